From an optimization exercise on the open Yosys and OpenROAD flow, aimed at small area, a short achievable clock period and few clock cycles per item; shortcuts taken in it are not production practice.
RTL that was checked went through simulation tests only; none was proved equivalent to the original.
Order is by start time. A run may have started before the one above it ended, and the first run may already hold edits.
The series may have gaps, and a smaller design here may also do less where the tests do not look.
No functional check of the RTL was part of runs 2, 3, 7, 9 and 14.

==> flow/config.mk <==
export PLATFORM = sky130hd
export DESIGN_NAME = muldiv_unit
export DESIGN_NICKNAME = muldiv_unit
export VERILOG_FILES = /design/flow/design.v
export SDC_FILE = /design/flow/constraint.sdc
export NUM_CORES = 4
export LEC_CHECK = 0
export CAP_MARGIN = 20
export CORE_MARGIN = 2
export CORE_UTILIZATION = 40
export SLEW_MARGIN = 20
==> flow/design.v <==
module muldiv_unit #(
    parameter int WIDTH   = 32,
    parameter int MUL_LAT = 5
) (
    input  logic             clk,
    input  logic             reset,
    input  logic [3:0]       op,
    input  logic [WIDTH-1:0] src_a,
    input  logic [WIDTH-1:0] src_b,
    input  logic [1:0]       rd_sel,
    output logic             busy,
    output logic [WIDTH-1:0] result
);
    localparam int CNT_MAX = (MUL_LAT > WIDTH + 1) ? MUL_LAT : WIDTH + 1;
    localparam int CNT_W   = $clog2(CNT_MAX + 1);
    localparam logic [3:0] OP_MULT  = 4'd1;
    localparam logic [3:0] OP_MULTU = 4'd2;
    localparam logic [3:0] OP_DIV   = 4'd3;
    localparam logic [3:0] OP_DIVU  = 4'd4;
    localparam logic [3:0] OP_MADD  = 4'd5;
    localparam logic [3:0] OP_MADDU = 4'd6;
    localparam logic [3:0] OP_MSUB  = 4'd7;
    localparam logic [3:0] OP_MSUBU = 4'd8;
    localparam logic [3:0] OP_MTHI  = 4'd9;
    localparam logic [3:0] OP_MTLO  = 4'd10;
    typedef enum logic [1:0] {IDLE, MUL, DIV, DONE_FIX} state_t;
    state_t             state, next_state;
    logic               flush;
    logic [WIDTH-1:0]   hi, lo, a_reg, b_reg, quo, rem;
    logic [CNT_W-1:0]   count;
    logic               op_signed, mul_add, mul_sub, neg_q, neg_r, div_zero;
    logic               is_mul, is_div, src_signed;
    logic [WIDTH-1:0]   a_mag, b_mag, q_fix, r_fix;
    logic [2*WIDTH-1:0] ext_a, ext_b, product, mul_result;
    logic [WIDTH:0]     shifted, trial;
    assign flush = 1'b0;
    always_comb begin
        is_mul     = 1'b0;
        is_div     = 1'b0;
        src_signed = 1'b0;
        case (op)
            OP_MULT, OP_MADD, OP_MSUB: begin
                is_mul     = 1'b1;
                src_signed = 1'b1;
            end
            OP_MULTU, OP_MADDU, OP_MSUBU: is_mul = 1'b1;
            OP_DIV: begin
                is_div     = 1'b1;
                src_signed = 1'b1;
            end
            OP_DIVU: is_div = 1'b1;
            default: ;
        endcase
    end
    assign a_mag = (src_signed && src_a[WIDTH-1]) ? -src_a : src_a;
    assign b_mag = (src_signed && src_b[WIDTH-1]) ? -src_b : src_b;
    assign ext_a   = op_signed ? {{WIDTH{a_reg[WIDTH-1]}}, a_reg} : {{WIDTH{1'b0}}, a_reg};
    assign ext_b   = op_signed ? {{WIDTH{b_reg[WIDTH-1]}}, b_reg} : {{WIDTH{1'b0}}, b_reg};
    assign product = ext_a * ext_b;
    always_comb begin
        mul_result = product;
        if (mul_add)
            mul_result = {hi, lo} + product;
        else if (mul_sub)
            mul_result = {hi, lo} - product;
    end
    assign shifted = {rem, quo[WIDTH-1]};
    assign trial   = shifted - {1'b0, b_reg};
    assign q_fix   = neg_q ? -quo : quo;
    assign r_fix   = neg_r ? -rem : rem;
    always_ff @(posedge clk or negedge reset) begin
        if (!reset) begin
            state <= IDLE;
            busy  <= 1'b0;
        end else begin
            state <= next_state;
            busy  <= (next_state != IDLE);
        end
    end
    always_comb begin
        next_state = state;
        case (state)
            IDLE: begin
                if (!flush && is_mul)
                    next_state = MUL;
                else if (!flush && is_div)
                    next_state = DIV;
            end
            MUL:      if (flush || count == '0) next_state = IDLE;
            DIV: begin
                if (flush)
                    next_state = IDLE;
                else if (count == '0)
                    next_state = DONE_FIX;
            end
            DONE_FIX: next_state = IDLE;
            default:  next_state = IDLE;
        endcase
    end
    always_ff @(posedge clk or negedge reset) begin
        if (!reset) begin
            hi        <= '0;
            lo        <= '0;
            a_reg     <= '0;
            b_reg     <= '0;
            quo       <= '0;
            rem       <= '0;
            count     <= '0;
            op_signed <= 1'b0;
            mul_add   <= 1'b0;
            mul_sub   <= 1'b0;
            neg_q     <= 1'b0;
            neg_r     <= 1'b0;
            div_zero  <= 1'b0;
        end else if (!flush) begin
            case (state)
                IDLE: begin
                    if (op == OP_MTHI)
                        hi <= src_a;
                    else if (op == OP_MTLO)
                        lo <= src_a;
                    else if (is_mul) begin
                        a_reg     <= src_a;
                        b_reg     <= src_b;
                        op_signed <= src_signed;
                        mul_add   <= (op == OP_MADD) || (op == OP_MADDU);
                        mul_sub   <= (op == OP_MSUB) || (op == OP_MSUBU);
                        count     <= CNT_W'(MUL_LAT - 1);
                    end else if (is_div) begin
                        a_reg    <= src_a;
                        b_reg    <= b_mag;
                        quo      <= a_mag;
                        rem      <= '0;
                        neg_q    <= src_signed && (src_a[WIDTH-1] ^ src_b[WIDTH-1]);
                        neg_r    <= src_signed && src_a[WIDTH-1];
                        div_zero <= (src_b == '0);
                        count    <= CNT_W'(WIDTH - 1);
                    end
                end
                MUL: begin
                    if (count == '0)
                        {hi, lo} <= mul_result;
                    else
                        count <= count - 1'b1;
                end
                DIV: begin
                    if (trial[WIDTH]) begin
                        rem <= shifted[WIDTH-1:0];
                        quo <= {quo[WIDTH-2:0], 1'b0};
                    end else begin
                        rem <= trial[WIDTH-1:0];
                        quo <= {quo[WIDTH-2:0], 1'b1};
                    end
                    if (count != '0)
                        count <= count - 1'b1;
                end
                DONE_FIX: begin
                    if (div_zero) begin
                        hi <= a_reg;
                        lo <= '1;
                    end else begin
                        hi <= r_fix;
                        lo <= q_fix;
                    end
                end
                default: ;
            endcase
        end
    end
    always_comb begin
        result = '0;
        case (rd_sel)
            2'd1:    result = hi;
            2'd2:    result = lo;
            default: result = '0;
        endcase
    end
endmodule
==> flow/run.sh <==
#!/bin/bash
# synth_recipe.tcl (not shown) runs the flow's synth.tcl, then flattens the netlist and writes it again
# the make line also repeats each setting of config.mk as NAME=value (left out here)
make -C /OpenROAD-flow-scripts/flow DESIGN_CONFIG=/design/flow/config.mk WORK_HOME=/design/flow/orfs CLKGATE_MAP_FILE= SYNTH_SCRIPT=/design/flow/synth_recipe.tcl finish
==> flow/constraint.sdc <==
create_clock -name core_clock -period 15.0 [get_ports {clk}]
set_input_delay 3.0000 -clock core_clock [delete_from_list [all_inputs] [get_ports {clk}]]
set_output_delay 3.0000 -clock core_clock [all_outputs]
set_load 0.01 [all_outputs]
==> results.cfg, run 1 <==
[status]
outcome = no timing/DRC/antenna violations

[placement]
dpl_cell_area_um2 = 73700
post-dp-hpwl_um = 200000
io_buffers = 104
gp_congestion = 0.976

[worst_setup_path]
crit_arrival_ns = 13.56
cp_slowest_cell = and2_1
crit_required_ns = 15.56
critPathLaunchType = flip-flop
reg2regPathDepth = 40
end_kind = flip-flop
r2r-end = hi[29]
worstReg2RegStart = op_signed
crit_path_max_incr_delay_ns = 0.88
crit_fanout = 24
reg2reg_slack_ns = 2.00
cpMostUsedCell = fa_1
worst-setup-path-type = reg2reg

[die]
die-area_um2 = 180000
fp.dieW_um = 424
rows = 154
coreArea_um2 = 176000
start_util = 0.401
die_height_um = 424
ios = 105

[synth]
synth_ff_type = dfrtp_1
synth_seq_cells = 207
ys_types = 101
async_reset_ff_frac = 1.00
synthCells = 8154
yosysSeqAreaShare = 0.0735
synth_area_per_cell_um2 = 8.65
synthesis.area_um2 = 70500
yosysWarnings = 1
synth-edff-count = 0

[global_route]
grt_use_total = 0.278
antenna_found_initial = 9
grt_pass1_vias = 61300
grt_overflow = 0
grt_max_degree = 100
grt_pass1_wl_um = 379000

[timing]
maxSlewHeadroom = 0.232
tns_ns = 0
drv_slew = 0
max_slew.worst_pin.slew_ns = 1.15
setup_violations = 0
fmax_ghz = 0.0769
hold_viol = 0
finClkSkew_ns = 0.0461
period_needed_ns = 13.00
rsz0062_at_grt = no
min_period_over_period = 0.866

[clock_tree]
numClockSinks = 207
tritoncts = built
clock-root-buffer = clkbuf_16
clockBufferDepth = 3
clkLatencyLatePin_ns = 0.64
cts_buffers = 27
post-cts-setup-buffer-count = 0
htree_levels = 1
path_clk_slew_ns = 0.09
cts_resized = 0
hold_buffers = 0

[final_layout]
final_nets = 9958
layout_common_cells = inv_1 (1,715), fa_1 (1,436), nand2_1 (886)
postLayoutCellArea_um2 = 74700
final_common_cell = inv_1
area_delta_synth_final_pct = 5.95
drive_gt1_frac = 0.0314

[routing]
drt-total-wl_um = 244000
drtAntennaViolNets = 0
drtIter0Drc = 4351
first_pass_iters = 6
drc_errors = 0
vias = 56600
wire_per_inst_um = 23.6
viasPerCell = 5.48

[job]
maxCapViolCount = 0

[hold_path]
worstHoldPathType = reg2reg
whs_path_depth = 2
whs_endpoint = b_reg[30]
min_from = b_reg[30]
kinds of logic (layout without fill, tap and decap cells):
logic type / Yosys count / in the layout / synth area share
AND/OR/NAND/NOR: 2177 / 2177 / 0.148
buffers and inverters: 2141 / 1981 / 0.115
adder cells (fa/ha/maj): 1914 / 1914 / 0.493
AO/OA/AOI/OAI: 1297 / 1297 / 0.118
XOR/XNOR: 368 / 368 / 0.0459
flip-flops: 207 / 207 / 0.0735
multiplexers: 50 / 50 / 0.00767
other: 0 / 3 / 0
critical path: cells and delay by family, from the launching register on:
family,cells,cell delay [ns]
flops,1,0.33
simple gates,7,2.16
xor+xnor,1,0.25
buf+inv,10,1.16
mux,1,0.24
compound gates,9,2.30
fa+ha+maj,12,6.43
layer usage:
layer,wire length [um],global-route usage
met5,22,0
met4,14500,0.139
met3,12200,0.0192
met2,122000,0.487
met1,95600,0.346
cells in the mapped netlist, types with 108 or more instances:
cell type / n / area, um^2
inv_1: 1715 / 6440
nor2_1: 352 / 1320
fa_1: 1436 / 28700
xor2_1: 108 / 946
nand2_1: 886 / 3330
and2_1: 569 / 3560
o21ai_0: 332 / 1660
dfrtp_1: 207 / 5180
xnor2_1: 259 / 2270
clkbuf_1: 387 / 1450
ha_1: 477 / 5970
a21oi_1: 366 / 1830
per-stage QoR:
step | util | hold slack, ns | setup WS, ns | cells
after floorplan | - | 0.474 | 4.14 | 8154
after global placement | 0.419 | 0.468 | 2.08 | 10300
after detailed placement | 0.419 | 0.478 | 2.08 | 10300
after CTS | 0.425 | 0.493 | 2.02 | 10300
after global routing | 0.425 | 0.533 | 1.21 | 10300
final | 0.425 | 0.495 | 2.00 | 10300
area by class of cell:
type / count / area (um^2)
multi-input cells: 5806 / 57300
diodes: 3 / 7.51
flip-flops and latches: 207 / 5190
clock inverters: 16 / 176
clock buffers: 34 / 762
fillers: 17500 / 101000
repair buffers: 214 / 1900
well taps: 2340 / 2930
inverters: 1717 / 6440
how the worst max path moves through the flow:
| stage | startpoint | to | slack (ns) | depth (start not counted) |
|---|---|---|---|---|
| 4_1_cts | op_signed | hi[29] | 2.02 | 40 |
| 3_3_place_gp | op_signed | hi[29] | 2.08 | 40 |
| 3_5_place_dp | op_signed | hi[29] | 2.08 | 40 |
| 5_1_grt | op_signed | hi[29] | 1.21 | 40 |
| 6_report | op_signed | hi[29] | 2.00 | 40 |
| 2_1_floorplan | op_signed | hi[30] | 4.14 | 42 |
Testbench counts, summed over its fixed seeds: cycles 37,543, items 3,200.
Power of run 1 is left out: the tool's default activity adds up to more than one toggle a clock period on the data nets, which glitch-free logic cannot reach.
==> run 2: changes to the inputs <==
==> flow/design.v (replaced) <==
module muldiv_unit #(
    parameter int WIDTH     = 32,
    parameter int DIV_STEPS = 3
) (
    input  logic             clk,
    input  logic             reset,
    input  logic [3:0]       op,
    input  logic [WIDTH-1:0] src_a,
    input  logic [WIDTH-1:0] src_b,
    input  logic [1:0]       rd_sel,
    output logic             busy,
    output logic [WIDTH-1:0] result
);
    localparam int DW   = WIDTH + DIV_STEPS - 1;                
    localparam int NITR = (WIDTH + DIV_STEPS - 1) / DIV_STEPS;  
    localparam logic [3:0] OP_MULT  = 4'd1;
    localparam logic [3:0] OP_MULTU = 4'd2;
    localparam logic [3:0] OP_DIV   = 4'd3;
    localparam logic [3:0] OP_DIVU  = 4'd4;
    localparam logic [3:0] OP_MADD  = 4'd5;
    localparam logic [3:0] OP_MADDU = 4'd6;
    localparam logic [3:0] OP_MSUB  = 4'd7;
    localparam logic [3:0] OP_MSUBU = 4'd8;
    localparam logic [3:0] OP_MTHI  = 4'd9;
    localparam logic [3:0] OP_MTLO  = 4'd10;
    typedef enum logic [2:0] {IDLE, MUL, ALIGN, DIV, FIX} state_t;
    state_t           state;
    logic [WIDTH-1:0] hi, lo;
    logic [33:0]      x;         
    logic [1:0]       hx;
    logic [DW-1:0]    dv;        
    logic [3:0]       cnt;
    logic             sgn, msub, neg_q, neg_r;
    logic is_mul, is_div, is_sgn, is_acc, is_sub;
    always_comb begin
        is_mul = 1'b0; is_div = 1'b0; is_sgn = 1'b0; is_acc = 1'b0; is_sub = 1'b0;
        case (op)
            OP_MULT:  begin is_mul = 1'b1; is_sgn = 1'b1; end
            OP_MULTU: is_mul = 1'b1;
            OP_MADD:  begin is_mul = 1'b1; is_sgn = 1'b1; is_acc = 1'b1; end
            OP_MADDU: begin is_mul = 1'b1; is_acc = 1'b1; end
            OP_MSUB:  begin is_mul = 1'b1; is_sgn = 1'b1; is_acc = 1'b1; is_sub = 1'b1; end
            OP_MSUBU: begin is_mul = 1'b1; is_acc = 1'b1; is_sub = 1'b1; end
            OP_DIV:   begin is_div = 1'b1; is_sgn = 1'b1; end
            OP_DIVU:  is_div = 1'b1;
            default: ;
        endcase
    end
    logic              last_mul;
    logic [41:0]       mt, cs_s, cs_c, mz;
    logic [33:0]       mh;
    logic [32:0]       mu [8];
    logic [7:0]        mcorr;
    always_comb begin
        logic [32:0] arow;
        logic        flip;
        last_mul = (cnt[1:0] == 2'd0);
        mh = {~hx[1], hx[0], hi};
        for (int j = 0; j < 8; j++) begin
            flip     = (j == 7) && sgn && last_mul;    
            arow     = dv[32:0] ^ {33{flip}};
            mu[j]    = {~(lo[j] & arow[32]), arow[31:0] & {32{lo[j]}}};
            mcorr[j] = lo[j] & (msub ^ flip);
        end
        mz = last_mul ? {x, 8'b0} : 42'h2FF_0000_0000;
    end
    muldiv_csa u_csa (
        .hp(mh), .u0(mu[0]), .u1(mu[1]), .u2(mu[2]), .u3(mu[3]), .u4(mu[4]), .u5(mu[5]),
        .u6(mu[6]), .u7(mu[7]), .corr(mcorr), .z(mz), .s(cs_s), .c(cs_c)
    );
    assign mt = cs_s + cs_c;
    logic [WIDTH-1:0] neg_hi, neg_lo, mag_a, mag_b;
    assign neg_hi = -hi;
    assign neg_lo = -lo;
    assign mag_a  = (sgn && hi[WIDTH-1]) ? neg_hi : hi;
    assign mag_b  = (sgn && lo[WIDTH-1]) ? neg_lo : lo;
    function automatic logic [5:0] clz32(input logic [WIDTH-1:0] v);
        clz32 = 6'd32;
        for (int i = 0; i < WIDTH; i++)
            if (v[i]) clz32 = 6'(WIDTH - 1 - i);
    endfunction
    logic [5:0]  clz_a, clz_b;
    logic [6:0]  sdiff;
    logic [3:0]  nitr;         
    logic [5:0]  shamt;
    logic        q_zero, b_zero;
    always_comb begin
        clz_a  = clz32(mag_a);
        clz_b  = clz32(mag_b);
        b_zero = (lo == '0);
        sdiff  = {1'b0, clz_b} - {1'b0, clz_a};
        q_zero = sdiff[6];
        nitr   = 4'(sdiff[5:0] / DIV_STEPS);
        shamt  = 6'((32'(nitr) + 1) * DIV_STEPS - 1);
    end
    logic [WIDTH-1:0]     dr;
    logic [DIV_STEPS-1:0] dq;
    always_comb begin
        logic [DW:0] t;
        dr = hi;
        for (int j = 0; j < DIV_STEPS; j++) begin
            t = {1'b0, {(DW-WIDTH){1'b0}}, dr} - {1'b0, dv >> j};
            dq[DIV_STEPS-1-j] = ~t[DW];
            if (!t[DW]) dr = t[WIDTH-1:0];
        end
    end
    always_ff @(posedge clk or negedge reset) begin
        if (!reset) begin
            state <= IDLE;
            busy  <= 1'b0;
            hi    <= '0;
            lo    <= '0;
        end else begin
            case (state)
                IDLE: begin
                    if (op == OP_MTHI)
                        hi <= src_a;
                    else if (op == OP_MTLO)
                        lo <= src_a;
                    else if (is_mul) begin
                        lo    <= src_b;
                        hi    <= is_acc ? lo : '0;
                        state <= MUL;
                        busy  <= 1'b1;
                    end else if (is_div) begin
                        hi    <= src_a;
                        lo    <= src_b;
                        state <= ALIGN;
                        busy  <= 1'b1;
                    end
                end
                MUL: begin
                    lo <= {mt[7:0], lo[WIDTH-1:8]};
                    hi <= mt[39:8];
                    if (last_mul) begin
                        state <= IDLE;
                        busy  <= 1'b0;
                    end
                end
                ALIGN: begin
                    if (b_zero) begin
                        lo    <= '1;
                        state <= IDLE;
                        busy  <= 1'b0;
                    end else if (q_zero) begin
                        lo    <= '0;
                        state <= IDLE;
                        busy  <= 1'b0;
                    end else begin
                        hi    <= mag_a;
                        lo    <= '0;
                        state <= DIV;
                    end
                end
                DIV: begin
                    hi <= dr;
                    lo <= {lo[WIDTH-1-DIV_STEPS:0], dq};
                    if (cnt == '0) begin
                        if (neg_q || neg_r)
                            state <= FIX;
                        else begin
                            state <= IDLE;
                            busy  <= 1'b0;
                        end
                    end
                end
                FIX: begin
                    if (neg_r) hi <= neg_hi;
                    if (neg_q) lo <= neg_lo;
                    state <= IDLE;
                    busy  <= 1'b0;
                end
                default: begin
                    state <= IDLE;
                    busy  <= 1'b0;
                end
            endcase
        end
    end
    always_ff @(posedge clk) begin
        case (state)
            IDLE: begin
                if (is_mul) begin
                    x    <= {2'b0, (is_acc ? hi : '0)} + 34'h2_FF00_0000;
                    dv   <= DW'({33{is_sub}} ^ {is_sgn & src_a[WIDTH-1], src_a});
                    hx   <= 2'b0;
                    cnt  <= 4'd3;
                    sgn  <= is_sgn;
                    msub <= is_sub;
                end else if (is_div) begin
                    sgn  <= is_sgn;
                end
            end
            MUL: begin
                hx  <= mt[41:40];
                cnt <= cnt - 1'b1;
            end
            ALIGN: begin
                dv    <= DW'(mag_b) << shamt;
                cnt   <= nitr;
                neg_q <= sgn && (hi[WIDTH-1] ^ lo[WIDTH-1]);
                neg_r <= sgn && hi[WIDTH-1];
            end
            DIV: begin
                dv  <= dv >> DIV_STEPS;
                cnt <= cnt - 1'b1;
            end
            default: ;
        endcase
    end
    always_comb begin
        case (rd_sel)
            2'd1:    result = hi;
            2'd2:    result = lo;
            default: result = '0;
        endcase
    end
endmodule
module muldiv_csa (
    input  logic [33:0] hp,
    input  logic [32:0] u0, u1, u2, u3, u4, u5, u6, u7,
    input  logic [7:0]  corr,
    input  logic [41:0] z,
    output logic [41:0] s,
    output logic [41:0] c
);
    logic hs1;
    logic hc2;
    assign hs1 = hp[7] ^ u0[7];
    assign hc2 = hp[7] & u0[7];
    logic fs3;
    logic fc4;
    assign fs3 = hp[8] ^ u0[8] ^ u1[7];
    assign fc4 = (hp[8] & u0[8]) | (hp[8] & u1[7]) | (u0[8] & u1[7]);
    logic fs5;
    logic fc6;
    assign fs5 = hp[9] ^ u0[9] ^ u1[8];
    assign fc6 = (hp[9] & u0[9]) | (hp[9] & u1[8]) | (u0[9] & u1[8]);
    logic fs7;
    logic fc8;
    assign fs7 = hp[10] ^ u0[10] ^ u1[9];
    assign fc8 = (hp[10] & u0[10]) | (hp[10] & u1[9]) | (u0[10] & u1[9]);
    logic fs9;
    logic fc10;
    assign fs9 = hp[11] ^ u0[11] ^ u1[10];
    assign fc10 = (hp[11] & u0[11]) | (hp[11] & u1[10]) | (u0[11] & u1[10]);
    logic fs11;
    logic fc12;
    assign fs11 = hp[12] ^ u0[12] ^ u1[11];
    assign fc12 = (hp[12] & u0[12]) | (hp[12] & u1[11]) | (u0[12] & u1[11]);
    logic fs13;
    logic fc14;
    assign fs13 = hp[13] ^ u0[13] ^ u1[12];
    assign fc14 = (hp[13] & u0[13]) | (hp[13] & u1[12]) | (u0[13] & u1[12]);
    logic fs15;
    logic fc16;
    assign fs15 = hp[14] ^ u0[14] ^ u1[13];
    assign fc16 = (hp[14] & u0[14]) | (hp[14] & u1[13]) | (u0[14] & u1[13]);
    logic fs17;
    logic fc18;
    assign fs17 = hp[15] ^ u0[15] ^ u1[14];
    assign fc18 = (hp[15] & u0[15]) | (hp[15] & u1[14]) | (u0[15] & u1[14]);
    logic fs19;
    logic fc20;
    assign fs19 = hp[16] ^ u0[16] ^ u1[15];
    assign fc20 = (hp[16] & u0[16]) | (hp[16] & u1[15]) | (u0[16] & u1[15]);
    logic fs21;
    logic fc22;
    assign fs21 = hp[17] ^ u0[17] ^ u1[16];
    assign fc22 = (hp[17] & u0[17]) | (hp[17] & u1[16]) | (u0[17] & u1[16]);
    logic fs23;
    logic fc24;
    assign fs23 = hp[18] ^ u0[18] ^ u1[17];
    assign fc24 = (hp[18] & u0[18]) | (hp[18] & u1[17]) | (u0[18] & u1[17]);
    logic fs25;
    logic fc26;
    assign fs25 = hp[19] ^ u0[19] ^ u1[18];
    assign fc26 = (hp[19] & u0[19]) | (hp[19] & u1[18]) | (u0[19] & u1[18]);
    logic fs27;
    logic fc28;
    assign fs27 = hp[20] ^ u0[20] ^ u1[19];
    assign fc28 = (hp[20] & u0[20]) | (hp[20] & u1[19]) | (u0[20] & u1[19]);
    logic fs29;
    logic fc30;
    assign fs29 = hp[21] ^ u0[21] ^ u1[20];
    assign fc30 = (hp[21] & u0[21]) | (hp[21] & u1[20]) | (u0[21] & u1[20]);
    logic fs31;
    logic fc32;
    assign fs31 = hp[22] ^ u0[22] ^ u1[21];
    assign fc32 = (hp[22] & u0[22]) | (hp[22] & u1[21]) | (u0[22] & u1[21]);
    logic fs33;
    logic fc34;
    assign fs33 = hp[23] ^ u0[23] ^ u1[22];
    assign fc34 = (hp[23] & u0[23]) | (hp[23] & u1[22]) | (u0[23] & u1[22]);
    logic fs35;
    logic fc36;
    assign fs35 = hp[24] ^ u0[24] ^ u1[23];
    assign fc36 = (hp[24] & u0[24]) | (hp[24] & u1[23]) | (u0[24] & u1[23]);
    logic fs37;
    logic fc38;
    assign fs37 = hp[25] ^ u0[25] ^ u1[24];
    assign fc38 = (hp[25] & u0[25]) | (hp[25] & u1[24]) | (u0[25] & u1[24]);
    logic fs39;
    logic fc40;
    assign fs39 = hp[26] ^ u0[26] ^ u1[25];
    assign fc40 = (hp[26] & u0[26]) | (hp[26] & u1[25]) | (u0[26] & u1[25]);
    logic fs41;
    logic fc42;
    assign fs41 = hp[27] ^ u0[27] ^ u1[26];
    assign fc42 = (hp[27] & u0[27]) | (hp[27] & u1[26]) | (u0[27] & u1[26]);
    logic fs43;
    logic fc44;
    assign fs43 = hp[28] ^ u0[28] ^ u1[27];
    assign fc44 = (hp[28] & u0[28]) | (hp[28] & u1[27]) | (u0[28] & u1[27]);
    logic fs45;
    logic fc46;
    assign fs45 = hp[29] ^ u0[29] ^ u1[28];
    assign fc46 = (hp[29] & u0[29]) | (hp[29] & u1[28]) | (u0[29] & u1[28]);
    logic fs47;
    logic fc48;
    assign fs47 = hp[30] ^ u0[30] ^ u1[29];
    assign fc48 = (hp[30] & u0[30]) | (hp[30] & u1[29]) | (u0[30] & u1[29]);
    logic fs49;
    logic fc50;
    assign fs49 = hp[31] ^ u0[31] ^ u1[30];
    assign fc50 = (hp[31] & u0[31]) | (hp[31] & u1[30]) | (u0[31] & u1[30]);
    logic fs51;
    logic fc52;
    assign fs51 = hp[32] ^ u0[32] ^ u1[31];
    assign fc52 = (hp[32] & u0[32]) | (hp[32] & u1[31]) | (u0[32] & u1[31]);
    logic hs53;
    logic hc54;
    assign hs53 = hp[33] ^ u1[32];
    assign hc54 = hp[33] & u1[32];
    logic hs55;
    logic hc56;
    assign hs55 = hp[4] ^ u0[4];
    assign hc56 = hp[4] & u0[4];
    logic fs57;
    logic fc58;
    assign fs57 = hp[5] ^ u0[5] ^ u1[4];
    assign fc58 = (hp[5] & u0[5]) | (hp[5] & u1[4]) | (u0[5] & u1[4]);
    logic hs59;
    logic hc60;
    assign hs59 = u2[3] ^ u3[2];
    assign hc60 = u2[3] & u3[2];
    logic fs61;
    logic fc62;
    assign fs61 = hp[6] ^ u0[6] ^ u1[5];
    assign fc62 = (hp[6] & u0[6]) | (hp[6] & u1[5]) | (u0[6] & u1[5]);
    logic fs63;
    logic fc64;
    assign fs63 = u2[4] ^ u3[3] ^ u4[2];
    assign fc64 = (u2[4] & u3[3]) | (u2[4] & u4[2]) | (u3[3] & u4[2]);
    logic hs65;
    logic hc66;
    assign hs65 = u5[1] ^ u6[0];
    assign hc66 = u5[1] & u6[0];
    logic fs67;
    logic fc68;
    assign fs67 = u1[6] ^ u2[5] ^ u3[4];
    assign fc68 = (u1[6] & u2[5]) | (u1[6] & u3[4]) | (u2[5] & u3[4]);
    logic fs69;
    logic fc70;
    assign fs69 = u4[3] ^ u5[2] ^ u6[1];
    assign fc70 = (u4[3] & u5[2]) | (u4[3] & u6[1]) | (u5[2] & u6[1]);
    logic fs71;
    logic fc72;
    assign fs71 = u7[0] ^ corr[7] ^ hs1;
    assign fc72 = (u7[0] & corr[7]) | (u7[0] & hs1) | (corr[7] & hs1);
    logic fs73;
    logic fc74;
    assign fs73 = u2[6] ^ u3[5] ^ u4[4];
    assign fc74 = (u2[6] & u3[5]) | (u2[6] & u4[4]) | (u3[5] & u4[4]);
    logic fs75;
    logic fc76;
    assign fs75 = u5[3] ^ u6[2] ^ u7[1];
    assign fc76 = (u5[3] & u6[2]) | (u5[3] & u7[1]) | (u6[2] & u7[1]);
    logic fs77;
    logic fc78;
    assign fs77 = z[8] ^ hc2 ^ fs3;
    assign fc78 = (z[8] & hc2) | (z[8] & fs3) | (hc2 & fs3);
    logic fs79;
    logic fc80;
    assign fs79 = u2[7] ^ u3[6] ^ u4[5];
    assign fc80 = (u2[7] & u3[6]) | (u2[7] & u4[5]) | (u3[6] & u4[5]);
    logic fs81;
    logic fc82;
    assign fs81 = u5[4] ^ u6[3] ^ u7[2];
    assign fc82 = (u5[4] & u6[3]) | (u5[4] & u7[2]) | (u6[3] & u7[2]);
    logic fs83;
    logic fc84;
    assign fs83 = z[9] ^ fc4 ^ fs5;
    assign fc84 = (z[9] & fc4) | (z[9] & fs5) | (fc4 & fs5);
    logic fs85;
    logic fc86;
    assign fs85 = u2[8] ^ u3[7] ^ u4[6];
    assign fc86 = (u2[8] & u3[7]) | (u2[8] & u4[6]) | (u3[7] & u4[6]);
    logic fs87;
    logic fc88;
    assign fs87 = u5[5] ^ u6[4] ^ u7[3];
    assign fc88 = (u5[5] & u6[4]) | (u5[5] & u7[3]) | (u6[4] & u7[3]);
    logic fs89;
    logic fc90;
    assign fs89 = z[10] ^ fc6 ^ fs7;
    assign fc90 = (z[10] & fc6) | (z[10] & fs7) | (fc6 & fs7);
    logic fs91;
    logic fc92;
    assign fs91 = u2[9] ^ u3[8] ^ u4[7];
    assign fc92 = (u2[9] & u3[8]) | (u2[9] & u4[7]) | (u3[8] & u4[7]);
    logic fs93;
    logic fc94;
    assign fs93 = u5[6] ^ u6[5] ^ u7[4];
    assign fc94 = (u5[6] & u6[5]) | (u5[6] & u7[4]) | (u6[5] & u7[4]);
    logic fs95;
    logic fc96;
    assign fs95 = z[11] ^ fc8 ^ fs9;
    assign fc96 = (z[11] & fc8) | (z[11] & fs9) | (fc8 & fs9);
    logic fs97;
    logic fc98;
    assign fs97 = u2[10] ^ u3[9] ^ u4[8];
    assign fc98 = (u2[10] & u3[9]) | (u2[10] & u4[8]) | (u3[9] & u4[8]);
    logic fs99;
    logic fc100;
    assign fs99 = u5[7] ^ u6[6] ^ u7[5];
    assign fc100 = (u5[7] & u6[6]) | (u5[7] & u7[5]) | (u6[6] & u7[5]);
    logic fs101;
    logic fc102;
    assign fs101 = z[12] ^ fc10 ^ fs11;
    assign fc102 = (z[12] & fc10) | (z[12] & fs11) | (fc10 & fs11);
    logic fs103;
    logic fc104;
    assign fs103 = u2[11] ^ u3[10] ^ u4[9];
    assign fc104 = (u2[11] & u3[10]) | (u2[11] & u4[9]) | (u3[10] & u4[9]);
    logic fs105;
    logic fc106;
    assign fs105 = u5[8] ^ u6[7] ^ u7[6];
    assign fc106 = (u5[8] & u6[7]) | (u5[8] & u7[6]) | (u6[7] & u7[6]);
    logic fs107;
    logic fc108;
    assign fs107 = z[13] ^ fc12 ^ fs13;
    assign fc108 = (z[13] & fc12) | (z[13] & fs13) | (fc12 & fs13);
    logic fs109;
    logic fc110;
    assign fs109 = u2[12] ^ u3[11] ^ u4[10];
    assign fc110 = (u2[12] & u3[11]) | (u2[12] & u4[10]) | (u3[11] & u4[10]);
    logic fs111;
    logic fc112;
    assign fs111 = u5[9] ^ u6[8] ^ u7[7];
    assign fc112 = (u5[9] & u6[8]) | (u5[9] & u7[7]) | (u6[8] & u7[7]);
    logic fs113;
    logic fc114;
    assign fs113 = z[14] ^ fc14 ^ fs15;
    assign fc114 = (z[14] & fc14) | (z[14] & fs15) | (fc14 & fs15);
    logic fs115;
    logic fc116;
    assign fs115 = u2[13] ^ u3[12] ^ u4[11];
    assign fc116 = (u2[13] & u3[12]) | (u2[13] & u4[11]) | (u3[12] & u4[11]);
    logic fs117;
    logic fc118;
    assign fs117 = u5[10] ^ u6[9] ^ u7[8];
    assign fc118 = (u5[10] & u6[9]) | (u5[10] & u7[8]) | (u6[9] & u7[8]);
    logic fs119;
    logic fc120;
    assign fs119 = z[15] ^ fc16 ^ fs17;
    assign fc120 = (z[15] & fc16) | (z[15] & fs17) | (fc16 & fs17);
    logic fs121;
    logic fc122;
    assign fs121 = u2[14] ^ u3[13] ^ u4[12];
    assign fc122 = (u2[14] & u3[13]) | (u2[14] & u4[12]) | (u3[13] & u4[12]);
    logic fs123;
    logic fc124;
    assign fs123 = u5[11] ^ u6[10] ^ u7[9];
    assign fc124 = (u5[11] & u6[10]) | (u5[11] & u7[9]) | (u6[10] & u7[9]);
    logic fs125;
    logic fc126;
    assign fs125 = z[16] ^ fc18 ^ fs19;
    assign fc126 = (z[16] & fc18) | (z[16] & fs19) | (fc18 & fs19);
    logic fs127;
    logic fc128;
    assign fs127 = u2[15] ^ u3[14] ^ u4[13];
    assign fc128 = (u2[15] & u3[14]) | (u2[15] & u4[13]) | (u3[14] & u4[13]);
    logic fs129;
    logic fc130;
    assign fs129 = u5[12] ^ u6[11] ^ u7[10];
    assign fc130 = (u5[12] & u6[11]) | (u5[12] & u7[10]) | (u6[11] & u7[10]);
    logic fs131;
    logic fc132;
    assign fs131 = z[17] ^ fc20 ^ fs21;
    assign fc132 = (z[17] & fc20) | (z[17] & fs21) | (fc20 & fs21);
    logic fs133;
    logic fc134;
    assign fs133 = u2[16] ^ u3[15] ^ u4[14];
    assign fc134 = (u2[16] & u3[15]) | (u2[16] & u4[14]) | (u3[15] & u4[14]);
    logic fs135;
    logic fc136;
    assign fs135 = u5[13] ^ u6[12] ^ u7[11];
    assign fc136 = (u5[13] & u6[12]) | (u5[13] & u7[11]) | (u6[12] & u7[11]);
    logic fs137;
    logic fc138;
    assign fs137 = z[18] ^ fc22 ^ fs23;
    assign fc138 = (z[18] & fc22) | (z[18] & fs23) | (fc22 & fs23);
    logic fs139;
    logic fc140;
    assign fs139 = u2[17] ^ u3[16] ^ u4[15];
    assign fc140 = (u2[17] & u3[16]) | (u2[17] & u4[15]) | (u3[16] & u4[15]);
    logic fs141;
    logic fc142;
    assign fs141 = u5[14] ^ u6[13] ^ u7[12];
    assign fc142 = (u5[14] & u6[13]) | (u5[14] & u7[12]) | (u6[13] & u7[12]);
    logic fs143;
    logic fc144;
    assign fs143 = z[19] ^ fc24 ^ fs25;
    assign fc144 = (z[19] & fc24) | (z[19] & fs25) | (fc24 & fs25);
    logic fs145;
    logic fc146;
    assign fs145 = u2[18] ^ u3[17] ^ u4[16];
    assign fc146 = (u2[18] & u3[17]) | (u2[18] & u4[16]) | (u3[17] & u4[16]);
    logic fs147;
    logic fc148;
    assign fs147 = u5[15] ^ u6[14] ^ u7[13];
    assign fc148 = (u5[15] & u6[14]) | (u5[15] & u7[13]) | (u6[14] & u7[13]);
    logic fs149;
    logic fc150;
    assign fs149 = z[20] ^ fc26 ^ fs27;
    assign fc150 = (z[20] & fc26) | (z[20] & fs27) | (fc26 & fs27);
    logic fs151;
    logic fc152;
    assign fs151 = u2[19] ^ u3[18] ^ u4[17];
    assign fc152 = (u2[19] & u3[18]) | (u2[19] & u4[17]) | (u3[18] & u4[17]);
    logic fs153;
    logic fc154;
    assign fs153 = u5[16] ^ u6[15] ^ u7[14];
    assign fc154 = (u5[16] & u6[15]) | (u5[16] & u7[14]) | (u6[15] & u7[14]);
    logic fs155;
    logic fc156;
    assign fs155 = z[21] ^ fc28 ^ fs29;
    assign fc156 = (z[21] & fc28) | (z[21] & fs29) | (fc28 & fs29);
    logic fs157;
    logic fc158;
    assign fs157 = u2[20] ^ u3[19] ^ u4[18];
    assign fc158 = (u2[20] & u3[19]) | (u2[20] & u4[18]) | (u3[19] & u4[18]);
    logic fs159;
    logic fc160;
    assign fs159 = u5[17] ^ u6[16] ^ u7[15];
    assign fc160 = (u5[17] & u6[16]) | (u5[17] & u7[15]) | (u6[16] & u7[15]);
    logic fs161;
    logic fc162;
    assign fs161 = z[22] ^ fc30 ^ fs31;
    assign fc162 = (z[22] & fc30) | (z[22] & fs31) | (fc30 & fs31);
    logic fs163;
    logic fc164;
    assign fs163 = u2[21] ^ u3[20] ^ u4[19];
    assign fc164 = (u2[21] & u3[20]) | (u2[21] & u4[19]) | (u3[20] & u4[19]);
    logic fs165;
    logic fc166;
    assign fs165 = u5[18] ^ u6[17] ^ u7[16];
    assign fc166 = (u5[18] & u6[17]) | (u5[18] & u7[16]) | (u6[17] & u7[16]);
    logic fs167;
    logic fc168;
    assign fs167 = z[23] ^ fc32 ^ fs33;
    assign fc168 = (z[23] & fc32) | (z[23] & fs33) | (fc32 & fs33);
    logic fs169;
    logic fc170;
    assign fs169 = u2[22] ^ u3[21] ^ u4[20];
    assign fc170 = (u2[22] & u3[21]) | (u2[22] & u4[20]) | (u3[21] & u4[20]);
    logic fs171;
    logic fc172;
    assign fs171 = u5[19] ^ u6[18] ^ u7[17];
    assign fc172 = (u5[19] & u6[18]) | (u5[19] & u7[17]) | (u6[18] & u7[17]);
    logic fs173;
    logic fc174;
    assign fs173 = z[24] ^ fc34 ^ fs35;
    assign fc174 = (z[24] & fc34) | (z[24] & fs35) | (fc34 & fs35);
    logic fs175;
    logic fc176;
    assign fs175 = u2[23] ^ u3[22] ^ u4[21];
    assign fc176 = (u2[23] & u3[22]) | (u2[23] & u4[21]) | (u3[22] & u4[21]);
    logic fs177;
    logic fc178;
    assign fs177 = u5[20] ^ u6[19] ^ u7[18];
    assign fc178 = (u5[20] & u6[19]) | (u5[20] & u7[18]) | (u6[19] & u7[18]);
    logic fs179;
    logic fc180;
    assign fs179 = z[25] ^ fc36 ^ fs37;
    assign fc180 = (z[25] & fc36) | (z[25] & fs37) | (fc36 & fs37);
    logic fs181;
    logic fc182;
    assign fs181 = u2[24] ^ u3[23] ^ u4[22];
    assign fc182 = (u2[24] & u3[23]) | (u2[24] & u4[22]) | (u3[23] & u4[22]);
    logic fs183;
    logic fc184;
    assign fs183 = u5[21] ^ u6[20] ^ u7[19];
    assign fc184 = (u5[21] & u6[20]) | (u5[21] & u7[19]) | (u6[20] & u7[19]);
    logic fs185;
    logic fc186;
    assign fs185 = z[26] ^ fc38 ^ fs39;
    assign fc186 = (z[26] & fc38) | (z[26] & fs39) | (fc38 & fs39);
    logic fs187;
    logic fc188;
    assign fs187 = u2[25] ^ u3[24] ^ u4[23];
    assign fc188 = (u2[25] & u3[24]) | (u2[25] & u4[23]) | (u3[24] & u4[23]);
    logic fs189;
    logic fc190;
    assign fs189 = u5[22] ^ u6[21] ^ u7[20];
    assign fc190 = (u5[22] & u6[21]) | (u5[22] & u7[20]) | (u6[21] & u7[20]);
    logic fs191;
    logic fc192;
    assign fs191 = z[27] ^ fc40 ^ fs41;
    assign fc192 = (z[27] & fc40) | (z[27] & fs41) | (fc40 & fs41);
    logic fs193;
    logic fc194;
    assign fs193 = u2[26] ^ u3[25] ^ u4[24];
    assign fc194 = (u2[26] & u3[25]) | (u2[26] & u4[24]) | (u3[25] & u4[24]);
    logic fs195;
    logic fc196;
    assign fs195 = u5[23] ^ u6[22] ^ u7[21];
    assign fc196 = (u5[23] & u6[22]) | (u5[23] & u7[21]) | (u6[22] & u7[21]);
    logic fs197;
    logic fc198;
    assign fs197 = z[28] ^ fc42 ^ fs43;
    assign fc198 = (z[28] & fc42) | (z[28] & fs43) | (fc42 & fs43);
    logic fs199;
    logic fc200;
    assign fs199 = u2[27] ^ u3[26] ^ u4[25];
    assign fc200 = (u2[27] & u3[26]) | (u2[27] & u4[25]) | (u3[26] & u4[25]);
    logic fs201;
    logic fc202;
    assign fs201 = u5[24] ^ u6[23] ^ u7[22];
    assign fc202 = (u5[24] & u6[23]) | (u5[24] & u7[22]) | (u6[23] & u7[22]);
    logic fs203;
    logic fc204;
    assign fs203 = z[29] ^ fc44 ^ fs45;
    assign fc204 = (z[29] & fc44) | (z[29] & fs45) | (fc44 & fs45);
    logic fs205;
    logic fc206;
    assign fs205 = u2[28] ^ u3[27] ^ u4[26];
    assign fc206 = (u2[28] & u3[27]) | (u2[28] & u4[26]) | (u3[27] & u4[26]);
    logic fs207;
    logic fc208;
    assign fs207 = u5[25] ^ u6[24] ^ u7[23];
    assign fc208 = (u5[25] & u6[24]) | (u5[25] & u7[23]) | (u6[24] & u7[23]);
    logic fs209;
    logic fc210;
    assign fs209 = z[30] ^ fc46 ^ fs47;
    assign fc210 = (z[30] & fc46) | (z[30] & fs47) | (fc46 & fs47);
    logic fs211;
    logic fc212;
    assign fs211 = u2[29] ^ u3[28] ^ u4[27];
    assign fc212 = (u2[29] & u3[28]) | (u2[29] & u4[27]) | (u3[28] & u4[27]);
    logic fs213;
    logic fc214;
    assign fs213 = u5[26] ^ u6[25] ^ u7[24];
    assign fc214 = (u5[26] & u6[25]) | (u5[26] & u7[24]) | (u6[25] & u7[24]);
    logic fs215;
    logic fc216;
    assign fs215 = z[31] ^ fc48 ^ fs49;
    assign fc216 = (z[31] & fc48) | (z[31] & fs49) | (fc48 & fs49);
    logic fs217;
    logic fc218;
    assign fs217 = u2[30] ^ u3[29] ^ u4[28];
    assign fc218 = (u2[30] & u3[29]) | (u2[30] & u4[28]) | (u3[29] & u4[28]);
    logic fs219;
    logic fc220;
    assign fs219 = u5[27] ^ u6[26] ^ u7[25];
    assign fc220 = (u5[27] & u6[26]) | (u5[27] & u7[25]) | (u6[26] & u7[25]);
    logic fs221;
    logic fc222;
    assign fs221 = z[32] ^ fc50 ^ fs51;
    assign fc222 = (z[32] & fc50) | (z[32] & fs51) | (fc50 & fs51);
    logic fs223;
    logic fc224;
    assign fs223 = u2[31] ^ u3[30] ^ u4[29];
    assign fc224 = (u2[31] & u3[30]) | (u2[31] & u4[29]) | (u3[30] & u4[29]);
    logic fs225;
    logic fc226;
    assign fs225 = u5[28] ^ u6[27] ^ u7[26];
    assign fc226 = (u5[28] & u6[27]) | (u5[28] & u7[26]) | (u6[27] & u7[26]);
    logic fs227;
    logic fc228;
    assign fs227 = z[33] ^ fc52 ^ hs53;
    assign fc228 = (z[33] & fc52) | (z[33] & hs53) | (fc52 & hs53);
    logic fs229;
    logic fc230;
    assign fs229 = u2[32] ^ u3[31] ^ u4[30];
    assign fc230 = (u2[32] & u3[31]) | (u2[32] & u4[30]) | (u3[31] & u4[30]);
    logic fs231;
    logic fc232;
    assign fs231 = u5[29] ^ u6[28] ^ u7[27];
    assign fc232 = (u5[29] & u6[28]) | (u5[29] & u7[27]) | (u6[28] & u7[27]);
    logic hs233;
    logic hc234;
    assign hs233 = z[34] ^ hc54;
    assign hc234 = z[34] & hc54;
    logic fs235;
    logic fc236;
    assign fs235 = u3[32] ^ u4[31] ^ u5[30];
    assign fc236 = (u3[32] & u4[31]) | (u3[32] & u5[30]) | (u4[31] & u5[30]);
    logic hs237;
    logic hc238;
    assign hs237 = u6[29] ^ u7[28];
    assign hc238 = u6[29] & u7[28];
    logic hs239;
    logic hc240;
    assign hs239 = u4[32] ^ u5[31];
    assign hc240 = u4[32] & u5[31];
    logic hs241;
    logic hc242;
    assign hs241 = hp[2] ^ u0[2];
    assign hc242 = hp[2] & u0[2];
    logic fs243;
    logic fc244;
    assign fs243 = hp[3] ^ u0[3] ^ u1[2];
    assign fc244 = (hp[3] & u0[3]) | (hp[3] & u1[2]) | (u0[3] & u1[2]);
    logic hs245;
    logic hc246;
    assign hs245 = u2[1] ^ u3[0];
    assign hc246 = u2[1] & u3[0];
    logic fs247;
    logic fc248;
    assign fs247 = u1[3] ^ u2[2] ^ u3[1];
    assign fc248 = (u1[3] & u2[2]) | (u1[3] & u3[1]) | (u2[2] & u3[1]);
    logic fs249;
    logic fc250;
    assign fs249 = u4[0] ^ corr[4] ^ hs55;
    assign fc250 = (u4[0] & corr[4]) | (u4[0] & hs55) | (corr[4] & hs55);
    logic fs251;
    logic fc252;
    assign fs251 = u4[1] ^ u5[0] ^ corr[5];
    assign fc252 = (u4[1] & u5[0]) | (u4[1] & corr[5]) | (u5[0] & corr[5]);
    logic fs253;
    logic fc254;
    assign fs253 = hc56 ^ fs57 ^ hs59;
    assign fc254 = (hc56 & fs57) | (hc56 & hs59) | (fs57 & hs59);
    logic fs255;
    logic fc256;
    assign fs255 = corr[6] ^ fc58 ^ hc60;
    assign fc256 = (corr[6] & fc58) | (corr[6] & hc60) | (fc58 & hc60);
    logic fs257;
    logic fc258;
    assign fs257 = fs61 ^ fs63 ^ hs65;
    assign fc258 = (fs61 & fs63) | (fs61 & hs65) | (fs63 & hs65);
    logic fs259;
    logic fc260;
    assign fs259 = fc62 ^ fc64 ^ hc66;
    assign fc260 = (fc62 & fc64) | (fc62 & hc66) | (fc64 & hc66);
    logic fs261;
    logic fc262;
    assign fs261 = fs67 ^ fs69 ^ fs71;
    assign fc262 = (fs67 & fs69) | (fs67 & fs71) | (fs69 & fs71);
    logic fs263;
    logic fc264;
    assign fs263 = fc68 ^ fc70 ^ fc72;
    assign fc264 = (fc68 & fc70) | (fc68 & fc72) | (fc70 & fc72);
    logic fs265;
    logic fc266;
    assign fs265 = fs73 ^ fs75 ^ fs77;
    assign fc266 = (fs73 & fs75) | (fs73 & fs77) | (fs75 & fs77);
    logic fs267;
    logic fc268;
    assign fs267 = fc74 ^ fc76 ^ fc78;
    assign fc268 = (fc74 & fc76) | (fc74 & fc78) | (fc76 & fc78);
    logic fs269;
    logic fc270;
    assign fs269 = fs79 ^ fs81 ^ fs83;
    assign fc270 = (fs79 & fs81) | (fs79 & fs83) | (fs81 & fs83);
    logic fs271;
    logic fc272;
    assign fs271 = fc80 ^ fc82 ^ fc84;
    assign fc272 = (fc80 & fc82) | (fc80 & fc84) | (fc82 & fc84);
    logic fs273;
    logic fc274;
    assign fs273 = fs85 ^ fs87 ^ fs89;
    assign fc274 = (fs85 & fs87) | (fs85 & fs89) | (fs87 & fs89);
    logic fs275;
    logic fc276;
    assign fs275 = fc86 ^ fc88 ^ fc90;
    assign fc276 = (fc86 & fc88) | (fc86 & fc90) | (fc88 & fc90);
    logic fs277;
    logic fc278;
    assign fs277 = fs91 ^ fs93 ^ fs95;
    assign fc278 = (fs91 & fs93) | (fs91 & fs95) | (fs93 & fs95);
    logic fs279;
    logic fc280;
    assign fs279 = fc92 ^ fc94 ^ fc96;
    assign fc280 = (fc92 & fc94) | (fc92 & fc96) | (fc94 & fc96);
    logic fs281;
    logic fc282;
    assign fs281 = fs97 ^ fs99 ^ fs101;
    assign fc282 = (fs97 & fs99) | (fs97 & fs101) | (fs99 & fs101);
    logic fs283;
    logic fc284;
    assign fs283 = fc98 ^ fc100 ^ fc102;
    assign fc284 = (fc98 & fc100) | (fc98 & fc102) | (fc100 & fc102);
    logic fs285;
    logic fc286;
    assign fs285 = fs103 ^ fs105 ^ fs107;
    assign fc286 = (fs103 & fs105) | (fs103 & fs107) | (fs105 & fs107);
    logic fs287;
    logic fc288;
    assign fs287 = fc104 ^ fc106 ^ fc108;
    assign fc288 = (fc104 & fc106) | (fc104 & fc108) | (fc106 & fc108);
    logic fs289;
    logic fc290;
    assign fs289 = fs109 ^ fs111 ^ fs113;
    assign fc290 = (fs109 & fs111) | (fs109 & fs113) | (fs111 & fs113);
    logic fs291;
    logic fc292;
    assign fs291 = fc110 ^ fc112 ^ fc114;
    assign fc292 = (fc110 & fc112) | (fc110 & fc114) | (fc112 & fc114);
    logic fs293;
    logic fc294;
    assign fs293 = fs115 ^ fs117 ^ fs119;
    assign fc294 = (fs115 & fs117) | (fs115 & fs119) | (fs117 & fs119);
    logic fs295;
    logic fc296;
    assign fs295 = fc116 ^ fc118 ^ fc120;
    assign fc296 = (fc116 & fc118) | (fc116 & fc120) | (fc118 & fc120);
    logic fs297;
    logic fc298;
    assign fs297 = fs121 ^ fs123 ^ fs125;
    assign fc298 = (fs121 & fs123) | (fs121 & fs125) | (fs123 & fs125);
    logic fs299;
    logic fc300;
    assign fs299 = fc122 ^ fc124 ^ fc126;
    assign fc300 = (fc122 & fc124) | (fc122 & fc126) | (fc124 & fc126);
    logic fs301;
    logic fc302;
    assign fs301 = fs127 ^ fs129 ^ fs131;
    assign fc302 = (fs127 & fs129) | (fs127 & fs131) | (fs129 & fs131);
    logic fs303;
    logic fc304;
    assign fs303 = fc128 ^ fc130 ^ fc132;
    assign fc304 = (fc128 & fc130) | (fc128 & fc132) | (fc130 & fc132);
    logic fs305;
    logic fc306;
    assign fs305 = fs133 ^ fs135 ^ fs137;
    assign fc306 = (fs133 & fs135) | (fs133 & fs137) | (fs135 & fs137);
    logic fs307;
    logic fc308;
    assign fs307 = fc134 ^ fc136 ^ fc138;
    assign fc308 = (fc134 & fc136) | (fc134 & fc138) | (fc136 & fc138);
    logic fs309;
    logic fc310;
    assign fs309 = fs139 ^ fs141 ^ fs143;
    assign fc310 = (fs139 & fs141) | (fs139 & fs143) | (fs141 & fs143);
    logic fs311;
    logic fc312;
    assign fs311 = fc140 ^ fc142 ^ fc144;
    assign fc312 = (fc140 & fc142) | (fc140 & fc144) | (fc142 & fc144);
    logic fs313;
    logic fc314;
    assign fs313 = fs145 ^ fs147 ^ fs149;
    assign fc314 = (fs145 & fs147) | (fs145 & fs149) | (fs147 & fs149);
    logic fs315;
    logic fc316;
    assign fs315 = fc146 ^ fc148 ^ fc150;
    assign fc316 = (fc146 & fc148) | (fc146 & fc150) | (fc148 & fc150);
    logic fs317;
    logic fc318;
    assign fs317 = fs151 ^ fs153 ^ fs155;
    assign fc318 = (fs151 & fs153) | (fs151 & fs155) | (fs153 & fs155);
    logic fs319;
    logic fc320;
    assign fs319 = fc152 ^ fc154 ^ fc156;
    assign fc320 = (fc152 & fc154) | (fc152 & fc156) | (fc154 & fc156);
    logic fs321;
    logic fc322;
    assign fs321 = fs157 ^ fs159 ^ fs161;
    assign fc322 = (fs157 & fs159) | (fs157 & fs161) | (fs159 & fs161);
    logic fs323;
    logic fc324;
    assign fs323 = fc158 ^ fc160 ^ fc162;
    assign fc324 = (fc158 & fc160) | (fc158 & fc162) | (fc160 & fc162);
    logic fs325;
    logic fc326;
    assign fs325 = fs163 ^ fs165 ^ fs167;
    assign fc326 = (fs163 & fs165) | (fs163 & fs167) | (fs165 & fs167);
    logic fs327;
    logic fc328;
    assign fs327 = fc164 ^ fc166 ^ fc168;
    assign fc328 = (fc164 & fc166) | (fc164 & fc168) | (fc166 & fc168);
    logic fs329;
    logic fc330;
    assign fs329 = fs169 ^ fs171 ^ fs173;
    assign fc330 = (fs169 & fs171) | (fs169 & fs173) | (fs171 & fs173);
    logic fs331;
    logic fc332;
    assign fs331 = fc170 ^ fc172 ^ fc174;
    assign fc332 = (fc170 & fc172) | (fc170 & fc174) | (fc172 & fc174);
    logic fs333;
    logic fc334;
    assign fs333 = fs175 ^ fs177 ^ fs179;
    assign fc334 = (fs175 & fs177) | (fs175 & fs179) | (fs177 & fs179);
    logic fs335;
    logic fc336;
    assign fs335 = fc176 ^ fc178 ^ fc180;
    assign fc336 = (fc176 & fc178) | (fc176 & fc180) | (fc178 & fc180);
    logic fs337;
    logic fc338;
    assign fs337 = fs181 ^ fs183 ^ fs185;
    assign fc338 = (fs181 & fs183) | (fs181 & fs185) | (fs183 & fs185);
    logic fs339;
    logic fc340;
    assign fs339 = fc182 ^ fc184 ^ fc186;
    assign fc340 = (fc182 & fc184) | (fc182 & fc186) | (fc184 & fc186);
    logic fs341;
    logic fc342;
    assign fs341 = fs187 ^ fs189 ^ fs191;
    assign fc342 = (fs187 & fs189) | (fs187 & fs191) | (fs189 & fs191);
    logic fs343;
    logic fc344;
    assign fs343 = fc188 ^ fc190 ^ fc192;
    assign fc344 = (fc188 & fc190) | (fc188 & fc192) | (fc190 & fc192);
    logic fs345;
    logic fc346;
    assign fs345 = fs193 ^ fs195 ^ fs197;
    assign fc346 = (fs193 & fs195) | (fs193 & fs197) | (fs195 & fs197);
    logic fs347;
    logic fc348;
    assign fs347 = fc194 ^ fc196 ^ fc198;
    assign fc348 = (fc194 & fc196) | (fc194 & fc198) | (fc196 & fc198);
    logic fs349;
    logic fc350;
    assign fs349 = fs199 ^ fs201 ^ fs203;
    assign fc350 = (fs199 & fs201) | (fs199 & fs203) | (fs201 & fs203);
    logic fs351;
    logic fc352;
    assign fs351 = fc200 ^ fc202 ^ fc204;
    assign fc352 = (fc200 & fc202) | (fc200 & fc204) | (fc202 & fc204);
    logic fs353;
    logic fc354;
    assign fs353 = fs205 ^ fs207 ^ fs209;
    assign fc354 = (fs205 & fs207) | (fs205 & fs209) | (fs207 & fs209);
    logic fs355;
    logic fc356;
    assign fs355 = fc206 ^ fc208 ^ fc210;
    assign fc356 = (fc206 & fc208) | (fc206 & fc210) | (fc208 & fc210);
    logic fs357;
    logic fc358;
    assign fs357 = fs211 ^ fs213 ^ fs215;
    assign fc358 = (fs211 & fs213) | (fs211 & fs215) | (fs213 & fs215);
    logic fs359;
    logic fc360;
    assign fs359 = fc212 ^ fc214 ^ fc216;
    assign fc360 = (fc212 & fc214) | (fc212 & fc216) | (fc214 & fc216);
    logic fs361;
    logic fc362;
    assign fs361 = fs217 ^ fs219 ^ fs221;
    assign fc362 = (fs217 & fs219) | (fs217 & fs221) | (fs219 & fs221);
    logic fs363;
    logic fc364;
    assign fs363 = fc218 ^ fc220 ^ fc222;
    assign fc364 = (fc218 & fc220) | (fc218 & fc222) | (fc220 & fc222);
    logic fs365;
    logic fc366;
    assign fs365 = fs223 ^ fs225 ^ fs227;
    assign fc366 = (fs223 & fs225) | (fs223 & fs227) | (fs225 & fs227);
    logic fs367;
    logic fc368;
    assign fs367 = fc224 ^ fc226 ^ fc228;
    assign fc368 = (fc224 & fc226) | (fc224 & fc228) | (fc226 & fc228);
    logic fs369;
    logic fc370;
    assign fs369 = fs229 ^ fs231 ^ hs233;
    assign fc370 = (fs229 & fs231) | (fs229 & hs233) | (fs231 & hs233);
    logic fs371;
    logic fc372;
    assign fs371 = z[35] ^ fc230 ^ fc232;
    assign fc372 = (z[35] & fc230) | (z[35] & fc232) | (fc230 & fc232);
    logic fs373;
    logic fc374;
    assign fs373 = hc234 ^ fs235 ^ hs237;
    assign fc374 = (hc234 & fs235) | (hc234 & hs237) | (fs235 & hs237);
    logic fs375;
    logic fc376;
    assign fs375 = u6[30] ^ u7[29] ^ z[36];
    assign fc376 = (u6[30] & u7[29]) | (u6[30] & z[36]) | (u7[29] & z[36]);
    logic fs377;
    logic fc378;
    assign fs377 = fc236 ^ hc238 ^ hs239;
    assign fc378 = (fc236 & hc238) | (fc236 & hs239) | (hc238 & hs239);
    logic fs379;
    logic fc380;
    assign fs379 = u5[32] ^ u6[31] ^ u7[30];
    assign fc380 = (u5[32] & u6[31]) | (u5[32] & u7[30]) | (u6[31] & u7[30]);
    logic hs381;
    logic hc382;
    assign hs381 = z[37] ^ hc240;
    assign hc382 = z[37] & hc240;
    logic hs383;
    logic hc384;
    assign hs383 = u6[32] ^ u7[31];
    assign hc384 = u6[32] & u7[31];
    logic hs385;
    logic hc386;
    assign hs385 = hp[1] ^ u0[1];
    assign hc386 = hp[1] & u0[1];
    logic fs387;
    logic fc388;
    assign fs387 = u1[1] ^ u2[0] ^ corr[2];
    assign fc388 = (u1[1] & u2[0]) | (u1[1] & corr[2]) | (u2[0] & corr[2]);
    logic fs389;
    logic fc390;
    assign fs389 = corr[3] ^ hc242 ^ fs243;
    assign fc390 = (corr[3] & hc242) | (corr[3] & fs243) | (hc242 & fs243);
    logic fs391;
    logic fc392;
    assign fs391 = fc244 ^ hc246 ^ fs247;
    assign fc392 = (fc244 & hc246) | (fc244 & fs247) | (hc246 & fs247);
    logic fs393;
    logic fc394;
    assign fs393 = fc248 ^ fc250 ^ fs251;
    assign fc394 = (fc248 & fc250) | (fc248 & fs251) | (fc250 & fs251);
    logic fs395;
    logic fc396;
    assign fs395 = fc252 ^ fc254 ^ fs255;
    assign fc396 = (fc252 & fc254) | (fc252 & fs255) | (fc254 & fs255);
    logic fs397;
    logic fc398;
    assign fs397 = fc256 ^ fc258 ^ fs259;
    assign fc398 = (fc256 & fc258) | (fc256 & fs259) | (fc258 & fs259);
    logic fs399;
    logic fc400;
    assign fs399 = fc260 ^ fc262 ^ fs263;
    assign fc400 = (fc260 & fc262) | (fc260 & fs263) | (fc262 & fs263);
    logic fs401;
    logic fc402;
    assign fs401 = fc264 ^ fc266 ^ fs267;
    assign fc402 = (fc264 & fc266) | (fc264 & fs267) | (fc266 & fs267);
    logic fs403;
    logic fc404;
    assign fs403 = fc268 ^ fc270 ^ fs271;
    assign fc404 = (fc268 & fc270) | (fc268 & fs271) | (fc270 & fs271);
    logic fs405;
    logic fc406;
    assign fs405 = fc272 ^ fc274 ^ fs275;
    assign fc406 = (fc272 & fc274) | (fc272 & fs275) | (fc274 & fs275);
    logic fs407;
    logic fc408;
    assign fs407 = fc276 ^ fc278 ^ fs279;
    assign fc408 = (fc276 & fc278) | (fc276 & fs279) | (fc278 & fs279);
    logic fs409;
    logic fc410;
    assign fs409 = fc280 ^ fc282 ^ fs283;
    assign fc410 = (fc280 & fc282) | (fc280 & fs283) | (fc282 & fs283);
    logic fs411;
    logic fc412;
    assign fs411 = fc284 ^ fc286 ^ fs287;
    assign fc412 = (fc284 & fc286) | (fc284 & fs287) | (fc286 & fs287);
    logic fs413;
    logic fc414;
    assign fs413 = fc288 ^ fc290 ^ fs291;
    assign fc414 = (fc288 & fc290) | (fc288 & fs291) | (fc290 & fs291);
    logic fs415;
    logic fc416;
    assign fs415 = fc292 ^ fc294 ^ fs295;
    assign fc416 = (fc292 & fc294) | (fc292 & fs295) | (fc294 & fs295);
    logic fs417;
    logic fc418;
    assign fs417 = fc296 ^ fc298 ^ fs299;
    assign fc418 = (fc296 & fc298) | (fc296 & fs299) | (fc298 & fs299);
    logic fs419;
    logic fc420;
    assign fs419 = fc300 ^ fc302 ^ fs303;
    assign fc420 = (fc300 & fc302) | (fc300 & fs303) | (fc302 & fs303);
    logic fs421;
    logic fc422;
    assign fs421 = fc304 ^ fc306 ^ fs307;
    assign fc422 = (fc304 & fc306) | (fc304 & fs307) | (fc306 & fs307);
    logic fs423;
    logic fc424;
    assign fs423 = fc308 ^ fc310 ^ fs311;
    assign fc424 = (fc308 & fc310) | (fc308 & fs311) | (fc310 & fs311);
    logic fs425;
    logic fc426;
    assign fs425 = fc312 ^ fc314 ^ fs315;
    assign fc426 = (fc312 & fc314) | (fc312 & fs315) | (fc314 & fs315);
    logic fs427;
    logic fc428;
    assign fs427 = fc316 ^ fc318 ^ fs319;
    assign fc428 = (fc316 & fc318) | (fc316 & fs319) | (fc318 & fs319);
    logic fs429;
    logic fc430;
    assign fs429 = fc320 ^ fc322 ^ fs323;
    assign fc430 = (fc320 & fc322) | (fc320 & fs323) | (fc322 & fs323);
    logic fs431;
    logic fc432;
    assign fs431 = fc324 ^ fc326 ^ fs327;
    assign fc432 = (fc324 & fc326) | (fc324 & fs327) | (fc326 & fs327);
    logic fs433;
    logic fc434;
    assign fs433 = fc328 ^ fc330 ^ fs331;
    assign fc434 = (fc328 & fc330) | (fc328 & fs331) | (fc330 & fs331);
    logic fs435;
    logic fc436;
    assign fs435 = fc332 ^ fc334 ^ fs335;
    assign fc436 = (fc332 & fc334) | (fc332 & fs335) | (fc334 & fs335);
    logic fs437;
    logic fc438;
    assign fs437 = fc336 ^ fc338 ^ fs339;
    assign fc438 = (fc336 & fc338) | (fc336 & fs339) | (fc338 & fs339);
    logic fs439;
    logic fc440;
    assign fs439 = fc340 ^ fc342 ^ fs343;
    assign fc440 = (fc340 & fc342) | (fc340 & fs343) | (fc342 & fs343);
    logic fs441;
    logic fc442;
    assign fs441 = fc344 ^ fc346 ^ fs347;
    assign fc442 = (fc344 & fc346) | (fc344 & fs347) | (fc346 & fs347);
    logic fs443;
    logic fc444;
    assign fs443 = fc348 ^ fc350 ^ fs351;
    assign fc444 = (fc348 & fc350) | (fc348 & fs351) | (fc350 & fs351);
    logic fs445;
    logic fc446;
    assign fs445 = fc352 ^ fc354 ^ fs355;
    assign fc446 = (fc352 & fc354) | (fc352 & fs355) | (fc354 & fs355);
    logic fs447;
    logic fc448;
    assign fs447 = fc356 ^ fc358 ^ fs359;
    assign fc448 = (fc356 & fc358) | (fc356 & fs359) | (fc358 & fs359);
    logic fs449;
    logic fc450;
    assign fs449 = fc360 ^ fc362 ^ fs363;
    assign fc450 = (fc360 & fc362) | (fc360 & fs363) | (fc362 & fs363);
    logic fs451;
    logic fc452;
    assign fs451 = fc364 ^ fc366 ^ fs367;
    assign fc452 = (fc364 & fc366) | (fc364 & fs367) | (fc366 & fs367);
    logic fs453;
    logic fc454;
    assign fs453 = fc368 ^ fc370 ^ fs371;
    assign fc454 = (fc368 & fc370) | (fc368 & fs371) | (fc370 & fs371);
    logic fs455;
    logic fc456;
    assign fs455 = fc372 ^ fc374 ^ fs375;
    assign fc456 = (fc372 & fc374) | (fc372 & fs375) | (fc374 & fs375);
    logic fs457;
    logic fc458;
    assign fs457 = fc376 ^ fc378 ^ fs379;
    assign fc458 = (fc376 & fc378) | (fc376 & fs379) | (fc378 & fs379);
    logic fs459;
    logic fc460;
    assign fs459 = z[38] ^ fc380 ^ hc382;
    assign fc460 = (z[38] & fc380) | (z[38] & hc382) | (fc380 & hc382);
    logic hs461;
    logic hc462;
    assign hs461 = u7[32] ^ z[39];
    assign hc462 = u7[32] & z[39];
    logic hs463;
    logic hc464;
    assign hs463 = hp[0] ^ u0[0];
    assign hc464 = hp[0] & u0[0];
    logic fs465;
    logic fc466;
    assign fs465 = u1[0] ^ corr[1] ^ hs385;
    assign fc466 = (u1[0] & corr[1]) | (u1[0] & hs385) | (corr[1] & hs385);
    logic fs467;
    logic fc468;
    assign fs467 = hs241 ^ hc386 ^ fs387;
    assign fc468 = (hs241 & hc386) | (hs241 & fs387) | (hc386 & fs387);
    logic fs469;
    logic fc470;
    assign fs469 = hs245 ^ fc388 ^ fs389;
    assign fc470 = (hs245 & fc388) | (hs245 & fs389) | (fc388 & fs389);
    logic fs471;
    logic fc472;
    assign fs471 = fs249 ^ fc390 ^ fs391;
    assign fc472 = (fs249 & fc390) | (fs249 & fs391) | (fc390 & fs391);
    logic fs473;
    logic fc474;
    assign fs473 = fs253 ^ fc392 ^ fs393;
    assign fc474 = (fs253 & fc392) | (fs253 & fs393) | (fc392 & fs393);
    logic fs475;
    logic fc476;
    assign fs475 = fs257 ^ fc394 ^ fs395;
    assign fc476 = (fs257 & fc394) | (fs257 & fs395) | (fc394 & fs395);
    logic fs477;
    logic fc478;
    assign fs477 = fs261 ^ fc396 ^ fs397;
    assign fc478 = (fs261 & fc396) | (fs261 & fs397) | (fc396 & fs397);
    logic fs479;
    logic fc480;
    assign fs479 = fs265 ^ fc398 ^ fs399;
    assign fc480 = (fs265 & fc398) | (fs265 & fs399) | (fc398 & fs399);
    logic fs481;
    logic fc482;
    assign fs481 = fs269 ^ fc400 ^ fs401;
    assign fc482 = (fs269 & fc400) | (fs269 & fs401) | (fc400 & fs401);
    logic fs483;
    logic fc484;
    assign fs483 = fs273 ^ fc402 ^ fs403;
    assign fc484 = (fs273 & fc402) | (fs273 & fs403) | (fc402 & fs403);
    logic fs485;
    logic fc486;
    assign fs485 = fs277 ^ fc404 ^ fs405;
    assign fc486 = (fs277 & fc404) | (fs277 & fs405) | (fc404 & fs405);
    logic fs487;
    logic fc488;
    assign fs487 = fs281 ^ fc406 ^ fs407;
    assign fc488 = (fs281 & fc406) | (fs281 & fs407) | (fc406 & fs407);
    logic fs489;
    logic fc490;
    assign fs489 = fs285 ^ fc408 ^ fs409;
    assign fc490 = (fs285 & fc408) | (fs285 & fs409) | (fc408 & fs409);
    logic fs491;
    logic fc492;
    assign fs491 = fs289 ^ fc410 ^ fs411;
    assign fc492 = (fs289 & fc410) | (fs289 & fs411) | (fc410 & fs411);
    logic fs493;
    logic fc494;
    assign fs493 = fs293 ^ fc412 ^ fs413;
    assign fc494 = (fs293 & fc412) | (fs293 & fs413) | (fc412 & fs413);
    logic fs495;
    logic fc496;
    assign fs495 = fs297 ^ fc414 ^ fs415;
    assign fc496 = (fs297 & fc414) | (fs297 & fs415) | (fc414 & fs415);
    logic fs497;
    logic fc498;
    assign fs497 = fs301 ^ fc416 ^ fs417;
    assign fc498 = (fs301 & fc416) | (fs301 & fs417) | (fc416 & fs417);
    logic fs499;
    logic fc500;
    assign fs499 = fs305 ^ fc418 ^ fs419;
    assign fc500 = (fs305 & fc418) | (fs305 & fs419) | (fc418 & fs419);
    logic fs501;
    logic fc502;
    assign fs501 = fs309 ^ fc420 ^ fs421;
    assign fc502 = (fs309 & fc420) | (fs309 & fs421) | (fc420 & fs421);
    logic fs503;
    logic fc504;
    assign fs503 = fs313 ^ fc422 ^ fs423;
    assign fc504 = (fs313 & fc422) | (fs313 & fs423) | (fc422 & fs423);
    logic fs505;
    logic fc506;
    assign fs505 = fs317 ^ fc424 ^ fs425;
    assign fc506 = (fs317 & fc424) | (fs317 & fs425) | (fc424 & fs425);
    logic fs507;
    logic fc508;
    assign fs507 = fs321 ^ fc426 ^ fs427;
    assign fc508 = (fs321 & fc426) | (fs321 & fs427) | (fc426 & fs427);
    logic fs509;
    logic fc510;
    assign fs509 = fs325 ^ fc428 ^ fs429;
    assign fc510 = (fs325 & fc428) | (fs325 & fs429) | (fc428 & fs429);
    logic fs511;
    logic fc512;
    assign fs511 = fs329 ^ fc430 ^ fs431;
    assign fc512 = (fs329 & fc430) | (fs329 & fs431) | (fc430 & fs431);
    logic fs513;
    logic fc514;
    assign fs513 = fs333 ^ fc432 ^ fs433;
    assign fc514 = (fs333 & fc432) | (fs333 & fs433) | (fc432 & fs433);
    logic fs515;
    logic fc516;
    assign fs515 = fs337 ^ fc434 ^ fs435;
    assign fc516 = (fs337 & fc434) | (fs337 & fs435) | (fc434 & fs435);
    logic fs517;
    logic fc518;
    assign fs517 = fs341 ^ fc436 ^ fs437;
    assign fc518 = (fs341 & fc436) | (fs341 & fs437) | (fc436 & fs437);
    logic fs519;
    logic fc520;
    assign fs519 = fs345 ^ fc438 ^ fs439;
    assign fc520 = (fs345 & fc438) | (fs345 & fs439) | (fc438 & fs439);
    logic fs521;
    logic fc522;
    assign fs521 = fs349 ^ fc440 ^ fs441;
    assign fc522 = (fs349 & fc440) | (fs349 & fs441) | (fc440 & fs441);
    logic fs523;
    logic fc524;
    assign fs523 = fs353 ^ fc442 ^ fs443;
    assign fc524 = (fs353 & fc442) | (fs353 & fs443) | (fc442 & fs443);
    logic fs525;
    logic fc526;
    assign fs525 = fs357 ^ fc444 ^ fs445;
    assign fc526 = (fs357 & fc444) | (fs357 & fs445) | (fc444 & fs445);
    logic fs527;
    logic fc528;
    assign fs527 = fs361 ^ fc446 ^ fs447;
    assign fc528 = (fs361 & fc446) | (fs361 & fs447) | (fc446 & fs447);
    logic fs529;
    logic fc530;
    assign fs529 = fs365 ^ fc448 ^ fs449;
    assign fc530 = (fs365 & fc448) | (fs365 & fs449) | (fc448 & fs449);
    logic fs531;
    logic fc532;
    assign fs531 = fs369 ^ fc450 ^ fs451;
    assign fc532 = (fs369 & fc450) | (fs369 & fs451) | (fc450 & fs451);
    logic fs533;
    logic fc534;
    assign fs533 = fs373 ^ fc452 ^ fs453;
    assign fc534 = (fs373 & fc452) | (fs373 & fs453) | (fc452 & fs453);
    logic fs535;
    logic fc536;
    assign fs535 = fs377 ^ fc454 ^ fs455;
    assign fc536 = (fs377 & fc454) | (fs377 & fs455) | (fc454 & fs455);
    logic fs537;
    logic fc538;
    assign fs537 = hs381 ^ fc456 ^ fs457;
    assign fc538 = (hs381 & fc456) | (hs381 & fs457) | (fc456 & fs457);
    logic fs539;
    logic fc540;
    assign fs539 = hs383 ^ fc458 ^ fs459;
    assign fc540 = (hs383 & fc458) | (hs383 & fs459) | (fc458 & fs459);
    logic fs541;
    logic fc542;
    assign fs541 = hc384 ^ fc460 ^ hs461;
    assign fc542 = (hc384 & fc460) | (hc384 & hs461) | (fc460 & hs461);
    logic hs543;
    logic hc544;
    assign hs543 = z[40] ^ hc462;
    assign hc544 = z[40] & hc462;
    assign s = {z[41], fc542, fc540, fc538, fc536, fc534, fc532, fc530, fc528, fc526, fc524, fc522, fc520, fc518, fc516, fc514, fc512, fc510, fc508, fc506, fc504, fc502, fc500, fc498, fc496, fc494, fc492, fc490, fc488, fc486, fc484, fc482, fc480, fc478, fc476, fc474, fc472, fc470, fc468, fc466, hc464, corr[0]};
    assign c = {hc544, hs543, fs541, fs539, fs537, fs535, fs533, fs531, fs529, fs527, fs525, fs523, fs521, fs519, fs517, fs515, fs513, fs511, fs509, fs507, fs505, fs503, fs501, fs499, fs497, fs495, fs493, fs491, fs489, fs487, fs485, fs483, fs481, fs479, fs477, fs475, fs473, fs471, fs469, fs467, fs465, hs463};
endmodule
==> run 2 against run 1 <==
  * Still clean
  * Final area fell by 55%
  * Routed wire length fell by 45%
  * Via count down 45%
==> results.cfg, run 2 <==
[global_route]
antenna_found_initial = 3
grt_overflow = 0
grt_use_total = 0.342
grt_pass1_wl_um = 201000
grt_max_degree = 65
grt_pass1_vias = 30000

[worst_setup_path]
crit_required_ns = 15.33
reg2reg_slack_ns = 2.40
worst-setup-path-type = reg2reg
crit_path_max_incr_delay_ns = 0.79
r2r-end = dv[7]
end_kind = flip-flop
critPathLaunchType = flip-flop
cp_slowest_cell = and2_1
cpMostUsedCell = ha_1
crit_fanout = 35
reg2regPathDepth = 45
worstReg2RegStart = hi[11]
crit_arrival_ns = 12.94

[routing]
wire_per_inst_um = 27.2
first_pass_iters = 6
met2_length_um = 57600
drt-met1-wl_um = 56100
viasPerCell = 6.28
drtIter0Drc = 3806
drc_errors = 0
routed-wl-met3_um = 13500
maxUsedRoutingLayer = met5
vias = 31100
drt-total-wl_um = 135000
drtAntennaViolNets = 0

[synth]
synthCells = 3966
async_reset_ff_frac = 0.469
ys_types = 101
yosysTopAreaCell = fa_1
yosysSeqAreaShare = 0.129
yosysWarnings = 3
yosysMostFrequentCell = nand2_1
synth_seq_cells = 145
yosys-top-cells-area = fa_1 (17%), edfxtp_1 (7.4%), ha_1 (7.4%), nand2_1 (6.2%), dfrtp_1 (5.5%)
synth_top_area_share = 0.168
synthesis.area_um2 = 31000
synth_ff_type = edfxtp_1
synth-edff-count = 77
synth_area_per_cell_um2 = 7.83
synth.top_cells.by_count = nand2_1 (516), nor2_1 (353), inv_1 (322)

[clock_tree]
clock-root-buffer = clkbuf_16
hold_buffers = 0
cts_buffers = 17
post-cts-setup-buffer-count = 0
numClockSinks = 145
clockBufferDepth = 2
cts_resized = 0
path_clk_slew_ns = 0.07
clkLatencyLatePin_ns = 0.51
tritoncts = built
htree_levels = 4

[timing]
tns_ns = 0
finClkSkew_ns = 0.0186
period_needed_ns = 12.60
min_period_over_period = 0.840
setup_violations = 0
fmax_ghz = 0.0793
hold_viol = 0
drv_slew = 0
max_slew.worst_pin.slew_ns = 1.11
holdWs_ns = 0.600
maxSlewHeadroom = 0.253
rsz0062_at_grt = no

[final_layout]
final_common_cell = nand2_1
final_nets = 4419
layout_common_cells = nand2_1 (514), nor2_1 (349), inv_1 (322)
area_delta_synth_final_pct = 8.49
largest_registers = dv: 34 flops, x: 33 flops
max_flop_register = dv
largest_register_ffs = 34
drive_gt1_frac = 0.0631

[die]
ios = 105
die-area_um2 = 79900
start_util = 0.402
fp.dieW_um = 283
coreArea_um2 = 77200
rows = 102
die_height_um = 283

[job]
maxCapViolCount = 0

[hold_path]
min_from = busy
whs_path_depth = 2
worstHoldPathType = reg2reg
whs_endpoint = busy

[placement]
gp_congestion = 1.03
io_buffers = 104
post-dp-hpwl_um = 104000

[status]
outcome = no timing/DRC/antenna violations
-- run 2: worst max-delay path: cells and delay by family (launching register included) --
family,cells,cell delay [ns]
AO/OA/AOI/OAI,16,2.98
XOR/XNOR,1,0.19
adder cells (fa/ha/maj),6,1.98
buffers and inverters,6,1.01
flip-flops,1,0.57
AND/OR/NAND/NOR,16,5.65
-- run 2: cell type report --
type | instances | area, um^2
timing repair buffer | 187 | 1660
clock inverter | 14 | 145
inverter | 326 | 1230
multi-input combinational | 3226 | 24900
clock buffer | 18 | 439
sequential | 145 | 4020
antenna | 3 | 7.51
fill | 7883 | 43500
tap | 1040 | 1300
-- run 2: worst max path at each step --
| stage | start | to | depth (start not counted) |
|---|---|---|---|
| after CTS | hi[11] | dv[7] | 45 |
| after floorplan | hi[1] | dv[30] | 51 |
| after detailed placement | hi[11] | dv[7] | 45 |
| after global placement | hi[11] | dv[2] | 45 |
| after global routing | hi[11] | dv[7] | 45 |
| final | hi[11] | dv[7] | 45 |
-- run 2: through the flow --
step	setup WS, ns	util	instances	cell area, um^2
after CTS	2.72	0.436	4956	33700
final	2.40	0.436	4959	33700
after global routing	1.56	0.436	4956	33700
after global placement	2.87	0.429	4924	33100
after detailed placement	2.78	0.429	4924	33100
after floorplan	3.34	-	3966	31000
-- run 2: layer usage --
| metal | up-vias | global-route usage |
|---|---|---|
| li1 | 13800 | - |
| met1 | 15300 | 0.457 |
| met2 | 1742 | 0.513 |
| met3 | 320 | 0.0787 |
| met4 | 4 | 0.177 |
| met5 | - | 0 |
-- run 2: kinds of logic (layout without fill, tap and decap cells) --
kind of cell	count (synthesis)	in the layout	synth area share
adder cells (fa/ha/maj)	444	444	0.242
multiplexers	149	149	0.0602
XOR/XNOR	252	252	0.0720
AO/OA/AOI/OAI	1064	1064	0.232
buffers and inverters	595	545	0.0730
flip-flops	145	145	0.129
AND/OR/NAND/NOR	1317	1317	0.192
other	0	3	0
Power of run 2 is left out for the same reason.
==> run 3: changes to the inputs <==
--- a/flow/design.v
+++ b/flow/design.v
@@ -2,3 +2,3 @@
     parameter int WIDTH     = 32,
-    parameter int DIV_STEPS = 3
+    parameter int DIV_STEPS = 2
 ) (
@@ -13,3 +13,3 @@
 );
-    localparam int DW   = WIDTH + DIV_STEPS - 1;                
+    localparam int DW   = WIDTH + DIV_STEPS;                    
     localparam int NITR = (WIDTH + DIV_STEPS - 1) / DIV_STEPS;  
@@ -72,13 +72,27 @@
     logic [WIDTH-1:0] neg_hi, neg_lo, mag_a, mag_b;
-    assign neg_hi = -hi;
-    assign neg_lo = -lo;
-    assign mag_a  = (sgn && hi[WIDTH-1]) ? neg_hi : hi;
-    assign mag_b  = (sgn && lo[WIDTH-1]) ? neg_lo : lo;
-    function automatic logic [5:0] clz32(input logic [WIDTH-1:0] v);
-        clz32 = 6'd32;
+    always_comb begin
+        logic ch, cl;
+        ch = 1'b1;
+        cl = 1'b1;
+        for (int i = 0; i < WIDTH; i++) begin
+            neg_hi[i] = ~hi[i] ^ ch;
+            neg_lo[i] = ~lo[i] ^ cl;
+            ch = ch & ~hi[i];
+            cl = cl & ~lo[i];
+        end
+    end
+    assign mag_a = (sgn && hi[WIDTH-1]) ? neg_hi : hi;
+    assign mag_b = (sgn && lo[WIDTH-1]) ? neg_lo : lo;
+    function automatic logic signed [6:0] lead_pos(input logic [WIDTH-1:0] v, input logic neg, input logic top);
+        logic [WIDTH-1:0] w;
+        w = neg ? ~v : v;
+        lead_pos = -7'sd1;
         for (int i = 0; i < WIDTH; i++)
-            if (v[i]) clz32 = 6'(WIDTH - 1 - i);
+            if (w[i]) lead_pos = 7'(i);
+        if (neg) begin
+            if (top) lead_pos = lead_pos + 7'sd1;
+            else if (lead_pos < 0) lead_pos = 7'sd0;    
+        end
     endfunction
-    logic [5:0]  clz_a, clz_b;
-    logic [6:0]  sdiff;
+    logic signed [6:0] pos_a, pos_b, sdiff;
     logic [3:0]  nitr;         
@@ -87,6 +101,6 @@
     always_comb begin
-        clz_a  = clz32(mag_a);
-        clz_b  = clz32(mag_b);
+        pos_a  = lead_pos(hi, sgn && hi[WIDTH-1], 1'b1);
+        pos_b  = lead_pos(lo, sgn && lo[WIDTH-1], 1'b0);
         b_zero = (lo == '0);
-        sdiff  = {1'b0, clz_b} - {1'b0, clz_a};
+        sdiff  = pos_a - pos_b;
         q_zero = sdiff[6];
--- a/flow/config.mk
+++ b/flow/config.mk
@@ -7,2 +7,3 @@
 export LEC_CHECK = 0
+export ABC_AREA = 1
 export CAP_MARGIN = 20
==> run 3 against run 2 <==
  * Setup slack gained 3.9 ns
  * Non-clock buffer count shrank 43
  * Sequential cell count is the same
  * Fmax grew 45%
  * Via count shrank 14%
  * Routed wire length shrank 19%
  * Worst hold slack lost 0.058 ns
  * Synthesized area shrank 13%
  * First-iteration DRC count shrank 26%
==> results.cfg, run 3 <==
[status]
outcome = no timing/DRC/antenna violations

[worst_setup_path]
crit_path_max_incr_delay_ns = 0.87
cp_slowest_cell = ha_2
end_kind = output port
worst-setup-path-type = in2out
crit_required_ns = 12.00
crit_fanout = 32
worstPathCellList = clkdlybuf4s50_1 -> ha_2 -> nand2_1 -> a21oi_1 -> clkdlybuf4s50_1
critPathLaunchType = input port
critPathBufInv = 2
crit_arrival_ns = 5.72
cpMostUsedCell = clkdlybuf4s50_1
cpLargestDelayFamily = buffers and inverters

[die]
die-area_um2 = 69300
die_height_um = 263
start_util = 0.402
fp.dieW_um = 263
rows = 95
coreArea_um2 = 66800
ios = 105

[job]
maxCapViolCount = 0

[synth]
yosysTopAreaCell = fa_1
yosys-top-cells-area = fa_1 (19%), nand2_1 (15%), ha_1 (9.3%), edfxtp_1 (8.6%), inv_1 (8.4%)
yosysSeqAreaShare = 0.149
synth.top_cells.by_count = nand2_1 (1,073), inv_1 (601), o21ai_0 (329)
synth_ff_type = edfxtp_1
synth_area_per_cell_um2 = 6.95
synthCells = 3865
yosysMostFrequentCell = nand2_1
yosysWarnings = 3
async_reset_ff_frac = 0.469
synthesis.area_um2 = 26900
synth_top_area_share = 0.194
synth-edff-count = 77
synth_seq_cells = 145
ys_types = 60

[global_route]
grt_use_total = 0.314
grt_pass1_wl_um = 165000
grt_max_degree = 67
grt_overflow = 0
grt_pass1_vias = 26200
antenna_found_initial = 4

[placement]
place_ws_ns = 6.36
io_buffers = 104
post-dp-hpwl_um = 84600
gp_congestion = 1.03

[timing]
setup_violations = 0
hold_viol = 0
timing.final.ws_setup_ns = 6.28
tns_ns = 0
max_slew.worst_pin.slew_ns = 1.15
min_period_over_period = 0.581
drv_slew = 0
maxSlewHeadroom = 0.230
finClkSkew_ns = 0.0185
rsz0062_at_grt = no
holdWs_ns = 0.543
fmax_ghz = 0.115
period_needed_ns = 8.72

[clock_tree]
clockBufferDepth = 2
htree_levels = 4
clock-root-buffer = clkbuf_16
tritoncts = built
cts_resized = 0
cts_buffers = 17
clkLatencyLatePin_ns = 0.47
hold_buffers = 0
numClockSinks = 145
post-cts-setup-buffer-count = 0
path_clk_slew_ns = 0.07

[routing]
wire_per_inst_um = 23.1
drt-total-wl_um = 109000
drtAntennaViolNets = 0
vias = 26900
drtIter0Drc = 2813
first_pass_iters = 6
viasPerCell = 5.70
drc_errors = 0

[final_layout]
layout_common_cells = nand2_1 (1,073), inv_1 (600), o21ai_0 (329)
drive_gt1_frac = 0.0396
max_flop_register = dv
final_common_cell = nand2_1
largest_register_ffs = 34
area_delta_synth_final_pct = 8.15
fill_cells = 7033
final_nets = 4352
largest_registers = dv: 34 flops, x: 33 flops

[hold_path]
worstHoldPathType = reg2reg
[run 3: cell type report]
cell class	instances	area [um^2]	share of cell area
sequential	145	4010	0.138
clock inverter	15	179	0.00615
clock buffer	17	425	0.0146
timing repair buffer	144	1340	0.0461
antenna	2	5.00	0.000172
inverter	613	2300	0.0792
tap	873	1090	0.0376
multi-input combinational	2900	19700	0.678
[run 3: per-stage QoR]
| stage | cells | util | cell area [um^2] |
|---|---|---|---|
| 3_3_place_gp | 4675 | 0.426 | 28500 |
| 5_1_grt | 4707 | 0.435 | 29100 |
| 4_1_cts | 4707 | 0.435 | 29100 |
| 6_report | 4709 | 0.435 | 29100 |
| 3_5_place_dp | 4675 | 0.426 | 28500 |
| 2_1_floorplan | 3865 | - | 26900 |
[run 3: layer usage]
layer	track usage	wire length, um	vias to the layer above
li1	-	-	12400
met1	0.430	46400	12900
met2	0.493	47700	1299
met3	0.0566	9950	241
met4	0.121	4610	10
met5	0	73	-
[run 3: cells by family after synthesis]
family / after synthesis / share of synthesized area
muxes: 10 / 0.00372
adders and majority gates: 459 / 0.286
buffers and inverters: 820 / 0.119
xor gates and xnor gates: 103 / 0.0338
DFF: 145 / 0.149
and+or+nand+nor: 1500 / 0.228
AOI/OAI and AO/OA: 828 / 0.180
[run 3: path summary, 6_finish.rpt]
path	startpoint	to	slack (ns)	cells past startpoint
worst max-delay path	rd_sel[1]	result[23]	6.28	5
worst min-delay path	state[0]	state[0]	0.54	2
worst max register to register	sgn	dv[22]	6.67	52
worst min register to register	state[0]	state[0]	0.54	2
max in group asynchronous	reset	hi[22]	11.39	2
min in group asynchronous	reset	lo[7]	2.33	1
[run 3: tightest hold or removal path: cells and delay by family (launching register included)]
| family | cells | cell delay, ns |
|---|---|---|
| DFF | 1 | 0.37 |
| AOI/OAI and AO/OA | 1 | 0.07 |
| and+or+nand+nor | 1 | 0.06 |
Power of run 3 is left out for the same reason.
==> run 4: changes to the inputs <==
--- a/flow/design.v
+++ b/flow/design.v
@@ -71,14 +71,14 @@
     assign mt = cs_s + cs_c;
+    function automatic logic [WIDTH-1:0] negate(input logic [WIDTH-1:0] x);
+        logic [WIDTH-1:0] o;
+        o = x;
+        for (int l = 1; l < WIDTH; l = l * 2)
+            for (int i = WIDTH - 1; i >= 0; i--)
+                if ((i / l) % 2 == 1)
+                    o[i] = o[i] | o[(i / l) * l - 1];
+        negate = x ^ {o[WIDTH-2:0], 1'b0};
+    endfunction
     logic [WIDTH-1:0] neg_hi, neg_lo, mag_a, mag_b;
-    always_comb begin
-        logic ch, cl;
-        ch = 1'b1;
-        cl = 1'b1;
-        for (int i = 0; i < WIDTH; i++) begin
-            neg_hi[i] = ~hi[i] ^ ch;
-            neg_lo[i] = ~lo[i] ^ cl;
-            ch = ch & ~hi[i];
-            cl = cl & ~lo[i];
-        end
-    end
+    assign neg_hi = negate(hi);
+    assign neg_lo = negate(lo);
     assign mag_a = (sgn && hi[WIDTH-1]) ? neg_hi : hi;
@@ -87,10 +87,21 @@
         logic [WIDTH-1:0] w;
-        w = neg ? ~v : v;
-        lead_pos = -7'sd1;
-        for (int i = 0; i < WIDTH; i++)
-            if (w[i]) lead_pos = 7'(i);
-        if (neg) begin
-            if (top) lead_pos = lead_pos + 7'sd1;
-            else if (lead_pos < 0) lead_pos = 7'sd0;    
-        end
+        logic [15:0]      x1;
+        logic [7:0]       x2;
+        logic [3:0]       x3;
+        logic [1:0]       x4;
+        logic [4:0]       p;
+        w    = v ^ {WIDTH{neg}};
+        p[4] = |w[31:16];
+        x1   = p[4] ? w[31:16] : w[15:0];
+        p[3] = |x1[15:8];
+        x2   = p[3] ? x1[15:8] : x1[7:0];
+        p[2] = |x2[7:4];
+        x3   = p[2] ? x2[7:4] : x2[3:0];
+        p[1] = |x3[3:2];
+        x4   = p[1] ? x3[3:2] : x3[1:0];
+        p[0] = x4[1];
+        if (w == '0)
+            lead_pos = neg ? 7'sd0 : -7'sd1;    
+        else
+            lead_pos = {2'b0, p} + {6'b0, neg && top};
     endfunction
@@ -224,9 +235,6 @@
     end
-    always_comb begin
-        case (rd_sel)
-            2'd1:    result = hi;
-            2'd2:    result = lo;
-            default: result = '0;
-        endcase
-    end
+    logic sel_hi, sel_lo;
+    assign sel_hi = rd_sel[0] & ~rd_sel[1];
+    assign sel_lo = rd_sel[1] & ~rd_sel[0];
+    assign result = ({WIDTH{sel_hi}} & hi) | ({WIDTH{sel_lo}} & lo);
 endmodule
==> flow/flow/run.sh (new file) <==
#!/bin/bash
# The standard layout (standard.sh, unchanged synthesis and steps), except that the
# port buffers that global placement inserts on every input and output use a plain buf_2
# instead of the delay-cell buffer buffer_ports would otherwise pick.
set -euo pipefail
export BUFFER_PORTS_ARGS="-buffer_cell sky130_fd_sc_hd__buf_2"
bash standard.sh > standard.log 2>&1
==> flow/standard.sh (new file) <==
#!/bin/bash
# synth_recipe.tcl (not shown) runs the flow's synth.tcl, then flattens the netlist and writes it again
# the make line also repeats each setting of config.mk as NAME=value (left out here)
make -C /OpenROAD-flow-scripts/flow DESIGN_CONFIG=/design/flow/config.mk WORK_HOME=/design/flow/orfs CLKGATE_MAP_FILE= SYNTH_SCRIPT=/design/flow/synth_recipe.tcl "${@:-finish}"
removed: flow/run.sh
==> run 4 against run 3 <==
  * Global-route usage grew 3.6 points
  * Critical endpoint is now dv[31]
  * First-iteration DRC count is 37% higher
  * Routed wire length up 13%
  * Clock skew shrank 0.0050 ns
  * Sequential share of layout area increased by 0.11 points
  * Highest routed layer unchanged
==> results.cfg, run 4 <==
[worst_setup_path]
end_kind = flip-flop
worstReg2RegStart = hi[31]
critPathLaunchType = flip-flop
reg2regPathDepth = 40
crit_fanout = 40
crit_arrival_ns = 8.56
crit_required_ns = 15.31
reg2reg_slack_ns = 6.75
worst-setup-path-type = reg2reg
cpMostUsedCell = nand2_1
crit_path_max_incr_delay_ns = 0.79
cp_slowest_cell = inv_1
r2r-end = dv[31]

[die]
die-area_um2 = 69700
fp.dieW_um = 264
coreArea_um2 = 67000
die_height_um = 264
rows = 95
ios = 105
start_util = 0.403

[synth]
synthCells = 3999
yosys-top-cells-area = fa_1 (19%), nand2_1 (14%), inv_1 (8.9%), edfxtp_1 (8.5%), o21ai_0 (7.4%)
yosysWarnings = 3
synth.top_cells.by_count = nand2_1 (988), inv_1 (640), o21ai_0 (401)
yosysSeqAreaShare = 0.148
synth_seq_cells = 145
synth_ff_type = edfxtp_1
synth_area_per_cell_um2 = 6.76
synthesis.area_um2 = 27000
yosysTopAreaCell = fa_1
ys_types = 58
synth_top_area_share = 0.192
synth-edff-count = 77
async_reset_ff_frac = 0.469
yosysMostFrequentCell = nand2_1

[timing]
maxSlewHeadroom = 0.285
max_slew.worst_pin.slew_ns = 1.06
period_needed_ns = 8.25
finClkSkew_ns = 0.0135
tns_ns = 0
drv_slew = 0
setup_violations = 0
min_period_over_period = 0.550
fmax_ghz = 0.121
hold_viol = 0
rsz0062_at_grt = no

[hold_path]
whs_path_depth = 2
worstHoldPathType = reg2reg
min_from = busy
whs_endpoint = busy

[final_layout]
final_nets = 4443
max_flop_register = dv
largest_register_ffs = 34
layout_common_cells = nand2_1 (986), inv_1 (639), o21ai_0 (401)
drive_gt1_frac = 0.0644
diodes = 0
fill_cells = 7143
final_common_cell = nand2_1
area_delta_synth_final_pct = 6.64
postLayoutCellArea_um2 = 28800
largest_registers = dv: 34 flops, x: 33 flops

[placement]
dpl_cell_area_um2 = 28200
io_buffers = 104
post-dp-hpwl_um = 97000
gp_congestion = 1.05

[clock_tree]
htree_levels = 4
cts_buffers = 17
cts_resized = 0
tritoncts = built
clock-root-buffer = clkbuf_16
path_clk_slew_ns = 0.07
clkLatencyLatePin_ns = 0.48
post-cts-setup-buffer-count = 0
clockBufferDepth = 2
numClockSinks = 145
hold_buffers = 0

[routing]
viasPerCell = 5.90
first_pass_iters = 6
vias = 28600
drtIter0Drc = 3852
drc_errors = 0
wire_per_inst_um = 25.3
drt-total-wl_um = 123000
drtAntennaViolNets = 0

[global_route]
grt_overflow = 0
grt_max_degree = 69
antenna_found_initial = 2
grt_busiest_layer = met2
grt_pass1_vias = 27600
use_met2 = 0.539
met3_usage = 0.0567
grt_pass1_wl_um = 182000
grt_use_total = 0.350
grt_use_met1 = 0.480

[status]
outcome = no timing/DRC/antenna violations

[job]
maxCapViolCount = 0
run 4: cell count changes after synthesis, moves of 14 or more:
cell and change:
a21oi_1 +78, a31oi_1 +14, clkbuf_1 +15, ha_1 -51, inv_1 +39, nand2_1 -85, nand3_1 +47, nor2_1 +19
o211ai_1 -34, o21ai_0 +72, o21ai_1 -24, o221ai_1 -20, o22ai_1 +37, o32ai_1 -26
run 4: critical path, delay by kind of cell, from the launching register on:
family	cells	cell delay [ns]
and+or+nand+nor	23	3.24
buffers and inverters	8	1.70
adders and majority gates	4	1.31
AOI/OAI and AO/OA	4	0.76
DFF	1	0.70
xor gates and xnor gates	1	0.29
run 4: cell type report:
cell class,count,area [um^2],area share
clock buffers,17,425,0.0147
clock inverters,15,180,0.00625
inverters,659,2480,0.0858
multi-input cells,2989,19800,0.686
flip-flops and latches,145,4010,0.139
well taps,873,1090,0.0379
repair buffers,151,880,0.0305
run 4: worst max-delay path by stage:
stage	slack (ns)	cells after the start	to	startpoint
final	6.75	40	dv[31]	hi[31]
after detailed placement	6.97	40	dv[31]	hi[31]
after floorplan	8.18	5	result[10]	rd_sel[1]
after global routing	6.23	41	dv[31]	hi[31]
after global placement	6.86	40	dv[31]	hi[31]
after CTS	6.93	40	dv[31]	hi[31]
run 4: logic make-up after synthesis:
| family | Yosys count | share of synthesized area |
|---|---|---|
| adders and majority gates | 408 | 0.261 |
| DFF | 145 | 0.148 |
| and+or+nand+nor | 1503 | 0.229 |
| buffers and inverters | 865 | 0.123 |
| muxes | 5 | 0.00185 |
| AOI/OAI and AO/OA | 956 | 0.199 |
| xor gates and xnor gates | 117 | 0.0379 |
run 4: metal layers:
metal  share of wire  up-vias
met5         0.00020        -
met4           0.052        4
met3            0.11      281
met2            0.43     1801
met1            0.41    13600
li1                -    12900
run 4: metrics by stage:
step	utilization	std cells	setup slack, ns	hold WS, ns
after global routing	0.430	4849	6.23	0.567
after detailed placement	0.421	4817	6.97	0.481
after CTS	0.430	4849	6.93	0.500
final	0.430	4849	6.75	0.491
after global placement	0.421	4817	6.86	0.476
after floorplan	-	3999	8.18	0.515
Testbench counts for the RTL of run 4, summed over its fixed seeds: cycles 13,426, items 3,200.
Power of run 4 is left out for the same reason.
==> run 5: changes to the inputs <==
==> flow/run.sh (new file) <==
#!/bin/bash
# synth_recipe.tcl (not shown) runs the flow's synth.tcl, then flattens the netlist and writes it again
# the make line also repeats each setting of config.mk as NAME=value (left out here)
make -C /OpenROAD-flow-scripts/flow DESIGN_CONFIG=/design/flow/config.mk WORK_HOME=/design/flow/orfs CLKGATE_MAP_FILE= SYNTH_SCRIPT=/design/flow/synth_recipe.tcl finish
--- a/flow/config.mk
+++ b/flow/config.mk
@@ -8,5 +8,5 @@
 export ABC_AREA = 1
-export CAP_MARGIN = 20
+export CAP_MARGIN = 80
 export CORE_MARGIN = 2
 export CORE_UTILIZATION = 40
-export SLEW_MARGIN = 20
+export SLEW_MARGIN = 80
removed: flow/flow/run.sh
removed: flow/standard.sh
==> run 5 against run 4 <==
  * Register-to-register slack improved by 0.96 ns
  * Final area increased by 12%
  * Sequential share of layout area decreased by 1.3 points
  * Fmax increased by 4.7%
  * Routed wire length increased by 1.6%
  * Non-clock buffer count increased by 118
  * Highest routed layer unchanged
  * Critical endpoint is now result[7]
  * First-iteration DRC count decreased by 6.9%
  * Still clean on timing, DRC and antenna
  * Synthesized area unchanged
==> results.cfg, run 5 <==
[status]
outcome = no timing/DRC/antenna violations

[timing]
tns_ns = 0
min_period_over_period = 0.526
rsz0062_at_grt = no
maxSlewHeadroom = 0.775
finClkSkew_ns = 0.0149
max_slew.worst_pin.slew_ns = 0.335
drv_slew = 0
fmax_ghz = 0.127
hold_viol = 0
setup_violations = 0
period_needed_ns = 7.88

[global_route]
antenna_found_initial = 4
grt_overflow = 0
grt_use_total = 0.357
use_met2 = 0.540
grt_max_degree = 46
met3_usage = 0.0738
grt_use_met1 = 0.483
grt_pass1_vias = 28400
grt_busiest_layer = met2
grt_pass1_wl_um = 185000

[routing]
drtAntennaViolNets = 0
drc_errors = 0
first_pass_iters = 8
wire_per_inst_um = 25.1
vias = 29200
drtIter0Drc = 3586
drt-total-wl_um = 125000
viasPerCell = 5.87

[clock_tree]
hold_buffers = 0
cts_buffers = 17
clockBufferDepth = 2
numClockSinks = 145
htree_levels = 4
path_clk_slew_ns = 0.07
clkLatencyLatePin_ns = 0.48
clock-root-buffer = clkbuf_16
post-cts-setup-buffer-count = 0
cts_resized = 0
tritoncts = built

[synth]
synthesis.area_um2 = 27000
synth_area_per_cell_um2 = 6.76
yosys-top-cells-area = fa_1 (19%), nand2_1 (14%), inv_1 (8.9%), edfxtp_1 (8.5%), o21ai_0 (7.4%)
yosysTopAreaCell = fa_1
yosysSeqAreaShare = 0.148
synthCells = 3999
synth_ff_type = edfxtp_1
synth_seq_cells = 145
ys_types = 58
synth-edff-count = 77
yosysWarnings = 3
async_reset_ff_frac = 0.469
synth_top_area_share = 0.192
synth.top_cells.by_count = nand2_1 (988), inv_1 (640), o21ai_0 (401)
yosysMostFrequentCell = nand2_1

[placement]
post-dp-hpwl_um = 103000
gp_congestion = 1.08
io_buffers = 104
dpl_cell_area_um2 = 31400

[die]
rows = 95
fp.dieW_um = 264
die_height_um = 264
ios = 105
die-area_um2 = 69700
coreArea_um2 = 67000
start_util = 0.403

[worst_setup_path]
critPathLaunchType = input port
worst-setup-path-type = in2out
crit_arrival_ns = 4.88
crit_fanout = 14
crit_required_ns = 12.00
end_kind = output port

[final_layout]
multiInputGateArea_um2 = 21100
largest_registers = dv: 34 flops, x: 33 flops
largest_register_ffs = 34
final_common_cell = nand2_1
area_delta_synth_final_pct = 19.5
seq_area_um2 = 4070
layout_common_cells = nand2_1 (977), inv_1 (582), a21oi_1 (275)
utilization = 0.482
final_nets = 4561
fill_cells = 6856
drive_gt1_frac = 0.139
max_flop_register = dv
postLayoutCellArea_um2 = 32300

[job]
maxCapViolCount = 0

[hold_path]
worstHoldPathType = reg2reg
==> run 5: area by class of cell <==
type,instances,share of cell area
sequential,145,0.126
tap,873,0.0338
clock inverter,15,0.00561
antenna,2,0.000155
clock buffer,17,0.0132
inverter,659,0.0788
multi-input combinational,2989,0.652
timing repair buffer,269,0.0905
==> run 5: routing by layer <==
layer	vias to the layer above	share of wire
met5	-	0.000064
met4	2	0.061
met3	357	0.11
met2	1747	0.43
met1	13900	0.41
li1	13200	-
==> run 5: per-stage QoR <==
step / hold WS [ns] / setup WS (ns) / cells
after global routing: 0.530 / 7.03 / 4967
after CTS: 0.504 / 7.14 / 4960
after floorplan: 0.515 / 8.18 / 3999
after global placement: 0.470 / 6.82 / 4817
final: 0.499 / 7.12 / 4969
after detailed placement: 0.487 / 7.16 / 4928
==> run 5: final timing paths <==
kind	depth (start not counted)	to	from	slack, ns
min in group asynchronous	1	busy	reset	2.34
setup reg to reg	46	hi[5]	sgn	7.71
hold reg to reg	2	busy	busy	0.50
max in group asynchronous	3	lo[29]	reset	12.05
setup / recovery	7	result[7]	rd_sel[1]	7.12
hold / removal	2	busy	busy	0.50
==> run 5: cells by family (layout without fill, tap and decap cells) <==
| family | Yosys count | in the layout | share of synthesized area |
|---|---|---|---|
| adder cells (fa/ha/maj) | 408 | 408 | 0.261 |
| multiplexers | 5 | 5 | 0.00185 |
| other | 0 | 2 | 0 |
| XOR/XNOR | 117 | 117 | 0.0379 |
| AND/OR/NAND/NOR | 1503 | 1503 | 0.229 |
| AO/OA/AOI/OAI | 956 | 956 | 0.199 |
| flip-flops | 145 | 145 | 0.148 |
| buffers and inverters | 865 | 960 | 0.123 |
==> run 5: worst max-delay path: stages <==
cell and delay [ns]:
clkdlybuf4s50_1 0.45, inv_1 0.05, or2_4 0.28, buf_6 0.17, buf_6 0.17, o22ai_1 0.18, clkdlybuf4s50_1 0.58
Power of run 5 is left out for the same reason.
==> run 6: changes to the inputs <==
--- a/flow/config.mk
+++ b/flow/config.mk
@@ -8,5 +8,5 @@
 export ABC_AREA = 1
-export CAP_MARGIN = 80
+export CAP_MARGIN = 20
 export CORE_MARGIN = 2
 export CORE_UTILIZATION = 40
-export SLEW_MARGIN = 80
+export SLEW_MARGIN = 20
==> run 6 against run 5 <==
  * Synthesized cell count did not move
  * Still clean
  * Sequential cell count stayed put
  * First-iteration DRC count down 1.7%
  * Global-route usage decreased by 0.50 points
  * Routed wire length shrank 1.5%
  * Final area is 9.1% lower
  * Non-clock buffer count down 117
  * Count of clock-buffer cells in the layout increased by 4
  * Via count decreased by 2.4%
  * Setup slack worse by 0.33 ns
==> results.cfg, run 6 <==
[synth]
yosysMostFrequentCell = nand2_1
synth.top_cells.by_count = nand2_1 (988), inv_1 (640), o21ai_0 (401)
synthesis.area_um2 = 27000
yosysTopAreaCell = fa_1
synthCells = 3999
synth_ff_type = edfxtp_1
synth_seq_cells = 145
synth_area_per_cell_um2 = 6.76
async_reset_ff_frac = 0.469
yosysWarnings = 3
synth-edff-count = 77
yosys-top-cells-area = fa_1 (19%), nand2_1 (14%), inv_1 (8.9%), edfxtp_1 (8.5%), o21ai_0 (7.4%)
synth_top_area_share = 0.192
ys_types = 58
yosysSeqAreaShare = 0.148

[worst_setup_path]
end_kind = flip-flop
cp_slowest_cell = inv_1
critPathLaunchType = flip-flop
reg2reg_slack_ns = 6.79
critPathBufInv = 8
crit_fanout = 40
crit_required_ns = 15.31
cpLargestDelayFamily = simple AND/OR/NAND/NOR gates
crit_path_max_incr_delay_ns = 0.79
worst-setup-path-type = reg2reg
cpMostUsedCell = nand2_1
crit_arrival_ns = 8.53

[hold_path]
worstHoldPathType = reg2reg

[global_route]
grt_pass1_vias = 27700
antenna_found_initial = 2
grt_pass1_wl_um = 182000
grt_overflow = 0
grt_use_total = 0.352
grt_max_degree = 69

[timing]
tns_ns = 0
fmax_ghz = 0.122
drv_slew = 0
max_slew.worst_pin.slew_ns = 1.11
hold_viol = 0
holdWs_ns = 0.499
period_needed_ns = 8.21
min_period_over_period = 0.548
setup_violations = 0
finClkSkew_ns = 0.0104
rsz0062_at_grt = no
maxSlewHeadroom = 0.253

[die]
ios = 105
rows = 95
die-area_um2 = 69700
fp.dieW_um = 264
start_util = 0.403
coreArea_um2 = 67000
die_height_um = 264

[clock_tree]
path_clk_slew_ns = 0.07
numClockSinks = 145
post-cts-setup-buffer-count = 0
cts_buffers = 17
hold_buffers = 0
clkLatencyLatePin_ns = 0.49
clockBufferDepth = 2
htree_levels = 4
clock-root-buffer = clkbuf_16
tritoncts = built
cts_resized = 0

[routing]
first_pass_iters = 10
wire_per_inst_um = 25.3
drtIter0Drc = 3524
drtAntennaViolNets = 0
drc_errors = 0
vias = 28500
viasPerCell = 5.87
drt-total-wl_um = 123000

[final_layout]
multiInputGateArea_um2 = 19800
drive_gt1_frac = 0.0392
final_common_cell = nand2_1
largest_register_ffs = 34
diodes = 0
fill_cells = 7134
max_flop_register = dv
postLayoutCellArea_um2 = 29400
largest_registers = dv: 34 flops, x: 33 flops
area_delta_synth_final_pct = 8.56
seq_area_um2 = 4020
layout_common_cells = nand2_1 (986), inv_1 (639), o21ai_0 (401)
final_nets = 4444

[placement]
gp_congestion = 1.08
post-dp-hpwl_um = 97800
io_buffers = 104
dpl_cell_area_um2 = 28800

[status]
outcome = no timing/DRC/antenna violations

[job]
maxCapViolCount = 0
run 6: cell counts after synthesis:
Identical to the previous run, type by type.
run 6: logic make-up (layout without fill, tap and decap cells):
kind of cell,after synthesis,count (layout),synth area share
xor+xnor,117,117,0.0379
simple gates,1503,1503,0.229
compound gates,956,956,0.199
flops,145,145,0.148
mux,5,5,0.00185
buf+inv,865,843,0.123
fa+ha+maj,408,408,0.261
run 6: final timing paths:
check | startpoint | endpoint | cells after the start
setup / recovery | hi[31] | dv[31] | 40
hold / removal | busy | busy | 2
setup reg to reg | hi[31] | dv[31] | 40
hold reg to reg | busy | busy | 2
max in group asynchronous | reset | hi[21] | 1
min in group asynchronous | reset | lo[5] | 1
run 6: final cells by class:
type	instances	area share
Tap cell	873	0.0372
Sequential cell	145	0.137
Clock inverter	11	0.00298
Timing Repair Buffer	152	0.0484
Clock buffer	21	0.0168
Inverter	659	0.0843
Multi-Input combinational cell	2989	0.674
run 6: tightest hold or removal path, stage by stage (launching register included):
cell and delay [ns]:
dfrtp_1 0.34, nand2_1 0.06, o21ai_0 0.06
run 6: metal layers:
metal	up-vias	track usage	wire length, um
met4	0	0.157	6080
met2	1725	0.536	52900
met1	13600	0.486	51000
met5	-	0	0
met3	273	0.0659	12700
li1	12900	-	-
run 6: metrics by stage:
| stage | setup slack (ns) | util | std cells |
|---|---|---|---|
| finish | 6.79 | 0.438 | 4850 |
| global route | 6.02 | 0.438 | 4850 |
| CTS | 6.86 | 0.438 | 4850 |
| detailed placement | 6.90 | 0.429 | 4818 |
| global placement | 6.82 | 0.429 | 4817 |
| floorplan | 8.18 | - | 3999 |
Power of run 6 is left out for the same reason.
==> run 7: changes to the inputs <==
--- a/flow/design.v
+++ b/flow/design.v
@@ -107,11 +107,10 @@
     endfunction
-    logic signed [6:0] pos_a, pos_b, sdiff;
+    logic signed [6:0] pos_a, pos_b, pa, pb, sdiff;
     logic [3:0]  nitr;         
     logic [5:0]  shamt;
-    logic        q_zero, b_zero;
+    logic        q_zero, bz;   
     always_comb begin
-        pos_a  = lead_pos(hi, sgn && hi[WIDTH-1], 1'b1);
-        pos_b  = lead_pos(lo, sgn && lo[WIDTH-1], 1'b0);
-        b_zero = (lo == '0);
-        sdiff  = pos_a - pos_b;
+        pos_a  = lead_pos(src_a, is_sgn && src_a[WIDTH-1], 1'b1);
+        pos_b  = lead_pos(src_b, is_sgn && src_b[WIDTH-1], 1'b0);
+        sdiff  = pa - pb;
         q_zero = sdiff[6];
@@ -165,3 +164,3 @@
                 ALIGN: begin
-                    if (b_zero) begin
+                    if (bz) begin
                         lo    <= '1;
@@ -216,2 +215,5 @@
                     sgn  <= is_sgn;
+                    pa   <= pos_a;
+                    pb   <= pos_b;
+                    bz   <= (src_b == '0);
                 end
==> flow/flow/run.sh (new file) <==
#!/bin/bash
# The standard layout (standard.sh, unchanged synthesis and steps), except that the
# port buffers that global placement inserts on every input and output use a plain buf_2
# instead of the delay-cell buffer buffer_ports would otherwise pick.
set -euo pipefail
export BUFFER_PORTS_ARGS="-buffer_cell sky130_fd_sc_hd__buf_2"
bash standard.sh > standard.log 2>&1
==> flow/standard.sh (new file) <==
#!/bin/bash
# synth_recipe.tcl (not shown) runs the flow's synth.tcl, then flattens the netlist and writes it again
# the make line also repeats each setting of config.mk as NAME=value (left out here)
make -C /OpenROAD-flow-scripts/flow DESIGN_CONFIG=/design/flow/config.mk WORK_HOME=/design/flow/orfs CLKGATE_MAP_FILE= SYNTH_SCRIPT=/design/flow/synth_recipe.tcl "${@:-finish}"
removed: flow/run.sh
==> run 7 against run 6 <==
  * Worst hold slack improved by 0.059 ns
  * Via count rose by 10%
  * Synthesized cell count increased by 11%
  * Routed wire length increased by 9.5%
  * Critical path depth down 35
  * Clock skew grew 0.0070 ns
  * Global-route usage up 0.81 points
  * Sequential cell count rose by 14
  * Die area rose by 8.2%
  * Count of clock-buffer cells in the layout shrank 3
  * Fmax increased by 14%
  * Largest cell class unchanged
==> results.cfg, run 7 <==
[timing]
max_slew.worst_pin.slew_ns = 1.28
finClkSkew_ns = 0.0174
min_period_over_period = 0.481
period_needed_ns = 7.22
hold_viol = 0
tns_ns = 0
setup_violations = 0
drv_slew = 0
maxSlewHeadroom = 0.134
holdWs_ns = 0.558
fmax_ghz = 0.139
rsz0062_at_grt = no

[worst_setup_path]
critPathBufInv = 3
cp_slowest_cell = or2_2
cpLargestDelayFamily = simple AND/OR/NAND/NOR gates
worstPathCellList = buf_2 -> inv_1 -> or2_2 -> o22ai_1 -> buf_2
r2r-end = hi[28]
worstSetupPathDepth = 5
reg2reg_slack_ns = 8.29
crit_fanout = 32
worstReg2RegStart = cnt[0]
cpMostUsedCell = buf_2
reg2regPathDepth = 24
end_kind = output port
crit_required_ns = 12.00
crit_path_max_incr_delay_ns = 0.69
critPathLaunchType = input port
crit_arrival_ns = 4.22
worst-setup-path-type = in2out

[global_route]
met3_usage = 0.0840
grt_use_met1 = 0.438
antenna_found_initial = 5
grt_pass1_wl_um = 200000
grt_overflow = 0
grt_pass1_vias = 31200
grt_max_degree = 69
grt_busiest_layer = met2
use_met2 = 0.577
grt_use_total = 0.360

[placement]
io_buffers = 104
gp_congestion = 1.04
post-dp-hpwl_um = 108000

[clock_tree]
post-cts-setup-buffer-count = 0
clockBufferDepth = 2
cts_buffers = 17
cts_resized = 0
hold_buffers = 0
numClockSinks = 159
htree_levels = 4
tritoncts = built
clock-root-buffer = clkbuf_16
clkLatencyLatePin_ns = 0.53
path_clk_slew_ns = 0.08

[hold_path]
whs_path_depth = 2
min_from = busy
worstHoldPathType = reg2reg
whs_endpoint = busy

[final_layout]
seq_area_um2 = 4430
layout_common_cells = nand2_1 (1,160), inv_1 (736), nand3_1 (337)
max_flop_register = dv
area_delta_synth_final_pct = 6.63
utilization = 0.430
multiInputGateArea_um2 = 21300
final_nets = 4900
largest_register_ffs = 34
final_common_cell = nand2_1
largest_registers = dv: 34 flops, x: 33 flops
drive_gt1_frac = 0.0616
fill_cells = 7783

[die]
coreArea_um2 = 72700
fp.dieW_um = 275
rows = 99
start_util = 0.403
die-area_um2 = 75500
ios = 105
die_height_um = 275

[synth]
yosysMostFrequentCell = nand2_1
synth_ff_type = edfxtp_1
async_reset_ff_frac = 0.428
yosysWarnings = 3
synth-edff-count = 91
synthCells = 4456
ys_types = 54
synth.top_cells.by_count = nand2_1 (1,161), inv_1 (736), nand3_1 (338)
yosysSeqAreaShare = 0.151
yosysTopAreaCell = fa_1
yosys-top-cells-area = fa_1 (18%), nand2_1 (15%), inv_1 (9.4%), edfxtp_1 (9.3%), ha_1 (6.3%)
synth_top_area_share = 0.178
synth_area_per_cell_um2 = 6.58
synth_seq_cells = 159
synthesis.area_um2 = 29300

[job]
maxCapViolCount = 0

[routing]
vias = 31400
drtAntennaViolNets = 0
wire_per_inst_um = 24.9
first_pass_iters = 7
viasPerCell = 5.83
drtIter0Drc = 3361
drc_errors = 0
drt-total-wl_um = 134000

[status]
outcome = no timing/DRC/antenna violations
[run 7: changes by cell type after synthesis, sizes merged, moves of 20 or more]
cell,previous run,this run
a21oi,304,250
inv,645,747
nand2,1000,1169
nand3,171,342
nor2,226,323
o211ai,16,45
o21ai,403,327
xor2,78,58
[run 7: area by class of cell]
type                    instances  area share
multi-input cells            3333       0.680
well taps                     959      0.0384
clock inverters                14     0.00632
clock buffers                  18      0.0137
inverters                     758      0.0910
diodes                          3    0.000240
repair buffers                152      0.0283
flip-flops and latches        159       0.142
[run 7: cells by family after synthesis]
kind of cell	count (synthesis)	synth area share
DFF	159	0.151
xor gates and xnor gates	95	0.0284
adders and majority gates	407	0.240
buffers and inverters	964	0.126
muxes	1	0.000341
AOI/OAI and AO/OA	850	0.169
and+or+nand+nor	1980	0.285
[run 7: per-layer routing]
| metal | wire length, um | part of all wire | up-vias |
|---|---|---|---|
| met4 | 10100 | 0.075 | 4 |
| li1 | - | - | 14400 |
| met2 | 59900 | 0.45 | 1665 |
| met3 | 12500 | 0.093 | 443 |
| met5 | 25 | 0.00019 | - |
| met1 | 51800 | 0.39 | 15000 |
[run 7: worst max-delay path by stage]
stage	from	to	slack, ns
floorplan	rd_sel[1]	result[10]	8.18
global placement	rd_sel[1]	result[25]	7.88
detailed placement	rd_sel[1]	result[22]	7.83
CTS	rd_sel[1]	result[22]	7.83
global route	rd_sel[1]	result[31]	7.72
finish	rd_sel[1]	result[18]	7.78
[run 7: metrics by stage]
step	std cells	setup slack [ns]	cell area, um^2
2_1_floorplan	4456	8.18	29300
3_3_place_gp	5361	7.88	30600
3_5_place_dp	5361	7.83	30600
4_1_cts	5393	7.83	31300
5_1_grt	5393	7.72	31300
6_report	5396	7.78	31300
[run 7: worst min-delay path: cells and delay by family, from the launching register on]
family	cells	cell delay, ns
AOI/OAI and AO/OA	2	0.17
DFF	1	0.35
Power of run 7 is left out for the same reason.
==> run 8: changes to the inputs <==
==> flow/design.v (replaced) <==
module muldiv_unit #(
    parameter int WIDTH     = 32,
    parameter int DIV_STEPS = 2
) (
    input  logic             clk,
    input  logic             reset,
    input  logic [3:0]       op,
    input  logic [WIDTH-1:0] src_a,
    input  logic [WIDTH-1:0] src_b,
    input  logic [1:0]       rd_sel,
    output logic             busy,
    output logic [WIDTH-1:0] result
);
    localparam int DW   = WIDTH + DIV_STEPS;                    
    localparam int NITR = (WIDTH + DIV_STEPS - 1) / DIV_STEPS;  
    localparam logic [3:0] OP_MULT  = 4'd1;
    localparam logic [3:0] OP_MULTU = 4'd2;
    localparam logic [3:0] OP_DIV   = 4'd3;
    localparam logic [3:0] OP_DIVU  = 4'd4;
    localparam logic [3:0] OP_MADD  = 4'd5;
    localparam logic [3:0] OP_MADDU = 4'd6;
    localparam logic [3:0] OP_MSUB  = 4'd7;
    localparam logic [3:0] OP_MSUBU = 4'd8;
    localparam logic [3:0] OP_MTHI  = 4'd9;
    localparam logic [3:0] OP_MTLO  = 4'd10;
    typedef enum logic [2:0] {IDLE, MUL, ALIGN, DIV, FIX} state_t;
    state_t           state;
    logic [WIDTH-1:0] hi, lo;
    logic [32:0]      x;         
    logic             hx;
    logic             bprev;     
    logic [DW-1:0]    dv;        
    logic [3:0]       cnt;
    logic             sgn, msub, neg_q, neg_r;
    logic is_mul, is_div, is_sgn, is_acc, is_sub;
    always_comb begin
        is_mul = 1'b0; is_div = 1'b0; is_sgn = 1'b0; is_acc = 1'b0; is_sub = 1'b0;
        case (op)
            OP_MULT:  begin is_mul = 1'b1; is_sgn = 1'b1; end
            OP_MULTU: is_mul = 1'b1;
            OP_MADD:  begin is_mul = 1'b1; is_sgn = 1'b1; is_acc = 1'b1; end
            OP_MADDU: begin is_mul = 1'b1; is_acc = 1'b1; end
            OP_MSUB:  begin is_mul = 1'b1; is_sgn = 1'b1; is_acc = 1'b1; is_sub = 1'b1; end
            OP_MSUBU: begin is_mul = 1'b1; is_acc = 1'b1; is_sub = 1'b1; end
            OP_DIV:   begin is_div = 1'b1; is_sgn = 1'b1; end
            OP_DIVU:  is_div = 1'b1;
            default: ;
        endcase
    end
    logic              last_mul;
    logic [48:0]       mt, cs_s, cs_c, mz;
    logic [32:0]       mh;
    logic [33:0]       mu [8];
    logic [33:0]       mux_row;
    logic [16:0]       mcorr;
    always_comb begin
        logic [2:0]  bits;
        logic        one, two, neg;
        logic [33:0] m, r;
        last_mul = (cnt[0] == 1'b0);
        mh = {~hx, hi};
        mcorr = '0;
        for (int k = 0; k < 8; k++) begin
            bits = (k == 0) ? {lo[1], lo[0], bprev} : {lo[2*k+1], lo[2*k], lo[2*k-1]};
            one  = bits[1] ^ bits[0];
            two  = (bits[2] & ~bits[1] & ~bits[0]) | (~bits[2] & bits[1] & bits[0]);
            neg  = bits[2] ^ msub;
            m    = ({34{one}} & {dv[32], dv[32:0]}) | ({34{two}} & {dv[32:0], 1'b0});
            r    = m ^ {34{neg}};
            mu[k] = {~r[33], r[32:0]};
            mcorr[2*k] = neg;
        end
        one = last_mul && !sgn && lo[15];
        r = ({34{one}} & {1'b0, dv[32:0]}) ^ {34{one && msub}};
        mux_row = {~r[33], r[32:0]};
        mcorr[16] = one && msub;
        mz = last_mul ? {x, 16'b0} : 49'h1_5555_0000_0000;
    end
    muldiv_csa u_csa (
        .hp(mh), .u0(mu[0]), .u1(mu[1]), .u2(mu[2]), .u3(mu[3]), .u4(mu[4]), .u5(mu[5]),
        .u6(mu[6]), .u7(mu[7]), .ux(mux_row), .corr(mcorr), .z(mz), .s(cs_s), .c(cs_c)
    );
    assign mt = cs_s + cs_c;
    function automatic logic [WIDTH-1:0] negate(input logic [WIDTH-1:0] x);
        logic [WIDTH-1:0] o;
        o = x;
        for (int l = 1; l < WIDTH; l = l * 2)
            for (int i = WIDTH - 1; i >= 0; i--)
                if ((i / l) % 2 == 1)
                    o[i] = o[i] | o[(i / l) * l - 1];
        negate = x ^ {o[WIDTH-2:0], 1'b0};
    endfunction
    logic [WIDTH-1:0] neg_hi, neg_lo, mag_a, mag_b;
    assign neg_hi = negate(hi);
    assign neg_lo = negate(lo);
    assign mag_a = (sgn && hi[WIDTH-1]) ? neg_hi : hi;
    assign mag_b = (sgn && lo[WIDTH-1]) ? neg_lo : lo;
    function automatic logic signed [6:0] lead_pos(input logic [WIDTH-1:0] v, input logic neg, input logic top);
        logic [WIDTH-1:0] w;
        logic [15:0]      x1;
        logic [7:0]       x2;
        logic [3:0]       x3;
        logic [1:0]       x4;
        logic [4:0]       p;
        w    = v ^ {WIDTH{neg}};
        p[4] = |w[31:16];
        x1   = p[4] ? w[31:16] : w[15:0];
        p[3] = |x1[15:8];
        x2   = p[3] ? x1[15:8] : x1[7:0];
        p[2] = |x2[7:4];
        x3   = p[2] ? x2[7:4] : x2[3:0];
        p[1] = |x3[3:2];
        x4   = p[1] ? x3[3:2] : x3[1:0];
        p[0] = x4[1];
        if (w == '0)
            lead_pos = neg ? 7'sd0 : -7'sd1;    
        else
            lead_pos = {2'b0, p} + {6'b0, neg && top};
    endfunction
    logic signed [6:0] pos_a, pos_b, pa, pb, sdiff;
    logic [3:0]  nitr;         
    logic [5:0]  shamt;
    logic        q_zero, bz;   
    always_comb begin
        pos_a  = lead_pos(src_a, is_sgn && src_a[WIDTH-1], 1'b1);
        pos_b  = lead_pos(src_b, is_sgn && src_b[WIDTH-1], 1'b0);
        sdiff  = pa - pb;
        q_zero = sdiff[6];
        nitr   = 4'(sdiff[5:0] / DIV_STEPS);
        shamt  = 6'((32'(nitr) + 1) * DIV_STEPS - 1);
    end
    logic [WIDTH-1:0]     dr;
    logic [DIV_STEPS-1:0] dq;
    always_comb begin
        logic [DW:0] t;
        dr = hi;
        for (int j = 0; j < DIV_STEPS; j++) begin
            t = {1'b0, {(DW-WIDTH){1'b0}}, dr} - {1'b0, dv >> j};
            dq[DIV_STEPS-1-j] = ~t[DW];
            if (!t[DW]) dr = t[WIDTH-1:0];
        end
    end
    always_ff @(posedge clk or negedge reset) begin
        if (!reset) begin
            state <= IDLE;
            busy  <= 1'b0;
            hi    <= '0;
            lo    <= '0;
        end else begin
            case (state)
                IDLE: begin
                    if (op == OP_MTHI)
                        hi <= src_a;
                    else if (op == OP_MTLO)
                        lo <= src_a;
                    else if (is_mul) begin
                        lo    <= src_b;
                        hi    <= is_acc ? lo : '0;
                        state <= MUL;
                        busy  <= 1'b1;
                    end else if (is_div) begin
                        hi    <= src_a;
                        lo    <= src_b;
                        state <= ALIGN;
                        busy  <= 1'b1;
                    end
                end
                MUL: begin
                    lo <= {mt[15:0], lo[WIDTH-1:16]};
                    hi <= mt[47:16];
                    if (last_mul) begin
                        state <= IDLE;
                        busy  <= 1'b0;
                    end
                end
                ALIGN: begin
                    if (bz) begin
                        lo    <= '1;
                        state <= IDLE;
                        busy  <= 1'b0;
                    end else if (q_zero) begin
                        lo    <= '0;
                        state <= IDLE;
                        busy  <= 1'b0;
                    end else begin
                        hi    <= mag_a;
                        lo    <= '0;
                        state <= DIV;
                    end
                end
                DIV: begin
                    hi <= dr;
                    lo <= {lo[WIDTH-1-DIV_STEPS:0], dq};
                    if (cnt == '0) begin
                        if (neg_q || neg_r)
                            state <= FIX;
                        else begin
                            state <= IDLE;
                            busy  <= 1'b0;
                        end
                    end
                end
                FIX: begin
                    if (neg_r) hi <= neg_hi;
                    if (neg_q) lo <= neg_lo;
                    state <= IDLE;
                    busy  <= 1'b0;
                end
                default: begin
                    state <= IDLE;
                    busy  <= 1'b0;
                end
            endcase
        end
    end
    always_ff @(posedge clk) begin
        case (state)
            IDLE: begin
                if (is_mul) begin
                    x    <= {1'b0, (is_acc ? hi : '0)} + 33'h1_5555_0000;
                    dv   <= DW'({is_sgn & src_a[WIDTH-1], src_a});
                    hx   <= 1'b0;
                    bprev <= 1'b0;
                    cnt  <= 4'd1;
                    sgn  <= is_sgn;
                    msub <= is_sub;
                end else if (is_div) begin
                    sgn  <= is_sgn;
                    pa   <= pos_a;
                    pb   <= pos_b;
                    bz   <= (src_b == '0);
                end
            end
            MUL: begin
                hx    <= mt[48];
                bprev <= lo[15];
                cnt   <= cnt - 1'b1;
            end
            ALIGN: begin
                dv    <= DW'(mag_b) << shamt;
                cnt   <= nitr;
                neg_q <= sgn && (hi[WIDTH-1] ^ lo[WIDTH-1]);
                neg_r <= sgn && hi[WIDTH-1];
            end
            DIV: begin
                dv  <= dv >> DIV_STEPS;
                cnt <= cnt - 1'b1;
            end
            default: ;
        endcase
    end
    logic sel_hi, sel_lo;
    assign sel_hi = rd_sel[0] & ~rd_sel[1];
    assign sel_lo = rd_sel[1] & ~rd_sel[0];
    assign result = ({WIDTH{sel_hi}} & hi) | ({WIDTH{sel_lo}} & lo);
endmodule
module muldiv_csa (
    input  logic [32:0] hp,
    input  logic [33:0] u0, u1, u2, u3, u4, u5, u6, u7, ux,
    input  logic [16:0] corr,
    input  logic [48:0] z,
    output logic [48:0] s,
    output logic [48:0] c
);
    logic hs1;
    logic hc2;
    assign hs1 = hp[14] ^ u0[14];
    assign hc2 = hp[14] & u0[14];
    logic hs3;
    logic hc4;
    assign hs3 = hp[15] ^ u0[15];
    assign hc4 = hp[15] & u0[15];
    logic fs5;
    logic fc6;
    assign fs5 = hp[16] ^ u0[16] ^ u1[14];
    assign fc6 = (hp[16] & u0[16]) | (hp[16] & u1[14]) | (u0[16] & u1[14]);
    logic fs7;
    logic fc8;
    assign fs7 = u2[12] ^ u3[10] ^ u4[8];
    assign fc8 = (u2[12] & u3[10]) | (u2[12] & u4[8]) | (u3[10] & u4[8]);
    logic fs9;
    logic fc10;
    assign fs9 = hp[17] ^ u0[17] ^ u1[15];
    assign fc10 = (hp[17] & u0[17]) | (hp[17] & u1[15]) | (u0[17] & u1[15]);
    logic fs11;
    logic fc12;
    assign fs11 = u2[13] ^ u3[11] ^ u4[9];
    assign fc12 = (u2[13] & u3[11]) | (u2[13] & u4[9]) | (u3[11] & u4[9]);
    logic fs13;
    logic fc14;
    assign fs13 = hp[18] ^ u0[18] ^ u1[16];
    assign fc14 = (hp[18] & u0[18]) | (hp[18] & u1[16]) | (u0[18] & u1[16]);
    logic fs15;
    logic fc16;
    assign fs15 = u2[14] ^ u3[12] ^ u4[10];
    assign fc16 = (u2[14] & u3[12]) | (u2[14] & u4[10]) | (u3[12] & u4[10]);
    logic fs17;
    logic fc18;
    assign fs17 = hp[19] ^ u0[19] ^ u1[17];
    assign fc18 = (hp[19] & u0[19]) | (hp[19] & u1[17]) | (u0[19] & u1[17]);
    logic fs19;
    logic fc20;
    assign fs19 = u2[15] ^ u3[13] ^ u4[11];
    assign fc20 = (u2[15] & u3[13]) | (u2[15] & u4[11]) | (u3[13] & u4[11]);
    logic fs21;
    logic fc22;
    assign fs21 = hp[20] ^ u0[20] ^ u1[18];
    assign fc22 = (hp[20] & u0[20]) | (hp[20] & u1[18]) | (u0[20] & u1[18]);
    logic fs23;
    logic fc24;
    assign fs23 = u2[16] ^ u3[14] ^ u4[12];
    assign fc24 = (u2[16] & u3[14]) | (u2[16] & u4[12]) | (u3[14] & u4[12]);
    logic fs25;
    logic fc26;
    assign fs25 = hp[21] ^ u0[21] ^ u1[19];
    assign fc26 = (hp[21] & u0[21]) | (hp[21] & u1[19]) | (u0[21] & u1[19]);
    logic fs27;
    logic fc28;
    assign fs27 = u2[17] ^ u3[15] ^ u4[13];
    assign fc28 = (u2[17] & u3[15]) | (u2[17] & u4[13]) | (u3[15] & u4[13]);
    logic fs29;
    logic fc30;
    assign fs29 = hp[22] ^ u0[22] ^ u1[20];
    assign fc30 = (hp[22] & u0[22]) | (hp[22] & u1[20]) | (u0[22] & u1[20]);
    logic fs31;
    logic fc32;
    assign fs31 = u2[18] ^ u3[16] ^ u4[14];
    assign fc32 = (u2[18] & u3[16]) | (u2[18] & u4[14]) | (u3[16] & u4[14]);
    logic fs33;
    logic fc34;
    assign fs33 = hp[23] ^ u0[23] ^ u1[21];
    assign fc34 = (hp[23] & u0[23]) | (hp[23] & u1[21]) | (u0[23] & u1[21]);
    logic fs35;
    logic fc36;
    assign fs35 = u2[19] ^ u3[17] ^ u4[15];
    assign fc36 = (u2[19] & u3[17]) | (u2[19] & u4[15]) | (u3[17] & u4[15]);
    logic fs37;
    logic fc38;
    assign fs37 = hp[24] ^ u0[24] ^ u1[22];
    assign fc38 = (hp[24] & u0[24]) | (hp[24] & u1[22]) | (u0[24] & u1[22]);
    logic fs39;
    logic fc40;
    assign fs39 = u2[20] ^ u3[18] ^ u4[16];
    assign fc40 = (u2[20] & u3[18]) | (u2[20] & u4[16]) | (u3[18] & u4[16]);
    logic fs41;
    logic fc42;
    assign fs41 = hp[25] ^ u0[25] ^ u1[23];
    assign fc42 = (hp[25] & u0[25]) | (hp[25] & u1[23]) | (u0[25] & u1[23]);
    logic fs43;
    logic fc44;
    assign fs43 = u2[21] ^ u3[19] ^ u4[17];
    assign fc44 = (u2[21] & u3[19]) | (u2[21] & u4[17]) | (u3[19] & u4[17]);
    logic fs45;
    logic fc46;
    assign fs45 = hp[26] ^ u0[26] ^ u1[24];
    assign fc46 = (hp[26] & u0[26]) | (hp[26] & u1[24]) | (u0[26] & u1[24]);
    logic fs47;
    logic fc48;
    assign fs47 = u2[22] ^ u3[20] ^ u4[18];
    assign fc48 = (u2[22] & u3[20]) | (u2[22] & u4[18]) | (u3[20] & u4[18]);
    logic fs49;
    logic fc50;
    assign fs49 = hp[27] ^ u0[27] ^ u1[25];
    assign fc50 = (hp[27] & u0[27]) | (hp[27] & u1[25]) | (u0[27] & u1[25]);
    logic fs51;
    logic fc52;
    assign fs51 = u2[23] ^ u3[21] ^ u4[19];
    assign fc52 = (u2[23] & u3[21]) | (u2[23] & u4[19]) | (u3[21] & u4[19]);
    logic fs53;
    logic fc54;
    assign fs53 = hp[28] ^ u0[28] ^ u1[26];
    assign fc54 = (hp[28] & u0[28]) | (hp[28] & u1[26]) | (u0[28] & u1[26]);
    logic fs55;
    logic fc56;
    assign fs55 = u2[24] ^ u3[22] ^ u4[20];
    assign fc56 = (u2[24] & u3[22]) | (u2[24] & u4[20]) | (u3[22] & u4[20]);
    logic fs57;
    logic fc58;
    assign fs57 = hp[29] ^ u0[29] ^ u1[27];
    assign fc58 = (hp[29] & u0[29]) | (hp[29] & u1[27]) | (u0[29] & u1[27]);
    logic fs59;
    logic fc60;
    assign fs59 = u2[25] ^ u3[23] ^ u4[21];
    assign fc60 = (u2[25] & u3[23]) | (u2[25] & u4[21]) | (u3[23] & u4[21]);
    logic fs61;
    logic fc62;
    assign fs61 = hp[30] ^ u0[30] ^ u1[28];
    assign fc62 = (hp[30] & u0[30]) | (hp[30] & u1[28]) | (u0[30] & u1[28]);
    logic fs63;
    logic fc64;
    assign fs63 = u2[26] ^ u3[24] ^ u4[22];
    assign fc64 = (u2[26] & u3[24]) | (u2[26] & u4[22]) | (u3[24] & u4[22]);
    logic fs65;
    logic fc66;
    assign fs65 = hp[31] ^ u0[31] ^ u1[29];
    assign fc66 = (hp[31] & u0[31]) | (hp[31] & u1[29]) | (u0[31] & u1[29]);
    logic fs67;
    logic fc68;
    assign fs67 = u2[27] ^ u3[25] ^ u4[23];
    assign fc68 = (u2[27] & u3[25]) | (u2[27] & u4[23]) | (u3[25] & u4[23]);
    logic fs69;
    logic fc70;
    assign fs69 = hp[32] ^ u0[32] ^ u1[30];
    assign fc70 = (hp[32] & u0[32]) | (hp[32] & u1[30]) | (u0[32] & u1[30]);
    logic fs71;
    logic fc72;
    assign fs71 = u2[28] ^ u3[26] ^ u4[24];
    assign fc72 = (u2[28] & u3[26]) | (u2[28] & u4[24]) | (u3[26] & u4[24]);
    logic fs73;
    logic fc74;
    assign fs73 = u0[33] ^ u1[31] ^ u2[29];
    assign fc74 = (u0[33] & u1[31]) | (u0[33] & u2[29]) | (u1[31] & u2[29]);
    logic hs75;
    logic hc76;
    assign hs75 = u3[27] ^ u4[25];
    assign hc76 = u3[27] & u4[25];
    logic fs77;
    logic fc78;
    assign fs77 = u1[32] ^ u2[30] ^ u3[28];
    assign fc78 = (u1[32] & u2[30]) | (u1[32] & u3[28]) | (u2[30] & u3[28]);
    logic hs79;
    logic hc80;
    assign hs79 = u1[33] ^ u2[31];
    assign hc80 = u1[33] & u2[31];
    logic hs81;
    logic hc82;
    assign hs81 = hp[8] ^ u0[8];
    assign hc82 = hp[8] & u0[8];
    logic hs83;
    logic hc84;
    assign hs83 = hp[9] ^ u0[9];
    assign hc84 = hp[9] & u0[9];
    logic fs85;
    logic fc86;
    assign fs85 = hp[10] ^ u0[10] ^ u1[8];
    assign fc86 = (hp[10] & u0[10]) | (hp[10] & u1[8]) | (u0[10] & u1[8]);
    logic hs87;
    logic hc88;
    assign hs87 = u2[6] ^ u3[4];
    assign hc88 = u2[6] & u3[4];
    logic fs89;
    logic fc90;
    assign fs89 = hp[11] ^ u0[11] ^ u1[9];
    assign fc90 = (hp[11] & u0[11]) | (hp[11] & u1[9]) | (u0[11] & u1[9]);
    logic hs91;
    logic hc92;
    assign hs91 = u2[7] ^ u3[5];
    assign hc92 = u2[7] & u3[5];
    logic fs93;
    logic fc94;
    assign fs93 = hp[12] ^ u0[12] ^ u1[10];
    assign fc94 = (hp[12] & u0[12]) | (hp[12] & u1[10]) | (u0[12] & u1[10]);
    logic fs95;
    logic fc96;
    assign fs95 = u2[8] ^ u3[6] ^ u4[4];
    assign fc96 = (u2[8] & u3[6]) | (u2[8] & u4[4]) | (u3[6] & u4[4]);
    logic hs97;
    logic hc98;
    assign hs97 = u5[2] ^ u6[0];
    assign hc98 = u5[2] & u6[0];
    logic fs99;
    logic fc100;
    assign fs99 = hp[13] ^ u0[13] ^ u1[11];
    assign fc100 = (hp[13] & u0[13]) | (hp[13] & u1[11]) | (u0[13] & u1[11]);
    logic fs101;
    logic fc102;
    assign fs101 = u2[9] ^ u3[7] ^ u4[5];
    assign fc102 = (u2[9] & u3[7]) | (u2[9] & u4[5]) | (u3[7] & u4[5]);
    logic hs103;
    logic hc104;
    assign hs103 = u5[3] ^ u6[1];
    assign hc104 = u5[3] & u6[1];
    logic fs105;
    logic fc106;
    assign fs105 = u1[12] ^ u2[10] ^ u3[8];
    assign fc106 = (u1[12] & u2[10]) | (u1[12] & u3[8]) | (u2[10] & u3[8]);
    logic fs107;
    logic fc108;
    assign fs107 = u4[6] ^ u5[4] ^ u6[2];
    assign fc108 = (u4[6] & u5[4]) | (u4[6] & u6[2]) | (u5[4] & u6[2]);
    logic fs109;
    logic fc110;
    assign fs109 = u7[0] ^ corr[14] ^ hs1;
    assign fc110 = (u7[0] & corr[14]) | (u7[0] & hs1) | (corr[14] & hs1);
    logic fs111;
    logic fc112;
    assign fs111 = u1[13] ^ u2[11] ^ u3[9];
    assign fc112 = (u1[13] & u2[11]) | (u1[13] & u3[9]) | (u2[11] & u3[9]);
    logic fs113;
    logic fc114;
    assign fs113 = u4[7] ^ u5[5] ^ u6[3];
    assign fc114 = (u4[7] & u5[5]) | (u4[7] & u6[3]) | (u5[5] & u6[3]);
    logic fs115;
    logic fc116;
    assign fs115 = u7[1] ^ hc2 ^ hs3;
    assign fc116 = (u7[1] & hc2) | (u7[1] & hs3) | (hc2 & hs3);
    logic fs117;
    logic fc118;
    assign fs117 = u5[6] ^ u6[4] ^ u7[2];
    assign fc118 = (u5[6] & u6[4]) | (u5[6] & u7[2]) | (u6[4] & u7[2]);
    logic fs119;
    logic fc120;
    assign fs119 = ux[0] ^ corr[16] ^ z[16];
    assign fc120 = (ux[0] & corr[16]) | (ux[0] & z[16]) | (corr[16] & z[16]);
    logic fs121;
    logic fc122;
    assign fs121 = hc4 ^ fs5 ^ fs7;
    assign fc122 = (hc4 & fs5) | (hc4 & fs7) | (fs5 & fs7);
    logic fs123;
    logic fc124;
    assign fs123 = u5[7] ^ u6[5] ^ u7[3];
    assign fc124 = (u5[7] & u6[5]) | (u5[7] & u7[3]) | (u6[5] & u7[3]);
    logic fs125;
    logic fc126;
    assign fs125 = ux[1] ^ z[17] ^ fc6;
    assign fc126 = (ux[1] & z[17]) | (ux[1] & fc6) | (z[17] & fc6);
    logic fs127;
    logic fc128;
    assign fs127 = fc8 ^ fs9 ^ fs11;
    assign fc128 = (fc8 & fs9) | (fc8 & fs11) | (fs9 & fs11);
    logic fs129;
    logic fc130;
    assign fs129 = u5[8] ^ u6[6] ^ u7[4];
    assign fc130 = (u5[8] & u6[6]) | (u5[8] & u7[4]) | (u6[6] & u7[4]);
    logic fs131;
    logic fc132;
    assign fs131 = ux[2] ^ z[18] ^ fc10;
    assign fc132 = (ux[2] & z[18]) | (ux[2] & fc10) | (z[18] & fc10);
    logic fs133;
    logic fc134;
    assign fs133 = fc12 ^ fs13 ^ fs15;
    assign fc134 = (fc12 & fs13) | (fc12 & fs15) | (fs13 & fs15);
    logic fs135;
    logic fc136;
    assign fs135 = u5[9] ^ u6[7] ^ u7[5];
    assign fc136 = (u5[9] & u6[7]) | (u5[9] & u7[5]) | (u6[7] & u7[5]);
    logic fs137;
    logic fc138;
    assign fs137 = ux[3] ^ z[19] ^ fc14;
    assign fc138 = (ux[3] & z[19]) | (ux[3] & fc14) | (z[19] & fc14);
    logic fs139;
    logic fc140;
    assign fs139 = fc16 ^ fs17 ^ fs19;
    assign fc140 = (fc16 & fs17) | (fc16 & fs19) | (fs17 & fs19);
    logic fs141;
    logic fc142;
    assign fs141 = u5[10] ^ u6[8] ^ u7[6];
    assign fc142 = (u5[10] & u6[8]) | (u5[10] & u7[6]) | (u6[8] & u7[6]);
    logic fs143;
    logic fc144;
    assign fs143 = ux[4] ^ z[20] ^ fc18;
    assign fc144 = (ux[4] & z[20]) | (ux[4] & fc18) | (z[20] & fc18);
    logic fs145;
    logic fc146;
    assign fs145 = fc20 ^ fs21 ^ fs23;
    assign fc146 = (fc20 & fs21) | (fc20 & fs23) | (fs21 & fs23);
    logic fs147;
    logic fc148;
    assign fs147 = u5[11] ^ u6[9] ^ u7[7];
    assign fc148 = (u5[11] & u6[9]) | (u5[11] & u7[7]) | (u6[9] & u7[7]);
    logic fs149;
    logic fc150;
    assign fs149 = ux[5] ^ z[21] ^ fc22;
    assign fc150 = (ux[5] & z[21]) | (ux[5] & fc22) | (z[21] & fc22);
    logic fs151;
    logic fc152;
    assign fs151 = fc24 ^ fs25 ^ fs27;
    assign fc152 = (fc24 & fs25) | (fc24 & fs27) | (fs25 & fs27);
    logic fs153;
    logic fc154;
    assign fs153 = u5[12] ^ u6[10] ^ u7[8];
    assign fc154 = (u5[12] & u6[10]) | (u5[12] & u7[8]) | (u6[10] & u7[8]);
    logic fs155;
    logic fc156;
    assign fs155 = ux[6] ^ z[22] ^ fc26;
    assign fc156 = (ux[6] & z[22]) | (ux[6] & fc26) | (z[22] & fc26);
    logic fs157;
    logic fc158;
    assign fs157 = fc28 ^ fs29 ^ fs31;
    assign fc158 = (fc28 & fs29) | (fc28 & fs31) | (fs29 & fs31);
    logic fs159;
    logic fc160;
    assign fs159 = u5[13] ^ u6[11] ^ u7[9];
    assign fc160 = (u5[13] & u6[11]) | (u5[13] & u7[9]) | (u6[11] & u7[9]);
    logic fs161;
    logic fc162;
    assign fs161 = ux[7] ^ z[23] ^ fc30;
    assign fc162 = (ux[7] & z[23]) | (ux[7] & fc30) | (z[23] & fc30);
    logic fs163;
    logic fc164;
    assign fs163 = fc32 ^ fs33 ^ fs35;
    assign fc164 = (fc32 & fs33) | (fc32 & fs35) | (fs33 & fs35);
    logic fs165;
    logic fc166;
    assign fs165 = u5[14] ^ u6[12] ^ u7[10];
    assign fc166 = (u5[14] & u6[12]) | (u5[14] & u7[10]) | (u6[12] & u7[10]);
    logic fs167;
    logic fc168;
    assign fs167 = ux[8] ^ z[24] ^ fc34;
    assign fc168 = (ux[8] & z[24]) | (ux[8] & fc34) | (z[24] & fc34);
    logic fs169;
    logic fc170;
    assign fs169 = fc36 ^ fs37 ^ fs39;
    assign fc170 = (fc36 & fs37) | (fc36 & fs39) | (fs37 & fs39);
    logic fs171;
    logic fc172;
    assign fs171 = u5[15] ^ u6[13] ^ u7[11];
    assign fc172 = (u5[15] & u6[13]) | (u5[15] & u7[11]) | (u6[13] & u7[11]);
    logic fs173;
    logic fc174;
    assign fs173 = ux[9] ^ z[25] ^ fc38;
    assign fc174 = (ux[9] & z[25]) | (ux[9] & fc38) | (z[25] & fc38);
    logic fs175;
    logic fc176;
    assign fs175 = fc40 ^ fs41 ^ fs43;
    assign fc176 = (fc40 & fs41) | (fc40 & fs43) | (fs41 & fs43);
    logic fs177;
    logic fc178;
    assign fs177 = u5[16] ^ u6[14] ^ u7[12];
    assign fc178 = (u5[16] & u6[14]) | (u5[16] & u7[12]) | (u6[14] & u7[12]);
    logic fs179;
    logic fc180;
    assign fs179 = ux[10] ^ z[26] ^ fc42;
    assign fc180 = (ux[10] & z[26]) | (ux[10] & fc42) | (z[26] & fc42);
    logic fs181;
    logic fc182;
    assign fs181 = fc44 ^ fs45 ^ fs47;
    assign fc182 = (fc44 & fs45) | (fc44 & fs47) | (fs45 & fs47);
    logic fs183;
    logic fc184;
    assign fs183 = u5[17] ^ u6[15] ^ u7[13];
    assign fc184 = (u5[17] & u6[15]) | (u5[17] & u7[13]) | (u6[15] & u7[13]);
    logic fs185;
    logic fc186;
    assign fs185 = ux[11] ^ z[27] ^ fc46;
    assign fc186 = (ux[11] & z[27]) | (ux[11] & fc46) | (z[27] & fc46);
    logic fs187;
    logic fc188;
    assign fs187 = fc48 ^ fs49 ^ fs51;
    assign fc188 = (fc48 & fs49) | (fc48 & fs51) | (fs49 & fs51);
    logic fs189;
    logic fc190;
    assign fs189 = u5[18] ^ u6[16] ^ u7[14];
    assign fc190 = (u5[18] & u6[16]) | (u5[18] & u7[14]) | (u6[16] & u7[14]);
    logic fs191;
    logic fc192;
    assign fs191 = ux[12] ^ z[28] ^ fc50;
    assign fc192 = (ux[12] & z[28]) | (ux[12] & fc50) | (z[28] & fc50);
    logic fs193;
    logic fc194;
    assign fs193 = fc52 ^ fs53 ^ fs55;
    assign fc194 = (fc52 & fs53) | (fc52 & fs55) | (fs53 & fs55);
    logic fs195;
    logic fc196;
    assign fs195 = u5[19] ^ u6[17] ^ u7[15];
    assign fc196 = (u5[19] & u6[17]) | (u5[19] & u7[15]) | (u6[17] & u7[15]);
    logic fs197;
    logic fc198;
    assign fs197 = ux[13] ^ z[29] ^ fc54;
    assign fc198 = (ux[13] & z[29]) | (ux[13] & fc54) | (z[29] & fc54);
    logic fs199;
    logic fc200;
    assign fs199 = fc56 ^ fs57 ^ fs59;
    assign fc200 = (fc56 & fs57) | (fc56 & fs59) | (fs57 & fs59);
    logic fs201;
    logic fc202;
    assign fs201 = u5[20] ^ u6[18] ^ u7[16];
    assign fc202 = (u5[20] & u6[18]) | (u5[20] & u7[16]) | (u6[18] & u7[16]);
    logic fs203;
    logic fc204;
    assign fs203 = ux[14] ^ z[30] ^ fc58;
    assign fc204 = (ux[14] & z[30]) | (ux[14] & fc58) | (z[30] & fc58);
    logic fs205;
    logic fc206;
    assign fs205 = fc60 ^ fs61 ^ fs63;
    assign fc206 = (fc60 & fs61) | (fc60 & fs63) | (fs61 & fs63);
    logic fs207;
    logic fc208;
    assign fs207 = u5[21] ^ u6[19] ^ u7[17];
    assign fc208 = (u5[21] & u6[19]) | (u5[21] & u7[17]) | (u6[19] & u7[17]);
    logic fs209;
    logic fc210;
    assign fs209 = ux[15] ^ z[31] ^ fc62;
    assign fc210 = (ux[15] & z[31]) | (ux[15] & fc62) | (z[31] & fc62);
    logic fs211;
    logic fc212;
    assign fs211 = fc64 ^ fs65 ^ fs67;
    assign fc212 = (fc64 & fs65) | (fc64 & fs67) | (fs65 & fs67);
    logic fs213;
    logic fc214;
    assign fs213 = u5[22] ^ u6[20] ^ u7[18];
    assign fc214 = (u5[22] & u6[20]) | (u5[22] & u7[18]) | (u6[20] & u7[18]);
    logic fs215;
    logic fc216;
    assign fs215 = ux[16] ^ z[32] ^ fc66;
    assign fc216 = (ux[16] & z[32]) | (ux[16] & fc66) | (z[32] & fc66);
    logic fs217;
    logic fc218;
    assign fs217 = fc68 ^ fs69 ^ fs71;
    assign fc218 = (fc68 & fs69) | (fc68 & fs71) | (fs69 & fs71);
    logic fs219;
    logic fc220;
    assign fs219 = u5[23] ^ u6[21] ^ u7[19];
    assign fc220 = (u5[23] & u6[21]) | (u5[23] & u7[19]) | (u6[21] & u7[19]);
    logic fs221;
    logic fc222;
    assign fs221 = ux[17] ^ z[33] ^ fc70;
    assign fc222 = (ux[17] & z[33]) | (ux[17] & fc70) | (z[33] & fc70);
    logic fs223;
    logic fc224;
    assign fs223 = fc72 ^ fs73 ^ hs75;
    assign fc224 = (fc72 & fs73) | (fc72 & hs75) | (fs73 & hs75);
    logic fs225;
    logic fc226;
    assign fs225 = u4[26] ^ u5[24] ^ u6[22];
    assign fc226 = (u4[26] & u5[24]) | (u4[26] & u6[22]) | (u5[24] & u6[22]);
    logic fs227;
    logic fc228;
    assign fs227 = u7[20] ^ ux[18] ^ z[34];
    assign fc228 = (u7[20] & ux[18]) | (u7[20] & z[34]) | (ux[18] & z[34]);
    logic fs229;
    logic fc230;
    assign fs229 = fc74 ^ hc76 ^ fs77;
    assign fc230 = (fc74 & hc76) | (fc74 & fs77) | (hc76 & fs77);
    logic fs231;
    logic fc232;
    assign fs231 = u3[29] ^ u4[27] ^ u5[25];
    assign fc232 = (u3[29] & u4[27]) | (u3[29] & u5[25]) | (u4[27] & u5[25]);
    logic fs233;
    logic fc234;
    assign fs233 = u6[23] ^ u7[21] ^ ux[19];
    assign fc234 = (u6[23] & u7[21]) | (u6[23] & ux[19]) | (u7[21] & ux[19]);
    logic fs235;
    logic fc236;
    assign fs235 = z[35] ^ fc78 ^ hs79;
    assign fc236 = (z[35] & fc78) | (z[35] & hs79) | (fc78 & hs79);
    logic fs237;
    logic fc238;
    assign fs237 = u2[32] ^ u3[30] ^ u4[28];
    assign fc238 = (u2[32] & u3[30]) | (u2[32] & u4[28]) | (u3[30] & u4[28]);
    logic fs239;
    logic fc240;
    assign fs239 = u5[26] ^ u6[24] ^ u7[22];
    assign fc240 = (u5[26] & u6[24]) | (u5[26] & u7[22]) | (u6[24] & u7[22]);
    logic fs241;
    logic fc242;
    assign fs241 = ux[20] ^ z[36] ^ hc80;
    assign fc242 = (ux[20] & z[36]) | (ux[20] & hc80) | (z[36] & hc80);
    logic fs243;
    logic fc244;
    assign fs243 = u2[33] ^ u3[31] ^ u4[29];
    assign fc244 = (u2[33] & u3[31]) | (u2[33] & u4[29]) | (u3[31] & u4[29]);
    logic fs245;
    logic fc246;
    assign fs245 = u5[27] ^ u6[25] ^ u7[23];
    assign fc246 = (u5[27] & u6[25]) | (u5[27] & u7[23]) | (u6[25] & u7[23]);
    logic hs247;
    logic hc248;
    assign hs247 = ux[21] ^ z[37];
    assign hc248 = ux[21] & z[37];
    logic fs249;
    logic fc250;
    assign fs249 = u3[32] ^ u4[30] ^ u5[28];
    assign fc250 = (u3[32] & u4[30]) | (u3[32] & u5[28]) | (u4[30] & u5[28]);
    logic fs251;
    logic fc252;
    assign fs251 = u6[26] ^ u7[24] ^ ux[22];
    assign fc252 = (u6[26] & u7[24]) | (u6[26] & ux[22]) | (u7[24] & ux[22]);
    logic fs253;
    logic fc254;
    assign fs253 = u3[33] ^ u4[31] ^ u5[29];
    assign fc254 = (u3[33] & u4[31]) | (u3[33] & u5[29]) | (u4[31] & u5[29]);
    logic hs255;
    logic hc256;
    assign hs255 = u6[27] ^ u7[25];
    assign hc256 = u6[27] & u7[25];
    logic fs257;
    logic fc258;
    assign fs257 = u4[32] ^ u5[30] ^ u6[28];
    assign fc258 = (u4[32] & u5[30]) | (u4[32] & u6[28]) | (u5[30] & u6[28]);
    logic hs259;
    logic hc260;
    assign hs259 = u4[33] ^ u5[31];
    assign hc260 = u4[33] & u5[31];
    logic hs261;
    logic hc262;
    assign hs261 = hp[4] ^ u0[4];
    assign hc262 = hp[4] & u0[4];
    logic hs263;
    logic hc264;
    assign hs263 = hp[5] ^ u0[5];
    assign hc264 = hp[5] & u0[5];
    logic fs265;
    logic fc266;
    assign fs265 = hp[6] ^ u0[6] ^ u1[4];
    assign fc266 = (hp[6] & u0[6]) | (hp[6] & u1[4]) | (u0[6] & u1[4]);
    logic hs267;
    logic hc268;
    assign hs267 = u2[2] ^ u3[0];
    assign hc268 = u2[2] & u3[0];
    logic fs269;
    logic fc270;
    assign fs269 = hp[7] ^ u0[7] ^ u1[5];
    assign fc270 = (hp[7] & u0[7]) | (hp[7] & u1[5]) | (u0[7] & u1[5]);
    logic hs271;
    logic hc272;
    assign hs271 = u2[3] ^ u3[1];
    assign hc272 = u2[3] & u3[1];
    logic fs273;
    logic fc274;
    assign fs273 = u1[6] ^ u2[4] ^ u3[2];
    assign fc274 = (u1[6] & u2[4]) | (u1[6] & u3[2]) | (u2[4] & u3[2]);
    logic fs275;
    logic fc276;
    assign fs275 = u4[0] ^ corr[8] ^ hs81;
    assign fc276 = (u4[0] & corr[8]) | (u4[0] & hs81) | (corr[8] & hs81);
    logic fs277;
    logic fc278;
    assign fs277 = u1[7] ^ u2[5] ^ u3[3];
    assign fc278 = (u1[7] & u2[5]) | (u1[7] & u3[3]) | (u2[5] & u3[3]);
    logic fs279;
    logic fc280;
    assign fs279 = u4[1] ^ hc82 ^ hs83;
    assign fc280 = (u4[1] & hc82) | (u4[1] & hs83) | (hc82 & hs83);
    logic fs281;
    logic fc282;
    assign fs281 = u4[2] ^ u5[0] ^ corr[10];
    assign fc282 = (u4[2] & u5[0]) | (u4[2] & corr[10]) | (u5[0] & corr[10]);
    logic fs283;
    logic fc284;
    assign fs283 = hc84 ^ fs85 ^ hs87;
    assign fc284 = (hc84 & fs85) | (hc84 & hs87) | (fs85 & hs87);
    logic fs285;
    logic fc286;
    assign fs285 = u4[3] ^ u5[1] ^ fc86;
    assign fc286 = (u4[3] & u5[1]) | (u4[3] & fc86) | (u5[1] & fc86);
    logic fs287;
    logic fc288;
    assign fs287 = hc88 ^ fs89 ^ hs91;
    assign fc288 = (hc88 & fs89) | (hc88 & hs91) | (fs89 & hs91);
    logic fs289;
    logic fc290;
    assign fs289 = corr[12] ^ fc90 ^ hc92;
    assign fc290 = (corr[12] & fc90) | (corr[12] & hc92) | (fc90 & hc92);
    logic fs291;
    logic fc292;
    assign fs291 = fs93 ^ fs95 ^ hs97;
    assign fc292 = (fs93 & fs95) | (fs93 & hs97) | (fs95 & hs97);
    logic fs293;
    logic fc294;
    assign fs293 = fc94 ^ fc96 ^ hc98;
    assign fc294 = (fc94 & fc96) | (fc94 & hc98) | (fc96 & hc98);
    logic fs295;
    logic fc296;
    assign fs295 = fs99 ^ fs101 ^ hs103;
    assign fc296 = (fs99 & fs101) | (fs99 & hs103) | (fs101 & hs103);
    logic fs297;
    logic fc298;
    assign fs297 = fc100 ^ fc102 ^ hc104;
    assign fc298 = (fc100 & fc102) | (fc100 & hc104) | (fc102 & hc104);
    logic fs299;
    logic fc300;
    assign fs299 = fs105 ^ fs107 ^ fs109;
    assign fc300 = (fs105 & fs107) | (fs105 & fs109) | (fs107 & fs109);
    logic fs301;
    logic fc302;
    assign fs301 = fc106 ^ fc108 ^ fc110;
    assign fc302 = (fc106 & fc108) | (fc106 & fc110) | (fc108 & fc110);
    logic fs303;
    logic fc304;
    assign fs303 = fs111 ^ fs113 ^ fs115;
    assign fc304 = (fs111 & fs113) | (fs111 & fs115) | (fs113 & fs115);
    logic fs305;
    logic fc306;
    assign fs305 = fc112 ^ fc114 ^ fc116;
    assign fc306 = (fc112 & fc114) | (fc112 & fc116) | (fc114 & fc116);
    logic fs307;
    logic fc308;
    assign fs307 = fs117 ^ fs119 ^ fs121;
    assign fc308 = (fs117 & fs119) | (fs117 & fs121) | (fs119 & fs121);
    logic fs309;
    logic fc310;
    assign fs309 = fc118 ^ fc120 ^ fc122;
    assign fc310 = (fc118 & fc120) | (fc118 & fc122) | (fc120 & fc122);
    logic fs311;
    logic fc312;
    assign fs311 = fs123 ^ fs125 ^ fs127;
    assign fc312 = (fs123 & fs125) | (fs123 & fs127) | (fs125 & fs127);
    logic fs313;
    logic fc314;
    assign fs313 = fc124 ^ fc126 ^ fc128;
    assign fc314 = (fc124 & fc126) | (fc124 & fc128) | (fc126 & fc128);
    logic fs315;
    logic fc316;
    assign fs315 = fs129 ^ fs131 ^ fs133;
    assign fc316 = (fs129 & fs131) | (fs129 & fs133) | (fs131 & fs133);
    logic fs317;
    logic fc318;
    assign fs317 = fc130 ^ fc132 ^ fc134;
    assign fc318 = (fc130 & fc132) | (fc130 & fc134) | (fc132 & fc134);
    logic fs319;
    logic fc320;
    assign fs319 = fs135 ^ fs137 ^ fs139;
    assign fc320 = (fs135 & fs137) | (fs135 & fs139) | (fs137 & fs139);
    logic fs321;
    logic fc322;
    assign fs321 = fc136 ^ fc138 ^ fc140;
    assign fc322 = (fc136 & fc138) | (fc136 & fc140) | (fc138 & fc140);
    logic fs323;
    logic fc324;
    assign fs323 = fs141 ^ fs143 ^ fs145;
    assign fc324 = (fs141 & fs143) | (fs141 & fs145) | (fs143 & fs145);
    logic fs325;
    logic fc326;
    assign fs325 = fc142 ^ fc144 ^ fc146;
    assign fc326 = (fc142 & fc144) | (fc142 & fc146) | (fc144 & fc146);
    logic fs327;
    logic fc328;
    assign fs327 = fs147 ^ fs149 ^ fs151;
    assign fc328 = (fs147 & fs149) | (fs147 & fs151) | (fs149 & fs151);
    logic fs329;
    logic fc330;
    assign fs329 = fc148 ^ fc150 ^ fc152;
    assign fc330 = (fc148 & fc150) | (fc148 & fc152) | (fc150 & fc152);
    logic fs331;
    logic fc332;
    assign fs331 = fs153 ^ fs155 ^ fs157;
    assign fc332 = (fs153 & fs155) | (fs153 & fs157) | (fs155 & fs157);
    logic fs333;
    logic fc334;
    assign fs333 = fc154 ^ fc156 ^ fc158;
    assign fc334 = (fc154 & fc156) | (fc154 & fc158) | (fc156 & fc158);
    logic fs335;
    logic fc336;
    assign fs335 = fs159 ^ fs161 ^ fs163;
    assign fc336 = (fs159 & fs161) | (fs159 & fs163) | (fs161 & fs163);
    logic fs337;
    logic fc338;
    assign fs337 = fc160 ^ fc162 ^ fc164;
    assign fc338 = (fc160 & fc162) | (fc160 & fc164) | (fc162 & fc164);
    logic fs339;
    logic fc340;
    assign fs339 = fs165 ^ fs167 ^ fs169;
    assign fc340 = (fs165 & fs167) | (fs165 & fs169) | (fs167 & fs169);
    logic fs341;
    logic fc342;
    assign fs341 = fc166 ^ fc168 ^ fc170;
    assign fc342 = (fc166 & fc168) | (fc166 & fc170) | (fc168 & fc170);
    logic fs343;
    logic fc344;
    assign fs343 = fs171 ^ fs173 ^ fs175;
    assign fc344 = (fs171 & fs173) | (fs171 & fs175) | (fs173 & fs175);
    logic fs345;
    logic fc346;
    assign fs345 = fc172 ^ fc174 ^ fc176;
    assign fc346 = (fc172 & fc174) | (fc172 & fc176) | (fc174 & fc176);
    logic fs347;
    logic fc348;
    assign fs347 = fs177 ^ fs179 ^ fs181;
    assign fc348 = (fs177 & fs179) | (fs177 & fs181) | (fs179 & fs181);
    logic fs349;
    logic fc350;
    assign fs349 = fc178 ^ fc180 ^ fc182;
    assign fc350 = (fc178 & fc180) | (fc178 & fc182) | (fc180 & fc182);
    logic fs351;
    logic fc352;
    assign fs351 = fs183 ^ fs185 ^ fs187;
    assign fc352 = (fs183 & fs185) | (fs183 & fs187) | (fs185 & fs187);
    logic fs353;
    logic fc354;
    assign fs353 = fc184 ^ fc186 ^ fc188;
    assign fc354 = (fc184 & fc186) | (fc184 & fc188) | (fc186 & fc188);
    logic fs355;
    logic fc356;
    assign fs355 = fs189 ^ fs191 ^ fs193;
    assign fc356 = (fs189 & fs191) | (fs189 & fs193) | (fs191 & fs193);
    logic fs357;
    logic fc358;
    assign fs357 = fc190 ^ fc192 ^ fc194;
    assign fc358 = (fc190 & fc192) | (fc190 & fc194) | (fc192 & fc194);
    logic fs359;
    logic fc360;
    assign fs359 = fs195 ^ fs197 ^ fs199;
    assign fc360 = (fs195 & fs197) | (fs195 & fs199) | (fs197 & fs199);
    logic fs361;
    logic fc362;
    assign fs361 = fc196 ^ fc198 ^ fc200;
    assign fc362 = (fc196 & fc198) | (fc196 & fc200) | (fc198 & fc200);
    logic fs363;
    logic fc364;
    assign fs363 = fs201 ^ fs203 ^ fs205;
    assign fc364 = (fs201 & fs203) | (fs201 & fs205) | (fs203 & fs205);
    logic fs365;
    logic fc366;
    assign fs365 = fc202 ^ fc204 ^ fc206;
    assign fc366 = (fc202 & fc204) | (fc202 & fc206) | (fc204 & fc206);
    logic fs367;
    logic fc368;
    assign fs367 = fs207 ^ fs209 ^ fs211;
    assign fc368 = (fs207 & fs209) | (fs207 & fs211) | (fs209 & fs211);
    logic fs369;
    logic fc370;
    assign fs369 = fc208 ^ fc210 ^ fc212;
    assign fc370 = (fc208 & fc210) | (fc208 & fc212) | (fc210 & fc212);
    logic fs371;
    logic fc372;
    assign fs371 = fs213 ^ fs215 ^ fs217;
    assign fc372 = (fs213 & fs215) | (fs213 & fs217) | (fs215 & fs217);
    logic fs373;
    logic fc374;
    assign fs373 = fc214 ^ fc216 ^ fc218;
    assign fc374 = (fc214 & fc216) | (fc214 & fc218) | (fc216 & fc218);
    logic fs375;
    logic fc376;
    assign fs375 = fs219 ^ fs221 ^ fs223;
    assign fc376 = (fs219 & fs221) | (fs219 & fs223) | (fs221 & fs223);
    logic fs377;
    logic fc378;
    assign fs377 = fc220 ^ fc222 ^ fc224;
    assign fc378 = (fc220 & fc222) | (fc220 & fc224) | (fc222 & fc224);
    logic fs379;
    logic fc380;
    assign fs379 = fs225 ^ fs227 ^ fs229;
    assign fc380 = (fs225 & fs227) | (fs225 & fs229) | (fs227 & fs229);
    logic fs381;
    logic fc382;
    assign fs381 = fc226 ^ fc228 ^ fc230;
    assign fc382 = (fc226 & fc228) | (fc226 & fc230) | (fc228 & fc230);
    logic fs383;
    logic fc384;
    assign fs383 = fs231 ^ fs233 ^ fs235;
    assign fc384 = (fs231 & fs233) | (fs231 & fs235) | (fs233 & fs235);
    logic fs385;
    logic fc386;
    assign fs385 = fc232 ^ fc234 ^ fc236;
    assign fc386 = (fc232 & fc234) | (fc232 & fc236) | (fc234 & fc236);
    logic fs387;
    logic fc388;
    assign fs387 = fs237 ^ fs239 ^ fs241;
    assign fc388 = (fs237 & fs239) | (fs237 & fs241) | (fs239 & fs241);
    logic fs389;
    logic fc390;
    assign fs389 = fc238 ^ fc240 ^ fc242;
    assign fc390 = (fc238 & fc240) | (fc238 & fc242) | (fc240 & fc242);
    logic fs391;
    logic fc392;
    assign fs391 = fs243 ^ fs245 ^ hs247;
    assign fc392 = (fs243 & fs245) | (fs243 & hs247) | (fs245 & hs247);
    logic fs393;
    logic fc394;
    assign fs393 = z[38] ^ fc244 ^ fc246;
    assign fc394 = (z[38] & fc244) | (z[38] & fc246) | (fc244 & fc246);
    logic fs395;
    logic fc396;
    assign fs395 = hc248 ^ fs249 ^ fs251;
    assign fc396 = (hc248 & fs249) | (hc248 & fs251) | (fs249 & fs251);
    logic fs397;
    logic fc398;
    assign fs397 = ux[23] ^ z[39] ^ fc250;
    assign fc398 = (ux[23] & z[39]) | (ux[23] & fc250) | (z[39] & fc250);
    logic fs399;
    logic fc400;
    assign fs399 = fc252 ^ fs253 ^ hs255;
    assign fc400 = (fc252 & fs253) | (fc252 & hs255) | (fs253 & hs255);
    logic fs401;
    logic fc402;
    assign fs401 = u7[26] ^ ux[24] ^ z[40];
    assign fc402 = (u7[26] & ux[24]) | (u7[26] & z[40]) | (ux[24] & z[40]);
    logic fs403;
    logic fc404;
    assign fs403 = fc254 ^ hc256 ^ fs257;
    assign fc404 = (fc254 & hc256) | (fc254 & fs257) | (hc256 & fs257);
    logic fs405;
    logic fc406;
    assign fs405 = u6[29] ^ u7[27] ^ ux[25];
    assign fc406 = (u6[29] & u7[27]) | (u6[29] & ux[25]) | (u7[27] & ux[25]);
    logic fs407;
    logic fc408;
    assign fs407 = z[41] ^ fc258 ^ hs259;
    assign fc408 = (z[41] & fc258) | (z[41] & hs259) | (fc258 & hs259);
    logic fs409;
    logic fc410;
    assign fs409 = u5[32] ^ u6[30] ^ u7[28];
    assign fc410 = (u5[32] & u6[30]) | (u5[32] & u7[28]) | (u6[30] & u7[28]);
    logic fs411;
    logic fc412;
    assign fs411 = ux[26] ^ z[42] ^ hc260;
    assign fc412 = (ux[26] & z[42]) | (ux[26] & hc260) | (z[42] & hc260);
    logic fs413;
    logic fc414;
    assign fs413 = u5[33] ^ u6[31] ^ u7[29];
    assign fc414 = (u5[33] & u6[31]) | (u5[33] & u7[29]) | (u6[31] & u7[29]);
    logic hs415;
    logic hc416;
    assign hs415 = ux[27] ^ z[43];
    assign hc416 = ux[27] & z[43];
    logic fs417;
    logic fc418;
    assign fs417 = u6[32] ^ u7[30] ^ ux[28];
    assign fc418 = (u6[32] & u7[30]) | (u6[32] & ux[28]) | (u7[30] & ux[28]);
    logic hs419;
    logic hc420;
    assign hs419 = u6[33] ^ u7[31];
    assign hc420 = u6[33] & u7[31];
    logic hs421;
    logic hc422;
    assign hs421 = hp[2] ^ u0[2];
    assign hc422 = hp[2] & u0[2];
    logic hs423;
    logic hc424;
    assign hs423 = hp[3] ^ u0[3];
    assign hc424 = hp[3] & u0[3];
    logic fs425;
    logic fc426;
    assign fs425 = u1[2] ^ u2[0] ^ corr[4];
    assign fc426 = (u1[2] & u2[0]) | (u1[2] & corr[4]) | (u2[0] & corr[4]);
    logic fs427;
    logic fc428;
    assign fs427 = u1[3] ^ u2[1] ^ hc262;
    assign fc428 = (u1[3] & u2[1]) | (u1[3] & hc262) | (u2[1] & hc262);
    logic fs429;
    logic fc430;
    assign fs429 = corr[6] ^ hc264 ^ fs265;
    assign fc430 = (corr[6] & hc264) | (corr[6] & fs265) | (hc264 & fs265);
    logic fs431;
    logic fc432;
    assign fs431 = fc266 ^ hc268 ^ fs269;
    assign fc432 = (fc266 & hc268) | (fc266 & fs269) | (hc268 & fs269);
    logic fs433;
    logic fc434;
    assign fs433 = fc270 ^ hc272 ^ fs273;
    assign fc434 = (fc270 & hc272) | (fc270 & fs273) | (hc272 & fs273);
    logic fs435;
    logic fc436;
    assign fs435 = fc274 ^ fc276 ^ fs277;
    assign fc436 = (fc274 & fc276) | (fc274 & fs277) | (fc276 & fs277);
    logic fs437;
    logic fc438;
    assign fs437 = fc278 ^ fc280 ^ fs281;
    assign fc438 = (fc278 & fc280) | (fc278 & fs281) | (fc280 & fs281);
    logic fs439;
    logic fc440;
    assign fs439 = fc282 ^ fc284 ^ fs285;
    assign fc440 = (fc282 & fc284) | (fc282 & fs285) | (fc284 & fs285);
    logic fs441;
    logic fc442;
    assign fs441 = fc286 ^ fc288 ^ fs289;
    assign fc442 = (fc286 & fc288) | (fc286 & fs289) | (fc288 & fs289);
    logic fs443;
    logic fc444;
    assign fs443 = fc290 ^ fc292 ^ fs293;
    assign fc444 = (fc290 & fc292) | (fc290 & fs293) | (fc292 & fs293);
    logic fs445;
    logic fc446;
    assign fs445 = fc294 ^ fc296 ^ fs297;
    assign fc446 = (fc294 & fc296) | (fc294 & fs297) | (fc296 & fs297);
    logic fs447;
    logic fc448;
    assign fs447 = fc298 ^ fc300 ^ fs301;
    assign fc448 = (fc298 & fc300) | (fc298 & fs301) | (fc300 & fs301);
    logic fs449;
    logic fc450;
    assign fs449 = fc302 ^ fc304 ^ fs305;
    assign fc450 = (fc302 & fc304) | (fc302 & fs305) | (fc304 & fs305);
    logic fs451;
    logic fc452;
    assign fs451 = fc306 ^ fc308 ^ fs309;
    assign fc452 = (fc306 & fc308) | (fc306 & fs309) | (fc308 & fs309);
    logic fs453;
    logic fc454;
    assign fs453 = fc310 ^ fc312 ^ fs313;
    assign fc454 = (fc310 & fc312) | (fc310 & fs313) | (fc312 & fs313);
    logic fs455;
    logic fc456;
    assign fs455 = fc314 ^ fc316 ^ fs317;
    assign fc456 = (fc314 & fc316) | (fc314 & fs317) | (fc316 & fs317);
    logic fs457;
    logic fc458;
    assign fs457 = fc318 ^ fc320 ^ fs321;
    assign fc458 = (fc318 & fc320) | (fc318 & fs321) | (fc320 & fs321);
    logic fs459;
    logic fc460;
    assign fs459 = fc322 ^ fc324 ^ fs325;
    assign fc460 = (fc322 & fc324) | (fc322 & fs325) | (fc324 & fs325);
    logic fs461;
    logic fc462;
    assign fs461 = fc326 ^ fc328 ^ fs329;
    assign fc462 = (fc326 & fc328) | (fc326 & fs329) | (fc328 & fs329);
    logic fs463;
    logic fc464;
    assign fs463 = fc330 ^ fc332 ^ fs333;
    assign fc464 = (fc330 & fc332) | (fc330 & fs333) | (fc332 & fs333);
    logic fs465;
    logic fc466;
    assign fs465 = fc334 ^ fc336 ^ fs337;
    assign fc466 = (fc334 & fc336) | (fc334 & fs337) | (fc336 & fs337);
    logic fs467;
    logic fc468;
    assign fs467 = fc338 ^ fc340 ^ fs341;
    assign fc468 = (fc338 & fc340) | (fc338 & fs341) | (fc340 & fs341);
    logic fs469;
    logic fc470;
    assign fs469 = fc342 ^ fc344 ^ fs345;
    assign fc470 = (fc342 & fc344) | (fc342 & fs345) | (fc344 & fs345);
    logic fs471;
    logic fc472;
    assign fs471 = fc346 ^ fc348 ^ fs349;
    assign fc472 = (fc346 & fc348) | (fc346 & fs349) | (fc348 & fs349);
    logic fs473;
    logic fc474;
    assign fs473 = fc350 ^ fc352 ^ fs353;
    assign fc474 = (fc350 & fc352) | (fc350 & fs353) | (fc352 & fs353);
    logic fs475;
    logic fc476;
    assign fs475 = fc354 ^ fc356 ^ fs357;
    assign fc476 = (fc354 & fc356) | (fc354 & fs357) | (fc356 & fs357);
    logic fs477;
    logic fc478;
    assign fs477 = fc358 ^ fc360 ^ fs361;
    assign fc478 = (fc358 & fc360) | (fc358 & fs361) | (fc360 & fs361);
    logic fs479;
    logic fc480;
    assign fs479 = fc362 ^ fc364 ^ fs365;
    assign fc480 = (fc362 & fc364) | (fc362 & fs365) | (fc364 & fs365);
    logic fs481;
    logic fc482;
    assign fs481 = fc366 ^ fc368 ^ fs369;
    assign fc482 = (fc366 & fc368) | (fc366 & fs369) | (fc368 & fs369);
    logic fs483;
    logic fc484;
    assign fs483 = fc370 ^ fc372 ^ fs373;
    assign fc484 = (fc370 & fc372) | (fc370 & fs373) | (fc372 & fs373);
    logic fs485;
    logic fc486;
    assign fs485 = fc374 ^ fc376 ^ fs377;
    assign fc486 = (fc374 & fc376) | (fc374 & fs377) | (fc376 & fs377);
    logic fs487;
    logic fc488;
    assign fs487 = fc378 ^ fc380 ^ fs381;
    assign fc488 = (fc378 & fc380) | (fc378 & fs381) | (fc380 & fs381);
    logic fs489;
    logic fc490;
    assign fs489 = fc382 ^ fc384 ^ fs385;
    assign fc490 = (fc382 & fc384) | (fc382 & fs385) | (fc384 & fs385);
    logic fs491;
    logic fc492;
    assign fs491 = fc386 ^ fc388 ^ fs389;
    assign fc492 = (fc386 & fc388) | (fc386 & fs389) | (fc388 & fs389);
    logic fs493;
    logic fc494;
    assign fs493 = fc390 ^ fc392 ^ fs393;
    assign fc494 = (fc390 & fc392) | (fc390 & fs393) | (fc392 & fs393);
    logic fs495;
    logic fc496;
    assign fs495 = fc394 ^ fc396 ^ fs397;
    assign fc496 = (fc394 & fc396) | (fc394 & fs397) | (fc396 & fs397);
    logic fs497;
    logic fc498;
    assign fs497 = fc398 ^ fc400 ^ fs401;
    assign fc498 = (fc398 & fc400) | (fc398 & fs401) | (fc400 & fs401);
    logic fs499;
    logic fc500;
    assign fs499 = fc402 ^ fc404 ^ fs405;
    assign fc500 = (fc402 & fc404) | (fc402 & fs405) | (fc404 & fs405);
    logic fs501;
    logic fc502;
    assign fs501 = fc406 ^ fc408 ^ fs409;
    assign fc502 = (fc406 & fc408) | (fc406 & fs409) | (fc408 & fs409);
    logic fs503;
    logic fc504;
    assign fs503 = fc410 ^ fc412 ^ fs413;
    assign fc504 = (fc410 & fc412) | (fc410 & fs413) | (fc412 & fs413);
    logic fs505;
    logic fc506;
    assign fs505 = z[44] ^ fc414 ^ hc416;
    assign fc506 = (z[44] & fc414) | (z[44] & hc416) | (fc414 & hc416);
    logic fs507;
    logic fc508;
    assign fs507 = ux[29] ^ z[45] ^ fc418;
    assign fc508 = (ux[29] & z[45]) | (ux[29] & fc418) | (z[45] & fc418);
    logic fs509;
    logic fc510;
    assign fs509 = u7[32] ^ ux[30] ^ z[46];
    assign fc510 = (u7[32] & ux[30]) | (u7[32] & z[46]) | (ux[30] & z[46]);
    logic hs511;
    logic hc512;
    assign hs511 = u7[33] ^ ux[31];
    assign hc512 = u7[33] & ux[31];
    logic hs513;
    logic hc514;
    assign hs513 = hp[0] ^ u0[0];
    assign hc514 = hp[0] & u0[0];
    logic hs515;
    logic hc516;
    assign hs515 = hp[1] ^ u0[1];
    assign hc516 = hp[1] & u0[1];
    logic fs517;
    logic fc518;
    assign fs517 = u1[0] ^ corr[2] ^ hs421;
    assign fc518 = (u1[0] & corr[2]) | (u1[0] & hs421) | (corr[2] & hs421);
    logic fs519;
    logic fc520;
    assign fs519 = u1[1] ^ hc422 ^ hs423;
    assign fc520 = (u1[1] & hc422) | (u1[1] & hs423) | (hc422 & hs423);
    logic fs521;
    logic fc522;
    assign fs521 = hs261 ^ hc424 ^ fs425;
    assign fc522 = (hs261 & hc424) | (hs261 & fs425) | (hc424 & fs425);
    logic fs523;
    logic fc524;
    assign fs523 = hs263 ^ fc426 ^ fs427;
    assign fc524 = (hs263 & fc426) | (hs263 & fs427) | (fc426 & fs427);
    logic fs525;
    logic fc526;
    assign fs525 = hs267 ^ fc428 ^ fs429;
    assign fc526 = (hs267 & fc428) | (hs267 & fs429) | (fc428 & fs429);
    logic fs527;
    logic fc528;
    assign fs527 = hs271 ^ fc430 ^ fs431;
    assign fc528 = (hs271 & fc430) | (hs271 & fs431) | (fc430 & fs431);
    logic fs529;
    logic fc530;
    assign fs529 = fs275 ^ fc432 ^ fs433;
    assign fc530 = (fs275 & fc432) | (fs275 & fs433) | (fc432 & fs433);
    logic fs531;
    logic fc532;
    assign fs531 = fs279 ^ fc434 ^ fs435;
    assign fc532 = (fs279 & fc434) | (fs279 & fs435) | (fc434 & fs435);
    logic fs533;
    logic fc534;
    assign fs533 = fs283 ^ fc436 ^ fs437;
    assign fc534 = (fs283 & fc436) | (fs283 & fs437) | (fc436 & fs437);
    logic fs535;
    logic fc536;
    assign fs535 = fs287 ^ fc438 ^ fs439;
    assign fc536 = (fs287 & fc438) | (fs287 & fs439) | (fc438 & fs439);
    logic fs537;
    logic fc538;
    assign fs537 = fs291 ^ fc440 ^ fs441;
    assign fc538 = (fs291 & fc440) | (fs291 & fs441) | (fc440 & fs441);
    logic fs539;
    logic fc540;
    assign fs539 = fs295 ^ fc442 ^ fs443;
    assign fc540 = (fs295 & fc442) | (fs295 & fs443) | (fc442 & fs443);
    logic fs541;
    logic fc542;
    assign fs541 = fs299 ^ fc444 ^ fs445;
    assign fc542 = (fs299 & fc444) | (fs299 & fs445) | (fc444 & fs445);
    logic fs543;
    logic fc544;
    assign fs543 = fs303 ^ fc446 ^ fs447;
    assign fc544 = (fs303 & fc446) | (fs303 & fs447) | (fc446 & fs447);
    logic fs545;
    logic fc546;
    assign fs545 = fs307 ^ fc448 ^ fs449;
    assign fc546 = (fs307 & fc448) | (fs307 & fs449) | (fc448 & fs449);
    logic fs547;
    logic fc548;
    assign fs547 = fs311 ^ fc450 ^ fs451;
    assign fc548 = (fs311 & fc450) | (fs311 & fs451) | (fc450 & fs451);
    logic fs549;
    logic fc550;
    assign fs549 = fs315 ^ fc452 ^ fs453;
    assign fc550 = (fs315 & fc452) | (fs315 & fs453) | (fc452 & fs453);
    logic fs551;
    logic fc552;
    assign fs551 = fs319 ^ fc454 ^ fs455;
    assign fc552 = (fs319 & fc454) | (fs319 & fs455) | (fc454 & fs455);
    logic fs553;
    logic fc554;
    assign fs553 = fs323 ^ fc456 ^ fs457;
    assign fc554 = (fs323 & fc456) | (fs323 & fs457) | (fc456 & fs457);
    logic fs555;
    logic fc556;
    assign fs555 = fs327 ^ fc458 ^ fs459;
    assign fc556 = (fs327 & fc458) | (fs327 & fs459) | (fc458 & fs459);
    logic fs557;
    logic fc558;
    assign fs557 = fs331 ^ fc460 ^ fs461;
    assign fc558 = (fs331 & fc460) | (fs331 & fs461) | (fc460 & fs461);
    logic fs559;
    logic fc560;
    assign fs559 = fs335 ^ fc462 ^ fs463;
    assign fc560 = (fs335 & fc462) | (fs335 & fs463) | (fc462 & fs463);
    logic fs561;
    logic fc562;
    assign fs561 = fs339 ^ fc464 ^ fs465;
    assign fc562 = (fs339 & fc464) | (fs339 & fs465) | (fc464 & fs465);
    logic fs563;
    logic fc564;
    assign fs563 = fs343 ^ fc466 ^ fs467;
    assign fc564 = (fs343 & fc466) | (fs343 & fs467) | (fc466 & fs467);
    logic fs565;
    logic fc566;
    assign fs565 = fs347 ^ fc468 ^ fs469;
    assign fc566 = (fs347 & fc468) | (fs347 & fs469) | (fc468 & fs469);
    logic fs567;
    logic fc568;
    assign fs567 = fs351 ^ fc470 ^ fs471;
    assign fc568 = (fs351 & fc470) | (fs351 & fs471) | (fc470 & fs471);
    logic fs569;
    logic fc570;
    assign fs569 = fs355 ^ fc472 ^ fs473;
    assign fc570 = (fs355 & fc472) | (fs355 & fs473) | (fc472 & fs473);
    logic fs571;
    logic fc572;
    assign fs571 = fs359 ^ fc474 ^ fs475;
    assign fc572 = (fs359 & fc474) | (fs359 & fs475) | (fc474 & fs475);
    logic fs573;
    logic fc574;
    assign fs573 = fs363 ^ fc476 ^ fs477;
    assign fc574 = (fs363 & fc476) | (fs363 & fs477) | (fc476 & fs477);
    logic fs575;
    logic fc576;
    assign fs575 = fs367 ^ fc478 ^ fs479;
    assign fc576 = (fs367 & fc478) | (fs367 & fs479) | (fc478 & fs479);
    logic fs577;
    logic fc578;
    assign fs577 = fs371 ^ fc480 ^ fs481;
    assign fc578 = (fs371 & fc480) | (fs371 & fs481) | (fc480 & fs481);
    logic fs579;
    logic fc580;
    assign fs579 = fs375 ^ fc482 ^ fs483;
    assign fc580 = (fs375 & fc482) | (fs375 & fs483) | (fc482 & fs483);
    logic fs581;
    logic fc582;
    assign fs581 = fs379 ^ fc484 ^ fs485;
    assign fc582 = (fs379 & fc484) | (fs379 & fs485) | (fc484 & fs485);
    logic fs583;
    logic fc584;
    assign fs583 = fs383 ^ fc486 ^ fs487;
    assign fc584 = (fs383 & fc486) | (fs383 & fs487) | (fc486 & fs487);
    logic fs585;
    logic fc586;
    assign fs585 = fs387 ^ fc488 ^ fs489;
    assign fc586 = (fs387 & fc488) | (fs387 & fs489) | (fc488 & fs489);
    logic fs587;
    logic fc588;
    assign fs587 = fs391 ^ fc490 ^ fs491;
    assign fc588 = (fs391 & fc490) | (fs391 & fs491) | (fc490 & fs491);
    logic fs589;
    logic fc590;
    assign fs589 = fs395 ^ fc492 ^ fs493;
    assign fc590 = (fs395 & fc492) | (fs395 & fs493) | (fc492 & fs493);
    logic fs591;
    logic fc592;
    assign fs591 = fs399 ^ fc494 ^ fs495;
    assign fc592 = (fs399 & fc494) | (fs399 & fs495) | (fc494 & fs495);
    logic fs593;
    logic fc594;
    assign fs593 = fs403 ^ fc496 ^ fs497;
    assign fc594 = (fs403 & fc496) | (fs403 & fs497) | (fc496 & fs497);
    logic fs595;
    logic fc596;
    assign fs595 = fs407 ^ fc498 ^ fs499;
    assign fc596 = (fs407 & fc498) | (fs407 & fs499) | (fc498 & fs499);
    logic fs597;
    logic fc598;
    assign fs597 = fs411 ^ fc500 ^ fs501;
    assign fc598 = (fs411 & fc500) | (fs411 & fs501) | (fc500 & fs501);
    logic fs599;
    logic fc600;
    assign fs599 = hs415 ^ fc502 ^ fs503;
    assign fc600 = (hs415 & fc502) | (hs415 & fs503) | (fc502 & fs503);
    logic fs601;
    logic fc602;
    assign fs601 = fs417 ^ fc504 ^ fs505;
    assign fc602 = (fs417 & fc504) | (fs417 & fs505) | (fc504 & fs505);
    logic fs603;
    logic fc604;
    assign fs603 = hs419 ^ fc506 ^ fs507;
    assign fc604 = (hs419 & fc506) | (hs419 & fs507) | (fc506 & fs507);
    logic fs605;
    logic fc606;
    assign fs605 = hc420 ^ fc508 ^ fs509;
    assign fc606 = (hc420 & fc508) | (hc420 & fs509) | (fc508 & fs509);
    logic fs607;
    logic fc608;
    assign fs607 = z[47] ^ fc510 ^ hs511;
    assign fc608 = (z[47] & fc510) | (z[47] & hs511) | (fc510 & hs511);
    logic fs609;
    logic fc610;
    assign fs609 = ux[32] ^ z[48] ^ hc512;
    assign fc610 = (ux[32] & z[48]) | (ux[32] & hc512) | (z[48] & hc512);
    assign s = {fc608, fc606, fc604, fc602, fc600, fc598, fc596, fc594, fc592, fc590, fc588, fc586, fc584, fc582, fc580, fc578, fc576, fc574, fc572, fc570, fc568, fc566, fc564, fc562, fc560, fc558, fc556, fc554, fc552, fc550, fc548, fc546, fc544, fc542, fc540, fc538, fc536, fc534, fc532, fc530, fc528, fc526, fc524, fc522, fc520, fc518, hc516, hc514, corr[0]};
    assign c = {fs609, fs607, fs605, fs603, fs601, fs599, fs597, fs595, fs593, fs591, fs589, fs587, fs585, fs583, fs581, fs579, fs577, fs575, fs573, fs571, fs569, fs567, fs565, fs563, fs561, fs559, fs557, fs555, fs553, fs551, fs549, fs547, fs545, fs543, fs541, fs539, fs537, fs535, fs533, fs531, fs529, fs527, fs525, fs523, fs521, fs519, fs517, hs515, hs513};
endmodule
==> run 8 against run 7 <==
  * Still clean
  * Sequential share of layout area decreased by 1.9 points
  * Global-route usage increased by 3.9 points
  * Synthesized area increased by 15%
  * Core utilization increased by 0.30 points
  * Via count increased by 17%
  * Synthesized cell count increased by 9.4%
  * Critical path depth increased by 22
  * Highest routed layer unchanged
==> results.cfg, run 8 <==
[synth]
yosysTopAreaCell = fa_1
synthCells = 4876
synthesis.area_um2 = 33600
synth-edff-count = 91
yosysWarnings = 3
synth_ff_type = edfxtp_1
yosys-top-cells-area = fa_1 (16%), nand2_1 (11%), xor2_1 (9.4%), edfxtp_1 (8.1%), inv_1 (6.7%)
ys_types = 56
synth_seq_cells = 159
yosysSeqAreaShare = 0.132
synth.top_cells.by_count = nand2_1 (983), inv_1 (604), xor2_1 (360)
synth_area_per_cell_um2 = 6.89
yosysMostFrequentCell = nand2_1
async_reset_ff_frac = 0.428
synth_top_area_share = 0.159

[final_layout]
seq_area_um2 = 4430
fill_cells = 8871
final_common_cell = nand2_1
postLayoutCellArea_um2 = 36100
drive_gt1_frac = 0.0706
largest_registers = dv: 34 flops, x: 33 flops
layout_common_cells = nand2_1 (980), inv_1 (604), xor2_1 (360)
multiInputGateArea_um2 = 25900
max_flop_register = dv
largest_register_ffs = 34
area_delta_synth_final_pct = 7.41
final_nets = 5372
utilization = 0.433

[die]
fp.dieW_um = 294
die-area_um2 = 86400
coreArea_um2 = 83400
ios = 105
start_util = 0.403
rows = 106
die_height_um = 294

[routing]
wire_per_inst_um = 29.2
vias = 36800
drt-total-wl_um = 174000
first_pass_iters = 6
drtAntennaViolNets = 0
drtIter0Drc = 4391
viasPerCell = 6.17
drc_errors = 0

[timing]
maxSlewHeadroom = 0.169
drv_slew = 0
hold_viol = 0
setup_violations = 0
max_slew.worst_pin.slew_ns = 1.23
rsz0062_at_grt = no
timing.final.ws_setup_ns = 7.22
min_period_over_period = 0.519
fmax_ghz = 0.128
tns_ns = 0
finClkSkew_ns = 0.0153
period_needed_ns = 7.78

[placement]
place_ws_ns = 7.40
post-dp-hpwl_um = 136000
gp_congestion = 1.10
dpl_cell_area_um2 = 35500
io_buffers = 104

[worst_setup_path]
r2r-end = hi[30]
crit_fanout = 33
crit_required_ns = 15.34
crit_arrival_ns = 8.12
critPathLaunchType = flip-flop
reg2regPathDepth = 27
end_kind = flip-flop
worst-setup-path-type = reg2reg
reg2reg_slack_ns = 7.22
worstReg2RegStart = lo[5]

[job]
maxCapViolCount = 0

[status]
outcome = no timing/DRC/antenna violations

[global_route]
grt_pass1_vias = 35400
grt_pass1_wl_um = 249000
grt_overflow = 0
antenna_found_initial = 19
grt_use_total = 0.399
grt_max_degree = 64

[hold_path]
whs_path_depth = 2
worstHoldPathType = reg2reg
whs_endpoint = busy
min_from = busy

[clock_tree]
htree_levels = 4
clockBufferDepth = 2
tritoncts = built
post-cts-setup-buffer-count = 0
path_clk_slew_ns = 0.07
numClockSinks = 159
clkLatencyLatePin_ns = 0.48
cts_resized = 0
clock-root-buffer = clkbuf_16
cts_buffers = 17
hold_buffers = 0
-- run 8: cell count changes in the layout (fill, tap and decap cells not counted), sizes merged, moves of 29 or more --
cell	change
xor2	+302
o22ai	+256
nor2	+34
inv	-139
buf	+61
nand2	-183
clkinv	+37
xnor2	+29
nand3	-46
-- run 8: worst max path at each step --
stage                          from    endpoint  slack [ns]  depth (start not counted)
after floorplan           rd_sel[1]  result[10]        8.18                          5
after global routing           msub      hi[27]        6.99                         21
after global placement    rd_sel[1]   result[3]        7.00                          5
after detailed placement  rd_sel[1]   result[3]        7.40                          5
final                         lo[5]      hi[30]        7.22                         27
after CTS                 rd_sel[1]   result[3]        7.41                          5
-- run 8: through the flow --
step	std cells	hold WS (ns)
2_1_floorplan	4876	0.499
3_3_place_gp	5918	0.560
3_5_place_dp	5919	0.557
4_1_cts	5951	0.577
5_1_grt	5952	0.589
6_report	5962	0.583
-- run 8: cells by family after synthesis --
kind of cell,count (synthesis),share of synthesized area
compound gates,1124,0.200
fa+ha+maj,441,0.224
flops,159,0.132
mux,7,0.00208
xor+xnor,426,0.111
simple gates,1812,0.228
buf+inv,907,0.103
-- run 8: metal layers --
layer | up-vias | track usage | routed length (um)
li1 | 16300 | - | -
met1 | 17500 | 0.500 | 67700
met2 | 2358 | 0.598 | 73400
met3 | 568 | 0.120 | 20500
met4 | 14 | 0.250 | 12600
met5 | - | 0 | 91
-- run 8: layout make-up --
cell class | instances | share of cell area
Tap cell | 1080 | 0.0374
Antenna cell | 10 | 0.000693
Clock buffer | 18 | 0.0119
Inverter | 658 | 0.0684
Clock inverter | 14 | 0.00457
Multi-Input combinational cell | 3810 | 0.717
Sequential cell | 159 | 0.123
Timing Repair Buffer | 213 | 0.0377
-- run 8: worst max-delay path, cell delays in order (launching register included) --
cell and delay (ns):
dfrtp_1 0.78, inv_1 0.22, nand2_1 0.17, inv_1 0.09, o21ai_2 0.12, buf_4 0.51, o22ai_1 0.18, xor2_1 0.20
ha_1 0.33, xnor2_1 0.20, fa_1 0.48, fa_1 0.41, fa_1 0.53, fa_1 0.43, ha_1 0.40, a21o_1 0.24
a31oi_1 0.18, o21ai_0 0.14, a21oi_1 0.13, nand2_1 0.17, nand2_1 0.10, nand2_1 0.11, nand2_1 0.10, nand2_1 0.08
o21ai_0 0.91, nand3_1 0.17, nand2_1 0.10, o21ai_0 0.07
Testbench counts for the RTL of run 8, summed over its fixed seeds: cycles 9,800, items 3,200.
Power of run 8 is left out for the same reason.
==> run 9: changes to the inputs <==
==> flow/design.v (replaced) <==
module muldiv_unit #(
    parameter int WIDTH     = 32,
    parameter int DIV_STEPS = 2
) (
    input  logic             clk,
    input  logic             reset,
    input  logic [3:0]       op,
    input  logic [WIDTH-1:0] src_a,
    input  logic [WIDTH-1:0] src_b,
    input  logic [1:0]       rd_sel,
    output logic             busy,
    output logic [WIDTH-1:0] result
);
    localparam int DW   = WIDTH + DIV_STEPS;                    
    localparam int NITR = (WIDTH + DIV_STEPS - 1) / DIV_STEPS;  
    localparam logic [3:0] OP_MULT  = 4'd1;
    localparam logic [3:0] OP_MULTU = 4'd2;
    localparam logic [3:0] OP_DIV   = 4'd3;
    localparam logic [3:0] OP_DIVU  = 4'd4;
    localparam logic [3:0] OP_MADD  = 4'd5;
    localparam logic [3:0] OP_MADDU = 4'd6;
    localparam logic [3:0] OP_MSUB  = 4'd7;
    localparam logic [3:0] OP_MSUBU = 4'd8;
    localparam logic [3:0] OP_MTHI  = 4'd9;
    localparam logic [3:0] OP_MTLO  = 4'd10;
    typedef enum logic [2:0] {IDLE, MUL, ALIGN, DIV, FIX} state_t;
    state_t           state;
    logic [WIDTH-1:0] hi, lo;
    logic [32:0]      x;         
    logic             macc;      
    logic             bprev;     
    logic [DW-1:0]    dv;        
    logic [3:0]       cnt;
    logic             sgn, msub, neg_q, neg_r;
    logic is_mul, is_div, is_sgn, is_acc, is_sub;
    always_comb begin
        is_mul = 1'b0; is_div = 1'b0; is_sgn = 1'b0; is_acc = 1'b0; is_sub = 1'b0;
        case (op)
            OP_MULT:  begin is_mul = 1'b1; is_sgn = 1'b1; end
            OP_MULTU: is_mul = 1'b1;
            OP_MADD:  begin is_mul = 1'b1; is_sgn = 1'b1; is_acc = 1'b1; end
            OP_MADDU: begin is_mul = 1'b1; is_acc = 1'b1; end
            OP_MSUB:  begin is_mul = 1'b1; is_sgn = 1'b1; is_acc = 1'b1; is_sub = 1'b1; end
            OP_MSUBU: begin is_mul = 1'b1; is_acc = 1'b1; is_sub = 1'b1; end
            OP_DIV:   begin is_div = 1'b1; is_sgn = 1'b1; end
            OP_DIVU:  is_div = 1'b1;
            default: ;
        endcase
    end
    logic              last_mul;
    logic [48:0]       mt, cs_s, cs_c;
    logic [31:0]       mz;
    logic [32:0]       mh;
    logic [33:0]       mu [8];
    logic [33:0]       mux_row;
    logic [16:0]       mcorr;
    always_comb begin
        logic [2:0]  bits;
        logic        one, two, neg;
        logic [33:0] m, r;
        last_mul = (cnt[0] == 1'b0);
        mh = {~x[32], x[31:0]};
        mcorr = '0;
        for (int k = 0; k < 8; k++) begin
            bits = (k == 0) ? {lo[1], lo[0], bprev} : {lo[2*k+1], lo[2*k], lo[2*k-1]};
            one  = bits[1] ^ bits[0];
            two  = (bits[2] & ~bits[1] & ~bits[0]) | (~bits[2] & bits[1] & bits[0]);
            neg  = bits[2] ^ msub;
            m    = ({34{one}} & {dv[32], dv[32:0]}) | ({34{two}} & {dv[32:0], 1'b0});
            r    = m ^ {34{neg}};
            mu[k] = {~r[33], r[32:0]};
            mcorr[2*k] = neg;
        end
        one = last_mul && !sgn && lo[15];
        r = ({34{one}} & {1'b0, dv[32:0]}) ^ {34{one && msub}};
        mux_row = {~r[33], r[32:0]};
        mcorr[16] = one && msub;
        mz = hi & {WIDTH{last_mul && macc}};
    end
    logic hs1;
    logic hc2;
    muldiv_ha u_hs1 (.a(mh[14]), .b(mu[0][14]), .s(hs1), .co(hc2));
    logic hs3;
    logic hc4;
    muldiv_ha u_hs3 (.a(mh[15]), .b(mu[0][15]), .s(hs3), .co(hc4));
    logic fs5;
    logic fc6;
    muldiv_fa u_fs5 (.a(mh[16]), .b(mu[0][16]), .c(mu[1][14]), .s(fs5), .co(fc6));
    logic fs7;
    logic fc8;
    muldiv_fa u_fs7 (.a(mu[2][12]), .b(mu[3][10]), .c(mu[4][8]), .s(fs7), .co(fc8));
    logic fs9;
    logic fc10;
    muldiv_fa u_fs9 (.a(mh[17]), .b(mu[0][17]), .c(mu[1][15]), .s(fs9), .co(fc10));
    logic fs11;
    logic fc12;
    muldiv_fa u_fs11 (.a(mu[2][13]), .b(mu[3][11]), .c(mu[4][9]), .s(fs11), .co(fc12));
    logic fs13;
    logic fc14;
    muldiv_fa u_fs13 (.a(mh[18]), .b(mu[0][18]), .c(mu[1][16]), .s(fs13), .co(fc14));
    logic fs15;
    logic fc16;
    muldiv_fa u_fs15 (.a(mu[2][14]), .b(mu[3][12]), .c(mu[4][10]), .s(fs15), .co(fc16));
    logic fs17;
    logic fc18;
    muldiv_fa u_fs17 (.a(mh[19]), .b(mu[0][19]), .c(mu[1][17]), .s(fs17), .co(fc18));
    logic fs19;
    logic fc20;
    muldiv_fa u_fs19 (.a(mu[2][15]), .b(mu[3][13]), .c(mu[4][11]), .s(fs19), .co(fc20));
    logic fs21;
    logic fc22;
    muldiv_fa u_fs21 (.a(mh[20]), .b(mu[0][20]), .c(mu[1][18]), .s(fs21), .co(fc22));
    logic fs23;
    logic fc24;
    muldiv_fa u_fs23 (.a(mu[2][16]), .b(mu[3][14]), .c(mu[4][12]), .s(fs23), .co(fc24));
    logic fs25;
    logic fc26;
    muldiv_fa u_fs25 (.a(mh[21]), .b(mu[0][21]), .c(mu[1][19]), .s(fs25), .co(fc26));
    logic fs27;
    logic fc28;
    muldiv_fa u_fs27 (.a(mu[2][17]), .b(mu[3][15]), .c(mu[4][13]), .s(fs27), .co(fc28));
    logic fs29;
    logic fc30;
    muldiv_fa u_fs29 (.a(mh[22]), .b(mu[0][22]), .c(mu[1][20]), .s(fs29), .co(fc30));
    logic fs31;
    logic fc32;
    muldiv_fa u_fs31 (.a(mu[2][18]), .b(mu[3][16]), .c(mu[4][14]), .s(fs31), .co(fc32));
    logic fs33;
    logic fc34;
    muldiv_fa u_fs33 (.a(mh[23]), .b(mu[0][23]), .c(mu[1][21]), .s(fs33), .co(fc34));
    logic fs35;
    logic fc36;
    muldiv_fa u_fs35 (.a(mu[2][19]), .b(mu[3][17]), .c(mu[4][15]), .s(fs35), .co(fc36));
    logic fs37;
    logic fc38;
    muldiv_fa u_fs37 (.a(mh[24]), .b(mu[0][24]), .c(mu[1][22]), .s(fs37), .co(fc38));
    logic fs39;
    logic fc40;
    muldiv_fa u_fs39 (.a(mu[2][20]), .b(mu[3][18]), .c(mu[4][16]), .s(fs39), .co(fc40));
    logic fs41;
    logic fc42;
    muldiv_fa u_fs41 (.a(mh[25]), .b(mu[0][25]), .c(mu[1][23]), .s(fs41), .co(fc42));
    logic fs43;
    logic fc44;
    muldiv_fa u_fs43 (.a(mu[2][21]), .b(mu[3][19]), .c(mu[4][17]), .s(fs43), .co(fc44));
    logic fs45;
    logic fc46;
    muldiv_fa u_fs45 (.a(mh[26]), .b(mu[0][26]), .c(mu[1][24]), .s(fs45), .co(fc46));
    logic fs47;
    logic fc48;
    muldiv_fa u_fs47 (.a(mu[2][22]), .b(mu[3][20]), .c(mu[4][18]), .s(fs47), .co(fc48));
    logic fs49;
    logic fc50;
    muldiv_fa u_fs49 (.a(mh[27]), .b(mu[0][27]), .c(mu[1][25]), .s(fs49), .co(fc50));
    logic fs51;
    logic fc52;
    muldiv_fa u_fs51 (.a(mu[2][23]), .b(mu[3][21]), .c(mu[4][19]), .s(fs51), .co(fc52));
    logic fs53;
    logic fc54;
    muldiv_fa u_fs53 (.a(mh[28]), .b(mu[0][28]), .c(mu[1][26]), .s(fs53), .co(fc54));
    logic fs55;
    logic fc56;
    muldiv_fa u_fs55 (.a(mu[2][24]), .b(mu[3][22]), .c(mu[4][20]), .s(fs55), .co(fc56));
    logic fs57;
    logic fc58;
    muldiv_fa u_fs57 (.a(mh[29]), .b(mu[0][29]), .c(mu[1][27]), .s(fs57), .co(fc58));
    logic fs59;
    logic fc60;
    muldiv_fa u_fs59 (.a(mu[2][25]), .b(mu[3][23]), .c(mu[4][21]), .s(fs59), .co(fc60));
    logic fs61;
    logic fc62;
    muldiv_fa u_fs61 (.a(mh[30]), .b(mu[0][30]), .c(mu[1][28]), .s(fs61), .co(fc62));
    logic fs63;
    logic fc64;
    muldiv_fa u_fs63 (.a(mu[2][26]), .b(mu[3][24]), .c(mu[4][22]), .s(fs63), .co(fc64));
    logic fs65;
    logic fc66;
    muldiv_fa u_fs65 (.a(mh[31]), .b(mu[0][31]), .c(mu[1][29]), .s(fs65), .co(fc66));
    logic fs67;
    logic fc68;
    muldiv_fa u_fs67 (.a(mu[2][27]), .b(mu[3][25]), .c(mu[4][23]), .s(fs67), .co(fc68));
    logic fs69;
    logic fc70;
    muldiv_fa u_fs69 (.a(mh[32]), .b(mu[0][32]), .c(mu[1][30]), .s(fs69), .co(fc70));
    logic fs71;
    logic fc72;
    muldiv_fa u_fs71 (.a(mu[2][28]), .b(mu[3][26]), .c(mu[4][24]), .s(fs71), .co(fc72));
    logic hs73;
    logic hc74;
    muldiv_ha u_hs73 (.a(mu[5][22]), .b(mu[6][20]), .s(hs73), .co(hc74));
    logic fs75;
    logic fc76;
    muldiv_fa u_fs75 (.a(mu[0][33]), .b(mu[1][31]), .c(mu[2][29]), .s(fs75), .co(fc76));
    logic fs77;
    logic fc78;
    muldiv_fa u_fs77 (.a(mu[3][27]), .b(mu[4][25]), .c(mu[5][23]), .s(fs77), .co(fc78));
    logic fs79;
    logic fc80;
    muldiv_fa u_fs79 (.a(mu[1][32]), .b(mu[2][30]), .c(mu[3][28]), .s(fs79), .co(fc80));
    logic hs81;
    logic hc82;
    muldiv_ha u_hs81 (.a(mu[4][26]), .b(mu[5][24]), .s(hs81), .co(hc82));
    logic fs83;
    logic fc84;
    muldiv_fa u_fs83 (.a(mu[1][33]), .b(mu[2][31]), .c(mu[3][29]), .s(fs83), .co(fc84));
    logic hs85;
    logic hc86;
    muldiv_ha u_hs85 (.a(mu[2][32]), .b(mu[3][30]), .s(hs85), .co(hc86));
    logic hs87;
    logic hc88;
    muldiv_ha u_hs87 (.a(mh[8]), .b(mu[0][8]), .s(hs87), .co(hc88));
    logic hs89;
    logic hc90;
    muldiv_ha u_hs89 (.a(mh[9]), .b(mu[0][9]), .s(hs89), .co(hc90));
    logic fs91;
    logic fc92;
    muldiv_fa u_fs91 (.a(mh[10]), .b(mu[0][10]), .c(mu[1][8]), .s(fs91), .co(fc92));
    logic hs93;
    logic hc94;
    muldiv_ha u_hs93 (.a(mu[2][6]), .b(mu[3][4]), .s(hs93), .co(hc94));
    logic fs95;
    logic fc96;
    muldiv_fa u_fs95 (.a(mh[11]), .b(mu[0][11]), .c(mu[1][9]), .s(fs95), .co(fc96));
    logic hs97;
    logic hc98;
    muldiv_ha u_hs97 (.a(mu[2][7]), .b(mu[3][5]), .s(hs97), .co(hc98));
    logic fs99;
    logic fc100;
    muldiv_fa u_fs99 (.a(mh[12]), .b(mu[0][12]), .c(mu[1][10]), .s(fs99), .co(fc100));
    logic fs101;
    logic fc102;
    muldiv_fa u_fs101 (.a(mu[2][8]), .b(mu[3][6]), .c(mu[4][4]), .s(fs101), .co(fc102));
    logic hs103;
    logic hc104;
    muldiv_ha u_hs103 (.a(mu[5][2]), .b(mu[6][0]), .s(hs103), .co(hc104));
    logic fs105;
    logic fc106;
    muldiv_fa u_fs105 (.a(mh[13]), .b(mu[0][13]), .c(mu[1][11]), .s(fs105), .co(fc106));
    logic fs107;
    logic fc108;
    muldiv_fa u_fs107 (.a(mu[2][9]), .b(mu[3][7]), .c(mu[4][5]), .s(fs107), .co(fc108));
    logic hs109;
    logic hc110;
    muldiv_ha u_hs109 (.a(mu[5][3]), .b(mu[6][1]), .s(hs109), .co(hc110));
    logic fs111;
    logic fc112;
    muldiv_fa u_fs111 (.a(mu[1][12]), .b(mu[2][10]), .c(mu[3][8]), .s(fs111), .co(fc112));
    logic fs113;
    logic fc114;
    muldiv_fa u_fs113 (.a(mu[4][6]), .b(mu[5][4]), .c(mu[6][2]), .s(fs113), .co(fc114));
    logic fs115;
    logic fc116;
    muldiv_fa u_fs115 (.a(mu[7][0]), .b(mcorr[14]), .c(hs1), .s(fs115), .co(fc116));
    logic fs117;
    logic fc118;
    muldiv_fa u_fs117 (.a(mu[1][13]), .b(mu[2][11]), .c(mu[3][9]), .s(fs117), .co(fc118));
    logic fs119;
    logic fc120;
    muldiv_fa u_fs119 (.a(mu[4][7]), .b(mu[5][5]), .c(mu[6][3]), .s(fs119), .co(fc120));
    logic fs121;
    logic fc122;
    muldiv_fa u_fs121 (.a(mu[7][1]), .b(hc2), .c(hs3), .s(fs121), .co(fc122));
    logic fs123;
    logic fc124;
    muldiv_fa u_fs123 (.a(mu[5][6]), .b(mu[6][4]), .c(mu[7][2]), .s(fs123), .co(fc124));
    logic fs125;
    logic fc126;
    muldiv_fa u_fs125 (.a(mux_row[0]), .b(mcorr[16]), .c(mz[0]), .s(fs125), .co(fc126));
    logic fs127;
    logic fc128;
    muldiv_fa u_fs127 (.a(hc4), .b(fs5), .c(fs7), .s(fs127), .co(fc128));
    logic fs129;
    logic fc130;
    muldiv_fa u_fs129 (.a(mu[5][7]), .b(mu[6][5]), .c(mu[7][3]), .s(fs129), .co(fc130));
    logic fs131;
    logic fc132;
    muldiv_fa u_fs131 (.a(mux_row[1]), .b(mz[1]), .c(fc6), .s(fs131), .co(fc132));
    logic fs133;
    logic fc134;
    muldiv_fa u_fs133 (.a(fc8), .b(fs9), .c(fs11), .s(fs133), .co(fc134));
    logic fs135;
    logic fc136;
    muldiv_fa u_fs135 (.a(mu[5][8]), .b(mu[6][6]), .c(mu[7][4]), .s(fs135), .co(fc136));
    logic fs137;
    logic fc138;
    muldiv_fa u_fs137 (.a(mux_row[2]), .b(mz[2]), .c(fc10), .s(fs137), .co(fc138));
    logic fs139;
    logic fc140;
    muldiv_fa u_fs139 (.a(fc12), .b(fs13), .c(fs15), .s(fs139), .co(fc140));
    logic fs141;
    logic fc142;
    muldiv_fa u_fs141 (.a(mu[5][9]), .b(mu[6][7]), .c(mu[7][5]), .s(fs141), .co(fc142));
    logic fs143;
    logic fc144;
    muldiv_fa u_fs143 (.a(mux_row[3]), .b(mz[3]), .c(fc14), .s(fs143), .co(fc144));
    logic fs145;
    logic fc146;
    muldiv_fa u_fs145 (.a(fc16), .b(fs17), .c(fs19), .s(fs145), .co(fc146));
    logic fs147;
    logic fc148;
    muldiv_fa u_fs147 (.a(mu[5][10]), .b(mu[6][8]), .c(mu[7][6]), .s(fs147), .co(fc148));
    logic fs149;
    logic fc150;
    muldiv_fa u_fs149 (.a(mux_row[4]), .b(mz[4]), .c(fc18), .s(fs149), .co(fc150));
    logic fs151;
    logic fc152;
    muldiv_fa u_fs151 (.a(fc20), .b(fs21), .c(fs23), .s(fs151), .co(fc152));
    logic fs153;
    logic fc154;
    muldiv_fa u_fs153 (.a(mu[5][11]), .b(mu[6][9]), .c(mu[7][7]), .s(fs153), .co(fc154));
    logic fs155;
    logic fc156;
    muldiv_fa u_fs155 (.a(mux_row[5]), .b(mz[5]), .c(fc22), .s(fs155), .co(fc156));
    logic fs157;
    logic fc158;
    muldiv_fa u_fs157 (.a(fc24), .b(fs25), .c(fs27), .s(fs157), .co(fc158));
    logic fs159;
    logic fc160;
    muldiv_fa u_fs159 (.a(mu[5][12]), .b(mu[6][10]), .c(mu[7][8]), .s(fs159), .co(fc160));
    logic fs161;
    logic fc162;
    muldiv_fa u_fs161 (.a(mux_row[6]), .b(mz[6]), .c(fc26), .s(fs161), .co(fc162));
    logic fs163;
    logic fc164;
    muldiv_fa u_fs163 (.a(fc28), .b(fs29), .c(fs31), .s(fs163), .co(fc164));
    logic fs165;
    logic fc166;
    muldiv_fa u_fs165 (.a(mu[5][13]), .b(mu[6][11]), .c(mu[7][9]), .s(fs165), .co(fc166));
    logic fs167;
    logic fc168;
    muldiv_fa u_fs167 (.a(mux_row[7]), .b(mz[7]), .c(fc30), .s(fs167), .co(fc168));
    logic fs169;
    logic fc170;
    muldiv_fa u_fs169 (.a(fc32), .b(fs33), .c(fs35), .s(fs169), .co(fc170));
    logic fs171;
    logic fc172;
    muldiv_fa u_fs171 (.a(mu[5][14]), .b(mu[6][12]), .c(mu[7][10]), .s(fs171), .co(fc172));
    logic fs173;
    logic fc174;
    muldiv_fa u_fs173 (.a(mux_row[8]), .b(mz[8]), .c(fc34), .s(fs173), .co(fc174));
    logic fs175;
    logic fc176;
    muldiv_fa u_fs175 (.a(fc36), .b(fs37), .c(fs39), .s(fs175), .co(fc176));
    logic fs177;
    logic fc178;
    muldiv_fa u_fs177 (.a(mu[5][15]), .b(mu[6][13]), .c(mu[7][11]), .s(fs177), .co(fc178));
    logic fs179;
    logic fc180;
    muldiv_fa u_fs179 (.a(mux_row[9]), .b(mz[9]), .c(fc38), .s(fs179), .co(fc180));
    logic fs181;
    logic fc182;
    muldiv_fa u_fs181 (.a(fc40), .b(fs41), .c(fs43), .s(fs181), .co(fc182));
    logic fs183;
    logic fc184;
    muldiv_fa u_fs183 (.a(mu[5][16]), .b(mu[6][14]), .c(mu[7][12]), .s(fs183), .co(fc184));
    logic fs185;
    logic fc186;
    muldiv_fa u_fs185 (.a(mux_row[10]), .b(mz[10]), .c(fc42), .s(fs185), .co(fc186));
    logic fs187;
    logic fc188;
    muldiv_fa u_fs187 (.a(fc44), .b(fs45), .c(fs47), .s(fs187), .co(fc188));
    logic fs189;
    logic fc190;
    muldiv_fa u_fs189 (.a(mu[5][17]), .b(mu[6][15]), .c(mu[7][13]), .s(fs189), .co(fc190));
    logic fs191;
    logic fc192;
    muldiv_fa u_fs191 (.a(mux_row[11]), .b(mz[11]), .c(fc46), .s(fs191), .co(fc192));
    logic fs193;
    logic fc194;
    muldiv_fa u_fs193 (.a(fc48), .b(fs49), .c(fs51), .s(fs193), .co(fc194));
    logic fs195;
    logic fc196;
    muldiv_fa u_fs195 (.a(mu[5][18]), .b(mu[6][16]), .c(mu[7][14]), .s(fs195), .co(fc196));
    logic fs197;
    logic fc198;
    muldiv_fa u_fs197 (.a(mux_row[12]), .b(mz[12]), .c(fc50), .s(fs197), .co(fc198));
    logic fs199;
    logic fc200;
    muldiv_fa u_fs199 (.a(fc52), .b(fs53), .c(fs55), .s(fs199), .co(fc200));
    logic fs201;
    logic fc202;
    muldiv_fa u_fs201 (.a(mu[5][19]), .b(mu[6][17]), .c(mu[7][15]), .s(fs201), .co(fc202));
    logic fs203;
    logic fc204;
    muldiv_fa u_fs203 (.a(mux_row[13]), .b(mz[13]), .c(fc54), .s(fs203), .co(fc204));
    logic fs205;
    logic fc206;
    muldiv_fa u_fs205 (.a(fc56), .b(fs57), .c(fs59), .s(fs205), .co(fc206));
    logic fs207;
    logic fc208;
    muldiv_fa u_fs207 (.a(mu[5][20]), .b(mu[6][18]), .c(mu[7][16]), .s(fs207), .co(fc208));
    logic fs209;
    logic fc210;
    muldiv_fa u_fs209 (.a(mux_row[14]), .b(mz[14]), .c(fc58), .s(fs209), .co(fc210));
    logic fs211;
    logic fc212;
    muldiv_fa u_fs211 (.a(fc60), .b(fs61), .c(fs63), .s(fs211), .co(fc212));
    logic fs213;
    logic fc214;
    muldiv_fa u_fs213 (.a(mu[5][21]), .b(mu[6][19]), .c(mu[7][17]), .s(fs213), .co(fc214));
    logic fs215;
    logic fc216;
    muldiv_fa u_fs215 (.a(mux_row[15]), .b(mz[15]), .c(fc62), .s(fs215), .co(fc216));
    logic fs217;
    logic fc218;
    muldiv_fa u_fs217 (.a(fc64), .b(fs65), .c(fs67), .s(fs217), .co(fc218));
    logic fs219;
    logic fc220;
    muldiv_fa u_fs219 (.a(mu[7][18]), .b(mux_row[16]), .c(1'b1), .s(fs219), .co(fc220));
    logic fs221;
    logic fc222;
    muldiv_fa u_fs221 (.a(mz[16]), .b(fc66), .c(fc68), .s(fs221), .co(fc222));
    logic fs223;
    logic fc224;
    muldiv_fa u_fs223 (.a(fs69), .b(fs71), .c(hs73), .s(fs223), .co(fc224));
    logic fs225;
    logic fc226;
    muldiv_fa u_fs225 (.a(mu[6][21]), .b(mu[7][19]), .c(mux_row[17]), .s(fs225), .co(fc226));
    logic fs227;
    logic fc228;
    muldiv_fa u_fs227 (.a(mz[17]), .b(fc70), .c(fc72), .s(fs227), .co(fc228));
    logic fs229;
    logic fc230;
    muldiv_fa u_fs229 (.a(hc74), .b(fs75), .c(fs77), .s(fs229), .co(fc230));
    logic fs231;
    logic fc232;
    muldiv_fa u_fs231 (.a(mu[6][22]), .b(mu[7][20]), .c(mux_row[18]), .s(fs231), .co(fc232));
    logic fs233;
    logic fc234;
    muldiv_fa u_fs233 (.a(1'b1), .b(mz[18]), .c(fc76), .s(fs233), .co(fc234));
    logic fs235;
    logic fc236;
    muldiv_fa u_fs235 (.a(fc78), .b(fs79), .c(hs81), .s(fs235), .co(fc236));
    logic fs237;
    logic fc238;
    muldiv_fa u_fs237 (.a(mu[4][27]), .b(mu[5][25]), .c(mu[6][23]), .s(fs237), .co(fc238));
    logic fs239;
    logic fc240;
    muldiv_fa u_fs239 (.a(mu[7][21]), .b(mux_row[19]), .c(mz[19]), .s(fs239), .co(fc240));
    logic fs241;
    logic fc242;
    muldiv_fa u_fs241 (.a(fc80), .b(hc82), .c(fs83), .s(fs241), .co(fc242));
    logic fs243;
    logic fc244;
    muldiv_fa u_fs243 (.a(mu[4][28]), .b(mu[5][26]), .c(mu[6][24]), .s(fs243), .co(fc244));
    logic fs245;
    logic fc246;
    muldiv_fa u_fs245 (.a(mu[7][22]), .b(mux_row[20]), .c(1'b1), .s(fs245), .co(fc246));
    logic fs247;
    logic fc248;
    muldiv_fa u_fs247 (.a(mz[20]), .b(fc84), .c(hs85), .s(fs247), .co(fc248));
    logic fs249;
    logic fc250;
    muldiv_fa u_fs249 (.a(mu[2][33]), .b(mu[3][31]), .c(mu[4][29]), .s(fs249), .co(fc250));
    logic fs251;
    logic fc252;
    muldiv_fa u_fs251 (.a(mu[5][27]), .b(mu[6][25]), .c(mu[7][23]), .s(fs251), .co(fc252));
    logic fs253;
    logic fc254;
    muldiv_fa u_fs253 (.a(mux_row[21]), .b(mz[21]), .c(hc86), .s(fs253), .co(fc254));
    logic fs255;
    logic fc256;
    muldiv_fa u_fs255 (.a(mu[3][32]), .b(mu[4][30]), .c(mu[5][28]), .s(fs255), .co(fc256));
    logic fs257;
    logic fc258;
    muldiv_fa u_fs257 (.a(mu[6][26]), .b(mu[7][24]), .c(mux_row[22]), .s(fs257), .co(fc258));
    logic hs259;
    logic hc260;
    muldiv_ha u_hs259 (.a(1'b1), .b(mz[22]), .s(hs259), .co(hc260));
    logic fs261;
    logic fc262;
    muldiv_fa u_fs261 (.a(mu[3][33]), .b(mu[4][31]), .c(mu[5][29]), .s(fs261), .co(fc262));
    logic fs263;
    logic fc264;
    muldiv_fa u_fs263 (.a(mu[6][27]), .b(mu[7][25]), .c(mux_row[23]), .s(fs263), .co(fc264));
    logic fs265;
    logic fc266;
    muldiv_fa u_fs265 (.a(mu[4][32]), .b(mu[5][30]), .c(mu[6][28]), .s(fs265), .co(fc266));
    logic hs267;
    logic hc268;
    muldiv_ha u_hs267 (.a(mu[7][26]), .b(mux_row[24]), .s(hs267), .co(hc268));
    logic fs269;
    logic fc270;
    muldiv_fa u_fs269 (.a(mu[4][33]), .b(mu[5][31]), .c(mu[6][29]), .s(fs269), .co(fc270));
    logic hs271;
    logic hc272;
    muldiv_ha u_hs271 (.a(mu[5][32]), .b(mu[6][30]), .s(hs271), .co(hc272));
    logic hs273;
    logic hc274;
    muldiv_ha u_hs273 (.a(mh[4]), .b(mu[0][4]), .s(hs273), .co(hc274));
    logic hs275;
    logic hc276;
    muldiv_ha u_hs275 (.a(mh[5]), .b(mu[0][5]), .s(hs275), .co(hc276));
    logic fs277;
    logic fc278;
    muldiv_fa u_fs277 (.a(mh[6]), .b(mu[0][6]), .c(mu[1][4]), .s(fs277), .co(fc278));
    logic hs279;
    logic hc280;
    muldiv_ha u_hs279 (.a(mu[2][2]), .b(mu[3][0]), .s(hs279), .co(hc280));
    logic fs281;
    logic fc282;
    muldiv_fa u_fs281 (.a(mh[7]), .b(mu[0][7]), .c(mu[1][5]), .s(fs281), .co(fc282));
    logic hs283;
    logic hc284;
    muldiv_ha u_hs283 (.a(mu[2][3]), .b(mu[3][1]), .s(hs283), .co(hc284));
    logic fs285;
    logic fc286;
    muldiv_fa u_fs285 (.a(mu[1][6]), .b(mu[2][4]), .c(mu[3][2]), .s(fs285), .co(fc286));
    logic fs287;
    logic fc288;
    muldiv_fa u_fs287 (.a(mu[4][0]), .b(mcorr[8]), .c(hs87), .s(fs287), .co(fc288));
    logic fs289;
    logic fc290;
    muldiv_fa u_fs289 (.a(mu[1][7]), .b(mu[2][5]), .c(mu[3][3]), .s(fs289), .co(fc290));
    logic fs291;
    logic fc292;
    muldiv_fa u_fs291 (.a(mu[4][1]), .b(hc88), .c(hs89), .s(fs291), .co(fc292));
    logic fs293;
    logic fc294;
    muldiv_fa u_fs293 (.a(mu[4][2]), .b(mu[5][0]), .c(mcorr[10]), .s(fs293), .co(fc294));
    logic fs295;
    logic fc296;
    muldiv_fa u_fs295 (.a(hc90), .b(fs91), .c(hs93), .s(fs295), .co(fc296));
    logic fs297;
    logic fc298;
    muldiv_fa u_fs297 (.a(mu[4][3]), .b(mu[5][1]), .c(fc92), .s(fs297), .co(fc298));
    logic fs299;
    logic fc300;
    muldiv_fa u_fs299 (.a(hc94), .b(fs95), .c(hs97), .s(fs299), .co(fc300));
    logic fs301;
    logic fc302;
    muldiv_fa u_fs301 (.a(mcorr[12]), .b(fc96), .c(hc98), .s(fs301), .co(fc302));
    logic fs303;
    logic fc304;
    muldiv_fa u_fs303 (.a(fs99), .b(fs101), .c(hs103), .s(fs303), .co(fc304));
    logic fs305;
    logic fc306;
    muldiv_fa u_fs305 (.a(fc100), .b(fc102), .c(hc104), .s(fs305), .co(fc306));
    logic fs307;
    logic fc308;
    muldiv_fa u_fs307 (.a(fs105), .b(fs107), .c(hs109), .s(fs307), .co(fc308));
    logic fs309;
    logic fc310;
    muldiv_fa u_fs309 (.a(fc106), .b(fc108), .c(hc110), .s(fs309), .co(fc310));
    logic fs311;
    logic fc312;
    muldiv_fa u_fs311 (.a(fs111), .b(fs113), .c(fs115), .s(fs311), .co(fc312));
    logic fs313;
    logic fc314;
    muldiv_fa u_fs313 (.a(fc112), .b(fc114), .c(fc116), .s(fs313), .co(fc314));
    logic fs315;
    logic fc316;
    muldiv_fa u_fs315 (.a(fs117), .b(fs119), .c(fs121), .s(fs315), .co(fc316));
    logic fs317;
    logic fc318;
    muldiv_fa u_fs317 (.a(fc118), .b(fc120), .c(fc122), .s(fs317), .co(fc318));
    logic fs319;
    logic fc320;
    muldiv_fa u_fs319 (.a(fs123), .b(fs125), .c(fs127), .s(fs319), .co(fc320));
    logic fs321;
    logic fc322;
    muldiv_fa u_fs321 (.a(fc124), .b(fc126), .c(fc128), .s(fs321), .co(fc322));
    logic fs323;
    logic fc324;
    muldiv_fa u_fs323 (.a(fs129), .b(fs131), .c(fs133), .s(fs323), .co(fc324));
    logic fs325;
    logic fc326;
    muldiv_fa u_fs325 (.a(fc130), .b(fc132), .c(fc134), .s(fs325), .co(fc326));
    logic fs327;
    logic fc328;
    muldiv_fa u_fs327 (.a(fs135), .b(fs137), .c(fs139), .s(fs327), .co(fc328));
    logic fs329;
    logic fc330;
    muldiv_fa u_fs329 (.a(fc136), .b(fc138), .c(fc140), .s(fs329), .co(fc330));
    logic fs331;
    logic fc332;
    muldiv_fa u_fs331 (.a(fs141), .b(fs143), .c(fs145), .s(fs331), .co(fc332));
    logic fs333;
    logic fc334;
    muldiv_fa u_fs333 (.a(fc142), .b(fc144), .c(fc146), .s(fs333), .co(fc334));
    logic fs335;
    logic fc336;
    muldiv_fa u_fs335 (.a(fs147), .b(fs149), .c(fs151), .s(fs335), .co(fc336));
    logic fs337;
    logic fc338;
    muldiv_fa u_fs337 (.a(fc148), .b(fc150), .c(fc152), .s(fs337), .co(fc338));
    logic fs339;
    logic fc340;
    muldiv_fa u_fs339 (.a(fs153), .b(fs155), .c(fs157), .s(fs339), .co(fc340));
    logic fs341;
    logic fc342;
    muldiv_fa u_fs341 (.a(fc154), .b(fc156), .c(fc158), .s(fs341), .co(fc342));
    logic fs343;
    logic fc344;
    muldiv_fa u_fs343 (.a(fs159), .b(fs161), .c(fs163), .s(fs343), .co(fc344));
    logic fs345;
    logic fc346;
    muldiv_fa u_fs345 (.a(fc160), .b(fc162), .c(fc164), .s(fs345), .co(fc346));
    logic fs347;
    logic fc348;
    muldiv_fa u_fs347 (.a(fs165), .b(fs167), .c(fs169), .s(fs347), .co(fc348));
    logic fs349;
    logic fc350;
    muldiv_fa u_fs349 (.a(fc166), .b(fc168), .c(fc170), .s(fs349), .co(fc350));
    logic fs351;
    logic fc352;
    muldiv_fa u_fs351 (.a(fs171), .b(fs173), .c(fs175), .s(fs351), .co(fc352));
    logic fs353;
    logic fc354;
    muldiv_fa u_fs353 (.a(fc172), .b(fc174), .c(fc176), .s(fs353), .co(fc354));
    logic fs355;
    logic fc356;
    muldiv_fa u_fs355 (.a(fs177), .b(fs179), .c(fs181), .s(fs355), .co(fc356));
    logic fs357;
    logic fc358;
    muldiv_fa u_fs357 (.a(fc178), .b(fc180), .c(fc182), .s(fs357), .co(fc358));
    logic fs359;
    logic fc360;
    muldiv_fa u_fs359 (.a(fs183), .b(fs185), .c(fs187), .s(fs359), .co(fc360));
    logic fs361;
    logic fc362;
    muldiv_fa u_fs361 (.a(fc184), .b(fc186), .c(fc188), .s(fs361), .co(fc362));
    logic fs363;
    logic fc364;
    muldiv_fa u_fs363 (.a(fs189), .b(fs191), .c(fs193), .s(fs363), .co(fc364));
    logic fs365;
    logic fc366;
    muldiv_fa u_fs365 (.a(fc190), .b(fc192), .c(fc194), .s(fs365), .co(fc366));
    logic fs367;
    logic fc368;
    muldiv_fa u_fs367 (.a(fs195), .b(fs197), .c(fs199), .s(fs367), .co(fc368));
    logic fs369;
    logic fc370;
    muldiv_fa u_fs369 (.a(fc196), .b(fc198), .c(fc200), .s(fs369), .co(fc370));
    logic fs371;
    logic fc372;
    muldiv_fa u_fs371 (.a(fs201), .b(fs203), .c(fs205), .s(fs371), .co(fc372));
    logic fs373;
    logic fc374;
    muldiv_fa u_fs373 (.a(fc202), .b(fc204), .c(fc206), .s(fs373), .co(fc374));
    logic fs375;
    logic fc376;
    muldiv_fa u_fs375 (.a(fs207), .b(fs209), .c(fs211), .s(fs375), .co(fc376));
    logic fs377;
    logic fc378;
    muldiv_fa u_fs377 (.a(fc208), .b(fc210), .c(fc212), .s(fs377), .co(fc378));
    logic fs379;
    logic fc380;
    muldiv_fa u_fs379 (.a(fs213), .b(fs215), .c(fs217), .s(fs379), .co(fc380));
    logic fs381;
    logic fc382;
    muldiv_fa u_fs381 (.a(fc214), .b(fc216), .c(fc218), .s(fs381), .co(fc382));
    logic fs383;
    logic fc384;
    muldiv_fa u_fs383 (.a(fs219), .b(fs221), .c(fs223), .s(fs383), .co(fc384));
    logic fs385;
    logic fc386;
    muldiv_fa u_fs385 (.a(fc220), .b(fc222), .c(fc224), .s(fs385), .co(fc386));
    logic fs387;
    logic fc388;
    muldiv_fa u_fs387 (.a(fs225), .b(fs227), .c(fs229), .s(fs387), .co(fc388));
    logic fs389;
    logic fc390;
    muldiv_fa u_fs389 (.a(fc226), .b(fc228), .c(fc230), .s(fs389), .co(fc390));
    logic fs391;
    logic fc392;
    muldiv_fa u_fs391 (.a(fs231), .b(fs233), .c(fs235), .s(fs391), .co(fc392));
    logic fs393;
    logic fc394;
    muldiv_fa u_fs393 (.a(fc232), .b(fc234), .c(fc236), .s(fs393), .co(fc394));
    logic fs395;
    logic fc396;
    muldiv_fa u_fs395 (.a(fs237), .b(fs239), .c(fs241), .s(fs395), .co(fc396));
    logic fs397;
    logic fc398;
    muldiv_fa u_fs397 (.a(fc238), .b(fc240), .c(fc242), .s(fs397), .co(fc398));
    logic fs399;
    logic fc400;
    muldiv_fa u_fs399 (.a(fs243), .b(fs245), .c(fs247), .s(fs399), .co(fc400));
    logic fs401;
    logic fc402;
    muldiv_fa u_fs401 (.a(fc244), .b(fc246), .c(fc248), .s(fs401), .co(fc402));
    logic fs403;
    logic fc404;
    muldiv_fa u_fs403 (.a(fs249), .b(fs251), .c(fs253), .s(fs403), .co(fc404));
    logic fs405;
    logic fc406;
    muldiv_fa u_fs405 (.a(fc250), .b(fc252), .c(fc254), .s(fs405), .co(fc406));
    logic fs407;
    logic fc408;
    muldiv_fa u_fs407 (.a(fs255), .b(fs257), .c(hs259), .s(fs407), .co(fc408));
    logic fs409;
    logic fc410;
    muldiv_fa u_fs409 (.a(mz[23]), .b(fc256), .c(fc258), .s(fs409), .co(fc410));
    logic fs411;
    logic fc412;
    muldiv_fa u_fs411 (.a(hc260), .b(fs261), .c(fs263), .s(fs411), .co(fc412));
    logic fs413;
    logic fc414;
    muldiv_fa u_fs413 (.a(1'b1), .b(mz[24]), .c(fc262), .s(fs413), .co(fc414));
    logic fs415;
    logic fc416;
    muldiv_fa u_fs415 (.a(fc264), .b(fs265), .c(hs267), .s(fs415), .co(fc416));
    logic fs417;
    logic fc418;
    muldiv_fa u_fs417 (.a(mu[7][27]), .b(mux_row[25]), .c(mz[25]), .s(fs417), .co(fc418));
    logic fs419;
    logic fc420;
    muldiv_fa u_fs419 (.a(fc266), .b(hc268), .c(fs269), .s(fs419), .co(fc420));
    logic fs421;
    logic fc422;
    muldiv_fa u_fs421 (.a(mu[7][28]), .b(mux_row[26]), .c(1'b1), .s(fs421), .co(fc422));
    logic fs423;
    logic fc424;
    muldiv_fa u_fs423 (.a(mz[26]), .b(fc270), .c(hs271), .s(fs423), .co(fc424));
    logic fs425;
    logic fc426;
    muldiv_fa u_fs425 (.a(mu[5][33]), .b(mu[6][31]), .c(mu[7][29]), .s(fs425), .co(fc426));
    logic fs427;
    logic fc428;
    muldiv_fa u_fs427 (.a(mux_row[27]), .b(mz[27]), .c(hc272), .s(fs427), .co(fc428));
    logic fs429;
    logic fc430;
    muldiv_fa u_fs429 (.a(mu[6][32]), .b(mu[7][30]), .c(mux_row[28]), .s(fs429), .co(fc430));
    logic hs431;
    logic hc432;
    muldiv_ha u_hs431 (.a(1'b1), .b(mz[28]), .s(hs431), .co(hc432));
    logic fs433;
    logic fc434;
    muldiv_fa u_fs433 (.a(mu[6][33]), .b(mu[7][31]), .c(mux_row[29]), .s(fs433), .co(fc434));
    logic hs435;
    logic hc436;
    muldiv_ha u_hs435 (.a(mu[7][32]), .b(mux_row[30]), .s(hs435), .co(hc436));
    logic hs437;
    logic hc438;
    muldiv_ha u_hs437 (.a(mh[2]), .b(mu[0][2]), .s(hs437), .co(hc438));
    logic hs439;
    logic hc440;
    muldiv_ha u_hs439 (.a(mh[3]), .b(mu[0][3]), .s(hs439), .co(hc440));
    logic fs441;
    logic fc442;
    muldiv_fa u_fs441 (.a(mu[1][2]), .b(mu[2][0]), .c(mcorr[4]), .s(fs441), .co(fc442));
    logic fs443;
    logic fc444;
    muldiv_fa u_fs443 (.a(mu[1][3]), .b(mu[2][1]), .c(hc274), .s(fs443), .co(fc444));
    logic fs445;
    logic fc446;
    muldiv_fa u_fs445 (.a(mcorr[6]), .b(hc276), .c(fs277), .s(fs445), .co(fc446));
    logic fs447;
    logic fc448;
    muldiv_fa u_fs447 (.a(fc278), .b(hc280), .c(fs281), .s(fs447), .co(fc448));
    logic fs449;
    logic fc450;
    muldiv_fa u_fs449 (.a(fc282), .b(hc284), .c(fs285), .s(fs449), .co(fc450));
    logic fs451;
    logic fc452;
    muldiv_fa u_fs451 (.a(fc286), .b(fc288), .c(fs289), .s(fs451), .co(fc452));
    logic fs453;
    logic fc454;
    muldiv_fa u_fs453 (.a(fc290), .b(fc292), .c(fs293), .s(fs453), .co(fc454));
    logic fs455;
    logic fc456;
    muldiv_fa u_fs455 (.a(fc294), .b(fc296), .c(fs297), .s(fs455), .co(fc456));
    logic fs457;
    logic fc458;
    muldiv_fa u_fs457 (.a(fc298), .b(fc300), .c(fs301), .s(fs457), .co(fc458));
    logic fs459;
    logic fc460;
    muldiv_fa u_fs459 (.a(fc302), .b(fc304), .c(fs305), .s(fs459), .co(fc460));
    logic fs461;
    logic fc462;
    muldiv_fa u_fs461 (.a(fc306), .b(fc308), .c(fs309), .s(fs461), .co(fc462));
    logic fs463;
    logic fc464;
    muldiv_fa u_fs463 (.a(fc310), .b(fc312), .c(fs313), .s(fs463), .co(fc464));
    logic fs465;
    logic fc466;
    muldiv_fa u_fs465 (.a(fc314), .b(fc316), .c(fs317), .s(fs465), .co(fc466));
    logic fs467;
    logic fc468;
    muldiv_fa u_fs467 (.a(fc318), .b(fc320), .c(fs321), .s(fs467), .co(fc468));
    logic fs469;
    logic fc470;
    muldiv_fa u_fs469 (.a(fc322), .b(fc324), .c(fs325), .s(fs469), .co(fc470));
    logic fs471;
    logic fc472;
    muldiv_fa u_fs471 (.a(fc326), .b(fc328), .c(fs329), .s(fs471), .co(fc472));
    logic fs473;
    logic fc474;
    muldiv_fa u_fs473 (.a(fc330), .b(fc332), .c(fs333), .s(fs473), .co(fc474));
    logic fs475;
    logic fc476;
    muldiv_fa u_fs475 (.a(fc334), .b(fc336), .c(fs337), .s(fs475), .co(fc476));
    logic fs477;
    logic fc478;
    muldiv_fa u_fs477 (.a(fc338), .b(fc340), .c(fs341), .s(fs477), .co(fc478));
    logic fs479;
    logic fc480;
    muldiv_fa u_fs479 (.a(fc342), .b(fc344), .c(fs345), .s(fs479), .co(fc480));
    logic fs481;
    logic fc482;
    muldiv_fa u_fs481 (.a(fc346), .b(fc348), .c(fs349), .s(fs481), .co(fc482));
    logic fs483;
    logic fc484;
    muldiv_fa u_fs483 (.a(fc350), .b(fc352), .c(fs353), .s(fs483), .co(fc484));
    logic fs485;
    logic fc486;
    muldiv_fa u_fs485 (.a(fc354), .b(fc356), .c(fs357), .s(fs485), .co(fc486));
    logic fs487;
    logic fc488;
    muldiv_fa u_fs487 (.a(fc358), .b(fc360), .c(fs361), .s(fs487), .co(fc488));
    logic fs489;
    logic fc490;
    muldiv_fa u_fs489 (.a(fc362), .b(fc364), .c(fs365), .s(fs489), .co(fc490));
    logic fs491;
    logic fc492;
    muldiv_fa u_fs491 (.a(fc366), .b(fc368), .c(fs369), .s(fs491), .co(fc492));
    logic fs493;
    logic fc494;
    muldiv_fa u_fs493 (.a(fc370), .b(fc372), .c(fs373), .s(fs493), .co(fc494));
    logic fs495;
    logic fc496;
    muldiv_fa u_fs495 (.a(fc374), .b(fc376), .c(fs377), .s(fs495), .co(fc496));
    logic fs497;
    logic fc498;
    muldiv_fa u_fs497 (.a(fc378), .b(fc380), .c(fs381), .s(fs497), .co(fc498));
    logic fs499;
    logic fc500;
    muldiv_fa u_fs499 (.a(fc382), .b(fc384), .c(fs385), .s(fs499), .co(fc500));
    logic fs501;
    logic fc502;
    muldiv_fa u_fs501 (.a(fc386), .b(fc388), .c(fs389), .s(fs501), .co(fc502));
    logic fs503;
    logic fc504;
    muldiv_fa u_fs503 (.a(fc390), .b(fc392), .c(fs393), .s(fs503), .co(fc504));
    logic fs505;
    logic fc506;
    muldiv_fa u_fs505 (.a(fc394), .b(fc396), .c(fs397), .s(fs505), .co(fc506));
    logic fs507;
    logic fc508;
    muldiv_fa u_fs507 (.a(fc398), .b(fc400), .c(fs401), .s(fs507), .co(fc508));
    logic fs509;
    logic fc510;
    muldiv_fa u_fs509 (.a(fc402), .b(fc404), .c(fs405), .s(fs509), .co(fc510));
    logic fs511;
    logic fc512;
    muldiv_fa u_fs511 (.a(fc406), .b(fc408), .c(fs409), .s(fs511), .co(fc512));
    logic fs513;
    logic fc514;
    muldiv_fa u_fs513 (.a(fc410), .b(fc412), .c(fs413), .s(fs513), .co(fc514));
    logic fs515;
    logic fc516;
    muldiv_fa u_fs515 (.a(fc414), .b(fc416), .c(fs417), .s(fs515), .co(fc516));
    logic fs517;
    logic fc518;
    muldiv_fa u_fs517 (.a(fc418), .b(fc420), .c(fs421), .s(fs517), .co(fc518));
    logic fs519;
    logic fc520;
    muldiv_fa u_fs519 (.a(fc422), .b(fc424), .c(fs425), .s(fs519), .co(fc520));
    logic fs521;
    logic fc522;
    muldiv_fa u_fs521 (.a(fc426), .b(fc428), .c(fs429), .s(fs521), .co(fc522));
    logic fs523;
    logic fc524;
    muldiv_fa u_fs523 (.a(mz[29]), .b(fc430), .c(hc432), .s(fs523), .co(fc524));
    logic fs525;
    logic fc526;
    muldiv_fa u_fs525 (.a(1'b1), .b(mz[30]), .c(fc434), .s(fs525), .co(fc526));
    logic fs527;
    logic fc528;
    muldiv_fa u_fs527 (.a(mu[7][33]), .b(mux_row[31]), .c(mz[31]), .s(fs527), .co(fc528));
    logic hs529;
    logic hc530;
    muldiv_ha u_hs529 (.a(mh[0]), .b(mu[0][0]), .s(hs529), .co(hc530));
    logic hs531;
    logic hc532;
    muldiv_ha u_hs531 (.a(mh[1]), .b(mu[0][1]), .s(hs531), .co(hc532));
    logic fs533;
    logic fc534;
    muldiv_fa u_fs533 (.a(mu[1][0]), .b(mcorr[2]), .c(hs437), .s(fs533), .co(fc534));
    logic fs535;
    logic fc536;
    muldiv_fa u_fs535 (.a(mu[1][1]), .b(hc438), .c(hs439), .s(fs535), .co(fc536));
    logic fs537;
    logic fc538;
    muldiv_fa u_fs537 (.a(hs273), .b(hc440), .c(fs441), .s(fs537), .co(fc538));
    logic fs539;
    logic fc540;
    muldiv_fa u_fs539 (.a(hs275), .b(fc442), .c(fs443), .s(fs539), .co(fc540));
    logic fs541;
    logic fc542;
    muldiv_fa u_fs541 (.a(hs279), .b(fc444), .c(fs445), .s(fs541), .co(fc542));
    logic fs543;
    logic fc544;
    muldiv_fa u_fs543 (.a(hs283), .b(fc446), .c(fs447), .s(fs543), .co(fc544));
    logic fs545;
    logic fc546;
    muldiv_fa u_fs545 (.a(fs287), .b(fc448), .c(fs449), .s(fs545), .co(fc546));
    logic fs547;
    logic fc548;
    muldiv_fa u_fs547 (.a(fs291), .b(fc450), .c(fs451), .s(fs547), .co(fc548));
    logic fs549;
    logic fc550;
    muldiv_fa u_fs549 (.a(fs295), .b(fc452), .c(fs453), .s(fs549), .co(fc550));
    logic fs551;
    logic fc552;
    muldiv_fa u_fs551 (.a(fs299), .b(fc454), .c(fs455), .s(fs551), .co(fc552));
    logic fs553;
    logic fc554;
    muldiv_fa u_fs553 (.a(fs303), .b(fc456), .c(fs457), .s(fs553), .co(fc554));
    logic fs555;
    logic fc556;
    muldiv_fa u_fs555 (.a(fs307), .b(fc458), .c(fs459), .s(fs555), .co(fc556));
    logic fs557;
    logic fc558;
    muldiv_fa u_fs557 (.a(fs311), .b(fc460), .c(fs461), .s(fs557), .co(fc558));
    logic fs559;
    logic fc560;
    muldiv_fa u_fs559 (.a(fs315), .b(fc462), .c(fs463), .s(fs559), .co(fc560));
    logic fs561;
    logic fc562;
    muldiv_fa u_fs561 (.a(fs319), .b(fc464), .c(fs465), .s(fs561), .co(fc562));
    logic fs563;
    logic fc564;
    muldiv_fa u_fs563 (.a(fs323), .b(fc466), .c(fs467), .s(fs563), .co(fc564));
    logic fs565;
    logic fc566;
    muldiv_fa u_fs565 (.a(fs327), .b(fc468), .c(fs469), .s(fs565), .co(fc566));
    logic fs567;
    logic fc568;
    muldiv_fa u_fs567 (.a(fs331), .b(fc470), .c(fs471), .s(fs567), .co(fc568));
    logic fs569;
    logic fc570;
    muldiv_fa u_fs569 (.a(fs335), .b(fc472), .c(fs473), .s(fs569), .co(fc570));
    logic fs571;
    logic fc572;
    muldiv_fa u_fs571 (.a(fs339), .b(fc474), .c(fs475), .s(fs571), .co(fc572));
    logic fs573;
    logic fc574;
    muldiv_fa u_fs573 (.a(fs343), .b(fc476), .c(fs477), .s(fs573), .co(fc574));
    logic fs575;
    logic fc576;
    muldiv_fa u_fs575 (.a(fs347), .b(fc478), .c(fs479), .s(fs575), .co(fc576));
    logic fs577;
    logic fc578;
    muldiv_fa u_fs577 (.a(fs351), .b(fc480), .c(fs481), .s(fs577), .co(fc578));
    logic fs579;
    logic fc580;
    muldiv_fa u_fs579 (.a(fs355), .b(fc482), .c(fs483), .s(fs579), .co(fc580));
    logic fs581;
    logic fc582;
    muldiv_fa u_fs581 (.a(fs359), .b(fc484), .c(fs485), .s(fs581), .co(fc582));
    logic fs583;
    logic fc584;
    muldiv_fa u_fs583 (.a(fs363), .b(fc486), .c(fs487), .s(fs583), .co(fc584));
    logic fs585;
    logic fc586;
    muldiv_fa u_fs585 (.a(fs367), .b(fc488), .c(fs489), .s(fs585), .co(fc586));
    logic fs587;
    logic fc588;
    muldiv_fa u_fs587 (.a(fs371), .b(fc490), .c(fs491), .s(fs587), .co(fc588));
    logic fs589;
    logic fc590;
    muldiv_fa u_fs589 (.a(fs375), .b(fc492), .c(fs493), .s(fs589), .co(fc590));
    logic fs591;
    logic fc592;
    muldiv_fa u_fs591 (.a(fs379), .b(fc494), .c(fs495), .s(fs591), .co(fc592));
    logic fs593;
    logic fc594;
    muldiv_fa u_fs593 (.a(fs383), .b(fc496), .c(fs497), .s(fs593), .co(fc594));
    logic fs595;
    logic fc596;
    muldiv_fa u_fs595 (.a(fs387), .b(fc498), .c(fs499), .s(fs595), .co(fc596));
    logic fs597;
    logic fc598;
    muldiv_fa u_fs597 (.a(fs391), .b(fc500), .c(fs501), .s(fs597), .co(fc598));
    logic fs599;
    logic fc600;
    muldiv_fa u_fs599 (.a(fs395), .b(fc502), .c(fs503), .s(fs599), .co(fc600));
    logic fs601;
    logic fc602;
    muldiv_fa u_fs601 (.a(fs399), .b(fc504), .c(fs505), .s(fs601), .co(fc602));
    logic fs603;
    logic fc604;
    muldiv_fa u_fs603 (.a(fs403), .b(fc506), .c(fs507), .s(fs603), .co(fc604));
    logic fs605;
    logic fc606;
    muldiv_fa u_fs605 (.a(fs407), .b(fc508), .c(fs509), .s(fs605), .co(fc606));
    logic fs607;
    logic fc608;
    muldiv_fa u_fs607 (.a(fs411), .b(fc510), .c(fs511), .s(fs607), .co(fc608));
    logic fs609;
    logic fc610;
    muldiv_fa u_fs609 (.a(fs415), .b(fc512), .c(fs513), .s(fs609), .co(fc610));
    logic fs611;
    logic fc612;
    muldiv_fa u_fs611 (.a(fs419), .b(fc514), .c(fs515), .s(fs611), .co(fc612));
    logic fs613;
    logic fc614;
    muldiv_fa u_fs613 (.a(fs423), .b(fc516), .c(fs517), .s(fs613), .co(fc614));
    logic fs615;
    logic fc616;
    muldiv_fa u_fs615 (.a(fs427), .b(fc518), .c(fs519), .s(fs615), .co(fc616));
    logic fs617;
    logic fc618;
    muldiv_fa u_fs617 (.a(hs431), .b(fc520), .c(fs521), .s(fs617), .co(fc618));
    logic fs619;
    logic fc620;
    muldiv_fa u_fs619 (.a(fs433), .b(fc522), .c(fs523), .s(fs619), .co(fc620));
    logic fs621;
    logic fc622;
    muldiv_fa u_fs621 (.a(hs435), .b(fc524), .c(fs525), .s(fs621), .co(fc622));
    logic fs623;
    logic fc624;
    muldiv_fa u_fs623 (.a(hc436), .b(fc526), .c(fs527), .s(fs623), .co(fc624));
    logic fs625;
    logic fc626;
    muldiv_fa u_fs625 (.a(mux_row[32]), .b(1'b1), .c(fc528), .s(fs625), .co(fc626));
    assign cs_s = {fc624, fc622, fc620, fc618, fc616, fc614, fc612, fc610, fc608, fc606, fc604, fc602, fc600, fc598, fc596, fc594, fc592, fc590, fc588, fc586, fc584, fc582, fc580, fc578, fc576, fc574, fc572, fc570, fc568, fc566, fc564, fc562, fc560, fc558, fc556, fc554, fc552, fc550, fc548, fc546, fc544, fc542, fc540, fc538, fc536, fc534, hc532, hc530, mcorr[0]};
    assign cs_c = {fs625, fs623, fs621, fs619, fs617, fs615, fs613, fs611, fs609, fs607, fs605, fs603, fs601, fs599, fs597, fs595, fs593, fs591, fs589, fs587, fs585, fs583, fs581, fs579, fs577, fs575, fs573, fs571, fs569, fs567, fs565, fs563, fs561, fs559, fs557, fs555, fs553, fs551, fs549, fs547, fs545, fs543, fs541, fs539, fs537, fs535, fs533, hs531, hs529};
    assign mt = cs_s + cs_c;
    function automatic logic [WIDTH-1:0] negate(input logic [WIDTH-1:0] x);
        logic [WIDTH-1:0] o;
        o = x;
        for (int l = 1; l < WIDTH; l = l * 2)
            for (int i = WIDTH - 1; i >= 0; i--)
                if ((i / l) % 2 == 1)
                    o[i] = o[i] | o[(i / l) * l - 1];
        negate = x ^ {o[WIDTH-2:0], 1'b0};
    endfunction
    logic [WIDTH-1:0] neg_hi, neg_lo, mag_a, mag_b;
    assign neg_hi = negate(hi);
    assign neg_lo = negate(lo);
    assign mag_a = (sgn && hi[WIDTH-1]) ? neg_hi : hi;
    assign mag_b = (sgn && lo[WIDTH-1]) ? neg_lo : lo;
    function automatic logic signed [6:0] lead_pos(input logic [WIDTH-1:0] v, input logic neg, input logic top);
        logic [WIDTH-1:0] w;
        logic [15:0]      x1;
        logic [7:0]       x2;
        logic [3:0]       x3;
        logic [1:0]       x4;
        logic [4:0]       p;
        w    = v ^ {WIDTH{neg}};
        p[4] = |w[31:16];
        x1   = p[4] ? w[31:16] : w[15:0];
        p[3] = |x1[15:8];
        x2   = p[3] ? x1[15:8] : x1[7:0];
        p[2] = |x2[7:4];
        x3   = p[2] ? x2[7:4] : x2[3:0];
        p[1] = |x3[3:2];
        x4   = p[1] ? x3[3:2] : x3[1:0];
        p[0] = x4[1];
        if (w == '0)
            lead_pos = neg ? 7'sd0 : -7'sd1;    
        else
            lead_pos = {2'b0, p} + {6'b0, neg && top};
    endfunction
    logic signed [6:0] pos_a, pos_b, pa, pb, sdiff;
    assign pa = dv[13:7];
    assign pb = dv[6:0];
    assign bz = dv[14];
    logic [3:0]  nitr;         
    logic [5:0]  shamt;
    logic        q_zero, bz;   
    always_comb begin
        pos_a  = lead_pos(src_a, is_sgn && src_a[WIDTH-1], 1'b1);
        pos_b  = lead_pos(src_b, is_sgn && src_b[WIDTH-1], 1'b0);
        sdiff  = pa - pb;
        q_zero = sdiff[6];
        nitr   = 4'(sdiff[5:0] / DIV_STEPS);
        shamt  = 6'((32'(nitr) + 1) * DIV_STEPS - 1);
    end
    logic [WIDTH-1:0]     dr;
    logic [DIV_STEPS-1:0] dq;
    always_comb begin
        logic [DW:0] t;
        dr = hi;
        for (int j = 0; j < DIV_STEPS; j++) begin
            t = {1'b0, {(DW-WIDTH){1'b0}}, dr} - {1'b0, dv >> j};
            dq[DIV_STEPS-1-j] = ~t[DW];
            if (!t[DW]) dr = t[WIDTH-1:0];
        end
    end
    always_ff @(posedge clk or negedge reset) begin
        if (!reset) begin
            state <= IDLE;
            busy  <= 1'b0;
            hi    <= '0;
            lo    <= '0;
        end else begin
            case (state)
                IDLE: begin
                    if (op == OP_MTHI)
                        hi <= src_a;
                    else if (op == OP_MTLO)
                        lo <= src_a;
                    else if (is_mul) begin
                        lo    <= src_b;
                        state <= MUL;
                        busy  <= 1'b1;
                    end else if (is_div) begin
                        hi    <= src_a;
                        lo    <= src_b;
                        state <= ALIGN;
                        busy  <= 1'b1;
                    end
                end
                MUL: begin
                    lo <= {mt[15:0], lo[WIDTH-1:16]};
                    if (last_mul) begin
                        hi    <= mt[47:16];
                        state <= IDLE;
                        busy  <= 1'b0;
                    end
                end
                ALIGN: begin
                    if (bz) begin
                        lo    <= '1;
                        state <= IDLE;
                        busy  <= 1'b0;
                    end else if (q_zero) begin
                        lo    <= '0;
                        state <= IDLE;
                        busy  <= 1'b0;
                    end else begin
                        hi    <= mag_a;
                        lo    <= '0;
                        state <= DIV;
                    end
                end
                DIV: begin
                    hi <= dr;
                    lo <= {lo[WIDTH-1-DIV_STEPS:0], dq};
                    if (cnt == '0) begin
                        if (neg_q || neg_r)
                            state <= FIX;
                        else begin
                            state <= IDLE;
                            busy  <= 1'b0;
                        end
                    end
                end
                FIX: begin
                    if (neg_r) hi <= neg_hi;
                    if (neg_q) lo <= neg_lo;
                    state <= IDLE;
                    busy  <= 1'b0;
                end
                default: begin
                    state <= IDLE;
                    busy  <= 1'b0;
                end
            endcase
        end
    end
    always_ff @(posedge clk) begin
        case (state)
            IDLE: begin
                if (is_mul) begin
                    x    <= {1'b0, (is_acc ? lo : '0)};
                    macc <= is_acc;
                    dv   <= DW'({is_sgn & src_a[WIDTH-1], src_a});
                    bprev <= 1'b0;
                    cnt  <= 4'd1;
                    sgn  <= is_sgn;
                    msub <= is_sub;
                end else if (is_div) begin
                    sgn  <= is_sgn;
                    dv   <= DW'({src_b == '0, pos_a, pos_b});
                end
            end
            MUL: begin
                x     <= mt[48:16];
                bprev <= lo[15];
                cnt   <= cnt - 1'b1;
            end
            ALIGN: begin
                dv    <= DW'(mag_b) << shamt;
                cnt   <= nitr;
                neg_q <= sgn && (hi[WIDTH-1] ^ lo[WIDTH-1]);
                neg_r <= sgn && hi[WIDTH-1];
            end
            DIV: begin
                dv  <= dv >> DIV_STEPS;
                cnt <= cnt - 1'b1;
            end
            default: ;
        endcase
    end
    logic sel_hi, sel_lo;
    assign sel_hi = rd_sel[0] & ~rd_sel[1];
    assign sel_lo = rd_sel[1] & ~rd_sel[0];
    assign result = ({WIDTH{sel_hi}} & hi) | ({WIDTH{sel_lo}} & lo);
endmodule
module muldiv_fa (
    input  logic a,
    input  logic b,
    input  logic c,
    output logic s,
    output logic co
);
    assign s  = a ^ b ^ c;
    assign co = (a & b) | (a & c) | (b & c);
endmodule
module muldiv_ha (
    input  logic a,
    input  logic b,
    output logic s,
    output logic co
);
    assign s  = a ^ b;
    assign co = a & b;
endmodule
--- a/flow/config.mk
+++ b/flow/config.mk
@@ -12 +12,2 @@
 export SLEW_MARGIN = 20
+export SYNTH_HIERARCHICAL = 1
==> run 9 against run 8 <==
  * Sequential share of layout area decreased by 0.28 points
  * Clock skew grew 0.00093 ns
  * Fmax fell by 12%
  * Synthesized cell count is 13% lower
  * Via count shrank 8.2%
  * Sequential cell count shrank 14
  * Largest cell class unchanged
  * Highest routed layer unchanged
==> results.cfg, run 9 <==
[clock_tree]
htree_levels = 4
hold_buffers = 0
tritoncts = built
clkLatencyLatePin_ns = 0.51
post-cts-setup-buffer-count = 0
clockBufferDepth = 2
clock-root-buffer = clkbuf_16
cts_buffers = 17
numClockSinks = 145
path_clk_slew_ns = 0.07
cts_resized = 0

[worst_setup_path]
crit_required_ns = 15.39
worst-setup-path-type = reg2reg
critPathLaunchType = flip-flop
cp_slowest_cell = o21ai_0
worstPathCellList = buf_4 -> xnor2_1 -> inv_2 -> xor2_1 -> fa_1 -> fa_1 -> fa_1 -> fa_1 -> fa_1 -> ha_1 -> nand2_1 -> inv_1 -> nand2_1 -> nor2_1 -> nand4_1 -> o21ai_0 -> a21oi_1 -> o21ai_0 -> a21oi_1 -> o21ai_0 -> nand3_1 -> o211ai_1 -> nand2_1
critPathLaunch = msub
crit_arrival_ns = 9.28
cpMostUsedCell = fa_1
worstReg2RegStart = msub
crit_fanout = 34
end_kind = flip-flop
crit_path_max_incr_delay_ns = 0.99

[synth]
yosysWarnings = 9
synth_top_area_share = 0.188
synth-edff-count = 77
synth.top_cells.by_count = nand2_1 (719), xor2_1 (353), inv_1 (352)
synthXorXnorAreaFrac = 0.121
yosys.area_share.simple = 0.192
synthCells = 4247
async_reset_ff_frac = 0.469
synth_adder_area_share = 0.253
synth_ff_type = edfxtp_1
yosys-top-cells-area = fa_1 (19%), xor2_1 (9.9%), nand2_1 (8.7%), edfxtp_1 (7.4%), ha_1 (6.5%)
synthesis.area_um2 = 31200
synth-compound-area-share = 0.222
synth_area_per_cell_um2 = 7.34
yosysTopAreaCell = fa_1
yosysSeqAreaShare = 0.129
yosysMostFrequentCell = nand2_1
synth.mux.area_fraction = 0.00353
synth_comb_area_leader = adder cells
synth_seq_cells = 145
ys_types = 62

[final_layout]
layout_common_cells = nand2_1 (715), xor2_1 (353), inv_1 (352)
largest_registers = dv: 34 flops, x: 33 flops
final_common_cell = nand2_1
final_nets = 4759
drive_gt1_frac = 0.0761
max_flop_register = dv
postLayoutCellArea_um2 = 33400
area_delta_synth_final_pct = 7.37
fill_cells = 8132
largest_register_ffs = 34

[routing]
drc_errors = 0
wire_per_inst_um = 29.6
viasPerCell = 6.38
drtAntennaViolNets = 0
vias = 33800
drt-total-wl_um = 156000
first_pass_iters = 8
drtIter0Drc = 4883

[job]
maxCapViolCount = 0

[hold_path]
worstHoldPathType = reg2reg
min_from = hi[7]

[die]
start_util = 0.403
coreArea_um2 = 77300
die_height_um = 283
ios = 105
rows = 102
die-area_um2 = 80100
fp.dieW_um = 283

[timing]
holdWs_ns = 0.568
finClkSkew_ns = 0.0163
min_period_over_period = 0.593
setup_violations = 0
rsz0062_at_grt = no
drv_slew = 0
tns_ns = 0
hold_viol = 0
fmax_ghz = 0.112
maxSlewHeadroom = 0.132
period_needed_ns = 8.89
max_slew.worst_pin.slew_ns = 1.29

[status]
outcome = no timing/DRC/antenna violations

[global_route]
antenna_found_initial = 7
grt_max_degree = 57
grt_use_total = 0.382
grt_pass1_wl_um = 225000
grt_overflow = 0
grt_pass1_vias = 32000

[placement]
post-dp-hpwl_um = 123000
dpl_cell_area_um2 = 32800
io_buffers = 104
gp_congestion = 1.11
run 9: logic make-up (layout without fill, tap and decap cells):
group,Yosys count,in the layout
other cells,1,14
simple gates,1401,1401
compound gates,1165,1165
fa+ha+maj,455,455
buf+inv,640,630
mux,11,11
xor+xnor,429,429
flops,145,145
run 9: worst paths after layout:
kind	endpoint	slack, ns	depth (start not counted)
max in group asynchronous	hi[7]	11.50	2
hold reg to reg	hi[7]	0.57	2
min in group asynchronous	state[2]	2.37	1
setup / recovery	hi[25]	6.11	23
hold / removal	hi[7]	0.57	2
setup reg to reg	hi[25]	6.11	23
run 9: final cells by class:
class                      instances  area (um^2)  area share
antenna                            5         12.5    0.000374
clock buffer                      17          425      0.0127
clock inverter                    15          168     0.00501
inverter                         405         1520      0.0455
multi-input combinational       3470        24800       0.741
sequential                       145         4010       0.120
tap                             1040         1300      0.0389
timing repair buffer             193         1210      0.0361
run 9: routing by layer:
metal	GRT usage	vias to the layer above	wire (um)
li1	-	14600	-
met1	0.515	16300	61800
met2	0.557	2398	64900
met3	0.102	471	20200
met4	0.200	6	9510
met5	0	-	27
run 9: per-module statistics from Yosys, one instance, submodules excluded:
module       cell area [um^2]  flops+latches  copies in the design  cells inside
muldiv_fa                20.0              0                   289             1
muldiv_ha                12.5              0                    24             1
muldiv_unit             25100            145                     1          3934
run 9: per-stage QoR:
| stage | instances | util | setup WS (ns) |
|---|---|---|---|
| finish | 5290 | 0.432 | 6.11 |
| floorplan | 4255 | - | 8.18 |
| CTS | 5284 | 0.432 | 6.46 |
| global route | 5285 | 0.432 | 5.93 |
| detailed placement | 5252 | 0.424 | 6.49 |
| global placement | 5251 | 0.424 | 6.57 |
run 9: worst max-delay path: cells and delay by family (launching register included):
kind,cells,cell delay (ns)
compound gates,6,2.29
xor+xnor,2,0.48
fa+ha+maj,6,2.81
buf+inv,3,1.48
flops,1,0.89
simple gates,6,0.74
Power of run 9 is left out for the same reason.
==> run 10: changes to the inputs <==
--- a/flow/design.v
+++ b/flow/design.v
@@ -30,3 +30,3 @@
     logic             macc;      
-    logic             bprev;     
+    logic [7:0]       b_one, b_two, b_neg;   
     logic [DW-1:0]    dv;        
@@ -56,5 +56,13 @@
     logic [16:0]       mcorr;
+    function automatic logic [23:0] booth_sel(input logic [16:0] c, input logic sub);
+        logic [2:0] bits;
+        for (int k = 0; k < 8; k++) begin
+            bits = c[2*k+2 -: 3];
+            booth_sel[k]      = bits[1] ^ bits[0];
+            booth_sel[8 + k]  = (bits[2] & ~bits[1] & ~bits[0]) | (~bits[2] & bits[1] & bits[0]);
+            booth_sel[16 + k] = bits[2] ^ sub;
+        end
+    endfunction
     always_comb begin
-        logic [2:0]  bits;
-        logic        one, two, neg;
+        logic        one;
         logic [33:0] m, r;
@@ -64,10 +72,6 @@
         for (int k = 0; k < 8; k++) begin
-            bits = (k == 0) ? {lo[1], lo[0], bprev} : {lo[2*k+1], lo[2*k], lo[2*k-1]};
-            one  = bits[1] ^ bits[0];
-            two  = (bits[2] & ~bits[1] & ~bits[0]) | (~bits[2] & bits[1] & bits[0]);
-            neg  = bits[2] ^ msub;
-            m    = ({34{one}} & {dv[32], dv[32:0]}) | ({34{two}} & {dv[32:0], 1'b0});
-            r    = m ^ {34{neg}};
+            m    = ({34{b_one[k]}} & {dv[32], dv[32:0]}) | ({34{b_two[k]}} & {dv[32:0], 1'b0});
+            r    = m ^ {34{b_neg[k]}};
             mu[k] = {~r[33], r[32:0]};
-            mcorr[2*k] = neg;
+            mcorr[2*k] = b_neg[k];
         end
@@ -1162,3 +1166,3 @@
                     dv   <= DW'({is_sgn & src_a[WIDTH-1], src_a});
-                    bprev <= 1'b0;
+                    {b_neg, b_two, b_one} <= booth_sel({src_b[15:0], 1'b0}, is_sub);
                     cnt  <= 4'd1;
@@ -1173,3 +1177,3 @@
                 x     <= mt[48:16];
-                bprev <= lo[15];
+                {b_neg, b_two, b_one} <= booth_sel(lo[31:15], msub);
                 cnt   <= cnt - 1'b1;
==> run 10 against run 9 <==
  * Synthesized area up 4.6%
  * Setup slack better by 0.53 ns
  * Synthesized cell count up 4.9%
  * Highest routed layer unchanged
  * First-iteration DRC count down 3.3%
  * Critical endpoint is now hi[28]
  * Largest cell class unchanged
==> results.cfg, run 10 <==
[synth]
yosys-top-cells-area = fa_1 (18%), xor2_1 (9.3%), edfxtp_1 (9.2%), nand2_1 (8.3%), ha_1 (6.1%)
synth_adder_area_share = 0.242
yosysMostFrequentCell = nand2_1
yosysTopAreaCell = fa_1
synthXorXnorAreaFrac = 0.115
yosysSeqAreaShare = 0.144
async_reset_ff_frac = 0.405
synth_area_per_cell_um2 = 7.31
synthCells = 4454
synthesis.area_um2 = 32600
synth-compound-area-share = 0.223
synth_ff_type = edfxtp_1
synth_seq_cells = 168
synth.top_cells.by_count = nand2_1 (722), inv_1 (435), o21ai_0 (348)
synth_comb_area_leader = adder cells
synth_top_area_share = 0.180
ys_types = 67
yosysWarnings = 9
synth-edff-count = 100
synth.mux.area_fraction = 0.00307
yosys.area_share.simple = 0.187

[final_layout]
area_delta_synth_final_pct = 6.93
largest_registers = dv: 34 flops, x: 33 flops
largest_register_ffs = 34
final_common_cell = nand2_1
final_nets = 4954
max_flop_register = dv
drive_gt1_frac = 0.0673
layout_common_cells = nand2_1 (721), inv_1 (433), o21ai_0 (348)

[routing]
vias = 34900
drt-total-wl_um = 165000
drtAntennaViolNets = 0
drc_errors = 0
drtIter0Drc = 4724
wire_per_inst_um = 29.9
first_pass_iters = 8
viasPerCell = 6.35

[timing]
finClkSkew_ns = 0.0178
tns_ns = 0
hold_viol = 0
drv_slew = 0
period_needed_ns = 8.36
setup_violations = 0
fmax_ghz = 0.120
rsz0062_at_grt = no
min_period_over_period = 0.558
max_slew.worst_pin.slew_ns = 1.26
maxSlewHeadroom = 0.154

[worst_setup_path]
worstReg2RegStart = dv[1]
crit_arrival_ns = 8.75
crit_fanout = 20
reg2reg_slack_ns = 6.64
reg2regPathDepth = 24
r2r-end = hi[28]
cpLargestDelayFamily = compound AO/OA/AOI/OAI gates
worstPathCellList = clkinv_1 -> fa_1 -> nand3_1 -> nand3_1 -> a21oi_1 -> o21ai_0 -> a21boi_0 -> o21bai_1 -> a21boi_0 -> xor2_1 -> o21ai_0 -> ha_1 -> a21oi_1 -> o21ai_0 -> a21oi_1 -> nor2_1 -> a211oi_1 -> nand3_1 -> nand2_1 -> inv_1 -> nand3_1 -> nand4_1 -> o21ai_0 -> o21ai_0
cpMostUsedCell = o21ai_0
critPathBufInv = 2
critPathLaunchType = flip-flop
crit_required_ns = 15.38
cp_slowest_cell = fa_1
crit_path_max_incr_delay_ns = 0.85
end_kind = flip-flop
critPathLaunch = dv[1]
worst-setup-path-type = reg2reg

[die]
rows = 104
coreArea_um2 = 80500
die-area_um2 = 83700
die_height_um = 289
ios = 105
fp.dieW_um = 289
start_util = 0.404

[placement]
post-dp-hpwl_um = 129000
gp_congestion = 1.06
io_buffers = 104

[global_route]
grt_overflow = 0
grt_pass1_wl_um = 235000
antenna_found_initial = 8
grt_pass1_vias = 32800
grt_max_degree = 61
grt_use_total = 0.390

[status]
outcome = no timing/DRC/antenna violations

[clock_tree]
htree_levels = 4
clkLatencyLatePin_ns = 0.52
tritoncts = built
hold_buffers = 0
post-cts-setup-buffer-count = 0
clock-root-buffer = clkbuf_16
numClockSinks = 168
clockBufferDepth = 2
path_clk_slew_ns = 0.09
cts_buffers = 17
cts_resized = 0

[hold_path]
min_from = hi[0]
whs_endpoint = hi[0]
worstHoldPathType = reg2reg
whs_path_depth = 2

[job]
maxCapViolCount = 0
## run 10: tightest hold or removal path, stage by stage (launching register included)
cell	delay (ns)
dfrtp_1	0.39
nand2_1	0.06
o21ai_0	0.06
## run 10: per-layer routing
metal  track usage  up-vias  part of all wire
met2         0.545     2369              0.40
li1              -    15200                 -
met1         0.541    16900              0.40
met5             0        -           0.00048
met4         0.231       10             0.070
met3        0.0976      437              0.12
## run 10: worst max path at each step
stage	to	slack, ns	cells past startpoint
final	hi[28]	6.64	24
after global routing	hi[15]	6.11	24
after CTS	hi[28]	6.91	24
after floorplan	result[10]	8.18	5
after global placement	hi[28]	7.08	24
after detailed placement	hi[28]	6.94	24
## run 10: metrics by stage
step,setup slack [ns],hold slack (ns),util,cell area [um^2],instances
floorplan,8.18,0.469,-,32600,4462
global placement,7.08,0.525,0.425,34200,5470
detailed placement,6.94,0.520,0.425,34200,5470
CTS,6.91,0.540,0.432,34800,5502
global route,6.11,0.569,0.432,34800,5502
finish,6.64,0.549,0.432,34800,5504
## run 10: cells by family after synthesis
family,after synthesis
AND/OR/NAND/NOR,1436
AO/OA/AOI/OAI,1230
buffers and inverters,730
adder cells (fa/ha/maj),453
XOR/XNOR,426
flip-flops,168
multiplexers,10
other,1
## run 10: final cells by class
| class | instances | area [um^2] |
|---|---|---|
| tap | 1060 | 1330 |
| timing repair buffer | 195 | 1210 |
| sequential | 168 | 4700 |
| fill | 8447 | 45700 |
| clock inverter | 15 | 206 |
| clock buffer | 17 | 425 |
| inverter | 483 | 1820 |
| antenna | 2 | 5.00 |
| multi-input combinational | 3564 | 25100 |
## run 10: Yosys stat by module (local to each module, per instance)
module / cell area [um^2] / times used / flops+latches
muldiv_unit: 26500 / 1 / 168
muldiv_ha: 12.5 / 24 / 0
muldiv_fa: 20.0 / 289 / 0
Testbench counts for the RTL of run 10, summed over its fixed seeds: cycles 9,800, items 3,200.
Power of run 10 is left out for the same reason.
==> run 11: changes to the inputs <==
==> flow/design.v: back to that of run 8 <==
--- a/flow/config.mk
+++ b/flow/config.mk
@@ -11,3 +11,2 @@
 export CORE_UTILIZATION = 40
-export SLEW_MARGIN = 20
-export SYNTH_HIERARCHICAL = 1
+export SLEW_MARGIN = 55
==> run 11 against run 10 <==
  * Setup slack gained 0.88 ns
  * Sequential share of layout area is 1.2 points lower
  * Register-to-register slack gained 0.88 ns
==> results.cfg, run 11 <==
[status]
outcome = no timing/DRC/antenna violations

[worst_setup_path]
crit_path_max_incr_delay_ns = 0.78
critPathLaunch = lo[5]
worstReg2RegStart = lo[5]
crit_arrival_ns = 7.83
crit_required_ns = 15.34
reg2reg_slack_ns = 7.51
cpMostUsedCell = fa_1
r2r-end = hi[20]
crit_fanout = 33
end_kind = flip-flop
cpLargestDelayFamily = adder cells
worst-setup-path-type = reg2reg
critPathLaunchType = flip-flop
reg2regPathDepth = 26
critPathBufInv = 4
cp_slowest_cell = dfrtp_1

[synth]
yosys-top-cells-area = fa_1 (16%), nand2_1 (11%), xor2_1 (9.4%), edfxtp_1 (8.1%), inv_1 (6.7%)
synth.mux.area_fraction = 0.00208
synthXorXnorAreaFrac = 0.111
synth-compound-area-share = 0.200
yosysSeqAreaShare = 0.132
ys_types = 56
synthesis.area_um2 = 33600
synth-edff-count = 91
yosys.area_share.simple = 0.228
synth_adder_area_share = 0.224
async_reset_ff_frac = 0.428
synth_seq_cells = 159
synthCells = 4876
synth.top_cells.by_count = nand2_1 (983), inv_1 (604), xor2_1 (360)
synth_comb_area_leader = simple AND/OR/NAND/NOR gates
synth_top_area_share = 0.159
synth_area_per_cell_um2 = 6.89
synth_ff_type = edfxtp_1
yosysMostFrequentCell = nand2_1
yosysTopAreaCell = fa_1
yosysWarnings = 3

[timing]
fmax_ghz = 0.134
min_period_over_period = 0.499
max_slew.worst_pin.slew_ns = 0.828
setup_violations = 0
drv_slew = 0
rsz0062_at_grt = no
tns_ns = 0
hold_viol = 0
period_needed_ns = 7.49
finClkSkew_ns = 0.0155
maxSlewHeadroom = 0.446

[placement]
gp_congestion = 1.10
io_buffers = 104
post-dp-hpwl_um = 137000

[clock_tree]
hold_buffers = 0
clkLatencyLatePin_ns = 0.48
cts_resized = 0
clock-root-buffer = clkbuf_16
htree_levels = 4
path_clk_slew_ns = 0.08
tritoncts = built
cts_buffers = 17
numClockSinks = 159
clockBufferDepth = 2
post-cts-setup-buffer-count = 0

[hold_path]
min_from = busy
worstHoldPathType = reg2reg
whs_endpoint = busy
whs_path_depth = 2

[die]
rows = 106
start_util = 0.403
fp.dieW_um = 294
die-area_um2 = 86400
coreArea_um2 = 83400
ios = 105
die_height_um = 294

[final_layout]
layout_common_cells = nand2_1 (977), inv_1 (599), xor2_1 (358)
drive_gt1_frac = 0.0757
final_common_cell = nand2_1
seq_area_um2 = 4440
largest_register_ffs = 34
largest_registers = dv: 34 flops, x: 33 flops
multiInputGateArea_um2 = 26000
max_flop_register = dv
final_nets = 5376
area_delta_synth_final_pct = 7.63
fill_cells = 8881

[routing]
drt-total-wl_um = 175000
wire_per_inst_um = 29.3
vias = 37000
viasPerCell = 6.20
drtIter0Drc = 4557
first_pass_iters = 6
drtAntennaViolNets = 0
drc_errors = 0

[global_route]
grt_pass1_wl_um = 250000
grt_overflow = 0
grt_pass1_vias = 35500
antenna_found_initial = 20
grt_use_total = 0.400
grt_max_degree = 64

[job]
maxCapViolCount = 0
run 11: changes by cell type after synthesis, moves of 15 or more:
cell,previous run,this run
a21oi_1,293,247
nand3_1,197,296
clkbuf_1,167,195
fa_1,293,267
buf_1,65,31
xor2_1,345,360
o21bai_1,10,29
xnor2_1,81,66
o21ai_0,348,302
o31ai_1,36,2
inv_1,435,604
nand2_1,722,983
run 11: tightest hold or removal path, stage by stage, from the launching register on:
cell,delay (ns)
dfrtp_1,0.36
a21oi_1,0.04
a31oi_1,0.13
run 11: worst max-delay path by stage:
stage            endpoint  cells after the start
3_3_place_gp    result[3]                      5
3_5_place_dp       hi[20]                     26
5_1_grt            hi[20]                     28
2_1_floorplan  result[10]                      5
4_1_cts            hi[20]                     26
6_report           hi[20]                     26
run 11: metal layers:
| metal | wire length, um | global-route usage | vias to the layer above |
|---|---|---|---|
| met4 | 12500 | 0.244 | 22 |
| li1 | - | - | 16300 |
| met5 | 140 | 0 | - |
| met3 | 20300 | 0.110 | 571 |
| met1 | 68000 | 0.510 | 17700 |
| met2 | 73700 | 0.602 | 2333 |
run 11: cell type report:
type / count / share of cell area
repair buffers: 217 / 0.0389
diodes: 9 / 0.000622
flip-flops and latches: 159 / 0.123
clock buffers: 20 / 0.0121
inverters: 658 / 0.0685
well taps: 1080 / 0.0373
clock inverters: 11 / 0.00187
multi-input cells: 3810 / 0.718
run 11: logic make-up after synthesis:
family / count (synthesis)
AND/OR/NAND/NOR: 1812
AO/OA/AOI/OAI: 1124
buffers and inverters: 907
adder cells (fa/ha/maj): 441
XOR/XNOR: 426
flip-flops: 159
multiplexers: 7
run 11: through the flow:
stage	utilization	setup WS, ns	instance area [um^2]	cells	hold slack (ns)
2_1_floorplan	-	8.18	33600	4876	0.499
4_1_cts	0.433	7.74	36100	5953	0.579
5_1_grt	0.433	7.27	36200	5955	0.608
3_5_place_dp	0.427	7.76	35600	5922	0.561
3_3_place_gp	0.425	7.00	35500	5918	0.560
6_report	0.434	7.51	36200	5964	0.582
Testbench counts for the RTL of run 11, summed over its fixed seeds: cycles 9,800, items 3,200.
Power of run 11 is left out for the same reason.
==> run 12: changes to the inputs <==
==> flow/design.v: back to that of run 10 <==
--- a/flow/config.mk
+++ b/flow/config.mk
@@ -12 +12,2 @@
 export SLEW_MARGIN = 55
+export SYNTH_HIERARCHICAL = 1
==> run 12 against run 11 <==
  * Count of clock-buffer cells in the layout down 3
  * Final cell count down 7.6%
  * Die area down 3.1%
  * Register-to-register slack better by 0.47 ns
  * First-iteration DRC count up 6.2%
  * Setup slack better by 0.043 ns
  * Critical endpoint is now result[8]
==> results.cfg, run 12 <==
[global_route]
grt_use_total = 0.389
grt_pass1_wl_um = 235000
grt_max_degree = 61
grt_overflow = 0
grt_pass1_vias = 32800
antenna_found_initial = 7

[die]
die_height_um = 289
coreArea_um2 = 80500
fp.dieW_um = 289
start_util = 0.404
rows = 104
ios = 105
die-area_um2 = 83700

[clock_tree]
cts_resized = 0
cts_buffers = 17
hold_buffers = 0
clock-root-buffer = clkbuf_16
post-cts-setup-buffer-count = 0
clkLatencyLatePin_ns = 0.52
tritoncts = built
clockBufferDepth = 2
numClockSinks = 168
path_clk_slew_ns = 0.09
htree_levels = 4

[worst_setup_path]
critPathLaunch = rd_sel[0]
cpMostUsedCell = buf_2
crit_path_max_incr_delay_ns = 0.52
end_kind = output port
reg2reg_slack_ns = 7.98
cp-endpoint = result[8]
reg2regPathDepth = 18
crit_arrival_ns = 4.44
cp_slowest_cell = o22ai_1
worst-setup-path-type = in2out
crit_required_ns = 12.00
crit_fanout = 32
worstPathCellList = buf_2 -> or2_2 -> buf_4 -> o22ai_1 -> buf_2
worstReg2RegStart = lo[15]
r2r-end = x[26]
critPathLaunchType = input port

[job]
maxCapViolCount = 0

[timing]
rsz0062_at_grt = no
hold_viol = 0
drv_slew = 0
tns_ns = 0
finClkSkew_ns = 0.0218
maxSlewHeadroom = 0.488
setup_violations = 0
min_period_over_period = 0.496
period_needed_ns = 7.44
fmax_ghz = 0.134
max_slew.worst_pin.slew_ns = 0.760

[placement]
post-dp-hpwl_um = 130000
io_buffers = 104
gp_congestion = 1.06

[final_layout]
fill_cells = 8409
layout_common_cells = nand2_1 (718), inv_1 (430), xor2_1 (341)
multiInputGateArea_um2 = 25200
seq_area_um2 = 4700
area_delta_synth_final_pct = 7.56
largest_register_ffs = 34
max_flop_register = dv
largest_registers = dv: 34 flops, x: 33 flops
drive_gt1_frac = 0.0747
final_nets = 4957
final_common_cell = nand2_1

[hold_path]
worstHoldPathType = reg2reg

[routing]
viasPerCell = 6.34
drtIter0Drc = 4838
first_pass_iters = 6
drtAntennaViolNets = 0
drc_errors = 0
vias = 34900
drt-total-wl_um = 164000
wire_per_inst_um = 29.8

[synth]
async_reset_ff_frac = 0.405
yosysMostFrequentCell = nand2_1
synth.top_cells.by_count = nand2_1 (722), inv_1 (435), o21ai_0 (348)
yosysWarnings = 9
synth_area_per_cell_um2 = 7.31
synth_seq_cells = 168
synthCells = 4454
synth_top_area_share = 0.180
yosysSeqAreaShare = 0.144
synth_ff_type = edfxtp_1
synth-edff-count = 100
ys_types = 67
yosysTopAreaCell = fa_1
synthesis.area_um2 = 32600
yosys-top-cells-area = fa_1 (18%), xor2_1 (9.3%), edfxtp_1 (9.2%), nand2_1 (8.3%), ha_1 (6.1%)

[status]
outcome = no timing/DRC/antenna violations
## run 12: changes by cell type in the layout (fill, tap and decap cells not counted), sizes merged, moves of 15 or more
cell	before	now
a21oi	247	294
buf	217	198
fa	267	293
inv	614	452
nand2	986	725
nand3	296	199
o21ai	312	353
o21bai	29	10
o31ai	2	36
xnor2	66	81
xor2	360	345
## run 12: layout make-up
| type | count | share of cell area |
|---|---|---|
| clock inverters | 15 | 0.00539 |
| diodes | 5 | 0.000357 |
| repair buffers | 198 | 0.0369 |
| clock buffers | 17 | 0.0121 |
| inverters | 483 | 0.0524 |
| well taps | 1060 | 0.0379 |
| multi-input cells | 3564 | 0.721 |
| flip-flops and latches | 168 | 0.134 |
## run 12: worst min-delay path by stage
stage	startpoint	slack, ns	end	depth (start not counted)
2_1_floorplan	lo[0]	0.47	lo[0]	2
3_3_place_gp	hi[0]	0.52	hi[0]	2
3_5_place_dp	hi[0]	0.53	hi[0]	2
4_1_cts	hi[0]	0.55	hi[0]	2
5_1_grt	lo[13]	0.58	lo[13]	2
6_report	hi[0]	0.55	hi[0]	2
## run 12: through the flow
| stage | instance area (um^2) | util | hold WS (ns) | setup WS, ns | instances |
|---|---|---|---|---|---|
| floorplan | 32600 | - | 0.469 | 8.18 | 4462 |
| detailed placement | 34400 | 0.427 | 0.526 | 7.21 | 5473 |
| CTS | 35000 | 0.434 | 0.545 | 7.63 | 5505 |
| global route | 35000 | 0.435 | 0.575 | 7.33 | 5505 |
| global placement | 34200 | 0.425 | 0.525 | 7.08 | 5470 |
| finish | 35000 | 0.435 | 0.550 | 7.56 | 5510 |
## run 12: per-module statistics from Yosys, one instance, submodules excluded
module / flip-flops and latches / cells inside / area [um^2]
muldiv_unit: 168 / 4141 / 26500
muldiv_ha: 0 / 1 / 12.5
muldiv_fa: 0 / 1 / 20.0
## run 12: logic make-up after synthesis
logic type               count (synthesis)  synth area share
AO/OA/AOI/OAI                         1230             0.223
XOR/XNOR                               426             0.115
adder cells (fa/ha/maj)                453             0.242
buffers and inverters                  730            0.0858
flip-flops                             168             0.144
multiplexers                            10           0.00307
other                                    1          0.000115
AND/OR/NAND/NOR                       1436             0.187
## run 12: layer usage
| metal | wire [um] | global-route usage |
|---|---|---|
| met5 | 23 | 0 |
| met4 | 10300 | 0.211 |
| met3 | 20300 | 0.104 |
| met2 | 66800 | 0.551 |
| met1 | 66700 | 0.535 |
## run 12: critical path, delay by kind of cell
family	cells	cell delay [ns]
buffers and inverters	3	0.59
AO/OA/AOI/OAI	1	0.52
AND/OR/NAND/NOR	1	0.29
Testbench counts for the RTL of run 12, summed over its fixed seeds: cycles 9,800, items 3,200.
Power of run 12 is left out for the same reason.
==> run 13: changes to the inputs <==
--- a/flow/config.mk
+++ b/flow/config.mk
@@ -11,3 +11,3 @@
 export CORE_UTILIZATION = 40
-export SLEW_MARGIN = 55
+export SLEW_MARGIN = 70
 export SYNTH_HIERARCHICAL = 1
==> run 13 against run 12 <==
  * Still clean on timing, DRC and antenna
  * Global-route usage up 0.14 points
  * Synthesized cell count unchanged
  * Routed wire length up 0.30%
  * Final cell count up 0.42%
  * Die area unchanged
  * Count of clock-buffer cells in the layout unchanged
  * Largest cell class unchanged
==> results.cfg, run 13 <==
[clock_tree]
path_clk_slew_ns = 0.08
post-cts-setup-buffer-count = 0
hold_buffers = 0
htree_levels = 4
cts_resized = 0
cts_buffers = 17
clock-root-buffer = clkbuf_16
clkLatencyLatePin_ns = 0.52
clockBufferDepth = 2
tritoncts = built
numClockSinks = 168

[routing]
viasPerCell = 6.33
vias = 35100
drtIter0Drc = 4688
drtAntennaViolNets = 0
drc_errors = 0
first_pass_iters = 7
wire_per_inst_um = 29.8
drt-total-wl_um = 165000

[timing]
timing.final.ws_setup_ns = 7.71
drv_slew = 0
min_period_over_period = 0.486
rsz0062_at_grt = no
max_slew.worst_pin.slew_ns = 0.511
finClkSkew_ns = 0.0190
hold_viol = 0
maxSlewHeadroom = 0.656
setup_violations = 0
fmax_ghz = 0.137
tns_ns = 0
holdWs_ns = 0.548
period_needed_ns = 7.29

[worst_setup_path]
reg2regPathDepth = 23
worstReg2RegStart = dv[8]
crit_fanout = 32
reg2reg_slack_ns = 8.29
crit_required_ns = 12.00
crit_arrival_ns = 4.29
end_kind = output port
critPathLaunchType = input port
worst-setup-path-type = in2out
r2r-end = hi[6]

[global_route]
grt_overflow = 0
grt_max_degree = 57
grt_pass1_vias = 33100
antenna_found_initial = 3
grt_pass1_wl_um = 236000
grt_use_total = 0.390

[synth]
yosysMostFrequentCell = nand2_1
synth_seq_cells = 168
synth_ff_type = edfxtp_1
yosysSeqAreaShare = 0.144
synth.top_cells.by_count = nand2_1 (722), inv_1 (435), o21ai_0 (348)
ys_types = 67
synthesis.area_um2 = 32600
yosysWarnings = 9
async_reset_ff_frac = 0.405
synthCells = 4454
synth_top_area_share = 0.180
yosys-top-cells-area = fa_1 (18%), xor2_1 (9.3%), edfxtp_1 (9.2%), nand2_1 (8.3%), ha_1 (6.1%)
synth-edff-count = 100
yosysTopAreaCell = fa_1
synth_area_per_cell_um2 = 7.31

[hold_path]
whs_path_depth = 2
whs_endpoint = hi[0]
worstHoldPathType = reg2reg
min_from = hi[0]

[final_layout]
largest_registers = dv: 34 flops, x: 33 flops
max_flop_register = dv
area_delta_synth_final_pct = 10.3
largest_register_ffs = 34
drive_gt1_frac = 0.0989
final_nets = 4983
final_cells = 5533
final_common_cell = nand2_1
fill_cells = 8362
seq_area_um2 = 4710
multiInputGateArea_um2 = 25700
layout_common_cells = nand2_1 (715), inv_1 (415), xor2_1 (338)

[placement]
gp_congestion = 1.06
place_ws_ns = 7.28
place_inst = 5489
io_buffers = 104
post-dp-hpwl_um = 130000

[die]
die_height_um = 289
ios = 105
start_util = 0.404
rows = 104
fp.dieW_um = 289
die-area_um2 = 83700
coreArea_um2 = 80500

[status]
outcome = no timing/DRC/antenna violations

[job]
maxCapViolCount = 0
run 13: cell types whose count changed in the layout (fill, tap and decap cells not counted), sizes merged:
cell	delta
clkinv	-6
clkdlybuf4s15	+1
buf	+21
clkbuf	+3
dlymetal6s2s	+1
diode	-3
inv	+6
run 13: metal layers:
layer	up-vias	track usage	share of wire
met3	400	0.0909	0.12
met2	2362	0.557	0.41
met5	-	0	0.00018
met4	4	0.212	0.063
met1	17000	0.542	0.41
li1	15300	-	-
run 13: cell type report:
type / count / area share
Antenna cell: 2 / 0.000139
Clock buffer: 17 / 0.0118
Clock inverter: 15 / 0.00526
Inverter: 483 / 0.0519
Multi-Input combinational cell: 3564 / 0.714
Sequential cell: 168 / 0.131
Tap cell: 1060 / 0.0369
Timing Repair Buffer: 224 / 0.0492
run 13: metrics by stage:
stage / utilization / cell area, um^2
after floorplan: - / 32600
after global placement: 0.425 / 34200
after detailed placement: 0.435 / 35100
after CTS: 0.443 / 35700
after global routing: 0.446 / 35900
final: 0.446 / 35900
run 13: worst max-delay path by stage:
stage                   start    endpoint  slack, ns  depth (start not counted)
floorplan           rd_sel[1]  result[10]       8.18                          5
global placement        dv[1]      hi[28]       7.08                         24
detailed placement      op[0]      dv[11]       7.28                         27
CTS                 rd_sel[0]   result[1]       7.74                          5
global route            op[0]      dv[11]       7.48                         27
finish              rd_sel[0]   result[1]       7.71                          5
run 13: cell families (layout without fill, tap and decap cells):
family / count (synthesis) / count (layout) / synth area share
flops: 168 / 168 / 0.144
buf+inv: 730 / 739 / 0.0858
compound gates: 1230 / 1230 / 0.223
mux: 10 / 10 / 0.00307
fa+ha+maj: 453 / 453 / 0.242
xor+xnor: 426 / 426 / 0.115
simple gates: 1436 / 1436 / 0.187
other cells: 1 / 11 / 0.000115
run 13: worst max-delay path: stages:
cell and delay (ns):
buf_2 0.10, or2_2 0.30, buf_6 0.20, o22ai_1 0.43
buf_2 0.23
run 13: per-module statistics from Yosys (local to each module, per instance):
module       cell area (um^2)  cells
muldiv_fa                20.0      1
muldiv_ha                12.5      1
muldiv_unit             26500   4141
Power of run 13 is left out for the same reason.
==> run 14: changes to the inputs <==
--- a/flow/design.v
+++ b/flow/design.v
@@ -30,3 +30,3 @@
     logic             macc;      
-    logic [7:0]       b_one, b_two, b_neg;   
+    logic             bprev;     
     logic [DW-1:0]    dv;        
@@ -56,13 +56,5 @@
     logic [16:0]       mcorr;
-    function automatic logic [23:0] booth_sel(input logic [16:0] c, input logic sub);
-        logic [2:0] bits;
-        for (int k = 0; k < 8; k++) begin
-            bits = c[2*k+2 -: 3];
-            booth_sel[k]      = bits[1] ^ bits[0];
-            booth_sel[8 + k]  = (bits[2] & ~bits[1] & ~bits[0]) | (~bits[2] & bits[1] & bits[0]);
-            booth_sel[16 + k] = bits[2] ^ sub;
-        end
-    endfunction
     always_comb begin
-        logic        one;
+        logic [2:0]  bits;
+        logic        one, two, neg;
         logic [33:0] m, r;
@@ -72,6 +64,10 @@
         for (int k = 0; k < 8; k++) begin
-            m    = ({34{b_one[k]}} & {dv[32], dv[32:0]}) | ({34{b_two[k]}} & {dv[32:0], 1'b0});
-            r    = m ^ {34{b_neg[k]}};
+            bits = (k == 0) ? {lo[1], lo[0], bprev} : {lo[2*k+1], lo[2*k], lo[2*k-1]};
+            one  = bits[1] ^ bits[0];
+            two  = (bits[2] & ~bits[1] & ~bits[0]) | (~bits[2] & bits[1] & bits[0]);
+            neg  = bits[2] ^ msub;
+            m    = ({34{one}} & {dv[32], dv[32:0]}) | ({34{two}} & {dv[32:0], 1'b0});
+            r    = m ^ {34{neg}};
             mu[k] = {~r[33], r[32:0]};
-            mcorr[2*k] = b_neg[k];
+            mcorr[2*k] = neg;
         end
@@ -1166,3 +1162,3 @@
                     dv   <= DW'({is_sgn & src_a[WIDTH-1], src_a});
-                    {b_neg, b_two, b_one} <= booth_sel({src_b[15:0], 1'b0}, is_sub);
+                    bprev <= 1'b0;
                     cnt  <= 4'd1;
@@ -1177,3 +1173,3 @@
                 x     <= mt[48:16];
-                {b_neg, b_two, b_one} <= booth_sel(lo[31:15], msub);
+                bprev <= lo[15];
                 cnt   <= cnt - 1'b1;
--- a/flow/config.mk
+++ b/flow/config.mk
@@ -11,3 +11,3 @@
 export CORE_UTILIZATION = 40
-export SLEW_MARGIN = 70
+export SLEW_MARGIN = 55
 export SYNTH_HIERARCHICAL = 1
==> run 14 against run 13 <==
  * Fmax down 9.8%
  * Die area shrank 4.3%
  * Final area down 6.6%
  * Synthesized cell count is 4.6% lower
  * Global-route usage is 0.89 points lower
  * First-iteration DRC count is 3.3% higher
  * Core utilization shrank 1.2 points
  * Final cell count shrank 4.4%
  * Worst hold slack better by 0.025 ns
  * Clock skew fell by 0.00085 ns
  * Still clean on timing, DRC and antenna
  * Sequential share of layout area down 1.1 points
  * Register-to-register slack got worse by 1.4 ns
==> results.cfg, run 14 <==
[worst_setup_path]
worst-setup-path-type = reg2reg
cp_slowest_cell = dfrtp_1
worstSetupPathDepth = 28
worstReg2RegStart = lo[0]
end_kind = flip-flop
crit_arrival_ns = 8.50
r2r-end = hi[24]
critPathBufInv = 3
critPathLaunchType = flip-flop
crit_required_ns = 15.42
cpLargestDelayFamily = adder cells
cp-endpoint = hi[24]
crit_path_max_incr_delay_ns = 0.64
crit_fanout = 21
reg2reg_slack_ns = 6.92
critPathLaunch = lo[0]
reg2regPathDepth = 28

[global_route]
use_met2 = 0.559
grt_busiest_layer = met2
grt_pass1_vias = 32000
met3_usage = 0.103
grt_max_degree = 57
antenna_found_initial = 6
grt_overflow = 0
grt_use_total = 0.381
grt_use_met1 = 0.516
grt_pass1_wl_um = 225000

[timing]
holdWs_ns = 0.572
fmax_ghz = 0.124
max_slew.worst_pin.slew_ns = 0.712
tns_ns = 0
setup_violations = 0
finClkSkew_ns = 0.0181
rsz0062_at_grt = no
period_needed_ns = 8.08
min_period_over_period = 0.539
hold_viol = 0
drv_slew = 0
maxSlewHeadroom = 0.522

[die]
rows = 102
coreArea_um2 = 77300
fp.dieW_um = 283
ios = 105
die_height_um = 283
start_util = 0.403
die-area_um2 = 80100

[routing]
wire_per_inst_um = 29.6
drtAntennaViolNets = 0
drtIter0Drc = 4844
drc_errors = 0
drt-total-wl_um = 157000
first_pass_iters = 6
viasPerCell = 6.36
vias = 33600

[synth]
synthCells = 4247
synthesis.area_um2 = 31200
synth.mux.area_fraction = 0.00353
synth.top_cells.by_count = nand2_1 (719), xor2_1 (353), inv_1 (352)
yosys-top-cells-area = fa_1 (19%), xor2_1 (9.9%), nand2_1 (8.7%), edfxtp_1 (7.4%), ha_1 (6.5%)
synth_top_area_share = 0.188
synth_adder_area_share = 0.253
synth_comb_area_leader = adder cells
synth_area_per_cell_um2 = 7.34
synth_ff_type = edfxtp_1
synthXorXnorAreaFrac = 0.121
yosysTopAreaCell = fa_1
yosysSeqAreaShare = 0.129
ys_types = 62
yosys.area_share.simple = 0.192
synth-compound-area-share = 0.222
synth-edff-count = 77
yosysWarnings = 9
yosysMostFrequentCell = nand2_1
synth_seq_cells = 145
async_reset_ff_frac = 0.469

[final_layout]
final_common_cell = nand2_1
layout_common_cells = nand2_1 (713), xor2_1 (353), inv_1 (348)
final_nets = 4765
area_delta_synth_final_pct = 7.82
largest_registers = dv: 34 flops, x: 33 flops
max_flop_register = dv
largest_register_ffs = 34
drive_gt1_frac = 0.0835

[placement]
post-dp-hpwl_um = 123000
gp_congestion = 1.11
io_buffers = 104

[hold_path]
whs_path_depth = 2
worstHoldPathType = reg2reg

[clock_tree]
cts_resized = 0
htree_levels = 4
clkLatencyLatePin_ns = 0.51
path_clk_slew_ns = 0.08
tritoncts = built
numClockSinks = 145
post-cts-setup-buffer-count = 0
clock-root-buffer = clkbuf_16
hold_buffers = 0
clockBufferDepth = 2
cts_buffers = 17

[status]
outcome = no timing/DRC/antenna violations

[job]
maxCapViolCount = 0
run 14: logic make-up after synthesis:
group	count (synthesis)
compound gates	1165
xor+xnor	429
fa+ha+maj	455
buf+inv	640
flops	145
mux	11
other cells	1
simple gates	1401
run 14: area by class of cell:
class,count,area (um^2)
Tap cell,1040,1300
Fill cell,8194,43800
Timing Repair Buffer,199,1290
Multi-Input combinational cell,3470,24900
Antenna cell,1,2.50
Inverter,405,1530
Clock buffer,17,425
Sequential cell,145,4010
Clock inverter,15,146
run 14: layer usage:
layer  vias up  share of wire
met4         8          0.059
met2      2274           0.42
met3       440           0.13
met5         -        0.00036
met1     16300           0.40
li1      14600              -
run 14: worst min path at each step:
| stage | slack [ns] | to | startpoint |
|---|---|---|---|
| 2_1_floorplan | 0.50 | hi[23] | hi[23] |
| 3_3_place_gp | 0.54 | hi[7] | hi[7] |
| 3_5_place_dp | 0.54 | busy | busy |
| 4_1_cts | 0.56 | hi[7] | hi[7] |
| 5_1_grt | 0.59 | hi[7] | hi[7] |
| 6_report | 0.57 | busy | busy |
run 14: per-module statistics from Yosys (local to each module, per instance):
| module | cells inside | copies in the design |
|---|---|---|
| muldiv_ha | 1 | 24 |
| muldiv_unit | 3934 | 1 |
| muldiv_fa | 1 | 289 |
run 14: stage by stage:
stage / worst slack [ns] / area (um^2) / utilization / instances
6_report: 6.92 / 33600 / 0.434 / 5292
5_1_grt: 6.80 / 33600 / 0.434 / 5291
4_1_cts: 7.19 / 33600 / 0.434 / 5290
3_5_place_dp: 7.22 / 33000 / 0.427 / 5258
3_3_place_gp: 6.57 / 32800 / 0.424 / 5251
2_1_floorplan: 8.18 / 31200 / - / 4255
run 14: worst reg2reg max path: cells and delay by family, from the launching register on:
family,cells,cell delay (ns)
XOR/XNOR,1,0.18
AND/OR/NAND/NOR,12,2.09
adder cells (fa/ha/maj),7,3.12
multiplexers,1,0.51
AO/OA/AOI/OAI,4,0.66
flip-flops,1,0.64
buffers and inverters,3,0.80
Power of run 14 is left out for the same reason.
==> run 15: changes to the inputs <==
--- a/flow/design.v
+++ b/flow/design.v
@@ -30,3 +30,3 @@
     logic             macc;      
-    logic             bprev;     
+    logic [7:0]       b_one, b_two, b_neg;   
     logic [DW-1:0]    dv;        
@@ -56,5 +56,13 @@
     logic [16:0]       mcorr;
+    function automatic logic [23:0] booth_sel(input logic [16:0] c, input logic sub);
+        logic [2:0] bits;
+        for (int k = 0; k < 8; k++) begin
+            bits = c[2*k+2 -: 3];
+            booth_sel[k]      = bits[1] ^ bits[0];
+            booth_sel[8 + k]  = (bits[2] & ~bits[1] & ~bits[0]) | (~bits[2] & bits[1] & bits[0]);
+            booth_sel[16 + k] = bits[2] ^ sub;
+        end
+    endfunction
     always_comb begin
-        logic [2:0]  bits;
-        logic        one, two, neg;
+        logic        one;
         logic [33:0] m, r;
@@ -64,10 +72,6 @@
         for (int k = 0; k < 8; k++) begin
-            bits = (k == 0) ? {lo[1], lo[0], bprev} : {lo[2*k+1], lo[2*k], lo[2*k-1]};
-            one  = bits[1] ^ bits[0];
-            two  = (bits[2] & ~bits[1] & ~bits[0]) | (~bits[2] & bits[1] & bits[0]);
-            neg  = bits[2] ^ msub;
-            m    = ({34{one}} & {dv[32], dv[32:0]}) | ({34{two}} & {dv[32:0], 1'b0});
-            r    = m ^ {34{neg}};
+            m    = ({34{b_one[k]}} & {dv[32], dv[32:0]}) | ({34{b_two[k]}} & {dv[32:0], 1'b0});
+            r    = m ^ {34{b_neg[k]}};
             mu[k] = {~r[33], r[32:0]};
-            mcorr[2*k] = neg;
+            mcorr[2*k] = b_neg[k];
         end
@@ -1162,3 +1166,3 @@
                     dv   <= DW'({is_sgn & src_a[WIDTH-1], src_a});
-                    bprev <= 1'b0;
+                    {b_neg, b_two, b_one} <= booth_sel({src_b[15:0], 1'b0}, is_sub);
                     cnt  <= 4'd1;
@@ -1173,3 +1177,3 @@
                 x     <= mt[48:16];
-                bprev <= lo[15];
+                {b_neg, b_two, b_one} <= booth_sel(lo[31:15], msub);
                 cnt   <= cnt - 1'b1;
--- a/flow/config.mk
+++ b/flow/config.mk
@@ -11,2 +11,3 @@
 export CORE_UTILIZATION = 40
+export PLACE_DENSITY = 0.72
 export SLEW_MARGIN = 55
==> run 15 against run 14 <==
  * Sequential share of layout area grew 1.5 points
  * Critical path type unchanged
  * Highest routed layer unchanged
  * Die area grew 4.5%
  * Via count grew 6.2%
  * Worst hold slack lost 0.043 ns
  * Critical path depth is the same
  * Non-clock buffer count shrank 14
  * Routed wire length grew 4.8%
  * Core utilization grew 0.066 points
==> results.cfg, run 15 <==
[routing]
drc_errors = 0
drtIter0Drc = 5761
viasPerCell = 6.49
wire_per_inst_um = 29.9
drtAntennaViolNets = 0
vias = 35700
drt-total-wl_um = 164000
first_pass_iters = 7

[synth]
synth_ff_type = edfxtp_1
yosysTopAreaCell = fa_1
yosysSeqAreaShare = 0.144
synth_area_per_cell_um2 = 7.31
synth-edff-count = 100
synth_seq_cells = 168
synthCells = 4454
synthesis.area_um2 = 32600
yosysMostFrequentCell = nand2_1
yosys-top-cells-area = fa_1 (18%), xor2_1 (9.3%), edfxtp_1 (9.2%), nand2_1 (8.3%), ha_1 (6.1%)
yosysWarnings = 9
async_reset_ff_frac = 0.405
synth_top_area_share = 0.180
ys_types = 67
synth.top_cells.by_count = nand2_1 (722), inv_1 (435), o21ai_0 (348)

[worst_setup_path]
crit_path_max_incr_delay_ns = 0.55
cpMostUsedCell = nand2_1
critPathLaunchType = flip-flop
crit_arrival_ns = 8.28
crit_required_ns = 15.45
crit_fanout = 21
worst-setup-path-type = reg2reg
end_kind = flip-flop
cp_slowest_cell = ha_1

[global_route]
grt_pass1_wl_um = 234000
antenna_found_initial = 8
grt_max_degree = 61
grt_pass1_vias = 33300
grt_overflow = 0
grt_use_total = 0.389

[final_layout]
final_cells = 5502
layout_common_cells = nand2_1 (720), inv_1 (428), xor2_1 (339)
largest_registers = dv: 34 flops, x: 33 flops
largest_register_ffs = 34
final_common_cell = nand2_1
final_nets = 4944
max_flop_register = dv
drive_gt1_frac = 0.0763
area_delta_synth_final_pct = 7.56

[timing]
period_needed_ns = 7.83
setup_violations = 0
hold_viol = 0
rsz0062_at_grt = no
max_slew.worst_pin.slew_ns = 0.751
drv_slew = 0
tns_ns = 0
finClkSkew_ns = 0.0203
maxSlewHeadroom = 0.494
min_period_over_period = 0.522
fmax_ghz = 0.128

[clock_tree]
path_clk_slew_ns = 0.09
htree_levels = 4
post-cts-setup-buffer-count = 0
clkLatencyLatePin_ns = 0.53
cts_buffers = 17
hold_buffers = 0
clock-root-buffer = clkbuf_16
clockBufferDepth = 2
cts_resized = 0
numClockSinks = 168
tritoncts = built

[placement]
place_inst = 5460
io_buffers = 104
gp_congestion = 1.08
post-dp-hpwl_um = 127000

[die]
ios = 105
die_height_um = 289
coreArea_um2 = 80500
start_util = 0.404
fp.dieW_um = 289
die-area_um2 = 83700
rows = 104

[hold_path]
worstHoldPathType = reg2reg

[status]
outcome = no timing/DRC/antenna violations

[job]
maxCapViolCount = 0
[run 15: cell families after synthesis]
| group | Yosys count | synth area share |
|---|---|---|
| simple gates | 1436 | 0.187 |
| compound gates | 1230 | 0.223 |
| buf+inv | 730 | 0.0858 |
| fa+ha+maj | 453 | 0.242 |
| xor+xnor | 426 | 0.115 |
| flops | 168 | 0.144 |
| mux | 10 | 0.00307 |
| other cells | 1 | 0.000115 |
[run 15: worst max-delay path: cells and delay by family (launching register included)]
family	cells	cell delay [ns]
buffers and inverters	8	2.22
adders and majority gates	2	0.92
DFF	1	0.48
and+or+nand+nor	12	2.91
AOI/OAI and AO/OA	6	1.18
[run 15: final timing paths]
| path | start | endpoint | slack (ns) | cells past startpoint |
|---|---|---|---|---|
| min in group asynchronous | reset | lo[11] | 2.31 | 1 |
| setup reg to reg | dv[9] | hi[18] | 7.17 | 28 |
| hold / removal | lo[0] | lo[0] | 0.53 | 2 |
| setup / recovery | dv[9] | hi[18] | 7.17 | 28 |
| max in group asynchronous | reset | hi[17] | 11.80 | 2 |
| hold reg to reg | lo[0] | lo[0] | 0.53 | 2 |
[run 15: routing by layer]
metal | wire [um] | global-route usage | part of all wire
met5 | 137 | 0.00625 | 0.00083
met3 | 24700 | 0.155 | 0.15
met2 | 66400 | 0.549 | 0.40
met1 | 61600 | 0.502 | 0.37
met4 | 11400 | 0.216 | 0.069
[run 15: layout make-up]
cell class	count	area (um^2)
diodes	10	25.0
clock buffers	17	425
clock inverters	15	208
fillers	8214	45500
inverters	483	1850
multi-input cells	3564	25300
flip-flops and latches	168	4700
well taps	1060	1330
repair buffers	185	1220
[run 15: metrics by stage]
step,instance area [um^2],util,hold WS [ns],worst slack (ns)
floorplan,32600,-,0.469,8.18
global placement,34100,0.423,0.488,6.95
detailed placement,34300,0.426,0.509,7.55
CTS,34900,0.434,0.528,7.52
global route,35000,0.435,0.572,7.02
finish,35000,0.435,0.529,7.17
[run 15: per-module statistics from Yosys, one instance, submodules excluded]
module | copies in the design | cell area, um^2 | cells inside
muldiv_unit | 1 | 26500 | 4141
muldiv_fa | 289 | 20.0 | 1
muldiv_ha | 24 | 12.5 | 1
Testbench counts for the RTL of run 15, summed over its fixed seeds: cycles 9,800, items 3,200.
Power of run 15 is left out for the same reason.
==> run 16: changes to the inputs <==
--- a/flow/config.mk
+++ b/flow/config.mk
@@ -8,6 +8,5 @@
 export ABC_AREA = 1
-export CAP_MARGIN = 20
+export CAP_MARGIN = 45
 export CORE_MARGIN = 2
 export CORE_UTILIZATION = 40
-export PLACE_DENSITY = 0.72
 export SLEW_MARGIN = 55
==> run 16 against run 15 <==
  * Sequential share of layout area barely moved
  * Routed wire length grew 0.49%
  * First-iteration DRC count down 16%
  * Register-to-register slack better by 0.79 ns
  * Sequential cell count did not move
  * Setup slack better by 0.32 ns
  * Critical path type is now in2out
==> results.cfg, run 16 <==
[status]
outcome = no timing/DRC/antenna violations

[routing]
drc_errors = 0
drtIter0Drc = 4856
drtAntennaViolNets = 0
viasPerCell = 6.34
first_pass_iters = 6
wire_per_inst_um = 30.0
vias = 34900
drt-total-wl_um = 165000

[final_layout]
largest_register_ffs = 34
drive_gt1_frac = 0.0755
largest_registers = dv: 34 flops, x: 33 flops
final_cells = 5511
max_flop_register = dv
final_nets = 4961
final_common_cell = nand2_1
fill_cells = 8447
area_delta_synth_final_pct = 7.83
layout_common_cells = nand2_1 (718), inv_1 (429), xor2_1 (341)

[global_route]
grt_overflow = 0
antenna_found_initial = 7
grt_pass1_wl_um = 236000
grt_max_degree = 61
grt_pass1_vias = 32900
grt_use_total = 0.391

[die]
coreArea_um2 = 80500
die_height_um = 289
rows = 104
start_util = 0.404
ios = 105
die-area_um2 = 83700
fp.dieW_um = 289

[synth]
synth_top_area_share = 0.180
yosysMostFrequentCell = nand2_1
synthesis.area_um2 = 32600
yosysWarnings = 9
synth-edff-count = 100
synth_ff_type = edfxtp_1
yosys-top-cells-area = fa_1 (18%), xor2_1 (9.3%), edfxtp_1 (9.2%), nand2_1 (8.3%), ha_1 (6.1%)
synthCells = 4454
ys_types = 67
synth_area_per_cell_um2 = 7.31
yosysSeqAreaShare = 0.144
synth.top_cells.by_count = nand2_1 (722), inv_1 (435), o21ai_0 (348)
synth_seq_cells = 168
yosysTopAreaCell = fa_1
async_reset_ff_frac = 0.405

[placement]
gp_congestion = 1.06
place_ws_ns = 7.20
io_buffers = 104
post-dp-hpwl_um = 130000
place_inst = 5473

[clock_tree]
clock-root-buffer = clkbuf_16
path_clk_slew_ns = 0.08
post-cts-setup-buffer-count = 0
cts_resized = 0
clockBufferDepth = 2
cts_buffers = 17
htree_levels = 4
hold_buffers = 0
tritoncts = built
numClockSinks = 168
clkLatencyLatePin_ns = 0.52

[timing]
maxSlewHeadroom = 0.514
fmax_ghz = 0.133
hold_viol = 0
drv_slew = 0
tns_ns = 0
finClkSkew_ns = 0.0223
timing.final.ws_setup_ns = 7.48
min_period_over_period = 0.501
max_slew.worst_pin.slew_ns = 0.721
setup_violations = 0
rsz0062_at_grt = no
period_needed_ns = 7.52

[worst_setup_path]
crit_fanout = 32
crit_required_ns = 12.00
cpMostUsedCell = buf_2
worst-setup-path-type = in2out
crit_arrival_ns = 4.52
crit_path_max_incr_delay_ns = 0.59
worstPathCellList = buf_2 -> or2_2 -> buf_4 -> o22ai_1 -> buf_2
cp_slowest_cell = o22ai_1
critPathLaunchType = input port
end_kind = output port

[hold_path]
worstHoldPathType = reg2reg

[job]
maxCapViolCount = 0
-- run 16: final timing paths --
kind,startpoint,to,slack [ns],cells after the start
max in group asynchronous,reset,hi[3],11.80,3
max reg2reg,lo[15],hi[28],7.96,22
max,rd_sel[0],result[0],7.48,5
min,hi[0],hi[0],0.54,2
min in group asynchronous,reset,hi[21],2.38,1
min reg2reg,hi[0],hi[0],0.54,2
-- run 16: kinds of logic after synthesis --
kind of cell,share of synthesized area
DFF,0.144
buffers and inverters,0.0858
adders and majority gates,0.242
xor gates and xnor gates,0.115
AOI/OAI and AO/OA,0.223
and+or+nand+nor,0.187
other,0.000115
muxes,0.00307
-- run 16: cell type report --
| class | count | area, um^2 | share of cell area |
|---|---|---|---|
| multi-input cells | 3564 | 25300 | 0.719 |
| flip-flops and latches | 168 | 4700 | 0.134 |
| inverters | 483 | 1830 | 0.0522 |
| repair buffers | 202 | 1370 | 0.0391 |
| well taps | 1060 | 1330 | 0.0378 |
| clock buffers | 17 | 425 | 0.0121 |
| clock inverters | 15 | 204 | 0.00581 |
| diodes | 2 | 5.00 | 0.000142 |
-- run 16: stage by stage --
stage | util | hold WS (ns) | area, um^2
6_report | 0.436 | 0.537 | 35100
5_1_grt | 0.436 | 0.575 | 35100
4_1_cts | 0.435 | 0.536 | 35000
3_5_place_dp | 0.427 | 0.516 | 34400
3_3_place_gp | 0.425 | 0.525 | 34200
2_1_floorplan | - | 0.469 | 32600
-- run 16: metal layers --
layer / track usage / part of all wire / up-vias
met2: 0.562 / 0.41 / 2373
met4: 0.199 / 0.059 / 2
met5: 0 / 0.000067 / -
met1: 0.536 / 0.41 / 17000
met3: 0.108 / 0.12 / 380
li1: - / - / 15200
-- run 16: worst max-delay path: cells and delay by family --
kind | cells | cell delay, ns
compound gates | 1 | 0.59
simple gates | 1 | 0.28
buf+inv | 3 | 0.61
-- run 16: Yosys stat by module (local to each module, per instance) --
| module | cell area (um^2) | times used |
|---|---|---|
| muldiv_fa | 20.0 | 289 |
| muldiv_ha | 12.5 | 24 |
| muldiv_unit | 26500 | 1 |
Power of run 16 is left out for the same reason.
==> run 17: changes to the inputs <==
--- a/flow/config.mk
+++ b/flow/config.mk
@@ -8,6 +8,6 @@
 export ABC_AREA = 1
-export CAP_MARGIN = 45
+export CAP_MARGIN = 20
 export CORE_MARGIN = 2
 export CORE_UTILIZATION = 40
-export SLEW_MARGIN = 55
+export SLEW_MARGIN = 62
 export SYNTH_HIERARCHICAL = 1
==> run 17 against run 16 <==
  * Routed wire length fell by 0.39%
  * Register-to-register slack improved by 0.18 ns
  * Setup slack improved by 0.039 ns
  * Final cell count did not move
  * Largest cell class unchanged
  * Core utilization rose by 0.076 points
  * Non-clock buffer count did not move
  * Via count barely moved
  * Highest routed layer unchanged
==> results.cfg, run 17 <==
[global_route]
grt_busiest_layer = met2
antenna_found_initial = 2
grt_overflow = 0
grt_use_met1 = 0.541
grt_max_degree = 61
use_met2 = 0.554
grt_pass1_wl_um = 236000
grt_use_total = 0.391
met3_usage = 0.0963
grt_pass1_vias = 32900

[synth]
yosysMostFrequentCell = nand2_1
yosys-top-cells-area = fa_1 (18%), xor2_1 (9.3%), edfxtp_1 (9.2%), nand2_1 (8.3%), ha_1 (6.1%)
async_reset_ff_frac = 0.405
synth_seq_cells = 168
yosysSeqAreaShare = 0.144
ys_types = 67
synth_ff_type = edfxtp_1
synth-edff-count = 100
yosysWarnings = 9
synthesis.area_um2 = 32600
synth_top_area_share = 0.180
yosysTopAreaCell = fa_1
synth_area_per_cell_um2 = 7.31
synthCells = 4454
synth.top_cells.by_count = nand2_1 (722), inv_1 (435), o21ai_0 (348)

[final_layout]
largest_register_ffs = 34
layout_common_cells = nand2_1 (718), inv_1 (428), xor2_1 (340)
postLayoutCellArea_um2 = 35200
largest_registers = dv: 34 flops, x: 33 flops
drive_gt1_frac = 0.0796
max_flop_register = dv
final_nets = 4961
final_common_cell = nand2_1
area_delta_synth_final_pct = 8.02
seq_area_um2 = 4700
fill_cells = 8403
multiInputGateArea_um2 = 25300
utilization = 0.437

[timing]
drv_slew = 0
period_needed_ns = 7.48
rsz0062_at_grt = no
holdWs_ns = 0.536
tns_ns = 0
max_slew.worst_pin.slew_ns = 0.630
hold_viol = 0
min_period_over_period = 0.498
setup_violations = 0
fmax_ghz = 0.134
finClkSkew_ns = 0.0215
maxSlewHeadroom = 0.576

[worst_setup_path]
crit_arrival_ns = 4.48
crit_required_ns = 12.00
critPathLaunchType = input port
worst-setup-path-type = in2out
crit_fanout = 32
end_kind = output port

[die]
fp.dieW_um = 289
rows = 104
coreArea_um2 = 80500
die-area_um2 = 83700
start_util = 0.404
ios = 105
die_height_um = 289

[routing]
drtAntennaViolNets = 0
drtIter0Drc = 4872
drc_errors = 0
viasPerCell = 6.34
drt-total-wl_um = 164000
wire_per_inst_um = 29.8
first_pass_iters = 8
vias = 34900

[placement]
gp_congestion = 1.06
io_buffers = 104
dpl_cell_area_um2 = 34500
post-dp-hpwl_um = 130000

[clock_tree]
clkLatencyLatePin_ns = 0.52
post-cts-setup-buffer-count = 0
path_clk_slew_ns = 0.08
hold_buffers = 0
clock-root-buffer = clkbuf_16
numClockSinks = 168
cts_buffers = 17
htree_levels = 4
clockBufferDepth = 2
cts_resized = 0
tritoncts = built

[status]
outcome = no timing/DRC/antenna violations

[hold_path]
worstHoldPathType = reg2reg

[job]
maxCapViolCount = 0
==> run 17: cell counts after synthesis <==
No cell type changed its count.
==> run 17: kinds of logic (layout without fill, tap and decap cells) <==
family	Yosys count	count (layout)	synth area share
fa+ha+maj	453	453	0.242
buf+inv	730	717	0.0858
mux	10	10	0.00307
flops	168	168	0.144
other cells	1	11	0.000115
simple gates	1436	1436	0.187
compound gates	1230	1230	0.223
xor+xnor	426	426	0.115
==> run 17: final timing paths <==
check                          start  cells past startpoint   endpoint  slack (ns)
min                            hi[0]                      2      hi[0]        0.54
max reg2reg                    dv[8]                     23     hi[22]        8.14
min reg2reg                    hi[0]                      2      hi[0]        0.54
max in group asynchronous      reset                      2     lo[13]       11.76
min in group asynchronous      reset                      1     hi[23]        2.39
max                        rd_sel[0]                      5  result[0]        7.52
==> run 17: worst max-delay path: stages <==
cell and delay [ns]:
buf_2 0.10, or2_2 0.28, buf_4 0.26, o22ai_1 0.55, buf_2 0.25
==> run 17: through the flow <==
step                std cells  worst slack (ns)
floorplan                4462              8.18
CTS                      5507              7.63
detailed placement       5475              7.23
global placement         5470              7.08
global route             5509              7.41
finish                   5511              7.52
==> run 17: cell type report <==
type | count | share of cell area
timing repair buffer | 202 | 0.0392
antenna | 2 | 0.000142
clock inverter | 15 | 0.00494
clock buffer | 17 | 0.0121
tap | 1060 | 0.0377
sequential | 168 | 0.134
inverter | 483 | 0.0523
multi-input combinational | 3564 | 0.720
==> run 17: per-module statistics from Yosys (local to each module, per instance) <==
| module | copies in the design | area (um^2) | flops+latches |
|---|---|---|---|
| muldiv_unit | 1 | 26500 | 168 |
| muldiv_fa | 289 | 20.0 | 0 |
| muldiv_ha | 24 | 12.5 | 0 |
==> run 17: layer usage <==
metal	vias up	wire length, um
li1	15200	-
met1	16900	66500
met2	2373	67000
met3	405	19900
met4	2	11000
met5	-	11
Power of run 17 is left out for the same reason.
==> run 18: changes to the inputs <==
--- a/flow/config.mk
+++ b/flow/config.mk
@@ -7,3 +7,2 @@
 export LEC_CHECK = 0
-export ABC_AREA = 1
 export CAP_MARGIN = 20
@@ -11,3 +10,3 @@
 export CORE_UTILIZATION = 40
-export SLEW_MARGIN = 62
+export SLEW_MARGIN = 55
 export SYNTH_HIERARCHICAL = 1
==> run 18 against run 17 <==
  * First-iteration DRC count decreased by 9.6%
  * Sequential share of layout area is 0.12 points lower
  * Final cell count decreased by 9.9%
  * Largest cell class unchanged
  * Synthesized area is 2.4% higher
  * Clock skew is 0.0056 ns lower
  * Non-clock buffer count rose by 37
  * Still clean on timing, DRC and antenna
  * Sequential cell count unchanged
  * Critical path type is now reg2reg
==> results.cfg, run 18 <==
[global_route]
grt_busiest_layer = met2
grt_use_total = 0.348
grt_use_met1 = 0.463
grt_pass1_vias = 32000
grt_pass1_wl_um = 220000
antenna_found_initial = 5
grt_max_degree = 58
use_met2 = 0.519
met3_usage = 0.0808
grt_overflow = 0

[synth]
yosys.area_share.simple = 0.154
synth.top_cells.by_count = xnor2_1 (414), nand2_1 (370), clkbuf_1 (317)
synthCells = 4015
synthXorXnorAreaFrac = 0.129
yosysWarnings = 9
synth_ff_type = edfxtp_1
synth_adder_area_share = 0.236
synth-compound-area-share = 0.253
synth_area_per_cell_um2 = 8.31
yosysMostFrequentCell = xnor2_1
synth_comb_area_leader = compound AO/OA/AOI/OAI gates
yosys-top-cells-area = fa_1 (18%), xnor2_1 (11%), edfxtp_1 (9.0%), a22oi_1 (6.2%), ha_1 (6.0%)
ys_types = 103
yosysTopAreaCell = fa_1
synth-edff-count = 100
synthesis.area_um2 = 33400
synth.mux.area_fraction = 0.0301
async_reset_ff_frac = 0.405
synth_seq_cells = 168
synth_top_area_share = 0.176
yosysSeqAreaShare = 0.141

[timing]
hold_viol = 0
period_needed_ns = 7.28
max_slew.worst_pin.slew_ns = 0.727
setup_violations = 0
fmax_ghz = 0.137
tns_ns = 0
finClkSkew_ns = 0.0159
maxSlewHeadroom = 0.515
min_period_over_period = 0.486
rsz0062_at_grt = no
drv_slew = 0

[placement]
io_buffers = 104
post-dp-hpwl_um = 112000
gp_congestion = 1.03
place_inst = 4933

[worst_setup_path]
critPathLaunchType = flip-flop
crit_path_max_incr_delay_ns = 0.46
worstSetupPathDepth = 23
worstPathCellList = buf_4 -> inv_1 -> ha_1 -> nand4_1 -> or3b_1 -> o211ai_1 -> o2111ai_1 -> and2_1 -> o21ai_4 -> buf_6 -> mux2_2 -> ha_1 -> a21oi_1 -> o21ai_0 -> a31oi_1 -> o21ai_0 -> o21ba_2 -> o221ai_2 -> nand2_1 -> buf_4 -> nor2_1 -> a2111oi_0 -> a31oi_1
cpLargestDelayFamily = compound AO/OA/AOI/OAI gates
crit_required_ns = 15.36
critPathBufInv = 4
crit_arrival_ns = 7.64
reg2regPathDepth = 23
worst-setup-path-type = reg2reg
end_kind = flip-flop
crit_fanout = 55
cp_slowest_cell = nand2_1

[routing]
first_pass_iters = 10
drtIter0Drc = 4405
viasPerCell = 6.66
drtAntennaViolNets = 0
drt-total-wl_um = 152000
vias = 33100
drc_errors = 0
wire_per_inst_um = 30.5

[die]
fp.dieW_um = 293
die_height_um = 293
coreArea_um2 = 82400
ios = 105
start_util = 0.405
die-area_um2 = 85700
rows = 105

[clock_tree]
tritoncts = built
htree_levels = 4
post-cts-setup-buffer-count = 0
path_clk_slew_ns = 0.08
clkLatencyLatePin_ns = 0.48
clockBufferDepth = 2
hold_buffers = 0
cts_buffers = 17
clock-root-buffer = clkbuf_16
cts_resized = 0
numClockSinks = 168

[final_layout]
final_nets = 4408
max_flop_register = dv
largest_registers = dv: 34 flops, x: 33 flops
layout_common_cells = xnor2_1 (412), nand2_1 (367), fa_1 (293)
final_common_cell = xnor2_1
drive_gt1_frac = 0.0970
largest_register_ffs = 34
area_delta_synth_final_pct = 6.48
final_cells = 4968
fill_cells = 8156

[hold_path]
worstHoldPathType = reg2reg
whs_path_depth = 2

[status]
outcome = no timing/DRC/antenna violations

[job]
maxCapViolCount = 0
run 18: cell types whose count changed in the layout (fill, tap and decap cells not counted), moves of 107 or more:
| cell | change |
|---|---|
| a22oi_1 | +263 |
| inv_1 | -333 |
| nand2_1 | -351 |
| nand3_1 | -107 |
| o22ai_1 | -288 |
| xnor2_1 | +332 |
| xor2_1 | -267 |
run 18: tightest hold or removal path, cell delays in order (launching register included):
cell and delay [ns]:
dfrtp_1 0.40, a41oi_1 0.06, nor2_1 0.09
run 18: kinds of logic (layout without fill, tap and decap cells):
kind of cell / after synthesis / after routing
buffers and inverters: 495 / 368
DFF: 168 / 168
adders and majority gates: 453 / 453
xor gates and xnor gates: 490 / 490
AOI/OAI and AO/OA: 1244 / 1244
muxes: 96 / 96
other: 1 / 11
and+or+nand+nor: 1068 / 1068
run 18: cell type report:
cell class / instances / area, um^2 / area share
tap: 1070 / 1340 / 0.0377
multi-input combinational: 3360 / 26900 / 0.758
inverter: 97 / 364 / 0.0102
clock inverter: 15 / 159 / 0.00447
timing repair buffer: 239 / 1600 / 0.0451
clock buffer: 17 / 425 / 0.0120
antenna: 2 / 5.00 / 0.000141
sequential: 168 / 4710 / 0.132
run 18: metrics by stage:
stage | util | instance area (um^2) | hold WS, ns | setup slack, ns
floorplan | - | 33400 | 0.534 | 8.22
global placement | 0.421 | 34700 | 0.562 | 7.33
detailed placement | 0.424 | 34900 | 0.554 | 7.33
CTS | 0.431 | 35500 | 0.591 | 7.53
global route | 0.431 | 35500 | 0.621 | 7.33
finish | 0.431 | 35500 | 0.585 | 7.72
run 18: path summary, 6_finish.rpt:
check	startpoint	to	slack, ns
worst max-delay path	dv[14]	hi[24]	7.72
worst min-delay path	busy	busy	0.59
worst max register to register	dv[14]	hi[24]	7.72
worst min register to register	busy	busy	0.59
max in group asynchronous	reset	hi[3]	11.67
min in group asynchronous	reset	busy	2.46
run 18: routing by layer:
| metal | part of all wire | wire (um) |
|---|---|---|
| met5 | 0.00018 | 27 |
| met4 | 0.064 | 9670 |
| met3 | 0.12 | 17900 |
| met2 | 0.43 | 64700 |
| met1 | 0.39 | 59400 |
run 18: per-module statistics from Yosys, one instance, submodules excluded:
| module | cells inside | area [um^2] |
|---|---|---|
| muldiv_unit | 3702 | 27300 |
| muldiv_ha | 1 | 12.5 |
| muldiv_fa | 1 | 20.0 |
Power of run 18 is left out for the same reason.

==> separate check: timing with driven ports <==
No port has a modelled driver above. Below, the same layouts with a new extraction and two added sets of constraints.
Step 1 assumes that a clkbuf_16 drives the clock port and a buf_2 every other input.
Step 2 adds t to the input delays and takes it off the output delays; t is the mean of the earliest and latest rising clock arrival at the registers after step 1. Input paths then give back, and output paths get back, about the clock's delay inside the block.
Three values: no drivers, after step 1, after step 2; two values: the first two.
run | t, ns | setup slack, ns | hold WS [ns] | worst register clock-pin slew, ns
run 1 | 0.696 | 2.003 / 2.003 / 2.003 | 0.495 / 0.495 / 0.495 | 0.09 / 0.09
run 2 | 0.561 | 2.397 / 2.397 / 2.397 | 0.600 / 0.600 / 0.600 | 0.08 / 0.08
run 3 | 0.534 | 6.284 / 6.259 / 6.259 | 0.543 / 0.543 / 0.543 | 0.08 / 0.08
run 4 | 0.541 | 6.749 / 6.749 / 6.749 | 0.491 / 0.491 / 0.491 | 0.08 / 0.08
run 5 | 0.538 | 7.116 / 7.093 / 7.093 | 0.499 / 0.499 / 0.499 | 0.08 / 0.08
run 6 | 0.548 | 6.785 / 6.785 / 6.785 | 0.499 / 0.499 / 0.499 | 0.07 / 0.07
run 7 | 0.583 | 7.783 / 7.763 / 7.763 | 0.558 / 0.558 / 0.558 | 0.09 / 0.09
run 8 | 0.534 | 7.215 / 7.215 / 7.215 | 0.583 / 0.583 / 0.583 | 0.08 / 0.08
run 9 | 0.571 | 6.109 / 6.109 / 6.109 | 0.568 / 0.568 / 0.568 | 0.08 / 0.08
run 10 | 0.582 | 6.637 / 6.637 / 6.637 | 0.549 / 0.549 / 0.549 | 0.09 / 0.09
run 11 | 0.536 | 7.513 / 7.513 / 7.513 | 0.582 / 0.582 / 0.582 | 0.08 / 0.08
run 12 | 0.577 | 7.556 / 7.537 / 7.132 | 0.550 / 0.550 / 0.550 | 0.09 / 0.09
run 13 | 0.577 | 7.712 / 7.691 / 7.222 | 0.548 / 0.548 / 0.548 | 0.09 / 0.09
run 14 | 0.570 | 6.920 / 6.920 / 6.920 | 0.572 / 0.572 / 0.572 | 0.08 / 0.08
run 15 | 0.587 | 7.165 / 7.165 / 7.165 | 0.529 / 0.529 / 0.529 | 0.09 / 0.09
run 16 | 0.576 | 7.484 / 7.463 / 7.077 | 0.537 / 0.537 / 0.537 | 0.10 / 0.10
run 17 | 0.579 | 7.523 / 7.501 / 7.216 | 0.536 / 0.536 / 0.536 | 0.09 / 0.09
run 18 | 0.533 | 7.716 / 7.716 / 7.322 | 0.585 / 0.585 / 0.585 | 0.08 / 0.08
After both steps every run listed still meets setup and hold. The setup slack of run 13, which loses most, moves by -0.021 ns with the drivers and by -0.490 ns with both steps.
